Context: an optimization exercise on an open-source flow, tuned for small area, a short achievable clock period and few clock cycles per item. The choices shown serve that exercise and are no tape-out recipe.
Where RTL was checked, it was by simulation tests only, not by an equivalence proof against the original.
The runs stand in the order in which they began. Some may have run side by side, so a run need not build on the results above it, and the first need not be the original design.
Not every run is shown, and edits may drop behaviour that the tests do not exercise.
No functional check of the RTL was part of runs 3, 4, 6, 9 and 15.
Power and IR drop assume default switching activity.

===== flow/design.v =====
package fpu_pkg;
  localparam logic [1:0] OP_NONE = 2'b00;
  localparam logic [1:0] OP_FADD = 2'b01;
  localparam logic [1:0] OP_FMUL = 2'b10;
  localparam logic [1:0] OP_RSVD = 2'b11;
  localparam logic [31:0] QNAN    = 32'h7FC0_0000;
  localparam logic [7:0]  INF_EXP = 8'hFF;
endpackage
module fpu_mul (
  input  logic [23:0] i_a,
  input  logic [23:0] i_b,
  output logic [47:0] o_row0,
  output logic [47:0] o_row1
);
  wire [23:0] pp [0:23];
  genvar gi;
  for (gi = 0; gi < 24; gi++) begin : g_pp
    assign pp[gi] = i_a & {24{i_b[gi]}};
  end
  wire s1, c2;
  assign s1 = pp[0][19] ^ pp[1][18];
  assign c2 = pp[0][19] & pp[1][18];
  wire s3, c4;
  assign s3 = pp[0][20] ^ pp[1][19] ^ pp[2][18];
  assign c4 = (pp[0][20] & pp[1][19]) | (pp[0][20] & pp[2][18]) | (pp[1][19] & pp[2][18]);
  wire s5, c6;
  assign s5 = pp[3][17] ^ pp[4][16];
  assign c6 = pp[3][17] & pp[4][16];
  wire s7, c8;
  assign s7 = pp[0][21] ^ pp[1][20] ^ pp[2][19];
  assign c8 = (pp[0][21] & pp[1][20]) | (pp[0][21] & pp[2][19]) | (pp[1][20] & pp[2][19]);
  wire s9, c10;
  assign s9 = pp[3][18] ^ pp[4][17] ^ pp[5][16];
  assign c10 = (pp[3][18] & pp[4][17]) | (pp[3][18] & pp[5][16]) | (pp[4][17] & pp[5][16]);
  wire s11, c12;
  assign s11 = pp[6][15] ^ pp[7][14];
  assign c12 = pp[6][15] & pp[7][14];
  wire s13, c14;
  assign s13 = pp[0][22] ^ pp[1][21] ^ pp[2][20];
  assign c14 = (pp[0][22] & pp[1][21]) | (pp[0][22] & pp[2][20]) | (pp[1][21] & pp[2][20]);
  wire s15, c16;
  assign s15 = pp[3][19] ^ pp[4][18] ^ pp[5][17];
  assign c16 = (pp[3][19] & pp[4][18]) | (pp[3][19] & pp[5][17]) | (pp[4][18] & pp[5][17]);
  wire s17, c18;
  assign s17 = pp[6][16] ^ pp[7][15] ^ pp[8][14];
  assign c18 = (pp[6][16] & pp[7][15]) | (pp[6][16] & pp[8][14]) | (pp[7][15] & pp[8][14]);
  wire s19, c20;
  assign s19 = pp[9][13] ^ pp[10][12];
  assign c20 = pp[9][13] & pp[10][12];
  wire s21, c22;
  assign s21 = pp[0][23] ^ pp[1][22] ^ pp[2][21];
  assign c22 = (pp[0][23] & pp[1][22]) | (pp[0][23] & pp[2][21]) | (pp[1][22] & pp[2][21]);
  wire s23, c24;
  assign s23 = pp[3][20] ^ pp[4][19] ^ pp[5][18];
  assign c24 = (pp[3][20] & pp[4][19]) | (pp[3][20] & pp[5][18]) | (pp[4][19] & pp[5][18]);
  wire s25, c26;
  assign s25 = pp[6][17] ^ pp[7][16] ^ pp[8][15];
  assign c26 = (pp[6][17] & pp[7][16]) | (pp[6][17] & pp[8][15]) | (pp[7][16] & pp[8][15]);
  wire s27, c28;
  assign s27 = pp[9][14] ^ pp[10][13] ^ pp[11][12];
  assign c28 = (pp[9][14] & pp[10][13]) | (pp[9][14] & pp[11][12]) | (pp[10][13] & pp[11][12]);
  wire s29, c30;
  assign s29 = pp[12][11] ^ pp[13][10];
  assign c30 = pp[12][11] & pp[13][10];
  wire s31, c32;
  assign s31 = pp[1][23] ^ pp[2][22] ^ pp[3][21];
  assign c32 = (pp[1][23] & pp[2][22]) | (pp[1][23] & pp[3][21]) | (pp[2][22] & pp[3][21]);
  wire s33, c34;
  assign s33 = pp[4][20] ^ pp[5][19] ^ pp[6][18];
  assign c34 = (pp[4][20] & pp[5][19]) | (pp[4][20] & pp[6][18]) | (pp[5][19] & pp[6][18]);
  wire s35, c36;
  assign s35 = pp[7][17] ^ pp[8][16] ^ pp[9][15];
  assign c36 = (pp[7][17] & pp[8][16]) | (pp[7][17] & pp[9][15]) | (pp[8][16] & pp[9][15]);
  wire s37, c38;
  assign s37 = pp[10][14] ^ pp[11][13] ^ pp[12][12];
  assign c38 = (pp[10][14] & pp[11][13]) | (pp[10][14] & pp[12][12]) | (pp[11][13] & pp[12][12]);
  wire s39, c40;
  assign s39 = pp[13][11] ^ pp[14][10];
  assign c40 = pp[13][11] & pp[14][10];
  wire s41, c42;
  assign s41 = pp[2][23] ^ pp[3][22] ^ pp[4][21];
  assign c42 = (pp[2][23] & pp[3][22]) | (pp[2][23] & pp[4][21]) | (pp[3][22] & pp[4][21]);
  wire s43, c44;
  assign s43 = pp[5][20] ^ pp[6][19] ^ pp[7][18];
  assign c44 = (pp[5][20] & pp[6][19]) | (pp[5][20] & pp[7][18]) | (pp[6][19] & pp[7][18]);
  wire s45, c46;
  assign s45 = pp[8][17] ^ pp[9][16] ^ pp[10][15];
  assign c46 = (pp[8][17] & pp[9][16]) | (pp[8][17] & pp[10][15]) | (pp[9][16] & pp[10][15]);
  wire s47, c48;
  assign s47 = pp[11][14] ^ pp[12][13] ^ pp[13][12];
  assign c48 = (pp[11][14] & pp[12][13]) | (pp[11][14] & pp[13][12]) | (pp[12][13] & pp[13][12]);
  wire s49, c50;
  assign s49 = pp[3][23] ^ pp[4][22] ^ pp[5][21];
  assign c50 = (pp[3][23] & pp[4][22]) | (pp[3][23] & pp[5][21]) | (pp[4][22] & pp[5][21]);
  wire s51, c52;
  assign s51 = pp[6][20] ^ pp[7][19] ^ pp[8][18];
  assign c52 = (pp[6][20] & pp[7][19]) | (pp[6][20] & pp[8][18]) | (pp[7][19] & pp[8][18]);
  wire s53, c54;
  assign s53 = pp[9][17] ^ pp[10][16] ^ pp[11][15];
  assign c54 = (pp[9][17] & pp[10][16]) | (pp[9][17] & pp[11][15]) | (pp[10][16] & pp[11][15]);
  wire s55, c56;
  assign s55 = pp[4][23] ^ pp[5][22] ^ pp[6][21];
  assign c56 = (pp[4][23] & pp[5][22]) | (pp[4][23] & pp[6][21]) | (pp[5][22] & pp[6][21]);
  wire s57, c58;
  assign s57 = pp[7][20] ^ pp[8][19] ^ pp[9][18];
  assign c58 = (pp[7][20] & pp[8][19]) | (pp[7][20] & pp[9][18]) | (pp[8][19] & pp[9][18]);
  wire s59, c60;
  assign s59 = pp[5][23] ^ pp[6][22] ^ pp[7][21];
  assign c60 = (pp[5][23] & pp[6][22]) | (pp[5][23] & pp[7][21]) | (pp[6][22] & pp[7][21]);
  wire s61, c62;
  assign s61 = pp[0][13] ^ pp[1][12];
  assign c62 = pp[0][13] & pp[1][12];
  wire s63, c64;
  assign s63 = pp[0][14] ^ pp[1][13] ^ pp[2][12];
  assign c64 = (pp[0][14] & pp[1][13]) | (pp[0][14] & pp[2][12]) | (pp[1][13] & pp[2][12]);
  wire s65, c66;
  assign s65 = pp[3][11] ^ pp[4][10];
  assign c66 = pp[3][11] & pp[4][10];
  wire s67, c68;
  assign s67 = pp[0][15] ^ pp[1][14] ^ pp[2][13];
  assign c68 = (pp[0][15] & pp[1][14]) | (pp[0][15] & pp[2][13]) | (pp[1][14] & pp[2][13]);
  wire s69, c70;
  assign s69 = pp[3][12] ^ pp[4][11] ^ pp[5][10];
  assign c70 = (pp[3][12] & pp[4][11]) | (pp[3][12] & pp[5][10]) | (pp[4][11] & pp[5][10]);
  wire s71, c72;
  assign s71 = pp[6][9] ^ pp[7][8];
  assign c72 = pp[6][9] & pp[7][8];
  wire s73, c74;
  assign s73 = pp[0][16] ^ pp[1][15] ^ pp[2][14];
  assign c74 = (pp[0][16] & pp[1][15]) | (pp[0][16] & pp[2][14]) | (pp[1][15] & pp[2][14]);
  wire s75, c76;
  assign s75 = pp[3][13] ^ pp[4][12] ^ pp[5][11];
  assign c76 = (pp[3][13] & pp[4][12]) | (pp[3][13] & pp[5][11]) | (pp[4][12] & pp[5][11]);
  wire s77, c78;
  assign s77 = pp[6][10] ^ pp[7][9] ^ pp[8][8];
  assign c78 = (pp[6][10] & pp[7][9]) | (pp[6][10] & pp[8][8]) | (pp[7][9] & pp[8][8]);
  wire s79, c80;
  assign s79 = pp[9][7] ^ pp[10][6];
  assign c80 = pp[9][7] & pp[10][6];
  wire s81, c82;
  assign s81 = pp[0][17] ^ pp[1][16] ^ pp[2][15];
  assign c82 = (pp[0][17] & pp[1][16]) | (pp[0][17] & pp[2][15]) | (pp[1][16] & pp[2][15]);
  wire s83, c84;
  assign s83 = pp[3][14] ^ pp[4][13] ^ pp[5][12];
  assign c84 = (pp[3][14] & pp[4][13]) | (pp[3][14] & pp[5][12]) | (pp[4][13] & pp[5][12]);
  wire s85, c86;
  assign s85 = pp[6][11] ^ pp[7][10] ^ pp[8][9];
  assign c86 = (pp[6][11] & pp[7][10]) | (pp[6][11] & pp[8][9]) | (pp[7][10] & pp[8][9]);
  wire s87, c88;
  assign s87 = pp[9][8] ^ pp[10][7] ^ pp[11][6];
  assign c88 = (pp[9][8] & pp[10][7]) | (pp[9][8] & pp[11][6]) | (pp[10][7] & pp[11][6]);
  wire s89, c90;
  assign s89 = pp[12][5] ^ pp[13][4];
  assign c90 = pp[12][5] & pp[13][4];
  wire s91, c92;
  assign s91 = pp[0][18] ^ pp[1][17] ^ pp[2][16];
  assign c92 = (pp[0][18] & pp[1][17]) | (pp[0][18] & pp[2][16]) | (pp[1][17] & pp[2][16]);
  wire s93, c94;
  assign s93 = pp[3][15] ^ pp[4][14] ^ pp[5][13];
  assign c94 = (pp[3][15] & pp[4][14]) | (pp[3][15] & pp[5][13]) | (pp[4][14] & pp[5][13]);
  wire s95, c96;
  assign s95 = pp[6][12] ^ pp[7][11] ^ pp[8][10];
  assign c96 = (pp[6][12] & pp[7][11]) | (pp[6][12] & pp[8][10]) | (pp[7][11] & pp[8][10]);
  wire s97, c98;
  assign s97 = pp[9][9] ^ pp[10][8] ^ pp[11][7];
  assign c98 = (pp[9][9] & pp[10][8]) | (pp[9][9] & pp[11][7]) | (pp[10][8] & pp[11][7]);
  wire s99, c100;
  assign s99 = pp[12][6] ^ pp[13][5] ^ pp[14][4];
  assign c100 = (pp[12][6] & pp[13][5]) | (pp[12][6] & pp[14][4]) | (pp[13][5] & pp[14][4]);
  wire s101, c102;
  assign s101 = pp[15][3] ^ pp[16][2];
  assign c102 = pp[15][3] & pp[16][2];
  wire s103, c104;
  assign s103 = pp[2][17] ^ pp[3][16] ^ pp[4][15];
  assign c104 = (pp[2][17] & pp[3][16]) | (pp[2][17] & pp[4][15]) | (pp[3][16] & pp[4][15]);
  wire s105, c106;
  assign s105 = pp[5][14] ^ pp[6][13] ^ pp[7][12];
  assign c106 = (pp[5][14] & pp[6][13]) | (pp[5][14] & pp[7][12]) | (pp[6][13] & pp[7][12]);
  wire s107, c108;
  assign s107 = pp[8][11] ^ pp[9][10] ^ pp[10][9];
  assign c108 = (pp[8][11] & pp[9][10]) | (pp[8][11] & pp[10][9]) | (pp[9][10] & pp[10][9]);
  wire s109, c110;
  assign s109 = pp[11][8] ^ pp[12][7] ^ pp[13][6];
  assign c110 = (pp[11][8] & pp[12][7]) | (pp[11][8] & pp[13][6]) | (pp[12][7] & pp[13][6]);
  wire s111, c112;
  assign s111 = pp[14][5] ^ pp[15][4] ^ pp[16][3];
  assign c112 = (pp[14][5] & pp[15][4]) | (pp[14][5] & pp[16][3]) | (pp[15][4] & pp[16][3]);
  wire s113, c114;
  assign s113 = pp[17][2] ^ pp[18][1] ^ pp[19][0];
  assign c114 = (pp[17][2] & pp[18][1]) | (pp[17][2] & pp[19][0]) | (pp[18][1] & pp[19][0]);
  wire s115, c116;
  assign s115 = pp[5][15] ^ pp[6][14] ^ pp[7][13];
  assign c116 = (pp[5][15] & pp[6][14]) | (pp[5][15] & pp[7][13]) | (pp[6][14] & pp[7][13]);
  wire s117, c118;
  assign s117 = pp[8][12] ^ pp[9][11] ^ pp[10][10];
  assign c118 = (pp[8][12] & pp[9][11]) | (pp[8][12] & pp[10][10]) | (pp[9][11] & pp[10][10]);
  wire s119, c120;
  assign s119 = pp[11][9] ^ pp[12][8] ^ pp[13][7];
  assign c120 = (pp[11][9] & pp[12][8]) | (pp[11][9] & pp[13][7]) | (pp[12][8] & pp[13][7]);
  wire s121, c122;
  assign s121 = pp[14][6] ^ pp[15][5] ^ pp[16][4];
  assign c122 = (pp[14][6] & pp[15][5]) | (pp[14][6] & pp[16][4]) | (pp[15][5] & pp[16][4]);
  wire s123, c124;
  assign s123 = pp[17][3] ^ pp[18][2] ^ pp[19][1];
  assign c124 = (pp[17][3] & pp[18][2]) | (pp[17][3] & pp[19][1]) | (pp[18][2] & pp[19][1]);
  wire s125, c126;
  assign s125 = pp[20][0] ^ s3 ^ s5;
  assign c126 = (pp[20][0] & s3) | (pp[20][0] & s5) | (s3 & s5);
  wire s127, c128;
  assign s127 = pp[8][13] ^ pp[9][12] ^ pp[10][11];
  assign c128 = (pp[8][13] & pp[9][12]) | (pp[8][13] & pp[10][11]) | (pp[9][12] & pp[10][11]);
  wire s129, c130;
  assign s129 = pp[11][10] ^ pp[12][9] ^ pp[13][8];
  assign c130 = (pp[11][10] & pp[12][9]) | (pp[11][10] & pp[13][8]) | (pp[12][9] & pp[13][8]);
  wire s131, c132;
  assign s131 = pp[14][7] ^ pp[15][6] ^ pp[16][5];
  assign c132 = (pp[14][7] & pp[15][6]) | (pp[14][7] & pp[16][5]) | (pp[15][6] & pp[16][5]);
  wire s133, c134;
  assign s133 = pp[17][4] ^ pp[18][3] ^ pp[19][2];
  assign c134 = (pp[17][4] & pp[18][3]) | (pp[17][4] & pp[19][2]) | (pp[18][3] & pp[19][2]);
  wire s135, c136;
  assign s135 = pp[20][1] ^ pp[21][0] ^ s7;
  assign c136 = (pp[20][1] & pp[21][0]) | (pp[20][1] & s7) | (pp[21][0] & s7);
  wire s137, c138;
  assign s137 = s9 ^ s11 ^ c4;
  assign c138 = (s9 & s11) | (s9 & c4) | (s11 & c4);
  wire s139, c140;
  assign s139 = pp[11][11] ^ pp[12][10] ^ pp[13][9];
  assign c140 = (pp[11][11] & pp[12][10]) | (pp[11][11] & pp[13][9]) | (pp[12][10] & pp[13][9]);
  wire s141, c142;
  assign s141 = pp[14][8] ^ pp[15][7] ^ pp[16][6];
  assign c142 = (pp[14][8] & pp[15][7]) | (pp[14][8] & pp[16][6]) | (pp[15][7] & pp[16][6]);
  wire s143, c144;
  assign s143 = pp[17][5] ^ pp[18][4] ^ pp[19][3];
  assign c144 = (pp[17][5] & pp[18][4]) | (pp[17][5] & pp[19][3]) | (pp[18][4] & pp[19][3]);
  wire s145, c146;
  assign s145 = pp[20][2] ^ pp[21][1] ^ pp[22][0];
  assign c146 = (pp[20][2] & pp[21][1]) | (pp[20][2] & pp[22][0]) | (pp[21][1] & pp[22][0]);
  wire s147, c148;
  assign s147 = s13 ^ s15 ^ s17;
  assign c148 = (s13 & s15) | (s13 & s17) | (s15 & s17);
  wire s149, c150;
  assign s149 = s19 ^ c8 ^ c10;
  assign c150 = (s19 & c8) | (s19 & c10) | (c8 & c10);
  wire s151, c152;
  assign s151 = pp[14][9] ^ pp[15][8] ^ pp[16][7];
  assign c152 = (pp[14][9] & pp[15][8]) | (pp[14][9] & pp[16][7]) | (pp[15][8] & pp[16][7]);
  wire s153, c154;
  assign s153 = pp[17][6] ^ pp[18][5] ^ pp[19][4];
  assign c154 = (pp[17][6] & pp[18][5]) | (pp[17][6] & pp[19][4]) | (pp[18][5] & pp[19][4]);
  wire s155, c156;
  assign s155 = pp[20][3] ^ pp[21][2] ^ pp[22][1];
  assign c156 = (pp[20][3] & pp[21][2]) | (pp[20][3] & pp[22][1]) | (pp[21][2] & pp[22][1]);
  wire s157, c158;
  assign s157 = pp[23][0] ^ s21 ^ s23;
  assign c158 = (pp[23][0] & s21) | (pp[23][0] & s23) | (s21 & s23);
  wire s159, c160;
  assign s159 = s25 ^ s27 ^ s29;
  assign c160 = (s25 & s27) | (s25 & s29) | (s27 & s29);
  wire s161, c162;
  assign s161 = c14 ^ c16 ^ c18;
  assign c162 = (c14 & c16) | (c14 & c18) | (c16 & c18);
  wire s163, c164;
  assign s163 = pp[15][9] ^ pp[16][8] ^ pp[17][7];
  assign c164 = (pp[15][9] & pp[16][8]) | (pp[15][9] & pp[17][7]) | (pp[16][8] & pp[17][7]);
  wire s165, c166;
  assign s165 = pp[18][6] ^ pp[19][5] ^ pp[20][4];
  assign c166 = (pp[18][6] & pp[19][5]) | (pp[18][6] & pp[20][4]) | (pp[19][5] & pp[20][4]);
  wire s167, c168;
  assign s167 = pp[21][3] ^ pp[22][2] ^ pp[23][1];
  assign c168 = (pp[21][3] & pp[22][2]) | (pp[21][3] & pp[23][1]) | (pp[22][2] & pp[23][1]);
  wire s169, c170;
  assign s169 = s31 ^ s33 ^ s35;
  assign c170 = (s31 & s33) | (s31 & s35) | (s33 & s35);
  wire s171, c172;
  assign s171 = s37 ^ s39 ^ c22;
  assign c172 = (s37 & s39) | (s37 & c22) | (s39 & c22);
  wire s173, c174;
  assign s173 = c24 ^ c26 ^ c28;
  assign c174 = (c24 & c26) | (c24 & c28) | (c26 & c28);
  wire s175, c176;
  assign s175 = pp[14][11] ^ pp[15][10] ^ pp[16][9];
  assign c176 = (pp[14][11] & pp[15][10]) | (pp[14][11] & pp[16][9]) | (pp[15][10] & pp[16][9]);
  wire s177, c178;
  assign s177 = pp[17][8] ^ pp[18][7] ^ pp[19][6];
  assign c178 = (pp[17][8] & pp[18][7]) | (pp[17][8] & pp[19][6]) | (pp[18][7] & pp[19][6]);
  wire s179, c180;
  assign s179 = pp[20][5] ^ pp[21][4] ^ pp[22][3];
  assign c180 = (pp[20][5] & pp[21][4]) | (pp[20][5] & pp[22][3]) | (pp[21][4] & pp[22][3]);
  wire s181, c182;
  assign s181 = pp[23][2] ^ s41 ^ s43;
  assign c182 = (pp[23][2] & s41) | (pp[23][2] & s43) | (s41 & s43);
  wire s183, c184;
  assign s183 = s45 ^ s47 ^ c32;
  assign c184 = (s45 & s47) | (s45 & c32) | (s47 & c32);
  wire s185, c186;
  assign s185 = c34 ^ c36 ^ c38;
  assign c186 = (c34 & c36) | (c34 & c38) | (c36 & c38);
  wire s187, c188;
  assign s187 = pp[12][14] ^ pp[13][13] ^ pp[14][12];
  assign c188 = (pp[12][14] & pp[13][13]) | (pp[12][14] & pp[14][12]) | (pp[13][13] & pp[14][12]);
  wire s189, c190;
  assign s189 = pp[15][11] ^ pp[16][10] ^ pp[17][9];
  assign c190 = (pp[15][11] & pp[16][10]) | (pp[15][11] & pp[17][9]) | (pp[16][10] & pp[17][9]);
  wire s191, c192;
  assign s191 = pp[18][8] ^ pp[19][7] ^ pp[20][6];
  assign c192 = (pp[18][8] & pp[19][7]) | (pp[18][8] & pp[20][6]) | (pp[19][7] & pp[20][6]);
  wire s193, c194;
  assign s193 = pp[21][5] ^ pp[22][4] ^ pp[23][3];
  assign c194 = (pp[21][5] & pp[22][4]) | (pp[21][5] & pp[23][3]) | (pp[22][4] & pp[23][3]);
  wire s195, c196;
  assign s195 = s49 ^ s51 ^ s53;
  assign c196 = (s49 & s51) | (s49 & s53) | (s51 & s53);
  wire s197, c198;
  assign s197 = c42 ^ c44 ^ c46;
  assign c198 = (c42 & c44) | (c42 & c46) | (c44 & c46);
  wire s199, c200;
  assign s199 = pp[10][17] ^ pp[11][16] ^ pp[12][15];
  assign c200 = (pp[10][17] & pp[11][16]) | (pp[10][17] & pp[12][15]) | (pp[11][16] & pp[12][15]);
  wire s201, c202;
  assign s201 = pp[13][14] ^ pp[14][13] ^ pp[15][12];
  assign c202 = (pp[13][14] & pp[14][13]) | (pp[13][14] & pp[15][12]) | (pp[14][13] & pp[15][12]);
  wire s203, c204;
  assign s203 = pp[16][11] ^ pp[17][10] ^ pp[18][9];
  assign c204 = (pp[16][11] & pp[17][10]) | (pp[16][11] & pp[18][9]) | (pp[17][10] & pp[18][9]);
  wire s205, c206;
  assign s205 = pp[19][8] ^ pp[20][7] ^ pp[21][6];
  assign c206 = (pp[19][8] & pp[20][7]) | (pp[19][8] & pp[21][6]) | (pp[20][7] & pp[21][6]);
  wire s207, c208;
  assign s207 = pp[22][5] ^ pp[23][4] ^ s55;
  assign c208 = (pp[22][5] & pp[23][4]) | (pp[22][5] & s55) | (pp[23][4] & s55);
  wire s209, c210;
  assign s209 = s57 ^ c50 ^ c52;
  assign c210 = (s57 & c50) | (s57 & c52) | (c50 & c52);
  wire s211, c212;
  assign s211 = pp[8][20] ^ pp[9][19] ^ pp[10][18];
  assign c212 = (pp[8][20] & pp[9][19]) | (pp[8][20] & pp[10][18]) | (pp[9][19] & pp[10][18]);
  wire s213, c214;
  assign s213 = pp[11][17] ^ pp[12][16] ^ pp[13][15];
  assign c214 = (pp[11][17] & pp[12][16]) | (pp[11][17] & pp[13][15]) | (pp[12][16] & pp[13][15]);
  wire s215, c216;
  assign s215 = pp[14][14] ^ pp[15][13] ^ pp[16][12];
  assign c216 = (pp[14][14] & pp[15][13]) | (pp[14][14] & pp[16][12]) | (pp[15][13] & pp[16][12]);
  wire s217, c218;
  assign s217 = pp[17][11] ^ pp[18][10] ^ pp[19][9];
  assign c218 = (pp[17][11] & pp[18][10]) | (pp[17][11] & pp[19][9]) | (pp[18][10] & pp[19][9]);
  wire s219, c220;
  assign s219 = pp[20][8] ^ pp[21][7] ^ pp[22][6];
  assign c220 = (pp[20][8] & pp[21][7]) | (pp[20][8] & pp[22][6]) | (pp[21][7] & pp[22][6]);
  wire s221, c222;
  assign s221 = pp[23][5] ^ s59 ^ c56;
  assign c222 = (pp[23][5] & s59) | (pp[23][5] & c56) | (s59 & c56);
  wire s223, c224;
  assign s223 = pp[6][23] ^ pp[7][22] ^ pp[8][21];
  assign c224 = (pp[6][23] & pp[7][22]) | (pp[6][23] & pp[8][21]) | (pp[7][22] & pp[8][21]);
  wire s225, c226;
  assign s225 = pp[9][20] ^ pp[10][19] ^ pp[11][18];
  assign c226 = (pp[9][20] & pp[10][19]) | (pp[9][20] & pp[11][18]) | (pp[10][19] & pp[11][18]);
  wire s227, c228;
  assign s227 = pp[12][17] ^ pp[13][16] ^ pp[14][15];
  assign c228 = (pp[12][17] & pp[13][16]) | (pp[12][17] & pp[14][15]) | (pp[13][16] & pp[14][15]);
  wire s229, c230;
  assign s229 = pp[15][14] ^ pp[16][13] ^ pp[17][12];
  assign c230 = (pp[15][14] & pp[16][13]) | (pp[15][14] & pp[17][12]) | (pp[16][13] & pp[17][12]);
  wire s231, c232;
  assign s231 = pp[18][11] ^ pp[19][10] ^ pp[20][9];
  assign c232 = (pp[18][11] & pp[19][10]) | (pp[18][11] & pp[20][9]) | (pp[19][10] & pp[20][9]);
  wire s233, c234;
  assign s233 = pp[21][8] ^ pp[22][7] ^ pp[23][6];
  assign c234 = (pp[21][8] & pp[22][7]) | (pp[21][8] & pp[23][6]) | (pp[22][7] & pp[23][6]);
  wire s235, c236;
  assign s235 = pp[7][23] ^ pp[8][22] ^ pp[9][21];
  assign c236 = (pp[7][23] & pp[8][22]) | (pp[7][23] & pp[9][21]) | (pp[8][22] & pp[9][21]);
  wire s237, c238;
  assign s237 = pp[10][20] ^ pp[11][19] ^ pp[12][18];
  assign c238 = (pp[10][20] & pp[11][19]) | (pp[10][20] & pp[12][18]) | (pp[11][19] & pp[12][18]);
  wire s239, c240;
  assign s239 = pp[13][17] ^ pp[14][16] ^ pp[15][15];
  assign c240 = (pp[13][17] & pp[14][16]) | (pp[13][17] & pp[15][15]) | (pp[14][16] & pp[15][15]);
  wire s241, c242;
  assign s241 = pp[16][14] ^ pp[17][13] ^ pp[18][12];
  assign c242 = (pp[16][14] & pp[17][13]) | (pp[16][14] & pp[18][12]) | (pp[17][13] & pp[18][12]);
  wire s243, c244;
  assign s243 = pp[19][11] ^ pp[20][10] ^ pp[21][9];
  assign c244 = (pp[19][11] & pp[20][10]) | (pp[19][11] & pp[21][9]) | (pp[20][10] & pp[21][9]);
  wire s245, c246;
  assign s245 = pp[8][23] ^ pp[9][22] ^ pp[10][21];
  assign c246 = (pp[8][23] & pp[9][22]) | (pp[8][23] & pp[10][21]) | (pp[9][22] & pp[10][21]);
  wire s247, c248;
  assign s247 = pp[11][20] ^ pp[12][19] ^ pp[13][18];
  assign c248 = (pp[11][20] & pp[12][19]) | (pp[11][20] & pp[13][18]) | (pp[12][19] & pp[13][18]);
  wire s249, c250;
  assign s249 = pp[14][17] ^ pp[15][16] ^ pp[16][15];
  assign c250 = (pp[14][17] & pp[15][16]) | (pp[14][17] & pp[16][15]) | (pp[15][16] & pp[16][15]);
  wire s251, c252;
  assign s251 = pp[17][14] ^ pp[18][13] ^ pp[19][12];
  assign c252 = (pp[17][14] & pp[18][13]) | (pp[17][14] & pp[19][12]) | (pp[18][13] & pp[19][12]);
  wire s253, c254;
  assign s253 = pp[9][23] ^ pp[10][22] ^ pp[11][21];
  assign c254 = (pp[9][23] & pp[10][22]) | (pp[9][23] & pp[11][21]) | (pp[10][22] & pp[11][21]);
  wire s255, c256;
  assign s255 = pp[12][20] ^ pp[13][19] ^ pp[14][18];
  assign c256 = (pp[12][20] & pp[13][19]) | (pp[12][20] & pp[14][18]) | (pp[13][19] & pp[14][18]);
  wire s257, c258;
  assign s257 = pp[15][17] ^ pp[16][16] ^ pp[17][15];
  assign c258 = (pp[15][17] & pp[16][16]) | (pp[15][17] & pp[17][15]) | (pp[16][16] & pp[17][15]);
  wire s259, c260;
  assign s259 = pp[10][23] ^ pp[11][22] ^ pp[12][21];
  assign c260 = (pp[10][23] & pp[11][22]) | (pp[10][23] & pp[12][21]) | (pp[11][22] & pp[12][21]);
  wire s261, c262;
  assign s261 = pp[13][20] ^ pp[14][19] ^ pp[15][18];
  assign c262 = (pp[13][20] & pp[14][19]) | (pp[13][20] & pp[15][18]) | (pp[14][19] & pp[15][18]);
  wire s263, c264;
  assign s263 = pp[11][23] ^ pp[12][22] ^ pp[13][21];
  assign c264 = (pp[11][23] & pp[12][22]) | (pp[11][23] & pp[13][21]) | (pp[12][22] & pp[13][21]);
  wire s265, c266;
  assign s265 = pp[0][9] ^ pp[1][8];
  assign c266 = pp[0][9] & pp[1][8];
  wire s267, c268;
  assign s267 = pp[0][10] ^ pp[1][9] ^ pp[2][8];
  assign c268 = (pp[0][10] & pp[1][9]) | (pp[0][10] & pp[2][8]) | (pp[1][9] & pp[2][8]);
  wire s269, c270;
  assign s269 = pp[3][7] ^ pp[4][6];
  assign c270 = pp[3][7] & pp[4][6];
  wire s271, c272;
  assign s271 = pp[0][11] ^ pp[1][10] ^ pp[2][9];
  assign c272 = (pp[0][11] & pp[1][10]) | (pp[0][11] & pp[2][9]) | (pp[1][10] & pp[2][9]);
  wire s273, c274;
  assign s273 = pp[3][8] ^ pp[4][7] ^ pp[5][6];
  assign c274 = (pp[3][8] & pp[4][7]) | (pp[3][8] & pp[5][6]) | (pp[4][7] & pp[5][6]);
  wire s275, c276;
  assign s275 = pp[6][5] ^ pp[7][4];
  assign c276 = pp[6][5] & pp[7][4];
  wire s277, c278;
  assign s277 = pp[0][12] ^ pp[1][11] ^ pp[2][10];
  assign c278 = (pp[0][12] & pp[1][11]) | (pp[0][12] & pp[2][10]) | (pp[1][11] & pp[2][10]);
  wire s279, c280;
  assign s279 = pp[3][9] ^ pp[4][8] ^ pp[5][7];
  assign c280 = (pp[3][9] & pp[4][8]) | (pp[3][9] & pp[5][7]) | (pp[4][8] & pp[5][7]);
  wire s281, c282;
  assign s281 = pp[6][6] ^ pp[7][5] ^ pp[8][4];
  assign c282 = (pp[6][6] & pp[7][5]) | (pp[6][6] & pp[8][4]) | (pp[7][5] & pp[8][4]);
  wire s283, c284;
  assign s283 = pp[9][3] ^ pp[10][2];
  assign c284 = pp[9][3] & pp[10][2];
  wire s285, c286;
  assign s285 = pp[2][11] ^ pp[3][10] ^ pp[4][9];
  assign c286 = (pp[2][11] & pp[3][10]) | (pp[2][11] & pp[4][9]) | (pp[3][10] & pp[4][9]);
  wire s287, c288;
  assign s287 = pp[5][8] ^ pp[6][7] ^ pp[7][6];
  assign c288 = (pp[5][8] & pp[6][7]) | (pp[5][8] & pp[7][6]) | (pp[6][7] & pp[7][6]);
  wire s289, c290;
  assign s289 = pp[8][5] ^ pp[9][4] ^ pp[10][3];
  assign c290 = (pp[8][5] & pp[9][4]) | (pp[8][5] & pp[10][3]) | (pp[9][4] & pp[10][3]);
  wire s291, c292;
  assign s291 = pp[11][2] ^ pp[12][1] ^ pp[13][0];
  assign c292 = (pp[11][2] & pp[12][1]) | (pp[11][2] & pp[13][0]) | (pp[12][1] & pp[13][0]);
  wire s293, c294;
  assign s293 = pp[5][9] ^ pp[6][8] ^ pp[7][7];
  assign c294 = (pp[5][9] & pp[6][8]) | (pp[5][9] & pp[7][7]) | (pp[6][8] & pp[7][7]);
  wire s295, c296;
  assign s295 = pp[8][6] ^ pp[9][5] ^ pp[10][4];
  assign c296 = (pp[8][6] & pp[9][5]) | (pp[8][6] & pp[10][4]) | (pp[9][5] & pp[10][4]);
  wire s297, c298;
  assign s297 = pp[11][3] ^ pp[12][2] ^ pp[13][1];
  assign c298 = (pp[11][3] & pp[12][2]) | (pp[11][3] & pp[13][1]) | (pp[12][2] & pp[13][1]);
  wire s299, c300;
  assign s299 = pp[14][0] ^ s63 ^ s65;
  assign c300 = (pp[14][0] & s63) | (pp[14][0] & s65) | (s63 & s65);
  wire s301, c302;
  assign s301 = pp[8][7] ^ pp[9][6] ^ pp[10][5];
  assign c302 = (pp[8][7] & pp[9][6]) | (pp[8][7] & pp[10][5]) | (pp[9][6] & pp[10][5]);
  wire s303, c304;
  assign s303 = pp[11][4] ^ pp[12][3] ^ pp[13][2];
  assign c304 = (pp[11][4] & pp[12][3]) | (pp[11][4] & pp[13][2]) | (pp[12][3] & pp[13][2]);
  wire s305, c306;
  assign s305 = pp[14][1] ^ pp[15][0] ^ s67;
  assign c306 = (pp[14][1] & pp[15][0]) | (pp[14][1] & s67) | (pp[15][0] & s67);
  wire s307, c308;
  assign s307 = s69 ^ s71 ^ c64;
  assign c308 = (s69 & s71) | (s69 & c64) | (s71 & c64);
  wire s309, c310;
  assign s309 = pp[11][5] ^ pp[12][4] ^ pp[13][3];
  assign c310 = (pp[11][5] & pp[12][4]) | (pp[11][5] & pp[13][3]) | (pp[12][4] & pp[13][3]);
  wire s311, c312;
  assign s311 = pp[14][2] ^ pp[15][1] ^ pp[16][0];
  assign c312 = (pp[14][2] & pp[15][1]) | (pp[14][2] & pp[16][0]) | (pp[15][1] & pp[16][0]);
  wire s313, c314;
  assign s313 = s73 ^ s75 ^ s77;
  assign c314 = (s73 & s75) | (s73 & s77) | (s75 & s77);
  wire s315, c316;
  assign s315 = s79 ^ c68 ^ c70;
  assign c316 = (s79 & c68) | (s79 & c70) | (c68 & c70);
  wire s317, c318;
  assign s317 = pp[14][3] ^ pp[15][2] ^ pp[16][1];
  assign c318 = (pp[14][3] & pp[15][2]) | (pp[14][3] & pp[16][1]) | (pp[15][2] & pp[16][1]);
  wire s319, c320;
  assign s319 = pp[17][0] ^ s81 ^ s83;
  assign c320 = (pp[17][0] & s81) | (pp[17][0] & s83) | (s81 & s83);
  wire s321, c322;
  assign s321 = s85 ^ s87 ^ s89;
  assign c322 = (s85 & s87) | (s85 & s89) | (s87 & s89);
  wire s323, c324;
  assign s323 = c74 ^ c76 ^ c78;
  assign c324 = (c74 & c76) | (c74 & c78) | (c76 & c78);
  wire s325, c326;
  assign s325 = pp[17][1] ^ pp[18][0] ^ s91;
  assign c326 = (pp[17][1] & pp[18][0]) | (pp[17][1] & s91) | (pp[18][0] & s91);
  wire s327, c328;
  assign s327 = s93 ^ s95 ^ s97;
  assign c328 = (s93 & s95) | (s93 & s97) | (s95 & s97);
  wire s329, c330;
  assign s329 = s99 ^ s101 ^ c82;
  assign c330 = (s99 & s101) | (s99 & c82) | (s101 & c82);
  wire s331, c332;
  assign s331 = c84 ^ c86 ^ c88;
  assign c332 = (c84 & c86) | (c84 & c88) | (c86 & c88);
  wire s333, c334;
  assign s333 = s1 ^ s103 ^ s105;
  assign c334 = (s1 & s103) | (s1 & s105) | (s103 & s105);
  wire s335, c336;
  assign s335 = s107 ^ s109 ^ s111;
  assign c336 = (s107 & s109) | (s107 & s111) | (s109 & s111);
  wire s337, c338;
  assign s337 = s113 ^ c92 ^ c94;
  assign c338 = (s113 & c92) | (s113 & c94) | (c92 & c94);
  wire s339, c340;
  assign s339 = c96 ^ c98 ^ c100;
  assign c340 = (c96 & c98) | (c96 & c100) | (c98 & c100);
  wire s341, c342;
  assign s341 = c2 ^ s115 ^ s117;
  assign c342 = (c2 & s115) | (c2 & s117) | (s115 & s117);
  wire s343, c344;
  assign s343 = s119 ^ s121 ^ s123;
  assign c344 = (s119 & s121) | (s119 & s123) | (s121 & s123);
  wire s345, c346;
  assign s345 = s125 ^ c104 ^ c106;
  assign c346 = (s125 & c104) | (s125 & c106) | (c104 & c106);
  wire s347, c348;
  assign s347 = c108 ^ c110 ^ c112;
  assign c348 = (c108 & c110) | (c108 & c112) | (c110 & c112);
  wire s349, c350;
  assign s349 = c6 ^ s127 ^ s129;
  assign c350 = (c6 & s127) | (c6 & s129) | (s127 & s129);
  wire s351, c352;
  assign s351 = s131 ^ s133 ^ s135;
  assign c352 = (s131 & s133) | (s131 & s135) | (s133 & s135);
  wire s353, c354;
  assign s353 = s137 ^ c116 ^ c118;
  assign c354 = (s137 & c116) | (s137 & c118) | (c116 & c118);
  wire s355, c356;
  assign s355 = c120 ^ c122 ^ c124;
  assign c356 = (c120 & c122) | (c120 & c124) | (c122 & c124);
  wire s357, c358;
  assign s357 = c12 ^ s139 ^ s141;
  assign c358 = (c12 & s139) | (c12 & s141) | (s139 & s141);
  wire s359, c360;
  assign s359 = s143 ^ s145 ^ s147;
  assign c360 = (s143 & s145) | (s143 & s147) | (s145 & s147);
  wire s361, c362;
  assign s361 = s149 ^ c128 ^ c130;
  assign c362 = (s149 & c128) | (s149 & c130) | (c128 & c130);
  wire s363, c364;
  assign s363 = c132 ^ c134 ^ c136;
  assign c364 = (c132 & c134) | (c132 & c136) | (c134 & c136);
  wire s365, c366;
  assign s365 = c20 ^ s151 ^ s153;
  assign c366 = (c20 & s151) | (c20 & s153) | (s151 & s153);
  wire s367, c368;
  assign s367 = s155 ^ s157 ^ s159;
  assign c368 = (s155 & s157) | (s155 & s159) | (s157 & s159);
  wire s369, c370;
  assign s369 = s161 ^ c140 ^ c142;
  assign c370 = (s161 & c140) | (s161 & c142) | (c140 & c142);
  wire s371, c372;
  assign s371 = c144 ^ c146 ^ c148;
  assign c372 = (c144 & c146) | (c144 & c148) | (c146 & c148);
  wire s373, c374;
  assign s373 = c30 ^ s163 ^ s165;
  assign c374 = (c30 & s163) | (c30 & s165) | (s163 & s165);
  wire s375, c376;
  assign s375 = s167 ^ s169 ^ s171;
  assign c376 = (s167 & s169) | (s167 & s171) | (s169 & s171);
  wire s377, c378;
  assign s377 = s173 ^ c152 ^ c154;
  assign c378 = (s173 & c152) | (s173 & c154) | (c152 & c154);
  wire s379, c380;
  assign s379 = c156 ^ c158 ^ c160;
  assign c380 = (c156 & c158) | (c156 & c160) | (c158 & c160);
  wire s381, c382;
  assign s381 = c40 ^ s175 ^ s177;
  assign c382 = (c40 & s175) | (c40 & s177) | (s175 & s177);
  wire s383, c384;
  assign s383 = s179 ^ s181 ^ s183;
  assign c384 = (s179 & s181) | (s179 & s183) | (s181 & s183);
  wire s385, c386;
  assign s385 = s185 ^ c164 ^ c166;
  assign c386 = (s185 & c164) | (s185 & c166) | (c164 & c166);
  wire s387, c388;
  assign s387 = c168 ^ c170 ^ c172;
  assign c388 = (c168 & c170) | (c168 & c172) | (c170 & c172);
  wire s389, c390;
  assign s389 = c48 ^ s187 ^ s189;
  assign c390 = (c48 & s187) | (c48 & s189) | (s187 & s189);
  wire s391, c392;
  assign s391 = s191 ^ s193 ^ s195;
  assign c392 = (s191 & s193) | (s191 & s195) | (s193 & s195);
  wire s393, c394;
  assign s393 = s197 ^ c176 ^ c178;
  assign c394 = (s197 & c176) | (s197 & c178) | (c176 & c178);
  wire s395, c396;
  assign s395 = c180 ^ c182 ^ c184;
  assign c396 = (c180 & c182) | (c180 & c184) | (c182 & c184);
  wire s397, c398;
  assign s397 = c54 ^ s199 ^ s201;
  assign c398 = (c54 & s199) | (c54 & s201) | (s199 & s201);
  wire s399, c400;
  assign s399 = s203 ^ s205 ^ s207;
  assign c400 = (s203 & s205) | (s203 & s207) | (s205 & s207);
  wire s401, c402;
  assign s401 = s209 ^ c188 ^ c190;
  assign c402 = (s209 & c188) | (s209 & c190) | (c188 & c190);
  wire s403, c404;
  assign s403 = c192 ^ c194 ^ c196;
  assign c404 = (c192 & c194) | (c192 & c196) | (c194 & c196);
  wire s405, c406;
  assign s405 = c58 ^ s211 ^ s213;
  assign c406 = (c58 & s211) | (c58 & s213) | (s211 & s213);
  wire s407, c408;
  assign s407 = s215 ^ s217 ^ s219;
  assign c408 = (s215 & s217) | (s215 & s219) | (s217 & s219);
  wire s409, c410;
  assign s409 = s221 ^ c200 ^ c202;
  assign c410 = (s221 & c200) | (s221 & c202) | (c200 & c202);
  wire s411, c412;
  assign s411 = c204 ^ c206 ^ c208;
  assign c412 = (c204 & c206) | (c204 & c208) | (c206 & c208);
  wire s413, c414;
  assign s413 = c60 ^ s223 ^ s225;
  assign c414 = (c60 & s223) | (c60 & s225) | (s223 & s225);
  wire s415, c416;
  assign s415 = s227 ^ s229 ^ s231;
  assign c416 = (s227 & s229) | (s227 & s231) | (s229 & s231);
  wire s417, c418;
  assign s417 = s233 ^ c212 ^ c214;
  assign c418 = (s233 & c212) | (s233 & c214) | (c212 & c214);
  wire s419, c420;
  assign s419 = c216 ^ c218 ^ c220;
  assign c420 = (c216 & c218) | (c216 & c220) | (c218 & c220);
  wire s421, c422;
  assign s421 = pp[22][8] ^ pp[23][7] ^ s235;
  assign c422 = (pp[22][8] & pp[23][7]) | (pp[22][8] & s235) | (pp[23][7] & s235);
  wire s423, c424;
  assign s423 = s237 ^ s239 ^ s241;
  assign c424 = (s237 & s239) | (s237 & s241) | (s239 & s241);
  wire s425, c426;
  assign s425 = s243 ^ c224 ^ c226;
  assign c426 = (s243 & c224) | (s243 & c226) | (c224 & c226);
  wire s427, c428;
  assign s427 = c228 ^ c230 ^ c232;
  assign c428 = (c228 & c230) | (c228 & c232) | (c230 & c232);
  wire s429, c430;
  assign s429 = pp[20][11] ^ pp[21][10] ^ pp[22][9];
  assign c430 = (pp[20][11] & pp[21][10]) | (pp[20][11] & pp[22][9]) | (pp[21][10] & pp[22][9]);
  wire s431, c432;
  assign s431 = pp[23][8] ^ s245 ^ s247;
  assign c432 = (pp[23][8] & s245) | (pp[23][8] & s247) | (s245 & s247);
  wire s433, c434;
  assign s433 = s249 ^ s251 ^ c236;
  assign c434 = (s249 & s251) | (s249 & c236) | (s251 & c236);
  wire s435, c436;
  assign s435 = c238 ^ c240 ^ c242;
  assign c436 = (c238 & c240) | (c238 & c242) | (c240 & c242);
  wire s437, c438;
  assign s437 = pp[18][14] ^ pp[19][13] ^ pp[20][12];
  assign c438 = (pp[18][14] & pp[19][13]) | (pp[18][14] & pp[20][12]) | (pp[19][13] & pp[20][12]);
  wire s439, c440;
  assign s439 = pp[21][11] ^ pp[22][10] ^ pp[23][9];
  assign c440 = (pp[21][11] & pp[22][10]) | (pp[21][11] & pp[23][9]) | (pp[22][10] & pp[23][9]);
  wire s441, c442;
  assign s441 = s253 ^ s255 ^ s257;
  assign c442 = (s253 & s255) | (s253 & s257) | (s255 & s257);
  wire s443, c444;
  assign s443 = c246 ^ c248 ^ c250;
  assign c444 = (c246 & c248) | (c246 & c250) | (c248 & c250);
  wire s445, c446;
  assign s445 = pp[16][17] ^ pp[17][16] ^ pp[18][15];
  assign c446 = (pp[16][17] & pp[17][16]) | (pp[16][17] & pp[18][15]) | (pp[17][16] & pp[18][15]);
  wire s447, c448;
  assign s447 = pp[19][14] ^ pp[20][13] ^ pp[21][12];
  assign c448 = (pp[19][14] & pp[20][13]) | (pp[19][14] & pp[21][12]) | (pp[20][13] & pp[21][12]);
  wire s449, c450;
  assign s449 = pp[22][11] ^ pp[23][10] ^ s259;
  assign c450 = (pp[22][11] & pp[23][10]) | (pp[22][11] & s259) | (pp[23][10] & s259);
  wire s451, c452;
  assign s451 = s261 ^ c254 ^ c256;
  assign c452 = (s261 & c254) | (s261 & c256) | (c254 & c256);
  wire s453, c454;
  assign s453 = pp[14][20] ^ pp[15][19] ^ pp[16][18];
  assign c454 = (pp[14][20] & pp[15][19]) | (pp[14][20] & pp[16][18]) | (pp[15][19] & pp[16][18]);
  wire s455, c456;
  assign s455 = pp[17][17] ^ pp[18][16] ^ pp[19][15];
  assign c456 = (pp[17][17] & pp[18][16]) | (pp[17][17] & pp[19][15]) | (pp[18][16] & pp[19][15]);
  wire s457, c458;
  assign s457 = pp[20][14] ^ pp[21][13] ^ pp[22][12];
  assign c458 = (pp[20][14] & pp[21][13]) | (pp[20][14] & pp[22][12]) | (pp[21][13] & pp[22][12]);
  wire s459, c460;
  assign s459 = pp[23][11] ^ s263 ^ c260;
  assign c460 = (pp[23][11] & s263) | (pp[23][11] & c260) | (s263 & c260);
  wire s461, c462;
  assign s461 = pp[12][23] ^ pp[13][22] ^ pp[14][21];
  assign c462 = (pp[12][23] & pp[13][22]) | (pp[12][23] & pp[14][21]) | (pp[13][22] & pp[14][21]);
  wire s463, c464;
  assign s463 = pp[15][20] ^ pp[16][19] ^ pp[17][18];
  assign c464 = (pp[15][20] & pp[16][19]) | (pp[15][20] & pp[17][18]) | (pp[16][19] & pp[17][18]);
  wire s465, c466;
  assign s465 = pp[18][17] ^ pp[19][16] ^ pp[20][15];
  assign c466 = (pp[18][17] & pp[19][16]) | (pp[18][17] & pp[20][15]) | (pp[19][16] & pp[20][15]);
  wire s467, c468;
  assign s467 = pp[21][14] ^ pp[22][13] ^ pp[23][12];
  assign c468 = (pp[21][14] & pp[22][13]) | (pp[21][14] & pp[23][12]) | (pp[22][13] & pp[23][12]);
  wire s469, c470;
  assign s469 = pp[13][23] ^ pp[14][22] ^ pp[15][21];
  assign c470 = (pp[13][23] & pp[14][22]) | (pp[13][23] & pp[15][21]) | (pp[14][22] & pp[15][21]);
  wire s471, c472;
  assign s471 = pp[16][20] ^ pp[17][19] ^ pp[18][18];
  assign c472 = (pp[16][20] & pp[17][19]) | (pp[16][20] & pp[18][18]) | (pp[17][19] & pp[18][18]);
  wire s473, c474;
  assign s473 = pp[19][17] ^ pp[20][16] ^ pp[21][15];
  assign c474 = (pp[19][17] & pp[20][16]) | (pp[19][17] & pp[21][15]) | (pp[20][16] & pp[21][15]);
  wire s475, c476;
  assign s475 = pp[14][23] ^ pp[15][22] ^ pp[16][21];
  assign c476 = (pp[14][23] & pp[15][22]) | (pp[14][23] & pp[16][21]) | (pp[15][22] & pp[16][21]);
  wire s477, c478;
  assign s477 = pp[17][20] ^ pp[18][19] ^ pp[19][18];
  assign c478 = (pp[17][20] & pp[18][19]) | (pp[17][20] & pp[19][18]) | (pp[18][19] & pp[19][18]);
  wire s479, c480;
  assign s479 = pp[15][23] ^ pp[16][22] ^ pp[17][21];
  assign c480 = (pp[15][23] & pp[16][22]) | (pp[15][23] & pp[17][21]) | (pp[16][22] & pp[17][21]);
  wire s481, c482;
  assign s481 = pp[0][6] ^ pp[1][5];
  assign c482 = pp[0][6] & pp[1][5];
  wire s483, c484;
  assign s483 = pp[0][7] ^ pp[1][6] ^ pp[2][5];
  assign c484 = (pp[0][7] & pp[1][6]) | (pp[0][7] & pp[2][5]) | (pp[1][6] & pp[2][5]);
  wire s485, c486;
  assign s485 = pp[3][4] ^ pp[4][3];
  assign c486 = pp[3][4] & pp[4][3];
  wire s487, c488;
  assign s487 = pp[0][8] ^ pp[1][7] ^ pp[2][6];
  assign c488 = (pp[0][8] & pp[1][7]) | (pp[0][8] & pp[2][6]) | (pp[1][7] & pp[2][6]);
  wire s489, c490;
  assign s489 = pp[3][5] ^ pp[4][4] ^ pp[5][3];
  assign c490 = (pp[3][5] & pp[4][4]) | (pp[3][5] & pp[5][3]) | (pp[4][4] & pp[5][3]);
  wire s491, c492;
  assign s491 = pp[6][2] ^ pp[7][1];
  assign c492 = pp[6][2] & pp[7][1];
  wire s493, c494;
  assign s493 = pp[2][7] ^ pp[3][6] ^ pp[4][5];
  assign c494 = (pp[2][7] & pp[3][6]) | (pp[2][7] & pp[4][5]) | (pp[3][6] & pp[4][5]);
  wire s495, c496;
  assign s495 = pp[5][4] ^ pp[6][3] ^ pp[7][2];
  assign c496 = (pp[5][4] & pp[6][3]) | (pp[5][4] & pp[7][2]) | (pp[6][3] & pp[7][2]);
  wire s497, c498;
  assign s497 = pp[8][1] ^ pp[9][0] ^ s265;
  assign c498 = (pp[8][1] & pp[9][0]) | (pp[8][1] & s265) | (pp[9][0] & s265);
  wire s499, c500;
  assign s499 = pp[5][5] ^ pp[6][4] ^ pp[7][3];
  assign c500 = (pp[5][5] & pp[6][4]) | (pp[5][5] & pp[7][3]) | (pp[6][4] & pp[7][3]);
  wire s501, c502;
  assign s501 = pp[8][2] ^ pp[9][1] ^ pp[10][0];
  assign c502 = (pp[8][2] & pp[9][1]) | (pp[8][2] & pp[10][0]) | (pp[9][1] & pp[10][0]);
  wire s503, c504;
  assign s503 = s267 ^ s269 ^ c266;
  assign c504 = (s267 & s269) | (s267 & c266) | (s269 & c266);
  wire s505, c506;
  assign s505 = pp[8][3] ^ pp[9][2] ^ pp[10][1];
  assign c506 = (pp[8][3] & pp[9][2]) | (pp[8][3] & pp[10][1]) | (pp[9][2] & pp[10][1]);
  wire s507, c508;
  assign s507 = pp[11][0] ^ s271 ^ s273;
  assign c508 = (pp[11][0] & s271) | (pp[11][0] & s273) | (s271 & s273);
  wire s509, c510;
  assign s509 = s275 ^ c268 ^ c270;
  assign c510 = (s275 & c268) | (s275 & c270) | (c268 & c270);
  wire s511, c512;
  assign s511 = pp[11][1] ^ pp[12][0] ^ s277;
  assign c512 = (pp[11][1] & pp[12][0]) | (pp[11][1] & s277) | (pp[12][0] & s277);
  wire s513, c514;
  assign s513 = s279 ^ s281 ^ s283;
  assign c514 = (s279 & s281) | (s279 & s283) | (s281 & s283);
  wire s515, c516;
  assign s515 = c272 ^ c274 ^ c276;
  assign c516 = (c272 & c274) | (c272 & c276) | (c274 & c276);
  wire s517, c518;
  assign s517 = s61 ^ s285 ^ s287;
  assign c518 = (s61 & s285) | (s61 & s287) | (s285 & s287);
  wire s519, c520;
  assign s519 = s289 ^ s291 ^ c278;
  assign c520 = (s289 & s291) | (s289 & c278) | (s291 & c278);
  wire s521, c522;
  assign s521 = c280 ^ c282 ^ c284;
  assign c522 = (c280 & c282) | (c280 & c284) | (c282 & c284);
  wire s523, c524;
  assign s523 = c62 ^ s293 ^ s295;
  assign c524 = (c62 & s293) | (c62 & s295) | (s293 & s295);
  wire s525, c526;
  assign s525 = s297 ^ s299 ^ c286;
  assign c526 = (s297 & s299) | (s297 & c286) | (s299 & c286);
  wire s527, c528;
  assign s527 = c288 ^ c290 ^ c292;
  assign c528 = (c288 & c290) | (c288 & c292) | (c290 & c292);
  wire s529, c530;
  assign s529 = c66 ^ s301 ^ s303;
  assign c530 = (c66 & s301) | (c66 & s303) | (s301 & s303);
  wire s531, c532;
  assign s531 = s305 ^ s307 ^ c294;
  assign c532 = (s305 & s307) | (s305 & c294) | (s307 & c294);
  wire s533, c534;
  assign s533 = c296 ^ c298 ^ c300;
  assign c534 = (c296 & c298) | (c296 & c300) | (c298 & c300);
  wire s535, c536;
  assign s535 = c72 ^ s309 ^ s311;
  assign c536 = (c72 & s309) | (c72 & s311) | (s309 & s311);
  wire s537, c538;
  assign s537 = s313 ^ s315 ^ c302;
  assign c538 = (s313 & s315) | (s313 & c302) | (s315 & c302);
  wire s539, c540;
  assign s539 = c304 ^ c306 ^ c308;
  assign c540 = (c304 & c306) | (c304 & c308) | (c306 & c308);
  wire s541, c542;
  assign s541 = c80 ^ s317 ^ s319;
  assign c542 = (c80 & s317) | (c80 & s319) | (s317 & s319);
  wire s543, c544;
  assign s543 = s321 ^ s323 ^ c310;
  assign c544 = (s321 & s323) | (s321 & c310) | (s323 & c310);
  wire s545, c546;
  assign s545 = c312 ^ c314 ^ c316;
  assign c546 = (c312 & c314) | (c312 & c316) | (c314 & c316);
  wire s547, c548;
  assign s547 = c90 ^ s325 ^ s327;
  assign c548 = (c90 & s325) | (c90 & s327) | (s325 & s327);
  wire s549, c550;
  assign s549 = s329 ^ s331 ^ c318;
  assign c550 = (s329 & s331) | (s329 & c318) | (s331 & c318);
  wire s551, c552;
  assign s551 = c320 ^ c322 ^ c324;
  assign c552 = (c320 & c322) | (c320 & c324) | (c322 & c324);
  wire s553, c554;
  assign s553 = c102 ^ s333 ^ s335;
  assign c554 = (c102 & s333) | (c102 & s335) | (s333 & s335);
  wire s555, c556;
  assign s555 = s337 ^ s339 ^ c326;
  assign c556 = (s337 & s339) | (s337 & c326) | (s339 & c326);
  wire s557, c558;
  assign s557 = c328 ^ c330 ^ c332;
  assign c558 = (c328 & c330) | (c328 & c332) | (c330 & c332);
  wire s559, c560;
  assign s559 = c114 ^ s341 ^ s343;
  assign c560 = (c114 & s341) | (c114 & s343) | (s341 & s343);
  wire s561, c562;
  assign s561 = s345 ^ s347 ^ c334;
  assign c562 = (s345 & s347) | (s345 & c334) | (s347 & c334);
  wire s563, c564;
  assign s563 = c336 ^ c338 ^ c340;
  assign c564 = (c336 & c338) | (c336 & c340) | (c338 & c340);
  wire s565, c566;
  assign s565 = c126 ^ s349 ^ s351;
  assign c566 = (c126 & s349) | (c126 & s351) | (s349 & s351);
  wire s567, c568;
  assign s567 = s353 ^ s355 ^ c342;
  assign c568 = (s353 & s355) | (s353 & c342) | (s355 & c342);
  wire s569, c570;
  assign s569 = c344 ^ c346 ^ c348;
  assign c570 = (c344 & c346) | (c344 & c348) | (c346 & c348);
  wire s571, c572;
  assign s571 = c138 ^ s357 ^ s359;
  assign c572 = (c138 & s357) | (c138 & s359) | (s357 & s359);
  wire s573, c574;
  assign s573 = s361 ^ s363 ^ c350;
  assign c574 = (s361 & s363) | (s361 & c350) | (s363 & c350);
  wire s575, c576;
  assign s575 = c352 ^ c354 ^ c356;
  assign c576 = (c352 & c354) | (c352 & c356) | (c354 & c356);
  wire s577, c578;
  assign s577 = c150 ^ s365 ^ s367;
  assign c578 = (c150 & s365) | (c150 & s367) | (s365 & s367);
  wire s579, c580;
  assign s579 = s369 ^ s371 ^ c358;
  assign c580 = (s369 & s371) | (s369 & c358) | (s371 & c358);
  wire s581, c582;
  assign s581 = c360 ^ c362 ^ c364;
  assign c582 = (c360 & c362) | (c360 & c364) | (c362 & c364);
  wire s583, c584;
  assign s583 = c162 ^ s373 ^ s375;
  assign c584 = (c162 & s373) | (c162 & s375) | (s373 & s375);
  wire s585, c586;
  assign s585 = s377 ^ s379 ^ c366;
  assign c586 = (s377 & s379) | (s377 & c366) | (s379 & c366);
  wire s587, c588;
  assign s587 = c368 ^ c370 ^ c372;
  assign c588 = (c368 & c370) | (c368 & c372) | (c370 & c372);
  wire s589, c590;
  assign s589 = c174 ^ s381 ^ s383;
  assign c590 = (c174 & s381) | (c174 & s383) | (s381 & s383);
  wire s591, c592;
  assign s591 = s385 ^ s387 ^ c374;
  assign c592 = (s385 & s387) | (s385 & c374) | (s387 & c374);
  wire s593, c594;
  assign s593 = c376 ^ c378 ^ c380;
  assign c594 = (c376 & c378) | (c376 & c380) | (c378 & c380);
  wire s595, c596;
  assign s595 = c186 ^ s389 ^ s391;
  assign c596 = (c186 & s389) | (c186 & s391) | (s389 & s391);
  wire s597, c598;
  assign s597 = s393 ^ s395 ^ c382;
  assign c598 = (s393 & s395) | (s393 & c382) | (s395 & c382);
  wire s599, c600;
  assign s599 = c384 ^ c386 ^ c388;
  assign c600 = (c384 & c386) | (c384 & c388) | (c386 & c388);
  wire s601, c602;
  assign s601 = c198 ^ s397 ^ s399;
  assign c602 = (c198 & s397) | (c198 & s399) | (s397 & s399);
  wire s603, c604;
  assign s603 = s401 ^ s403 ^ c390;
  assign c604 = (s401 & s403) | (s401 & c390) | (s403 & c390);
  wire s605, c606;
  assign s605 = c392 ^ c394 ^ c396;
  assign c606 = (c392 & c394) | (c392 & c396) | (c394 & c396);
  wire s607, c608;
  assign s607 = c210 ^ s405 ^ s407;
  assign c608 = (c210 & s405) | (c210 & s407) | (s405 & s407);
  wire s609, c610;
  assign s609 = s409 ^ s411 ^ c398;
  assign c610 = (s409 & s411) | (s409 & c398) | (s411 & c398);
  wire s611, c612;
  assign s611 = c400 ^ c402 ^ c404;
  assign c612 = (c400 & c402) | (c400 & c404) | (c402 & c404);
  wire s613, c614;
  assign s613 = c222 ^ s413 ^ s415;
  assign c614 = (c222 & s413) | (c222 & s415) | (s413 & s415);
  wire s615, c616;
  assign s615 = s417 ^ s419 ^ c406;
  assign c616 = (s417 & s419) | (s417 & c406) | (s419 & c406);
  wire s617, c618;
  assign s617 = c408 ^ c410 ^ c412;
  assign c618 = (c408 & c410) | (c408 & c412) | (c410 & c412);
  wire s619, c620;
  assign s619 = c234 ^ s421 ^ s423;
  assign c620 = (c234 & s421) | (c234 & s423) | (s421 & s423);
  wire s621, c622;
  assign s621 = s425 ^ s427 ^ c414;
  assign c622 = (s425 & s427) | (s425 & c414) | (s427 & c414);
  wire s623, c624;
  assign s623 = c416 ^ c418 ^ c420;
  assign c624 = (c416 & c418) | (c416 & c420) | (c418 & c420);
  wire s625, c626;
  assign s625 = c244 ^ s429 ^ s431;
  assign c626 = (c244 & s429) | (c244 & s431) | (s429 & s431);
  wire s627, c628;
  assign s627 = s433 ^ s435 ^ c422;
  assign c628 = (s433 & s435) | (s433 & c422) | (s435 & c422);
  wire s629, c630;
  assign s629 = c424 ^ c426 ^ c428;
  assign c630 = (c424 & c426) | (c424 & c428) | (c426 & c428);
  wire s631, c632;
  assign s631 = c252 ^ s437 ^ s439;
  assign c632 = (c252 & s437) | (c252 & s439) | (s437 & s439);
  wire s633, c634;
  assign s633 = s441 ^ s443 ^ c430;
  assign c634 = (s441 & s443) | (s441 & c430) | (s443 & c430);
  wire s635, c636;
  assign s635 = c432 ^ c434 ^ c436;
  assign c636 = (c432 & c434) | (c432 & c436) | (c434 & c436);
  wire s637, c638;
  assign s637 = c258 ^ s445 ^ s447;
  assign c638 = (c258 & s445) | (c258 & s447) | (s445 & s447);
  wire s639, c640;
  assign s639 = s449 ^ s451 ^ c438;
  assign c640 = (s449 & s451) | (s449 & c438) | (s451 & c438);
  wire s641, c642;
  assign s641 = c440 ^ c442 ^ c444;
  assign c642 = (c440 & c442) | (c440 & c444) | (c442 & c444);
  wire s643, c644;
  assign s643 = c262 ^ s453 ^ s455;
  assign c644 = (c262 & s453) | (c262 & s455) | (s453 & s455);
  wire s645, c646;
  assign s645 = s457 ^ s459 ^ c446;
  assign c646 = (s457 & s459) | (s457 & c446) | (s459 & c446);
  wire s647, c648;
  assign s647 = c448 ^ c450 ^ c452;
  assign c648 = (c448 & c450) | (c448 & c452) | (c450 & c452);
  wire s649, c650;
  assign s649 = c264 ^ s461 ^ s463;
  assign c650 = (c264 & s461) | (c264 & s463) | (s461 & s463);
  wire s651, c652;
  assign s651 = s465 ^ s467 ^ c454;
  assign c652 = (s465 & s467) | (s465 & c454) | (s467 & c454);
  wire s653, c654;
  assign s653 = c456 ^ c458 ^ c460;
  assign c654 = (c456 & c458) | (c456 & c460) | (c458 & c460);
  wire s655, c656;
  assign s655 = pp[22][14] ^ pp[23][13] ^ s469;
  assign c656 = (pp[22][14] & pp[23][13]) | (pp[22][14] & s469) | (pp[23][13] & s469);
  wire s657, c658;
  assign s657 = s471 ^ s473 ^ c462;
  assign c658 = (s471 & s473) | (s471 & c462) | (s473 & c462);
  wire s659, c660;
  assign s659 = c464 ^ c466 ^ c468;
  assign c660 = (c464 & c466) | (c464 & c468) | (c466 & c468);
  wire s661, c662;
  assign s661 = pp[20][17] ^ pp[21][16] ^ pp[22][15];
  assign c662 = (pp[20][17] & pp[21][16]) | (pp[20][17] & pp[22][15]) | (pp[21][16] & pp[22][15]);
  wire s663, c664;
  assign s663 = pp[23][14] ^ s475 ^ s477;
  assign c664 = (pp[23][14] & s475) | (pp[23][14] & s477) | (s475 & s477);
  wire s665, c666;
  assign s665 = c470 ^ c472 ^ c474;
  assign c666 = (c470 & c472) | (c470 & c474) | (c472 & c474);
  wire s667, c668;
  assign s667 = pp[18][20] ^ pp[19][19] ^ pp[20][18];
  assign c668 = (pp[18][20] & pp[19][19]) | (pp[18][20] & pp[20][18]) | (pp[19][19] & pp[20][18]);
  wire s669, c670;
  assign s669 = pp[21][17] ^ pp[22][16] ^ pp[23][15];
  assign c670 = (pp[21][17] & pp[22][16]) | (pp[21][17] & pp[23][15]) | (pp[22][16] & pp[23][15]);
  wire s671, c672;
  assign s671 = s479 ^ c476 ^ c478;
  assign c672 = (s479 & c476) | (s479 & c478) | (c476 & c478);
  wire s673, c674;
  assign s673 = pp[16][23] ^ pp[17][22] ^ pp[18][21];
  assign c674 = (pp[16][23] & pp[17][22]) | (pp[16][23] & pp[18][21]) | (pp[17][22] & pp[18][21]);
  wire s675, c676;
  assign s675 = pp[19][20] ^ pp[20][19] ^ pp[21][18];
  assign c676 = (pp[19][20] & pp[20][19]) | (pp[19][20] & pp[21][18]) | (pp[20][19] & pp[21][18]);
  wire s677, c678;
  assign s677 = pp[22][17] ^ pp[23][16] ^ c480;
  assign c678 = (pp[22][17] & pp[23][16]) | (pp[22][17] & c480) | (pp[23][16] & c480);
  wire s679, c680;
  assign s679 = pp[17][23] ^ pp[18][22] ^ pp[19][21];
  assign c680 = (pp[17][23] & pp[18][22]) | (pp[17][23] & pp[19][21]) | (pp[18][22] & pp[19][21]);
  wire s681, c682;
  assign s681 = pp[20][20] ^ pp[21][19] ^ pp[22][18];
  assign c682 = (pp[20][20] & pp[21][19]) | (pp[20][20] & pp[22][18]) | (pp[21][19] & pp[22][18]);
  wire s683, c684;
  assign s683 = pp[18][23] ^ pp[19][22] ^ pp[20][21];
  assign c684 = (pp[18][23] & pp[19][22]) | (pp[18][23] & pp[20][21]) | (pp[19][22] & pp[20][21]);
  wire s685, c686;
  assign s685 = pp[0][4] ^ pp[1][3];
  assign c686 = pp[0][4] & pp[1][3];
  wire s687, c688;
  assign s687 = pp[0][5] ^ pp[1][4] ^ pp[2][3];
  assign c688 = (pp[0][5] & pp[1][4]) | (pp[0][5] & pp[2][3]) | (pp[1][4] & pp[2][3]);
  wire s689, c690;
  assign s689 = pp[3][2] ^ pp[4][1];
  assign c690 = pp[3][2] & pp[4][1];
  wire s691, c692;
  assign s691 = pp[2][4] ^ pp[3][3] ^ pp[4][2];
  assign c692 = (pp[2][4] & pp[3][3]) | (pp[2][4] & pp[4][2]) | (pp[3][3] & pp[4][2]);
  wire s693, c694;
  assign s693 = pp[5][1] ^ pp[6][0] ^ s481;
  assign c694 = (pp[5][1] & pp[6][0]) | (pp[5][1] & s481) | (pp[6][0] & s481);
  wire s695, c696;
  assign s695 = pp[5][2] ^ pp[6][1] ^ pp[7][0];
  assign c696 = (pp[5][2] & pp[6][1]) | (pp[5][2] & pp[7][0]) | (pp[6][1] & pp[7][0]);
  wire s697, c698;
  assign s697 = s483 ^ s485 ^ c482;
  assign c698 = (s483 & s485) | (s483 & c482) | (s485 & c482);
  wire s699, c700;
  assign s699 = pp[8][0] ^ s487 ^ s489;
  assign c700 = (pp[8][0] & s487) | (pp[8][0] & s489) | (s487 & s489);
  wire s701, c702;
  assign s701 = s491 ^ c484 ^ c486;
  assign c702 = (s491 & c484) | (s491 & c486) | (c484 & c486);
  wire s703, c704;
  assign s703 = s493 ^ s495 ^ s497;
  assign c704 = (s493 & s495) | (s493 & s497) | (s495 & s497);
  wire s705, c706;
  assign s705 = c488 ^ c490 ^ c492;
  assign c706 = (c488 & c490) | (c488 & c492) | (c490 & c492);
  wire s707, c708;
  assign s707 = s499 ^ s501 ^ s503;
  assign c708 = (s499 & s501) | (s499 & s503) | (s501 & s503);
  wire s709, c710;
  assign s709 = c494 ^ c496 ^ c498;
  assign c710 = (c494 & c496) | (c494 & c498) | (c496 & c498);
  wire s711, c712;
  assign s711 = s505 ^ s507 ^ s509;
  assign c712 = (s505 & s507) | (s505 & s509) | (s507 & s509);
  wire s713, c714;
  assign s713 = c500 ^ c502 ^ c504;
  assign c714 = (c500 & c502) | (c500 & c504) | (c502 & c504);
  wire s715, c716;
  assign s715 = s511 ^ s513 ^ s515;
  assign c716 = (s511 & s513) | (s511 & s515) | (s513 & s515);
  wire s717, c718;
  assign s717 = c506 ^ c508 ^ c510;
  assign c718 = (c506 & c508) | (c506 & c510) | (c508 & c510);
  wire s719, c720;
  assign s719 = s517 ^ s519 ^ s521;
  assign c720 = (s517 & s519) | (s517 & s521) | (s519 & s521);
  wire s721, c722;
  assign s721 = c512 ^ c514 ^ c516;
  assign c722 = (c512 & c514) | (c512 & c516) | (c514 & c516);
  wire s723, c724;
  assign s723 = s523 ^ s525 ^ s527;
  assign c724 = (s523 & s525) | (s523 & s527) | (s525 & s527);
  wire s725, c726;
  assign s725 = c518 ^ c520 ^ c522;
  assign c726 = (c518 & c520) | (c518 & c522) | (c520 & c522);
  wire s727, c728;
  assign s727 = s529 ^ s531 ^ s533;
  assign c728 = (s529 & s531) | (s529 & s533) | (s531 & s533);
  wire s729, c730;
  assign s729 = c524 ^ c526 ^ c528;
  assign c730 = (c524 & c526) | (c524 & c528) | (c526 & c528);
  wire s731, c732;
  assign s731 = s535 ^ s537 ^ s539;
  assign c732 = (s535 & s537) | (s535 & s539) | (s537 & s539);
  wire s733, c734;
  assign s733 = c530 ^ c532 ^ c534;
  assign c734 = (c530 & c532) | (c530 & c534) | (c532 & c534);
  wire s735, c736;
  assign s735 = s541 ^ s543 ^ s545;
  assign c736 = (s541 & s543) | (s541 & s545) | (s543 & s545);
  wire s737, c738;
  assign s737 = c536 ^ c538 ^ c540;
  assign c738 = (c536 & c538) | (c536 & c540) | (c538 & c540);
  wire s739, c740;
  assign s739 = s547 ^ s549 ^ s551;
  assign c740 = (s547 & s549) | (s547 & s551) | (s549 & s551);
  wire s741, c742;
  assign s741 = c542 ^ c544 ^ c546;
  assign c742 = (c542 & c544) | (c542 & c546) | (c544 & c546);
  wire s743, c744;
  assign s743 = s553 ^ s555 ^ s557;
  assign c744 = (s553 & s555) | (s553 & s557) | (s555 & s557);
  wire s745, c746;
  assign s745 = c548 ^ c550 ^ c552;
  assign c746 = (c548 & c550) | (c548 & c552) | (c550 & c552);
  wire s747, c748;
  assign s747 = s559 ^ s561 ^ s563;
  assign c748 = (s559 & s561) | (s559 & s563) | (s561 & s563);
  wire s749, c750;
  assign s749 = c554 ^ c556 ^ c558;
  assign c750 = (c554 & c556) | (c554 & c558) | (c556 & c558);
  wire s751, c752;
  assign s751 = s565 ^ s567 ^ s569;
  assign c752 = (s565 & s567) | (s565 & s569) | (s567 & s569);
  wire s753, c754;
  assign s753 = c560 ^ c562 ^ c564;
  assign c754 = (c560 & c562) | (c560 & c564) | (c562 & c564);
  wire s755, c756;
  assign s755 = s571 ^ s573 ^ s575;
  assign c756 = (s571 & s573) | (s571 & s575) | (s573 & s575);
  wire s757, c758;
  assign s757 = c566 ^ c568 ^ c570;
  assign c758 = (c566 & c568) | (c566 & c570) | (c568 & c570);
  wire s759, c760;
  assign s759 = s577 ^ s579 ^ s581;
  assign c760 = (s577 & s579) | (s577 & s581) | (s579 & s581);
  wire s761, c762;
  assign s761 = c572 ^ c574 ^ c576;
  assign c762 = (c572 & c574) | (c572 & c576) | (c574 & c576);
  wire s763, c764;
  assign s763 = s583 ^ s585 ^ s587;
  assign c764 = (s583 & s585) | (s583 & s587) | (s585 & s587);
  wire s765, c766;
  assign s765 = c578 ^ c580 ^ c582;
  assign c766 = (c578 & c580) | (c578 & c582) | (c580 & c582);
  wire s767, c768;
  assign s767 = s589 ^ s591 ^ s593;
  assign c768 = (s589 & s591) | (s589 & s593) | (s591 & s593);
  wire s769, c770;
  assign s769 = c584 ^ c586 ^ c588;
  assign c770 = (c584 & c586) | (c584 & c588) | (c586 & c588);
  wire s771, c772;
  assign s771 = s595 ^ s597 ^ s599;
  assign c772 = (s595 & s597) | (s595 & s599) | (s597 & s599);
  wire s773, c774;
  assign s773 = c590 ^ c592 ^ c594;
  assign c774 = (c590 & c592) | (c590 & c594) | (c592 & c594);
  wire s775, c776;
  assign s775 = s601 ^ s603 ^ s605;
  assign c776 = (s601 & s603) | (s601 & s605) | (s603 & s605);
  wire s777, c778;
  assign s777 = c596 ^ c598 ^ c600;
  assign c778 = (c596 & c598) | (c596 & c600) | (c598 & c600);
  wire s779, c780;
  assign s779 = s607 ^ s609 ^ s611;
  assign c780 = (s607 & s609) | (s607 & s611) | (s609 & s611);
  wire s781, c782;
  assign s781 = c602 ^ c604 ^ c606;
  assign c782 = (c602 & c604) | (c602 & c606) | (c604 & c606);
  wire s783, c784;
  assign s783 = s613 ^ s615 ^ s617;
  assign c784 = (s613 & s615) | (s613 & s617) | (s615 & s617);
  wire s785, c786;
  assign s785 = c608 ^ c610 ^ c612;
  assign c786 = (c608 & c610) | (c608 & c612) | (c610 & c612);
  wire s787, c788;
  assign s787 = s619 ^ s621 ^ s623;
  assign c788 = (s619 & s621) | (s619 & s623) | (s621 & s623);
  wire s789, c790;
  assign s789 = c614 ^ c616 ^ c618;
  assign c790 = (c614 & c616) | (c614 & c618) | (c616 & c618);
  wire s791, c792;
  assign s791 = s625 ^ s627 ^ s629;
  assign c792 = (s625 & s627) | (s625 & s629) | (s627 & s629);
  wire s793, c794;
  assign s793 = c620 ^ c622 ^ c624;
  assign c794 = (c620 & c622) | (c620 & c624) | (c622 & c624);
  wire s795, c796;
  assign s795 = s631 ^ s633 ^ s635;
  assign c796 = (s631 & s633) | (s631 & s635) | (s633 & s635);
  wire s797, c798;
  assign s797 = c626 ^ c628 ^ c630;
  assign c798 = (c626 & c628) | (c626 & c630) | (c628 & c630);
  wire s799, c800;
  assign s799 = s637 ^ s639 ^ s641;
  assign c800 = (s637 & s639) | (s637 & s641) | (s639 & s641);
  wire s801, c802;
  assign s801 = c632 ^ c634 ^ c636;
  assign c802 = (c632 & c634) | (c632 & c636) | (c634 & c636);
  wire s803, c804;
  assign s803 = s643 ^ s645 ^ s647;
  assign c804 = (s643 & s645) | (s643 & s647) | (s645 & s647);
  wire s805, c806;
  assign s805 = c638 ^ c640 ^ c642;
  assign c806 = (c638 & c640) | (c638 & c642) | (c640 & c642);
  wire s807, c808;
  assign s807 = s649 ^ s651 ^ s653;
  assign c808 = (s649 & s651) | (s649 & s653) | (s651 & s653);
  wire s809, c810;
  assign s809 = c644 ^ c646 ^ c648;
  assign c810 = (c644 & c646) | (c644 & c648) | (c646 & c648);
  wire s811, c812;
  assign s811 = s655 ^ s657 ^ s659;
  assign c812 = (s655 & s657) | (s655 & s659) | (s657 & s659);
  wire s813, c814;
  assign s813 = c650 ^ c652 ^ c654;
  assign c814 = (c650 & c652) | (c650 & c654) | (c652 & c654);
  wire s815, c816;
  assign s815 = s661 ^ s663 ^ s665;
  assign c816 = (s661 & s663) | (s661 & s665) | (s663 & s665);
  wire s817, c818;
  assign s817 = c656 ^ c658 ^ c660;
  assign c818 = (c656 & c658) | (c656 & c660) | (c658 & c660);
  wire s819, c820;
  assign s819 = s667 ^ s669 ^ s671;
  assign c820 = (s667 & s669) | (s667 & s671) | (s669 & s671);
  wire s821, c822;
  assign s821 = c662 ^ c664 ^ c666;
  assign c822 = (c662 & c664) | (c662 & c666) | (c664 & c666);
  wire s823, c824;
  assign s823 = s673 ^ s675 ^ s677;
  assign c824 = (s673 & s675) | (s673 & s677) | (s675 & s677);
  wire s825, c826;
  assign s825 = c668 ^ c670 ^ c672;
  assign c826 = (c668 & c670) | (c668 & c672) | (c670 & c672);
  wire s827, c828;
  assign s827 = pp[23][17] ^ s679 ^ s681;
  assign c828 = (pp[23][17] & s679) | (pp[23][17] & s681) | (s679 & s681);
  wire s829, c830;
  assign s829 = c674 ^ c676 ^ c678;
  assign c830 = (c674 & c676) | (c674 & c678) | (c676 & c678);
  wire s831, c832;
  assign s831 = pp[21][20] ^ pp[22][19] ^ pp[23][18];
  assign c832 = (pp[21][20] & pp[22][19]) | (pp[21][20] & pp[23][18]) | (pp[22][19] & pp[23][18]);
  wire s833, c834;
  assign s833 = s683 ^ c680 ^ c682;
  assign c834 = (s683 & c680) | (s683 & c682) | (c680 & c682);
  wire s835, c836;
  assign s835 = pp[19][23] ^ pp[20][22] ^ pp[21][21];
  assign c836 = (pp[19][23] & pp[20][22]) | (pp[19][23] & pp[21][21]) | (pp[20][22] & pp[21][21]);
  wire s837, c838;
  assign s837 = pp[22][20] ^ pp[23][19] ^ c684;
  assign c838 = (pp[22][20] & pp[23][19]) | (pp[22][20] & c684) | (pp[23][19] & c684);
  wire s839, c840;
  assign s839 = pp[20][23] ^ pp[21][22] ^ pp[22][21];
  assign c840 = (pp[20][23] & pp[21][22]) | (pp[20][23] & pp[22][21]) | (pp[21][22] & pp[22][21]);
  wire s841, c842;
  assign s841 = pp[0][3] ^ pp[1][2];
  assign c842 = pp[0][3] & pp[1][2];
  wire s843, c844;
  assign s843 = pp[2][2] ^ pp[3][1] ^ pp[4][0];
  assign c844 = (pp[2][2] & pp[3][1]) | (pp[2][2] & pp[4][0]) | (pp[3][1] & pp[4][0]);
  wire s845, c846;
  assign s845 = pp[5][0] ^ s687 ^ s689;
  assign c846 = (pp[5][0] & s687) | (pp[5][0] & s689) | (s687 & s689);
  wire s847, c848;
  assign s847 = s691 ^ s693 ^ c688;
  assign c848 = (s691 & s693) | (s691 & c688) | (s693 & c688);
  wire s849, c850;
  assign s849 = s695 ^ s697 ^ c692;
  assign c850 = (s695 & s697) | (s695 & c692) | (s697 & c692);
  wire s851, c852;
  assign s851 = s699 ^ s701 ^ c696;
  assign c852 = (s699 & s701) | (s699 & c696) | (s701 & c696);
  wire s853, c854;
  assign s853 = s703 ^ s705 ^ c700;
  assign c854 = (s703 & s705) | (s703 & c700) | (s705 & c700);
  wire s855, c856;
  assign s855 = s707 ^ s709 ^ c704;
  assign c856 = (s707 & s709) | (s707 & c704) | (s709 & c704);
  wire s857, c858;
  assign s857 = s711 ^ s713 ^ c708;
  assign c858 = (s711 & s713) | (s711 & c708) | (s713 & c708);
  wire s859, c860;
  assign s859 = s715 ^ s717 ^ c712;
  assign c860 = (s715 & s717) | (s715 & c712) | (s717 & c712);
  wire s861, c862;
  assign s861 = s719 ^ s721 ^ c716;
  assign c862 = (s719 & s721) | (s719 & c716) | (s721 & c716);
  wire s863, c864;
  assign s863 = s723 ^ s725 ^ c720;
  assign c864 = (s723 & s725) | (s723 & c720) | (s725 & c720);
  wire s865, c866;
  assign s865 = s727 ^ s729 ^ c724;
  assign c866 = (s727 & s729) | (s727 & c724) | (s729 & c724);
  wire s867, c868;
  assign s867 = s731 ^ s733 ^ c728;
  assign c868 = (s731 & s733) | (s731 & c728) | (s733 & c728);
  wire s869, c870;
  assign s869 = s735 ^ s737 ^ c732;
  assign c870 = (s735 & s737) | (s735 & c732) | (s737 & c732);
  wire s871, c872;
  assign s871 = s739 ^ s741 ^ c736;
  assign c872 = (s739 & s741) | (s739 & c736) | (s741 & c736);
  wire s873, c874;
  assign s873 = s743 ^ s745 ^ c740;
  assign c874 = (s743 & s745) | (s743 & c740) | (s745 & c740);
  wire s875, c876;
  assign s875 = s747 ^ s749 ^ c744;
  assign c876 = (s747 & s749) | (s747 & c744) | (s749 & c744);
  wire s877, c878;
  assign s877 = s751 ^ s753 ^ c748;
  assign c878 = (s751 & s753) | (s751 & c748) | (s753 & c748);
  wire s879, c880;
  assign s879 = s755 ^ s757 ^ c752;
  assign c880 = (s755 & s757) | (s755 & c752) | (s757 & c752);
  wire s881, c882;
  assign s881 = s759 ^ s761 ^ c756;
  assign c882 = (s759 & s761) | (s759 & c756) | (s761 & c756);
  wire s883, c884;
  assign s883 = s763 ^ s765 ^ c760;
  assign c884 = (s763 & s765) | (s763 & c760) | (s765 & c760);
  wire s885, c886;
  assign s885 = s767 ^ s769 ^ c764;
  assign c886 = (s767 & s769) | (s767 & c764) | (s769 & c764);
  wire s887, c888;
  assign s887 = s771 ^ s773 ^ c768;
  assign c888 = (s771 & s773) | (s771 & c768) | (s773 & c768);
  wire s889, c890;
  assign s889 = s775 ^ s777 ^ c772;
  assign c890 = (s775 & s777) | (s775 & c772) | (s777 & c772);
  wire s891, c892;
  assign s891 = s779 ^ s781 ^ c776;
  assign c892 = (s779 & s781) | (s779 & c776) | (s781 & c776);
  wire s893, c894;
  assign s893 = s783 ^ s785 ^ c780;
  assign c894 = (s783 & s785) | (s783 & c780) | (s785 & c780);
  wire s895, c896;
  assign s895 = s787 ^ s789 ^ c784;
  assign c896 = (s787 & s789) | (s787 & c784) | (s789 & c784);
  wire s897, c898;
  assign s897 = s791 ^ s793 ^ c788;
  assign c898 = (s791 & s793) | (s791 & c788) | (s793 & c788);
  wire s899, c900;
  assign s899 = s795 ^ s797 ^ c792;
  assign c900 = (s795 & s797) | (s795 & c792) | (s797 & c792);
  wire s901, c902;
  assign s901 = s799 ^ s801 ^ c796;
  assign c902 = (s799 & s801) | (s799 & c796) | (s801 & c796);
  wire s903, c904;
  assign s903 = s803 ^ s805 ^ c800;
  assign c904 = (s803 & s805) | (s803 & c800) | (s805 & c800);
  wire s905, c906;
  assign s905 = s807 ^ s809 ^ c804;
  assign c906 = (s807 & s809) | (s807 & c804) | (s809 & c804);
  wire s907, c908;
  assign s907 = s811 ^ s813 ^ c808;
  assign c908 = (s811 & s813) | (s811 & c808) | (s813 & c808);
  wire s909, c910;
  assign s909 = s815 ^ s817 ^ c812;
  assign c910 = (s815 & s817) | (s815 & c812) | (s817 & c812);
  wire s911, c912;
  assign s911 = s819 ^ s821 ^ c816;
  assign c912 = (s819 & s821) | (s819 & c816) | (s821 & c816);
  wire s913, c914;
  assign s913 = s823 ^ s825 ^ c820;
  assign c914 = (s823 & s825) | (s823 & c820) | (s825 & c820);
  wire s915, c916;
  assign s915 = s827 ^ s829 ^ c824;
  assign c916 = (s827 & s829) | (s827 & c824) | (s829 & c824);
  wire s917, c918;
  assign s917 = s831 ^ s833 ^ c828;
  assign c918 = (s831 & s833) | (s831 & c828) | (s833 & c828);
  wire s919, c920;
  assign s919 = s835 ^ s837 ^ c832;
  assign c920 = (s835 & s837) | (s835 & c832) | (s837 & c832);
  wire s921, c922;
  assign s921 = pp[23][20] ^ s839 ^ c836;
  assign c922 = (pp[23][20] & s839) | (pp[23][20] & c836) | (s839 & c836);
  wire s923, c924;
  assign s923 = pp[21][23] ^ pp[22][22] ^ pp[23][21];
  assign c924 = (pp[21][23] & pp[22][22]) | (pp[21][23] & pp[23][21]) | (pp[22][22] & pp[23][21]);
  wire s925, c926;
  assign s925 = pp[0][2] ^ pp[1][1];
  assign c926 = pp[0][2] & pp[1][1];
  wire s927, c928;
  assign s927 = pp[2][1] ^ pp[3][0] ^ s841;
  assign c928 = (pp[2][1] & pp[3][0]) | (pp[2][1] & s841) | (pp[3][0] & s841);
  wire s929, c930;
  assign s929 = s685 ^ s843 ^ c842;
  assign c930 = (s685 & s843) | (s685 & c842) | (s843 & c842);
  wire s931, c932;
  assign s931 = c686 ^ s845 ^ c844;
  assign c932 = (c686 & s845) | (c686 & c844) | (s845 & c844);
  wire s933, c934;
  assign s933 = c690 ^ s847 ^ c846;
  assign c934 = (c690 & s847) | (c690 & c846) | (s847 & c846);
  wire s935, c936;
  assign s935 = c694 ^ s849 ^ c848;
  assign c936 = (c694 & s849) | (c694 & c848) | (s849 & c848);
  wire s937, c938;
  assign s937 = c698 ^ s851 ^ c850;
  assign c938 = (c698 & s851) | (c698 & c850) | (s851 & c850);
  wire s939, c940;
  assign s939 = c702 ^ s853 ^ c852;
  assign c940 = (c702 & s853) | (c702 & c852) | (s853 & c852);
  wire s941, c942;
  assign s941 = c706 ^ s855 ^ c854;
  assign c942 = (c706 & s855) | (c706 & c854) | (s855 & c854);
  wire s943, c944;
  assign s943 = c710 ^ s857 ^ c856;
  assign c944 = (c710 & s857) | (c710 & c856) | (s857 & c856);
  wire s945, c946;
  assign s945 = c714 ^ s859 ^ c858;
  assign c946 = (c714 & s859) | (c714 & c858) | (s859 & c858);
  wire s947, c948;
  assign s947 = c718 ^ s861 ^ c860;
  assign c948 = (c718 & s861) | (c718 & c860) | (s861 & c860);
  wire s949, c950;
  assign s949 = c722 ^ s863 ^ c862;
  assign c950 = (c722 & s863) | (c722 & c862) | (s863 & c862);
  wire s951, c952;
  assign s951 = c726 ^ s865 ^ c864;
  assign c952 = (c726 & s865) | (c726 & c864) | (s865 & c864);
  wire s953, c954;
  assign s953 = c730 ^ s867 ^ c866;
  assign c954 = (c730 & s867) | (c730 & c866) | (s867 & c866);
  wire s955, c956;
  assign s955 = c734 ^ s869 ^ c868;
  assign c956 = (c734 & s869) | (c734 & c868) | (s869 & c868);
  wire s957, c958;
  assign s957 = c738 ^ s871 ^ c870;
  assign c958 = (c738 & s871) | (c738 & c870) | (s871 & c870);
  wire s959, c960;
  assign s959 = c742 ^ s873 ^ c872;
  assign c960 = (c742 & s873) | (c742 & c872) | (s873 & c872);
  wire s961, c962;
  assign s961 = c746 ^ s875 ^ c874;
  assign c962 = (c746 & s875) | (c746 & c874) | (s875 & c874);
  wire s963, c964;
  assign s963 = c750 ^ s877 ^ c876;
  assign c964 = (c750 & s877) | (c750 & c876) | (s877 & c876);
  wire s965, c966;
  assign s965 = c754 ^ s879 ^ c878;
  assign c966 = (c754 & s879) | (c754 & c878) | (s879 & c878);
  wire s967, c968;
  assign s967 = c758 ^ s881 ^ c880;
  assign c968 = (c758 & s881) | (c758 & c880) | (s881 & c880);
  wire s969, c970;
  assign s969 = c762 ^ s883 ^ c882;
  assign c970 = (c762 & s883) | (c762 & c882) | (s883 & c882);
  wire s971, c972;
  assign s971 = c766 ^ s885 ^ c884;
  assign c972 = (c766 & s885) | (c766 & c884) | (s885 & c884);
  wire s973, c974;
  assign s973 = c770 ^ s887 ^ c886;
  assign c974 = (c770 & s887) | (c770 & c886) | (s887 & c886);
  wire s975, c976;
  assign s975 = c774 ^ s889 ^ c888;
  assign c976 = (c774 & s889) | (c774 & c888) | (s889 & c888);
  wire s977, c978;
  assign s977 = c778 ^ s891 ^ c890;
  assign c978 = (c778 & s891) | (c778 & c890) | (s891 & c890);
  wire s979, c980;
  assign s979 = c782 ^ s893 ^ c892;
  assign c980 = (c782 & s893) | (c782 & c892) | (s893 & c892);
  wire s981, c982;
  assign s981 = c786 ^ s895 ^ c894;
  assign c982 = (c786 & s895) | (c786 & c894) | (s895 & c894);
  wire s983, c984;
  assign s983 = c790 ^ s897 ^ c896;
  assign c984 = (c790 & s897) | (c790 & c896) | (s897 & c896);
  wire s985, c986;
  assign s985 = c794 ^ s899 ^ c898;
  assign c986 = (c794 & s899) | (c794 & c898) | (s899 & c898);
  wire s987, c988;
  assign s987 = c798 ^ s901 ^ c900;
  assign c988 = (c798 & s901) | (c798 & c900) | (s901 & c900);
  wire s989, c990;
  assign s989 = c802 ^ s903 ^ c902;
  assign c990 = (c802 & s903) | (c802 & c902) | (s903 & c902);
  wire s991, c992;
  assign s991 = c806 ^ s905 ^ c904;
  assign c992 = (c806 & s905) | (c806 & c904) | (s905 & c904);
  wire s993, c994;
  assign s993 = c810 ^ s907 ^ c906;
  assign c994 = (c810 & s907) | (c810 & c906) | (s907 & c906);
  wire s995, c996;
  assign s995 = c814 ^ s909 ^ c908;
  assign c996 = (c814 & s909) | (c814 & c908) | (s909 & c908);
  wire s997, c998;
  assign s997 = c818 ^ s911 ^ c910;
  assign c998 = (c818 & s911) | (c818 & c910) | (s911 & c910);
  wire s999, c1000;
  assign s999 = c822 ^ s913 ^ c912;
  assign c1000 = (c822 & s913) | (c822 & c912) | (s913 & c912);
  wire s1001, c1002;
  assign s1001 = c826 ^ s915 ^ c914;
  assign c1002 = (c826 & s915) | (c826 & c914) | (s915 & c914);
  wire s1003, c1004;
  assign s1003 = c830 ^ s917 ^ c916;
  assign c1004 = (c830 & s917) | (c830 & c916) | (s917 & c916);
  wire s1005, c1006;
  assign s1005 = c834 ^ s919 ^ c918;
  assign c1006 = (c834 & s919) | (c834 & c918) | (s919 & c918);
  wire s1007, c1008;
  assign s1007 = c838 ^ s921 ^ c920;
  assign c1008 = (c838 & s921) | (c838 & c920) | (s921 & c920);
  wire s1009, c1010;
  assign s1009 = c840 ^ s923 ^ c922;
  assign c1010 = (c840 & s923) | (c840 & c922) | (s923 & c922);
  wire s1011, c1012;
  assign s1011 = pp[22][23] ^ pp[23][22] ^ c924;
  assign c1012 = (pp[22][23] & pp[23][22]) | (pp[22][23] & c924) | (pp[23][22] & c924);
  assign o_row0[0] = pp[0][0];
  assign o_row1[0] = 1'b0;
  assign o_row0[1] = pp[0][1];
  assign o_row1[1] = pp[1][0];
  assign o_row0[2] = pp[2][0];
  assign o_row1[2] = s925;
  assign o_row0[3] = s927;
  assign o_row1[3] = c926;
  assign o_row0[4] = s929;
  assign o_row1[4] = c928;
  assign o_row0[5] = s931;
  assign o_row1[5] = c930;
  assign o_row0[6] = s933;
  assign o_row1[6] = c932;
  assign o_row0[7] = s935;
  assign o_row1[7] = c934;
  assign o_row0[8] = s937;
  assign o_row1[8] = c936;
  assign o_row0[9] = s939;
  assign o_row1[9] = c938;
  assign o_row0[10] = s941;
  assign o_row1[10] = c940;
  assign o_row0[11] = s943;
  assign o_row1[11] = c942;
  assign o_row0[12] = s945;
  assign o_row1[12] = c944;
  assign o_row0[13] = s947;
  assign o_row1[13] = c946;
  assign o_row0[14] = s949;
  assign o_row1[14] = c948;
  assign o_row0[15] = s951;
  assign o_row1[15] = c950;
  assign o_row0[16] = s953;
  assign o_row1[16] = c952;
  assign o_row0[17] = s955;
  assign o_row1[17] = c954;
  assign o_row0[18] = s957;
  assign o_row1[18] = c956;
  assign o_row0[19] = s959;
  assign o_row1[19] = c958;
  assign o_row0[20] = s961;
  assign o_row1[20] = c960;
  assign o_row0[21] = s963;
  assign o_row1[21] = c962;
  assign o_row0[22] = s965;
  assign o_row1[22] = c964;
  assign o_row0[23] = s967;
  assign o_row1[23] = c966;
  assign o_row0[24] = s969;
  assign o_row1[24] = c968;
  assign o_row0[25] = s971;
  assign o_row1[25] = c970;
  assign o_row0[26] = s973;
  assign o_row1[26] = c972;
  assign o_row0[27] = s975;
  assign o_row1[27] = c974;
  assign o_row0[28] = s977;
  assign o_row1[28] = c976;
  assign o_row0[29] = s979;
  assign o_row1[29] = c978;
  assign o_row0[30] = s981;
  assign o_row1[30] = c980;
  assign o_row0[31] = s983;
  assign o_row1[31] = c982;
  assign o_row0[32] = s985;
  assign o_row1[32] = c984;
  assign o_row0[33] = s987;
  assign o_row1[33] = c986;
  assign o_row0[34] = s989;
  assign o_row1[34] = c988;
  assign o_row0[35] = s991;
  assign o_row1[35] = c990;
  assign o_row0[36] = s993;
  assign o_row1[36] = c992;
  assign o_row0[37] = s995;
  assign o_row1[37] = c994;
  assign o_row0[38] = s997;
  assign o_row1[38] = c996;
  assign o_row0[39] = s999;
  assign o_row1[39] = c998;
  assign o_row0[40] = s1001;
  assign o_row1[40] = c1000;
  assign o_row0[41] = s1003;
  assign o_row1[41] = c1002;
  assign o_row0[42] = s1005;
  assign o_row1[42] = c1004;
  assign o_row0[43] = s1007;
  assign o_row1[43] = c1006;
  assign o_row0[44] = s1009;
  assign o_row1[44] = c1008;
  assign o_row0[45] = s1011;
  assign o_row1[45] = c1010;
  assign o_row0[46] = pp[23][23];
  assign o_row1[46] = c1012;
  assign o_row0[47] = 1'b0;
  assign o_row1[47] = 1'b0;
endmodule
module fpu_seq (
  input  logic        clk,
  input  logic        reset,
  input  logic        Start,
  input  logic [1:0]  FPUOp,
  input  logic [31:0] SrcA,
  input  logic [31:0] SrcB,
  output logic [31:0] Result,
  output logic        Done,
  output logic        Busy,
  output logic [3:0]  FPUFlags
);
  logic [7:0]  w_expA, w_expB;
  logic [23:0] w_manA, w_manB;
  logic        w_isMul;
  logic        w_special;
  assign w_expA    = SrcA[30:23];
  assign w_expB    = SrcB[30:23];
  assign w_manA    = (w_expA == 8'd0) ? 24'd0 : {1'b1, SrcA[22:0]};
  assign w_manB    = (w_expB == 8'd0) ? 24'd0 : {1'b1, SrcB[22:0]};
  assign w_isMul   = (FPUOp == fpu_pkg::OP_FMUL);
  assign w_special = (FPUOp == fpu_pkg::OP_RSVD) ||
                     (w_expA == fpu_pkg::INF_EXP) || (w_expB == fpu_pkg::INF_EXP);
  logic [8:0]  w_dAB, w_dBA;
  logic        w_expLt, w_expEq, w_swap;
  logic [7:0]  w_diff;
  logic [24:0] w_big, w_small, w_aligned;
  logic [7:0]  w_addExp;
  logic        w_addSign, w_sub;
  assign w_dAB    = {1'b0, w_expA} - {1'b0, w_expB};
  assign w_dBA    = {1'b0, w_expB} - {1'b0, w_expA};
  assign w_expLt  = w_dAB[8];
  assign w_expEq  = (w_expA == w_expB);
  assign w_swap   = w_expLt || (w_expEq && (SrcA[22:0] < SrcB[22:0]));
  assign w_diff   = w_expLt ? w_dBA[7:0] : w_dAB[7:0];
  assign w_big    = w_swap ? {w_manB, 1'b0} : {w_manA, 1'b0};
  assign w_small  = w_swap ? {w_manA, 1'b0} : {w_manB, 1'b0};
  assign w_aligned = (w_diff >= 8'd26) ? 25'd0 : (w_small >> w_diff[4:0]);
  assign w_addExp  = w_swap ? w_expB : w_expA;
  assign w_addSign = w_swap ? SrcB[31] : SrcA[31];
  assign w_sub     = SrcA[31] ^ SrcB[31];
  logic [47:0] w_row0, w_row1;
  logic [23:0] w_lowSum;
  logic [9:0]  w_mulExp;
  fpu_mul u_mul (
    .i_a    (w_manA),
    .i_b    (w_manB),
    .o_row0 (w_row0),
    .o_row1 (w_row1)
  );
  assign w_lowSum = {1'b0, w_row0[22:0]} + {1'b0, w_row1[22:0]};
  assign w_mulExp = {2'b0, w_expA} + {2'b0, w_expB} - 10'd126;
  logic        r_done;
  logic [24:0] r_x, r_y;
  logic        r_cin;
  logic        r_sub;
  logic        r_sign;
  logic [9:0]  r_exp;
  logic        r_special;
  always_ff @(posedge clk) begin
    if (!reset) r_done <= 1'b0;
    else        r_done <= Start && (FPUOp != fpu_pkg::OP_NONE);
  end
  always_ff @(posedge clk) begin
    r_special <= w_special;
    if (w_isMul) begin
      r_x    <= w_row0[47:23];
      r_y    <= w_row1[47:23];
      r_cin  <= w_lowSum[23];
      r_sub  <= 1'b0;
      r_sign <= SrcA[31] ^ SrcB[31];
      r_exp  <= w_mulExp;
    end else begin
      r_x    <= w_big;
      r_y    <= w_aligned;
      r_cin  <= w_sub;
      r_sub  <= w_sub;
      r_sign <= w_addSign;
      r_exp  <= {2'b0, w_addExp};
    end
  end
  logic [25:0] w_sum;
  logic [4:0]  w_lz;
  logic [24:0] w_norm;
  logic [9:0]  w_exp;
  logic [31:0] w_result;
  logic        w_ovf;
  function automatic logic [4:0] lzc25(input logic [24:0] v);
    lzc25 = 5'd0;
    for (int i = 0; i < 25; i++) begin
      if (v[i]) lzc25 = 5'(24 - i);
    end
  endfunction
  assign w_sum = {1'b0, r_x} + ({1'b0, r_y} ^ {26{r_sub}}) + {25'd0, r_cin};
  assign w_lz  = lzc25(w_sum[24:0]);
  always_comb begin
    if (w_sum[25]) begin
      w_norm = w_sum[25:1];
      w_exp  = r_exp + 10'd1;
    end else begin
      w_norm = w_sum[24:0] << w_lz;
      w_exp  = r_exp - {5'd0, w_lz};
    end
  end
  always_comb begin
    w_result = 32'd0;
    w_ovf    = 1'b0;
    if (r_special) begin
      w_result = fpu_pkg::QNAN;
      w_ovf    = 1'b1;
    end else if (w_sum == 26'd0) begin
      w_result = 32'd0;
    end else if (!w_exp[9] && (w_exp[8:0] >= 9'd255)) begin
      w_result = {r_sign, fpu_pkg::INF_EXP, 23'd0};
      w_ovf    = 1'b1;
    end else if (w_exp[9] || (w_exp == 10'd0)) begin
      w_result = 32'd0;
    end else begin
      w_result = {r_sign, w_exp[7:0], w_norm[23:1]};
    end
  end
  assign Result   = w_result;
  assign FPUFlags = {w_result[31], (w_result[30:0] == 31'd0), 1'b0, w_ovf};
  assign Done     = r_done;
  assign Busy     = 1'b0;
endmodule

===== flow/run.sh =====
#!/bin/bash
# synth_recipe.tcl (not shown) runs the flow's synth.tcl, then flattens the netlist and writes it again
# the make line also repeats each setting of config.mk as NAME=value (left out here)
make -C /OpenROAD-flow-scripts/flow DESIGN_CONFIG=/design/flow/config.mk WORK_HOME=/design/flow/orfs CLKGATE_MAP_FILE= SYNTH_SCRIPT=/design/flow/synth_recipe.tcl finish

===== flow/config.mk =====
export PLATFORM = sky130hd
export DESIGN_NAME = fpu_seq
export DESIGN_NICKNAME = fpu_seq
export VERILOG_FILES = /design/flow/design.v
export SDC_FILE = /design/flow/constraint.sdc
export NUM_CORES = 4
export LEC_CHECK = 0
export CAP_MARGIN = 20
export CORE_MARGIN = 2
export CORE_UTILIZATION = 40
export SLEW_MARGIN = 20

===== flow/constraint.sdc =====
create_clock -name core_clock -period 11.0 [get_ports {clk}]
set_input_delay 2.2000 -clock core_clock [delete_from_list [all_inputs] [get_ports {clk}]]
set_output_delay 2.2000 -clock core_clock [all_outputs]
set_load 0.01 [all_outputs]

==> impl_metrics.csv, run 1 <==
group,metric,value,unit
worst_setup_path,highest_net_fanout_along_the_worst_path,21,
timing,period_share,95.0,%
power,p_leak,13.3,nW
placed_design,port-buffer-count,104,
outcome,outcome,"finished clean",
die,initial_core_util,40.6,%
global_routing,grt_pass1_vias,22500,
worst_setup_path,critical_path_class,"register to primary output",
power,vdd.ir_drop.worst,426,µV
route,route.antenna.remaining_nets,0,
die,die_height,257,µm
timing,fmax,0.0957,GHz
power,powerDensity,324,nW/µm²
finish,most_common_cell_after_layout_fill_and_taps_aside,"inv_1",
clock_tree,cts_num_sinks,65,
die,number_of_placed_i_o_pins,107,
finish,area.growth.synth_to_final,8.92,%
timing,layout_setup_ws,0.551,ns
yosys,ys_types,104,
route,route.detailed.wl_per_inst,23.9,µm
min_path,hold_class,"input port to register",
timing,rsz0062_at_grt,"no",
route,detail_route.drc_violations,0,
clock_tree,cts-htree-levels,3,
route,vias,22200,
clock_tree,clockBufferDepth,2,
die,floorplan.die_area,66100,µm²
worst_setup_path,startpoint_type,"register",
die,fp.coreArea,63200,µm²
die,floorplan.rows,92,
worst_setup_path,critical_path_arrival,8.25,ns
clock_tree,numCtsBuffers,9,
yosys,synth.yosys.warnings,2,
worst_setup_path,path_common_cell,"a21oi_1",
worst_setup_path,critPathTopFamily,"compound AO/OA/AOI/OAI gates",
yosys,synthesis.area,25600,µm²
placed_design,dp_worst_setup_slack,0.682,ns
finish,layout_common_cells,"inv_1 (525), fa_1 (489), nand2_1 (296)",
yosys,dominantRegCellSynth,"dfxtp_1",
worst_setup_path,critPathMaxStageDelay,0.58,ns
yosys,ys_seq_elements,65,
timing,setup_viol_count_final,0,
timing,tns,0,ns
timing,min_clock_period_post_route,10.45,ns
yosys,synth_sequential_area_ratio,5.08,%
worst_setup_path,critPathSlowestCell,"clkdlybuf4s50_1",
worst_setup_path,critPathBufInv,2,
flow_run,number_of_maximum_capacitance_violations,0,
route,dr.first_iter.drc_count,2136,
placed_design,final_weighted_congestion_in_routability_driven_placement,0.983,
global_routing,grt_remaining_overflow,0,
global_routing,largest_net_degree_at_the_start_of_global_routing,69,
die,die_x,257,µm
global_routing,grtUsageTotal,28.3,%
timing,final-hold-violation-count,0,
yosys,asyncSetResetFlopFracSynth,0,%
global_routing,antenna_violations_before_repair,1,
timing,finalMaxSlewViolations,0,
clock_tree,tritoncts,"built",
worst_setup_path,critical_path_rt,8.80,ns
placed_design,placed_cell_area,27600,µm²
route,drt-total-wl,93000,µm
clock_tree,postCtsSetupBuffers,0,
finish,design.final.nets,3737,
route,dr.pass1.iters,6,
yosys,syn-mean-instance-area,8.43,µm²
yosys,number_of_enable_flip_flop_cells_after_synthesis,0,
route,vias_per_cell,5.68,
worst_setup_path,worst_setup_path_end_kind,"primary output",
finish,finish.instance_area,27900,µm²
timing,slew_headroom,22.1,%
yosys,syn_inst,3042,
clock_tree,worst_setup_hold_path_clk_slew,0.06,ns
placed_design,post-dp-hpwl,70500,µm
clock_tree,clock-root-buffer,"clkbuf_16",
finish,post_route_cells_drive_above_1_share,5.86,%
global_routing,global_route_wire_length_before_repair,142000,µm
timing,pin_slew_with_the_least_headroom_to_its_limit,1.17,ns
-- power breakdown --
group / total [W] / leakage (nW) / switching (W) / internal (W)
clock: 0.000279 / 0.137 / 0.000104 / 0.000175
sequential: 0.000342 / 0.541 / 0.0000313 / 0.000310
combinational: 0.00842 / 12.7 / 0.00507 / 0.00335
total: 0.00904 / 13.3 / 0.00521 / 0.00384
-- worst paths after layout --
check	depth (start not counted)	end	startpoint	slack, ns
min	2	r_done	reset	2.43
max	29	Result[8]	r_sub	0.55
-- routing by layer --
| layer | track usage (%) | vias up | part of all wire (%) |
|---|---|---|---|
| li1 | - | 9626 | - |
| met1 | 40.1 | 11100 | 42 |
| met2 | 42.8 | 1232 | 43 |
| met3 | 5.09 | 215 | 10 |
| met4 | 10.8 | 0 | 4.5 |
| met5 | 0 | - | 0 |
-- through the flow --
stage                     instances  total power [W]  hold slack, ns  utilization (%)
after floorplan                3043          0.00566            2.31                -
final                          3901          0.00904            2.43             44.2
after CTS                      3899          0.00888            2.41             44.1
after detailed placement       3883          0.00855            2.76             43.7
after global routing           3899          0.00983            2.43             44.2
after global placement         3883          0.00859            2.76             43.7
-- logic make-up after synthesis --
kind of cell    share of synthesized area [%]
flops                                    5.08
compound gates                           11.5
mux                                      5.36
xor+xnor                                 2.55
fa+ha+maj                                44.6
buf+inv                                  10.8
simple gates                             20.0
other cells                            0.0146
-- synth_stat cells (all sizes together) (27+ instances only) --
master	count	share of area, %
xnor2	31	1.1
nor3	34	0.71
a21oi	80	1.6
a221oi	27	0.95
o21ai	80	1.7
buf	30	0.76
nor2	218	3.2
and2	293	7.2
nand2	299	4.4
nand3	39	0.76
inv	526	7.7
fa	489	38
clkbuf	159	2.3
ha	131	6.4
dfxtp	65	5.1
xor2	41	1.4
and3	61	1.5
mux2i	102	4.1
-- registers in the layout (all words and copies together), names as in the netlist --
register and flops:
r_special 1, r_sub 1, r_x 25, r_exp 10
r_done 1, r_y 25, r_sign 1, r_cin 1
-- final cells by class --
type / count / area (µm²)
well taps: 846 / 1060
fillers: 6244 / 35300
repair buffers: 183 / 1630
clock buffers: 9 / 225
inverters: 527 / 1980
diodes: 2 / 5.00
flip-flops and latches: 65 / 1300
multi-input cells: 2262 / 21600
clock inverters: 7 / 71.3
-- what timing repair did --
item	4_1_cts	5_1_grt
hold buffers	0	0
setup endpoints to repair	0	10
gates resized for setup	0	4
Testbench counts, summed over its fixed seeds: cycles 3,200, ops 3,200.
==> run 2, diff against run 1 <==
--- a/flow/design.v
+++ b/flow/design.v
@@ -1645,6 +1645,13 @@
   output logic [3:0]  FPUFlags
 );
+  function automatic logic [4:0] lzc25(input logic [24:0] v);
+    lzc25 = 5'd0;
+    for (int i = 0; i < 25; i++) begin
+      if (v[i]) lzc25 = 5'(24 - i);
+    end
+  endfunction
   logic [7:0]  w_expA, w_expB;
   logic [23:0] w_manA, w_manB;
+  logic [24:0] w_mA, w_mB;
   logic        w_isMul;
   logic        w_special;
@@ -1653,25 +1660,43 @@
   assign w_manA    = (w_expA == 8'd0) ? 24'd0 : {1'b1, SrcA[22:0]};
   assign w_manB    = (w_expB == 8'd0) ? 24'd0 : {1'b1, SrcB[22:0]};
+  assign w_mA      = {w_manA, 1'b0};
+  assign w_mB      = {w_manB, 1'b0};
   assign w_isMul   = (FPUOp == fpu_pkg::OP_FMUL);
   assign w_special = (FPUOp == fpu_pkg::OP_RSVD) ||
                      (w_expA == fpu_pkg::INF_EXP) || (w_expB == fpu_pkg::INF_EXP);
   logic [8:0]  w_dAB, w_dBA;
-  logic        w_expLt, w_expEq, w_swap;
+  logic        w_expLt, w_expGt;
   logic [7:0]  w_diff;
-  logic [24:0] w_big, w_small, w_aligned;
   logic [7:0]  w_addExp;
-  logic        w_addSign, w_sub;
+  logic        w_sub, w_near;
   assign w_dAB    = {1'b0, w_expA} - {1'b0, w_expB};
   assign w_dBA    = {1'b0, w_expB} - {1'b0, w_expA};
   assign w_expLt  = w_dAB[8];
-  assign w_expEq  = (w_expA == w_expB);
-  assign w_swap   = w_expLt || (w_expEq && (SrcA[22:0] < SrcB[22:0]));
+  assign w_expGt  = w_dBA[8];
   assign w_diff   = w_expLt ? w_dBA[7:0] : w_dAB[7:0];
-  assign w_big    = w_swap ? {w_manB, 1'b0} : {w_manA, 1'b0};
-  assign w_small  = w_swap ? {w_manA, 1'b0} : {w_manB, 1'b0};
+  assign w_addExp = w_expLt ? w_expB : w_expA;
+  assign w_sub    = SrcA[31] ^ SrcB[31];
+  assign w_near   = w_sub && (w_diff[7:1] == 7'd0);
+  logic [24:0] w_big, w_small, w_aligned;
+  logic        w_farSign;
+  assign w_big     = w_expLt ? w_mB : w_mA;
+  assign w_small   = w_expLt ? w_mA : w_mB;
   assign w_aligned = (w_diff >= 8'd26) ? 25'd0 : (w_small >> w_diff[4:0]);
-  assign w_addExp  = w_swap ? w_expB : w_expA;
-  assign w_addSign = w_swap ? SrcB[31] : SrcA[31];
-  assign w_sub     = SrcA[31] ^ SrcB[31];
+  assign w_farSign = w_expLt ? SrcB[31] : SrcA[31];
+  logic [24:0] w_nA, w_nB, w_nearMag;
+  logic [25:0] w_dif1, w_dif2;
+  logic        w_nearSign;
+  logic [4:0]  w_nearLz;
+  logic [9:0]  w_nearExp;
+  logic        w_nearZero;
+  assign w_nA       = w_expLt ? (w_mA >> 1) : w_mA;
+  assign w_nB       = w_expGt ? (w_mB >> 1) : w_mB;
+  assign w_dif1     = {1'b0, w_nA} - {1'b0, w_nB};
+  assign w_dif2     = {1'b0, w_nB} - {1'b0, w_nA};
+  assign w_nearMag  = w_dif1[25] ? w_dif2[24:0] : w_dif1[24:0];
+  assign w_nearSign = w_dif1[25] ? SrcB[31] : SrcA[31];
+  assign w_nearLz   = lzc25(w_nearMag);
+  assign w_nearExp  = {2'b0, w_addExp} - {5'd0, w_nearLz};
+  assign w_nearZero = (w_nearMag == 25'd0) || w_nearExp[9] || (w_nearExp == 10'd0);
   logic [47:0] w_row0, w_row1;
   logic [23:0] w_lowSum;
@@ -1689,6 +1714,9 @@
   logic        r_cin;
   logic        r_sub;
+  logic        r_near;
   logic        r_sign;
   logic [9:0]  r_exp;
+  logic [4:0]  r_lz;
+  logic        r_zero;
   logic        r_special;
   always_ff @(posedge clk) begin
@@ -1698,4 +1726,5 @@
   always_ff @(posedge clk) begin
     r_special <= w_special;
+    r_lz      <= w_nearLz;
     if (w_isMul) begin
       r_x    <= w_row0[47:23];
@@ -1703,6 +1732,17 @@
       r_cin  <= w_lowSum[23];
       r_sub  <= 1'b0;
-      r_sign <= SrcA[31] ^ SrcB[31];
+      r_near <= 1'b0;
+      r_sign <= w_sub;
       r_exp  <= w_mulExp;
+      r_zero <= (w_expA == 8'd0) || (w_expB == 8'd0);
+    end else if (w_near) begin
+      r_x    <= w_nearMag;
+      r_y    <= w_aligned;
+      r_cin  <= 1'b1;
+      r_sub  <= 1'b1;
+      r_near <= 1'b1;
+      r_sign <= w_nearSign;
+      r_exp  <= w_nearExp;
+      r_zero <= w_nearZero;
     end else begin
       r_x    <= w_big;
@@ -1710,29 +1750,31 @@
       r_cin  <= w_sub;
       r_sub  <= w_sub;
-      r_sign <= w_addSign;
+      r_near <= 1'b0;
+      r_sign <= w_farSign;
       r_exp  <= {2'b0, w_addExp};
+      r_zero <= (w_expA == 8'd0) && (w_expB == 8'd0);
     end
   end
   logic [25:0] w_sum;
-  logic [4:0]  w_lz;
-  logic [24:0] w_norm;
+  logic [24:0] w_nearNorm;
+  logic [22:0] w_frac;
   logic [9:0]  w_exp;
   logic [31:0] w_result;
   logic        w_ovf;
-  function automatic logic [4:0] lzc25(input logic [24:0] v);
-    lzc25 = 5'd0;
-    for (int i = 0; i < 25; i++) begin
-      if (v[i]) lzc25 = 5'(24 - i);
-    end
-  endfunction
-  assign w_sum = {1'b0, r_x} + ({1'b0, r_y} ^ {26{r_sub}}) + {25'd0, r_cin};
-  assign w_lz  = lzc25(w_sum[24:0]);
+  assign w_sum      = {1'b0, r_x} + ({1'b0, r_y} ^ {26{r_sub}}) + {25'd0, r_cin};
+  assign w_nearNorm = r_x << r_lz;
   always_comb begin
-    if (w_sum[25]) begin
-      w_norm = w_sum[25:1];
+    if (r_near) begin
+      w_frac = w_nearNorm[23:1];
+      w_exp  = r_exp;
+    end else if (w_sum[25]) begin
+      w_frac = w_sum[24:2];
       w_exp  = r_exp + 10'd1;
+    end else if (w_sum[24]) begin
+      w_frac = w_sum[23:1];
+      w_exp  = r_exp;
     end else begin
-      w_norm = w_sum[24:0] << w_lz;
-      w_exp  = r_exp - {5'd0, w_lz};
+      w_frac = w_sum[22:0];
+      w_exp  = r_exp - 10'd1;
     end
   end
@@ -1743,13 +1785,11 @@
       w_result = fpu_pkg::QNAN;
       w_ovf    = 1'b1;
-    end else if (w_sum == 26'd0) begin
+    end else if (r_zero || w_exp[9] || (w_exp == 10'd0)) begin
       w_result = 32'd0;
-    end else if (!w_exp[9] && (w_exp[8:0] >= 9'd255)) begin
+    end else if (w_exp[8:0] >= 9'd255) begin
       w_result = {r_sign, fpu_pkg::INF_EXP, 23'd0};
       w_ovf    = 1'b1;
-    end else if (w_exp[9] || (w_exp == 10'd0)) begin
-      w_result = 32'd0;
     end else begin
-      w_result = {r_sign, w_exp[7:0], w_norm[23:1]};
+      w_result = {r_sign, w_exp[7:0], w_frac};
     end
   end
==> run 2 against run 1 <==
Compared with the run above:
- first-iteration DRC count is 34% higher
- largest cell class unchanged
- sequential cell count is 7 higher
- still clean
- die area is 15% higher
- utilization is 0.52 points lower
- clock power is 6% higher
- largest power group unchanged
- synthesized area is 16% higher
- final area is 14% higher
- sequential power is 26% higher
==> impl_metrics.csv, run 2 <==
group,metric,value,unit
yosys,synth.yosys.warnings,2,
worst_setup_path,worst_setup_path_end_kind,"register",
global_routing,global_route_wire_length_before_repair,163000,µm
global_routing,grtUsageTotal,27.6,%
power,net_switching_fraction_of_the_power,56.7,%
timing,rsz0062_at_grt,"no",
route,dr.pass1.iters,6,
clock_tree,clock-root-buffer,"clkbuf_16",
timing,slew_headroom,28.4,%
global_routing,largest_net_degree_at_the_start_of_global_routing,83,
finish,biggestRegsByFlops,"r_x: 25 flops, r_y: 25 flops, r_exp: 10 flops",
worst_setup_path,critical_path_class,"input port to register",
power,p_leak,15.1,nW
yosys,ys_types,114,
yosys,post-synth-top-count-cell,"inv_1",
yosys,yosys-top-cells-count,"inv_1 (566), fa_1 (491), nand2_1 (413)",
timing,fmax,0.0960,GHz
timing,finalMaxSlewViolations,0,
outcome,outcome,"finished clean",
worst_setup_path,highest_net_fanout_along_the_worst_path,23,
die,die_height,276,µm
timing,pin_slew_with_the_least_headroom_to_its_limit,1.07,ns
worst_setup_path,critical_path_rt,11.20,ns
global_routing,antenna_violations_before_repair,8,
yosys,synthesis.area,29600,µm²
timing,period_share,94.7,%
clock_tree,numCtsBuffers,9,
route,drt-total-wl,106000,µm
placed_design,dp_worst_setup_slack,0.406,ns
clock_tree,postCtsSetupBuffers,0,
die,die_x,276,µm
yosys,ys_seq_elements,72,
timing,setup_viol_count_final,0,
timing,tns,0,ns
finish,filler_cell_count,7406,
finish,post_route_cells_drive_above_1_share,6.22,%
clock_tree,hold_buffers,0,
clock_tree,cts_num_sinks,72,
timing,final-hold-violation-count,0,
yosys,netlist.top_cell.by_area,"fa_1",
finish,area.growth.synth_to_final,7.82,%
die,floorplan.die_area,76300,µm²
global_routing,grt_pass1_vias,26300,
clock_tree,clockBufferDepth,2,
clock_tree,cts-htree-levels,3,
route,vias,26700,
yosys,synth_sequential_area_ratio,4.86,%
finish,most_common_cell_after_layout_fill_and_taps_aside,"inv_1",
route,dr.first_iter.drc_count,2866,
yosys,number_of_enable_flip_flop_cells_after_synthesis,0,
clock_tree,post_cts_resized,0,
route,route.detailed.wl_per_inst,22.8,µm
clock_tree,worst_setup_hold_path_clk_slew,0.06,ns
yosys,post_synth_main_area_contributors,"fa_1 (33%), and2_1 (7.2%), inv_1 (7.2%)",
route,detail_route.drc_violations,0,
yosys,syn-mean-instance-area,7.98,µm²
yosys,syn_inst,3714,
route,route.antenna.remaining_nets,0,
flow_run,number_of_maximum_capacitance_violations,0,
die,initial_core_util,40.5,%
route,vias_per_cell,5.74,
worst_setup_path,critPathSlowestCell,"o221ai_4",
yosys,asyncSetResetFlopFracSynth,0,%
yosys,netlist.area_leader.share,33.2,%
worst_setup_path,critPathMaxStageDelay,0.70,ns
min_path,hold_class,"input port to register",
yosys,dominantRegCellSynth,"dfxtp_1",
placed_design,port-buffer-count,104,
placed_design,final_weighted_congestion_in_routability_driven_placement,0.973,
finish,design.final.nets,4391,
power,comb_power_share,90.7,%
power,powerDensity,245,nW/µm²
power,vdd.ir_drop.worst,287,µV
timing,layout_setup_ws,0.581,ns
power,internal_power,0.00339,W
die,fp.coreArea,73200,µm²
global_routing,grt_remaining_overflow,0,
power,switchingPower,0.00444,W
worst_setup_path,critical_path_arrival,10.62,ns
worst_setup_path,startpoint_type,"input port",
power,power_frac_seq,5.5,%
clock_tree,tritoncts,"built",
finish,layout_common_cells,"inv_1 (566), fa_1 (491), nand2_1 (411)",
placed_design,post-dp-hpwl,82200,µm
die,number_of_placed_i_o_pins,107,
power,clock_power_share,3.8,%
timing,min_clock_period_post_route,10.42,ns
die,floorplan.rows,99,
==> run 2: final cells by class <==
class                   instances  area (µm²)  area share, %
clock inverters                 6        68.8          0.215
flip-flops and latches         72        1440           4.51
clock buffers                  10         229          0.717
multi-input cells            2817       25000           78.3
diodes                          4        10.0         0.0313
well taps                     959        1200           3.75
inverters                     566        2120           6.65
repair buffers                210        1850           5.79
==> run 2: critical path, delay by kind of cell <==
kind | cells | cell delay [ns]
buffers and inverters | 4 | 0.80
AND/OR/NAND/NOR | 10 | 2.22
adder cells (fa/ha/maj) | 4 | 1.56
XOR/XNOR | 2 | 0.68
AO/OA/AOI/OAI | 10 | 3.13
==> run 2: kinds of logic after synthesis <==
family | synth area share (%)
DFF | 4.86
buffers and inverters | 10.9
AOI/OAI and AO/OA | 14.3
and+or+nand+nor | 22.4
other | 0.0127
adders and majority gates | 39.7
muxes | 5.16
xor gates and xnor gates | 2.60
==> run 2: metrics by stage <==
step | utilization (%) | power (W) | hold slack [ns] | cells | cell area (µm²)
6_report | 43.7 | 0.00783 | 2.40 | 4644 | 32000
2_1_floorplan | - | 0.00488 | 2.32 | 3715 | 29600
4_1_cts | 43.6 | 0.00789 | 2.40 | 4640 | 31900
5_1_grt | 43.6 | 0.00871 | 2.40 | 4640 | 31900
3_5_place_dp | 43.2 | 0.00753 | 2.75 | 4624 | 31600
3_3_place_gp | 43.2 | 0.00752 | 2.76 | 4624 | 31600
==> run 2: layer usage <==
metal  track usage, %  wire [µm]  vias to the layer above
li1                 -          -                    11900
met3             4.49       9270                      196
met4             8.80       4060                        4
met1             38.5      45300                    13300
met2             43.8      47200                     1282
met5                0         22                        -
==> run 2: final timing paths <==
check                 from  slack, ns  cells past startpoint        to
hold / removal       reset       2.40                      2    r_done
setup / recovery  SrcB[30]       0.58                     30  r_exp[6]
==> run 2: power by group through the flow <==
| stage | combinational (W) | sequential (W) | clock, W |
|---|---|---|---|
| after floorplan | 0.00450 | 0.000388 | 0 |
| after global placement | 0.00709 | 0.000431 | 0 |
| after CTS | 0.00716 | 0.000428 | 0.000299 |
| final | 0.00710 | 0.000431 | 0.000296 |
| after detailed placement | 0.00709 | 0.000433 | 0 |
| after global routing | 0.00796 | 0.000439 | 0.000308 |
Testbench counts for the RTL of run 2, summed over its fixed seeds: cycles 3,200, ops 3,200.
==> run 3, diff against run 2 <==
==> flow/design.v (replaced) <==
package fpu_pkg;
  localparam logic [1:0] OP_NONE = 2'b00;
  localparam logic [1:0] OP_FADD = 2'b01;
  localparam logic [1:0] OP_FMUL = 2'b10;
  localparam logic [1:0] OP_RSVD = 2'b11;
  localparam logic [31:0] QNAN    = 32'h7FC0_0000;
  localparam logic [7:0]  INF_EXP = 8'hFF;
endpackage
module fpu_mul (
  input  logic [23:0] i_a,
  input  logic [23:0] i_b,
  output logic [47:0] o_row0,
  output logic [47:0] o_row1
);
  wire one0 = i_b[0] ^ 1'b0;
  wire two0 = (i_b[1] & ~i_b[0] & ~1'b0) | (~i_b[1] & i_b[0] & 1'b0);
  wire neg0 = i_b[1];
  wire one1 = i_b[2] ^ i_b[1];
  wire two1 = (i_b[3] & ~i_b[2] & ~i_b[1]) | (~i_b[3] & i_b[2] & i_b[1]);
  wire neg1 = i_b[3];
  wire one2 = i_b[4] ^ i_b[3];
  wire two2 = (i_b[5] & ~i_b[4] & ~i_b[3]) | (~i_b[5] & i_b[4] & i_b[3]);
  wire neg2 = i_b[5];
  wire one3 = i_b[6] ^ i_b[5];
  wire two3 = (i_b[7] & ~i_b[6] & ~i_b[5]) | (~i_b[7] & i_b[6] & i_b[5]);
  wire neg3 = i_b[7];
  wire one4 = i_b[8] ^ i_b[7];
  wire two4 = (i_b[9] & ~i_b[8] & ~i_b[7]) | (~i_b[9] & i_b[8] & i_b[7]);
  wire neg4 = i_b[9];
  wire one5 = i_b[10] ^ i_b[9];
  wire two5 = (i_b[11] & ~i_b[10] & ~i_b[9]) | (~i_b[11] & i_b[10] & i_b[9]);
  wire neg5 = i_b[11];
  wire one6 = i_b[12] ^ i_b[11];
  wire two6 = (i_b[13] & ~i_b[12] & ~i_b[11]) | (~i_b[13] & i_b[12] & i_b[11]);
  wire neg6 = i_b[13];
  wire one7 = i_b[14] ^ i_b[13];
  wire two7 = (i_b[15] & ~i_b[14] & ~i_b[13]) | (~i_b[15] & i_b[14] & i_b[13]);
  wire neg7 = i_b[15];
  wire one8 = i_b[16] ^ i_b[15];
  wire two8 = (i_b[17] & ~i_b[16] & ~i_b[15]) | (~i_b[17] & i_b[16] & i_b[15]);
  wire neg8 = i_b[17];
  wire one9 = i_b[18] ^ i_b[17];
  wire two9 = (i_b[19] & ~i_b[18] & ~i_b[17]) | (~i_b[19] & i_b[18] & i_b[17]);
  wire neg9 = i_b[19];
  wire one10 = i_b[20] ^ i_b[19];
  wire two10 = (i_b[21] & ~i_b[20] & ~i_b[19]) | (~i_b[21] & i_b[20] & i_b[19]);
  wire neg10 = i_b[21];
  wire one11 = i_b[22] ^ i_b[21];
  wire two11 = (i_b[23] & ~i_b[22] & ~i_b[21]) | (~i_b[23] & i_b[22] & i_b[21]);
  wire neg11 = i_b[23];
  wire one12 = 1'b0 ^ i_b[23];
  wire two12 = (1'b0 & ~1'b0 & ~i_b[23]) | (~1'b0 & 1'b0 & i_b[23]);
  wire neg12 = 1'b0;
  wire pp0_0 = ((i_a[0] & one0) | (1'b0 & two0)) ^ neg0;
  wire pp0_1 = ((i_a[1] & one0) | (i_a[0] & two0)) ^ neg0;
  wire pp0_2 = ((i_a[2] & one0) | (i_a[1] & two0)) ^ neg0;
  wire pp0_3 = ((i_a[3] & one0) | (i_a[2] & two0)) ^ neg0;
  wire pp0_4 = ((i_a[4] & one0) | (i_a[3] & two0)) ^ neg0;
  wire pp0_5 = ((i_a[5] & one0) | (i_a[4] & two0)) ^ neg0;
  wire pp0_6 = ((i_a[6] & one0) | (i_a[5] & two0)) ^ neg0;
  wire pp0_7 = ((i_a[7] & one0) | (i_a[6] & two0)) ^ neg0;
  wire pp0_8 = ((i_a[8] & one0) | (i_a[7] & two0)) ^ neg0;
  wire pp0_9 = ((i_a[9] & one0) | (i_a[8] & two0)) ^ neg0;
  wire pp0_10 = ((i_a[10] & one0) | (i_a[9] & two0)) ^ neg0;
  wire pp0_11 = ((i_a[11] & one0) | (i_a[10] & two0)) ^ neg0;
  wire pp0_12 = ((i_a[12] & one0) | (i_a[11] & two0)) ^ neg0;
  wire pp0_13 = ((i_a[13] & one0) | (i_a[12] & two0)) ^ neg0;
  wire pp0_14 = ((i_a[14] & one0) | (i_a[13] & two0)) ^ neg0;
  wire pp0_15 = ((i_a[15] & one0) | (i_a[14] & two0)) ^ neg0;
  wire pp0_16 = ((i_a[16] & one0) | (i_a[15] & two0)) ^ neg0;
  wire pp0_17 = ((i_a[17] & one0) | (i_a[16] & two0)) ^ neg0;
  wire pp0_18 = ((i_a[18] & one0) | (i_a[17] & two0)) ^ neg0;
  wire pp0_19 = ((i_a[19] & one0) | (i_a[18] & two0)) ^ neg0;
  wire pp0_20 = ((i_a[20] & one0) | (i_a[19] & two0)) ^ neg0;
  wire pp0_21 = ((i_a[21] & one0) | (i_a[20] & two0)) ^ neg0;
  wire pp0_22 = ((i_a[22] & one0) | (i_a[21] & two0)) ^ neg0;
  wire pp0_23 = ((i_a[23] & one0) | (i_a[22] & two0)) ^ neg0;
  wire pp0_24 = ((1'b0 & one0) | (i_a[23] & two0)) ^ neg0;
  wire nneg0 = ~neg0;
  wire pp1_0 = ((i_a[0] & one1) | (1'b0 & two1)) ^ neg1;
  wire pp1_1 = ((i_a[1] & one1) | (i_a[0] & two1)) ^ neg1;
  wire pp1_2 = ((i_a[2] & one1) | (i_a[1] & two1)) ^ neg1;
  wire pp1_3 = ((i_a[3] & one1) | (i_a[2] & two1)) ^ neg1;
  wire pp1_4 = ((i_a[4] & one1) | (i_a[3] & two1)) ^ neg1;
  wire pp1_5 = ((i_a[5] & one1) | (i_a[4] & two1)) ^ neg1;
  wire pp1_6 = ((i_a[6] & one1) | (i_a[5] & two1)) ^ neg1;
  wire pp1_7 = ((i_a[7] & one1) | (i_a[6] & two1)) ^ neg1;
  wire pp1_8 = ((i_a[8] & one1) | (i_a[7] & two1)) ^ neg1;
  wire pp1_9 = ((i_a[9] & one1) | (i_a[8] & two1)) ^ neg1;
  wire pp1_10 = ((i_a[10] & one1) | (i_a[9] & two1)) ^ neg1;
  wire pp1_11 = ((i_a[11] & one1) | (i_a[10] & two1)) ^ neg1;
  wire pp1_12 = ((i_a[12] & one1) | (i_a[11] & two1)) ^ neg1;
  wire pp1_13 = ((i_a[13] & one1) | (i_a[12] & two1)) ^ neg1;
  wire pp1_14 = ((i_a[14] & one1) | (i_a[13] & two1)) ^ neg1;
  wire pp1_15 = ((i_a[15] & one1) | (i_a[14] & two1)) ^ neg1;
  wire pp1_16 = ((i_a[16] & one1) | (i_a[15] & two1)) ^ neg1;
  wire pp1_17 = ((i_a[17] & one1) | (i_a[16] & two1)) ^ neg1;
  wire pp1_18 = ((i_a[18] & one1) | (i_a[17] & two1)) ^ neg1;
  wire pp1_19 = ((i_a[19] & one1) | (i_a[18] & two1)) ^ neg1;
  wire pp1_20 = ((i_a[20] & one1) | (i_a[19] & two1)) ^ neg1;
  wire pp1_21 = ((i_a[21] & one1) | (i_a[20] & two1)) ^ neg1;
  wire pp1_22 = ((i_a[22] & one1) | (i_a[21] & two1)) ^ neg1;
  wire pp1_23 = ((i_a[23] & one1) | (i_a[22] & two1)) ^ neg1;
  wire pp1_24 = ((1'b0 & one1) | (i_a[23] & two1)) ^ neg1;
  wire nneg1 = ~neg1;
  wire pp2_0 = ((i_a[0] & one2) | (1'b0 & two2)) ^ neg2;
  wire pp2_1 = ((i_a[1] & one2) | (i_a[0] & two2)) ^ neg2;
  wire pp2_2 = ((i_a[2] & one2) | (i_a[1] & two2)) ^ neg2;
  wire pp2_3 = ((i_a[3] & one2) | (i_a[2] & two2)) ^ neg2;
  wire pp2_4 = ((i_a[4] & one2) | (i_a[3] & two2)) ^ neg2;
  wire pp2_5 = ((i_a[5] & one2) | (i_a[4] & two2)) ^ neg2;
  wire pp2_6 = ((i_a[6] & one2) | (i_a[5] & two2)) ^ neg2;
  wire pp2_7 = ((i_a[7] & one2) | (i_a[6] & two2)) ^ neg2;
  wire pp2_8 = ((i_a[8] & one2) | (i_a[7] & two2)) ^ neg2;
  wire pp2_9 = ((i_a[9] & one2) | (i_a[8] & two2)) ^ neg2;
  wire pp2_10 = ((i_a[10] & one2) | (i_a[9] & two2)) ^ neg2;
  wire pp2_11 = ((i_a[11] & one2) | (i_a[10] & two2)) ^ neg2;
  wire pp2_12 = ((i_a[12] & one2) | (i_a[11] & two2)) ^ neg2;
  wire pp2_13 = ((i_a[13] & one2) | (i_a[12] & two2)) ^ neg2;
  wire pp2_14 = ((i_a[14] & one2) | (i_a[13] & two2)) ^ neg2;
  wire pp2_15 = ((i_a[15] & one2) | (i_a[14] & two2)) ^ neg2;
  wire pp2_16 = ((i_a[16] & one2) | (i_a[15] & two2)) ^ neg2;
  wire pp2_17 = ((i_a[17] & one2) | (i_a[16] & two2)) ^ neg2;
  wire pp2_18 = ((i_a[18] & one2) | (i_a[17] & two2)) ^ neg2;
  wire pp2_19 = ((i_a[19] & one2) | (i_a[18] & two2)) ^ neg2;
  wire pp2_20 = ((i_a[20] & one2) | (i_a[19] & two2)) ^ neg2;
  wire pp2_21 = ((i_a[21] & one2) | (i_a[20] & two2)) ^ neg2;
  wire pp2_22 = ((i_a[22] & one2) | (i_a[21] & two2)) ^ neg2;
  wire pp2_23 = ((i_a[23] & one2) | (i_a[22] & two2)) ^ neg2;
  wire pp2_24 = ((1'b0 & one2) | (i_a[23] & two2)) ^ neg2;
  wire nneg2 = ~neg2;
  wire pp3_0 = ((i_a[0] & one3) | (1'b0 & two3)) ^ neg3;
  wire pp3_1 = ((i_a[1] & one3) | (i_a[0] & two3)) ^ neg3;
  wire pp3_2 = ((i_a[2] & one3) | (i_a[1] & two3)) ^ neg3;
  wire pp3_3 = ((i_a[3] & one3) | (i_a[2] & two3)) ^ neg3;
  wire pp3_4 = ((i_a[4] & one3) | (i_a[3] & two3)) ^ neg3;
  wire pp3_5 = ((i_a[5] & one3) | (i_a[4] & two3)) ^ neg3;
  wire pp3_6 = ((i_a[6] & one3) | (i_a[5] & two3)) ^ neg3;
  wire pp3_7 = ((i_a[7] & one3) | (i_a[6] & two3)) ^ neg3;
  wire pp3_8 = ((i_a[8] & one3) | (i_a[7] & two3)) ^ neg3;
  wire pp3_9 = ((i_a[9] & one3) | (i_a[8] & two3)) ^ neg3;
  wire pp3_10 = ((i_a[10] & one3) | (i_a[9] & two3)) ^ neg3;
  wire pp3_11 = ((i_a[11] & one3) | (i_a[10] & two3)) ^ neg3;
  wire pp3_12 = ((i_a[12] & one3) | (i_a[11] & two3)) ^ neg3;
  wire pp3_13 = ((i_a[13] & one3) | (i_a[12] & two3)) ^ neg3;
  wire pp3_14 = ((i_a[14] & one3) | (i_a[13] & two3)) ^ neg3;
  wire pp3_15 = ((i_a[15] & one3) | (i_a[14] & two3)) ^ neg3;
  wire pp3_16 = ((i_a[16] & one3) | (i_a[15] & two3)) ^ neg3;
  wire pp3_17 = ((i_a[17] & one3) | (i_a[16] & two3)) ^ neg3;
  wire pp3_18 = ((i_a[18] & one3) | (i_a[17] & two3)) ^ neg3;
  wire pp3_19 = ((i_a[19] & one3) | (i_a[18] & two3)) ^ neg3;
  wire pp3_20 = ((i_a[20] & one3) | (i_a[19] & two3)) ^ neg3;
  wire pp3_21 = ((i_a[21] & one3) | (i_a[20] & two3)) ^ neg3;
  wire pp3_22 = ((i_a[22] & one3) | (i_a[21] & two3)) ^ neg3;
  wire pp3_23 = ((i_a[23] & one3) | (i_a[22] & two3)) ^ neg3;
  wire pp3_24 = ((1'b0 & one3) | (i_a[23] & two3)) ^ neg3;
  wire nneg3 = ~neg3;
  wire pp4_0 = ((i_a[0] & one4) | (1'b0 & two4)) ^ neg4;
  wire pp4_1 = ((i_a[1] & one4) | (i_a[0] & two4)) ^ neg4;
  wire pp4_2 = ((i_a[2] & one4) | (i_a[1] & two4)) ^ neg4;
  wire pp4_3 = ((i_a[3] & one4) | (i_a[2] & two4)) ^ neg4;
  wire pp4_4 = ((i_a[4] & one4) | (i_a[3] & two4)) ^ neg4;
  wire pp4_5 = ((i_a[5] & one4) | (i_a[4] & two4)) ^ neg4;
  wire pp4_6 = ((i_a[6] & one4) | (i_a[5] & two4)) ^ neg4;
  wire pp4_7 = ((i_a[7] & one4) | (i_a[6] & two4)) ^ neg4;
  wire pp4_8 = ((i_a[8] & one4) | (i_a[7] & two4)) ^ neg4;
  wire pp4_9 = ((i_a[9] & one4) | (i_a[8] & two4)) ^ neg4;
  wire pp4_10 = ((i_a[10] & one4) | (i_a[9] & two4)) ^ neg4;
  wire pp4_11 = ((i_a[11] & one4) | (i_a[10] & two4)) ^ neg4;
  wire pp4_12 = ((i_a[12] & one4) | (i_a[11] & two4)) ^ neg4;
  wire pp4_13 = ((i_a[13] & one4) | (i_a[12] & two4)) ^ neg4;
  wire pp4_14 = ((i_a[14] & one4) | (i_a[13] & two4)) ^ neg4;
  wire pp4_15 = ((i_a[15] & one4) | (i_a[14] & two4)) ^ neg4;
  wire pp4_16 = ((i_a[16] & one4) | (i_a[15] & two4)) ^ neg4;
  wire pp4_17 = ((i_a[17] & one4) | (i_a[16] & two4)) ^ neg4;
  wire pp4_18 = ((i_a[18] & one4) | (i_a[17] & two4)) ^ neg4;
  wire pp4_19 = ((i_a[19] & one4) | (i_a[18] & two4)) ^ neg4;
  wire pp4_20 = ((i_a[20] & one4) | (i_a[19] & two4)) ^ neg4;
  wire pp4_21 = ((i_a[21] & one4) | (i_a[20] & two4)) ^ neg4;
  wire pp4_22 = ((i_a[22] & one4) | (i_a[21] & two4)) ^ neg4;
  wire pp4_23 = ((i_a[23] & one4) | (i_a[22] & two4)) ^ neg4;
  wire pp4_24 = ((1'b0 & one4) | (i_a[23] & two4)) ^ neg4;
  wire nneg4 = ~neg4;
  wire pp5_0 = ((i_a[0] & one5) | (1'b0 & two5)) ^ neg5;
  wire pp5_1 = ((i_a[1] & one5) | (i_a[0] & two5)) ^ neg5;
  wire pp5_2 = ((i_a[2] & one5) | (i_a[1] & two5)) ^ neg5;
  wire pp5_3 = ((i_a[3] & one5) | (i_a[2] & two5)) ^ neg5;
  wire pp5_4 = ((i_a[4] & one5) | (i_a[3] & two5)) ^ neg5;
  wire pp5_5 = ((i_a[5] & one5) | (i_a[4] & two5)) ^ neg5;
  wire pp5_6 = ((i_a[6] & one5) | (i_a[5] & two5)) ^ neg5;
  wire pp5_7 = ((i_a[7] & one5) | (i_a[6] & two5)) ^ neg5;
  wire pp5_8 = ((i_a[8] & one5) | (i_a[7] & two5)) ^ neg5;
  wire pp5_9 = ((i_a[9] & one5) | (i_a[8] & two5)) ^ neg5;
  wire pp5_10 = ((i_a[10] & one5) | (i_a[9] & two5)) ^ neg5;
  wire pp5_11 = ((i_a[11] & one5) | (i_a[10] & two5)) ^ neg5;
  wire pp5_12 = ((i_a[12] & one5) | (i_a[11] & two5)) ^ neg5;
  wire pp5_13 = ((i_a[13] & one5) | (i_a[12] & two5)) ^ neg5;
  wire pp5_14 = ((i_a[14] & one5) | (i_a[13] & two5)) ^ neg5;
  wire pp5_15 = ((i_a[15] & one5) | (i_a[14] & two5)) ^ neg5;
  wire pp5_16 = ((i_a[16] & one5) | (i_a[15] & two5)) ^ neg5;
  wire pp5_17 = ((i_a[17] & one5) | (i_a[16] & two5)) ^ neg5;
  wire pp5_18 = ((i_a[18] & one5) | (i_a[17] & two5)) ^ neg5;
  wire pp5_19 = ((i_a[19] & one5) | (i_a[18] & two5)) ^ neg5;
  wire pp5_20 = ((i_a[20] & one5) | (i_a[19] & two5)) ^ neg5;
  wire pp5_21 = ((i_a[21] & one5) | (i_a[20] & two5)) ^ neg5;
  wire pp5_22 = ((i_a[22] & one5) | (i_a[21] & two5)) ^ neg5;
  wire pp5_23 = ((i_a[23] & one5) | (i_a[22] & two5)) ^ neg5;
  wire pp5_24 = ((1'b0 & one5) | (i_a[23] & two5)) ^ neg5;
  wire nneg5 = ~neg5;
  wire pp6_0 = ((i_a[0] & one6) | (1'b0 & two6)) ^ neg6;
  wire pp6_1 = ((i_a[1] & one6) | (i_a[0] & two6)) ^ neg6;
  wire pp6_2 = ((i_a[2] & one6) | (i_a[1] & two6)) ^ neg6;
  wire pp6_3 = ((i_a[3] & one6) | (i_a[2] & two6)) ^ neg6;
  wire pp6_4 = ((i_a[4] & one6) | (i_a[3] & two6)) ^ neg6;
  wire pp6_5 = ((i_a[5] & one6) | (i_a[4] & two6)) ^ neg6;
  wire pp6_6 = ((i_a[6] & one6) | (i_a[5] & two6)) ^ neg6;
  wire pp6_7 = ((i_a[7] & one6) | (i_a[6] & two6)) ^ neg6;
  wire pp6_8 = ((i_a[8] & one6) | (i_a[7] & two6)) ^ neg6;
  wire pp6_9 = ((i_a[9] & one6) | (i_a[8] & two6)) ^ neg6;
  wire pp6_10 = ((i_a[10] & one6) | (i_a[9] & two6)) ^ neg6;
  wire pp6_11 = ((i_a[11] & one6) | (i_a[10] & two6)) ^ neg6;
  wire pp6_12 = ((i_a[12] & one6) | (i_a[11] & two6)) ^ neg6;
  wire pp6_13 = ((i_a[13] & one6) | (i_a[12] & two6)) ^ neg6;
  wire pp6_14 = ((i_a[14] & one6) | (i_a[13] & two6)) ^ neg6;
  wire pp6_15 = ((i_a[15] & one6) | (i_a[14] & two6)) ^ neg6;
  wire pp6_16 = ((i_a[16] & one6) | (i_a[15] & two6)) ^ neg6;
  wire pp6_17 = ((i_a[17] & one6) | (i_a[16] & two6)) ^ neg6;
  wire pp6_18 = ((i_a[18] & one6) | (i_a[17] & two6)) ^ neg6;
  wire pp6_19 = ((i_a[19] & one6) | (i_a[18] & two6)) ^ neg6;
  wire pp6_20 = ((i_a[20] & one6) | (i_a[19] & two6)) ^ neg6;
  wire pp6_21 = ((i_a[21] & one6) | (i_a[20] & two6)) ^ neg6;
  wire pp6_22 = ((i_a[22] & one6) | (i_a[21] & two6)) ^ neg6;
  wire pp6_23 = ((i_a[23] & one6) | (i_a[22] & two6)) ^ neg6;
  wire pp6_24 = ((1'b0 & one6) | (i_a[23] & two6)) ^ neg6;
  wire nneg6 = ~neg6;
  wire pp7_0 = ((i_a[0] & one7) | (1'b0 & two7)) ^ neg7;
  wire pp7_1 = ((i_a[1] & one7) | (i_a[0] & two7)) ^ neg7;
  wire pp7_2 = ((i_a[2] & one7) | (i_a[1] & two7)) ^ neg7;
  wire pp7_3 = ((i_a[3] & one7) | (i_a[2] & two7)) ^ neg7;
  wire pp7_4 = ((i_a[4] & one7) | (i_a[3] & two7)) ^ neg7;
  wire pp7_5 = ((i_a[5] & one7) | (i_a[4] & two7)) ^ neg7;
  wire pp7_6 = ((i_a[6] & one7) | (i_a[5] & two7)) ^ neg7;
  wire pp7_7 = ((i_a[7] & one7) | (i_a[6] & two7)) ^ neg7;
  wire pp7_8 = ((i_a[8] & one7) | (i_a[7] & two7)) ^ neg7;
  wire pp7_9 = ((i_a[9] & one7) | (i_a[8] & two7)) ^ neg7;
  wire pp7_10 = ((i_a[10] & one7) | (i_a[9] & two7)) ^ neg7;
  wire pp7_11 = ((i_a[11] & one7) | (i_a[10] & two7)) ^ neg7;
  wire pp7_12 = ((i_a[12] & one7) | (i_a[11] & two7)) ^ neg7;
  wire pp7_13 = ((i_a[13] & one7) | (i_a[12] & two7)) ^ neg7;
  wire pp7_14 = ((i_a[14] & one7) | (i_a[13] & two7)) ^ neg7;
  wire pp7_15 = ((i_a[15] & one7) | (i_a[14] & two7)) ^ neg7;
  wire pp7_16 = ((i_a[16] & one7) | (i_a[15] & two7)) ^ neg7;
  wire pp7_17 = ((i_a[17] & one7) | (i_a[16] & two7)) ^ neg7;
  wire pp7_18 = ((i_a[18] & one7) | (i_a[17] & two7)) ^ neg7;
  wire pp7_19 = ((i_a[19] & one7) | (i_a[18] & two7)) ^ neg7;
  wire pp7_20 = ((i_a[20] & one7) | (i_a[19] & two7)) ^ neg7;
  wire pp7_21 = ((i_a[21] & one7) | (i_a[20] & two7)) ^ neg7;
  wire pp7_22 = ((i_a[22] & one7) | (i_a[21] & two7)) ^ neg7;
  wire pp7_23 = ((i_a[23] & one7) | (i_a[22] & two7)) ^ neg7;
  wire pp7_24 = ((1'b0 & one7) | (i_a[23] & two7)) ^ neg7;
  wire nneg7 = ~neg7;
  wire pp8_0 = ((i_a[0] & one8) | (1'b0 & two8)) ^ neg8;
  wire pp8_1 = ((i_a[1] & one8) | (i_a[0] & two8)) ^ neg8;
  wire pp8_2 = ((i_a[2] & one8) | (i_a[1] & two8)) ^ neg8;
  wire pp8_3 = ((i_a[3] & one8) | (i_a[2] & two8)) ^ neg8;
  wire pp8_4 = ((i_a[4] & one8) | (i_a[3] & two8)) ^ neg8;
  wire pp8_5 = ((i_a[5] & one8) | (i_a[4] & two8)) ^ neg8;
  wire pp8_6 = ((i_a[6] & one8) | (i_a[5] & two8)) ^ neg8;
  wire pp8_7 = ((i_a[7] & one8) | (i_a[6] & two8)) ^ neg8;
  wire pp8_8 = ((i_a[8] & one8) | (i_a[7] & two8)) ^ neg8;
  wire pp8_9 = ((i_a[9] & one8) | (i_a[8] & two8)) ^ neg8;
  wire pp8_10 = ((i_a[10] & one8) | (i_a[9] & two8)) ^ neg8;
  wire pp8_11 = ((i_a[11] & one8) | (i_a[10] & two8)) ^ neg8;
  wire pp8_12 = ((i_a[12] & one8) | (i_a[11] & two8)) ^ neg8;
  wire pp8_13 = ((i_a[13] & one8) | (i_a[12] & two8)) ^ neg8;
  wire pp8_14 = ((i_a[14] & one8) | (i_a[13] & two8)) ^ neg8;
  wire pp8_15 = ((i_a[15] & one8) | (i_a[14] & two8)) ^ neg8;
  wire pp8_16 = ((i_a[16] & one8) | (i_a[15] & two8)) ^ neg8;
  wire pp8_17 = ((i_a[17] & one8) | (i_a[16] & two8)) ^ neg8;
  wire pp8_18 = ((i_a[18] & one8) | (i_a[17] & two8)) ^ neg8;
  wire pp8_19 = ((i_a[19] & one8) | (i_a[18] & two8)) ^ neg8;
  wire pp8_20 = ((i_a[20] & one8) | (i_a[19] & two8)) ^ neg8;
  wire pp8_21 = ((i_a[21] & one8) | (i_a[20] & two8)) ^ neg8;
  wire pp8_22 = ((i_a[22] & one8) | (i_a[21] & two8)) ^ neg8;
  wire pp8_23 = ((i_a[23] & one8) | (i_a[22] & two8)) ^ neg8;
  wire pp8_24 = ((1'b0 & one8) | (i_a[23] & two8)) ^ neg8;
  wire nneg8 = ~neg8;
  wire pp9_0 = ((i_a[0] & one9) | (1'b0 & two9)) ^ neg9;
  wire pp9_1 = ((i_a[1] & one9) | (i_a[0] & two9)) ^ neg9;
  wire pp9_2 = ((i_a[2] & one9) | (i_a[1] & two9)) ^ neg9;
  wire pp9_3 = ((i_a[3] & one9) | (i_a[2] & two9)) ^ neg9;
  wire pp9_4 = ((i_a[4] & one9) | (i_a[3] & two9)) ^ neg9;
  wire pp9_5 = ((i_a[5] & one9) | (i_a[4] & two9)) ^ neg9;
  wire pp9_6 = ((i_a[6] & one9) | (i_a[5] & two9)) ^ neg9;
  wire pp9_7 = ((i_a[7] & one9) | (i_a[6] & two9)) ^ neg9;
  wire pp9_8 = ((i_a[8] & one9) | (i_a[7] & two9)) ^ neg9;
  wire pp9_9 = ((i_a[9] & one9) | (i_a[8] & two9)) ^ neg9;
  wire pp9_10 = ((i_a[10] & one9) | (i_a[9] & two9)) ^ neg9;
  wire pp9_11 = ((i_a[11] & one9) | (i_a[10] & two9)) ^ neg9;
  wire pp9_12 = ((i_a[12] & one9) | (i_a[11] & two9)) ^ neg9;
  wire pp9_13 = ((i_a[13] & one9) | (i_a[12] & two9)) ^ neg9;
  wire pp9_14 = ((i_a[14] & one9) | (i_a[13] & two9)) ^ neg9;
  wire pp9_15 = ((i_a[15] & one9) | (i_a[14] & two9)) ^ neg9;
  wire pp9_16 = ((i_a[16] & one9) | (i_a[15] & two9)) ^ neg9;
  wire pp9_17 = ((i_a[17] & one9) | (i_a[16] & two9)) ^ neg9;
  wire pp9_18 = ((i_a[18] & one9) | (i_a[17] & two9)) ^ neg9;
  wire pp9_19 = ((i_a[19] & one9) | (i_a[18] & two9)) ^ neg9;
  wire pp9_20 = ((i_a[20] & one9) | (i_a[19] & two9)) ^ neg9;
  wire pp9_21 = ((i_a[21] & one9) | (i_a[20] & two9)) ^ neg9;
  wire pp9_22 = ((i_a[22] & one9) | (i_a[21] & two9)) ^ neg9;
  wire pp9_23 = ((i_a[23] & one9) | (i_a[22] & two9)) ^ neg9;
  wire pp9_24 = ((1'b0 & one9) | (i_a[23] & two9)) ^ neg9;
  wire nneg9 = ~neg9;
  wire pp10_0 = ((i_a[0] & one10) | (1'b0 & two10)) ^ neg10;
  wire pp10_1 = ((i_a[1] & one10) | (i_a[0] & two10)) ^ neg10;
  wire pp10_2 = ((i_a[2] & one10) | (i_a[1] & two10)) ^ neg10;
  wire pp10_3 = ((i_a[3] & one10) | (i_a[2] & two10)) ^ neg10;
  wire pp10_4 = ((i_a[4] & one10) | (i_a[3] & two10)) ^ neg10;
  wire pp10_5 = ((i_a[5] & one10) | (i_a[4] & two10)) ^ neg10;
  wire pp10_6 = ((i_a[6] & one10) | (i_a[5] & two10)) ^ neg10;
  wire pp10_7 = ((i_a[7] & one10) | (i_a[6] & two10)) ^ neg10;
  wire pp10_8 = ((i_a[8] & one10) | (i_a[7] & two10)) ^ neg10;
  wire pp10_9 = ((i_a[9] & one10) | (i_a[8] & two10)) ^ neg10;
  wire pp10_10 = ((i_a[10] & one10) | (i_a[9] & two10)) ^ neg10;
  wire pp10_11 = ((i_a[11] & one10) | (i_a[10] & two10)) ^ neg10;
  wire pp10_12 = ((i_a[12] & one10) | (i_a[11] & two10)) ^ neg10;
  wire pp10_13 = ((i_a[13] & one10) | (i_a[12] & two10)) ^ neg10;
  wire pp10_14 = ((i_a[14] & one10) | (i_a[13] & two10)) ^ neg10;
  wire pp10_15 = ((i_a[15] & one10) | (i_a[14] & two10)) ^ neg10;
  wire pp10_16 = ((i_a[16] & one10) | (i_a[15] & two10)) ^ neg10;
  wire pp10_17 = ((i_a[17] & one10) | (i_a[16] & two10)) ^ neg10;
  wire pp10_18 = ((i_a[18] & one10) | (i_a[17] & two10)) ^ neg10;
  wire pp10_19 = ((i_a[19] & one10) | (i_a[18] & two10)) ^ neg10;
  wire pp10_20 = ((i_a[20] & one10) | (i_a[19] & two10)) ^ neg10;
  wire pp10_21 = ((i_a[21] & one10) | (i_a[20] & two10)) ^ neg10;
  wire pp10_22 = ((i_a[22] & one10) | (i_a[21] & two10)) ^ neg10;
  wire pp10_23 = ((i_a[23] & one10) | (i_a[22] & two10)) ^ neg10;
  wire pp10_24 = ((1'b0 & one10) | (i_a[23] & two10)) ^ neg10;
  wire nneg10 = ~neg10;
  wire pp11_0 = ((i_a[0] & one11) | (1'b0 & two11)) ^ neg11;
  wire pp11_1 = ((i_a[1] & one11) | (i_a[0] & two11)) ^ neg11;
  wire pp11_2 = ((i_a[2] & one11) | (i_a[1] & two11)) ^ neg11;
  wire pp11_3 = ((i_a[3] & one11) | (i_a[2] & two11)) ^ neg11;
  wire pp11_4 = ((i_a[4] & one11) | (i_a[3] & two11)) ^ neg11;
  wire pp11_5 = ((i_a[5] & one11) | (i_a[4] & two11)) ^ neg11;
  wire pp11_6 = ((i_a[6] & one11) | (i_a[5] & two11)) ^ neg11;
  wire pp11_7 = ((i_a[7] & one11) | (i_a[6] & two11)) ^ neg11;
  wire pp11_8 = ((i_a[8] & one11) | (i_a[7] & two11)) ^ neg11;
  wire pp11_9 = ((i_a[9] & one11) | (i_a[8] & two11)) ^ neg11;
  wire pp11_10 = ((i_a[10] & one11) | (i_a[9] & two11)) ^ neg11;
  wire pp11_11 = ((i_a[11] & one11) | (i_a[10] & two11)) ^ neg11;
  wire pp11_12 = ((i_a[12] & one11) | (i_a[11] & two11)) ^ neg11;
  wire pp11_13 = ((i_a[13] & one11) | (i_a[12] & two11)) ^ neg11;
  wire pp11_14 = ((i_a[14] & one11) | (i_a[13] & two11)) ^ neg11;
  wire pp11_15 = ((i_a[15] & one11) | (i_a[14] & two11)) ^ neg11;
  wire pp11_16 = ((i_a[16] & one11) | (i_a[15] & two11)) ^ neg11;
  wire pp11_17 = ((i_a[17] & one11) | (i_a[16] & two11)) ^ neg11;
  wire pp11_18 = ((i_a[18] & one11) | (i_a[17] & two11)) ^ neg11;
  wire pp11_19 = ((i_a[19] & one11) | (i_a[18] & two11)) ^ neg11;
  wire pp11_20 = ((i_a[20] & one11) | (i_a[19] & two11)) ^ neg11;
  wire pp11_21 = ((i_a[21] & one11) | (i_a[20] & two11)) ^ neg11;
  wire pp11_22 = ((i_a[22] & one11) | (i_a[21] & two11)) ^ neg11;
  wire pp11_23 = ((i_a[23] & one11) | (i_a[22] & two11)) ^ neg11;
  wire pp11_24 = ((1'b0 & one11) | (i_a[23] & two11)) ^ neg11;
  wire nneg11 = ~neg11;
  wire pp12_0 = (i_a[0] & one12) | (1'b0 & two12);
  wire pp12_1 = (i_a[1] & one12) | (i_a[0] & two12);
  wire pp12_2 = (i_a[2] & one12) | (i_a[1] & two12);
  wire pp12_3 = (i_a[3] & one12) | (i_a[2] & two12);
  wire pp12_4 = (i_a[4] & one12) | (i_a[3] & two12);
  wire pp12_5 = (i_a[5] & one12) | (i_a[4] & two12);
  wire pp12_6 = (i_a[6] & one12) | (i_a[5] & two12);
  wire pp12_7 = (i_a[7] & one12) | (i_a[6] & two12);
  wire pp12_8 = (i_a[8] & one12) | (i_a[7] & two12);
  wire pp12_9 = (i_a[9] & one12) | (i_a[8] & two12);
  wire pp12_10 = (i_a[10] & one12) | (i_a[9] & two12);
  wire pp12_11 = (i_a[11] & one12) | (i_a[10] & two12);
  wire pp12_12 = (i_a[12] & one12) | (i_a[11] & two12);
  wire pp12_13 = (i_a[13] & one12) | (i_a[12] & two12);
  wire pp12_14 = (i_a[14] & one12) | (i_a[13] & two12);
  wire pp12_15 = (i_a[15] & one12) | (i_a[14] & two12);
  wire pp12_16 = (i_a[16] & one12) | (i_a[15] & two12);
  wire pp12_17 = (i_a[17] & one12) | (i_a[16] & two12);
  wire pp12_18 = (i_a[18] & one12) | (i_a[17] & two12);
  wire pp12_19 = (i_a[19] & one12) | (i_a[18] & two12);
  wire pp12_20 = (i_a[20] & one12) | (i_a[19] & two12);
  wire pp12_21 = (i_a[21] & one12) | (i_a[20] & two12);
  wire pp12_22 = (i_a[22] & one12) | (i_a[21] & two12);
  wire pp12_23 = (i_a[23] & one12) | (i_a[22] & two12);
  wire pp12_24 = (1'b0 & one12) | (i_a[23] & two12);
  wire s1, c2;
  assign s1 = pp0_16 ^ pp1_14;
  assign c2 = pp0_16 & pp1_14;
  wire s3, c4;
  assign s3 = pp0_17 ^ pp1_15;
  assign c4 = pp0_17 & pp1_15;
  wire s5, c6;
  assign s5 = pp0_18 ^ pp1_16 ^ pp2_14;
  assign c6 = (pp0_18 & pp1_16) | (pp0_18 & pp2_14) | (pp1_16 & pp2_14);
  wire s7, c8;
  assign s7 = pp3_12 ^ pp4_10;
  assign c8 = pp3_12 & pp4_10;
  wire s9, c10;
  assign s9 = pp0_19 ^ pp1_17 ^ pp2_15;
  assign c10 = (pp0_19 & pp1_17) | (pp0_19 & pp2_15) | (pp1_17 & pp2_15);
  wire s11, c12;
  assign s11 = pp3_13 ^ pp4_11;
  assign c12 = pp3_13 & pp4_11;
  wire s13, c14;
  assign s13 = pp0_20 ^ pp1_18 ^ pp2_16;
  assign c14 = (pp0_20 & pp1_18) | (pp0_20 & pp2_16) | (pp1_18 & pp2_16);
  wire s15, c16;
  assign s15 = pp3_14 ^ pp4_12 ^ pp5_10;
  assign c16 = (pp3_14 & pp4_12) | (pp3_14 & pp5_10) | (pp4_12 & pp5_10);
  wire s17, c18;
  assign s17 = pp6_8 ^ pp7_6;
  assign c18 = pp6_8 & pp7_6;
  wire s19, c20;
  assign s19 = pp0_21 ^ pp1_19 ^ pp2_17;
  assign c20 = (pp0_21 & pp1_19) | (pp0_21 & pp2_17) | (pp1_19 & pp2_17);
  wire s21, c22;
  assign s21 = pp3_15 ^ pp4_13 ^ pp5_11;
  assign c22 = (pp3_15 & pp4_13) | (pp3_15 & pp5_11) | (pp4_13 & pp5_11);
  wire s23, c24;
  assign s23 = pp6_9 ^ pp7_7;
  assign c24 = pp6_9 & pp7_7;
  wire s25, c26;
  assign s25 = pp0_22 ^ pp1_20 ^ pp2_18;
  assign c26 = (pp0_22 & pp1_20) | (pp0_22 & pp2_18) | (pp1_20 & pp2_18);
  wire s27, c28;
  assign s27 = pp3_16 ^ pp4_14 ^ pp5_12;
  assign c28 = (pp3_16 & pp4_14) | (pp3_16 & pp5_12) | (pp4_14 & pp5_12);
  wire s29, c30;
  assign s29 = pp6_10 ^ pp7_8 ^ pp8_6;
  assign c30 = (pp6_10 & pp7_8) | (pp6_10 & pp8_6) | (pp7_8 & pp8_6);
  wire s31, c32;
  assign s31 = pp9_4 ^ pp10_2;
  assign c32 = pp9_4 & pp10_2;
  wire s33, c34;
  assign s33 = pp0_23 ^ pp1_21 ^ pp2_19;
  assign c34 = (pp0_23 & pp1_21) | (pp0_23 & pp2_19) | (pp1_21 & pp2_19);
  wire s35, c36;
  assign s35 = pp3_17 ^ pp4_15 ^ pp5_13;
  assign c36 = (pp3_17 & pp4_15) | (pp3_17 & pp5_13) | (pp4_15 & pp5_13);
  wire s37, c38;
  assign s37 = pp6_11 ^ pp7_9 ^ pp8_7;
  assign c38 = (pp6_11 & pp7_9) | (pp6_11 & pp8_7) | (pp7_9 & pp8_7);
  wire s39, c40;
  assign s39 = pp9_5 ^ pp10_3;
  assign c40 = pp9_5 & pp10_3;
  wire s41, c42;
  assign s41 = pp0_24 ^ pp1_22 ^ pp2_20;
  assign c42 = (pp0_24 & pp1_22) | (pp0_24 & pp2_20) | (pp1_22 & pp2_20);
  wire s43, c44;
  assign s43 = pp3_18 ^ pp4_16 ^ pp5_14;
  assign c44 = (pp3_18 & pp4_16) | (pp3_18 & pp5_14) | (pp4_16 & pp5_14);
  wire s45, c46;
  assign s45 = pp6_12 ^ pp7_10 ^ pp8_8;
  assign c46 = (pp6_12 & pp7_10) | (pp6_12 & pp8_8) | (pp7_10 & pp8_8);
  wire s47, c48;
  assign s47 = pp9_6 ^ pp10_4 ^ pp11_2;
  assign c48 = (pp9_6 & pp10_4) | (pp9_6 & pp11_2) | (pp10_4 & pp11_2);
  wire s49, c50;
  assign s49 = pp1_23 ^ pp2_21 ^ pp3_19;
  assign c50 = (pp1_23 & pp2_21) | (pp1_23 & pp3_19) | (pp2_21 & pp3_19);
  wire s51, c52;
  assign s51 = pp4_17 ^ pp5_15 ^ pp6_13;
  assign c52 = (pp4_17 & pp5_15) | (pp4_17 & pp6_13) | (pp5_15 & pp6_13);
  wire s53, c54;
  assign s53 = pp7_11 ^ pp8_9 ^ pp9_7;
  assign c54 = (pp7_11 & pp8_9) | (pp7_11 & pp9_7) | (pp8_9 & pp9_7);
  wire s55, c56;
  assign s55 = pp10_5 ^ pp11_3 ^ pp12_1;
  assign c56 = (pp10_5 & pp11_3) | (pp10_5 & pp12_1) | (pp11_3 & pp12_1);
  wire s57, c58;
  assign s57 = pp1_24 ^ pp2_22 ^ pp3_20;
  assign c58 = (pp1_24 & pp2_22) | (pp1_24 & pp3_20) | (pp2_22 & pp3_20);
  wire s59, c60;
  assign s59 = pp4_18 ^ pp5_16 ^ pp6_14;
  assign c60 = (pp4_18 & pp5_16) | (pp4_18 & pp6_14) | (pp5_16 & pp6_14);
  wire s61, c62;
  assign s61 = pp7_12 ^ pp8_10 ^ pp9_8;
  assign c62 = (pp7_12 & pp8_10) | (pp7_12 & pp9_8) | (pp8_10 & pp9_8);
  wire s63, c64;
  assign s63 = pp10_6 ^ pp11_4 ^ pp12_2;
  assign c64 = (pp10_6 & pp11_4) | (pp10_6 & pp12_2) | (pp11_4 & pp12_2);
  wire s65, c66;
  assign s65 = nneg1 ^ pp2_23 ^ pp3_21;
  assign c66 = (nneg1 & pp2_23) | (nneg1 & pp3_21) | (pp2_23 & pp3_21);
  wire s67, c68;
  assign s67 = pp4_19 ^ pp5_17 ^ pp6_15;
  assign c68 = (pp4_19 & pp5_17) | (pp4_19 & pp6_15) | (pp5_17 & pp6_15);
  wire s69, c70;
  assign s69 = pp7_13 ^ pp8_11 ^ pp9_9;
  assign c70 = (pp7_13 & pp8_11) | (pp7_13 & pp9_9) | (pp8_11 & pp9_9);
  wire s71, c72;
  assign s71 = pp10_7 ^ pp11_5 ^ pp12_3;
  assign c72 = (pp10_7 & pp11_5) | (pp10_7 & pp12_3) | (pp11_5 & pp12_3);
  wire s73, c74;
  assign s73 = pp2_24 ^ pp3_22 ^ pp4_20;
  assign c74 = (pp2_24 & pp3_22) | (pp2_24 & pp4_20) | (pp3_22 & pp4_20);
  wire s75, c76;
  assign s75 = pp5_18 ^ pp6_16 ^ pp7_14;
  assign c76 = (pp5_18 & pp6_16) | (pp5_18 & pp7_14) | (pp6_16 & pp7_14);
  wire s77, c78;
  assign s77 = pp8_12 ^ pp9_10 ^ pp10_8;
  assign c78 = (pp8_12 & pp9_10) | (pp8_12 & pp10_8) | (pp9_10 & pp10_8);
  wire s79, c80;
  assign s79 = pp11_6 ^ pp12_4;
  assign c80 = pp11_6 & pp12_4;
  wire s81, c82;
  assign s81 = nneg2 ^ pp3_23 ^ pp4_21;
  assign c82 = (nneg2 & pp3_23) | (nneg2 & pp4_21) | (pp3_23 & pp4_21);
  wire s83, c84;
  assign s83 = pp5_19 ^ pp6_17 ^ pp7_15;
  assign c84 = (pp5_19 & pp6_17) | (pp5_19 & pp7_15) | (pp6_17 & pp7_15);
  wire s85, c86;
  assign s85 = pp8_13 ^ pp9_11 ^ pp10_9;
  assign c86 = (pp8_13 & pp9_11) | (pp8_13 & pp10_9) | (pp9_11 & pp10_9);
  wire s87, c88;
  assign s87 = pp3_24 ^ pp4_22 ^ pp5_20;
  assign c88 = (pp3_24 & pp4_22) | (pp3_24 & pp5_20) | (pp4_22 & pp5_20);
  wire s89, c90;
  assign s89 = pp6_18 ^ pp7_16 ^ pp8_14;
  assign c90 = (pp6_18 & pp7_16) | (pp6_18 & pp8_14) | (pp7_16 & pp8_14);
  wire s91, c92;
  assign s91 = pp9_12 ^ pp10_10;
  assign c92 = pp9_12 & pp10_10;
  wire s93, c94;
  assign s93 = nneg3 ^ pp4_23 ^ pp5_21;
  assign c94 = (nneg3 & pp4_23) | (nneg3 & pp5_21) | (pp4_23 & pp5_21);
  wire s95, c96;
  assign s95 = pp6_19 ^ pp7_17 ^ pp8_15;
  assign c96 = (pp6_19 & pp7_17) | (pp6_19 & pp8_15) | (pp7_17 & pp8_15);
  wire s97, c98;
  assign s97 = pp4_24 ^ pp5_22 ^ pp6_20;
  assign c98 = (pp4_24 & pp5_22) | (pp4_24 & pp6_20) | (pp5_22 & pp6_20);
  wire s99, c100;
  assign s99 = pp7_18 ^ pp8_16;
  assign c100 = pp7_18 & pp8_16;
  wire s101, c102;
  assign s101 = nneg4 ^ pp5_23 ^ pp6_21;
  assign c102 = (nneg4 & pp5_23) | (nneg4 & pp6_21) | (pp5_23 & pp6_21);
  wire s103, c104;
  assign s103 = pp5_24 ^ pp6_22;
  assign c104 = pp5_24 & pp6_22;
  wire s105, c106;
  assign s105 = pp0_10 ^ pp1_8;
  assign c106 = pp0_10 & pp1_8;
  wire s107, c108;
  assign s107 = pp0_11 ^ pp1_9;
  assign c108 = pp0_11 & pp1_9;
  wire s109, c110;
  assign s109 = pp0_12 ^ pp1_10 ^ pp2_8;
  assign c110 = (pp0_12 & pp1_10) | (pp0_12 & pp2_8) | (pp1_10 & pp2_8);
  wire s111, c112;
  assign s111 = pp3_6 ^ pp4_4;
  assign c112 = pp3_6 & pp4_4;
  wire s113, c114;
  assign s113 = pp0_13 ^ pp1_11 ^ pp2_9;
  assign c114 = (pp0_13 & pp1_11) | (pp0_13 & pp2_9) | (pp1_11 & pp2_9);
  wire s115, c116;
  assign s115 = pp3_7 ^ pp4_5;
  assign c116 = pp3_7 & pp4_5;
  wire s117, c118;
  assign s117 = pp0_14 ^ pp1_12 ^ pp2_10;
  assign c118 = (pp0_14 & pp1_12) | (pp0_14 & pp2_10) | (pp1_12 & pp2_10);
  wire s119, c120;
  assign s119 = pp3_8 ^ pp4_6 ^ pp5_4;
  assign c120 = (pp3_8 & pp4_6) | (pp3_8 & pp5_4) | (pp4_6 & pp5_4);
  wire s121, c122;
  assign s121 = pp6_2 ^ pp7_0;
  assign c122 = pp6_2 & pp7_0;
  wire s123, c124;
  assign s123 = pp0_15 ^ pp1_13 ^ pp2_11;
  assign c124 = (pp0_15 & pp1_13) | (pp0_15 & pp2_11) | (pp1_13 & pp2_11);
  wire s125, c126;
  assign s125 = pp3_9 ^ pp4_7 ^ pp5_5;
  assign c126 = (pp3_9 & pp4_7) | (pp3_9 & pp5_5) | (pp4_7 & pp5_5);
  wire s127, c128;
  assign s127 = pp6_3 ^ pp7_1;
  assign c128 = pp6_3 & pp7_1;
  wire s129, c130;
  assign s129 = pp2_12 ^ pp3_10 ^ pp4_8;
  assign c130 = (pp2_12 & pp3_10) | (pp2_12 & pp4_8) | (pp3_10 & pp4_8);
  wire s131, c132;
  assign s131 = pp5_6 ^ pp6_4 ^ pp7_2;
  assign c132 = (pp5_6 & pp6_4) | (pp5_6 & pp7_2) | (pp6_4 & pp7_2);
  wire s133, c134;
  assign s133 = pp8_0 ^ neg8 ^ s1;
  assign c134 = (pp8_0 & neg8) | (pp8_0 & s1) | (neg8 & s1);
  wire s135, c136;
  assign s135 = pp2_13 ^ pp3_11 ^ pp4_9;
  assign c136 = (pp2_13 & pp3_11) | (pp2_13 & pp4_9) | (pp3_11 & pp4_9);
  wire s137, c138;
  assign s137 = pp5_7 ^ pp6_5 ^ pp7_3;
  assign c138 = (pp5_7 & pp6_5) | (pp5_7 & pp7_3) | (pp6_5 & pp7_3);
  wire s139, c140;
  assign s139 = pp8_1 ^ s3 ^ c2;
  assign c140 = (pp8_1 & s3) | (pp8_1 & c2) | (s3 & c2);
  wire s141, c142;
  assign s141 = pp5_8 ^ pp6_6 ^ pp7_4;
  assign c142 = (pp5_8 & pp6_6) | (pp5_8 & pp7_4) | (pp6_6 & pp7_4);
  wire s143, c144;
  assign s143 = pp8_2 ^ pp9_0 ^ neg9;
  assign c144 = (pp8_2 & pp9_0) | (pp8_2 & neg9) | (pp9_0 & neg9);
  wire s145, c146;
  assign s145 = s5 ^ s7 ^ c4;
  assign c146 = (s5 & s7) | (s5 & c4) | (s7 & c4);
  wire s147, c148;
  assign s147 = pp5_9 ^ pp6_7 ^ pp7_5;
  assign c148 = (pp5_9 & pp6_7) | (pp5_9 & pp7_5) | (pp6_7 & pp7_5);
  wire s149, c150;
  assign s149 = pp8_3 ^ pp9_1 ^ s9;
  assign c150 = (pp8_3 & pp9_1) | (pp8_3 & s9) | (pp9_1 & s9);
  wire s151, c152;
  assign s151 = s11 ^ c6 ^ c8;
  assign c152 = (s11 & c6) | (s11 & c8) | (c6 & c8);
  wire s153, c154;
  assign s153 = pp8_4 ^ pp9_2 ^ pp10_0;
  assign c154 = (pp8_4 & pp9_2) | (pp8_4 & pp10_0) | (pp9_2 & pp10_0);
  wire s155, c156;
  assign s155 = neg10 ^ s13 ^ s15;
  assign c156 = (neg10 & s13) | (neg10 & s15) | (s13 & s15);
  wire s157, c158;
  assign s157 = s17 ^ c10 ^ c12;
  assign c158 = (s17 & c10) | (s17 & c12) | (c10 & c12);
  wire s159, c160;
  assign s159 = pp8_5 ^ pp9_3 ^ pp10_1;
  assign c160 = (pp8_5 & pp9_3) | (pp8_5 & pp10_1) | (pp9_3 & pp10_1);
  wire s161, c162;
  assign s161 = s19 ^ s21 ^ s23;
  assign c162 = (s19 & s21) | (s19 & s23) | (s21 & s23);
  wire s163, c164;
  assign s163 = c14 ^ c16 ^ c18;
  assign c164 = (c14 & c16) | (c14 & c18) | (c16 & c18);
  wire s165, c166;
  assign s165 = pp11_0 ^ neg11 ^ s25;
  assign c166 = (pp11_0 & neg11) | (pp11_0 & s25) | (neg11 & s25);
  wire s167, c168;
  assign s167 = s27 ^ s29 ^ s31;
  assign c168 = (s27 & s29) | (s27 & s31) | (s29 & s31);
  wire s169, c170;
  assign s169 = c20 ^ c22 ^ c24;
  assign c170 = (c20 & c22) | (c20 & c24) | (c22 & c24);
  wire s171, c172;
  assign s171 = pp11_1 ^ s33 ^ s35;
  assign c172 = (pp11_1 & s33) | (pp11_1 & s35) | (s33 & s35);
  wire s173, c174;
  assign s173 = s37 ^ s39 ^ c26;
  assign c174 = (s37 & s39) | (s37 & c26) | (s39 & c26);
  wire s175, c176;
  assign s175 = c28 ^ c30 ^ c32;
  assign c176 = (c28 & c30) | (c28 & c32) | (c30 & c32);
  wire s177, c178;
  assign s177 = pp12_0 ^ s41 ^ s43;
  assign c178 = (pp12_0 & s41) | (pp12_0 & s43) | (s41 & s43);
  wire s179, c180;
  assign s179 = s45 ^ s47 ^ c34;
  assign c180 = (s45 & s47) | (s45 & c34) | (s47 & c34);
  wire s181, c182;
  assign s181 = c36 ^ c38 ^ c40;
  assign c182 = (c36 & c38) | (c36 & c40) | (c38 & c40);
  wire s183, c184;
  assign s183 = neg0 ^ s49 ^ s51;
  assign c184 = (neg0 & s49) | (neg0 & s51) | (s49 & s51);
  wire s185, c186;
  assign s185 = s53 ^ s55 ^ c42;
  assign c186 = (s53 & s55) | (s53 & c42) | (s55 & c42);
  wire s187, c188;
  assign s187 = c44 ^ c46 ^ c48;
  assign c188 = (c44 & c46) | (c44 & c48) | (c46 & c48);
  wire s189, c190;
  assign s189 = neg0 ^ s57 ^ s59;
  assign c190 = (neg0 & s57) | (neg0 & s59) | (s57 & s59);
  wire s191, c192;
  assign s191 = s61 ^ s63 ^ c50;
  assign c192 = (s61 & s63) | (s61 & c50) | (s63 & c50);
  wire s193, c194;
  assign s193 = c52 ^ c54 ^ c56;
  assign c194 = (c52 & c54) | (c52 & c56) | (c54 & c56);
  wire s195, c196;
  assign s195 = nneg0 ^ s65 ^ s67;
  assign c196 = (nneg0 & s65) | (nneg0 & s67) | (s65 & s67);
  wire s197, c198;
  assign s197 = s69 ^ s71 ^ c58;
  assign c198 = (s69 & s71) | (s69 & c58) | (s71 & c58);
  wire s199, c200;
  assign s199 = c60 ^ c62 ^ c64;
  assign c200 = (c60 & c62) | (c60 & c64) | (c62 & c64);
  wire s201, c202;
  assign s201 = 1'b1 ^ s73 ^ s75;
  assign c202 = (1'b1 & s73) | (1'b1 & s75) | (s73 & s75);
  wire s203, c204;
  assign s203 = s77 ^ s79 ^ c66;
  assign c204 = (s77 & s79) | (s77 & c66) | (s79 & c66);
  wire s205, c206;
  assign s205 = c68 ^ c70 ^ c72;
  assign c206 = (c68 & c70) | (c68 & c72) | (c70 & c72);
  wire s207, c208;
  assign s207 = pp11_7 ^ pp12_5 ^ s81;
  assign c208 = (pp11_7 & pp12_5) | (pp11_7 & s81) | (pp12_5 & s81);
  wire s209, c210;
  assign s209 = s83 ^ s85 ^ c74;
  assign c210 = (s83 & s85) | (s83 & c74) | (s85 & c74);
  wire s211, c212;
  assign s211 = c76 ^ c78 ^ c80;
  assign c212 = (c76 & c78) | (c76 & c80) | (c78 & c80);
  wire s213, c214;
  assign s213 = pp11_8 ^ pp12_6 ^ 1'b1;
  assign c214 = (pp11_8 & pp12_6) | (pp11_8 & 1'b1) | (pp12_6 & 1'b1);
  wire s215, c216;
  assign s215 = s87 ^ s89 ^ s91;
  assign c216 = (s87 & s89) | (s87 & s91) | (s89 & s91);
  wire s217, c218;
  assign s217 = c82 ^ c84 ^ c86;
  assign c218 = (c82 & c84) | (c82 & c86) | (c84 & c86);
  wire s219, c220;
  assign s219 = pp9_13 ^ pp10_11 ^ pp11_9;
  assign c220 = (pp9_13 & pp10_11) | (pp9_13 & pp11_9) | (pp10_11 & pp11_9);
  wire s221, c222;
  assign s221 = pp12_7 ^ s93 ^ s95;
  assign c222 = (pp12_7 & s93) | (pp12_7 & s95) | (s93 & s95);
  wire s223, c224;
  assign s223 = c88 ^ c90 ^ c92;
  assign c224 = (c88 & c90) | (c88 & c92) | (c90 & c92);
  wire s225, c226;
  assign s225 = pp9_14 ^ pp10_12 ^ pp11_10;
  assign c226 = (pp9_14 & pp10_12) | (pp9_14 & pp11_10) | (pp10_12 & pp11_10);
  wire s227, c228;
  assign s227 = pp12_8 ^ 1'b1 ^ s97;
  assign c228 = (pp12_8 & 1'b1) | (pp12_8 & s97) | (1'b1 & s97);
  wire s229, c230;
  assign s229 = s99 ^ c94 ^ c96;
  assign c230 = (s99 & c94) | (s99 & c96) | (c94 & c96);
  wire s231, c232;
  assign s231 = pp7_19 ^ pp8_17 ^ pp9_15;
  assign c232 = (pp7_19 & pp8_17) | (pp7_19 & pp9_15) | (pp8_17 & pp9_15);
  wire s233, c234;
  assign s233 = pp10_13 ^ pp11_11 ^ pp12_9;
  assign c234 = (pp10_13 & pp11_11) | (pp10_13 & pp12_9) | (pp11_11 & pp12_9);
  wire s235, c236;
  assign s235 = s101 ^ c98 ^ c100;
  assign c236 = (s101 & c98) | (s101 & c100) | (c98 & c100);
  wire s237, c238;
  assign s237 = pp7_20 ^ pp8_18 ^ pp9_16;
  assign c238 = (pp7_20 & pp8_18) | (pp7_20 & pp9_16) | (pp8_18 & pp9_16);
  wire s239, c240;
  assign s239 = pp10_14 ^ pp11_12 ^ pp12_10;
  assign c240 = (pp10_14 & pp11_12) | (pp10_14 & pp12_10) | (pp11_12 & pp12_10);
  wire s241, c242;
  assign s241 = 1'b1 ^ s103 ^ c102;
  assign c242 = (1'b1 & s103) | (1'b1 & c102) | (s103 & c102);
  wire s243, c244;
  assign s243 = nneg5 ^ pp6_23 ^ pp7_21;
  assign c244 = (nneg5 & pp6_23) | (nneg5 & pp7_21) | (pp6_23 & pp7_21);
  wire s245, c246;
  assign s245 = pp8_19 ^ pp9_17 ^ pp10_15;
  assign c246 = (pp8_19 & pp9_17) | (pp8_19 & pp10_15) | (pp9_17 & pp10_15);
  wire s247, c248;
  assign s247 = pp11_13 ^ pp12_11 ^ c104;
  assign c248 = (pp11_13 & pp12_11) | (pp11_13 & c104) | (pp12_11 & c104);
  wire s249, c250;
  assign s249 = pp6_24 ^ pp7_22 ^ pp8_20;
  assign c250 = (pp6_24 & pp7_22) | (pp6_24 & pp8_20) | (pp7_22 & pp8_20);
  wire s251, c252;
  assign s251 = pp9_18 ^ pp10_16 ^ pp11_14;
  assign c252 = (pp9_18 & pp10_16) | (pp9_18 & pp11_14) | (pp10_16 & pp11_14);
  wire s253, c254;
  assign s253 = pp12_12 ^ 1'b1;
  assign c254 = pp12_12 & 1'b1;
  wire s255, c256;
  assign s255 = nneg6 ^ pp7_23 ^ pp8_21;
  assign c256 = (nneg6 & pp7_23) | (nneg6 & pp8_21) | (pp7_23 & pp8_21);
  wire s257, c258;
  assign s257 = pp9_19 ^ pp10_17 ^ pp11_15;
  assign c258 = (pp9_19 & pp10_17) | (pp9_19 & pp11_15) | (pp10_17 & pp11_15);
  wire s259, c260;
  assign s259 = pp7_24 ^ pp8_22 ^ pp9_20;
  assign c260 = (pp7_24 & pp8_22) | (pp7_24 & pp9_20) | (pp8_22 & pp9_20);
  wire s261, c262;
  assign s261 = pp10_18 ^ pp11_16;
  assign c262 = pp10_18 & pp11_16;
  wire s263, c264;
  assign s263 = nneg7 ^ pp8_23 ^ pp9_21;
  assign c264 = (nneg7 & pp8_23) | (nneg7 & pp9_21) | (pp8_23 & pp9_21);
  wire s265, c266;
  assign s265 = pp8_24 ^ pp9_22;
  assign c266 = pp8_24 & pp9_22;
  wire s267, c268;
  assign s267 = pp0_6 ^ pp1_4;
  assign c268 = pp0_6 & pp1_4;
  wire s269, c270;
  assign s269 = pp0_7 ^ pp1_5;
  assign c270 = pp0_7 & pp1_5;
  wire s271, c272;
  assign s271 = pp0_8 ^ pp1_6 ^ pp2_4;
  assign c272 = (pp0_8 & pp1_6) | (pp0_8 & pp2_4) | (pp1_6 & pp2_4);
  wire s273, c274;
  assign s273 = pp3_2 ^ pp4_0;
  assign c274 = pp3_2 & pp4_0;
  wire s275, c276;
  assign s275 = pp0_9 ^ pp1_7 ^ pp2_5;
  assign c276 = (pp0_9 & pp1_7) | (pp0_9 & pp2_5) | (pp1_7 & pp2_5);
  wire s277, c278;
  assign s277 = pp3_3 ^ pp4_1;
  assign c278 = pp3_3 & pp4_1;
  wire s279, c280;
  assign s279 = pp2_6 ^ pp3_4 ^ pp4_2;
  assign c280 = (pp2_6 & pp3_4) | (pp2_6 & pp4_2) | (pp3_4 & pp4_2);
  wire s281, c282;
  assign s281 = pp5_0 ^ neg5 ^ s105;
  assign c282 = (pp5_0 & neg5) | (pp5_0 & s105) | (neg5 & s105);
  wire s283, c284;
  assign s283 = pp2_7 ^ pp3_5 ^ pp4_3;
  assign c284 = (pp2_7 & pp3_5) | (pp2_7 & pp4_3) | (pp3_5 & pp4_3);
  wire s285, c286;
  assign s285 = pp5_1 ^ s107 ^ c106;
  assign c286 = (pp5_1 & s107) | (pp5_1 & c106) | (s107 & c106);
  wire s287, c288;
  assign s287 = pp5_2 ^ pp6_0 ^ neg6;
  assign c288 = (pp5_2 & pp6_0) | (pp5_2 & neg6) | (pp6_0 & neg6);
  wire s289, c290;
  assign s289 = s109 ^ s111 ^ c108;
  assign c290 = (s109 & s111) | (s109 & c108) | (s111 & c108);
  wire s291, c292;
  assign s291 = pp5_3 ^ pp6_1 ^ s113;
  assign c292 = (pp5_3 & pp6_1) | (pp5_3 & s113) | (pp6_1 & s113);
  wire s293, c294;
  assign s293 = s115 ^ c110 ^ c112;
  assign c294 = (s115 & c110) | (s115 & c112) | (c110 & c112);
  wire s295, c296;
  assign s295 = neg7 ^ s117 ^ s119;
  assign c296 = (neg7 & s117) | (neg7 & s119) | (s117 & s119);
  wire s297, c298;
  assign s297 = s121 ^ c114 ^ c116;
  assign c298 = (s121 & c114) | (s121 & c116) | (c114 & c116);
  wire s299, c300;
  assign s299 = s123 ^ s125 ^ s127;
  assign c300 = (s123 & s125) | (s123 & s127) | (s125 & s127);
  wire s301, c302;
  assign s301 = c118 ^ c120 ^ c122;
  assign c302 = (c118 & c120) | (c118 & c122) | (c120 & c122);
  wire s303, c304;
  assign s303 = s129 ^ s131 ^ s133;
  assign c304 = (s129 & s131) | (s129 & s133) | (s131 & s133);
  wire s305, c306;
  assign s305 = c124 ^ c126 ^ c128;
  assign c306 = (c124 & c126) | (c124 & c128) | (c126 & c128);
  wire s307, c308;
  assign s307 = s135 ^ s137 ^ s139;
  assign c308 = (s135 & s137) | (s135 & s139) | (s137 & s139);
  wire s309, c310;
  assign s309 = c130 ^ c132 ^ c134;
  assign c310 = (c130 & c132) | (c130 & c134) | (c132 & c134);
  wire s311, c312;
  assign s311 = s141 ^ s143 ^ s145;
  assign c312 = (s141 & s143) | (s141 & s145) | (s143 & s145);
  wire s313, c314;
  assign s313 = c136 ^ c138 ^ c140;
  assign c314 = (c136 & c138) | (c136 & c140) | (c138 & c140);
  wire s315, c316;
  assign s315 = s147 ^ s149 ^ s151;
  assign c316 = (s147 & s149) | (s147 & s151) | (s149 & s151);
  wire s317, c318;
  assign s317 = c142 ^ c144 ^ c146;
  assign c318 = (c142 & c144) | (c142 & c146) | (c144 & c146);
  wire s319, c320;
  assign s319 = s153 ^ s155 ^ s157;
  assign c320 = (s153 & s155) | (s153 & s157) | (s155 & s157);
  wire s321, c322;
  assign s321 = c148 ^ c150 ^ c152;
  assign c322 = (c148 & c150) | (c148 & c152) | (c150 & c152);
  wire s323, c324;
  assign s323 = s159 ^ s161 ^ s163;
  assign c324 = (s159 & s161) | (s159 & s163) | (s161 & s163);
  wire s325, c326;
  assign s325 = c154 ^ c156 ^ c158;
  assign c326 = (c154 & c156) | (c154 & c158) | (c156 & c158);
  wire s327, c328;
  assign s327 = s165 ^ s167 ^ s169;
  assign c328 = (s165 & s167) | (s165 & s169) | (s167 & s169);
  wire s329, c330;
  assign s329 = c160 ^ c162 ^ c164;
  assign c330 = (c160 & c162) | (c160 & c164) | (c162 & c164);
  wire s331, c332;
  assign s331 = s171 ^ s173 ^ s175;
  assign c332 = (s171 & s173) | (s171 & s175) | (s173 & s175);
  wire s333, c334;
  assign s333 = c166 ^ c168 ^ c170;
  assign c334 = (c166 & c168) | (c166 & c170) | (c168 & c170);
  wire s335, c336;
  assign s335 = s177 ^ s179 ^ s181;
  assign c336 = (s177 & s179) | (s177 & s181) | (s179 & s181);
  wire s337, c338;
  assign s337 = c172 ^ c174 ^ c176;
  assign c338 = (c172 & c174) | (c172 & c176) | (c174 & c176);
  wire s339, c340;
  assign s339 = s183 ^ s185 ^ s187;
  assign c340 = (s183 & s185) | (s183 & s187) | (s185 & s187);
  wire s341, c342;
  assign s341 = c178 ^ c180 ^ c182;
  assign c342 = (c178 & c180) | (c178 & c182) | (c180 & c182);
  wire s343, c344;
  assign s343 = s189 ^ s191 ^ s193;
  assign c344 = (s189 & s191) | (s189 & s193) | (s191 & s193);
  wire s345, c346;
  assign s345 = c184 ^ c186 ^ c188;
  assign c346 = (c184 & c186) | (c184 & c188) | (c186 & c188);
  wire s347, c348;
  assign s347 = s195 ^ s197 ^ s199;
  assign c348 = (s195 & s197) | (s195 & s199) | (s197 & s199);
  wire s349, c350;
  assign s349 = c190 ^ c192 ^ c194;
  assign c350 = (c190 & c192) | (c190 & c194) | (c192 & c194);
  wire s351, c352;
  assign s351 = s201 ^ s203 ^ s205;
  assign c352 = (s201 & s203) | (s201 & s205) | (s203 & s205);
  wire s353, c354;
  assign s353 = c196 ^ c198 ^ c200;
  assign c354 = (c196 & c198) | (c196 & c200) | (c198 & c200);
  wire s355, c356;
  assign s355 = s207 ^ s209 ^ s211;
  assign c356 = (s207 & s209) | (s207 & s211) | (s209 & s211);
  wire s357, c358;
  assign s357 = c202 ^ c204 ^ c206;
  assign c358 = (c202 & c204) | (c202 & c206) | (c204 & c206);
  wire s359, c360;
  assign s359 = s213 ^ s215 ^ s217;
  assign c360 = (s213 & s215) | (s213 & s217) | (s215 & s217);
  wire s361, c362;
  assign s361 = c208 ^ c210 ^ c212;
  assign c362 = (c208 & c210) | (c208 & c212) | (c210 & c212);
  wire s363, c364;
  assign s363 = s219 ^ s221 ^ s223;
  assign c364 = (s219 & s221) | (s219 & s223) | (s221 & s223);
  wire s365, c366;
  assign s365 = c214 ^ c216 ^ c218;
  assign c366 = (c214 & c216) | (c214 & c218) | (c216 & c218);
  wire s367, c368;
  assign s367 = s225 ^ s227 ^ s229;
  assign c368 = (s225 & s227) | (s225 & s229) | (s227 & s229);
  wire s369, c370;
  assign s369 = c220 ^ c222 ^ c224;
  assign c370 = (c220 & c222) | (c220 & c224) | (c222 & c224);
  wire s371, c372;
  assign s371 = s231 ^ s233 ^ s235;
  assign c372 = (s231 & s233) | (s231 & s235) | (s233 & s235);
  wire s373, c374;
  assign s373 = c226 ^ c228 ^ c230;
  assign c374 = (c226 & c228) | (c226 & c230) | (c228 & c230);
  wire s375, c376;
  assign s375 = s237 ^ s239 ^ s241;
  assign c376 = (s237 & s239) | (s237 & s241) | (s239 & s241);
  wire s377, c378;
  assign s377 = c232 ^ c234 ^ c236;
  assign c378 = (c232 & c234) | (c232 & c236) | (c234 & c236);
  wire s379, c380;
  assign s379 = s243 ^ s245 ^ s247;
  assign c380 = (s243 & s245) | (s243 & s247) | (s245 & s247);
  wire s381, c382;
  assign s381 = c238 ^ c240 ^ c242;
  assign c382 = (c238 & c240) | (c238 & c242) | (c240 & c242);
  wire s383, c384;
  assign s383 = s249 ^ s251 ^ s253;
  assign c384 = (s249 & s251) | (s249 & s253) | (s251 & s253);
  wire s385, c386;
  assign s385 = c244 ^ c246 ^ c248;
  assign c386 = (c244 & c246) | (c244 & c248) | (c246 & c248);
  wire s387, c388;
  assign s387 = pp12_13 ^ s255 ^ s257;
  assign c388 = (pp12_13 & s255) | (pp12_13 & s257) | (s255 & s257);
  wire s389, c390;
  assign s389 = c250 ^ c252 ^ c254;
  assign c390 = (c250 & c252) | (c250 & c254) | (c252 & c254);
  wire s391, c392;
  assign s391 = pp12_14 ^ 1'b1 ^ s259;
  assign c392 = (pp12_14 & 1'b1) | (pp12_14 & s259) | (1'b1 & s259);
  wire s393, c394;
  assign s393 = s261 ^ c256 ^ c258;
  assign c394 = (s261 & c256) | (s261 & c258) | (c256 & c258);
  wire s395, c396;
  assign s395 = pp10_19 ^ pp11_17 ^ pp12_15;
  assign c396 = (pp10_19 & pp11_17) | (pp10_19 & pp12_15) | (pp11_17 & pp12_15);
  wire s397, c398;
  assign s397 = s263 ^ c260 ^ c262;
  assign c398 = (s263 & c260) | (s263 & c262) | (c260 & c262);
  wire s399, c400;
  assign s399 = pp10_20 ^ pp11_18 ^ pp12_16;
  assign c400 = (pp10_20 & pp11_18) | (pp10_20 & pp12_16) | (pp11_18 & pp12_16);
  wire s401, c402;
  assign s401 = 1'b1 ^ s265 ^ c264;
  assign c402 = (1'b1 & s265) | (1'b1 & c264) | (s265 & c264);
  wire s403, c404;
  assign s403 = nneg8 ^ pp9_23 ^ pp10_21;
  assign c404 = (nneg8 & pp9_23) | (nneg8 & pp10_21) | (pp9_23 & pp10_21);
  wire s405, c406;
  assign s405 = pp11_19 ^ pp12_17 ^ c266;
  assign c406 = (pp11_19 & pp12_17) | (pp11_19 & c266) | (pp12_17 & c266);
  wire s407, c408;
  assign s407 = pp9_24 ^ pp10_22 ^ pp11_20;
  assign c408 = (pp9_24 & pp10_22) | (pp9_24 & pp11_20) | (pp10_22 & pp11_20);
  wire s409, c410;
  assign s409 = pp12_18 ^ 1'b1;
  assign c410 = pp12_18 & 1'b1;
  wire s411, c412;
  assign s411 = nneg9 ^ pp10_23 ^ pp11_21;
  assign c412 = (nneg9 & pp10_23) | (nneg9 & pp11_21) | (pp10_23 & pp11_21);
  wire s413, c414;
  assign s413 = pp10_24 ^ pp11_22;
  assign c414 = pp10_24 & pp11_22;
  wire s415, c416;
  assign s415 = pp0_4 ^ pp1_2;
  assign c416 = pp0_4 & pp1_2;
  wire s417, c418;
  assign s417 = pp0_5 ^ pp1_3;
  assign c418 = pp0_5 & pp1_3;
  wire s419, c420;
  assign s419 = pp2_2 ^ pp3_0 ^ neg3;
  assign c420 = (pp2_2 & pp3_0) | (pp2_2 & neg3) | (pp3_0 & neg3);
  wire s421, c422;
  assign s421 = pp2_3 ^ pp3_1 ^ s269;
  assign c422 = (pp2_3 & pp3_1) | (pp2_3 & s269) | (pp3_1 & s269);
  wire s423, c424;
  assign s423 = neg4 ^ s271 ^ s273;
  assign c424 = (neg4 & s271) | (neg4 & s273) | (s271 & s273);
  wire s425, c426;
  assign s425 = s275 ^ s277 ^ c272;
  assign c426 = (s275 & s277) | (s275 & c272) | (s277 & c272);
  wire s427, c428;
  assign s427 = s279 ^ s281 ^ c276;
  assign c428 = (s279 & s281) | (s279 & c276) | (s281 & c276);
  wire s429, c430;
  assign s429 = s283 ^ s285 ^ c280;
  assign c430 = (s283 & s285) | (s283 & c280) | (s285 & c280);
  wire s431, c432;
  assign s431 = s287 ^ s289 ^ c284;
  assign c432 = (s287 & s289) | (s287 & c284) | (s289 & c284);
  wire s433, c434;
  assign s433 = s291 ^ s293 ^ c288;
  assign c434 = (s291 & s293) | (s291 & c288) | (s293 & c288);
  wire s435, c436;
  assign s435 = s295 ^ s297 ^ c292;
  assign c436 = (s295 & s297) | (s295 & c292) | (s297 & c292);
  wire s437, c438;
  assign s437 = s299 ^ s301 ^ c296;
  assign c438 = (s299 & s301) | (s299 & c296) | (s301 & c296);
  wire s439, c440;
  assign s439 = s303 ^ s305 ^ c300;
  assign c440 = (s303 & s305) | (s303 & c300) | (s305 & c300);
  wire s441, c442;
  assign s441 = s307 ^ s309 ^ c304;
  assign c442 = (s307 & s309) | (s307 & c304) | (s309 & c304);
  wire s443, c444;
  assign s443 = s311 ^ s313 ^ c308;
  assign c444 = (s311 & s313) | (s311 & c308) | (s313 & c308);
  wire s445, c446;
  assign s445 = s315 ^ s317 ^ c312;
  assign c446 = (s315 & s317) | (s315 & c312) | (s317 & c312);
  wire s447, c448;
  assign s447 = s319 ^ s321 ^ c316;
  assign c448 = (s319 & s321) | (s319 & c316) | (s321 & c316);
  wire s449, c450;
  assign s449 = s323 ^ s325 ^ c320;
  assign c450 = (s323 & s325) | (s323 & c320) | (s325 & c320);
  wire s451, c452;
  assign s451 = s327 ^ s329 ^ c324;
  assign c452 = (s327 & s329) | (s327 & c324) | (s329 & c324);
  wire s453, c454;
  assign s453 = s331 ^ s333 ^ c328;
  assign c454 = (s331 & s333) | (s331 & c328) | (s333 & c328);
  wire s455, c456;
  assign s455 = s335 ^ s337 ^ c332;
  assign c456 = (s335 & s337) | (s335 & c332) | (s337 & c332);
  wire s457, c458;
  assign s457 = s339 ^ s341 ^ c336;
  assign c458 = (s339 & s341) | (s339 & c336) | (s341 & c336);
  wire s459, c460;
  assign s459 = s343 ^ s345 ^ c340;
  assign c460 = (s343 & s345) | (s343 & c340) | (s345 & c340);
  wire s461, c462;
  assign s461 = s347 ^ s349 ^ c344;
  assign c462 = (s347 & s349) | (s347 & c344) | (s349 & c344);
  wire s463, c464;
  assign s463 = s351 ^ s353 ^ c348;
  assign c464 = (s351 & s353) | (s351 & c348) | (s353 & c348);
  wire s465, c466;
  assign s465 = s355 ^ s357 ^ c352;
  assign c466 = (s355 & s357) | (s355 & c352) | (s357 & c352);
  wire s467, c468;
  assign s467 = s359 ^ s361 ^ c356;
  assign c468 = (s359 & s361) | (s359 & c356) | (s361 & c356);
  wire s469, c470;
  assign s469 = s363 ^ s365 ^ c360;
  assign c470 = (s363 & s365) | (s363 & c360) | (s365 & c360);
  wire s471, c472;
  assign s471 = s367 ^ s369 ^ c364;
  assign c472 = (s367 & s369) | (s367 & c364) | (s369 & c364);
  wire s473, c474;
  assign s473 = s371 ^ s373 ^ c368;
  assign c474 = (s371 & s373) | (s371 & c368) | (s373 & c368);
  wire s475, c476;
  assign s475 = s375 ^ s377 ^ c372;
  assign c476 = (s375 & s377) | (s375 & c372) | (s377 & c372);
  wire s477, c478;
  assign s477 = s379 ^ s381 ^ c376;
  assign c478 = (s379 & s381) | (s379 & c376) | (s381 & c376);
  wire s479, c480;
  assign s479 = s383 ^ s385 ^ c380;
  assign c480 = (s383 & s385) | (s383 & c380) | (s385 & c380);
  wire s481, c482;
  assign s481 = s387 ^ s389 ^ c384;
  assign c482 = (s387 & s389) | (s387 & c384) | (s389 & c384);
  wire s483, c484;
  assign s483 = s391 ^ s393 ^ c388;
  assign c484 = (s391 & s393) | (s391 & c388) | (s393 & c388);
  wire s485, c486;
  assign s485 = s395 ^ s397 ^ c392;
  assign c486 = (s395 & s397) | (s395 & c392) | (s397 & c392);
  wire s487, c488;
  assign s487 = s399 ^ s401 ^ c396;
  assign c488 = (s399 & s401) | (s399 & c396) | (s401 & c396);
  wire s489, c490;
  assign s489 = s403 ^ s405 ^ c400;
  assign c490 = (s403 & s405) | (s403 & c400) | (s405 & c400);
  wire s491, c492;
  assign s491 = s407 ^ s409 ^ c404;
  assign c492 = (s407 & s409) | (s407 & c404) | (s409 & c404);
  wire s493, c494;
  assign s493 = pp12_19 ^ s411 ^ c408;
  assign c494 = (pp12_19 & s411) | (pp12_19 & c408) | (s411 & c408);
  wire s495, c496;
  assign s495 = pp12_20 ^ 1'b1 ^ s413;
  assign c496 = (pp12_20 & 1'b1) | (pp12_20 & s413) | (1'b1 & s413);
  wire s497, c498;
  assign s497 = nneg10 ^ pp11_23 ^ pp12_21;
  assign c498 = (nneg10 & pp11_23) | (nneg10 & pp12_21) | (pp11_23 & pp12_21);
  wire s499, c500;
  assign s499 = pp11_24 ^ pp12_22;
  assign c500 = pp11_24 & pp12_22;
  wire s501, c502;
  assign s501 = pp0_2 ^ pp1_0;
  assign c502 = pp0_2 & pp1_0;
  wire s503, c504;
  assign s503 = pp0_3 ^ pp1_1;
  assign c504 = pp0_3 & pp1_1;
  wire s505, c506;
  assign s505 = pp2_0 ^ neg2 ^ s415;
  assign c506 = (pp2_0 & neg2) | (pp2_0 & s415) | (neg2 & s415);
  wire s507, c508;
  assign s507 = pp2_1 ^ s417 ^ c416;
  assign c508 = (pp2_1 & s417) | (pp2_1 & c416) | (s417 & c416);
  wire s509, c510;
  assign s509 = s267 ^ s419 ^ c418;
  assign c510 = (s267 & s419) | (s267 & c418) | (s419 & c418);
  wire s511, c512;
  assign s511 = c268 ^ s421 ^ c420;
  assign c512 = (c268 & s421) | (c268 & c420) | (s421 & c420);
  wire s513, c514;
  assign s513 = c270 ^ s423 ^ c422;
  assign c514 = (c270 & s423) | (c270 & c422) | (s423 & c422);
  wire s515, c516;
  assign s515 = c274 ^ s425 ^ c424;
  assign c516 = (c274 & s425) | (c274 & c424) | (s425 & c424);
  wire s517, c518;
  assign s517 = c278 ^ s427 ^ c426;
  assign c518 = (c278 & s427) | (c278 & c426) | (s427 & c426);
  wire s519, c520;
  assign s519 = c282 ^ s429 ^ c428;
  assign c520 = (c282 & s429) | (c282 & c428) | (s429 & c428);
  wire s521, c522;
  assign s521 = c286 ^ s431 ^ c430;
  assign c522 = (c286 & s431) | (c286 & c430) | (s431 & c430);
  wire s523, c524;
  assign s523 = c290 ^ s433 ^ c432;
  assign c524 = (c290 & s433) | (c290 & c432) | (s433 & c432);
  wire s525, c526;
  assign s525 = c294 ^ s435 ^ c434;
  assign c526 = (c294 & s435) | (c294 & c434) | (s435 & c434);
  wire s527, c528;
  assign s527 = c298 ^ s437 ^ c436;
  assign c528 = (c298 & s437) | (c298 & c436) | (s437 & c436);
  wire s529, c530;
  assign s529 = c302 ^ s439 ^ c438;
  assign c530 = (c302 & s439) | (c302 & c438) | (s439 & c438);
  wire s531, c532;
  assign s531 = c306 ^ s441 ^ c440;
  assign c532 = (c306 & s441) | (c306 & c440) | (s441 & c440);
  wire s533, c534;
  assign s533 = c310 ^ s443 ^ c442;
  assign c534 = (c310 & s443) | (c310 & c442) | (s443 & c442);
  wire s535, c536;
  assign s535 = c314 ^ s445 ^ c444;
  assign c536 = (c314 & s445) | (c314 & c444) | (s445 & c444);
  wire s537, c538;
  assign s537 = c318 ^ s447 ^ c446;
  assign c538 = (c318 & s447) | (c318 & c446) | (s447 & c446);
  wire s539, c540;
  assign s539 = c322 ^ s449 ^ c448;
  assign c540 = (c322 & s449) | (c322 & c448) | (s449 & c448);
  wire s541, c542;
  assign s541 = c326 ^ s451 ^ c450;
  assign c542 = (c326 & s451) | (c326 & c450) | (s451 & c450);
  wire s543, c544;
  assign s543 = c330 ^ s453 ^ c452;
  assign c544 = (c330 & s453) | (c330 & c452) | (s453 & c452);
  wire s545, c546;
  assign s545 = c334 ^ s455 ^ c454;
  assign c546 = (c334 & s455) | (c334 & c454) | (s455 & c454);
  wire s547, c548;
  assign s547 = c338 ^ s457 ^ c456;
  assign c548 = (c338 & s457) | (c338 & c456) | (s457 & c456);
  wire s549, c550;
  assign s549 = c342 ^ s459 ^ c458;
  assign c550 = (c342 & s459) | (c342 & c458) | (s459 & c458);
  wire s551, c552;
  assign s551 = c346 ^ s461 ^ c460;
  assign c552 = (c346 & s461) | (c346 & c460) | (s461 & c460);
  wire s553, c554;
  assign s553 = c350 ^ s463 ^ c462;
  assign c554 = (c350 & s463) | (c350 & c462) | (s463 & c462);
  wire s555, c556;
  assign s555 = c354 ^ s465 ^ c464;
  assign c556 = (c354 & s465) | (c354 & c464) | (s465 & c464);
  wire s557, c558;
  assign s557 = c358 ^ s467 ^ c466;
  assign c558 = (c358 & s467) | (c358 & c466) | (s467 & c466);
  wire s559, c560;
  assign s559 = c362 ^ s469 ^ c468;
  assign c560 = (c362 & s469) | (c362 & c468) | (s469 & c468);
  wire s561, c562;
  assign s561 = c366 ^ s471 ^ c470;
  assign c562 = (c366 & s471) | (c366 & c470) | (s471 & c470);
  wire s563, c564;
  assign s563 = c370 ^ s473 ^ c472;
  assign c564 = (c370 & s473) | (c370 & c472) | (s473 & c472);
  wire s565, c566;
  assign s565 = c374 ^ s475 ^ c474;
  assign c566 = (c374 & s475) | (c374 & c474) | (s475 & c474);
  wire s567, c568;
  assign s567 = c378 ^ s477 ^ c476;
  assign c568 = (c378 & s477) | (c378 & c476) | (s477 & c476);
  wire s569, c570;
  assign s569 = c382 ^ s479 ^ c478;
  assign c570 = (c382 & s479) | (c382 & c478) | (s479 & c478);
  wire s571, c572;
  assign s571 = c386 ^ s481 ^ c480;
  assign c572 = (c386 & s481) | (c386 & c480) | (s481 & c480);
  wire s573, c574;
  assign s573 = c390 ^ s483 ^ c482;
  assign c574 = (c390 & s483) | (c390 & c482) | (s483 & c482);
  wire s575, c576;
  assign s575 = c394 ^ s485 ^ c484;
  assign c576 = (c394 & s485) | (c394 & c484) | (s485 & c484);
  wire s577, c578;
  assign s577 = c398 ^ s487 ^ c486;
  assign c578 = (c398 & s487) | (c398 & c486) | (s487 & c486);
  wire s579, c580;
  assign s579 = c402 ^ s489 ^ c488;
  assign c580 = (c402 & s489) | (c402 & c488) | (s489 & c488);
  wire s581, c582;
  assign s581 = c406 ^ s491 ^ c490;
  assign c582 = (c406 & s491) | (c406 & c490) | (s491 & c490);
  wire s583, c584;
  assign s583 = c410 ^ s493 ^ c492;
  assign c584 = (c410 & s493) | (c410 & c492) | (s493 & c492);
  wire s585, c586;
  assign s585 = c412 ^ s495 ^ c494;
  assign c586 = (c412 & s495) | (c412 & c494) | (s495 & c494);
  wire s587, c588;
  assign s587 = c414 ^ s497 ^ c496;
  assign c588 = (c414 & s497) | (c414 & c496) | (s497 & c496);
  wire s589, c590;
  assign s589 = 1'b1 ^ s499 ^ c498;
  assign c590 = (1'b1 & s499) | (1'b1 & c498) | (s499 & c498);
  wire s591, c592;
  assign s591 = nneg11 ^ pp12_23 ^ c500;
  assign c592 = (nneg11 & pp12_23) | (nneg11 & c500) | (pp12_23 & c500);
  assign o_row0[0] = pp0_0;
  assign o_row1[0] = neg0;
  assign o_row0[1] = pp0_1;
  assign o_row1[1] = 1'b0;
  assign o_row0[2] = neg1;
  assign o_row1[2] = s501;
  assign o_row0[3] = s503;
  assign o_row1[3] = c502;
  assign o_row0[4] = s505;
  assign o_row1[4] = c504;
  assign o_row0[5] = s507;
  assign o_row1[5] = c506;
  assign o_row0[6] = s509;
  assign o_row1[6] = c508;
  assign o_row0[7] = s511;
  assign o_row1[7] = c510;
  assign o_row0[8] = s513;
  assign o_row1[8] = c512;
  assign o_row0[9] = s515;
  assign o_row1[9] = c514;
  assign o_row0[10] = s517;
  assign o_row1[10] = c516;
  assign o_row0[11] = s519;
  assign o_row1[11] = c518;
  assign o_row0[12] = s521;
  assign o_row1[12] = c520;
  assign o_row0[13] = s523;
  assign o_row1[13] = c522;
  assign o_row0[14] = s525;
  assign o_row1[14] = c524;
  assign o_row0[15] = s527;
  assign o_row1[15] = c526;
  assign o_row0[16] = s529;
  assign o_row1[16] = c528;
  assign o_row0[17] = s531;
  assign o_row1[17] = c530;
  assign o_row0[18] = s533;
  assign o_row1[18] = c532;
  assign o_row0[19] = s535;
  assign o_row1[19] = c534;
  assign o_row0[20] = s537;
  assign o_row1[20] = c536;
  assign o_row0[21] = s539;
  assign o_row1[21] = c538;
  assign o_row0[22] = s541;
  assign o_row1[22] = c540;
  assign o_row0[23] = s543;
  assign o_row1[23] = c542;
  assign o_row0[24] = s545;
  assign o_row1[24] = c544;
  assign o_row0[25] = s547;
  assign o_row1[25] = c546;
  assign o_row0[26] = s549;
  assign o_row1[26] = c548;
  assign o_row0[27] = s551;
  assign o_row1[27] = c550;
  assign o_row0[28] = s553;
  assign o_row1[28] = c552;
  assign o_row0[29] = s555;
  assign o_row1[29] = c554;
  assign o_row0[30] = s557;
  assign o_row1[30] = c556;
  assign o_row0[31] = s559;
  assign o_row1[31] = c558;
  assign o_row0[32] = s561;
  assign o_row1[32] = c560;
  assign o_row0[33] = s563;
  assign o_row1[33] = c562;
  assign o_row0[34] = s565;
  assign o_row1[34] = c564;
  assign o_row0[35] = s567;
  assign o_row1[35] = c566;
  assign o_row0[36] = s569;
  assign o_row1[36] = c568;
  assign o_row0[37] = s571;
  assign o_row1[37] = c570;
  assign o_row0[38] = s573;
  assign o_row1[38] = c572;
  assign o_row0[39] = s575;
  assign o_row1[39] = c574;
  assign o_row0[40] = s577;
  assign o_row1[40] = c576;
  assign o_row0[41] = s579;
  assign o_row1[41] = c578;
  assign o_row0[42] = s581;
  assign o_row1[42] = c580;
  assign o_row0[43] = s583;
  assign o_row1[43] = c582;
  assign o_row0[44] = s585;
  assign o_row1[44] = c584;
  assign o_row0[45] = s587;
  assign o_row1[45] = c586;
  assign o_row0[46] = s589;
  assign o_row1[46] = c588;
  assign o_row0[47] = s591;
  assign o_row1[47] = c590;
endmodule
module fpu_seq (
  input  logic        clk,
  input  logic        reset,
  input  logic        Start,
  input  logic [1:0]  FPUOp,
  input  logic [31:0] SrcA,
  input  logic [31:0] SrcB,
  output logic [31:0] Result,
  output logic        Done,
  output logic        Busy,
  output logic [3:0]  FPUFlags
);
  function automatic logic [4:0] lzc25(input logic [24:0] v);
    lzc25 = 5'd0;
    for (int i = 0; i < 25; i++) begin
      if (v[i]) lzc25 = 5'(24 - i);
    end
  endfunction
  logic [7:0]  w_expA, w_expB;
  logic [23:0] w_manA, w_manB;
  logic [24:0] w_mA, w_mB;
  logic        w_isMul;
  logic        w_special;
  assign w_expA    = SrcA[30:23];
  assign w_expB    = SrcB[30:23];
  assign w_manA    = (w_expA == 8'd0) ? 24'd0 : {1'b1, SrcA[22:0]};
  assign w_manB    = (w_expB == 8'd0) ? 24'd0 : {1'b1, SrcB[22:0]};
  assign w_mA      = {w_manA, 1'b0};
  assign w_mB      = {w_manB, 1'b0};
  assign w_isMul   = (FPUOp == fpu_pkg::OP_FMUL);
  assign w_special = (FPUOp == fpu_pkg::OP_RSVD) ||
                     (w_expA == fpu_pkg::INF_EXP) || (w_expB == fpu_pkg::INF_EXP);
  logic [8:0]  w_dAB, w_dBA;
  logic        w_expLt, w_expGt;
  logic [7:0]  w_diff;
  logic [7:0]  w_addExp;
  logic        w_sub, w_near;
  assign w_dAB    = {1'b0, w_expA} - {1'b0, w_expB};
  assign w_dBA    = {1'b0, w_expB} - {1'b0, w_expA};
  assign w_expLt  = w_dAB[8];
  assign w_expGt  = w_dBA[8];
  assign w_diff   = w_expLt ? w_dBA[7:0] : w_dAB[7:0];
  assign w_addExp = w_expLt ? w_expB : w_expA;
  assign w_sub    = SrcA[31] ^ SrcB[31];
  assign w_near   = w_sub && (w_diff[7:1] == 7'd0);
  logic [24:0] w_big, w_small, w_aligned;
  logic        w_farSign;
  assign w_big     = w_expLt ? w_mB : w_mA;
  assign w_small   = w_expLt ? w_mA : w_mB;
  assign w_aligned = (w_diff >= 8'd26) ? 25'd0 : (w_small >> w_diff[4:0]);
  assign w_farSign = w_expLt ? SrcB[31] : SrcA[31];
  logic [24:0] w_nA, w_nB, w_nearMag;
  logic [25:0] w_dif1, w_dif2;
  logic        w_nearSign;
  logic [4:0]  w_nearLz;
  logic [9:0]  w_nearExp;
  logic        w_nearZero;
  assign w_nA       = w_expLt ? (w_mA >> 1) : w_mA;
  assign w_nB       = w_expGt ? (w_mB >> 1) : w_mB;
  assign w_dif1     = {1'b0, w_nA} - {1'b0, w_nB};
  assign w_dif2     = {1'b0, w_nB} - {1'b0, w_nA};
  assign w_nearMag  = w_dif1[25] ? w_dif2[24:0] : w_dif1[24:0];
  assign w_nearSign = w_dif1[25] ? SrcB[31] : SrcA[31];
  assign w_nearLz   = lzc25(w_nearMag);
  assign w_nearExp  = {2'b0, w_addExp} - {5'd0, w_nearLz};
  assign w_nearZero = (w_nearMag == 25'd0) || w_nearExp[9] || (w_nearExp == 10'd0);
  logic [47:0] w_row0, w_row1;
  logic [23:0] w_lowSum;
  logic [9:0]  w_mulExp;
  fpu_mul u_mul (
    .i_a    (w_manA),
    .i_b    (w_manB),
    .o_row0 (w_row0),
    .o_row1 (w_row1)
  );
  assign w_lowSum = {1'b0, w_row0[22:0]} + {1'b0, w_row1[22:0]};
  assign w_mulExp = {2'b0, w_expA} + {2'b0, w_expB} - 10'd126;
  logic        r_done;
  logic [24:0] r_x, r_y;
  logic        r_cin;
  logic        r_sub;
  logic        r_mul;
  logic        r_near;
  logic        r_sign;
  logic [9:0]  r_exp;
  logic [4:0]  r_lz;
  logic        r_zero;
  logic        r_special;
  always_ff @(posedge clk) begin
    if (!reset) r_done <= 1'b0;
    else        r_done <= Start && (FPUOp != fpu_pkg::OP_NONE);
  end
  always_ff @(posedge clk) begin
    r_special <= w_special;
    r_lz      <= w_nearLz;
    r_mul     <= w_isMul;
    if (w_isMul) begin
      r_x    <= w_row0[47:23];
      r_y    <= w_row1[47:23];
      r_cin  <= w_lowSum[23];
      r_sub  <= 1'b0;
      r_near <= 1'b0;
      r_sign <= w_sub;
      r_exp  <= w_mulExp;
      r_zero <= (w_expA == 8'd0) || (w_expB == 8'd0);
    end else if (w_near) begin
      r_x    <= w_nearMag;
      r_y    <= w_aligned;
      r_cin  <= 1'b1;
      r_sub  <= 1'b1;
      r_near <= 1'b1;
      r_sign <= w_nearSign;
      r_exp  <= w_nearExp;
      r_zero <= w_nearZero;
    end else begin
      r_x    <= w_big;
      r_y    <= w_aligned;
      r_cin  <= w_sub;
      r_sub  <= w_sub;
      r_near <= 1'b0;
      r_sign <= w_farSign;
      r_exp  <= {2'b0, w_addExp};
      r_zero <= (w_expA == 8'd0) && (w_expB == 8'd0);
    end
  end
  logic [25:0] w_sum;
  logic [24:0] w_nearNorm;
  logic [22:0] w_frac;
  logic [9:0]  w_exp;
  logic [31:0] w_result;
  logic        w_ovf;
  assign w_sum      = {1'b0, r_x} + ({1'b0, r_y} ^ {26{r_sub}}) + {25'd0, r_cin};
  assign w_nearNorm = r_x << r_lz;
  always_comb begin
    if (r_near) begin
      w_frac = w_nearNorm[23:1];
      w_exp  = r_exp;
    end else if (w_sum[25] && !r_mul) begin
      w_frac = w_sum[24:2];
      w_exp  = r_exp + 10'd1;
    end else if (w_sum[24]) begin
      w_frac = w_sum[23:1];
      w_exp  = r_exp;
    end else begin
      w_frac = w_sum[22:0];
      w_exp  = r_exp - 10'd1;
    end
  end
  always_comb begin
    w_result = 32'd0;
    w_ovf    = 1'b0;
    if (r_special) begin
      w_result = fpu_pkg::QNAN;
      w_ovf    = 1'b1;
    end else if (r_zero || w_exp[9] || (w_exp == 10'd0)) begin
      w_result = 32'd0;
    end else if (w_exp[8:0] >= 9'd255) begin
      w_result = {r_sign, fpu_pkg::INF_EXP, 23'd0};
      w_ovf    = 1'b1;
    end else begin
      w_result = {r_sign, w_exp[7:0], w_frac};
    end
  end
  assign Result   = w_result;
  assign FPUFlags = {w_result[31], (w_result[30:0] == 31'd0), 1'b0, w_ovf};
  assign Done     = r_done;
  assign Busy     = 1'b0;
endmodule
--- a/flow/config.mk
+++ b/flow/config.mk
@@ -9,3 +9,4 @@
 export CORE_MARGIN = 2
 export CORE_UTILIZATION = 40
+export SETUP_SLACK_MARGIN = 3.0
 export SLEW_MARGIN = 20
==> run 3 against run 2 <==
Compared with the run above:
- largest cell class unchanged
- utilization rose by 4.1 points
- clock power rose by 2%
- synthesized area fell by 9.8%
- fmax rose by 15%
- synthesized cell count fell by 4.6%
- combinational power rose by 13%
==> impl_metrics.csv, run 3 <==
group,metric,value,unit
timing,tns,0,ns
die,die_height,263,µm
timing,setup_viol_count_final,0,
clock_tree,hold_buffers,0,
clock_tree,clockBufferDepth,2,
finish,biggestRegsByFlops,"r_x: 25 flops, r_y: 25 flops, r_exp: 10 flops",
power,internal_power,0.00383,W
power,vdd.ir_drop.worst,642,µV
power,p_leak,13.6,nW
worst_setup_path,critPathMaxStageDelay,0.57,ns
timing,min_clock_period_post_route,9.04,ns
finish,area.growth.synth_to_final,17.8,%
placed_design,placed_cell_area,29000,µm²
route,vias_per_cell,6.22,
worst_setup_path,critPathSlowestCell,"or4_4",
timing,finalMaxSlewViolations,0,
clock_tree,numCtsBuffers,9,
worst_setup_path,critical_path_class,"input port to register",
worst_setup_path,path_common_cell,"a21o_1",
clock_tree,cts_num_sinks,73,
clock_tree,tritoncts,"built",
global_routing,antenna_violations_before_repair,3,
die,initial_core_util,40.5,%
placed_design,post-dp-hpwl,85200,µm
yosys,netlist.top_cell.by_area,"fa_1",
route,drt-total-wl,117000,µm
global_routing,grtUsageTotal,32.8,%
min_path,holdPathStages,3,
die,number_of_placed_i_o_pins,107,
yosys,synth.yosys.warnings,1,
placed_design,dp_worst_setup_slack,0.656,ns
timing,final-hold-violation-count,0,
yosys,yosys-top-cells-count,"inv_1 (371), xnor2_1 (306), nand2_1 (303)",
power,comb_power_share,91.6,%
die,die_x,263,µm
power,net_switching_fraction_of_the_power,56.4,%
yosys,number_of_enable_flip_flop_cells_after_synthesis,0,
timing,pin_slew_with_the_least_headroom_to_its_limit,1.16,ns
min_path,hold_wc_startpoint,"SrcB[30]",
min_path,timing.hold.worst_endpoint,"r_special",
outcome,outcome,"finished clean",
die,floorplan.die_area,68900,µm²
global_routing,largest_net_degree_at_the_start_of_global_routing,91,
yosys,dominantRegCellSynth,"dfxtp_1",
yosys,ys_types,96,
flow_run,number_of_maximum_capacitance_violations,0,
timing,layout_setup_ws,1.96,ns
yosys,ys_seq_elements,73,
die,floorplan.rows,94,
route,dr.first_iter.drc_count,3512,
yosys,syn_inst,3542,
finish,post_route_cells_drive_above_1_share,15.3,%
global_routing,global_route_wire_length_before_repair,174000,µm
worst_setup_path,highest_net_fanout_along_the_worst_path,13,
power,powerDensity,279,nW/µm²
worst_setup_path,critical_path_rt,11.29,ns
route,dr.pass1.iters,6,
timing,slew_headroom,22.3,%
timing,fmax,0.111,GHz
clock_tree,cts-htree-levels,3,
finish,layout_common_cells,"inv_1 (356), xnor2_1 (297), nand2_1 (293)",
yosys,synthesis.area,26700,µm²
power,total_power,0.00878,W
yosys,syn-mean-instance-area,7.55,µm²
worst_setup_path,startpoint_type,"input port",
yosys,post-synth-top-count-cell,"inv_1",
route,route.antenna.remaining_nets,0,
min_path,hold_class,"input port to register",
power,switchingPower,0.00495,W
yosys,netlist.area_leader.share,19.2,%
worst_setup_path,worst_setup_path_end_kind,"register",
yosys,synth_sequential_area_ratio,5.47,%
timing,rsz0062_at_grt,"yes",
finish,finish.instance_area,31500,µm²
timing,period_share,82.1,%
worst_setup_path,critical_path_arrival,9.32,ns
clock_tree,clock-root-buffer,"clkbuf_16",
route,vias,28000,
power,clock_power_share,3.4,%
placed_design,port-buffer-count,104,
global_routing,grt_remaining_overflow,0,
route,route.detailed.wl_per_inst,26.1,µm
yosys,post_synth_main_area_contributors,"fa_1 (19%), xnor2_1 (10%), ha_1 (8.0%)",
yosys,asyncSetResetFlopFracSynth,0,%
placed_design,final_weighted_congestion_in_routability_driven_placement,1.02,
global_routing,grt_pass1_vias,27200,
die,fp.coreArea,66000,µm²
power,power_frac_seq,5.0,%
route,detail_route.drc_violations,0,
finish,design.final.nets,4121,
finish,most_common_cell_after_layout_fill_and_taps_aside,"inv_1",
clock_tree,worst_setup_hold_path_clk_slew,0.06,ns
-- run 3: cell types whose count changed after synthesis, sizes merged, moves of 23 or more --
cell	change
a22oi	+217
a211oi	+23
nand2	-112
nand3	-38
clkbuf	+24
nor2	+76
nor3	+40
xnor2	+270
and3	-60
inv	-186
and2	-301
a21oi	+41
fa	-235
-- run 3: layer usage --
layer | vias to the layer above | routed length [µm] | track usage [%]
li1 | 12400 | - | -
met1 | 13400 | 46200 | 42.4
met2 | 1793 | 49600 | 50.0
met3 | 460 | 13000 | 7.27
met4 | 4 | 8600 | 19.6
met5 | - | 25 | 0
-- run 3: stage by stage --
stage                     cells  utilization [%]  hold slack (ns)
after global routing       4496             47.7             2.41
after floorplan            3543                -             2.32
after detailed placement   4364             44.0             2.78
after global placement     4364             44.0             2.78
final                      4498             47.7             2.40
after CTS                  4456             46.3             2.39
-- run 3: cell families after synthesis --
| kind of cell | synth area share (%) |
|---|---|
| AO/OA/AOI/OAI | 24.8 |
| multiplexers | 5.63 |
| buffers and inverters | 9.76 |
| adder cells (fa/ha/maj) | 27.1 |
| flip-flops | 5.47 |
| other | 0.0140 |
| AND/OR/NAND/NOR | 14.9 |
| XOR/XNOR | 12.3 |
-- run 3: power groups by stage --
stage | Combinational, W | Clock (W) | Sequential [W]
after global placement | 0.00741 | 0 | 0.000443
after global routing | 0.00882 | 0.000317 | 0.000448
after detailed placement | 0.00745 | 0 | 0.000443
final | 0.00804 | 0.000302 | 0.000440
after CTS | 0.00772 | 0.000306 | 0.000437
after floorplan | 0.00490 | 0 | 0.000402
-- run 3: worst max-delay path by stage --
stage / from / endpoint / slack [ns] / cells after the start
floorplan: SrcA[23] / r_zero / 2.14 / 38
global placement: SrcB[23] / r_zero / 0.79 / 34
detailed placement: SrcB[23] / r_zero / 0.66 / 35
CTS: SrcB[23] / r_zero / 2.06 / 35
global route: SrcA[23] / r_zero / 1.84 / 39
finish: SrcA[23] / r_zero / 1.96 / 36
-- run 3: what timing repair did --
action / in CTS / in global routing
setup endpoints to repair: 67 / 51
gates resized for setup: 164 / 127
cloned: 9 / 5
setup buffers: 67 / 34
pin swaps: 49 / 49
-- run 3: area by class of cell --
type | instances | area [µm²]
antenna | 3 | 7.51
clock buffer | 9 | 225
clock inverter | 7 | 82.6
fill | 6583 | 34500
inverter | 381 | 1450
multi-input combinational | 2803 | 24000
sequential | 73 | 1460
tap | 864 | 1080
timing repair buffer | 358 | 3190
-- run 3: critical path: cells and delay by family --
family          cells  cell delay (ns)
buf+inv             9             1.28
simple gates        6             1.33
compound gates     17             3.44
xor+xnor            2             0.59
fa+ha+maj           2             0.47
==> run 4, diff against run 3 <==
--- a/flow/design.v
+++ b/flow/design.v
@@ -1395,10 +1395,13 @@
   logic [23:0] w_manA, w_manB;
   logic [24:0] w_mA, w_mB;
+  logic        w_zeroA, w_zeroB;
   logic        w_isMul;
   logic        w_special;
   assign w_expA    = SrcA[30:23];
   assign w_expB    = SrcB[30:23];
-  assign w_manA    = (w_expA == 8'd0) ? 24'd0 : {1'b1, SrcA[22:0]};
-  assign w_manB    = (w_expB == 8'd0) ? 24'd0 : {1'b1, SrcB[22:0]};
+  assign w_zeroA   = (w_expA == 8'd0);
+  assign w_zeroB   = (w_expB == 8'd0);
+  assign w_manA    = {!w_zeroA, w_zeroA ? 23'd0 : SrcA[22:0]};
+  assign w_manB    = {!w_zeroB, w_zeroB ? 23'd0 : SrcB[22:0]};
   assign w_mA      = {w_manA, 1'b0};
   assign w_mB      = {w_manB, 1'b0};
@@ -1407,5 +1410,5 @@
                      (w_expA == fpu_pkg::INF_EXP) || (w_expB == fpu_pkg::INF_EXP);
   logic [8:0]  w_dAB, w_dBA;
-  logic        w_expLt, w_expGt;
+  logic        w_expLt, w_expGt, w_expEq;
   logic [7:0]  w_diff;
   logic [7:0]  w_addExp;
@@ -1415,4 +1418,5 @@
   assign w_expLt  = w_dAB[8];
   assign w_expGt  = w_dBA[8];
+  assign w_expEq  = (w_expA == w_expB);
   assign w_diff   = w_expLt ? w_dBA[7:0] : w_dAB[7:0];
   assign w_addExp = w_expLt ? w_expB : w_expA;
@@ -1428,7 +1432,6 @@
   logic [25:0] w_dif1, w_dif2;
   logic        w_nearSign;
-  logic [4:0]  w_nearLz;
-  logic [9:0]  w_nearExp;
   logic        w_nearZero;
+  logic [4:0]  w_nearLz;
   assign w_nA       = w_expLt ? (w_mA >> 1) : w_mA;
   assign w_nB       = w_expGt ? (w_mB >> 1) : w_mB;
@@ -1437,28 +1440,41 @@
   assign w_nearMag  = w_dif1[25] ? w_dif2[24:0] : w_dif1[24:0];
   assign w_nearSign = w_dif1[25] ? SrcB[31] : SrcA[31];
+  assign w_nearZero = w_expEq && (w_zeroA || (SrcA[22:0] == SrcB[22:0]));
   assign w_nearLz   = lzc25(w_nearMag);
-  assign w_nearExp  = {2'b0, w_addExp} - {5'd0, w_nearLz};
-  assign w_nearZero = (w_nearMag == 25'd0) || w_nearExp[9] || (w_nearExp == 10'd0);
   logic [47:0] w_row0, w_row1;
-  logic [23:0] w_lowSum;
+  logic [22:0] w_lowG, w_lowP;
+  logic [5:0]  w_grpG, w_grpP;
   logic [9:0]  w_mulExp;
   fpu_mul u_mul (
-    .i_a    (w_manA),
-    .i_b    (w_manB),
+    .i_a    ({1'b1, SrcA[22:0]}),
+    .i_b    ({1'b1, SrcB[22:0]}),
     .o_row0 (w_row0),
     .o_row1 (w_row1)
   );
-  assign w_lowSum = {1'b0, w_row0[22:0]} + {1'b0, w_row1[22:0]};
+  assign w_lowG = w_row0[22:0] & w_row1[22:0];
+  assign w_lowP = w_row0[22:0] | w_row1[22:0];
+  always_comb begin
+    for (int k = 0; k < 6; k++) begin
+      w_grpG[k] = 1'b0;
+      w_grpP[k] = 1'b1;
+      for (int i = 0; i < 4; i++) begin
+        if (4 * k + i < 23) begin
+          w_grpG[k] = w_lowG[4 * k + i] | (w_lowP[4 * k + i] & w_grpG[k]);
+          w_grpP[k] = w_grpP[k] & w_lowP[4 * k + i];
+        end
+      end
+    end
+  end
   assign w_mulExp = {2'b0, w_expA} + {2'b0, w_expB} - 10'd126;
   logic        r_done;
   logic [24:0] r_x, r_y;
-  logic        r_cin;
-  logic        r_sub;
-  logic        r_mul;
+  logic [5:0]  r_grpG;
+  logic [5:1]  r_grpP;
+  logic        r_noCarry;
   logic        r_near;
   logic        r_sign;
   logic [9:0]  r_exp;
-  logic [4:0]  r_lz;
   logic        r_zero;
+  logic [4:0]  r_lz;
   logic        r_special;
   always_ff @(posedge clk) begin
@@ -1468,75 +1484,89 @@
   always_ff @(posedge clk) begin
     r_special <= w_special;
+    r_noCarry <= w_isMul || w_sub;
     r_lz      <= w_nearLz;
-    r_mul     <= w_isMul;
     if (w_isMul) begin
       r_x    <= w_row0[47:23];
       r_y    <= w_row1[47:23];
-      r_cin  <= w_lowSum[23];
-      r_sub  <= 1'b0;
+      r_grpG <= w_grpG;
+      r_grpP <= w_grpP[5:1];
       r_near <= 1'b0;
       r_sign <= w_sub;
       r_exp  <= w_mulExp;
-      r_zero <= (w_expA == 8'd0) || (w_expB == 8'd0);
+      r_zero <= w_zeroA || w_zeroB;
     end else if (w_near) begin
       r_x    <= w_nearMag;
-      r_y    <= w_aligned;
-      r_cin  <= 1'b1;
-      r_sub  <= 1'b1;
+      r_y    <= ~w_aligned;
+      r_grpG <= 6'b100000;
+      r_grpP <= 5'd0;
       r_near <= 1'b1;
       r_sign <= w_nearSign;
-      r_exp  <= w_nearExp;
+      r_exp  <= {2'b0, w_addExp};
       r_zero <= w_nearZero;
     end else begin
       r_x    <= w_big;
-      r_y    <= w_aligned;
-      r_cin  <= w_sub;
-      r_sub  <= w_sub;
+      r_y    <= w_sub ? ~w_aligned : w_aligned;
+      r_grpG <= {w_sub, 5'd0};
+      r_grpP <= 5'd0;
       r_near <= 1'b0;
       r_sign <= w_farSign;
       r_exp  <= {2'b0, w_addExp};
-      r_zero <= (w_expA == 8'd0) && (w_expB == 8'd0);
+      r_zero <= w_zeroA && w_zeroB;
     end
   end
+  logic        w_cin;
+  logic [26:0] w_sumC;
   logic [25:0] w_sum;
+  logic        w_selR, w_sel0, w_selL;
+  logic [9:0]  w_expR, w_exp0, w_expL;
+  assign w_cin  = r_grpG[5] | (r_grpP[5] & (r_grpG[4] | (r_grpP[4] & (r_grpG[3] |
+                  (r_grpP[3] & (r_grpG[2] | (r_grpP[2] & (r_grpG[1] | (r_grpP[1] & r_grpG[0])))))))));
+  assign w_sumC = {1'b0, r_x, 1'b1} + {1'b0, r_y, w_cin};
+  assign w_sum  = w_sumC[26:1];
+  assign w_selR = w_sum[25] && !r_noCarry;
+  assign w_sel0 = !w_selR && w_sum[24];
+  assign w_selL = !w_selR && !w_sum[24];
+  assign w_expR = r_exp + 10'd1;
+  assign w_exp0 = r_exp;
+  assign w_expL = r_exp - 10'd1;
+  function automatic logic isInf(input logic [9:0] e);
+    isInf = !e[9] && (e[8:0] >= 9'd255);
+  endfunction
+  function automatic logic isLow(input logic [9:0] e);
+    isLow = e[9] || (e == 10'd0);
+  endfunction
+  logic [22:0] w_farFrac;
+  logic [7:0]  w_farExp;
+  logic        w_farInf, w_farLow;
+  assign w_farFrac = ({23{w_selR}} & w_sum[24:2]) |
+                     ({23{w_sel0}} & w_sum[23:1]) |
+                     ({23{w_selL}} & w_sum[22:0]);
+  assign w_farExp  = ({8{w_selR}} & w_expR[7:0]) |
+                     ({8{w_sel0}} & w_exp0[7:0]) |
+                     ({8{w_selL}} & w_expL[7:0]);
+  assign w_farInf  = (w_selR && isInf(w_expR)) || (w_sel0 && isInf(w_exp0)) ||
+                     (w_selL && isInf(w_expL));
+  assign w_farLow  = (w_selR && isLow(w_expR)) || (w_sel0 && isLow(w_exp0)) ||
+                     (w_selL && isLow(w_expL));
   logic [24:0] w_nearNorm;
+  logic [9:0]  w_nearExp;
+  assign w_nearNorm = r_x << r_lz;
+  assign w_nearExp  = r_exp - {5'd0, r_lz};
   logic [22:0] w_frac;
-  logic [9:0]  w_exp;
+  logic [7:0]  w_expF;
+  logic        w_inf, w_zero;
   logic [31:0] w_result;
-  logic        w_ovf;
-  assign w_sum      = {1'b0, r_x} + ({1'b0, r_y} ^ {26{r_sub}}) + {25'd0, r_cin};
-  assign w_nearNorm = r_x << r_lz;
+  assign w_frac = r_near ? w_nearNorm[23:1] : w_farFrac;
+  assign w_expF = r_near ? w_nearExp[7:0] : w_farExp;
+  assign w_inf  = !r_near && w_farInf;
+  assign w_zero = r_zero || (r_near ? isLow(w_nearExp) : w_farLow);
   always_comb begin
-    if (r_near) begin
-      w_frac = w_nearNorm[23:1];
-      w_exp  = r_exp;
-    end else if (w_sum[25] && !r_mul) begin
-      w_frac = w_sum[24:2];
-      w_exp  = r_exp + 10'd1;
-    end else if (w_sum[24]) begin
-      w_frac = w_sum[23:1];
-      w_exp  = r_exp;
-    end else begin
-      w_frac = w_sum[22:0];
-      w_exp  = r_exp - 10'd1;
-    end
-  end
-  always_comb begin
-    w_result = 32'd0;
-    w_ovf    = 1'b0;
-    if (r_special) begin
-      w_result = fpu_pkg::QNAN;
-      w_ovf    = 1'b1;
-    end else if (r_zero || w_exp[9] || (w_exp == 10'd0)) begin
-      w_result = 32'd0;
-    end else if (w_exp[8:0] >= 9'd255) begin
-      w_result = {r_sign, fpu_pkg::INF_EXP, 23'd0};
-      w_ovf    = 1'b1;
-    end else begin
-      w_result = {r_sign, w_exp[7:0], w_frac};
-    end
+    if (r_special)   w_result = fpu_pkg::QNAN;
+    else if (w_zero) w_result = 32'd0;
+    else if (w_inf)  w_result = {r_sign, fpu_pkg::INF_EXP, 23'd0};
+    else             w_result = {r_sign, w_expF, w_frac};
   end
   assign Result   = w_result;
-  assign FPUFlags = {w_result[31], (w_result[30:0] == 31'd0), 1'b0, w_ovf};
+  assign FPUFlags = {w_result[31], !r_special && w_zero, 1'b0, r_special || (!w_zero && w_inf)};
   assign Done     = r_done;
   assign Busy     = 1'b0;
--- a/flow/config.mk
+++ b/flow/config.mk
@@ -6,7 +6,8 @@
 export NUM_CORES = 4
 export LEC_CHECK = 0
+export ABC_AREA = 1
 export CAP_MARGIN = 20
 export CORE_MARGIN = 2
 export CORE_UTILIZATION = 40
-export SETUP_SLACK_MARGIN = 3.0
+export SETUP_SLACK_MARGIN = 4.0
 export SLEW_MARGIN = 20
==> run 4 against run 3 <==
Compared with the run above:
- still clean on timing, DRC and antenna
- sequential cell count increased by 9
- total power decreased by 8.5%
- wire length decreased by 8.4%
- critical path depth decreased by 18
- sequential power increased by 19%
- first-iteration DRC count decreased by 11%
- non-clock buffer count decreased by 110
- critical path type unchanged
- largest power group unchanged
==> impl_metrics.csv, run 4 <==
group,metric,value,unit
outcome,outcome,"finished clean",
power,total_power,0.00804,W
global_routing,grt_pass1_vias,26400,
yosys,netlist.top_cell.by_area,"fa_1",
finish,layout_common_cells,"nand2_1 (619), inv_1 (506), xor2_1 (307)",
clock_tree,cts_num_sinks,82,
yosys,netlist.area_leader.share,19.9,%
timing,setup_viol_count_final,0,
finish,seqCellArea,1640,µm²
global_routing,antenna_violations_before_repair,1,
timing,final-hold-violation-count,0,
worst_setup_path,startpoint_type,"input port",
finish,post_route_cells_drive_above_1_share,11.0,%
yosys,number_of_enable_flip_flop_cells_after_synthesis,0,
finish,area.growth.synth_to_final,15.2,%
timing,slew_headroom,34.4,%
finish,filler_cell_count,6614,
yosys,post-synth-top-count-cell,"nand2_1",
route,route.detailed.wl_per_inst,23.4,µm
worst_setup_path,critPathSlowestCell,"fa_1",
power,vdd.ir_drop.worst,330,µV
yosys,synth_sequential_area_ratio,6.43,%
route,route.antenna.remaining_nets,0,
die,fp.coreArea,63100,µm²
timing,rsz0062_at_grt,"yes",
die,die_height,257,µm
worst_setup_path,critical_path_arrival,7.13,ns
yosys,post_synth_main_area_contributors,"fa_1 (20%), xor2_1 (11%), nand2_1 (9.4%)",
timing,period_share,63.3,%
placed_design,final_weighted_congestion_in_routability_driven_placement,0.959,
finish,final_util,46.6,%
worst_setup_path,path_common_cell,"fa_1",
timing,tns,0,ns
route,drt-total-wl,108000,µm
clock_tree,clockBufferDepth,2,
worst_setup_path,worst_setup_path_end_kind,"register",
min_path,hold_wc_startpoint,"SrcA[28]",
timing,pin_slew_with_the_least_headroom_to_its_limit,0.974,ns
global_routing,global_route_wire_length_before_repair,162000,µm
die,floorplan.die_area,65800,µm²
yosys,syn_inst,3704,
yosys,synthesis.area,25500,µm²
die,die_x,257,µm
worst_setup_path,critical_path_rt,11.17,ns
yosys,synth.yosys.warnings,1,
power,p_leak,13.7,nW
power,powerDensity,273,nW/µm²
worst_setup_path,critPathMaxStageDelay,0.59,ns
min_path,timing.hold.worst_endpoint,"r_exp[5]",
timing,min_clock_period_post_route,6.96,ns
placed_design,post-dp-hpwl,77600,µm
die,number_of_placed_i_o_pins,107,
timing,hold_ws,2.20,ns
timing,fmax,0.144,GHz
route,detail_route.drc_violations,0,
min_path,holdPathStages,3,
yosys,asyncSetResetFlopFracSynth,0,%
clock_tree,tritoncts,"built",
route,dr.pass1.iters,6,
finish,design.final.nets,4221,
route,vias_per_cell,5.90,
placed_design,port-buffer-count,104,
global_routing,grtUsageTotal,31.9,%
finish,multiInputGateArea,21700,µm²
worst_setup_path,critical_path_class,"input port to register",
global_routing,grt_remaining_overflow,0,
min_path,hold_class,"input port to register",
yosys,yosys-top-cells-count,"nand2_1 (640), inv_1 (520), xor2_1 (313)",
clock_tree,cts-htree-levels,3,
yosys,dominantRegCellSynth,"dfxtp_1",
timing,finalMaxSlewViolations,0,
route,dr.first_iter.drc_count,3117,
global_routing,largest_net_degree_at_the_start_of_global_routing,56,
finish,biggestRegsByFlops,"r_x: 25 flops, r_y: 25 flops, r_exp: 10 flops",
clock_tree,hold_buffers,0,
yosys,ys_types,72,
clock_tree,worst_setup_hold_path_clk_slew,0.06,ns
die,floorplan.rows,92,
finish,most_common_cell_after_layout_fill_and_taps_aside,"nand2_1",
flow_run,number_of_maximum_capacitance_violations,0,
clock_tree,clock-root-buffer,"clkbuf_16",
yosys,ys_seq_elements,82,
yosys,syn-mean-instance-area,6.89,µm²
route,vias,27100,
worst_setup_path,timing.critical_path.cells,"clkdlybuf4s50_1 > buf_12 > inv_6 > nor2_1 > o21bai_4 > buf_8 > buf_12 > o21ai_0 > xor2_1 > fa_1 > fa_1 > inv_1 > fa_1 > fa_1 > inv_1 > fa_1 > nand2_1 > o221ai_2",
clock_tree,numCtsBuffers,9,
worst_setup_path,highest_net_fanout_along_the_worst_path,18,
die,initial_core_util,40.5,%
run 4: changes by cell type in the layout (fill, tap and decap cells not counted), sizes merged, moves of 41 or more:
cell	change
a21o	-50
a21oi	-86
a22oi	-225
and2	-41
buf	-117
inv	+151
mux2i	-44
nand2	+357
nor3	-61
o21ai	+149
o22ai	+265
xnor2	-281
xor2	+250
run 4: what timing repair did:
item	in CTS	in global routing
cloned	19	5
pin swaps	20	30
resized for setup	173	139
setup buffers	45	27
endpoints found under the setup margin	83	66
run 4: cell families (layout without fill, tap and decap cells):
logic type      Yosys count  in the layout  share of synthesized area (%)
mux                      33             33                           1.30
xor+xnor                343            343                           12.0
fa+ha+maj               413            413                           27.7
simple gates           1071           1079                           17.5
other cells               1              3                         0.0147
compound gates          956            957                           22.9
buf+inv                 805            835                           12.2
flops                    82             82                           6.43
run 4: per-stage QoR:
| stage | instance area (µm²) | worst slack, ns | std cells |
|---|---|---|---|
| after detailed placement | 27100 | 1.68 | 4478 |
| after floorplan | 25500 | 4.11 | 3705 |
| final | 29400 | 4.04 | 4591 |
| after global placement | 27100 | 1.74 | 4478 |
| after CTS | 28600 | 3.98 | 4558 |
| after global routing | 29400 | 3.90 | 4590 |
run 4: layout make-up:
type | instances | area share, %
Antenna cell | 1 | 0.00851
Clock buffer | 9 | 0.766
Clock inverter | 7 | 0.204
Inverter | 562 | 7.48
Multi-Input combinational cell | 2827 | 73.8
Sequential cell | 82 | 5.58
Tap cell | 846 | 3.60
Timing Repair Buffer | 248 | 8.38
Timing Repair inverter | 9 | 0.196
run 4: how the worst max path moves through the flow:
stage	start	to
final	SrcB[7]	r_x[6]
after global routing	SrcB[25]	r_lz[0]
after CTS	SrcB[15]	r_x[2]
after detailed placement	SrcA[28]	r_lz[2]
after global placement	SrcA[28]	r_lz[2]
after floorplan	SrcB[21]	r_x[2]
run 4: where the power goes:
part / switching, W / leakage [nW] / internal (W)
Clock: 0.000161 / 0.143 / 0.000158
Sequential: 0.000120 / 0.686 / 0.000404
Combinational: 0.00444 / 12.9 / 0.00276
run 4: per-layer routing:
layer / share of wire, % / routed length (µm) / vias up / track usage (%)
li1: - / - / 12300 / -
met1: 39 / 42000 / 12900 / 40.2
met2: 45 / 48000 / 1537 / 50.8
met3: 9.5 / 10200 / 389 / 5.97
met4: 6.9 / 7480 / 0 / 19.0
met5: 0 / 0 / - / 0
run 4: critical path, delay by kind of cell:
family	cells	cell delay [ns]
fa+ha+maj	5	2.57
simple gates	2	0.26
buf+inv	7	1.28
compound gates	3	0.60
xor+xnor	1	0.19
==> run 5, diff against run 4 <==
--- a/flow/design.v
+++ b/flow/design.v
@@ -1433,5 +1433,4 @@
   logic        w_nearSign;
   logic        w_nearZero;
-  logic [4:0]  w_nearLz;
   assign w_nA       = w_expLt ? (w_mA >> 1) : w_mA;
   assign w_nB       = w_expGt ? (w_mB >> 1) : w_mB;
@@ -1441,34 +1440,18 @@
   assign w_nearSign = w_dif1[25] ? SrcB[31] : SrcA[31];
   assign w_nearZero = w_expEq && (w_zeroA || (SrcA[22:0] == SrcB[22:0]));
-  assign w_nearLz   = lzc25(w_nearMag);
   logic [47:0] w_row0, w_row1;
-  logic [22:0] w_lowG, w_lowP;
-  logic [5:0]  w_grpG, w_grpP;
+  logic [23:0] w_lowSum;
   logic [9:0]  w_mulExp;
   fpu_mul u_mul (
-    .i_a    ({1'b1, SrcA[22:0]}),
-    .i_b    ({1'b1, SrcB[22:0]}),
+    .i_a    (w_manA),
+    .i_b    (w_manB),
     .o_row0 (w_row0),
     .o_row1 (w_row1)
   );
-  assign w_lowG = w_row0[22:0] & w_row1[22:0];
-  assign w_lowP = w_row0[22:0] | w_row1[22:0];
-  always_comb begin
-    for (int k = 0; k < 6; k++) begin
-      w_grpG[k] = 1'b0;
-      w_grpP[k] = 1'b1;
-      for (int i = 0; i < 4; i++) begin
-        if (4 * k + i < 23) begin
-          w_grpG[k] = w_lowG[4 * k + i] | (w_lowP[4 * k + i] & w_grpG[k]);
-          w_grpP[k] = w_grpP[k] & w_lowP[4 * k + i];
-        end
-      end
-    end
-  end
+  assign w_lowSum = {1'b0, w_row0[22:0]} + {1'b0, w_row1[22:0]};
   assign w_mulExp = {2'b0, w_expA} + {2'b0, w_expB} - 10'd126;
   logic        r_done;
   logic [24:0] r_x, r_y;
-  logic [5:0]  r_grpG;
-  logic [5:1]  r_grpP;
+  logic        r_cin;
   logic        r_noCarry;
   logic        r_near;
@@ -1476,5 +1459,4 @@
   logic [9:0]  r_exp;
   logic        r_zero;
-  logic [4:0]  r_lz;
   logic        r_special;
   always_ff @(posedge clk) begin
@@ -1485,10 +1467,8 @@
     r_special <= w_special;
     r_noCarry <= w_isMul || w_sub;
-    r_lz      <= w_nearLz;
     if (w_isMul) begin
       r_x    <= w_row0[47:23];
       r_y    <= w_row1[47:23];
-      r_grpG <= w_grpG;
-      r_grpP <= w_grpP[5:1];
+      r_cin  <= w_lowSum[23];
       r_near <= 1'b0;
       r_sign <= w_sub;
@@ -1498,6 +1478,5 @@
       r_x    <= w_nearMag;
       r_y    <= ~w_aligned;
-      r_grpG <= 6'b100000;
-      r_grpP <= 5'd0;
+      r_cin  <= 1'b1;
       r_near <= 1'b1;
       r_sign <= w_nearSign;
@@ -1507,6 +1486,5 @@
       r_x    <= w_big;
       r_y    <= w_sub ? ~w_aligned : w_aligned;
-      r_grpG <= {w_sub, 5'd0};
-      r_grpP <= 5'd0;
+      r_cin  <= w_sub;
       r_near <= 1'b0;
       r_sign <= w_farSign;
@@ -1515,12 +1493,9 @@
     end
   end
-  logic        w_cin;
   logic [26:0] w_sumC;
   logic [25:0] w_sum;
   logic        w_selR, w_sel0, w_selL;
   logic [9:0]  w_expR, w_exp0, w_expL;
-  assign w_cin  = r_grpG[5] | (r_grpP[5] & (r_grpG[4] | (r_grpP[4] & (r_grpG[3] |
-                  (r_grpP[3] & (r_grpG[2] | (r_grpP[2] & (r_grpG[1] | (r_grpP[1] & r_grpG[0])))))))));
-  assign w_sumC = {1'b0, r_x, 1'b1} + {1'b0, r_y, w_cin};
+  assign w_sumC = {1'b0, r_x, 1'b1} + {1'b0, r_y, r_cin};
   assign w_sum  = w_sumC[26:1];
   assign w_selR = w_sum[25] && !r_noCarry;
@@ -1549,8 +1524,10 @@
   assign w_farLow  = (w_selR && isLow(w_expR)) || (w_sel0 && isLow(w_exp0)) ||
                      (w_selL && isLow(w_expL));
+  logic [4:0]  w_lz;
   logic [24:0] w_nearNorm;
   logic [9:0]  w_nearExp;
-  assign w_nearNorm = r_x << r_lz;
-  assign w_nearExp  = r_exp - {5'd0, r_lz};
+  assign w_lz       = lzc25(r_x);
+  assign w_nearNorm = r_x << w_lz;
+  assign w_nearExp  = r_exp - {5'd0, w_lz};
   logic [22:0] w_frac;
   logic [7:0]  w_expF;
--- a/flow/config.mk
+++ b/flow/config.mk
@@ -6,5 +6,4 @@
 export NUM_CORES = 4
 export LEC_CHECK = 0
-export ABC_AREA = 1
 export CAP_MARGIN = 20
 export CORE_MARGIN = 2
==> run 5 against run 4 <==
Compared with the run above:
- fmax fell by 7.0%
- clock-buffer cell count rose by 1
- worst hold slack got worse by 0.039 ns
- sequential share of layout area fell by 1.2 points
- die area rose by 4.7%
- combinational power rose by 6.1%
- non-clock buffer count rose by 61
- sequential power fell by 7.1%
- critical path type unchanged
- critical endpoint is now r_cin
- largest cell class unchanged
==> impl_metrics.csv, run 5 <==
group,metric,value,unit
outcome,outcome,"finished clean",
placed_design,final_weighted_congestion_in_routability_driven_placement,1.01,
clock_tree,numCtsBuffers,9,
finish,most_common_cell_after_layout_fill_and_taps_aside,"inv_1",
worst_setup_path,worst_setup_path_end_kind,"register",
finish,final_util,46.8,%
global_routing,grt_remaining_overflow,0,
die,initial_core_util,40.5,%
yosys,synth_sequential_area_ratio,5.02,%
clock_tree,hold_buffers,0,
yosys,synth.yosys.warnings,1,
worst_setup_path,setup.worst_path.start,"SrcA[7]",
die,die_height,262,µm
power,powerDensity,273,nW/µm²
timing,pin_slew_with_the_least_headroom_to_its_limit,1.08,ns
power,power_frac_seq,5.8,%
min_path,timing.hold.worst_endpoint,"r_exp[1]",
finish,design.final.nets,4005,
finish,multiInputGateArea,23700,µm²
yosys,dominantRegCellSynth,"dfxtp_1",
die,floorplan.rows,94,
worst_setup_path,startpoint_type,"input port",
worst_setup_path,critical_path_rt,11.24,ns
power,internal_power,0.00372,W
global_routing,antenna_violations_before_repair,2,
min_path,hold_wc_startpoint,"SrcB[24]",
finish,seqCellArea,1350,µm²
min_path,hold_class,"input port to register",
timing,fmax,0.134,GHz
power,comb_power_share,90.5,%
finish,biggestRegsByFlops,"r_x: 25 flops, r_y: 25 flops, r_exp: 10 flops",
route,vias,27700,
finish,filler_cell_count,6614,
route,drt-total-wl,118000,µm
global_routing,global_route_wire_length_before_repair,174000,µm
die,fp.coreArea,66000,µm²
worst_setup_path,critical_path_class,"input port to register",
power,total_power,0.00844,W
timing,rsz0062_at_grt,"yes",
timing,period_share,68.0,%
clock_tree,cts-htree-levels,3,
route,detail_route.drc_violations,0,
route,dr.pass1.iters,7,
yosys,post_synth_main_area_contributors,"fa_1 (19%), xnor2_1 (11%), ha_1 (8.2%)",
yosys,yosys-top-cells-count,"inv_1 (364), xnor2_1 (329), nor2_1 (273)",
finish,area.growth.synth_to_final,15.5,%
global_routing,largest_net_degree_at_the_start_of_global_routing,52,
timing,min_clock_period_post_route,7.49,ns
worst_setup_path,highest_net_fanout_along_the_worst_path,12,
clock_tree,cts_num_sinks,67,
yosys,netlist.area_leader.share,19.1,%
yosys,number_of_enable_flip_flop_cells_after_synthesis,0,
finish,post_route_cells_drive_above_1_share,14.8,%
clock_tree,clockBufferDepth,2,
clock_tree,worst_setup_hold_path_clk_slew,0.08,ns
clock_tree,clock-root-buffer,"clkbuf_16",
timing,tns,0,ns
timing,slew_headroom,27.8,%
placed_design,port-buffer-count,104,
power,clock_power_share,3.7,%
die,floorplan.die_area,68900,µm²
die,number_of_placed_i_o_pins,107,
yosys,post-synth-top-count-cell,"inv_1",
timing,finalMaxSlewViolations,0,
power,vdd.ir_drop.worst,751,µV
route,dr.first_iter.drc_count,3755,
clock_tree,tritoncts,"built",
worst_setup_path,critical_path_arrival,7.73,ns
power,net_switching_fraction_of_the_power,55.9,%
power,p_leak,13.4,nW
route,vias_per_cell,6.32,
flow_run,number_of_maximum_capacitance_violations,0,
yosys,syn_inst,3479,
global_routing,grtUsageTotal,33.1,%
finish,layout_common_cells,"inv_1 (356), xnor2_1 (319), nand2_1 (253)",
yosys,synthesis.area,26700,µm²
power,switchingPower,0.00472,W
route,route.detailed.wl_per_inst,27.0,µm
timing,setup_viol_count_final,0,
placed_design,post-dp-hpwl,82600,µm
route,route.antenna.remaining_nets,0,
yosys,syn-mean-instance-area,7.68,µm²
yosys,asyncSetResetFlopFracSynth,0,%
die,die_x,262,µm
min_path,holdPathStages,3,
yosys,ys_types,100,
yosys,netlist.top_cell.by_area,"fa_1",
yosys,ys_seq_elements,67,
timing,final-hold-violation-count,0,
global_routing,grt_pass1_vias,27000,
[run 5: how the worst max path moves through the flow]
| stage | to | slack [ns] | cells after the start |
|---|---|---|---|
| final | r_cin | 3.51 | 18 |
| after global routing | r_cin | 3.39 | 23 |
| after CTS | r_cin | 3.49 | 22 |
| after detailed placement | r_cin | 1.81 | 21 |
| after global placement | r_cin | 1.78 | 21 |
| after floorplan | r_cin | 3.25 | 24 |
[run 5: cells by family (layout without fill, tap and decap cells)]
kind of cell / after synthesis / count (layout) / synth area share [%]
AOI/OAI and AO/OA: 943 / 943 / 24.0
xor gates and xnor gates: 367 / 367 / 12.1
adders and majority gates: 430 / 430 / 27.3
buffers and inverters: 677 / 700 / 10.2
DFF: 67 / 67 / 5.02
muxes: 161 / 161 / 7.15
other: 1 / 4 / 0.0140
and+or+nand+nor: 833 / 841 / 14.3
[run 5: timing repair]
action                                  4_1_cts  5_1_grt
cloned                                       16        5
endpoints found under the setup margin       89       75
pin swaps                                    51       60
setup buffers                                70       18
gates resized for setup                     225      108
[run 5: worst max-delay path, cell delays in order]
cell and delay [ns]:
clkdlybuf4s50_1 0.87, buf_4 0.35, and2_1 0.16, buf_4 0.29, a22oi_2 0.10, xnor2_1 0.18
fa_1 0.51, inv_1 0.05, fa_1 0.50, inv_1 0.05, fa_2 0.59, fa_1 0.45
fa_1 0.51, inv_1 0.04, ha_1 0.30, a211o_1 0.33, a211oi_2 0.15, a211oi_1 0.09
[run 5: metrics by stage]
| step | hold slack, ns | cell area (µm²) | setup slack [ns] | cells |
|---|---|---|---|---|
| after global placement | 2.77 | 28600 | 1.78 | 4249 |
| final | 2.16 | 30900 | 3.51 | 4377 |
| after detailed placement | 2.77 | 28600 | 1.81 | 4250 |
| after floorplan | 2.32 | 27100 | 3.25 | 3480 |
| after global routing | 2.18 | 30900 | 3.39 | 4375 |
| after CTS | 2.15 | 30200 | 3.49 | 4352 |
[run 5: metal layers]
metal,track usage [%],wire [µm]
met5,0,8
met4,17.4,8270
met3,9.51,15200
met2,50.8,50100
met1,42.1,44500
[run 5: power groups by stage]
stage / clock, W / combinational (W) / sequential [W]
detailed placement: 0 / 0.00697 / 0.000482
finish: 0.000311 / 0.00764 / 0.000487
CTS: 0.000316 / 0.00718 / 0.000482
global route: 0.000325 / 0.00836 / 0.000495
global placement: 0 / 0.00696 / 0.000483
floorplan: 0 / 0.00462 / 0.000403
[run 5: cell type report]
class	instances	area share [%]
diodes	2	0.0162
clock buffers	10	0.774
clock inverters	6	0.211
inverters	373	4.58
multi-input cells	2744	76.8
flip-flops and latches	67	4.36
well taps	864	3.50
repair buffers	309	9.68
repair inverters	2	0.0324
Testbench counts for the RTL of run 5, summed over its fixed seeds: cycles 3,200, ops 3,200.
==> run 6, diff against run 5 <==
==> flow/design.v: back to that of run 4 <==
==> flow/flow/run.sh (new file) <==
#!/bin/bash
# The standard layout (standard.sh: standard synthesis, then ORFS from
# floorplan to finish) with one change: the input and output port buffers that
# global placement inserts are sky130_fd_sc_hd__buf_4 cells instead of the
# default choice.
set -euo pipefail
bash standard.sh "BUFFER_PORTS_ARGS=-buffer_cell sky130_fd_sc_hd__buf_4" finish > run_make.log 2>&1
==> flow/standard.sh (new file) <==
#!/bin/bash
# synth_recipe.tcl (not shown) runs the flow's synth.tcl, then flattens the netlist and writes it again
# the make line also repeats each setting of config.mk as NAME=value (left out here)
make -C /OpenROAD-flow-scripts/flow DESIGN_CONFIG=/design/flow/config.mk WORK_HOME=/design/flow/orfs CLKGATE_MAP_FILE= SYNTH_SCRIPT=/design/flow/synth_recipe.tcl "${@:-finish}"
--- a/flow/config.mk
+++ b/flow/config.mk
@@ -6,4 +6,5 @@
 export NUM_CORES = 4
 export LEC_CHECK = 0
+export ABC_AREA = 1
 export CAP_MARGIN = 20
 export CORE_MARGIN = 2
removed: flow/run.sh
==> run 6 against run 5 <==
Compared with the run above:
- still clean
- die area down 4.4%
- sequential power up 8.6%
- sequential cell count up 15
- worst hold slack worse by 0.10 ns
- final cell count up 3.4%
- global-route usage down 2.3 points
- total power down 8.9%
- non-clock buffer count down 117
- worst setup slack better by 0.60 ns
==> impl_metrics.csv, run 6 <==
group,metric,value,unit
outcome,outcome,"finished clean",
yosys,synthesis.area,25500,µm²
route,route.detailed.wl_per_inst,23.0,µm
global_routing,globalRouteMet3Util,6.22,%
min_path,holdPathStages,2,
worst_setup_path,highest_net_fanout_along_the_worst_path,23,
power,total_power,0.00768,W
finish,most_common_cell_after_layout_fill_and_taps_aside,"nand2_1",
finish,post_route_cells_drive_above_1_share,9.81,%
yosys,post_synth_main_area_contributors,"fa_1 (20%), xor2_1 (11%), nand2_1 (9.4%)",
worst_setup_path,critical_path_rt,11.09,ns
power,powerDensity,277,nW/µm²
yosys,simple_logic_cell_fraction_of_the_synthesized_area,17.5,%
timing,fmax,0.145,GHz
timing,rsz0062_at_grt,"yes",
route,detail_route.drc_violations,0,
worst_setup_path,worst_setup_path_end_kind,"register",
die,floorplan.rows,92,
power,power_frac_seq,6.9,%
global_routing,grtUsageMet1,39.0,%
route,dr.first_iter.drc_count,2751,
finish,design.final.nets,4156,
global_routing,busiest_layer,"met2",
worst_setup_path,critPathTopFamily,"adder cells",
worst_setup_path,critical_path_class,"input port to register",
die,floorplan.die_area,65800,µm²
worst_setup_path,timing.critical_path.cells,"buf_4 > inv_1 > buf_4 > nand2_1 > o21ai_1 > buf_4 > o22ai_1 > xor2_1 > fa_1 > fa_1 > fa_1 > fa_1 > inv_1 > fa_1 > nand2_1 > o221ai_1",
min_path,hold_wc_startpoint,"reset",
yosys,mux_cell_area_share_after_synthesis,1.30,%
finish,filler_cell_count,6724,
finish,seqCellArea,1640,µm²
power,p_leak,13.0,nW
yosys,post-synth-top-count-cell,"nand2_1",
timing,setup_viol_count_final,0,
power,switchingPower,0.00458,W
clock_tree,clockBufferDepth,2,
timing,layout_setup_ws,4.11,ns
yosys,synth_sequential_area_ratio,6.43,%
route,route.antenna.remaining_nets,0,
global_routing,grtUsageTotal,30.9,%
yosys,ys_types,72,
worst_setup_path,critPathMaxStageDelay,0.58,ns
finish,multiInputGateArea,21000,µm²
placed_design,post-dp-hpwl,77600,µm
worst_setup_path,critical_path_arrival,6.98,ns
route,dr.pass1.iters,5,
yosys,yosys-top-cells-count,"nand2_1 (640), inv_1 (520), xor2_1 (313)",
finish,final_cell_count_no_fill,4527,
worst_setup_path,critPathBufInv,5,
yosys,asyncSetResetFlopFracSynth,0,%
worst_setup_path,startpoint_type,"input port",
power,comb_power_share,88.6,%
min_path,hold_class,"input port to register",
yosys,netlist.area_leader.share,19.9,%
route,vias,26500,
finish,final_util,44.0,%
global_routing,largest_net_degree_at_the_start_of_global_routing,59,
global_routing,antenna_violations_before_repair,0,
clock_tree,cts-htree-levels,3,
yosys,xor_xnor_share_of_the_synthesized_area,12.0,%
clock_tree,tritoncts,"built",
yosys,ys_seq_elements,82,
timing,tns,0,ns
die,number_of_placed_i_o_pins,107,
finish,layout_common_cells,"nand2_1 (633), inv_1 (515), xor2_1 (310)",
global_routing,global_route_wire_length_before_repair,157000,µm
yosys,fraction_of_the_mapped_netlist_area_in_compound_gates,22.9,%
die,die_x,257,µm
power,vdd.ir_drop.worst,392,µV
finish,biggestRegsByFlops,"r_x: 25 flops, r_y: 25 flops, r_exp: 10 flops",
clock_tree,clock-root-buffer,"clkbuf_16",
worst_setup_path,critPathSlowestCell,"fa_1",
global_routing,gr-usage-met2,49.3,%
yosys,yosys.area_share.adder,27.7,%
finish,area.growth.synth_to_final,8.75,%
yosys,synth.yosys.warnings,1,
timing,min_clock_period_post_route,6.89,ns
power,internal_power,0.00310,W
timing,slew_headroom,27.7,%
yosys,netlist.top_cell.by_area,"fa_1",
worst_setup_path,path_common_cell,"fa_1",
die,fp.coreArea,63100,µm²
timing,period_share,62.6,%
timing,finalMaxSlewViolations,0,
yosys,syn_inst,3704,
die,initial_core_util,40.5,%
global_routing,grt_remaining_overflow,0,
flow_run,number_of_maximum_capacitance_violations,0,
timing,final-hold-violation-count,0,
power,clock_power_share,4.5,%
placed_design,placed_cells,4470,
yosys,largest_family_of_logic_cells_by_synthesized_area,"adder cells",
placed_design,dp_worst_setup_slack,2.16,ns
clock_tree,cts_num_sinks,82,
min_path,timing.hold.worst_endpoint,"r_done",
placed_design,final_weighted_congestion_in_routability_driven_placement,0.999,
yosys,syn-mean-instance-area,6.89,µm²
power,net_switching_fraction_of_the_power,59.6,%
clock_tree,numCtsBuffers,9,
die,die_height,257,µm
clock_tree,worst_setup_hold_path_clk_slew,0.07,ns
placed_design,port-buffer-count,104,
route,vias_per_cell,5.85,
yosys,number_of_enable_flip_flop_cells_after_synthesis,0,
global_routing,grt_pass1_vias,25700,
route,drt-total-wl,104000,µm
timing,pin_slew_with_the_least_headroom_to_its_limit,1.08,ns
yosys,dominantRegCellSynth,"dfxtp_1",
==> run 6: cell types whose count changed in the layout (fill, tap and decap cells not counted), sizes merged, moves of 42 or more <==
| cell | delta |
|---|---|
| xor2 | +280 |
| a21oi | -45 |
| clkdlybuf4s50 | -76 |
| o21ai | +185 |
| inv | +171 |
| mux2i | -92 |
| o22ai | +268 |
| xnor2 | -304 |
| a22oi | -233 |
| a211oi | -42 |
| nand2 | +384 |
==> run 6: per-layer routing <==
metal	part of all wire (%)	wire (µm)	up-vias
li1	-	-	12100
met1	40	41400	12600
met2	45	46600	1459
met3	9.3	9700	320
met4	6.4	6630	0
met5	0	0	-
==> run 6: area by class of cell <==
class	count	area share (%)
inverters	562	7.84
flip-flops and latches	82	5.91
clock inverters	7	0.298
repair inverters	4	0.104
well taps	846	3.81
repair buffers	192	5.37
multi-input cells	2823	75.8
diodes	2	0.0180
clock buffers	9	0.812
==> run 6: worst max-delay path by stage <==
| stage | start | to | slack, ns | cells past startpoint |
|---|---|---|---|---|
| 3_5_place_dp | SrcA[23] | r_lz[2] | 2.16 | 31 |
| 5_1_grt | SrcA[23] | r_lz[0] | 3.96 | 31 |
| 2_1_floorplan | SrcB[21] | r_x[2] | 4.11 | 16 |
| 3_3_place_gp | SrcA[23] | r_lz[2] | 2.27 | 31 |
| 4_1_cts | SrcB[7] | r_grpG[5] | 4.00 | 19 |
| 6_report | SrcB[19] | r_x[2] | 4.11 | 16 |
==> run 6: logic make-up (layout without fill, tap and decap cells) <==
| group | Yosys count | count (layout) |
|---|---|---|
| compound gates | 956 | 956 |
| buf+inv | 805 | 774 |
| other cells | 1 | 4 |
| xor+xnor | 343 | 343 |
| mux | 33 | 33 |
| fa+ha+maj | 413 | 413 |
| flops | 82 | 82 |
| simple gates | 1071 | 1076 |
==> run 6: stage by stage <==
stage	instance area [µm²]	hold WS, ns
2_1_floorplan	25500	2.32
3_3_place_gp	26800	2.43
3_5_place_dp	26800	2.44
4_1_cts	27400	2.05
5_1_grt	27700	2.04
6_report	27800	2.06
==> run 6: timing repair <==
| action | 4_1_cts | 5_1_grt |
|---|---|---|
| setup endpoints to repair | 72 | 50 |
| gates resized for setup | 26 | 63 |
| gates cloned | 5 | 4 |
| pin swaps | 5 | 13 |
| setup buffers | 11 | 19 |
| hold buffers | 0 | 0 |
==> run 6: power by group through the flow <==
stage / clock network (W) / logic [W] / registers [W]
2_1_floorplan: 0 / 0.00440 / 0.000447
3_3_place_gp: 0 / 0.00651 / 0.000531
3_5_place_dp: 0 / 0.00655 / 0.000531
4_1_cts: 0.000354 / 0.00665 / 0.000524
5_1_grt: 0.000362 / 0.00755 / 0.000537
6_report: 0.000347 / 0.00681 / 0.000529
==> run 7, diff against run 6 <==
--- a/flow/design.v
+++ b/flow/design.v
@@ -1410,5 +1410,5 @@
                      (w_expA == fpu_pkg::INF_EXP) || (w_expB == fpu_pkg::INF_EXP);
   logic [8:0]  w_dAB, w_dBA;
-  logic        w_expLt, w_expGt, w_expEq;
+  logic        w_expLt, w_expEq;
   logic [7:0]  w_diff;
   logic [7:0]  w_addExp;
@@ -1417,5 +1417,4 @@
   assign w_dBA    = {1'b0, w_expB} - {1'b0, w_expA};
   assign w_expLt  = w_dAB[8];
-  assign w_expGt  = w_dBA[8];
   assign w_expEq  = (w_expA == w_expB);
   assign w_diff   = w_expLt ? w_dBA[7:0] : w_dAB[7:0];
@@ -1423,21 +1422,16 @@
   assign w_sub    = SrcA[31] ^ SrcB[31];
   assign w_near   = w_sub && (w_diff[7:1] == 7'd0);
+  logic        w_swap;
   logic [24:0] w_big, w_small, w_aligned;
-  logic        w_farSign;
-  assign w_big     = w_expLt ? w_mB : w_mA;
-  assign w_small   = w_expLt ? w_mA : w_mB;
+  logic        w_bigSign;
+  assign w_swap    = w_expLt || (w_expEq && (SrcA[22:0] < SrcB[22:0]));
+  assign w_big     = w_swap ? w_mB : w_mA;
+  assign w_small   = w_swap ? w_mA : w_mB;
+  assign w_bigSign = w_swap ? SrcB[31] : SrcA[31];
   assign w_aligned = (w_diff >= 8'd26) ? 25'd0 : (w_small >> w_diff[4:0]);
-  assign w_farSign = w_expLt ? SrcB[31] : SrcA[31];
-  logic [24:0] w_nA, w_nB, w_nearMag;
-  logic [25:0] w_dif1, w_dif2;
-  logic        w_nearSign;
+  logic [24:0] w_nearMag;
   logic        w_nearZero;
   logic [4:0]  w_nearLz;
-  assign w_nA       = w_expLt ? (w_mA >> 1) : w_mA;
-  assign w_nB       = w_expGt ? (w_mB >> 1) : w_mB;
-  assign w_dif1     = {1'b0, w_nA} - {1'b0, w_nB};
-  assign w_dif2     = {1'b0, w_nB} - {1'b0, w_nA};
-  assign w_nearMag  = w_dif1[25] ? w_dif2[24:0] : w_dif1[24:0];
-  assign w_nearSign = w_dif1[25] ? SrcB[31] : SrcA[31];
+  assign w_nearMag  = w_big - (w_expEq ? w_small : (w_small >> 1));
   assign w_nearZero = w_expEq && (w_zeroA || (SrcA[22:0] == SrcB[22:0]));
   assign w_nearLz   = lzc25(w_nearMag);
@@ -1501,5 +1495,5 @@
       r_grpP <= 5'd0;
       r_near <= 1'b1;
-      r_sign <= w_nearSign;
+      r_sign <= w_bigSign;
       r_exp  <= {2'b0, w_addExp};
       r_zero <= w_nearZero;
@@ -1510,5 +1504,5 @@
       r_grpP <= 5'd0;
       r_near <= 1'b0;
-      r_sign <= w_farSign;
+      r_sign <= w_bigSign;
       r_exp  <= {2'b0, w_addExp};
       r_zero <= w_zeroA && w_zeroB;
--- a/flow/config.mk
+++ b/flow/config.mk
@@ -10,4 +10,4 @@
 export CORE_MARGIN = 2
 export CORE_UTILIZATION = 40
-export SETUP_SLACK_MARGIN = 4.0
+export SETUP_SLACK_MARGIN = 5.0
 export SLEW_MARGIN = 20
==> run 7 against run 6 <==
Compared with the run above:
- still clean
- total power increased by 4.6%
- wire length decreased by 1.2%
- worst setup slack improved by 0.50 ns
- combinational power grew 6.3%
- global-route usage increased by 0.80 points
- synthesized area shrank 5.0%
- critical endpoint is now r_lz[3]
- largest cell class unchanged
==> impl_metrics.csv, run 7 <==
group,metric,value,unit
outcome,outcome,"finished clean",
yosys,synth.yosys.warnings,1,
die,floorplan.rows,90,
timing,period_share,58.1,%
global_routing,largest_net_degree_at_the_start_of_global_routing,39,
worst_setup_path,critPathTopFamily,"simple AND/OR/NAND/NOR gates",
timing,slew_headroom,39.0,%
clock_tree,worst_setup_hold_path_clk_slew,0.07,ns
placed_design,final_weighted_congestion_in_routability_driven_placement,1.00,
global_routing,grt_pass1_vias,25200,
clock_tree,numCtsBuffers,9,
power,switchingPower,0.00455,W
placed_design,port-buffer-count,104,
die,floorplan.die_area,62600,µm²
clock_tree,cts-htree-levels,3,
worst_setup_path,critical_path_rt,11.27,ns
timing,rsz0062_at_grt,"yes",
worst_setup_path,worst-path-stages,37,
finish,layout_common_cells,"nand2_1 (496), inv_1 (417), buf_4 (294)",
yosys,post_synth_main_area_contributors,"fa_1 (21%), xor2_1 (11%), nand2_1 (8.8%)",
worst_setup_path,highest_net_fanout_along_the_worst_path,4,
flow_run,number_of_maximum_capacitance_violations,0,
worst_setup_path,path_common_cell,"nand2_2",
global_routing,global_route_wire_length_before_repair,152000,µm
route,vias_per_cell,5.96,
clock_tree,clockBufferDepth,2,
yosys,syn_inst,3437,
min_path,hold_class,"input port to register",
yosys,dominantRegCellSynth,"dfxtp_1",
die,number_of_placed_i_o_pins,107,
power,clock_power_share,4.0,%
route,dr.first_iter.drc_count,3092,
power,net_switching_fraction_of_the_power,56.7,%
finish,most_common_cell_after_layout_fill_and_taps_aside,"nand2_1",
power,comb_power_share,90.0,%
min_path,hold_wc_startpoint,"reset",
power,power_frac_seq,6.0,%
die,die_x,250,µm
global_routing,grt_remaining_overflow,0,
timing,hold_ws,2.05,ns
yosys,synth_sequential_area_ratio,6.77,%
route,drt-total-wl,103000,µm
worst_setup_path,critPathMaxStageDelay,0.34,ns
global_routing,grtUsageTotal,31.7,%
timing,min_clock_period_post_route,6.39,ns
worst_setup_path,critical_path_class,"input port to register",
yosys,ys_seq_elements,82,
timing,tns,0,ns
yosys,number_of_enable_flip_flop_cells_after_synthesis,0,
timing,setup_viol_count_final,0,
worst_setup_path,critPathBufInv,9,
power,p_leak,14.2,nW
die,initial_core_util,40.3,%
yosys,netlist.area_leader.share,20.9,%
finish,final_util,51.7,%
power,internal_power,0.00348,W
die,die_height,250,µm
clock_tree,hold_buffers,0,
route,route.detailed.wl_per_inst,23.3,µm
die,fp.coreArea,60100,µm²
min_path,holdPathStages,2,
route,route.antenna.remaining_nets,0,
clock_tree,clock-root-buffer,"clkbuf_16",
yosys,ys_types,76,
timing,final-hold-violation-count,0,
yosys,syn-mean-instance-area,7.06,µm²
power,vdd.ir_drop.worst,530,µV
yosys,post-synth-top-count-cell,"nand2_1",
clock_tree,tritoncts,"built",
finish,area.growth.synth_to_final,28.3,%
finish,filler_cell_count,5759,
finish,biggestRegsByFlops,"r_x: 25 flops, r_y: 25 flops, r_exp: 10 flops",
min_path,timing.hold.worst_endpoint,"r_done",
timing,fmax,0.157,GHz
yosys,netlist.top_cell.by_area,"fa_1",
route,vias,26400,
worst_setup_path,critical_path_arrival,6.66,ns
finish,post_route_cells_drive_above_1_share,26.4,%
route,detail_route.drc_violations,0,
yosys,synthesis.area,24300,µm²
global_routing,antenna_violations_before_repair,2,
finish,design.final.nets,4118,
route,dr.pass1.iters,6,
worst_setup_path,critPathSlowestCell,"fa_2",
timing,finalMaxSlewViolations,0,
worst_setup_path,worst_setup_path_end_kind,"register",
power,powerDensity,258,nW/µm²
yosys,yosys-top-cells-count,"nand2_1 (571), inv_1 (469), xor2_1 (311)",
placed_design,post-dp-hpwl,69900,µm
timing,pin_slew_with_the_least_headroom_to_its_limit,0.914,ns
worst_setup_path,startpoint_type,"input port",
clock_tree,cts_num_sinks,82,
yosys,asyncSetResetFlopFracSynth,0,%
==> run 7: power by group through the flow <==
stage	Combinational, W	Sequential [W]	Clock, W
after floorplan	0.00424	0.000448	0
after global placement	0.00606	0.000482	0
after detailed placement	0.00607	0.000484	0
after CTS	0.00666	0.000478	0.000328
after global routing	0.00802	0.000491	0.000338
final	0.00724	0.000480	0.000322
==> run 7: through the flow <==
stage                     instances  area, µm²  power, W  worst slack [ns]
final                          4429      31100   0.00804              4.61
after global routing           4428      31100   0.00884              4.40
after CTS                      4323      29000   0.00747              4.56
after detailed placement       4147      25600   0.00655              2.37
after global placement         4147      25600   0.00654              2.43
after floorplan                3438      24800   0.00469              4.13
==> run 7: kinds of logic after synthesis <==
family | after synthesis | synth area share, %
other | 1 | 0.0155
buffers and inverters | 756 | 12.2
flip-flops | 82 | 6.77
multiplexers | 23 | 0.970
adder cells (fa/ha/maj) | 408 | 28.9
AND/OR/NAND/NOR | 982 | 17.3
XOR/XNOR | 331 | 12.0
AO/OA/AOI/OAI | 854 | 21.8
==> run 7: how the worst max path moves through the flow <==
stage,startpoint,to,slack [ns]
floorplan,SrcB[21],r_lz[3],4.13
global placement,SrcB[5],r_lz[3],2.43
detailed placement,SrcB[5],r_lz[3],2.37
CTS,r_grpP[1],Result[10],4.56
global route,SrcB[9],r_lz[3],4.40
finish,SrcA[23],r_lz[3],4.61
==> run 7: per-layer routing <==
layer | global-route usage (%) | up-vias | routed length (µm)
met5 | 0 | - | 0
met4 | 16.7 | 0 | 6810
met1 | 41.2 | 12400 | 40300
met3 | 7.26 | 413 | 12000
met2 | 48.9 | 1770 | 43900
li1 | - | 11800 | -
==> run 7: timing repair <==
item | in CTS | in global routing
gates cloned | 25 | 7
resized for setup | 401 | 309
setup buffers | 135 | 98
pin swaps | 126 | 212
setup endpoints to repair | 92 | 91
==> run 7: cell type report <==
cell class	instances	area, µm²	area share [%]
diodes	1	2.50	0.00804
clock buffers	9	225	0.724
clock inverters	7	76.3	0.245
inverters	531	2290	7.35
multi-input cells	2610	21900	70.5
flip-flops and latches	82	1650	5.29
well taps	782	978	3.14
repair buffers	398	3900	12.5
repair inverters	9	68.8	0.221
Testbench counts for the RTL of run 7, summed over its fixed seeds: cycles 3,200, ops 3,200.
==> run 8, diff against run 7 <==
--- a/flow/config.mk
+++ b/flow/config.mk
@@ -10,4 +10,4 @@
 export CORE_MARGIN = 2
 export CORE_UTILIZATION = 40
-export SETUP_SLACK_MARGIN = 5.0
+export SETUP_SLACK_MARGIN = 3.0
 export SLEW_MARGIN = 20
==> run 8 against run 7 <==
Compared with the run above:
- worst setup slack worse by 1.0 ns
- utilization is 8.6 points lower
- clock-buffer cell count stayed put
- total power is 10% lower
- non-clock buffer count is 233 lower
- final area is 17% lower
- combinational power is 12% lower
- critical path depth stayed put
- sequential cell count stayed put
==> impl_metrics.csv, run 8 <==
group,metric,value,unit
die,fp.coreArea,60100,µm²
placed_design,post-dp-hpwl,71400,µm
yosys,ys_types,76,
timing,period_share,67.6,%
worst_setup_path,startpoint_type,"input port",
worst_setup_path,critical_path_arrival,7.72,ns
route,vias,24500,
die,floorplan.die_area,62600,µm²
die,die_x,250,µm
worst_setup_path,highest_net_fanout_along_the_worst_path,29,
placed_design,port-buffer-count,104,
finish,area.growth.synth_to_final,7.04,%
min_path,hold_class,"input port to register",
yosys,syn-mean-instance-area,7.06,µm²
yosys,synthesis.area,24300,µm²
global_routing,largest_net_degree_at_the_start_of_global_routing,47,
global_routing,grt_pass1_vias,23700,
clock_tree,clockBufferDepth,2,
timing,pin_slew_with_the_least_headroom_to_its_limit,1.14,ns
yosys,synth_sequential_area_ratio,6.77,%
worst_setup_path,critPathMaxStageDelay,0.45,ns
clock_tree,cts_num_sinks,82,
finish,seqCellArea,1640,µm²
worst_setup_path,worst_setup_path_end_kind,"register",
yosys,number_of_enable_flip_flop_cells_after_synthesis,0,
finish,most_common_cell_after_layout_fill_and_taps_aside,"nand2_1",
finish,biggestRegsByFlops,"r_x: 25 flops, r_y: 25 flops, r_exp: 10 flops",
yosys,post_synth_main_area_contributors,"fa_1 (21%), xor2_1 (11%), nand2_1 (8.8%)",
die,number_of_placed_i_o_pins,107,
timing,finalMaxSlewViolations,0,
timing,hold_ws,2.04,ns
yosys,asyncSetResetFlopFracSynth,0,%
power,vdd.ir_drop.worst,419,µV
clock_tree,cts-htree-levels,3,
timing,rsz0062_at_grt,"no",
power,p_leak,12.3,nW
placed_design,final_weighted_congestion_in_routability_driven_placement,0.982,
route,route.detailed.wl_per_inst,22.5,µm
die,initial_core_util,40.3,%
finish,final_cell_count_no_fill,4179,
die,floorplan.rows,90,
yosys,yosys-top-cells-count,"nand2_1 (571), inv_1 (469), xor2_1 (311)",
yosys,netlist.top_cell.by_area,"fa_1",
clock_tree,worst_setup_hold_path_clk_slew,0.07,ns
global_routing,antenna_violations_before_repair,2,
global_routing,global_route_wire_length_before_repair,143000,µm
timing,min_clock_period_post_route,7.44,ns
timing,setup_viol_count_final,0,
route,detail_route.drc_violations,0,
yosys,synth.yosys.warnings,1,
route,dr.pass1.iters,6,
finish,post_route_cells_drive_above_1_share,9.66,%
route,drt-total-wl,94000,µm
finish,multiInputGateArea,19700,µm²
die,die_height,250,µm
clock_tree,clock-root-buffer,"clkbuf_16",
global_routing,grtUsageTotal,29.7,%
finish,layout_common_cells,"nand2_1 (571), inv_1 (466), xor2_1 (309)",
route,route.antenna.remaining_nets,0,
yosys,syn_inst,3437,
clock_tree,hold_buffers,0,
finish,design.final.nets,3867,
global_routing,grt_remaining_overflow,0,
timing,final-hold-violation-count,0,
yosys,post-synth-top-count-cell,"nand2_1",
yosys,ys_seq_elements,82,
worst_setup_path,critPathSlowestCell,"buf_4",
route,dr.first_iter.drc_count,2859,
clock_tree,numCtsBuffers,9,
yosys,netlist.area_leader.share,20.9,%
clock_tree,tritoncts,"built",
yosys,dominantRegCellSynth,"dfxtp_1",
timing,fmax,0.134,GHz
flow_run,number_of_maximum_capacitance_violations,0,
worst_setup_path,critical_path_class,"input port to register",
timing,slew_headroom,23.8,%
timing,tns,0,ns
placed_design,placed_cells,4158,
finish,filler_cell_count,6400,
worst_setup_path,path_common_cell,"nand2_1",
route,vias_per_cell,5.86,
outcome,outcome,"finished clean",
worst_setup_path,critical_path_rt,11.28,ns
power,powerDensity,278,nW/µm²
-- run 8: critical path: cells and delay by family --
family | cells | cell delay (ns)
buffers and inverters | 7 | 1.15
XOR/XNOR | 1 | 0.23
AO/OA/AOI/OAI | 10 | 1.64
adder cells (fa/ha/maj) | 2 | 0.73
AND/OR/NAND/NOR | 17 | 1.71
-- run 8: through the flow --
step / setup WS, ns / area, µm² / utilization [%] / power [W]
2_1_floorplan: 3.07 / 24300 / - / 0.00466
3_3_place_gp: 2.57 / 25500 / 42.4 / 0.00669
3_5_place_dp: 2.44 / 25500 / 42.4 / 0.00673
4_1_cts: 3.09 / 25900 / 43.0 / 0.00714
5_1_grt: 3.07 / 26000 / 43.2 / 0.00799
6_report: 3.56 / 26000 / 43.2 / 0.00721
-- run 8: worst paths after layout --
path / start / end / cells past startpoint
setup / recovery: SrcB[11] / r_lz[3] / 37
hold / removal: reset / r_done / 2
-- run 8: power by group --
part           internal (W)  switching (W)
combinational       0.00237        0.00398
sequential         0.000405      0.0000916
clock              0.000203       0.000155
total               0.00298        0.00423
-- run 8: cells by family after synthesis --
family,after synthesis,synth area share (%)
AND/OR/NAND/NOR,982,17.3
multiplexers,23,0.970
other,1,0.0155
buffers and inverters,756,12.2
adder cells (fa/ha/maj),408,28.9
XOR/XNOR,331,12.0
flip-flops,82,6.77
AO/OA/AOI/OAI,854,21.8
-- run 8: final cells by class --
class                      count  share of cell area [%]
antenna                        2                  0.0193
clock buffer                   9                   0.868
clock inverter                 7                   0.405
inverter                     531                    7.77
multi-input combinational   2600                    76.0
sequential                    82                    6.32
tap                          782                    3.77
timing repair buffer         165                    4.86
timing repair inverter         1                  0.0193
-- run 8: layer usage --
layer  track usage (%)  routed length (µm)  up-vias  part of all wire (%)
met2              47.1               41600     1356                    44
met5                 0                  32        -                 0.034
li1                  -                   -    11200                     -
met4              11.3                3750        4                   4.0
met1              39.5               38800    11700                    41
met3              6.47                9770      236                    10
-- run 8: repair_timing --
action,in CTS,in global routing
gates cloned,0,1
gates resized for setup,1,13
endpoints found under the setup margin,4,8
setup buffers,0,1
==> run 9, diff against run 8 <==
--- a/flow/design.v
+++ b/flow/design.v
@@ -1510,5 +1510,5 @@
   end
   logic        w_cin;
-  logic [26:0] w_sumC;
+  logic [24:0] w_kG, w_kP, w_hp;
   logic [25:0] w_sum;
   logic        w_selR, w_sel0, w_selL;
@@ -1516,6 +1516,19 @@
   assign w_cin  = r_grpG[5] | (r_grpP[5] & (r_grpG[4] | (r_grpP[4] & (r_grpG[3] |
                   (r_grpP[3] & (r_grpG[2] | (r_grpP[2] & (r_grpG[1] | (r_grpP[1] & r_grpG[0])))))))));
-  assign w_sumC = {1'b0, r_x, 1'b1} + {1'b0, r_y, w_cin};
-  assign w_sum  = w_sumC[26:1];
+  always_comb begin
+    logic [24:0] g, p;
+    g = r_x & r_y;
+    p = r_x | r_y;
+    for (int d = 1; d < 25; d = d * 2) begin
+      for (int i = 24; i >= d; i--) begin
+        g[i] = g[i] | (p[i] & g[i - d]);
+        p[i] = p[i] & p[i - d];
+      end
+    end
+    w_kG = g;
+    w_kP = p;
+  end
+  assign w_hp  = r_x ^ r_y;
+  assign w_sum = {1'b0, w_hp} ^ {w_kG | (w_kP & {25{w_cin}}), w_cin};
   assign w_selR = w_sum[25] && !r_noCarry;
   assign w_sel0 = !w_selR && w_sum[24];
--- a/flow/config.mk
+++ b/flow/config.mk
@@ -10,4 +10,4 @@
 export CORE_MARGIN = 2
 export CORE_UTILIZATION = 40
-export SETUP_SLACK_MARGIN = 3.0
+export SETUP_SLACK_MARGIN = 4.0
 export SLEW_MARGIN = 20
==> run 9 against run 8 <==
Compared with the run above:
- critical path depth down 23
- sequential power is 2% lower
- synthesized cell count grew 3.1%
- largest power group unchanged
- via count is 1.0% higher
- clock power fell by 4%
- still clean
==> impl_metrics.csv, run 9 <==
group,metric,value,unit
worst_setup_path,worst_setup_path_end_kind,"register",
die,floorplan.rows,90,
timing,pin_slew_with_the_least_headroom_to_its_limit,1.07,ns
yosys,post_synth_main_area_contributors,"fa_1 (21%), xor2_1 (11%), ha_1 (9.2%)",
finish,filler_cell_count,6330,
power,comb_power_share,88.8,%
finish,post_route_cells_drive_above_1_share,9.19,%
global_routing,global_route_wire_length_before_repair,144000,µm
worst_setup_path,critical_path_rt,11.27,ns
power,clock_power_share,4.6,%
placed_design,post-dp-hpwl,71600,µm
clock_tree,cts-htree-levels,3,
placed_design,placed_cell_area,25900,µm²
clock_tree,numCtsBuffers,9,
die,initial_core_util,40.6,%
global_routing,grt_pass1_vias,24200,
yosys,synthesis.area,24600,µm²
timing,setup_viol_count_final,0,
power,p_leak,12.9,nW
global_routing,antenna_violations_before_repair,4,
worst_setup_path,highest_net_fanout_along_the_worst_path,22,
die,die_x,252,µm
die,fp.coreArea,60600,µm²
timing,layout_setup_ws,4.10,ns
timing,fmax,0.145,GHz
placed_design,final_weighted_congestion_in_routability_driven_placement,0.975,
yosys,ys_seq_elements,82,
worst_setup_path,critical_path_arrival,7.17,ns
power,internal_power,0.00309,W
yosys,yosys-top-cells-count,"inv_1 (582), nand2_1 (525), o22ai_1 (309)",
yosys,synth.yosys.warnings,1,
finish,most_common_cell_after_layout_fill_and_taps_aside,"inv_1",
global_routing,grtUsageTotal,29.8,%
yosys,synth_sequential_area_ratio,6.67,%
finish,biggestRegsByFlops,"r_x: 25 flops, r_y: 25 flops, r_exp: 10 flops",
power,net_switching_fraction_of_the_power,58.3,%
power,power_frac_seq,6.6,%
yosys,post-synth-top-count-cell,"inv_1",
route,drt-total-wl,95300,µm
die,number_of_placed_i_o_pins,107,
finish,area.growth.synth_to_final,8.84,%
timing,final-hold-violation-count,0,
flow_run,number_of_maximum_capacitance_violations,0,
yosys,number_of_enable_flip_flop_cells_after_synthesis,0,
power,switchingPower,0.00432,W
clock_tree,hold_buffers,0,
route,detail_route.drc_violations,0,
timing,finalMaxSlewViolations,0,
yosys,ys_types,68,
route,vias,24700,
min_path,holdPathStages,2,
finish,finish.instance_area,26800,µm²
timing,hold_ws,2.05,ns
min_path,timing.hold.worst_endpoint,"r_done",
placed_design,dp_worst_setup_slack,2.00,ns
route,dr.pass1.iters,6,
worst_setup_path,critical_path_class,"input port to register",
timing,min_clock_period_post_route,6.90,ns
yosys,syn-mean-instance-area,6.94,µm²
timing,tns,0,ns
route,vias_per_cell,5.75,
route,dr.first_iter.drc_count,2290,
finish,design.final.nets,4021,
route,route.antenna.remaining_nets,0,
global_routing,largest_net_degree_at_the_start_of_global_routing,51,
power,vdd.ir_drop.worst,305,µV
finish,layout_common_cells,"inv_1 (576), nand2_1 (518), o22ai_1 (304)",
yosys,dominantRegCellSynth,"dfxtp_1",
die,floorplan.die_area,63500,µm²
placed_design,port-buffer-count,104,
yosys,netlist.area_leader.share,20.6,%
clock_tree,tritoncts,"built",
worst_setup_path,startpoint_type,"input port",
clock_tree,clockBufferDepth,2,
clock_tree,clock-root-buffer,"clkbuf_16",
power,powerDensity,277,nW/µm²
yosys,asyncSetResetFlopFracSynth,0,%
clock_tree,worst_setup_hold_path_clk_slew,0.07,ns
yosys,syn_inst,3545,
yosys,netlist.top_cell.by_area,"fa_1",
timing,period_share,62.7,%
route,route.detailed.wl_per_inst,22.1,µm
timing,slew_headroom,28.8,%
min_path,hold_wc_startpoint,"reset",
min_path,hold_class,"input port to register",
outcome,outcome,"finished clean",
die,die_height,252,µm
clock_tree,cts_num_sinks,82,
timing,rsz0062_at_grt,"yes",
global_routing,grt_remaining_overflow,0,
run 9: timing repair:
item                                   in CTS  in global routing
setup endpoints to repair                  63                 54
setup buffers                               3                 15
endpoints found under the hold margin       0                  0
resized for setup                          21                 70
gates cloned                                1                  3
pin swaps                                   1                 15
run 9: metal layers:
metal	part of all wire [%]	vias to the layer above	GRT usage, %
li1	-	11500	-
met1	40	11700	38.0
met2	45	1307	48.3
met3	10	291	6.29
met4	5.3	2	13.4
met5	0.015	-	0
run 9: kinds of logic (layout without fill, tap and decap cells):
kind of cell    after synthesis  after routing  share of synthesized area [%]
compound gates              879            879                           21.3
xor+xnor                    335            335                           12.1
fa+ha+maj                   433            433                           29.7
buf+inv                     846            821                           13.2
flops                        82             82                           6.67
mux                          19             19                          0.788
other cells                   1              3                         0.0152
simple gates                950            953                           16.2
run 9: final cells by class:
type	instances	area [µm²]	area share (%)
multi-input cells	2621	20000	74.7
inverters	623	2410	9.00
flip-flops and latches	82	1640	6.13
repair buffers	181	1440	5.36
well taps	782	978	3.65
clock buffers	9	225	0.841
clock inverters	7	82.6	0.308
repair inverters	1	5.00	0.0187
diodes	1	2.50	0.00935
run 9: worst max-delay path by stage:
stage / from / end / slack [ns] / cells after the start
2_1_floorplan: SrcB[19] / r_lz[3] / 4.00 / 43
3_3_place_gp: SrcB[1] / r_lz[3] / 2.05 / 37
3_5_place_dp: SrcB[1] / r_lz[3] / 2.00 / 37
4_1_cts: SrcA[30] / r_lz[3] / 3.96 / 37
5_1_grt: SrcB[21] / r_lz[3] / 3.92 / 39
6_report: SrcB[21] / r_x[4] / 4.10 / 14
run 9: power groups by stage:
stage               Combinational (W)  Sequential [W]  Clock (W)
floorplan                     0.00430        0.000459          0
global placement              0.00633        0.000492          0
detailed placement            0.00637        0.000493          0
CTS                           0.00642        0.000486   0.000350
global route                  0.00733        0.000496   0.000359
finish                        0.00658        0.000486   0.000343
run 9: worst max-delay path: stages:
cell and delay (ns):
buf_8 0.15, inv_1 0.09, buf_4 0.39, ha_1 0.38
inv_1 0.73, o22ai_1 0.19, fa_1 0.56, fa_1 0.45
fa_1 0.50, fa_1 0.56, inv_1 0.06, fa_1 0.54
nor2_1 0.08, a21oi_1 0.27
run 9: through the flow:
stage / power (W) / utilization (%) / cells
after detailed placement: 0.00686 / 42.8 / 4268
after global routing: 0.00818 / 44.2 / 4306
final: 0.00741 / 44.2 / 4307
after floorplan: 0.00476 / - / 3546
after global placement: 0.00682 / 42.8 / 4268
after CTS: 0.00725 / 43.5 / 4288
==> run 10, diff against run 9 <==
--- a/flow/design.v
+++ b/flow/design.v
@@ -1510,5 +1510,5 @@
   end
   logic        w_cin;
-  logic [24:0] w_kG, w_kP, w_hp;
+  logic [26:0] w_sumC;
   logic [25:0] w_sum;
   logic        w_selR, w_sel0, w_selL;
@@ -1516,19 +1516,6 @@
   assign w_cin  = r_grpG[5] | (r_grpP[5] & (r_grpG[4] | (r_grpP[4] & (r_grpG[3] |
                   (r_grpP[3] & (r_grpG[2] | (r_grpP[2] & (r_grpG[1] | (r_grpP[1] & r_grpG[0])))))))));
-  always_comb begin
-    logic [24:0] g, p;
-    g = r_x & r_y;
-    p = r_x | r_y;
-    for (int d = 1; d < 25; d = d * 2) begin
-      for (int i = 24; i >= d; i--) begin
-        g[i] = g[i] | (p[i] & g[i - d]);
-        p[i] = p[i] & p[i - d];
-      end
-    end
-    w_kG = g;
-    w_kP = p;
-  end
-  assign w_hp  = r_x ^ r_y;
-  assign w_sum = {1'b0, w_hp} ^ {w_kG | (w_kP & {25{w_cin}}), w_cin};
+  assign w_sumC = {1'b0, r_x, 1'b1} + {1'b0, r_y, w_cin};
+  assign w_sum  = w_sumC[26:1];
   assign w_selR = w_sum[25] && !r_noCarry;
   assign w_sel0 = !w_selR && w_sum[24];
--- a/flow/config.mk
+++ b/flow/config.mk
@@ -10,4 +10,4 @@
 export CORE_MARGIN = 2
 export CORE_UTILIZATION = 40
-export SETUP_SLACK_MARGIN = 4.0
+export SETUP_SLACK_MARGIN = 4.5
 export SLEW_MARGIN = 20
==> run 10 against run 9 <==
Compared with the run above:
- synthesized area shrank 1.4%
- worst hold slack lost 0.023 ns
- largest power group unchanged
- combinational power grew 3.6%
- worst setup slack gained 0.42 ns
- clock-buffer cell count is the same
- total power grew 3.5%
==> impl_metrics.csv, run 10 <==
group,metric,value,unit
yosys,ys_seq_elements,82,
yosys,largest_family_of_logic_cells_by_synthesized_area,"adder cells",
die,floorplan.die_area,62600,µm²
global_routing,grtUsageTotal,29.7,%
placed_design,dp_worst_setup_slack,2.46,ns
finish,filler_cell_count,6185,
route,vias,25100,
route,dr.first_iter.drc_count,2767,
clock_tree,clockBufferDepth,2,
die,die_height,250,µm
clock_tree,cts-htree-levels,3,
placed_design,placed_cells,4143,
power,vdd.ir_drop.worst,425,µV
clock_tree,worst_setup_hold_path_clk_slew,0.08,ns
timing,pin_slew_with_the_least_headroom_to_its_limit,1.17,ns
yosys,number_of_enable_flip_flop_cells_after_synthesis,0,
yosys,fraction_of_the_mapped_netlist_area_in_compound_gates,21.8,%
yosys,post_synth_main_area_contributors,"fa_1 (21%), xor2_1 (11%), nand2_1 (8.8%)",
finish,design.final.nets,3980,
yosys,yosys-top-cells-count,"nand2_1 (571), inv_1 (469), xor2_1 (311)",
min_path,timing.hold.worst_endpoint,"r_done",
timing,rsz0062_at_grt,"yes",
route,topRoutingLayerUsed,"met5",
worst_setup_path,startpoint_type,"input port",
worst_setup_path,timing.critical_path.cells,"buf_16 > clkinvlp_4 > buf_12 > buf_4 > o21ai_4 > buf_6 > o22ai_1 > xor2_1 > fa_1 > inv_1 > fa_1 > inv_1 > fa_1 > fa_1 > inv_1 > fa_1 > nor2_1 > a21oi_1",
power,total_power,0.00767,W
clock_tree,numCtsBuffers,9,
worst_setup_path,critPathTopFamily,"adder cells",
clock_tree,tritoncts,"built",
timing,period_share,58.9,%
finish,final_util,46.6,%
yosys,mux_cell_area_share_after_synthesis,0.970,%
timing,setup_viol_count_final,0,
timing,layout_setup_ws,4.52,ns
yosys,xor_xnor_share_of_the_synthesized_area,12.0,%
yosys,post-synth-top-count-cell,"nand2_1",
route,met1_length,38200,µm
yosys,netlist.area_leader.share,20.9,%
timing,finalMaxSlewViolations,0,
global_routing,grt_remaining_overflow,0,
outcome,outcome,"finished clean",
yosys,asyncSetResetFlopFracSynth,0,%
worst_setup_path,critPathMaxStageDelay,0.59,ns
clock_tree,clock-root-buffer,"clkbuf_16",
yosys,syn-mean-instance-area,7.06,µm²
finish,insertedDiodeCount,0,
global_routing,global_route_wire_length_before_repair,144000,µm
yosys,yosys.area_share.adder,28.9,%
global_routing,grt_pass1_vias,24000,
route,route.detailed.wl_per_inst,22.5,µm
route,drt-total-wl,96400,µm
route,detail_route.drc_violations,0,
route,route.antenna.remaining_nets,0,
placed_design,port-buffer-count,104,
clock_tree,cts_num_sinks,82,
min_path,hold_class,"input port to register",
yosys,ys_types,76,
timing,tns,0,ns
worst_setup_path,critical_path_rt,11.27,ns
timing,final-hold-violation-count,0,
clock_tree,hold_buffers,0,
global_routing,antenna_violations_before_repair,2,
flow_run,number_of_maximum_capacitance_violations,0,
worst_setup_path,worst_setup_path_end_kind,"register",
min_path,holdPathStages,2,
route,route.met3.wl,10600,µm
placed_design,final_weighted_congestion_in_routability_driven_placement,0.996,
yosys,synth.yosys.warnings,1,
yosys,syn_inst,3437,
die,initial_core_util,40.3,%
die,fp.coreArea,60100,µm²
global_routing,largest_net_degree_at_the_start_of_global_routing,69,
placed_design,post-dp-hpwl,71100,µm
yosys,synthesis.area,24300,µm²
worst_setup_path,worst-path-stages,18,
worst_setup_path,highest_net_fanout_along_the_worst_path,16,
finish,area.growth.synth_to_final,15.6,%
finish,seqCellArea,1640,µm²
route,dr.pass1.iters,6,
finish,most_common_cell_after_layout_fill_and_taps_aside,"nand2_1",
worst_setup_path,critPathBufInv,8,
yosys,netlist.top_cell.by_area,"fa_1",
die,floorplan.rows,90,
min_path,hold_wc_startpoint,"reset",
yosys,dominantRegCellSynth,"dfxtp_1",
yosys,simple_logic_cell_fraction_of_the_synthesized_area,17.3,%
worst_setup_path,critical_path_class,"input port to register",
finish,biggestRegsByFlops,"r_x: 25 flops, r_y: 25 flops, r_exp: 10 flops",
timing,fmax,0.154,GHz
timing,min_clock_period_post_route,6.48,ns
worst_setup_path,path_common_cell,"fa_1",
die,die_x,250,µm
die,number_of_placed_i_o_pins,107,
finish,final_cell_count_no_fill,4290,
route,wl_met2,42800,µm
power,p_leak,13.1,nW
worst_setup_path,critPathSlowestCell,"fa_1",
yosys,synth_sequential_area_ratio,6.77,%
power,powerDensity,274,nW/µm²
timing,slew_headroom,21.5,%
finish,post_route_cells_drive_above_1_share,16.9,%
route,vias_per_cell,5.86,
finish,layout_common_cells,"nand2_1 (534), inv_1 (440), xor2_1 (305)",
worst_setup_path,critical_path_arrival,6.75,ns
finish,multiInputGateArea,20500,µm²
## run 10: cell count changes after synthesis, sizes merged, moves of 13 or more
| cell | delta |
|---|---|
| buf | +13 |
| nand2 | +36 |
| nor2 | -17 |
| xnor2 | -13 |
| nor3 | -17 |
| inv | -91 |
| ha | -25 |
## run 10: cells by family (layout without fill, tap and decap cells)
logic type,count (synthesis),count (layout)
compound gates,854,854
xor+xnor,331,331
fa+ha+maj,408,408
buf+inv,756,822
flops,82,82
mux,23,23
other cells,1,2
simple gates,982,986
## run 10: cell type report
class | count | area share (%)
Timing Repair Buffer | 264 | 8.19
Multi-Input combinational cell | 2604 | 73.3
Tap cell | 782 | 3.49
Clock inverter | 7 | 0.272
Timing Repair inverter | 11 | 0.290
Clock buffer | 9 | 0.803
Inverter | 531 | 7.81
Sequential cell | 82 | 5.86
## run 10: how the worst max path moves through the flow
stage          startpoint  slack [ns]      end
2_1_floorplan    SrcB[21]        4.13  r_lz[3]
3_3_place_gp     SrcB[11]        2.48  r_lz[3]
3_5_place_dp     SrcB[11]        2.46  r_lz[3]
4_1_cts          SrcA[29]        4.45  r_lz[3]
5_1_grt          SrcB[15]        4.36  r_lz[3]
6_report          SrcB[9]        4.52   r_x[4]
## run 10: what timing repair did
item	CTS	global route
setup endpoints to repair	84	75
gates resized for setup	112	183
setup buffers	43	67
pin swaps	38	109
cloned	7	14
## run 10: report_power, final
group          total, W  leakage (nW)  switching (W)  internal, W
sequential     0.000521         0.686       0.000115     0.000405
combinational   0.00682          12.2        0.00416      0.00266
clock          0.000332         0.149       0.000170     0.000162
## run 10: per-layer routing
metal / global-route usage, % / up-vias
li1: - / 11500
met1: 38.5 / 11900
met2: 47.5 / 1471
met3: 6.73 / 274
met4: 13.0 / 4
met5: 0 / -
## run 10: per-stage QoR
| step | area, µm² | hold WS, ns |
|---|---|---|
| 3_5_place_dp | 25500 | 2.43 |
| 5_1_grt | 28000 | 2.03 |
| 2_1_floorplan | 24500 | 2.32 |
| 6_report | 28000 | 2.03 |
| 4_1_cts | 26600 | 2.01 |
| 3_3_place_gp | 25500 | 2.43 |
Testbench counts for the RTL of run 10, summed over its fixed seeds: cycles 3,200, ops 3,200.
==> run 11, diff against run 10 <==
--- a/flow/config.mk
+++ b/flow/config.mk
@@ -10,4 +10,4 @@
 export CORE_MARGIN = 2
 export CORE_UTILIZATION = 40
-export SETUP_SLACK_MARGIN = 4.5
+export SETUP_SLACK_MARGIN = 4.0
 export SLEW_MARGIN = 20
==> run 11 against run 10 <==
Compared with the run above:
- largest cell class unchanged
- highest routed layer is now met4
- non-clock buffer count is 93 lower
- final cell count is 2.4% lower
- final area is 6.3% lower
==> impl_metrics.csv, run 11 <==
group,metric,value,unit
outcome,outcome,"finished clean",
global_routing,grtUsageTotal,29.8,%
global_routing,grt_pass1_vias,23700,
yosys,post-synth-top-count-cell,"nand2_1",
placed_design,final_weighted_congestion_in_routability_driven_placement,0.970,
yosys,synth_sequential_area_ratio,6.77,%
timing,layout_setup_ws,4.12,ns
timing,final-hold-violation-count,0,
finish,design.final.nets,3877,
finish,most_common_cell_after_layout_fill_and_taps_aside,"nand2_1",
power,total_power,0.00735,W
timing,period_share,62.5,%
clock_tree,cts_num_sinks,82,
timing,setup_viol_count_final,0,
min_path,hold_wc_startpoint,"reset",
worst_setup_path,startpoint_type,"input port",
clock_tree,clock-root-buffer,"clkbuf_16",
worst_setup_path,setup.worst_path.start,"SrcB[11]",
yosys,dominantRegCellSynth,"dfxtp_1",
die,die_x,250,µm
finish,layout_common_cells,"nand2_1 (565), inv_1 (465), xor2_1 (307)",
route,dr.first_iter.drc_count,2601,
timing,fmax,0.145,GHz
finish,post_route_cells_drive_above_1_share,10.9,%
min_path,holdPathStages,2,
timing,min_clock_period_post_route,6.88,ns
placed_design,dp_worst_setup_slack,2.48,ns
route,dr.pass1.iters,6,
global_routing,global_route_wire_length_before_repair,143000,µm
worst_setup_path,critPathMaxStageDelay,0.55,ns
worst_setup_path,worst_setup_path_end_kind,"register",
clock_tree,cts-htree-levels,3,
placed_design,port-buffer-count,104,
finish,biggestRegsByFlops,"r_x: 25 flops, r_y: 25 flops, r_exp: 10 flops",
route,vias,24300,
global_routing,grt_remaining_overflow,0,
timing,rsz0062_at_grt,"yes",
worst_setup_path,path_common_cell,"fa_1",
die,number_of_placed_i_o_pins,107,
timing,tns,0,ns
timing,finalMaxSlewViolations,0,
worst_setup_path,critical_path_arrival,7.12,ns
yosys,syn-mean-instance-area,7.06,µm²
die,initial_core_util,40.3,%
yosys,ys_seq_elements,82,
route,vias_per_cell,5.80,
route,drt-total-wl,94100,µm
finish,seqCellArea,1640,µm²
die,floorplan.die_area,62600,µm²
yosys,syn_inst,3437,
yosys,post_synth_main_area_contributors,"fa_1 (21%), xor2_1 (11%), nand2_1 (8.8%)",
worst_setup_path,highest_net_fanout_along_the_worst_path,23,
finish,multiInputGateArea,19900,µm²
placed_design,post-dp-hpwl,72000,µm
clock_tree,tritoncts,"built",
route,detail_route.drc_violations,0,
yosys,synth.yosys.warnings,1,
route,route.detailed.wl_per_inst,22.5,µm
yosys,synthesis.area,24300,µm²
die,die_height,250,µm
min_path,timing.hold.worst_endpoint,"r_done",
yosys,netlist.top_cell.by_area,"fa_1",
route,route.antenna.remaining_nets,0,
global_routing,largest_net_degree_at_the_start_of_global_routing,46,
die,fp.coreArea,60100,µm²
clock_tree,clockBufferDepth,2,
global_routing,antenna_violations_before_repair,0,
worst_setup_path,critPathSlowestCell,"fa_1",
yosys,ys_types,76,
power,p_leak,12.4,nW
power,vdd.ir_drop.worst,296,µV
worst_setup_path,critical_path_class,"input port to register",
power,powerDensity,280,nW/µm²
clock_tree,hold_buffers,0,
yosys,netlist.area_leader.share,20.9,%
die,floorplan.rows,90,
finish,filler_cell_count,6385,
finish,area.growth.synth_to_final,8.34,%
clock_tree,numCtsBuffers,9,
yosys,number_of_enable_flip_flop_cells_after_synthesis,0,
timing,pin_slew_with_the_least_headroom_to_its_limit,1.12,ns
timing,slew_headroom,24.9,%
yosys,asyncSetResetFlopFracSynth,0,%
min_path,hold_class,"input port to register",
worst_setup_path,critical_path_rt,11.24,ns
yosys,yosys-top-cells-count,"nand2_1 (571), inv_1 (469), xor2_1 (311)",
worst_setup_path,timing.critical_path.cells,"buf_4 > clkinv_1 > buf_4 > nand2_1 > nand2_1 > buf_4 > o22ai_1 > xor2_1 > fa_1 > inv_1 > fa_1 > inv_1 > fa_1 > fa_1 > inv_1 > fa_1 > nor2_1 > a21oi_1",
flow_run,number_of_maximum_capacitance_violations,0,
clock_tree,worst_setup_hold_path_clk_slew,0.07,ns
## run 11: changes by cell type in the layout (fill, tap and decap cells not counted), moves of 12 or more
cell,delta
buf_6,-12
o21ai_0,+15
inv_1,+25
buf_4,-61
nand3_2,-17
nand2_1,+31
nand2_2,-24
nand3_1,+18
inv_2,-12
nor2_1,+12
## run 11: area by class of cell
type / count / area share, %
Clock inverter: 7 / 0.305
Sequential cell: 82 / 6.25
Timing Repair inverter: 3 / 0.0667
Tap cell: 782 / 3.72
Multi-Input combinational cell: 2602 / 75.9
Inverter: 531 / 7.87
Antenna cell: 1 / 0.00952
Timing Repair Buffer: 171 / 5.04
Clock buffer: 9 / 0.857
## run 11: layer usage
metal	GRT usage (%)	up-vias	wire length (µm)	part of all wire (%)
li1	-	11200	-	-
met1	39.1	11600	39000	41
met2	47.6	1211	42100	45
met3	6.36	228	8680	9.2
met4	12.2	0	4320	4.6
met5	0	-	0	0
## run 11: worst max-delay path by stage
stage	depth (start not counted)	slack, ns	end
global placement	37	2.56	r_lz[3]
global route	37	3.86	r_lz[3]
finish	18	4.12	r_x[4]
floorplan	40	4.01	r_lz[3]
CTS	37	3.99	r_lz[3]
detailed placement	37	2.48	r_lz[3]
## run 11: kinds of logic (layout without fill, tap and decap cells)
group | Yosys count | count (layout) | synth area share (%)
AOI/OAI and AO/OA | 854 | 854 | 21.8
xor gates and xnor gates | 331 | 331 | 12.0
adders and majority gates | 408 | 408 | 28.9
buffers and inverters | 756 | 721 | 12.2
DFF | 82 | 82 | 6.77
muxes | 23 | 23 | 0.970
other | 1 | 3 | 0.0155
and+or+nand+nor | 982 | 984 | 17.3
## run 11: what timing repair did
item                       in CTS  in global routing
gates cloned                    4                  1
pin swaps                       4                 13
resized for setup              28                 50
setup buffers                  10                  8
setup endpoints to repair      59                 48
## run 11: worst max-delay path: cells and delay by family
kind / cells / cell delay [ns]
buffers and inverters: 7 / 1.26
AOI/OAI and AO/OA: 2 / 0.51
adders and majority gates: 5 / 2.63
xor gates and xnor gates: 1 / 0.18
and+or+nand+nor: 3 / 0.28
## run 11: per-stage QoR
stage	cells	hold WS [ns]	util (%)	cell area [µm²]
after floorplan	3438	2.32	-	24400
after global placement	4148	2.43	42.4	25500
after detailed placement	4148	2.44	42.4	25500
after CTS	4178	2.03	43.2	26000
after global routing	4187	2.05	43.7	26300
final	4188	2.05	43.7	26300
## run 11: power by group
group	switching [W]	total [W]	internal [W]
logic	0.00408	0.00652	0.00244
registers	0.0000970	0.000502	0.000405
clock network	0.000156	0.000335	0.000180
==> run 12, diff against run 11 <==
==> flow/flow/run.sh (replaced) <==
#!/bin/bash
# The standard layout (standard.sh) with two changes:
#  - after the standard synthesis, flow/invpush.py rewires full adders that sit
#    between inverters to work on complemented signals (a full adder is
#    self-dual), which removes those inverters; registers are untouched;
#  - the input and output port buffers that global placement inserts are
#    sky130_fd_sc_hd__buf_4 cells instead of the default choice.
set -euo pipefail
RES=orfs/results/${FLOW_PLATFORM}/fpu_seq/base
bash standard.sh synth > run_synth.log 2>&1
python3 flow/invpush.py $RES/1_2_yosys.v $RES/1_2_yosys.invpush.v > run_invpush.log 2>&1
cp $RES/1_2_yosys.v $RES/1_2_yosys.orig.v
mv $RES/1_2_yosys.invpush.v $RES/1_2_yosys.v
bash standard.sh "BUFFER_PORTS_ARGS=-buffer_cell sky130_fd_sc_hd__buf_4" finish > run_finish.log 2>&1
==> flow/flow/invpush.py (new file) <==
#!/usr/bin/env python3
"""Remove inverters around sky130 full adders in a Yosys gate-level netlist.

A full adder is self-dual: FA(~a, ~b, ~c) = (~sum, ~cout). Where flipping an
adder to work on the complements of its inputs removes more inverters than it
needs, the adder is rewired that way. The netlist keeps its function.

usage: invpush.py IN.v OUT.v"""
import re
import sys

src = open(sys.argv[1]).read()

cell_re = re.compile(r'^(\s*)(sky130_fd_sc_hd__\w+)\s+(\S+)\s*\((.*?)\);', re.S | re.M)
pin_re = re.compile(r'\.(\w+)\(([^()]*)\)')

OUTS = {'X', 'Y', 'Q', 'Q_N', 'SUM', 'COUT', 'HI', 'LO'}

cells = {}      # name -> dict(type, pins{pin: net}, span)
order = []
for m in cell_re.finditer(src):
    typ, name, body = m.group(2), m.group(3), m.group(4)
    pins = {p: n.strip() for p, n in pin_re.findall(body)}
    cells[name] = {'type': typ, 'pins': pins, 'indent': m.group(1)}
    order.append((m.start(), m.end(), name))

port_nets = set()
hdr = re.search(r'module\s+\w+\s*\((.*?)\);', src, re.S)
for p in re.findall(r'[\\\w$.\[\]]+', hdr.group(1)):
    port_nets.add(p)
# assign statements reference nets too; treat them as fixed loads
assign_nets = set()
for a in re.findall(r'^\s*assign\s+(.*?);', src, re.M | re.S):
    for t in re.findall(r'[\\A-Za-z_][\w$.\\]*(?:\s*\[\d+\])?', a):
        assign_nets.add(re.sub(r'\s+', '', t))


def norm(n):
    return re.sub(r'\s+', '', n)


def rebuild_maps():
    drv, loads = {}, {}
    for name, c in cells.items():
        for p, n in c['pins'].items():
            n = norm(n)
            if p in OUTS:
                drv[n] = (name, p)
            else:
                loads.setdefault(n, []).append((name, p))
    return drv, loads


def is_inv(name):
    t = cells[name]['type']
    return re.match(r'sky130_fd_sc_hd__(clk)?inv_\d+$', t) is not None


counter = [0]


def new_net():
    counter[0] += 1
    return f"_invpush_{counter[0]}_"


new_wires = []


def add_inv(a_net):
    counter[0] += 1
    name = f"_invpush_inv_{counter[0]}_"
    y = new_net()
    new_wires.append(y)
    cells[name] = {'type': 'sky130_fd_sc_hd__inv_1', 'pins': {'A': a_net, 'Y': y}, 'indent': '  '}
    return y


def fixed(net):
    base = re.sub(r'\[\d+\]$', '', net)
    return net in port_nets or base in port_nets or net in assign_nets or base in assign_nets


def try_flip(fa, drv, loads):
    c = cells[fa]
    ins = [norm(c['pins'][p]) for p in ('A', 'B', 'CIN')]
    outs = [norm(c['pins'][p]) for p in ('SUM', 'COUT')]
    if any(fixed(o) for o in outs):
        return 0
    removed = 0
    added = 0
    for n in ins:
        d = drv.get(n)
        if d and is_inv(d[0]):
            # complement available for free; inverter dies if this is its only load
            if len(loads.get(n, [])) == 1 and not fixed(n):
                removed += 1
        else:
            # need ~n: reuse an existing inverter of n if there is one
            if not any(is_inv(l[0]) for l in loads.get(n, [])):
                added += 1
    for o in outs:
        ls = loads.get(o, [])
        inv_loads = [l for l in ls if is_inv(l[0]) and not fixed(norm(cells[l[0]]['pins']['Y']))]
        other = [l for l in ls if not (is_inv(l[0]) and not fixed(norm(cells[l[0]]['pins']['Y'])))]
        removed += len(inv_loads)
        if other:
            added += 1
    return removed - added


def do_flip(fa, drv, loads):
    c = cells[fa]
    for p in ('A', 'B', 'CIN'):
        n = norm(c['pins'][p])
        d = drv.get(n)
        if d and is_inv(d[0]):
            c['pins'][p] = norm(cells[d[0]]['pins']['A'])
        else:
            ex = [l for l in loads.get(n, []) if is_inv(l[0])]
            if ex:
                c['pins'][p] = norm(cells[ex[0][0]]['pins']['Y'])
            else:
                c['pins'][p] = add_inv(n)
    for p in ('SUM', 'COUT'):
        o = norm(c['pins'][p])
        ls = loads.get(o, [])
        inv_loads = [l for l in ls if is_inv(l[0]) and not fixed(norm(cells[l[0]]['pins']['Y']))]
        other = [l for l in ls if l not in inv_loads]
        # the adder now drives ~o. Inverter loads of o become the adder's output net.
        newo = new_net()
        new_wires.append(newo)
        c['pins'][p] = newo
        for (iname, _) in inv_loads:
            y = norm(cells[iname]['pins']['Y'])
            for name2, c2 in cells.items():
                for p2, n2 in list(c2['pins'].items()):
                    if p2 not in OUTS and norm(n2) == y:
                        c2['pins'][p2] = newo
            del cells[iname]
        if other:
            # the remaining loads still need o: drive it with an inverter of the new output
            counter[0] += 1
            name = f"_invpush_inv_{counter[0]}_"
            cells[name] = {'type': 'sky130_fd_sc_hd__inv_1', 'pins': {'A': newo, 'Y': o}, 'indent': '  '}


def remove_dead():
    drv, loads = rebuild_maps()
    changed = True
    while changed:
        changed = False
        for name in list(cells):
            if is_inv(name):
                y = norm(cells[name]['pins']['Y'])
                if not loads.get(y) and not fixed(y):
                    del cells[name]
                    changed = True
        drv, loads = rebuild_maps()


n_inv0 = sum(1 for n in cells if is_inv(n))
for it in range(20):
    drv, loads = rebuild_maps()
    best = []
    for name, c in cells.items():
        if c['type'].startswith('sky130_fd_sc_hd__fa_'):
            g = try_flip(name, drv, loads)
            if g > 0:
                best.append((g, name))
    if not best:
        break
    best.sort(reverse=True)
    # flip one at a time with fresh maps to stay consistent
    flipped = 0
    for g, name in best:
        drv, loads = rebuild_maps()
        if try_flip(name, drv, loads) > 0:
            do_flip(name, drv, loads)
            flipped += 1
    remove_dead()
    if not flipped:
        break
n_inv1 = sum(1 for n in cells if is_inv(n))
sys.stderr.write(f"invpush: inverters {n_inv0} -> {n_inv1}\n")

# write back: replace the cell section, keep everything else
first = order[0][0]
last = order[-1][1]
head = src[:first]
tail = src[last:]
wires = "".join(f"  wire {w};\n" for w in new_wires)
body = []
for name, c in cells.items():
    pins = ",\n".join(f"    .{p}({n}{' ' if n.startswith(chr(92)) else ''})" for p, n in c['pins'].items())
    body.append(f"  {c['type']} {name} (\n{pins}\n  );")
out = head.rstrip() + "\n" + wires + "\n".join(body) + "\n" + tail.lstrip("\n")
open(sys.argv[2], "w").write(out)
==> run 12 against run 11 <==
Compared with the run above:
- largest power group unchanged
- critical endpoint is now r_grpP[5]
- clock-buffer cell count grew 2
- via count shrank 2.5%
- still clean on timing, DRC and antenna
- first-iteration DRC count grew 4.7%
==> impl_metrics.csv, run 12 <==
group,metric,value,unit
outcome,outcome,"finished clean",
timing,slew_headroom,26.5,%
worst_setup_path,critPathMaxStageDelay,0.61,ns
die,fp.coreArea,59000,µm²
clock_tree,clock-root-buffer,"clkbuf_16",
yosys,synth.yosys.warnings,1,
worst_setup_path,worst_setup_path_end_kind,"register",
route,drt-total-wl,89200,µm
timing,fmax,0.145,GHz
timing,rsz0062_at_grt,"yes",
power,switchingPower,0.00405,W
flow_run,number_of_maximum_capacitance_violations,0,
min_path,hold_class,"input port to register",
global_routing,grt_pass1_vias,22600,
global_routing,global_route_wire_length_before_repair,135000,µm
worst_setup_path,critPathSlowestCell,"fa_1",
power,internal_power,0.00303,W
clock_tree,clockBufferDepth,2,
timing,period_share,62.8,%
worst_setup_path,critical_path_class,"input port to register",
clock_tree,cts_num_sinks,82,
finish,most_common_cell_after_layout_fill_and_taps_aside,"nand2_1",
route,route.detailed.wl_per_inst,21.8,µm
min_path,hold_wc_startpoint,"reset",
global_routing,antenna_violations_before_repair,2,
timing,tns,0,ns
clock_tree,worst_setup_hold_path_clk_slew,0.06,ns
timing,layout_setup_ws,4.09,ns
finish,layout_common_cells,"nand2_1 (566), inv_1 (356), xor2_1 (309)",
die,die_x,248,µm
worst_setup_path,critPathBufInv,5,
placed_design,port-buffer-count,104,
worst_setup_path,highest_net_fanout_along_the_worst_path,23,
finish,multiInputGateArea,20000,µm²
route,vias,23700,
min_path,holdPathStages,2,
finish,seqCellArea,1640,µm²
worst_setup_path,path_common_cell,"fa_1",
min_path,timing.hold.worst_endpoint,"r_done",
yosys,synthesis.area,23900,µm²
yosys,syn-mean-instance-area,7.16,µm²
worst_setup_path,startpoint_type,"input port",
finish,area.growth.synth_to_final,9.43,%
global_routing,grtUsageTotal,28.7,%
die,number_of_placed_i_o_pins,107,
yosys,syn_inst,3333,
timing,final-hold-violation-count,0,
clock_tree,numCtsBuffers,9,
placed_design,dp_worst_setup_slack,2.41,ns
route,dr.first_iter.drc_count,2724,
timing,pin_slew_with_the_least_headroom_to_its_limit,1.10,ns
finish,biggestRegsByFlops,"r_x: 25 flops, r_y: 25 flops, r_exp: 10 flops",
worst_setup_path,critical_path_arrival,7.09,ns
placed_design,post-dp-hpwl,68100,µm
timing,setup_viol_count_final,0,
power,p_leak,11.9,nW
route,detail_route.drc_violations,0,
power,clock_power_share,4.3,%
route,dr.pass1.iters,8,
timing,min_clock_period_post_route,6.91,ns
power,net_switching_fraction_of_the_power,57.2,%
clock_tree,tritoncts,"built",
power,power_frac_seq,6.7,%
die,floorplan.rows,89,
power,powerDensity,271,nW/µm²
die,die_height,248,µm
worst_setup_path,critPathTopFamily,"adder cells",
finish,filler_cell_count,6162,
worst_setup_path,timing.critical_path.cells,"buf_4 > clkinv_2 > buf_4 > nand2_1 > nand2_1 > buf_4 > o22ai_1 > xor2_1 > fa_1 > fa_1 > fa_1 > fa_1 > fa_1 > inv_1 > o21ai_0 > a211oi_2",
die,floorplan.die_area,61600,µm²
global_routing,grt_remaining_overflow,0,
route,vias_per_cell,5.79,
finish,post_route_cells_drive_above_1_share,12.2,%
global_routing,largest_net_degree_at_the_start_of_global_routing,43,
die,initial_core_util,40.4,%
power,comb_power_share,89.0,%
timing,finalMaxSlewViolations,0,
power,vdd.ir_drop.worst,517,µV
worst_setup_path,critical_path_rt,11.18,ns
finish,design.final.nets,3794,
worst_setup_path,setup.worst_path.start,"SrcB[17]",
placed_design,final_weighted_congestion_in_routability_driven_placement,0.989,
clock_tree,cts-htree-levels,3,
route,route.antenna.remaining_nets,0,
## run 12: through the flow
stage / instance area (µm²) / util [%] / hold WS (ns) / instances / total power, W
floorplan: 24000 / - / 2.32 / 3334 / 0.00479
global placement: 25100 / 42.5 / 2.43 / 4040 / 0.00653
detailed placement: 25100 / 42.5 / 2.43 / 4040 / 0.00657
CTS: 25700 / 43.5 / 2.07 / 4068 / 0.00696
global route: 26100 / 44.2 / 2.08 / 4095 / 0.00796
finish: 26100 / 44.2 / 2.09 / 4097 / 0.00708
## run 12: cell type report
class                   instances  share of cell area, %
diodes                          2                 0.0192
clock buffers                  11                  0.968
clock inverters                 5                  0.230
inverters                     427                   6.47
multi-input cells            2602                   76.5
flip-flops and latches         82                   6.29
well taps                     773                   3.70
repair buffers                188                   5.71
repair inverters                7                  0.149
## run 12: power by group through the flow
stage          Sequential [W]  Clock, W  Combinational (W)
2_1_floorplan        0.000448         0            0.00434
3_3_place_gp         0.000481         0            0.00605
3_5_place_dp         0.000484         0            0.00609
4_1_cts              0.000478  0.000314            0.00617
5_1_grt              0.000488  0.000324            0.00715
6_report             0.000478  0.000304            0.00630
## run 12: worst max-delay path by stage
stage	end	slack, ns	depth (start not counted)
4_1_cts	r_lz[3]	3.97	37
5_1_grt	r_lz[3]	3.89	37
3_3_place_gp	r_lz[3]	2.50	35
2_1_floorplan	r_lz[3]	4.01	40
6_report	r_grpP[5]	4.09	16
3_5_place_dp	r_lz[3]	2.41	35
## run 12: routing by layer
layer | GRT usage [%] | share of wire (%) | vias to the layer above
met1 | 39.3 | 42 | 11100
met2 | 43.3 | 42 | 1272
met3 | 6.04 | 11 | 196
li1 | - | - | 11100
met5 | 0 | 0 | -
met4 | 12.9 | 4.8 | 0
## run 12: what timing repair did
action                     in CTS  in global routing
hold buffers                    0                  0
resized for setup              33                 65
cloned                          3                  6
setup endpoints to repair      69                 42
setup buffers                   9                 21
pin swaps                       2                 15
hold endpoints to repair        0                  0
==> run 13, diff against run 12 <==
==> flow/flow/run.sh (replaced) <==
#!/bin/bash
# The standard layout (standard.sh: standard synthesis, then ORFS from
# floorplan to finish) with one change: the input and output port buffers that
# global placement inserts are sky130_fd_sc_hd__buf_4 cells instead of the
# default choice.
set -euo pipefail
bash standard.sh "BUFFER_PORTS_ARGS=-buffer_cell sky130_fd_sc_hd__buf_4" finish > run_make.log 2>&1
--- a/flow/config.mk
+++ b/flow/config.mk
@@ -10,4 +10,5 @@
 export CORE_MARGIN = 2
 export CORE_UTILIZATION = 40
+export PLACE_DENSITY = 0.8
 export SETUP_SLACK_MARGIN = 4.0
 export SLEW_MARGIN = 20
removed: flow/flow/invpush.py
==> run 13 against run 12 <==
Compared with the run above:
- utilization decreased by 0.38 points
- final cell count rose by 2.3%
- combinational power fell by 1%
- total power down 0.81%
- worst setup slack got worse by 0.018 ns
- sequential share of layout area shrank 0.063 points
- die area rose by 1.6%
- wire length decreased by 0.89%
- synthesized area up 1.6%
- synthesized cell count rose by 3.1%
- critical path depth rose by 4
- non-clock buffer count shrank 15
==> impl_metrics.csv, run 13 <==
group,metric,value,unit
finish,final_cell_count_no_fill,4193,
worst_setup_path,startpoint_type,"input port",
route,drt-total-wl,88500,µm
yosys,ys_types,76,
finish,design.final.nets,3881,
die,fp.coreArea,60100,µm²
placed_design,placed_cells,4135,
global_routing,grt_remaining_overflow,0,
power,power_frac_seq,7.2,%
finish,biggestRegsByFlops,"r_x: 25 flops, r_y: 25 flops, r_exp: 10 flops",
route,vias,25000,
die,floorplan.rows,90,
global_routing,grt_pass1_vias,23600,
timing,slew_headroom,26.7,%
clock_tree,clock-root-buffer,"clkbuf_16",
clock_tree,numCtsBuffers,9,
timing,rsz0062_at_grt,"yes",
worst_setup_path,critical_path_class,"input port to register",
global_routing,antenna_violations_before_repair,1,
power,switchingPower,0.00408,W
route,vias_per_cell,5.97,
clock_tree,cts-htree-levels,3,
worst_setup_path,critical_path_rt,11.25,ns
placed_design,port-buffer-count,104,
die,floorplan.die_area,62600,µm²
yosys,yosys-top-cells-count,"nand2_1 (571), inv_1 (469), xor2_1 (311)",
timing,finalMaxSlewViolations,0,
power,powerDensity,266,nW/µm²
placed_design,final_weighted_congestion_in_routability_driven_placement,1.03,
global_routing,global_route_wire_length_before_repair,135000,µm
route,detail_route.drc_violations,0,
worst_setup_path,highest_net_fanout_along_the_worst_path,23,
finish,multiInputGateArea,20000,µm²
timing,final-hold-violation-count,0,
die,die_height,250,µm
finish,most_common_cell_after_layout_fill_and_taps_aside,"nand2_1",
route,dr.first_iter.drc_count,3135,
yosys,dominantRegCellSynth,"dfxtp_1",
yosys,synthesis.area,24300,µm²
outcome,outcome,"finished clean",
yosys,netlist.top_cell.by_area,"fa_1",
timing,fmax,0.144,GHz
flow_run,number_of_maximum_capacitance_violations,0,
finish,filler_cell_count,6078,
yosys,synth.yosys.warnings,1,
placed_design,placed_cell_area,25400,µm²
worst_setup_path,setup.worst_path.start,"SrcB[15]",
yosys,asyncSetResetFlopFracSynth,0,%
route,dr.pass1.iters,9,
yosys,syn_inst,3437,
timing,min_clock_period_post_route,6.93,ns
clock_tree,cts_num_sinks,82,
timing,pin_slew_with_the_least_headroom_to_its_limit,1.09,ns
die,die_x,250,µm
power,net_switching_fraction_of_the_power,58.1,%
power,p_leak,12.4,nW
finish,finish.instance_area,26400,µm²
global_routing,grtUsageTotal,27.4,%
power,comb_power_share,88.4,%
yosys,syn-mean-instance-area,7.06,µm²
worst_setup_path,critical_path_arrival,7.17,ns
clock_tree,clockBufferDepth,2,
timing,period_share,63.0,%
timing,setup_viol_count_final,0,
timing,tns,0,ns
yosys,ys_seq_elements,82,
global_routing,largest_net_degree_at_the_start_of_global_routing,66,
yosys,post-synth-top-count-cell,"nand2_1",
die,number_of_placed_i_o_pins,107,
finish,area.growth.synth_to_final,8.77,%
power,vdd.ir_drop.worst,165,µV
die,initial_core_util,40.3,%
finish,post_route_cells_drive_above_1_share,11.2,%
route,route.antenna.remaining_nets,0,
worst_setup_path,worst_setup_path_end_kind,"register",
finish,seqCellArea,1640,µm²
route,route.detailed.wl_per_inst,21.1,µm
yosys,post_synth_main_area_contributors,"fa_1 (21%), xor2_1 (11%), nand2_1 (8.8%)",
placed_design,post-dp-hpwl,65700,µm
worst_setup_path,worstSetupEndpoint,"r_grpG[5]",
min_path,hold_class,"input port to register",
power,clock_power_share,4.4,%
finish,layout_common_cells,"nand2_1 (565), inv_1 (462), xor2_1 (309)",
clock_tree,tritoncts,"built",
yosys,synth_sequential_area_ratio,6.77,%
clock_tree,worst_setup_hold_path_clk_slew,0.09,ns
yosys,number_of_enable_flip_flop_cells_after_synthesis,0,
power,internal_power,0.00294,W
yosys,netlist.area_leader.share,20.9,%
-- run 13: changes by cell type in the layout (fill, tap and decap cells not counted), moves of 3 or more --
cell and delta:
inv_6 +5, buf_4 -18, nor2_1 +7, inv_8 +4
o21ai_1 +3, buf_6 +4, inv_1 +106, clkinvlp_2 -3
nor2_2 -6
-- run 13: worst max-delay path, cell delays in order --
cell and delay, ns:
buf_4 0.21, inv_1 0.16, buf_6 0.35, nand2_1 0.12, o21ai_1 0.09, buf_4 0.33
o22ai_1 0.13, xor2_1 0.19, fa_1 0.51, inv_1 0.05, fa_1 0.49, inv_1 0.05
fa_1 0.55, fa_1 0.58, inv_1 0.06, fa_1 0.53, o21ai_0 0.30, inv_1 0.07
nand2_1 0.07, a21oi_1 0.06
-- run 13: metal layers --
metal	vias to the layer above	wire length, µm	track usage, %
met3	398	12100	8.12
met2	1801	36800	41.0
met1	11600	33600	35.6
met5	-	0	0
met4	0	5980	14.7
li1	11300	-	-
-- run 13: metrics by stage --
step	hold WS, ns	worst slack, ns	total power [W]	utilization [%]
global placement	2.43	2.66	0.00631	42.2
CTS	2.05	3.99	0.00682	43.1
finish	2.05	4.07	0.00702	43.9
global route	2.05	3.93	0.00776	43.9
floorplan	2.32	4.01	0.00467	-
detailed placement	2.44	2.41	0.00644	42.2
-- run 13: cell families after synthesis --
group | share of synthesized area, %
AO/OA/AOI/OAI | 21.8
XOR/XNOR | 12.0
adder cells (fa/ha/maj) | 28.9
buffers and inverters | 12.2
flip-flops | 6.77
multiplexers | 0.970
other | 0.0155
AND/OR/NAND/NOR | 17.3
-- run 13: what timing repair did --
action,CTS,global route
resized for setup,31,57
pin swaps,3,17
hold buffers,0,0
setup endpoints to repair,58,45
cloned,4,4
setup buffers,12,19
-- run 13: power by group through the flow --
stage	Clock [W]	Combinational, W	Sequential [W]
after global routing	0.000326	0.00692	0.000514
final	0.000308	0.00621	0.000509
after CTS	0.000315	0.00600	0.000504
after global placement	0	0.00580	0.000509
after floorplan	0	0.00422	0.000448
after detailed placement	0	0.00593	0.000511
-- run 13: how the worst min path moves through the flow --
stage | start | endpoint | slack, ns | depth (start not counted)
3_5_place_dp | reset | r_done | 2.44 | 2
6_report | reset | r_done | 2.05 | 2
4_1_cts | reset | r_done | 2.05 | 2
5_1_grt | reset | r_done | 2.05 | 2
2_1_floorplan | FPUOp[1] | r_special | 2.32 | 2
3_3_place_gp | reset | r_done | 2.43 | 2
-- run 13: final cells by class --
class,count,area share (%)
Timing Repair inverter,5,0.123
Sequential cell,82,6.22
Inverter,531,7.93
Tap cell,782,3.71
Antenna cell,2,0.0190
Clock inverter,7,0.270
Timing Repair Buffer,173,5.23
Multi-Input combinational cell,2602,75.6
Clock buffer,9,0.854
==> run 14, diff against run 13 <==
--- a/flow/design.v
+++ b/flow/design.v
@@ -1438,5 +1438,5 @@
   logic [47:0] w_row0, w_row1;
   logic [22:0] w_lowG, w_lowP;
-  logic [5:0]  w_grpG, w_grpP;
+  logic [3:0]  w_grpG, w_grpP;
   logic [9:0]  w_mulExp;
   fpu_mul u_mul (
@@ -1446,23 +1446,33 @@
     .o_row1 (w_row1)
   );
-  assign w_lowG = w_row0[22:0] & w_row1[22:0];
-  assign w_lowP = w_row0[22:0] | w_row1[22:0];
-  always_comb begin
-    for (int k = 0; k < 6; k++) begin
-      w_grpG[k] = 1'b0;
-      w_grpP[k] = 1'b1;
-      for (int i = 0; i < 4; i++) begin
-        if (4 * k + i < 23) begin
-          w_grpG[k] = w_lowG[4 * k + i] | (w_lowP[4 * k + i] & w_grpG[k]);
-          w_grpP[k] = w_grpP[k] & w_lowP[4 * k + i];
-        end
+  function automatic logic [1:0] grpGP(input logic [22:0] g, input logic [22:0] p,
+                                       input int lo, input int hi);
+    logic gg, pp;
+    gg = 1'b0;
+    pp = 1'b1;
+    for (int i = 0; i < 23; i++) begin
+      if (i >= lo && i <= hi) begin
+        gg = g[i] | (p[i] & gg);
+        pp = pp & p[i];
       end
     end
-  end
+    grpGP = {gg, pp};
+  endfunction
+  assign w_lowG = w_row0[22:0] & w_row1[22:0];
+  assign w_lowP = w_row0[22:0] | w_row1[22:0];
+  logic [2:0] w_subG, w_subP;
+  assign {w_subG[0], w_subP[0]} = grpGP(w_lowG, w_lowP, 0, 3);
+  assign {w_subG[1], w_subP[1]} = grpGP(w_lowG, w_lowP, 4, 7);
+  assign {w_subG[2], w_subP[2]} = grpGP(w_lowG, w_lowP, 8, 11);
+  assign w_grpG[0] = w_subG[2] | (w_subP[2] & (w_subG[1] | (w_subP[1] & w_subG[0])));
+  assign w_grpP[0] = &w_subP;
+  assign {w_grpG[1], w_grpP[1]} = grpGP(w_lowG, w_lowP, 12, 15);
+  assign {w_grpG[2], w_grpP[2]} = grpGP(w_lowG, w_lowP, 16, 19);
+  assign {w_grpG[3], w_grpP[3]} = grpGP(w_lowG, w_lowP, 20, 22);
   assign w_mulExp = {2'b0, w_expA} + {2'b0, w_expB} - 10'd126;
   logic        r_done;
   logic [24:0] r_x, r_y;
-  logic [5:0]  r_grpG;
-  logic [5:1]  r_grpP;
+  logic [3:0]  r_grpG;
+  logic [3:1]  r_grpP;
   logic        r_noCarry;
   logic        r_near;
@@ -1484,5 +1494,5 @@
       r_y    <= w_row1[47:23];
       r_grpG <= w_grpG;
-      r_grpP <= w_grpP[5:1];
+      r_grpP <= w_grpP[3:1];
       r_near <= 1'b0;
       r_sign <= w_sub;
@@ -1492,6 +1502,6 @@
       r_x    <= w_nearMag;
       r_y    <= ~w_aligned;
-      r_grpG <= 6'b100000;
-      r_grpP <= 5'd0;
+      r_grpG <= 4'b1000;
+      r_grpP <= 3'd0;
       r_near <= 1'b1;
       r_sign <= w_bigSign;
@@ -1501,6 +1511,6 @@
       r_x    <= w_big;
       r_y    <= w_sub ? ~w_aligned : w_aligned;
-      r_grpG <= {w_sub, 5'd0};
-      r_grpP <= 5'd0;
+      r_grpG <= {w_sub, 3'd0};
+      r_grpP <= 3'd0;
       r_near <= 1'b0;
       r_sign <= w_bigSign;
@@ -1514,6 +1524,6 @@
   logic        w_selR, w_sel0, w_selL;
   logic [9:0]  w_expR, w_exp0, w_expL;
-  assign w_cin  = r_grpG[5] | (r_grpP[5] & (r_grpG[4] | (r_grpP[4] & (r_grpG[3] |
-                  (r_grpP[3] & (r_grpG[2] | (r_grpP[2] & (r_grpG[1] | (r_grpP[1] & r_grpG[0])))))))));
+  assign w_cin  = r_grpG[3] | (r_grpP[3] & (r_grpG[2] | (r_grpP[2] & (r_grpG[1] |
+                  (r_grpP[1] & r_grpG[0])))));
   assign w_sumC = {1'b0, r_x, 1'b1} + {1'b0, r_y, w_cin};
   assign w_sum  = w_sumC[26:1];
--- a/flow/config.mk
+++ b/flow/config.mk
@@ -10,5 +10,4 @@
 export CORE_MARGIN = 2
 export CORE_UTILIZATION = 40
-export PLACE_DENSITY = 0.8
 export SETUP_SLACK_MARGIN = 4.0
 export SLEW_MARGIN = 20
==> run 14 against run 13 <==
Compared with the run above:
- still clean on timing, DRC and antenna
- via count shrank 5.2%
- utilization up 0.88 points
- sequential power shrank 8.1%
- largest power group unchanged
==> impl_metrics.csv, run 14 <==
group,metric,value,unit
outcome,outcome,"finished clean",
min_path,hold_class,"input port to register",
yosys,synth.yosys.warnings,1,
die,floorplan.rows,88,
yosys,netlist.top_cell.by_area,"fa_1",
finish,most_common_cell_after_layout_fill_and_taps_aside,"nand2_1",
placed_design,post-dp-hpwl,66800,µm
finish,layout_common_cells,"nand2_1 (524), inv_1 (478), o22ai_1 (315)",
yosys,yosys-top-cells-count,"nand2_1 (536), inv_1 (488), o22ai_1 (323)",
route,dr.first_iter.drc_count,2411,
route,dr.pass1.iters,6,
global_routing,antenna_violations_before_repair,3,
timing,slew_headroom,28.4,%
power,switchingPower,0.00390,W
route,route.antenna.remaining_nets,0,
clock_tree,hold_buffers,0,
yosys,asyncSetResetFlopFracSynth,0,%
placed_design,port-buffer-count,104,
timing,finalMaxSlewViolations,0,
finish,design.final.nets,3837,
power,powerDensity,262,nW/µm²
route,detail_route.drc_violations,0,
timing,setup_viol_count_final,0,
min_path,timing.hold.worst_endpoint,"r_done",
route,vias,23700,
die,number_of_placed_i_o_pins,107,
finish,multiInputGateArea,19400,µm²
power,comb_power_share,88.4,%
yosys,syn_inst,3374,
worst_setup_path,critical_path_rt,11.25,ns
clock_tree,cts-htree-levels,3,
timing,period_share,62.0,%
global_routing,largest_net_degree_at_the_start_of_global_routing,60,
clock_tree,cts_num_sinks,78,
yosys,ys_seq_elements,78,
die,die_x,246,µm
yosys,post_synth_main_area_contributors,"fa_1 (22%), xor2_1 (12%), o22ai_1 (8.6%)",
worst_setup_path,critical_path_arrival,7.06,ns
clock_tree,worst_setup_hold_path_clk_slew,0.09,ns
worst_setup_path,startpoint_type,"input port",
die,floorplan.die_area,60700,µm²
timing,rsz0062_at_grt,"yes",
flow_run,number_of_maximum_capacitance_violations,0,
global_routing,grt_pass1_vias,22800,
power,internal_power,0.00287,W
global_routing,global_route_wire_length_before_repair,136000,µm
yosys,netlist.area_leader.share,21.5,%
clock_tree,tritoncts,"built",
finish,filler_cell_count,6100,
yosys,number_of_enable_flip_flop_cells_after_synthesis,0,
power,total_power,0.00678,W
route,route.detailed.wl_per_inst,21.6,µm
worst_setup_path,worst_setup_path_end_kind,"register",
timing,fmax,0.147,GHz
route,vias_per_cell,5.75,
power,p_leak,12.4,nW
finish,post_route_cells_drive_above_1_share,10.2,%
yosys,post-synth-top-count-cell,"nand2_1",
timing,final-hold-violation-count,0,
finish,seqCellArea,1560,µm²
worst_setup_path,highest_net_fanout_along_the_worst_path,23,
yosys,synth_sequential_area_ratio,6.64,%
die,die_height,246,µm
clock_tree,clockBufferDepth,2,
placed_design,final_weighted_congestion_in_routability_driven_placement,0.965,
finish,insertedDiodeCount,0,
yosys,synthesis.area,23500,µm²
worst_setup_path,critical_path_class,"input port to register",
timing,pin_slew_with_the_least_headroom_to_its_limit,1.07,ns
min_path,hold_wc_startpoint,"reset",
clock_tree,numCtsBuffers,9,
yosys,syn-mean-instance-area,6.97,µm²
yosys,dominantRegCellSynth,"dfxtp_1",
power,power_frac_seq,6.9,%
power,clock_power_share,4.6,%
min_path,holdPathStages,2,
route,drt-total-wl,89200,µm
timing,tns,0,ns
die,fp.coreArea,57900,µm²
clock_tree,clock-root-buffer,"clkbuf_16",
finish,area.growth.synth_to_final,10.2,%
power,net_switching_fraction_of_the_power,57.6,%
global_routing,grtUsageTotal,29.3,%
die,initial_core_util,40.6,%
finish,biggestRegsByFlops,"r_x: 25 flops, r_y: 25 flops, r_exp: 10 flops",
power,vdd.ir_drop.worst,362,µV
yosys,ys_types,59,
timing,min_clock_period_post_route,6.81,ns
global_routing,grt_remaining_overflow,0,
[run 14: changes by cell type after synthesis, moves of 10 or more]
cell,previous run,this run
inv_1,469,488
nand2_2,10,22
o211ai_1,30,48
inv_2,38,16
nand3b_1,15,3
o22ai_2,12,0
nand2_1,571,536
o22ai_1,297,323
o21ai_2,20,2
o21ai_1,95,12
o21ai_0,161,251
nand4_1,29,19
[run 14: logic make-up (layout without fill, tap and decap cells)]
group | after synthesis | after routing | share of synthesized area, %
muxes | 25 | 25 | 1.06
other | 1 | 2 | 0.0160
AOI/OAI and AO/OA | 859 | 859 | 21.7
buffers and inverters | 749 | 736 | 12.1
and+or+nand+nor | 923 | 925 | 16.4
adders and majority gates | 408 | 408 | 29.8
xor gates and xnor gates | 331 | 331 | 12.3
DFF | 78 | 78 | 6.64
[run 14: critical path, stage by stage]
cell and delay, ns:
buf_4 0.26, nor2_1 0.08, inv_1 0.07, nand2_1 0.06, nand2_1 0.71, o22ai_1 0.18, xor2_1 0.21, fa_1 0.50
inv_1 0.05, fa_1 0.49, inv_1 0.05, fa_1 0.53, fa_1 0.59, inv_1 0.08, fa_1 0.52, o21ai_0 0.25
o21bai_1 0.15, a21oi_1 0.07
[run 14: final cells by class]
class | count | area share, %
tap | 765 | 3.69
multi-input combinational | 2550 | 75.0
timing repair inverter | 3 | 0.0676
timing repair buffer | 193 | 6.23
sequential | 78 | 6.03
clock buffer | 10 | 0.922
clock inverter | 5 | 0.227
inverter | 525 | 7.81
[run 14: worst max path at each step]
stage	start	to	slack [ns]	depth (start not counted)
floorplan	SrcB[19]	r_lz[3]	4.00	45
global placement	SrcA[23]	r_lz[3]	2.23	38
detailed placement	SrcA[23]	r_lz[3]	2.09	38
CTS	SrcB[17]	r_lz[3]	3.95	41
global route	SrcB[17]	r_lz[3]	3.92	45
finish	SrcB[15]	r_grpG[3]	4.19	18
[run 14: routing by layer]
metal / vias to the layer above / part of all wire, % / global-route usage [%]
met4: 6 / 4.5 / 12.8
met2: 1221 / 44 / 45.5
li1: 11100 / - / -
met3: 217 / 11 / 6.86
met5: - / 0.046 / 0
met1: 11200 / 41 / 38.6
[run 14: stage by stage]
stage / cells / area [µm²] / hold WS [ns] / utilization [%] / setup WS [ns]
floorplan: 3375 / 23600 / 2.32 / - / 4.00
global placement: 4071 / 24800 / 2.43 / 42.8 / 2.23
detailed placement: 4071 / 24800 / 2.43 / 42.8 / 2.09
CTS: 4100 / 25300 / 2.05 / 43.7 / 3.95
global route: 4129 / 25900 / 2.05 / 44.7 / 3.92
finish: 4129 / 25900 / 2.05 / 44.7 / 4.19
[run 14: timing repair]
action / in CTS / in global routing
resized for setup: 37 / 82
gates cloned: 4 / 3
hold endpoints to repair: 0 / 0
pin swaps: 5 / 21
setup endpoints to repair: 63 / 50
setup buffers: 10 / 25
[run 14: power by group through the flow]
stage / registers (W) / logic [W] / clock network, W
after global placement: 0.000474 / 0.00577 / 0
final: 0.000468 / 0.00599 / 0.000315
after global routing: 0.000477 / 0.00682 / 0.000333
after floorplan: 0.000431 / 0.00405 / 0
after detailed placement: 0.000474 / 0.00580 / 0
after CTS: 0.000469 / 0.00586 / 0.000324
Testbench counts for the RTL of run 14, summed over its fixed seeds: cycles 3,200, ops 3,200.
==> run 15, diff against run 14 <==
--- a/flow/design.v
+++ b/flow/design.v
@@ -1387,8 +1387,24 @@
 );
   function automatic logic [4:0] lzc25(input logic [24:0] v);
-    lzc25 = 5'd0;
-    for (int i = 0; i < 25; i++) begin
-      if (v[i]) lzc25 = 5'(24 - i);
+    logic [31:0] nz;
+    logic [4:0]  cnt [0:31];
+    logic [31:0] nzN;
+    logic [4:0]  cntN [0:31];
+    nz = {v, 7'h7F};
+    for (int g = 0; g < 32; g++) cnt[g] = 5'd0;
+    for (int k = 0; k < 5; k++) begin
+      for (int g = 0; g < 32; g++) begin
+        nzN[g]  = 1'b0;
+        cntN[g] = 5'd0;
+      end
+      for (int g = 0; g < (16 >> k); g++) begin
+        nzN[g] = nz[2 * g + 1] | nz[2 * g];
+        if (nz[2 * g + 1]) cntN[g] = cnt[2 * g + 1];
+        else               cntN[g] = cnt[2 * g] | (5'd1 << k);
+      end
+      nz = nzN;
+      for (int g = 0; g < 32; g++) cnt[g] = cntN[g];
     end
+    lzc25 = cnt[0];
   endfunction
   logic [7:0]  w_expA, w_expB;
==> run 15 against run 14 <==
Compared with the run above:
- largest power group unchanged
- still clean on timing, DRC and antenna
- fmax shrank 1.3%
- sequential power grew 3%
- via count grew 9.1%
- sequential share of layout area shrank 0.18 points
==> impl_metrics.csv, run 15 <==
group,metric,value,unit
worst_setup_path,critPathTopFamily,"adder cells",
timing,period_share,62.8,%
worst_setup_path,critPathMaxStageDelay,0.56,ns
timing,finalMaxSlewViolations,0,
route,route.detailed.wl_per_inst,22.9,µm
clock_tree,cts-htree-levels,3,
worst_setup_path,path_common_cell,"fa_1",
finish,multiInputGateArea,20400,µm²
route,drt-total-wl,99800,µm
min_path,hold_class,"input port to register",
worst_setup_path,timing.critical_path.cells,"buf_6 > clkinvlp_4 > buf_4 > ha_1 > clkinvlp_4 > o22ai_1 > fa_1 > fa_1 > fa_1 > fa_1 > inv_1 > fa_1 > nor2_1 > a21oi_1",
yosys,ys_types,65,
yosys,yosys-top-cells-count,"nand2_1 (723), inv_1 (469), xor2_1 (301)",
yosys,post-synth-top-count-cell,"nand2_1",
worst_setup_path,setup.worst_path.start,"SrcB[21]",
timing,pin_slew_with_the_least_headroom_to_its_limit,1.04,ns
finish,seqCellArea,1560,µm²
global_routing,grtUsageTotal,31.2,%
die,floorplan.die_area,63000,µm²
clock_tree,worst_setup_hold_path_clk_slew,0.06,ns
global_routing,grt_pass1_vias,24100,
worst_setup_path,worst_setup_path_end_kind,"register",
global_routing,grt_remaining_overflow,0,
timing,fmax,0.145,GHz
flow_run,number_of_maximum_capacitance_violations,0,
finish,most_common_cell_after_layout_fill_and_taps_aside,"nand2_1",
finish,layout_common_cells,"nand2_1 (722), inv_1 (464), xor2_1 (300)",
finish,area.growth.synth_to_final,9.46,%
clock_tree,cts_num_sinks,78,
finish,design.final.nets,4055,
worst_setup_path,critical_path_rt,11.23,ns
route,route.antenna.remaining_nets,0,
min_path,hold_wc_startpoint,"reset",
power,powerDensity,269,nW/µm²
route,vias,25900,
timing,tns,0,ns
yosys,asyncSetResetFlopFracSynth,0,%
yosys,synthesis.area,24400,µm²
min_path,holdPathStages,2,
placed_design,post-dp-hpwl,75900,µm
global_routing,largest_net_degree_at_the_start_of_global_routing,48,
route,dr.pass1.iters,6,
clock_tree,clock-root-buffer,"clkbuf_16",
die,die_height,251,µm
die,number_of_placed_i_o_pins,107,
yosys,dominantRegCellSynth,"dfxtp_1",
worst_setup_path,critical_path_class,"input port to register",
placed_design,final_weighted_congestion_in_routability_driven_placement,1.02,
finish,filler_cell_count,6375,
timing,setup_viol_count_final,0,
worst_setup_path,highest_net_fanout_along_the_worst_path,22,
power,vdd.ir_drop.worst,234,µV
finish,biggestRegsByFlops,"r_x: 25 flops, r_y: 25 flops, r_exp: 10 flops",
yosys,ys_seq_elements,78,
global_routing,antenna_violations_before_repair,1,
yosys,synth.yosys.warnings,3,
yosys,synth_sequential_area_ratio,6.40,%
timing,slew_headroom,30.7,%
die,fp.coreArea,60400,µm²
worst_setup_path,critPathSlowestCell,"fa_1",
placed_design,port-buffer-count,104,
clock_tree,numCtsBuffers,9,
yosys,netlist.top_cell.by_area,"fa_1",
route,vias_per_cell,5.93,
die,initial_core_util,40.4,%
route,detail_route.drc_violations,0,
finish,final_util,44.2,%
yosys,number_of_enable_flip_flop_cells_after_synthesis,0,
die,die_x,251,µm
timing,min_clock_period_post_route,6.90,ns
yosys,syn-mean-instance-area,6.79,µm²
yosys,netlist.area_leader.share,20.8,%
outcome,outcome,"finished clean",
route,dr.first_iter.drc_count,3313,
timing,rsz0062_at_grt,"yes",
finish,post_route_cells_drive_above_1_share,9.68,%
clock_tree,tritoncts,"built",
worst_setup_path,critPathBufInv,5,
yosys,syn_inst,3593,
die,floorplan.rows,90,
yosys,post_synth_main_area_contributors,"fa_1 (21%), nand2_1 (11%), xor2_1 (11%)",
worst_setup_path,worst-path-stages,14,
power,p_leak,12.7,nW
clock_tree,clockBufferDepth,2,
timing,final-hold-violation-count,0,
global_routing,global_route_wire_length_before_repair,149000,µm
worst_setup_path,startpoint_type,"input port",
worst_setup_path,critical_path_arrival,7.14,ns
[run 15: changes by cell type in the layout (fill, tap and decap cells not counted), moves of 12 or more]
cell / delta
o22ai_1: -36
o21ai_1: +23
o21ai_0: -37
o22ai_2: +13
xor2_1: -12
nand2_1: +198
nor3_1: +23
inv_1: -14
nand2_2: -19
nand3_1: +84
o211ai_1: -17
a21oi_1: +14
a22oi_1: -14
[run 15: path summary, 6_finish.rpt]
check	endpoint	slack, ns
worst max-delay path	r_x[4]	4.10
worst min-delay path	r_done	2.07
[run 15: logic make-up (layout without fill, tap and decap cells)]
group	after synthesis	after routing	share of synthesized area, %
other cells	1	3	0.0154
xor+xnor	327	327	11.8
mux	14	14	0.574
buf+inv	739	725	11.8
simple gates	1223	1227	21.4
fa+ha+maj	407	407	28.7
flops	78	78	6.40
compound gates	804	804	19.4
[run 15: final cells by class]
type / instances / area share, %
clock buffer: 9 / 0.843
tap: 782 / 3.66
antenna: 1 / 0.00937
inverter: 514 / 7.41
timing repair inverter: 2 / 0.0562
sequential: 78 / 5.85
timing repair buffer: 193 / 5.52
clock inverter: 7 / 0.300
multi-input combinational: 2781 / 76.3
[run 15: metrics by stage]
| stage | cell area, µm² | instances | hold WS (ns) | setup slack [ns] | total power, W |
|---|---|---|---|---|---|
| final | 26700 | 4367 | 2.07 | 4.10 | 0.00718 |
| after global routing | 26700 | 4366 | 2.08 | 3.96 | 0.00793 |
| after CTS | 26200 | 4344 | 2.05 | 4.01 | 0.00704 |
| after detailed placement | 25700 | 4321 | 2.43 | 3.29 | 0.00670 |
| after global placement | 25700 | 4321 | 2.43 | 3.23 | 0.00664 |
| after floorplan | 24400 | 3594 | 2.32 | 4.06 | 0.00462 |
[run 15: power by group]
part	total [W]	internal, W	leakage, nW	switching (W)
clock network	0.000316	0.000179	0.148	0.000137
registers	0.000483	0.000388	0.653	0.0000949
logic	0.00638	0.00238	11.9	0.00400
[run 15: metal layers]
metal / GRT usage (%) / part of all wire (%)
met1: 42.9 / 41
met2: 46.7 / 41
met3: 7.20 / 12
met4: 13.7 / 5.2
met5: 0 / 0
[run 15: what timing repair did]
| action | CTS | global route |
|---|---|---|
| pin swaps | 2 | 6 |
| setup buffers | 5 | 18 |
| gates cloned | 2 | 4 |
| gates resized for setup | 16 | 81 |
| hold buffers | 0 | 0 |
| endpoints found under the setup margin | 11 | 57 |
==> run 16, diff against run 15 <==
--- a/flow/design.v
+++ b/flow/design.v
@@ -1387,24 +1387,8 @@
 );
   function automatic logic [4:0] lzc25(input logic [24:0] v);
-    logic [31:0] nz;
-    logic [4:0]  cnt [0:31];
-    logic [31:0] nzN;
-    logic [4:0]  cntN [0:31];
-    nz = {v, 7'h7F};
-    for (int g = 0; g < 32; g++) cnt[g] = 5'd0;
-    for (int k = 0; k < 5; k++) begin
-      for (int g = 0; g < 32; g++) begin
-        nzN[g]  = 1'b0;
-        cntN[g] = 5'd0;
-      end
-      for (int g = 0; g < (16 >> k); g++) begin
-        nzN[g] = nz[2 * g + 1] | nz[2 * g];
-        if (nz[2 * g + 1]) cntN[g] = cnt[2 * g + 1];
-        else               cntN[g] = cnt[2 * g] | (5'd1 << k);
-      end
-      nz = nzN;
-      for (int g = 0; g < 32; g++) cnt[g] = cntN[g];
+    lzc25 = 5'd0;
+    for (int i = 0; i < 25; i++) begin
+      if (v[i]) lzc25 = 5'(24 - i);
     end
-    lzc25 = cnt[0];
   endfunction
   logic [7:0]  w_expA, w_expB;
--- a/flow/config.mk
+++ b/flow/config.mk
@@ -10,4 +10,4 @@
 export CORE_MARGIN = 2
 export CORE_UTILIZATION = 40
-export SETUP_SLACK_MARGIN = 4.0
+export SETUP_SLACK_MARGIN = 3.75
 export SLEW_MARGIN = 20
==> run 16 against run 15 <==
Compared with the run above:
- via count is 8.3% lower
- final area is 4.6% lower
- non-clock buffer count shrank 13
- sequential power down 3%
- clock power is 7.0% lower
- synthesized cell count down 6.1%
- die area down 3.6%
- first-iteration DRC count is 31% lower
==> impl_metrics.csv, run 16 <==
group,metric,value,unit
outcome,outcome,"finished clean",
global_routing,grt_remaining_overflow,0,
yosys,syn-mean-instance-area,6.97,µm²
placed_design,post-dp-hpwl,67100,µm
yosys,ys_types,59,
route,drt-total-wl,88500,µm
clock_tree,clockBufferDepth,2,
die,floorplan.die_area,60700,µm²
power,p_leak,12.2,nW
worst_setup_path,critical_path_class,"input port to register",
route,vias_per_cell,5.76,
route,route.antenna.remaining_nets,0,
yosys,netlist.top_cell.by_area,"fa_1",
clock_tree,tritoncts,"built",
power,powerDensity,262,nW/µm²
die,initial_core_util,40.6,%
clock_tree,numCtsBuffers,9,
route,dr.first_iter.drc_count,2277,
finish,layout_common_cells,"nand2_1 (533), inv_1 (485), o22ai_1 (317)",
timing,min_clock_period_post_route,7.00,ns
die,fp.coreArea,57900,µm²
yosys,simple_logic_cell_fraction_of_the_synthesized_area,16.4,%
timing,pin_slew_with_the_least_headroom_to_its_limit,1.12,ns
yosys,post-synth-top-count-cell,"nand2_1",
yosys,mux_cell_area_share_after_synthesis,1.06,%
min_path,hold_class,"input port to register",
global_routing,grtUsageTotal,29.3,%
clock_tree,clock-root-buffer,"clkbuf_16",
yosys,netlist.area_leader.share,21.5,%
yosys,largest_family_of_logic_cells_by_synthesized_area,"adder cells",
yosys,post_synth_main_area_contributors,"fa_1 (22%), xor2_1 (12%), o22ai_1 (8.6%)",
worst_setup_path,startpoint_type,"input port",
yosys,dominantRegCellSynth,"dfxtp_1",
yosys,fraction_of_the_mapped_netlist_area_in_compound_gates,21.7,%
timing,fmax,0.143,GHz
global_routing,grt_pass1_vias,23000,
finish,insertedDiodeCount,0,
finish,most_common_cell_after_layout_fill_and_taps_aside,"nand2_1",
timing,rsz0062_at_grt,"yes",
timing,slew_headroom,25.5,%
worst_setup_path,critical_path_arrival,7.23,ns
yosys,synthesis.area,23500,µm²
placed_design,final_weighted_congestion_in_routability_driven_placement,0.951,
route,dr.pass1.iters,5,
yosys,ys_seq_elements,78,
yosys,synth_sequential_area_ratio,6.64,%
timing,final-hold-violation-count,0,
finish,biggestRegsByFlops,"r_x: 25 flops, r_y: 25 flops, r_exp: 10 flops",
timing,setup_viol_count_final,0,
global_routing,global_route_wire_length_before_repair,136000,µm
placed_design,port-buffer-count,104,
finish,post_route_cells_drive_above_1_share,8.74,%
clock_tree,cts-htree-levels,3,
timing,period_share,63.6,%
route,route.detailed.wl_per_inst,21.5,µm
worst_setup_path,worst_setup_path_end_kind,"register",
die,floorplan.rows,88,
yosys,yosys.area_share.adder,29.8,%
yosys,syn_inst,3374,
finish,design.final.nets,3824,
global_routing,antenna_violations_before_repair,1,
finish,area.growth.synth_to_final,8.42,%
global_routing,largest_net_degree_at_the_start_of_global_routing,60,
yosys,xor_xnor_share_of_the_synthesized_area,12.3,%
yosys,asyncSetResetFlopFracSynth,0,%
timing,finalMaxSlewViolations,0,
die,number_of_placed_i_o_pins,107,
route,detail_route.drc_violations,0,
die,die_height,246,µm
yosys,yosys-top-cells-count,"nand2_1 (536), inv_1 (488), o22ai_1 (323)",
route,vias,23700,
worst_setup_path,critical_path_rt,11.23,ns
timing,tns,0,ns
finish,final_util,44.0,%
power,vdd.ir_drop.worst,362,µV
clock_tree,worst_setup_hold_path_clk_slew,0.08,ns
die,die_x,246,µm
yosys,synth.yosys.warnings,1,
clock_tree,cts_num_sinks,78,
flow_run,number_of_maximum_capacitance_violations,0,
worst_setup_path,highest_net_fanout_along_the_worst_path,25,
yosys,number_of_enable_flip_flop_cells_after_synthesis,0,
[run 16: timing repair]
action / in CTS / in global routing
hold buffers: 0 / 0
pin swaps: 1 / 5
setup buffers: 6 / 10
gates resized for setup: 20 / 32
endpoints found under the setup margin: 52 / 50
cloned: 3 / 2
[run 16: power breakdown]
part	switching (W)	internal, W
sequential	0.0000815	0.000387
combinational	0.00364	0.00228
clock	0.000136	0.000158
total	0.00386	0.00283
[run 16: per-layer routing]
| layer | up-vias | global-route usage, % | share of wire, % |
|---|---|---|---|
| met5 | - | 0 | 0.010 |
| met4 | 2 | 11.8 | 4.5 |
| met3 | 230 | 6.47 | 11 |
| met2 | 1292 | 45.4 | 43 |
| met1 | 11100 | 39.3 | 41 |
| li1 | 11100 | - | - |
[run 16: metrics by stage]
| step | instances | total power, W | worst slack [ns] | instance area [µm²] | hold WS, ns |
|---|---|---|---|---|---|
| 2_1_floorplan | 3375 | 0.00448 | 3.78 | 23500 | 2.32 |
| 3_3_place_gp | 4080 | 0.00625 | 2.17 | 24800 | 2.43 |
| 3_5_place_dp | 4080 | 0.00627 | 2.03 | 24800 | 2.44 |
| 4_1_cts | 4104 | 0.00662 | 3.72 | 25300 | 2.05 |
| 5_1_grt | 4116 | 0.00754 | 3.70 | 25500 | 2.06 |
| 6_report | 4116 | 0.00668 | 4.00 | 25500 | 2.06 |
[run 16: worst paths after layout]
| check | cells past startpoint | from | to |
|---|---|---|---|
| worst min-delay path | 2 | reset | r_done |
| worst max-delay path | 14 | SrcB[0] | r_grpG[3] |
[run 16: area by class of cell]
class                      count  area [µm²]
clock inverter                 5        35.0
inverter                     525        2000
multi-input combinational   2550       19300
fill                        6076       32400
timing repair buffer         180        1390
sequential                    78        1560
timing repair inverter         3        15.0
tap                          765         957
clock buffer                  10         239
[run 16: critical path, stage by stage]
cell and delay (ns):
buf_4 0.15, inv_2 0.43, nand2_1 0.76, o22ai_1 0.38, xor2_1 0.24, fa_1 0.45
fa_1 0.59, fa_1 0.50, fa_1 0.58, fa_1 0.56, nand2_1 0.06, o21ai_0 0.09
o21bai_1 0.14, a21oi_1 0.08
[run 16: cells by family (layout without fill, tap and decap cells)]
group	Yosys count	after routing
AOI/OAI and AO/OA	859	859
xor gates and xnor gates	331	331
adders and majority gates	408	408
buffers and inverters	749	723
DFF	78	78
muxes	25	25
other	1	2
and+or+nand+nor	923	925
Testbench counts for the RTL of run 16, summed over its fixed seeds: cycles 3,200, ops 3,200.
==> run 17, diff against run 16 <==
--- a/flow/config.mk
+++ b/flow/config.mk
@@ -10,4 +10,4 @@
 export CORE_MARGIN = 2
 export CORE_UTILIZATION = 40
-export SETUP_SLACK_MARGIN = 3.75
+export SETUP_SLACK_MARGIN = 4.5
 export SLEW_MARGIN = 20
==> run 17 against run 16 <==
Compared with the run above:
- critical endpoint is now r_x[7]
- worst hold slack got worse by 0.0049 ns
- sequential power barely moved
- clock power rose by 24%
- sequential share of layout area fell by 0.31 points
- non-clock buffer count rose by 49
- largest cell class unchanged
- synthesized area did not move
- highest routed layer unchanged
==> impl_metrics.csv, run 17 <==
group,metric,value,unit
clock_tree,tritoncts,"built",
placed_design,post-dp-hpwl,66900,µm
route,route.detailed.wl_per_inst,21.9,µm
global_routing,antenna_violations_before_repair,1,
finish,biggestRegsByFlops,"r_x: 25 flops, r_y: 25 flops, r_exp: 10 flops",
timing,min_clock_period_post_route,6.43,ns
worst_setup_path,worst_setup_path_end_kind,"register",
finish,design.final.nets,3882,
yosys,synth_sequential_area_ratio,6.64,%
power,power_frac_seq,6.6,%
worst_setup_path,setup.worst_path.start,"SrcB[7]",
finish,insertedDiodeCount,0,
power,clock_power_share,5.1,%
yosys,ys_types,59,
power,comb_power_share,88.3,%
die,floorplan.die_area,60700,µm²
power,p_leak,12.7,nW
clock_tree,clockBufferDepth,2,
yosys,netlist.area_leader.share,21.5,%
route,vias_per_cell,5.81,
yosys,post-synth-top-count-cell,"nand2_1",
timing,rsz0062_at_grt,"yes",
worst_setup_path,worstSetupEndpoint,"r_x[7]",
clock_tree,worst_setup_hold_path_clk_slew,0.06,ns
global_routing,grt_pass1_vias,23100,
clock_tree,cts-htree-levels,3,
power,powerDensity,265,nW/µm²
die,number_of_placed_i_o_pins,107,
global_routing,largest_net_degree_at_the_start_of_global_routing,58,
yosys,yosys-top-cells-count,"nand2_1 (536), inv_1 (488), o22ai_1 (323)",
power,internal_power,0.00311,W
timing,setup_viol_count_final,0,
global_routing,global_route_wire_length_before_repair,139000,µm
power,total_power,0.00714,W
yosys,synth.yosys.warnings,1,
global_routing,grtUsageTotal,29.8,%
clock_tree,hold_buffers,0,
power,switchingPower,0.00403,W
worst_setup_path,highest_net_fanout_along_the_worst_path,19,
power,net_switching_fraction_of_the_power,56.4,%
clock_tree,clock-root-buffer,"clkbuf_16",
placed_design,port-buffer-count,104,
route,vias,24300,
worst_setup_path,startpoint_type,"input port",
timing,slew_headroom,26.8,%
min_path,hold_class,"input port to register",
finish,most_common_cell_after_layout_fill_and_taps_aside,"nand2_1",
die,die_x,246,µm
route,detail_route.drc_violations,0,
timing,tns,0,ns
route,route.antenna.remaining_nets,0,
yosys,number_of_enable_flip_flop_cells_after_synthesis,0,
yosys,ys_seq_elements,78,
timing,finalMaxSlewViolations,0,
power,vdd.ir_drop.worst,334,µV
yosys,dominantRegCellSynth,"dfxtp_1",
timing,fmax,0.155,GHz
route,drt-total-wl,91300,µm
yosys,netlist.top_cell.by_area,"fa_1",
outcome,outcome,"finished clean",
finish,layout_common_cells,"nand2_1 (514), inv_1 (467), o22ai_1 (315)",
route,dr.pass1.iters,6,
worst_setup_path,critical_path_class,"input port to register",
worst_setup_path,critical_path_arrival,6.68,ns
die,initial_core_util,40.6,%
finish,filler_cell_count,6002,
timing,pin_slew_with_the_least_headroom_to_its_limit,1.09,ns
timing,period_share,58.5,%
yosys,syn-mean-instance-area,6.97,µm²
placed_design,final_weighted_congestion_in_routability_driven_placement,0.957,
yosys,post_synth_main_area_contributors,"fa_1 (22%), xor2_1 (12%), o22ai_1 (8.6%)",
route,dr.first_iter.drc_count,2585,
global_routing,grt_remaining_overflow,0,
placed_design,placed_cell_area,24900,µm²
yosys,asyncSetResetFlopFracSynth,0,%
yosys,synthesis.area,23500,µm²
finish,finish.instance_area,26900,µm²
flow_run,number_of_maximum_capacitance_violations,0,
clock_tree,numCtsBuffers,9,
die,die_height,246,µm
die,fp.coreArea,57900,µm²
finish,post_route_cells_drive_above_1_share,13.6,%
die,floorplan.rows,88,
clock_tree,cts_num_sinks,78,
timing,final-hold-violation-count,0,
yosys,syn_inst,3374,
worst_setup_path,critical_path_rt,11.25,ns
finish,area.growth.synth_to_final,14.5,%
run 17: layout make-up:
class	count	area [µm²]	area share [%]
clock buffer	9	225	0.837
clock inverter	7	121	0.451
inverter	525	2130	7.91
multi-input combinational	2554	19900	73.8
sequential	78	1570	5.82
tap	765	957	3.56
timing repair buffer	229	2000	7.42
timing repair inverter	8	45.0	0.167
run 17: timing repair:
action / in CTS / in global routing
gates cloned: 11 / 7
setup buffers: 29 / 42
endpoints found under the hold margin: 0 / 0
resized for setup: 105 / 135
endpoints found under the setup margin: 82 / 76
pin swaps: 18 / 53
run 17: routing by layer:
| layer | GRT usage (%) | share of wire, % |
|---|---|---|
| met1 | 39.9 | 41 |
| met2 | 47.3 | 44 |
| met3 | 6.38 | 11 |
| met4 | 10.1 | 3.7 |
| met5 | 0 | 0.014 |
run 17: how the worst min path moves through the flow:
stage / depth (start not counted) / startpoint / to / slack [ns]
after global placement: 2 / reset / r_done / 2.43
final: 2 / reset / r_done / 2.05
after floorplan: 2 / FPUOp[1] / r_special / 2.32
after CTS: 2 / reset / r_done / 2.03
after detailed placement: 2 / reset / r_done / 2.43
after global routing: 2 / reset / r_done / 2.06
run 17: metrics by stage:
stage                     std cells  utilization, %  hold WS, ns  setup slack (ns)
after floorplan                3375               -         2.32              4.41
after global routing           4175            46.5         2.06              4.36
after CTS                      4126            44.9         2.03              4.50
after detailed placement       4070            43.0         2.43              2.67
final                          4175            46.5         2.05              4.57
after global placement         4070            43.0         2.43              2.77
run 17: kinds of logic (layout without fill, tap and decap cells):
kind of cell / after synthesis / in the layout / share of synthesized area (%)
other: 1 / 2 / 0.0160
XOR/XNOR: 331 / 331 / 12.3
buffers and inverters: 749 / 778 / 12.1
multiplexers: 25 / 25 / 1.06
flip-flops: 78 / 78 / 6.64
adder cells (fa/ha/maj): 408 / 408 / 29.8
AND/OR/NAND/NOR: 923 / 929 / 16.4
AO/OA/AOI/OAI: 859 / 859 / 21.7
run 17: power groups by stage:
| stage | clock (W) | sequential, W | combinational [W] |
|---|---|---|---|
| 3_5_place_dp | 0 | 0.000473 | 0.00582 |
| 2_1_floorplan | 0 | 0.000431 | 0.00407 |
| 6_report | 0.000364 | 0.000468 | 0.00631 |
| 3_3_place_gp | 0 | 0.000473 | 0.00578 |
| 5_1_grt | 0.000380 | 0.000479 | 0.00706 |
| 4_1_cts | 0.000372 | 0.000468 | 0.00599 |
run 17: critical path: stages:
cell and delay [ns]:
buf_8 0.15, inv_1 0.14, buf_12 0.22, o21ai_0 0.13
nand2_2 0.15, buf_4 0.20, o22ai_1 0.10, xor2_1 0.20
fa_1 0.53, inv_1 0.06, fa_1 0.51, fa_1 0.54
inv_1 0.07, fa_1 0.53, inv_1 0.06, fa_2 0.53
nand2_1 0.09, o21ai_1 0.25
==> run 18, diff against run 17 <==
--- a/flow/config.mk
+++ b/flow/config.mk
@@ -10,4 +10,4 @@
 export CORE_MARGIN = 2
 export CORE_UTILIZATION = 40
-export SETUP_SLACK_MARGIN = 4.5
+export SETUP_SLACK_MARGIN = 4.4
 export SLEW_MARGIN = 20
==> run 18 against run 17 <==
Compared with the run above:
- final area shrank 1.9%
- clock power shrank 5.5%
- critical path depth shrank 1
- via count shrank 0.89%
- sequential power is essentially flat
- fmax shrank 1.3%
- clock-buffer cell count grew 1
- die area is the same
- critical endpoint is now r_x[8]
- largest power group unchanged
==> impl_metrics.csv, run 18 <==
group,metric,value,unit
outcome,outcome,"finished clean",
finish,layout_common_cells,"nand2_1 (515), inv_1 (468), o22ai_1 (316)",
global_routing,grtUsageMet1,38.7,%
route,route.detailed.wl_per_inst,21.8,µm
global_routing,grt_remaining_overflow,0,
timing,rsz0062_at_grt,"yes",
finish,multiInputGateArea,19600,µm²
yosys,synthesis.area,23500,µm²
finish,area.growth.synth_to_final,12.3,%
clock_tree,clockBufferDepth,2,
timing,hold_ws,2.06,ns
min_path,hold_wc_startpoint,"reset",
route,route.antenna.remaining_nets,0,
yosys,netlist.top_cell.by_area,"fa_1",
power,p_leak,12.5,nW
route,dr.pass1.iters,7,
timing,min_clock_period_post_route,6.51,ns
clock_tree,worst_setup_hold_path_clk_slew,0.06,ns
yosys,synth.yosys.warnings,1,
power,vdd.ir_drop.worst,390,µV
die,floorplan.die_area,60700,µm²
finish,filler_cell_count,6065,
clock_tree,cts-htree-levels,3,
yosys,syn_inst,3374,
yosys,asyncSetResetFlopFracSynth,0,%
finish,biggestRegsByFlops,"r_x: 25 flops, r_y: 25 flops, r_exp: 10 flops",
global_routing,largest_net_degree_at_the_start_of_global_routing,48,
clock_tree,tritoncts,"built",
finish,final_util,45.6,%
finish,most_common_cell_after_layout_fill_and_taps_aside,"nand2_1",
route,vias,24000,
die,die_height,246,µm
yosys,post_synth_main_area_contributors,"fa_1 (22%), xor2_1 (12%), o22ai_1 (8.6%)",
clock_tree,numCtsBuffers,9,
die,floorplan.rows,88,
timing,finalMaxSlewViolations,0,
yosys,yosys-top-cells-count,"nand2_1 (536), inv_1 (488), o22ai_1 (323)",
global_routing,global_route_wire_length_before_repair,137000,µm
route,vias_per_cell,5.79,
die,number_of_placed_i_o_pins,107,
min_path,timing.hold.worst_endpoint,"r_done",
yosys,post-synth-top-count-cell,"nand2_1",
worst_setup_path,highest_net_fanout_along_the_worst_path,14,
worst_setup_path,critical_path_arrival,6.75,ns
timing,slew_headroom,38.8,%
die,fp.coreArea,57900,µm²
clock_tree,hold_buffers,0,
timing,period_share,59.2,%
placed_design,final_weighted_congestion_in_routability_driven_placement,0.967,
finish,design.final.nets,3856,
yosys,syn-mean-instance-area,6.97,µm²
yosys,synth_sequential_area_ratio,6.64,%
timing,final-hold-violation-count,0,
finish,seqCellArea,1560,µm²
placed_design,port-buffer-count,104,
yosys,ys_types,59,
timing,fmax,0.154,GHz
route,detail_route.drc_violations,0,
yosys,ys_seq_elements,78,
route,dr.first_iter.drc_count,2404,
global_routing,gr-usage-met2,46.6,%
timing,pin_slew_with_the_least_headroom_to_its_limit,0.914,ns
worst_setup_path,worst_setup_path_end_kind,"register",
finish,post_route_cells_drive_above_1_share,11.8,%
global_routing,antenna_violations_before_repair,4,
clock_tree,cts_num_sinks,78,
finish,insertedDiodeCount,0,
global_routing,grtUsageTotal,29.5,%
flow_run,number_of_maximum_capacitance_violations,0,
global_routing,grt_pass1_vias,23200,
timing,setup_viol_count_final,0,
die,initial_core_util,40.6,%
worst_setup_path,critical_path_class,"input port to register",
yosys,netlist.area_leader.share,21.5,%
min_path,hold_class,"input port to register",
die,die_x,246,µm
yosys,number_of_enable_flip_flop_cells_after_synthesis,0,
global_routing,globalRouteMet3Util,7.05,%
placed_design,post-dp-hpwl,67300,µm
power,powerDensity,263,nW/µm²
global_routing,busiest_layer,"met2",
worst_setup_path,critical_path_rt,11.24,ns
clock_tree,clock-root-buffer,"clkbuf_16",
power,total_power,0.00695,W
timing,tns,0,ns
min_path,holdPathStages,2,
yosys,dominantRegCellSynth,"dfxtp_1",
route,drt-total-wl,90300,µm
worst_setup_path,startpoint_type,"input port",
==> run 18: timing repair <==
action	4_1_cts	5_1_grt
gates cloned	6	7
setup endpoints to repair	80	63
setup buffers	15	32
gates resized for setup	77	103
pin swaps	13	34
==> run 18: how the worst max path moves through the flow <==
stage,from,to,slack (ns),cells past startpoint
3_3_place_gp,SrcA[23],r_lz[3],2.85,38
5_1_grt,SrcB[15],r_lz[3],4.28,39
4_1_cts,SrcA[15],r_grpG[3],4.41,16
2_1_floorplan,SrcB[11],r_lz[3],4.40,45
3_5_place_dp,SrcA[23],r_lz[3],2.79,38
6_report,SrcB[10],r_x[8],4.49,17
==> run 18: layer usage <==
layer | vias to the layer above | routed length, µm
li1 | 11100 | -
met1 | 11300 | 36900
met2 | 1332 | 39700
met3 | 246 | 9650
met4 | 6 | 3950
met5 | - | 35
==> run 18: kinds of logic (layout without fill, tap and decap cells) <==
logic type	count (synthesis)	after routing	share of synthesized area, %
simple gates	923	926	16.4
compound gates	859	859	21.7
buf+inv	749	755	12.1
fa+ha+maj	408	408	29.8
xor+xnor	331	331	12.3
flops	78	78	6.64
mux	25	25	1.06
other cells	1	2	0.0160
==> run 18: where the power goes <==
part	switching, W	internal, W	leakage, nW
logic	0.00374	0.00239	11.7
registers	0.0000825	0.000387	0.654
clock network	0.000138	0.000206	0.156
total	0.00396	0.00299	12.5
==> run 18: cell type report <==
class                           count  share of cell area [%]
Timing Repair inverter              5                   0.114
Clock inverter                      6                   0.351
Tap cell                          765                    3.63
Inverter                          525                    7.98
Clock buffer                       10                   0.906
Sequential cell                    78                    5.93
Timing Repair Buffer              209                    6.73
Multi-Input combinational cell   2551                    74.4
==> run 18: per-stage QoR <==
stage          setup slack [ns]  std cells  cell area (µm²)
2_1_floorplan              4.40       3375            23900
3_3_place_gp               2.85       4073            24900
3_5_place_dp               2.79       4073            24900
4_1_cts                    4.41       4110            25700
5_1_grt                    4.28       4149            26400
6_report                   4.49       4149            26400
==> run 18: worst max-delay path, cell delays in order <==
cell     delay, ns
buf_4         0.15
nor2_1        0.10
inv_1         0.05
nand2_1       0.41
buf_4         0.35
o22ai_1       0.12
xor2_1        0.18
fa_1          0.57
inv_1         0.07
fa_1          0.47
inv_1         0.05
fa_1          0.48
fa_1          0.55
inv_1         0.05
fa_1          0.50
nor2_1        0.06
a21oi_1       0.36
==> run 19, diff against run 18 <==
--- a/flow/config.mk
+++ b/flow/config.mk
@@ -10,4 +10,4 @@
 export CORE_MARGIN = 2
 export CORE_UTILIZATION = 40
-export SETUP_SLACK_MARGIN = 4.4
+export SETUP_SLACK_MARGIN = 4.25
 export SLEW_MARGIN = 20
==> run 19 against run 18 <==
Compared with the run above:
- worst hold slack got worse by 0.0067 ns
- synthesized area unchanged
- non-clock buffer count decreased by 24
- fmax decreased by 0.86%
- utilization decreased by 0.76 points
- wire length decreased by 2.0%
- first-iteration DRC count increased by 1.7%
- clock power decreased by about 10%
- combinational power decreased by 1%
- still clean
- critical path type unchanged
- global-route usage decreased by 0.57 points
- sequential cell count unchanged
==> impl_metrics.csv, run 19 <==
group,metric,value,unit
finish,biggestRegsByFlops,"r_x: 25 flops, r_y: 25 flops, r_exp: 10 flops",
power,p_leak,12.4,nW
worst_setup_path,critical_path_class,"input port to register",
placed_design,placed_cells,4064,
yosys,ys_types,59,
finish,filler_cell_count,6077,
worst_setup_path,critical_path_arrival,6.81,ns
min_path,hold_wc_startpoint,"reset",
power,total_power,0.00682,W
global_routing,global_route_wire_length_before_repair,135000,µm
yosys,ys_seq_elements,78,
worst_setup_path,critPathBufInv,3,
yosys,syn-mean-instance-area,6.97,µm²
flow_run,number_of_maximum_capacitance_violations,0,
die,floorplan.rows,88,
yosys,syn_inst,3374,
global_routing,grtUsageTotal,28.9,%
worst_setup_path,critPathSlowestCell,"fa_1",
timing,finalMaxSlewViolations,0,
yosys,netlist.area_leader.share,21.5,%
finish,layout_common_cells,"nand2_1 (518), inv_1 (474), o22ai_1 (316)",
finish,multiInputGateArea,19500,µm²
worst_setup_path,path_common_cell,"fa_1",
route,vias_per_cell,5.76,
yosys,number_of_enable_flip_flop_cells_after_synthesis,0,
global_routing,grt_pass1_vias,22400,
worst_setup_path,worst_setup_path_end_kind,"register",
placed_design,final_weighted_congestion_in_routability_driven_placement,0.978,
yosys,post-synth-top-count-cell,"nand2_1",
yosys,asyncSetResetFlopFracSynth,0,%
finish,seqCellArea,1560,µm²
timing,tns,0,ns
finish,post_route_cells_drive_above_1_share,10.5,%
clock_tree,clockBufferDepth,2,
min_path,holdPathStages,2,
min_path,hold_class,"input port to register",
route,drt-total-wl,88400,µm
yosys,dominantRegCellSynth,"dfxtp_1",
placed_design,post-dp-hpwl,66900,µm
timing,fmax,0.152,GHz
finish,design.final.nets,3832,
power,vdd.ir_drop.worst,314,µV
timing,final-hold-violation-count,0,
route,route.antenna.remaining_nets,0,
finish,insertedDiodeCount,0,
worst_setup_path,startpoint_type,"input port",
route,dr.pass1.iters,6,
die,initial_core_util,40.6,%
die,die_height,246,µm
power,powerDensity,263,nW/µm²
min_path,timing.hold.worst_endpoint,"r_done",
clock_tree,cts_num_sinks,78,
timing,period_share,59.7,%
clock_tree,cts-htree-levels,3,
route,route.detailed.wl_per_inst,21.4,µm
yosys,synth_sequential_area_ratio,6.64,%
timing,setup_viol_count_final,0,
timing,min_clock_period_post_route,6.57,ns
die,die_x,246,µm
global_routing,largest_net_degree_at_the_start_of_global_routing,61,
timing,slew_headroom,25.7,%
die,fp.coreArea,57900,µm²
clock_tree,worst_setup_hold_path_clk_slew,0.09,ns
route,vias,23700,
die,number_of_placed_i_o_pins,107,
placed_design,port-buffer-count,104,
clock_tree,tritoncts,"built",
global_routing,antenna_violations_before_repair,1,
finish,most_common_cell_after_layout_fill_and_taps_aside,"nand2_1",
finish,final_cell_count_no_fill,4124,
clock_tree,clock-root-buffer,"clkbuf_16",
worst_setup_path,highest_net_fanout_along_the_worst_path,23,
yosys,synthesis.area,23500,µm²
outcome,outcome,"finished clean",
timing,pin_slew_with_the_least_headroom_to_its_limit,1.11,ns
clock_tree,hold_buffers,0,
finish,area.growth.synth_to_final,10.4,%
worst_setup_path,timing.critical_path.cells,"buf_4 > inv_1 > buf_4 > o21ai_1 > nand2_4 > o22ai_1 > xor2_1 > fa_1 > fa_1 > fa_1 > fa_1 > fa_1 > nand2_1 > o21ai_1 > o21bai_1 > a21oi_1",
yosys,yosys-top-cells-count,"nand2_1 (536), inv_1 (488), o22ai_1 (323)",
route,dr.first_iter.drc_count,2444,
timing,rsz0062_at_grt,"yes",
yosys,netlist.top_cell.by_area,"fa_1",
yosys,post_synth_main_area_contributors,"fa_1 (22%), xor2_1 (12%), o22ai_1 (8.6%)",
worst_setup_path,critPathTopFamily,"adder cells",
die,floorplan.die_area,60700,µm²
global_routing,grt_remaining_overflow,0,
clock_tree,numCtsBuffers,9,
yosys,synth.yosys.warnings,1,
worst_setup_path,critPathMaxStageDelay,0.60,ns
timing,hold_ws,2.05,ns
worst_setup_path,critical_path_rt,11.24,ns
route,detail_route.drc_violations,0,
[run 19: per-stage QoR]
stage | setup slack [ns] | utilization (%) | instance area [µm²]
detailed placement | 2.52 | 42.7 | 24800
global placement | 2.65 | 42.7 | 24800
floorplan | 4.25 | - | 23700
global route | 4.12 | 44.8 | 25900
CTS | 4.23 | 43.8 | 25300
finish | 4.43 | 44.8 | 25900
[run 19: routing by layer]
layer	global-route usage [%]	wire [µm]
met5	0	13
met4	11.5	3890
met3	5.22	8980
met2	44.9	38500
met1	39.6	37000
[run 19: how the worst max path moves through the flow]
| stage | slack, ns | depth (start not counted) | to | startpoint |
|---|---|---|---|---|
| 2_1_floorplan | 4.25 | 45 | r_lz[3] | SrcB[21] |
| 3_3_place_gp | 2.65 | 38 | r_lz[3] | SrcA[23] |
| 3_5_place_dp | 2.52 | 38 | r_lz[3] | SrcA[23] |
| 4_1_cts | 4.23 | 41 | r_lz[3] | SrcB[13] |
| 5_1_grt | 4.12 | 45 | r_lz[3] | SrcB[19] |
| 6_report | 4.43 | 16 | r_grpG[3] | SrcB[5] |
[run 19: kinds of logic after synthesis]
kind of cell             Yosys count  share of synthesized area (%)
multiplexers                      25                           1.06
other                              1                         0.0160
adder cells (fa/ha/maj)          408                           29.8
XOR/XNOR                         331                           12.3
buffers and inverters            749                           12.1
AND/OR/NAND/NOR                  923                           16.4
AO/OA/AOI/OAI                    859                           21.7
flip-flops                        78                           6.64
[run 19: cell type report]
type                            instances  share of cell area [%]
Clock buffer                           10                   0.882
Clock inverter                          5                   0.236
Inverter                              525                    7.91
Multi-Input combinational cell       2551                    75.2
Sequential cell                        78                    6.02
Tap cell                              765                    3.69
Timing Repair Buffer                  185                    5.95
Timing Repair inverter                  5                   0.111
[run 19: report_power, final]
group          switching, W  total (W)  internal, W
Clock              0.000133   0.000308     0.000175
Combinational       0.00370    0.00604      0.00233
Sequential        0.0000849   0.000472     0.000387
[run 19: timing repair]
item,4_1_cts,5_1_grt
gates resized for setup,53,93
gates cloned,2,9
endpoints found under the setup margin,81,62
pin swaps,9,26
setup buffers,10,23

==> re-timing with driven ports <==
No port has a modelled driver above. Below, the same layouts with a new extraction and two added sets of constraints.
Step 1 assumes that a clkbuf_16 drives the clock port and a buf_2 every other input.
Step 2 moves the port delays by t, midway between the first and last clock arrival at a register: inputs arrive t later, outputs are due t later. That takes back most of the time a late clock gives input paths.
Slacks: ideal / step 1 / step 2; pairs: ideal / step 1.
run	t, ns	slack for setup (ns)	worst setup path after step 2	worst register clock-pin slew, ns	pins driven straight from the clock port
run 1	0.364	0.551 / 0.510 / 0.798	input to register	0.06 / 0.06	1
run 2	0.388	0.581 / 0.607 / 0.219	input to register	0.07 / 0.07	1
run 3	0.380	1.964 / 1.957 / 1.578	input to register	0.07 / 0.07	1
run 4	0.447	4.038 / 4.071 / 3.625	input to register	0.09 / 0.09	1
run 5	0.427	3.515 / 3.513 / 3.086	input to register	0.08 / 0.08	1
run 6	0.434	4.112 / 4.145 / 3.711	input to register	0.10 / 0.10	1
run 7	0.430	4.611 / 4.615 / 4.185	input to register	0.09 / 0.09	1
run 8	0.450	3.562 / 3.593 / 3.144	input to register	0.10 / 0.10	1
run 9	0.435	4.101 / 4.109 / 3.674	input to register	0.08 / 0.08	1
run 10	0.440	4.521 / 4.492 / 4.052	input to register	0.10 / 0.10	1
run 11	0.450	4.122 / 4.162 / 3.712	input to register	0.09 / 0.09	1
run 12	0.386	4.093 / 4.112 / 3.726	input to register	0.06 / 0.06	1
run 13	0.442	4.075 / 4.096 / 3.654	input to register	0.09 / 0.09	1
run 14	0.447	4.185 / 4.213 / 3.766	input to register	0.09 / 0.09	1
run 15	0.423	4.097 / 4.117 / 3.694	input to register	0.09 / 0.09	1
run 16	0.435	4.002 / 4.036 / 3.601	input to register	0.08 / 0.08	1
run 17	0.442	4.569 / 4.530 / 4.128	input to register	0.09 / 0.09	1
run 18	0.445	4.487 / 4.498 / 4.053	input to register	0.08 / 0.08	1
run 19	0.439	4.430 / 4.412 / 3.973	input to register	0.09 / 0.09	1
After both steps setup and hold are still met in every run listed. For run 10, which loses most, drivers alone change the setup slack by -0.029 ns; drivers and shift together by -0.469 ns.
